Background: an optimization exercise with open tools, aiming at small area. Do not read the settings as production practice. At most, simulation tests tie the RTL to the original design; equivalence was not proved. The runs stand in the order in which they began. Some may have run side by side, so a run need not build on the results above it, and the first need not be the original design. Not every run is shown, and edits may drop behaviour that the tests do not exercise. The RTL of runs 12 to 14, 23 and 26 was laid out without a check of its function.

==> flow/run.sh <==
#!/bin/bash
# synth_recipe.tcl (not shown) runs the flow's synth.tcl, then flattens the netlist and writes it again
# the make line also repeats each setting of config.mk as NAME=value (left out here)
make -C /OpenROAD-flow-scripts/flow DESIGN_CONFIG=/design/flow/config.mk WORK_HOME=/design/flow/orfs CLKGATE_MAP_FILE= SYNTH_SCRIPT=/design/flow/synth_recipe.tcl finish
==> flow/config.mk <==
export PLATFORM = sky130hd
export DESIGN_NAME = framebuffer_center_or_nn_scale_addr_top
export DESIGN_NICKNAME = framebuffer_center_or_nn_scale_addr_top
export VERILOG_FILES = /design/flow/design.v
export SDC_FILE = /design/flow/constraint.sdc
export NUM_CORES = 4
export LEC_CHECK = 0
export CAP_MARGIN = 20
export CORE_MARGIN = 2
export CORE_UTILIZATION = 40
export SLEW_MARGIN = 20
==> flow/constraint.sdc <==
create_clock -name core_clock -period 10.0 [get_ports {clk}]
set_input_delay 2.0000 -clock core_clock [delete_from_list [all_inputs] [get_ports {clk}]]
set_output_delay 2.0000 -clock core_clock [all_outputs]
set_load 0.01 [all_outputs]
==> flow/design.v <==
package fbnn_pkg;
    localparam int unsigned FracBits = 16;
    localparam int unsigned DimW   = 10;
    localparam int unsigned IdxW   = 20;
    localparam int unsigned AccW   = 27;
    localparam int unsigned StepW  = 26;
    localparam int unsigned CountW = 30;
    localparam int unsigned FsizeW = 19;
    localparam int unsigned OffW   = 9;
    localparam int unsigned ModeW  = 3;
    localparam logic [2:0] RegEnabled = 3'd0;
    localparam logic [2:0] RegMode    = 3'd1;
    localparam logic [2:0] RegPal     = 3'd2;
    localparam logic [2:0] RegWidth   = 3'd3;
    localparam logic [2:0] RegHeight  = 3'd4;
    localparam logic [ModeW-1:0] ModeNtsc = 3'd0;
    localparam logic [ModeW-1:0] ModePal  = 3'd2;
    typedef struct packed {
        logic              reject;
        logic              fits;
        logic [DimW-1:0]   w;
        logic [DimW-1:0]   h;
        logic [DimW-1:0]   rw;
        logic [DimW-1:0]   rl;
        logic [FsizeW-1:0] fsize;
        logic [OffW-1:0]   xo;
        logic [OffW-1:0]   yo;
    } fbnn_geom_t;
    typedef struct packed {
        logic wr;
        logic clr_count;
    } fbnn_cfg_evt_t;
    typedef struct packed {
        logic reject;
        logic buf_sel;
    } fbnn_item_t;
    typedef struct packed {
        logic             start;
        logic [StepW-1:0] dividend;
        logic [DimW-1:0]  divisor;
    } fbnn_div_req_t;
    typedef struct packed {
        logic             done;
        logic [StepW-1:0] quotient;
    } fbnn_div_rsp_t;
    typedef enum logic [2:0] {
        BK_IDLE,
        BK_DIV_COL,
        BK_DIV_ROW,
        BK_MUL,
        BK_SUM
    } fbnn_bk_state_t;
endpackage
import fbnn_pkg::*;
module fbnn_cfg #(
    parameter int unsigned MAX_CANVAS_DIM = 1024
) (
    input  logic                   clk,
    input  logic                   rst_n,
    input  logic                   psel,
    input  logic                   penable,
    input  logic                   pwrite,
    input  logic [4:0]             paddr,
    input  logic [31:0]            pwdata,
    output logic [31:0]            prdata,
    output fbnn_pkg::fbnn_geom_t   geom,
    output fbnn_pkg::fbnn_cfg_evt_t evt
);
    localparam int unsigned DimMax = MAX_CANVAS_DIM - 1;
    logic             enabled_reg, enabled_next;
    logic [ModeW-1:0] mode_reg, mode_next;
    logic             pal_reg, pal_next;
    logic [DimW-1:0]  width_reg, width_next;
    logic [DimW-1:0]  height_reg, height_next;
    logic [2:0]       idx;
    logic             wr;
    logic [DimW-1:0]  val;
    logic [ModeW-1:0] eff_old, eff_new, eff;
    logic [DimW-1:0]  w_sat, h_sat, rw, rl, dx, dy;
    assign idx = paddr[4:2];
    assign wr  = psel && penable && pwrite;
    assign val = pwdata[DimW-1:0];
    always_comb
    begin
        enabled_next = enabled_reg;
        mode_next    = mode_reg;
        pal_next     = pal_reg;
        width_next   = width_reg;
        height_next  = height_reg;
        if (wr)
        begin
            unique case (idx)
                RegEnabled: enabled_next = val[0];
                RegMode:    mode_next    = val[ModeW-1:0];
                RegPal:     pal_next     = val[0];
                RegWidth:   width_next   = val;
                RegHeight:  height_next  = val;
                default:    ;
            endcase
        end
    end
    assign eff_old = (mode_reg != '0) ? mode_reg : (pal_reg ? ModePal : ModeNtsc);
    assign eff_new = (mode_next != '0) ? mode_next : (pal_next ? ModePal : ModeNtsc);
    assign eff     = eff_old;
    always_comb
    begin
        evt.wr        = wr && (idx <= RegHeight);
        evt.clr_count = 1'b0;
        if (wr && idx == RegEnabled && val[0] && !enabled_reg)
        begin
            evt.clr_count = 1'b1;
        end
        if (wr && (idx == RegMode || idx == RegPal) && enabled_reg && eff_new != eff_old)
        begin
            evt.clr_count = 1'b1;
        end
    end
    always_comb
    begin
        unique case (idx)
            RegEnabled: prdata = {31'b0, enabled_reg};
            RegMode:    prdata = {29'b0, mode_reg};
            RegPal:     prdata = {31'b0, pal_reg};
            RegWidth:   prdata = {22'b0, width_reg};
            RegHeight:  prdata = {22'b0, height_reg};
            default:    prdata = '0;
        endcase
    end
    assign w_sat = (32'(width_reg) > DimMax) ? DimW'(DimMax) : width_reg;
    assign h_sat = (32'(height_reg) > DimMax) ? DimW'(DimMax) : height_reg;
    logic [FsizeW-1:0] fsize;
    always_comb
    begin
        unique case (eff)
            3'd0:    begin rw = 10'd320; rl = 10'd240; fsize = 19'd76800;  end
            3'd1:    begin rw = 10'd640; rl = 10'd480; fsize = 19'd307200; end
            3'd2:    begin rw = 10'd352; rl = 10'd288; fsize = 19'd101376; end
            3'd3:    begin rw = 10'd720; rl = 10'd480; fsize = 19'd345600; end
            3'd4:    begin rw = 10'd720; rl = 10'd576; fsize = 19'd414720; end
            3'd5:    begin rw = 10'd720; rl = 10'd480; fsize = 19'd345600; end
            3'd6:    begin rw = 10'd720; rl = 10'd576; fsize = 19'd414720; end
            default: begin rw = 10'd640; rl = 10'd480; fsize = 19'd307200; end
        endcase
    end
    assign dx    = rw - w_sat;
    assign dy    = rl - h_sat;
    always_comb
    begin
        geom.reject = !enabled_reg || (w_sat < 10'd2) || (h_sat < 10'd2);
        geom.fits   = (w_sat <= rw) && (h_sat <= rl);
        geom.w      = w_sat;
        geom.h      = h_sat;
        geom.rw     = rw;
        geom.rl     = rl;
        geom.fsize  = fsize;
        geom.xo     = dx[DimW-1:1];
        geom.yo     = dy[DimW-1:1];
    end
    always_ff @(posedge clk or negedge rst_n)
    begin
        if (!rst_n)
        begin
            enabled_reg <= 1'b0;
            mode_reg    <= '0;
            pal_reg     <= 1'b0;
            width_reg   <= 10'd320;
            height_reg  <= 10'd240;
        end
        else
        begin
            enabled_reg <= enabled_next;
            mode_reg    <= mode_next;
            pal_reg     <= pal_next;
            width_reg   <= width_next;
            height_reg  <= height_next;
        end
    end
endmodule
import fbnn_pkg::*;
module fbnn_front (
    input  logic                 clk,
    input  logic                 rst_n,
    input  logic                 req_valid,
    output logic                 req_ready,
    input  logic                 buffer_select,
    input  logic                 reject,
    output logic                 q_valid,
    output fbnn_pkg::fbnn_item_t q_item,
    input  logic                 q_pop
);
    localparam int unsigned QDepth = 2;
    localparam int unsigned QAw    = $clog2(QDepth);
    logic [1:0]         q_mem [0:QDepth-1];
    logic [QAw-1:0]     wptr_reg, wptr_next;
    logic [QAw-1:0]     rptr_reg, rptr_next;
    logic [QAw:0]       cnt_reg, cnt_next;
    logic               push;
    logic               pop;
    assign req_ready = (cnt_reg != (QAw+1)'(QDepth));
    assign push      = req_valid && req_ready;
    assign q_valid   = (cnt_reg != '0);
    assign pop       = q_pop && q_valid;
    assign q_item    = q_mem[rptr_reg];
    always_comb
    begin
        wptr_next = wptr_reg;
        rptr_next = rptr_reg;
        cnt_next  = cnt_reg;
        if (push)
        begin
            wptr_next = (wptr_reg == QAw'(QDepth - 1)) ? '0 : wptr_reg + 1'b1;
        end
        if (pop)
        begin
            rptr_next = (rptr_reg == QAw'(QDepth - 1)) ? '0 : rptr_reg + 1'b1;
        end
        if (push && !pop)
        begin
            cnt_next = cnt_reg + 1'b1;
        end
        else if (pop && !push)
        begin
            cnt_next = cnt_reg - 1'b1;
        end
    end
    always_ff @(posedge clk)
    begin
        if (push)
        begin
            q_mem[wptr_reg] <= {reject, buffer_select};
        end
    end
    always_ff @(posedge clk or negedge rst_n)
    begin
        if (!rst_n)
        begin
            wptr_reg <= '0;
            rptr_reg <= '0;
            cnt_reg  <= '0;
        end
        else
        begin
            wptr_reg <= wptr_next;
            rptr_reg <= rptr_next;
            cnt_reg  <= cnt_next;
        end
    end
endmodule
import fbnn_pkg::*;
module fbnn_div (
    input  logic                    clk,
    input  logic                    rst_n,
    input  fbnn_pkg::fbnn_div_req_t req,
    output fbnn_pkg::fbnn_div_rsp_t rsp
);
    localparam int unsigned CntW = $clog2(StepW);
    logic               busy_reg, busy_next;
    logic               done_reg, done_next;
    logic [CntW-1:0]    cnt_reg, cnt_next;
    logic [DimW-1:0]    rem_reg, rem_next;
    logic [StepW-1:0]   quo_reg, quo_next;
    logic [DimW-1:0]    dvs_reg, dvs_next;
    logic [DimW:0]      shifted;
    logic [DimW+1:0]    diff;
    logic               ge;
    assign shifted = {rem_reg, quo_reg[StepW-1]};
    assign diff    = {1'b0, shifted} - {2'b0, dvs_reg};
    assign ge      = !diff[DimW+1];
    always_comb
    begin
        busy_next = busy_reg;
        done_next = 1'b0;
        cnt_next  = cnt_reg;
        rem_next  = rem_reg;
        quo_next  = quo_reg;
        dvs_next  = dvs_reg;
        if (req.start)
        begin
            busy_next = 1'b1;
            cnt_next  = '0;
            rem_next  = '0;
            quo_next  = req.dividend;
            dvs_next  = req.divisor;
        end
        else if (busy_reg)
        begin
            rem_next = ge ? diff[DimW-1:0] : shifted[DimW-1:0];
            quo_next = {quo_reg[StepW-2:0], ge};
            if (cnt_reg == CntW'(StepW - 1))
            begin
                busy_next = 1'b0;
                done_next = 1'b1;
            end
            else
            begin
                cnt_next = cnt_reg + 1'b1;
            end
        end
    end
    assign rsp.done     = done_reg;
    assign rsp.quotient = quo_reg;
    always_ff @(posedge clk)
    begin
        cnt_reg <= cnt_next;
        rem_reg <= rem_next;
        quo_reg <= quo_next;
        dvs_reg <= dvs_next;
    end
    always_ff @(posedge clk or negedge rst_n)
    begin
        if (!rst_n)
        begin
            busy_reg <= 1'b0;
            done_reg <= 1'b0;
        end
        else
        begin
            busy_reg <= busy_next;
            done_reg <= done_next;
        end
    end
endmodule
import fbnn_pkg::*;
module fbnn_back (
    input  logic                    clk,
    input  logic                    rst_n,
    input  fbnn_pkg::fbnn_geom_t    geom,
    input  fbnn_pkg::fbnn_cfg_evt_t evt,
    input  logic                    q_valid,
    input  fbnn_pkg::fbnn_item_t    q_item,
    output logic                    q_pop,
    output fbnn_pkg::fbnn_div_req_t div_req,
    input  fbnn_pkg::fbnn_div_rsp_t div_rsp,
    output logic                    rsp_valid,
    input  logic                    rsp_ready,
    output logic                    status,
    output logic [19:0]             source_index,
    output logic [19:0]             dest_index,
    output logic                    frame_last,
    output logic [31:0]             control_word
);
    fbnn_pkg::fbnn_bk_state_t     state_reg;
    fbnn_pkg::fbnn_bk_state_t     state_next;
    logic               in_frame_reg, in_frame_next;
    logic               latched_reg, latched_next;
    logic [DimW-1:0]    col_reg, col_next;
    logic [DimW-1:0]    row_reg, row_next;
    logic [AccW-1:0]    col_acc_reg, col_acc_next;
    logic [AccW-1:0]    row_acc_reg, row_acc_next;
    logic [StepW-1:0]   col_step_reg, col_step_next;
    logic [StepW-1:0]   row_step_reg, row_step_next;
    logic [CountW-1:0]  fc_reg, fc_next;
    logic [2*DimW:0]    prod_a_reg, prod_a_next;
    logic [2*DimW:0]    prod_b_reg, prod_b_next;
    logic [DimW:0]      add_a_reg, add_a_next;
    logic [DimW:0]      add_b_reg, add_b_next;
    logic               out_valid_reg, out_valid_next;
    logic               status_reg, status_next;
    logic [IdxW-1:0]    src_reg, src_next;
    logic [IdxW-1:0]    dst_reg, dst_next;
    logic               last_reg, last_next;
    logic [31:0]        ctrl_reg, ctrl_next;
    logic               out_free;
    logic [DimW:0]      col_inc;
    logic [DimW:0]      mul_a_l, mul_b_l;
    logic [FsizeW-1:0]  base;
    logic               is_last;
    logic [CountW-1:0]  fc_inc;
    assign out_free = !out_valid_reg || rsp_ready;
    assign col_inc  = {1'b0, col_reg} + 1'b1;
    assign base     = latched_reg ? geom.fsize : '0;
    assign fc_inc   = fc_reg + 1'b1;
    assign is_last  = geom.fits ?
        (col_reg == geom.w - 1'b1) && (row_reg == geom.h - 1'b1) :
        (col_reg == geom.rw - 1'b1) && (row_reg == geom.rl - 1'b1);
    assign mul_a_l = geom.fits ? {1'b0, row_reg} : row_acc_reg[AccW-1:FracBits];
    assign mul_b_l = geom.fits ? {1'b0, row_reg} + {2'b0, geom.yo} : {1'b0, row_reg};
    always_comb
    begin
        state_next = state_reg;
        unique case (state_reg)
            BK_IDLE:
            begin
                if (q_valid && !q_item.reject)
                begin
                    state_next = (!in_frame_reg && !geom.fits) ? BK_DIV_COL : BK_MUL;
                end
            end
            BK_DIV_COL:
            begin
                if (div_rsp.done)
                begin
                    state_next = BK_DIV_ROW;
                end
            end
            BK_DIV_ROW:
            begin
                if (div_rsp.done)
                begin
                    state_next = BK_MUL;
                end
            end
            BK_MUL:
            begin
                state_next = BK_SUM;
            end
            BK_SUM:
            begin
                if (out_free)
                begin
                    state_next = BK_IDLE;
                end
            end
            default:
            begin
                state_next = BK_IDLE;
            end
        endcase
    end
    always_comb
    begin
        q_pop          = 1'b0;
        div_req        = {1'b0, geom.w, 16'b0, geom.rw};
        in_frame_next  = in_frame_reg;
        latched_next   = latched_reg;
        col_next       = col_reg;
        row_next       = row_reg;
        col_acc_next   = col_acc_reg;
        row_acc_next   = row_acc_reg;
        col_step_next  = col_step_reg;
        row_step_next  = row_step_reg;
        fc_next        = fc_reg;
        prod_a_next    = prod_a_reg;
        prod_b_next    = prod_b_reg;
        add_a_next     = add_a_reg;
        add_b_next     = add_b_reg;
        out_valid_next = out_valid_reg && !rsp_ready;
        status_next    = status_reg;
        src_next       = src_reg;
        dst_next       = dst_reg;
        last_next      = last_reg;
        ctrl_next      = ctrl_reg;
        unique case (state_reg)
            BK_IDLE:
            begin
                if (q_valid && q_item.reject)
                begin
                    if (out_free)
                    begin
                        q_pop          = 1'b1;
                        in_frame_next  = 1'b0;
                        out_valid_next = 1'b1;
                        status_next    = 1'b1;
                        src_next       = '0;
                        dst_next       = '0;
                        last_next      = 1'b0;
                        ctrl_next      = '0;
                    end
                end
                else if (q_valid)
                begin
                    q_pop = 1'b1;
                    if (!in_frame_reg)
                    begin
                        latched_next = q_item.buf_sel;
                        col_next     = '0;
                        row_next     = '0;
                        if (geom.fits)
                        begin
                            in_frame_next = 1'b1;
                        end
                        else
                        begin
                            div_req.start = 1'b1;
                        end
                    end
                end
            end
            BK_DIV_COL:
            begin
                if (div_rsp.done)
                begin
                    col_step_next = div_rsp.quotient;
                    col_acc_next  = {2'b0, div_rsp.quotient[StepW-1:1]};
                    div_req       = {1'b1, geom.h, 16'b0, geom.rl};
                end
            end
            BK_DIV_ROW:
            begin
                if (div_rsp.done)
                begin
                    row_step_next = div_rsp.quotient;
                    row_acc_next  = {2'b0, div_rsp.quotient[StepW-1:1]};
                    in_frame_next = 1'b1;
                end
            end
            BK_MUL:
            begin
                prod_a_next = {10'b0, mul_a_l} * {11'b0, geom.w};
                prod_b_next = {10'b0, mul_b_l} * {11'b0, geom.rw};
                add_a_next  = geom.fits ? {1'b0, col_reg} : col_acc_reg[AccW-1:FracBits];
                add_b_next  = geom.fits ? {1'b0, col_reg} + {2'b0, geom.xo}
                                        : {1'b0, col_reg};
            end
            BK_SUM:
            begin
                if (out_free)
                begin
                    out_valid_next = 1'b1;
                    status_next    = 1'b0;
                    src_next       = IdxW'(prod_a_reg + {10'b0, add_a_reg});
                    dst_next       = IdxW'({3'b0, base} + {1'b0, prod_b_reg}
                                           + {11'b0, add_b_reg});
                    last_next      = is_last;
                    ctrl_next      = '0;
                    if (is_last)
                    begin
                        fc_next       = fc_inc;
                        ctrl_next     = {fc_inc, 1'b0, latched_reg};
                        in_frame_next = 1'b0;
                    end
                    if (geom.fits)
                    begin
                        if (col_inc >= {1'b0, geom.w})
                        begin
                            col_next = '0;
                            row_next = row_reg + 1'b1;
                        end
                        else
                        begin
                            col_next = col_inc[DimW-1:0];
                        end
                    end
                    else
                    begin
                        col_acc_next = col_acc_reg + {1'b0, col_step_reg};
                        if (col_inc >= {1'b0, geom.rw})
                        begin
                            col_next     = '0;
                            col_acc_next = {2'b0, col_step_reg[StepW-1:1]};
                            row_next     = row_reg + 1'b1;
                            row_acc_next = row_acc_reg + {1'b0, row_step_reg};
                        end
                        else
                        begin
                            col_next = col_inc[DimW-1:0];
                        end
                    end
                end
            end
            default:
            begin
            end
        endcase
        if (evt.wr)
        begin
            in_frame_next = 1'b0;
        end
        if (evt.clr_count)
        begin
            fc_next = '0;
        end
    end
    assign rsp_valid    = out_valid_reg;
    assign status       = status_reg;
    assign source_index = src_reg;
    assign dest_index   = dst_reg;
    assign frame_last   = last_reg;
    assign control_word = ctrl_reg;
    always_ff @(posedge clk)
    begin
        latched_reg  <= latched_next;
        col_acc_reg  <= col_acc_next;
        row_acc_reg  <= row_acc_next;
        col_step_reg <= col_step_next;
        row_step_reg <= row_step_next;
        prod_a_reg   <= prod_a_next;
        prod_b_reg   <= prod_b_next;
        add_a_reg    <= add_a_next;
        add_b_reg    <= add_b_next;
        status_reg   <= status_next;
        src_reg      <= src_next;
        dst_reg      <= dst_next;
        last_reg     <= last_next;
        ctrl_reg     <= ctrl_next;
    end
    always_ff @(posedge clk or negedge rst_n)
    begin
        if (!rst_n)
        begin
            state_reg     <= BK_IDLE;
            in_frame_reg  <= 1'b0;
            col_reg       <= '0;
            row_reg       <= '0;
            fc_reg        <= '0;
            out_valid_reg <= 1'b0;
        end
        else
        begin
            state_reg     <= state_next;
            in_frame_reg  <= in_frame_next;
            col_reg       <= col_next;
            row_reg       <= row_next;
            fc_reg        <= fc_next;
            out_valid_reg <= out_valid_next;
        end
    end
endmodule
import fbnn_pkg::*;
module framebuffer_center_or_nn_scale_addr_top #(
    parameter int unsigned MAX_CANVAS_DIM = 1024
) (
    input  logic        clk,
    input  logic        rst_n,
    input  logic        psel,
    input  logic        penable,
    input  logic        pwrite,
    input  logic [4:0]  paddr,
    input  logic [31:0] pwdata,
    output logic [31:0] prdata,
    output logic        pready,
    input  logic        req_valid,
    output logic        req_ready,
    input  logic        buffer_select,
    output logic        rsp_valid,
    input  logic        rsp_ready,
    output logic        status,
    output logic [19:0] source_index,
    output logic [19:0] dest_index,
    output logic        frame_last,
    output logic [31:0] control_word
);
    fbnn_pkg::fbnn_geom_t    geom;
    fbnn_pkg::fbnn_cfg_evt_t evt;
    fbnn_pkg::fbnn_item_t    q_item;
    fbnn_pkg::fbnn_div_req_t div_req;
    fbnn_pkg::fbnn_div_rsp_t div_rsp;
    logic          q_valid;
    logic          q_pop;
    assign pready = 1'b1;
    fbnn_cfg #(
        .MAX_CANVAS_DIM(MAX_CANVAS_DIM)
    ) u_cfg (
        .clk     (clk),
        .rst_n   (rst_n),
        .psel    (psel),
        .penable (penable),
        .pwrite  (pwrite),
        .paddr   (paddr),
        .pwdata  (pwdata),
        .prdata  (prdata),
        .geom    (geom),
        .evt     (evt)
    );
    fbnn_front u_front (
        .clk           (clk),
        .rst_n         (rst_n),
        .req_valid     (req_valid),
        .req_ready     (req_ready),
        .buffer_select (buffer_select),
        .reject        (geom.reject),
        .q_valid       (q_valid),
        .q_item        (q_item),
        .q_pop         (q_pop)
    );
    fbnn_div u_div (
        .clk   (clk),
        .rst_n (rst_n),
        .req   (div_req),
        .rsp   (div_rsp)
    );
    fbnn_back u_back (
        .clk          (clk),
        .rst_n        (rst_n),
        .geom         (geom),
        .evt          (evt),
        .q_valid      (q_valid),
        .q_item       (q_item),
        .q_pop        (q_pop),
        .div_req      (div_req),
        .div_rsp      (div_rsp),
        .rsp_valid    (rsp_valid),
        .rsp_ready    (rsp_ready),
        .status       (status),
        .source_index (source_index),
        .dest_index   (dest_index),
        .frame_last   (frame_last),
        .control_word (control_word)
    );
endmodule
==> qor.yml, run 1 <==
sta:
  hold_viol: 0
  clock_skew_ns: 0.0372
  rsz0062_at_grt: "false"
  worst_pin_slew_ns: 1.01
  max_slew_margin: 0.321
  final_max_slew_viol_count: 0
  final.setup.tns_ns: 0
  post-route-min-period_ns: 8.58
  fin_crit_sh: 0.858
  finalSetupViolations: 0
  max_freq_mhz: 117
route:
  via_per_inst: 5.43
  route.detailed.drc: 0
  ant_nets: 0
  drt_iter0_drc: 1501
  vias: 20700
  wl_per_cell_um: 18.3
  wl_met1_mm: 31.3
  route.met2.wl_mm: 31.3
  finalWirelength_mm: 70.0
  dr.pass1.iters: 6
  highest_layer: "met5"
  dr_wl_met3_mm: 4.58
grt:
  grt_max_degree: 74
  track_usage: 0.200
  grt_pass1_vias: 20900
  grt-ovfl-total: 0
  grt_pass1_wl_mm: 112
  antenna_found_initial: 3
worst_setup_path:
  cpPeakStageDelay_ns: 0.61
  r2r_end: "u_back.prod_b_reg[19]"
  rrSetupSlack_ns: 1.42
  crit_type: "reg -> reg"
  crit_fanout: 23
  reg2regPathDepth: 30
  critical_path.top_delay_family: "adder cells"
  cp_data_required_time_ns: 10.33
  critPathSlowestCell: "fa_1"
  rr_startpoint: "u_cfg.mode_reg[0]"
  crit_path_end_kind: "register"
  path_buf_inv: 5
  crit_path_start_kind: "register"
  crit_arrival_ns: 8.91
clocking:
  cts_root_buf: "clkbuf_16"
  worstSkewPairLatency_ns: 0.61
  cts_tree: "done"
  cts_sinks: 375
  cts_setup_buffers: 0
  htree_levels: 2
  cts_made_buffers: 44
  post_cts_resized: 0
  cts_hold_buf: 0
  cts_buffer_depth: 3
  clkTransAtPathRegs_ns: 0.06
yosys:
  synth_edf_count: 274
  synth_top_area_share: 0.299
  syn_avg_cell_area_um2: 9.74
  synthTopCellsByArea: "edfxtp_1 (30%), ha_1 (11%), fa_1 (8.3%)"
  ys_seq_area_frac: 0.388
  ys_seq_elements: 375
  syn-cell-area_mm2: 0.0275
  syn-instance-count: 2827
  async_flop_share: 0.229
  synth_ff_type: "edfxtp_1"
  ys_warn_count: 4
  synth_area_leader_cell: "edfxtp_1"
  yosys.cell_types.count: 81
hold_path:
  min_to: "u_back.col_step_reg[9]"
  hold_path.class: "reg -> reg"
  hold_path_depth: 0
  hold_start: "u_div.quo_reg[9]"
final_layout:
  largest_reg_flops: 31
  n_antenna_cell: 0
  drive_gt1_frac: 0.0497
  fill_cells: 6402
  area_delta_synth_final_pct: 12.3
  nNetsFinal: 3311
floorplan:
  fp.dieArea_mm2: 0.0710
  rows: 96
  io_pins: 154
  die_w_um: 266
  coreArea_mm2: 0.0683
  start_util: 0.403
  die_h_um: 266
run_status:
  outcome: "complete, no violations"
job:
  maxCapViolations: 0
placed_design:
  place_congestion: 0.908
  dp_hpwl_mm: 52.5
  portBuffers: 105
[routing by layer]
metal  up-vias  GRT usage
met5         -          0
met2       578      0.315
met1     10000      0.269
met3       169     0.0405
li1       9957          -
met4         4     0.0818
[how the worst max path moves through the flow]
stage	endpoint	cells after the start	slack (ns)	start
after floorplan	u_back.prod_a_reg[17]	31	1.73	u_cfg.mode_reg[1]
after global placement	u_back.prod_b_reg[19]	30	1.66	u_cfg.mode_reg[0]
after detailed placement	u_back.prod_b_reg[19]	30	1.48	u_cfg.mode_reg[0]
after CTS	u_back.prod_b_reg[19]	30	1.45	u_cfg.mode_reg[0]
after global routing	u_back.prod_b_reg[19]	30	0.75	u_cfg.mode_reg[0]
final	u_back.prod_b_reg[19]	30	1.42	u_cfg.mode_reg[0]
[placed cells by master, fill, tap and decap left out, drive strengths merged, types with 6 or more instances in the layout]
master and count:
edfxtp 274, dfxtp 15, mux2i 33, dfstp 6, or3 37, clkinv 24, nand4 16, dfrtp 80
mux2 7, a31oi 15, nand3 52, conb 24, nor2b 24, and3 44, a21o 39, ha 249
xnor2 127, fa 114, buf 37, o21ai 193, o21a 22, xor2 84, nand2 318, and2 44
nand2b 34, nor3 40, clkbuf 59, or4 10, o31ai 21, nor4 9, clkdlybuf4s50 104, inv 197
nor2 280, o211ai 12, nor3b 9, a21oi 169, a211oi 20, o21bai 19
[cell type report]
| type | instances | area [um2] | share of cell area |
|---|---|---|---|
| clock buffer | 59 | 1230 | 0.0398 |
| clock inverter | 23 | 214 | 0.00692 |
| inverter | 201 | 754 | 0.0244 |
| multi-input combinational | 2140 | 15600 | 0.505 |
| sequential | 375 | 10700 | 0.346 |
| tap | 882 | 1100 | 0.0357 |
| timing repair buffer | 141 | 1320 | 0.0427 |
[through the flow]
stage	setup WS [ns]	hold WS, ns	util	area [um2]	std cells
after floorplan	1.73	0.436	-	27600	2849
after global placement	1.66	0.476	0.431	29500	3739
after detailed placement	1.48	0.475	0.431	29500	3739
after CTS	1.45	0.474	0.452	30900	3821
after global routing	0.750	0.511	0.452	30900	3821
final	1.42	0.478	0.452	30900	3821
[synth_stat cells, types with 80 or more instances]
library cell  count
nor2_1          280
ha_1            249
dfrtp_1          80
inv_1           195
xor2_1           84
edfxtp_1        274
a21oi_1         168
fa_1            114
xnor2_1         127
clkbuf_1         93
o21ai_0         187
nand2_1         318
[kinds of logic (layout without fill, tap and decap cells)]
kind of cell	after synthesis	count (layout)	share of synthesized area
simple gates	938	938	0.158
compound gates	561	561	0.123
flops	375	375	0.388
fa+ha+maj	363	363	0.196
buf+inv	334	424	0.0503
xor+xnor	212	212	0.0679
mux	42	42	0.0165
other cells	2	24	0.000273
Power of run 1 is not shown: the default activity estimate is doubtful for this run.
==> run 2: changes to the inputs <==
==> flow/design.v (replaced) <==
package fbnn_pkg;
    localparam int unsigned FracBits = 16;
    localparam int unsigned DimW   = 10;
    localparam int unsigned IdxW   = 20;
    localparam int unsigned AccW   = 27;
    localparam int unsigned StepW  = 26;
    localparam int unsigned CountW = 30;
    localparam int unsigned FsizeW = 19;
    localparam int unsigned OffW   = 9;
    localparam int unsigned ModeW  = 3;
    localparam logic [2:0] RegEnabled = 3'd0;
    localparam logic [2:0] RegMode    = 3'd1;
    localparam logic [2:0] RegPal     = 3'd2;
    localparam logic [2:0] RegWidth   = 3'd3;
    localparam logic [2:0] RegHeight  = 3'd4;
    localparam logic [ModeW-1:0] ModeNtsc = 3'd0;
    localparam logic [ModeW-1:0] ModePal  = 3'd2;
    typedef struct packed {
        logic              reject;
        logic              fits;
        logic [DimW-1:0]   w;
        logic [DimW-1:0]   h;
        logic [DimW-1:0]   rw;
        logic [DimW-1:0]   rl;
        logic [FsizeW-1:0] fsize;
        logic [OffW-1:0]   xo;
        logic [OffW-1:0]   yo;
    } fbnn_geom_t;
    typedef struct packed {
        logic wr;
        logic clr_count;
    } fbnn_cfg_evt_t;
    typedef struct packed {
        logic reject;
        logic buf_sel;
    } fbnn_item_t;
    typedef struct packed {
        logic             start;
        logic [StepW-1:0] dividend;
        logic [DimW-1:0]  divisor;
    } fbnn_div_req_t;
    typedef struct packed {
        logic             done;
        logic [StepW-1:0] quotient;
    } fbnn_div_rsp_t;
    typedef enum logic [2:0] {
        BK_IDLE,
        BK_DIV_COL,
        BK_DIV_ROW,
        BK_MUL,
        BK_SUM
    } fbnn_bk_state_t;
endpackage
module framebuffer_center_or_nn_scale_addr_top #(
    parameter int unsigned MAX_CANVAS_DIM = 1024
) (
    input  logic        clk,
    input  logic        rst_n,
    input  logic        psel,
    input  logic        penable,
    input  logic        pwrite,
    input  logic [4:0]  paddr,
    input  logic [31:0] pwdata,
    output logic [31:0] prdata,
    output logic        pready,
    input  logic        req_valid,
    output logic        req_ready,
    input  logic        buffer_select,
    output logic        rsp_valid,
    input  logic        rsp_ready,
    output logic        status,
    output logic [19:0] source_index,
    output logic [19:0] dest_index,
    output logic        frame_last,
    output logic [31:0] control_word
);
    logic        en_reg;
    logic [2:0]  mode_reg;
    logic        pal_reg;
    logic [9:0]  w;
    logic [9:0]  h;
    logic [2:0]  idx;
    logic        wr;
    logic [2:0]  mode_new;
    logic        pal_new;
    logic [2:0]  eff_old, eff_new;
    logic        clr_count;
    assign idx = paddr[4:2];
    assign wr  = psel && penable && pwrite;
    assign pready = 1'b1;
    assign mode_new = (wr && idx == 3'd1) ? pwdata[2:0] : mode_reg;
    assign pal_new  = (wr && idx == 3'd2) ? pwdata[0] : pal_reg;
    assign eff_old  = (mode_reg != 3'd0) ? mode_reg : {1'b0, pal_reg, 1'b0};
    assign eff_new  = (mode_new != 3'd0) ? mode_new : {1'b0, pal_new, 1'b0};
    assign clr_count = wr && ((idx == 3'd0 && pwdata[0] && !en_reg) ||
                              ((idx == 3'd1 || idx == 3'd2) && en_reg && eff_new != eff_old));
    always_ff @(posedge clk or negedge rst_n)
    begin
        if (!rst_n)
        begin
            en_reg   <= 1'b0;
            mode_reg <= 3'd0;
            pal_reg  <= 1'b0;
            w        <= 10'd320;
            h        <= 10'd240;
        end
        else if (wr)
        begin
            case (idx)
                3'd0: en_reg   <= pwdata[0];
                3'd1: mode_reg <= pwdata[2:0];
                3'd2: pal_reg  <= pwdata[0];
                3'd3: w        <= pwdata[9:0];
                3'd4: h        <= pwdata[9:0];
                default: ;
            endcase
        end
    end
    always_comb
    begin
        case (idx)
            3'd0:    prdata = {31'b0, en_reg};
            3'd1:    prdata = {29'b0, mode_reg};
            3'd2:    prdata = {31'b0, pal_reg};
            3'd3:    prdata = {22'b0, w};
            3'd4:    prdata = {22'b0, h};
            default: prdata = 32'b0;
        endcase
    end
    logic [9:0]  rw, rl;
    logic [18:0] fsize;
    always_comb
    begin
        case (eff_old)
            3'd0:    begin rw = 10'd320; rl = 10'd240; fsize = 19'd76800;  end
            3'd1:    begin rw = 10'd640; rl = 10'd480; fsize = 19'd307200; end
            3'd2:    begin rw = 10'd352; rl = 10'd288; fsize = 19'd101376; end
            3'd3:    begin rw = 10'd720; rl = 10'd480; fsize = 19'd345600; end
            3'd4:    begin rw = 10'd720; rl = 10'd576; fsize = 19'd414720; end
            3'd5:    begin rw = 10'd720; rl = 10'd480; fsize = 19'd345600; end
            3'd6:    begin rw = 10'd720; rl = 10'd576; fsize = 19'd414720; end
            default: begin rw = 10'd640; rl = 10'd480; fsize = 19'd307200; end
        endcase
    end
    logic [10:0] dxw, dyw;
    logic        fits, reject;
    logic [9:0]  ncol, nrow;
    logic [9:0]  dx_eff;
    logic [8:0]  xo_eff, yo_eff;
    assign dxw    = {1'b0, rw} - {1'b0, w};
    assign dyw    = {1'b0, rl} - {1'b0, h};
    assign fits   = !dxw[10] && !dyw[10];
    assign reject = !en_reg || (w[9:1] == 9'd0) || (h[9:1] == 9'd0);
    assign ncol   = fits ? w : rw;
    assign nrow   = fits ? h : rl;
    assign dx_eff = fits ? dxw[9:0] : 10'd0;
    assign xo_eff = fits ? dxw[9:1] : 9'd0;
    assign yo_eff = fits ? dyw[9:1] : 9'd0;
    localparam logic [3:0] S_IDLE = 4'd0;    
    localparam logic [3:0] S_HOLD = 4'd1;    
    localparam logic [3:0] S_ADVL = 4'd2;    
    localparam logic [3:0] S_DC0  = 4'd3;    
    localparam logic [3:0] S_DC   = 4'd4;    
    localparam logic [3:0] S_DR0  = 4'd5;    
    localparam logic [3:0] S_DR   = 4'd6;    
    localparam logic [3:0] S_RI   = 4'd7;    
    localparam logic [3:0] S_RL   = 4'd8;    
    localparam logic [3:0] S_SK   = 4'd9;    
    localparam logic [3:0] S_ODD  = 4'd10;   
    logic [3:0]  st;
    logic        in_frame;
    logic        vld;
    logic        lat;
    logic [9:0]  col, row;
    logic [4:0]  k;
    logic [17:0] cstep;
    logic [18:0] rstep;
    logic [15:0] cfrac;
    logic [9:0]  cint;
    logic [15:0] rfrac;
    logic [19:0] rbase;
    logic [19:0] dst;
    logic [29:0] fc;
    logic        r_loop;
    logic [19:0] r_sum;
    assign r_loop = (st == S_ADVL) || (st == S_RL);
    assign r_sum  = rbase + {10'b0, r_loop ? w : cint};
    logic [9:0]  col_inc, row_inc;
    logic        col_end, row_end, is_last;
    assign col_inc = col + 10'd1;
    assign row_inc = row + 10'd1;
    assign col_end = (col_inc == ncol);
    assign row_end = (row_inc == nrow);
    assign is_last = col_end && row_end;
    logic [25:0] cacc_sum;
    logic [16:0] racc_sum;
    assign cacc_sum = {cint, cfrac} + {8'b0, cstep};
    assign racc_sum = {1'b0, rfrac} + {1'b0, rstep[15:0]};
    logic        div_row;
    logic [9:0]  dvd;
    logic        dbit;
    logic [10:0] rem2;
    logic [11:0] diff;
    logic        ge;
    assign div_row = (st == S_DR);
    assign dvd     = div_row ? h : w;
    assign dbit    = (k == 5'd0) ? dvd[2] : (k == 5'd1) ? dvd[1] : (k == 5'd2) ? dvd[0] : 1'b0;
    assign rem2    = {col, dbit};
    assign diff    = {1'b0, rem2} - {2'b0, div_row ? nrow : ncol};
    assign ge      = !diff[11];
    logic        k_last;
    logic [2:0]  k_target;
    logic        k_hit;
    assign k_last   = (k == 5'd18);
    assign k_target = (st == S_RL) ? {1'b0, rstep[18:17]} : rstep[18:16];
    assign k_hit    = (k == {2'b0, k_target});
    logic        skip_done;
    assign skip_done = (row[8:0] == {1'b0, yo_eff[8:1]});
    logic [10:0] dst_b;
    logic        dst_cin;
    logic [19:0] dst_sum;
    always_comb
    begin
        dst_b   = 11'd0;
        dst_cin = 1'b1;
        if (st == S_SK)
        begin
            dst_b   = {rw, 1'b0};
            dst_cin = 1'b0;
        end
        else if (st == S_ODD)
        begin
            dst_b   = yo_eff[0] ? {1'b0, rw} : 11'd0;
            dst_cin = 1'b0;
        end
        else if (col_end)
        begin
            dst_b = {1'b0, dx_eff};
        end
    end
    assign dst_sum = dst + {9'b0, dst_b} + {19'b0, dst_cin};
    logic        take;
    assign take = vld && rsp_ready;
    assign req_ready = (st == S_IDLE);
    always_ff @(posedge clk or negedge rst_n)
    begin
        if (!rst_n)
        begin
            st       <= S_IDLE;
            in_frame <= 1'b0;
            vld      <= 1'b0;
            fc       <= 30'd0;
        end
        else
        begin
            case (st)
                S_IDLE:
                begin
                    if (req_valid)
                    begin
                        if (reject)
                        begin
                            in_frame <= 1'b0;
                            vld      <= 1'b1;
                            st       <= S_HOLD;
                        end
                        else if (in_frame)
                        begin
                            vld <= 1'b1;
                            st  <= S_HOLD;
                            if (is_last)
                            begin
                                fc       <= fc + 30'd1;
                                in_frame <= 1'b0;
                            end
                        end
                        else
                        begin
                            st <= S_DC0;
                        end
                    end
                end
                S_HOLD:
                begin
                    if (rsp_ready)
                    begin
                        vld <= 1'b0;
                        st  <= (in_frame && col_end) ? S_ADVL : S_IDLE;
                    end
                end
                S_ADVL: if (k_hit) st <= S_IDLE;
                S_DC0:  st <= S_DC;
                S_DC:   if (k_last) st <= S_DR0;
                S_DR0:  st <= S_DR;
                S_DR:   if (k_last) st <= S_RI;
                S_RI:   st <= S_RL;
                S_RL:   if (k_hit) st <= S_SK;
                S_SK:   if (skip_done) st <= S_ODD;
                S_ODD:
                begin
                    in_frame <= 1'b1;
                    vld      <= 1'b1;
                    st       <= S_HOLD;
                end
                default: st <= S_IDLE;
            endcase
            if (wr && (idx <= 3'd4))
            begin
                in_frame <= 1'b0;
            end
            if (clr_count)
            begin
                fc <= 30'd0;
            end
        end
    end
    always_ff @(posedge clk)
    begin
        if (((st == S_DC) || (st == S_DR)) && !k_last)
            k <= k + 5'd1;
        else if (((st == S_ADVL) || (st == S_RL)) && !k_hit)
            k <= k + 5'd1;
        else
            k <= 5'd0;
        case (st)
            S_IDLE:
            begin
                if (req_valid && reject)
                begin
                    rbase <= 20'd0;
                    cint  <= 10'd0;
                    dst   <= 20'd0;
                end
                if (req_valid && !reject && !in_frame)
                begin
                    lat <= buffer_select;
                end
            end
            S_HOLD:
            begin
                if (rsp_ready && in_frame)
                begin
                    dst <= dst_sum;
                    if (col_end)
                    begin
                        col   <= 10'd0;
                        row   <= row_inc;
                        cfrac <= cstep[16:1];
                        cint  <= {9'b0, cstep[17]};
                    end
                    else
                    begin
                        col             <= col_inc;
                        {cint, cfrac}   <= cacc_sum;
                    end
                end
            end
            S_ADVL:
            begin
                if (!k_hit)
                begin
                    rbase <= r_sum;
                end
                else
                begin
                    rfrac <= racc_sum[15:0];
                    if (racc_sum[16])
                        rbase <= r_sum;
                end
            end
            S_DC0:
            begin
                col   <= {3'b0, w[9:3]};
                row   <= 10'd0;
                rbase <= 20'd0;
                dst   <= {1'b0, lat ? fsize : 19'd0} | {11'b0, xo_eff};
            end
            S_DC:
            begin
                col   <= ge ? diff[9:0] : rem2[9:0];
                cstep <= {cstep[16:0], ge};
            end
            S_DR0:
            begin
                col   <= {3'b0, h[9:3]};
                cfrac <= cstep[16:1];
                cint  <= {9'b0, cstep[17]};
            end
            S_DR:
            begin
                col   <= ge ? diff[9:0] : rem2[9:0];
                rstep <= {rstep[17:0], ge};
            end
            S_RI:
            begin
                rfrac <= rstep[16:1];
                col   <= 10'd0;
            end
            S_RL:
            begin
                if (!k_hit)
                    rbase <= r_sum;
            end
            S_SK:
            begin
                if (!skip_done)
                begin
                    dst <= dst_sum;
                    row <= row_inc;
                end
            end
            S_ODD:
            begin
                dst <= dst_sum;
                row <= 10'd0;
            end
            default: ;
        endcase
    end
    assign rsp_valid    = vld;
    assign status       = reject;
    assign source_index = r_sum;
    assign dest_index   = dst;
    assign frame_last   = !reject && !in_frame;
    assign control_word = frame_last ? {fc, 1'b0, lat} : 32'd0;
endmodule
==> run 2 against run 1 <==
Still clean on timing, DRC and antenna; synthesized cell count down 42%; cell area decreased by 44%; first-iteration DRC count decreased by 40%; setup slack improved by 0.99 ns; global-route usage rose by 0.18 points; clock skew fell by 0.023 ns; critical path type unchanged; largest cell class unchanged.
==> qor.yml, run 2 <==
clocking:
  htree_levels: 1  # -1
  cts_tree: "done"
  cts_hold_buf: 0  # unchanged
  cts_sinks: 206  # -45%
  worstSkewPairLatency_ns: 0.54  # -0.07 ns
  cts_root_buf: "clkbuf_16"
  cts_setup_buffers: 0  # unchanged
  cts_made_buffers: 26  # -41%
  clkTransAtPathRegs_ns: 0.06  # about the same
  post_cts_resized: 0  # unchanged
  cts_buffer_depth: 3  # unchanged
route:
  drt_iter0_drc: 901  # -40%
  vias: 12400  # -40%
  ant_nets: 0  # unchanged
  route.detailed.drc: 0  # unchanged
  dr.pass1.iters: 9  # +3
  via_per_inst: 5.52  # +1.7%
  wl_per_cell_um: 17.8  # -2.9%
  finalWirelength_mm: 39.9  # -43%
yosys:
  ys_seq_elements: 206  # -45%
  syn_avg_cell_area_um2: 9.25  # -5.0%
  syn-cell-area_mm2: 0.0151  # -45%
  synth_comb_area_leader: "simple AND/OR/NAND/NOR gates"
  synth_ff_type: "edfxtp_1"
  synth_area_leader_cell: "edfxtp_1"
  synth_mux_area_frac: 0.0474  # +0.0309
  synthTopCellsByArea: "edfxtp_1 (28%), dfrtp_1 (9.1%), ha_1 (7.0%)"
  yosys.cell_types.count: 82  # +1.2%
  ys_warn_count: 1  # -3
  synthTopCellsByCount: "nand2_1 (149), nor2_1 (147), edfxtp_1 (140)"
  syn-instance-count: 1634  # -42%
  synth_top_area_share: 0.278  # -0.0207
  async_flop_share: 0.296  # +0.0668
  synth_most_common_cell: "nand2_1"
  ys_seq_area_frac: 0.386  # -0.00191
  synthXorXnorAreaFrac: 0.0778  # +0.00988
  yosys.area_share.simple: 0.203  # +0.0452
  synth_edf_count: 140  # -49%
  synth-compound-area-share: 0.154  # +0.0309
  synthAdderAreaFrac: 0.0783  # -0.118
worst_setup_path:
  crit_type: "reg -> reg"
  critPathSlowestCell: "and4_1"
  crit_path_end_kind: "register"
  crit_arrival_ns: 7.86  # -1.05 ns
  cp_data_required_time_ns: 10.27  # -0.06 ns
  cpPeakStageDelay_ns: 0.68  # +0.07 ns
  path_buf_inv: 4  # -1
  critical_path.top_delay_family: "compound AO/OA/AOI/OAI gates"
  crit_fanout: 21  # -8.7%
  crit_path_start_kind: "register"
run_status:
  outcome: "complete, no violations"
floorplan:
  rows: 71  # -26%
  die_h_um: 198  # -26%
  start_util: 0.404  # +0.00127
  coreArea_mm2: 0.0374  # -45%
  fp.dieArea_mm2: 0.0394  # -45%
  die_w_um: 198  # -26%
  io_pins: 154  # unchanged
final_layout:
  area_delta_synth_final_pct: 15.4
  seq_area_mm2: 0.00584  # -45%
  drive_gt1_frac: 0.0785  # +0.0288
  nNetsFinal: 1848  # -44%
  multi_input_comb_area_mm2: 0.00860  # -45%
  finalInstanceArea_mm2: 0.0174  # -44%
  largest_reg_flops: 30  # -3.2%
  utilization: 0.466  # +0.0140
  fill_cells: 3588  # -44%
  layout_common_cells: "nand2_1 (149), nor2_1 (144), edfxtp_1 (140)"
  final_common_cell: "nand2_1"
  n_antenna_cell: 0  # unchanged
grt:
  grt_pass1_vias: 12100  # -42%
  antenna_found_initial: 0  # -3
  grt-ovfl-total: 0  # unchanged
  grt_max_degree: 62  # -16%
  grt_pass1_wl_mm: 63.4  # -43%
  track_usage: 0.202  # +0.00184
hold_path:
  hold_path.class: "reg -> reg"
sta:
  worst_pin_slew_ns: 1.06  # +0.0427 ns
  final.setup.tns_ns: 0  # unchanged
  rsz0062_at_grt: "false"
  finalSetupViolations: 0  # unchanged
  max_freq_mhz: 132  # +13%
  fin_crit_sh: 0.759  # -0.0989
  post-route-min-period_ns: 7.59  # -0.989 ns
  final_max_slew_viol_count: 0  # unchanged
  clock_skew_ns: 0.0137  # -0.0235 ns
  max_slew_margin: 0.292  # -0.0286
  hold_viol: 0  # unchanged
placed_design:
  portBuffers: 105  # unchanged
  placed_area_mm2: 0.0166  # -44%
  place_congestion: 0.920  # +1.4%
  dp_hpwl_mm: 29.0  # -45%
job:
  maxCapViolations: 0  # unchanged
run 2: final timing paths:
check                           cells after the start   startpoint        to  slack, ns
worst max-delay path                               26  mode_reg[0]   dst[18]       2.41
worst min-delay path                                0     cstep[0]  cstep[1]       0.47
worst max register to register                     26  mode_reg[0]   dst[18]       2.41
worst min register to register                      0     cstep[0]  cstep[1]       0.47
max in group asynchronous                           2        rst_n      w[5]       7.81
min in group asynchronous                           2        rst_n     st[2]       1.63
run 2: cells by family after synthesis:
family,after synthesis
AO/OA/AOI/OAI,362
XOR/XNOR,128
adder cells (fa/ha/maj),91
buffers and inverters,174
flip-flops,206
multiplexers,65
other,2
AND/OR/NAND/NOR,606
run 2: layer usage:
metal	GRT usage	part of all wire	wire length, um	vias up
met3	0.0342	0.055	2180	94
li1	-	-	-	6039
met2	0.340	0.47	18700	335
met4	0.0788	0.039	1560	0
met1	0.258	0.44	17500	5922
met5	0	0	0	-
run 2: layout make-up:
class	instances	share of cell area
Clock buffer	38	0.0471
Clock inverter	10	0.00323
Inverter	77	0.0166
Multi-Input combinational cell	1276	0.493
Sequential cell	206	0.335
Tap cell	511	0.0367
Timing Repair Buffer	125	0.0686
run 2: stage by stage:
stage | hold slack, ns | setup WS (ns) | instances
6_report | 0.468 | 2.41 | 2243
5_1_grt | 0.478 | 2.01 | 2243
4_1_cts | 0.468 | 2.45 | 2243
3_5_place_dp | 0.457 | 2.48 | 2195
3_3_place_gp | 0.443 | 2.58 | 2195
2_1_floorplan | 0.433 | 4.20 | 1656
Power of run 2 is not shown: the default activity estimate is doubtful for this run.
==> run 3: changes to the inputs <==
--- a/flow/config.mk
+++ b/flow/config.mk
@@ -7,2 +7,3 @@
 export LEC_CHECK = 0
+export ABC_AREA = 1
 export CAP_MARGIN = 20
==> run 3 against run 2 <==
Wire length grew 14%; still clean on timing, DRC and antenna; clock skew grew 0.0055 ns; count of clock-buffer cells in the layout shrank 8; hold slack gained 0.0019 ns; critical endpoint is now source_index[16]; final cell count grew 24%; via count grew 17%; register-to-register slack gained 0.64 ns; highest routed layer unchanged; die area grew 5.4%.
==> qor.yml, run 3 <==
placed_design:
  dp_hpwl_mm: 34.0  # +17%
  place_congestion: 0.917  # -0.37%
  portBuffers: 105  # unchanged
floorplan:
  die_w_um: 204  # +2.6%
  rows: 73  # +2.8%
  die_h_um: 204  # +2.6%
  start_util: 0.403  # -0.00106
  io_pins: 154  # unchanged
  fp.dieArea_mm2: 0.0415  # +5.4%
  coreArea_mm2: 0.0395  # +5.7%
worst_setup_path:
  crit_path_start_kind: "register"
  path_buf_inv: 3  # -1
  critical_path.top_delay_family: "simple AND/OR/NAND/NOR gates"
  crit_arrival_ns: 5.63  # -2.23 ns
  crit_type: "reg -> out"
  critPathMostFrequentCell: "nand2_1"
  crit_path_end_kind: "output port"
  critPathSlowestCell: "clkdlybuf4s50_1"
  crit_fanout: 32  # +52%
  crit_chain: "nor2_1 -> nand3_1 -> nand2_1 -> inv_1 -> o21ai_0 -> ha_1 -> fa_1 -> nand2_1 -> inv_1 -> o21ai_0 -> nand2_1 -> nand2_1 -> nand2_1 -> a21oi_1 -> o21bai_1 -> nand2_1 -> nor2_1 -> nand3_1 -> nor2_1 -> xor2_1 -> clkdlybuf4s50_1"
  cp_data_required_time_ns: 8.00  # -2.27 ns
  cpPeakStageDelay_ns: 0.57  # -0.11 ns
route:
  finalWirelength_mm: 45.3  # +14%
  dr.pass1.iters: 9  # unchanged
  vias: 14500  # +17%
  drt_iter0_drc: 1013  # +12%
  via_per_inst: 5.23  # -5.4%
  wl_per_cell_um: 16.3  # -8.3%
  route.detailed.drc: 0  # unchanged
  ant_nets: 0  # unchanged
yosys:
  ys_seq_elements: 206  # unchanged
  synth_edf_count: 140  # unchanged
  syn-cell-area_mm2: 0.0159  # +5.5%
  syn-instance-count: 2144  # +31%
  synth_area_leader_cell: "edfxtp_1"
  ys_warn_count: 1  # unchanged
  synthTopCellsByCount: "nand2_1 (469), inv_1 (321), nor2_1 (222)"
  synth_most_common_cell: "nand2_1"
  synthTopCellsByArea: "edfxtp_1 (26%), nand2_1 (11%), dfrtp_1 (8.6%)"
  syn_avg_cell_area_um2: 7.44  # -20%
  synth_ff_type: "edfxtp_1"
  async_flop_share: 0.296  # unchanged
  ys_seq_area_frac: 0.366  # -0.0200
  synth_top_area_share: 0.264  # -0.0144
  yosys.cell_types.count: 58  # -29%
final_layout:
  final_common_cell: "nand2_1"
  drive_gt1_frac: 0.0470  # -0.0315
  multi_input_comb_area_mm2: 0.00849  # -1.3%
  largest_reg_flops: 30  # unchanged
  layout_common_cells: "nand2_1 (468), inv_1 (321), nor2_1 (221)"
  seq_area_mm2: 0.00584  # unchanged
  area_delta_synth_final_pct: 15.0
  nNetsFinal: 2369  # +28%
  utilization: 0.464  # -0.00276
  fill_cells: 3948  # +10%
sta:
  post-route-min-period_ns: 7.63  # +0.0349 ns
  final_max_slew_viol_count: 0  # unchanged
  fin_crit_sh: 0.763  # +0.00349
  final.setup.tns_ns: 0  # unchanged
  rsz0062_at_grt: "false"
  finalSetupViolations: 0  # unchanged
  fin_hold_ws_ns: 0.470  # +0.00190 ns
  max_freq_mhz: 131  # -0.46%
  max_slew_margin: 0.290  # -0.00200
  hold_viol: 0  # unchanged
  clock_skew_ns: 0.0192  # +0.00548 ns
  worst_pin_slew_ns: 1.06  # +0.00314 ns
hold_path:
  hold_path.class: "reg -> reg"
clocking:
  post_cts_resized: 0  # unchanged
  htree_levels: 1  # unchanged
  cts_sinks: 206  # unchanged
  cts_hold_buf: 0  # unchanged
  cts_buffer_depth: 3  # unchanged
  cts_setup_buffers: 0  # unchanged
  cts_made_buffers: 27  # +3.8%
  clkTransAtPathRegs_ns: 0.06  # about the same
  cts_tree: "done"
  worstSkewPairLatency_ns: 0.56  # +0.02 ns
  cts_root_buf: "clkbuf_16"
grt:
  grt-ovfl-total: 0  # unchanged
  grt_pass1_vias: 14000  # +15%
  grt_pass1_wl_mm: 72.8  # +15%
  track_usage: 0.218  # +0.0159
  antenna_found_initial: 1  # +1
  grt_max_degree: 62  # unchanged
job:
  maxCapViolations: 0  # unchanged
run_status:
  outcome: "complete, no violations"
## run 3: cell count changes after synthesis, moves of 22 or more
cell      before  now
nor2b_1       23    0
and2_1        65    1
nand2_1      149  469
mux2_2        41    0
xor2_1        60   91
o21ai_0       95  145
xnor2_1       64   12
inv_1         76  321
nor2_1       147  222
clkbuf_1      59   26
or4_1         22    0
and3_1        27    1
nand4_1       10   65
nand3_1       56  146
## run 3: area by class of cell
class,count,share of cell area
multi-input combinational,1555,0.463
sequential,206,0.318
inverter,329,0.0674
timing repair buffer,114,0.0607
clock buffer,30,0.0398
tap,525,0.0358
clock inverter,19,0.0148
antenna,1,0.000136
## run 3: metal layers
metal | GRT usage | up-vias | part of all wire
li1 | - | 7280 | -
met1 | 0.291 | 6754 | 0.45
met3 | 0.0350 | 79 | 0.056
met5 | 0 | - | 0
met4 | 0.0761 | 0 | 0.034
met2 | 0.357 | 416 | 0.46
## run 3: worst paths after layout
kind | start | to | slack [ns] | cells after the start
hold / removal | rstep[0] | rstep[1] | 0.47 | 0
setup reg to reg | mode_reg[2] | dst[14] | 3.05 | 33
hold reg to reg | rstep[0] | rstep[1] | 0.47 | 0
setup / recovery | st[2] | source_index[16] | 2.37 | 21
max in group asynchronous | rst_n | st[3] | 7.78 | 2
min in group asynchronous | rst_n | fc[12] | 1.61 | 2
## run 3: cell families after synthesis
group | synth area share
simple gates | 0.276
other cells | 0.000471
buf+inv | 0.108
mux | 0.00126
fa+ha+maj | 0.0742
compound gates | 0.117
xor+xnor | 0.0566
flops | 0.366
## run 3: per-stage QoR
stage | cells | instance area, um2 | setup WS, ns
6_report | 2779 | 18300 | 2.37
5_1_grt | 2778 | 18300 | 1.80
4_1_cts | 2778 | 18300 | 2.33
3_5_place_dp | 2729 | 17300 | 2.94
3_3_place_gp | 2729 | 17300 | 3.01
2_1_floorplan | 2166 | 16000 | 4.78
Power of run 3 is not shown: the default activity estimate is doubtful for this run.
==> run 4: changes to the inputs <==
--- a/flow/design.v
+++ b/flow/design.v
@@ -76,2 +76,13 @@
 );
+    function automatic logic [26:0] rca(input logic [25:0] a, input logic [25:0] b,
+                                        input logic ci);
+        logic c;
+        c = ci;
+        for (int i = 0; i < 26; i++)
+        begin
+            rca[i] = a[i] ^ b[i] ^ c;
+            c = (a[i] & b[i]) | (c & (a[i] ^ b[i]));
+        end
+        rca[26] = c;
+    endfunction
     logic        en_reg;
@@ -144,2 +155,3 @@
     end
+    logic [26:0] dxs, dys;
     logic [10:0] dxw, dyw;
@@ -149,4 +161,6 @@
     logic [8:0]  xo_eff, yo_eff;
-    assign dxw    = {1'b0, rw} - {1'b0, w};
-    assign dyw    = {1'b0, rl} - {1'b0, h};
+    assign dxs    = rca({16'b0, rw}, {16'b0, ~w}, 1'b1);
+    assign dys    = rca({16'b0, rl}, {16'b0, ~h}, 1'b1);
+    assign dxw    = {!dxs[10], dxs[9:0]};
+    assign dyw    = {!dys[10], dys[9:0]};
     assign fits   = !dxw[10] && !dyw[10];
@@ -169,2 +183,3 @@
     localparam logic [3:0] S_ODD  = 4'd10;   
+    localparam logic [3:0] S_FC   = 4'd11;   
     logic [3:0]  st;
@@ -183,6 +198,10 @@
     logic [29:0] fc;
+    logic        fz;         
+    logic        fc_cy;
     logic        r_loop;
     logic [19:0] r_sum;
+    logic [26:0] r_full;
     assign r_loop = (st == S_ADVL) || (st == S_RL);
-    assign r_sum  = rbase + {10'b0, r_loop ? w : cint};
+    assign r_full = rca({6'b0, rbase}, {16'b0, r_loop ? w : cint}, 1'b0);
+    assign r_sum  = r_full[19:0];
     logic [9:0]  col_inc, row_inc;
@@ -196,4 +215,7 @@
     logic [16:0] racc_sum;
-    assign cacc_sum = {cint, cfrac} + {8'b0, cstep};
-    assign racc_sum = {1'b0, rfrac} + {1'b0, rstep[15:0]};
+    logic [26:0] cacc_full, racc_full;
+    assign cacc_full = rca({cint, cfrac}, {8'b0, cstep}, 1'b0);
+    assign racc_full = rca({10'b0, rfrac}, {10'b0, rstep[15:0]}, 1'b0);
+    assign cacc_sum  = cacc_full[25:0];
+    assign racc_sum  = racc_full[16:0];
     logic        div_row;
@@ -203,2 +225,3 @@
     logic [11:0] diff;
+    logic [26:0] diff_full;
     logic        ge;
@@ -208,4 +231,5 @@
     assign rem2    = {col, dbit};
-    assign diff    = {1'b0, rem2} - {2'b0, div_row ? nrow : ncol};
-    assign ge      = !diff[11];
+    assign diff_full = rca({15'b0, rem2}, {15'b0, 1'b1, ~(div_row ? nrow : ncol)}, 1'b1);
+    assign diff    = {!diff_full[11], diff_full[10:0]};
+    assign ge      = diff_full[11];
     logic        k_last;
@@ -240,3 +264,5 @@
     end
-    assign dst_sum = dst + {9'b0, dst_b} + {19'b0, dst_cin};
+    logic [26:0] dst_full;
+    assign dst_full = rca({6'b0, dst}, {15'b0, dst_b}, dst_cin);
+    assign dst_sum  = dst_full[19:0];
     logic        take;
@@ -251,3 +277,2 @@
             vld      <= 1'b0;
-            fc       <= 30'd0;
         end
@@ -272,4 +297,5 @@
                             begin
-                                fc       <= fc + 30'd1;
                                 in_frame <= 1'b0;
+                                vld      <= 1'b0;
+                                st       <= S_FC;
                             end
@@ -304,2 +330,10 @@
                 end
+                S_FC:
+                begin
+                    if (k_fc)
+                    begin
+                        vld <= 1'b1;
+                        st  <= S_HOLD;
+                    end
+                end
                 default: st <= S_IDLE;
@@ -310,6 +344,24 @@
             end
-            if (clr_count)
-            begin
-                fc <= 30'd0;
-            end
+        end
+    end
+    logic k_fc;
+    logic fc_b, fc_c;
+    assign k_fc = (k == 5'd29);
+    assign fc_b = fc[0] && !fz;
+    assign fc_c = (k == 5'd0) || fc_cy;
+    always_ff @(posedge clk or negedge rst_n)
+    begin
+        if (!rst_n)
+            fz <= 1'b1;
+        else if (clr_count)
+            fz <= 1'b1;
+        else if (st == S_FC && k_fc)
+            fz <= 1'b0;
+    end
+    always_ff @(posedge clk)
+    begin
+        if (st == S_FC)
+        begin
+            fc    <= {fc_b ^ fc_c, fc[29:1]};
+            fc_cy <= fc_b && fc_c;
         end
@@ -322,2 +374,4 @@
             k <= k + 5'd1;
+        else if ((st == S_FC) && !k_fc)
+            k <= k + 5'd1;
         else
@@ -424,3 +478,3 @@
     assign frame_last   = !reject && !in_frame;
-    assign control_word = frame_last ? {fc, 1'b0, lat} : 32'd0;
+    assign control_word = frame_last ? {fz ? 30'd0 : fc, 1'b0, lat} : 32'd0;
 endmodule
--- a/flow/config.mk
+++ b/flow/config.mk
@@ -7,3 +7,2 @@
 export LEC_CHECK = 0
-export ABC_AREA = 1
 export CAP_MARGIN = 20
==> run 4 against run 3 <==
Core utilization up 2.2 points; hold slack worse by 0.032 ns; synthesized area down 17%; setup slack worse by 1.9 ns; count of clock-buffer cells in the layout unchanged; sequential share of layout area up 6.4 points; global-route usage down 2.3 points; critical path type is now reg -> reg.
==> qor.yml, run 4 <==
yosys:
  syn-cell-area_mm2: 0.0132  # -17%
  synth_area_leader_cell: "edfxtp_1"
  synth_ff_type: "edfxtp_1"
  synthTopCellsByArea: "edfxtp_1 (39%), fa_1 (11%), dfrtp_1 (4.7%)"
  synth_most_common_cell: "edfxtp_1"
  async_flop_share: 0.154  # -0.142
  syn-instance-count: 1159  # -46%
  synth_top_area_share: 0.388  # +0.125
  ys_seq_area_frac: 0.457  # +0.0910
  synthTopCellsByCount: "edfxtp_1 (171), nand2_1 (91), inv_1 (90)"
  ys_seq_elements: 208  # +0.97%
  yosys.cell_types.count: 89  # +53%
  syn_avg_cell_area_um2: 11.4  # +53%
  synth_edf_count: 171  # +22%
  ys_warn_count: 1  # unchanged
hold_path:
  hold_path_depth: 0  # unchanged
  hold_path.class: "reg -> reg"
  hold_start: "fc[11]"
  min_to: "fc[10]"
job:
  maxCapViolations: 0  # unchanged
sta:
  worst_pin_slew_ns: 0.981  # -0.0796 ns
  post-route-min-period_ns: 9.50  # +1.88 ns
  max_freq_mhz: 105  # -20%
  fin_hold_ws_ns: 0.438  # -0.0323 ns
  max_slew_margin: 0.344  # +0.0538
  hold_viol: 0  # unchanged
  fin_crit_sh: 0.950  # +0.188
  clock_skew_ns: 0.00819  # -0.0110 ns
  final.setup.tns_ns: 0  # unchanged
  final_max_slew_viol_count: 0  # unchanged
  finalSetupViolations: 0  # unchanged
final_layout:
  n_antenna_cell: 0  # -1
  area_delta_synth_final_pct: 19.6
  drive_gt1_frac: 0.149  # +0.102
  layout_common_cells: "edfxtp_1 (171), clkdlybuf4s50_1 (105), nand2_1 (90)"
  nNetsFinal: 1445  # -39%
  utilization: 0.486  # +0.0225
  largest_reg_flops: 30  # unchanged
  finalInstanceArea_mm2: 0.0158  # -14%
  final_common_cell: "edfxtp_1"
route:
  wl_met1_mm: 15.3  # -26%
  vias: 9233  # -36%
  highest_layer: "met4"
  finalWirelength_mm: 32.7  # -28%
  route.detailed.drc: 0  # unchanged
  dr_wl_met3_mm: 2.05  # -20%
  dr.pass1.iters: 6  # -3
  drt_iter0_drc: 763  # -25%
  route.met2.wl_mm: 14.4  # -30%
  via_per_inst: 5.29  # +1.1%
  ant_nets: 0  # unchanged
  wl_per_cell_um: 18.7  # +15%
grt:
  track_usage: 0.195  # -0.0227
  grt-ovfl-total: 0  # unchanged
  grt_pass1_vias: 9343  # -33%
  antenna_found_initial: 1  # unchanged
  grt_pass1_wl_mm: 52.4  # -28%
  grt_max_degree: 33  # -47%
clocking:
  clkTransAtPathRegs_ns: 0.06  # about the same
  cts_sinks: 208  # +0.97%
  cts_tree: "done"
  worstSkewPairLatency_ns: 0.53  # -0.03 ns
  cts_hold_buf: 0  # unchanged
  htree_levels: 1  # unchanged
  cts_buffer_depth: 3  # unchanged
  cts_root_buf: "clkbuf_16"
  cts_made_buffers: 25  # -7.4%
floorplan:
  die_w_um: 186  # -8.8%
  fp.dieArea_mm2: 0.0345  # -17%
  rows: 66  # -9.6%
  die_h_um: 186  # -8.8%
  coreArea_mm2: 0.0325  # -18%
  io_pins: 154  # unchanged
  start_util: 0.406  # +0.00321
worst_setup_path:
  critPathMostFrequentCell: "fa_2"
  crit_cells: 45  # +110%
  critPathSlowestCell: "fa_2"
  reg2regPathDepth: 45  # +36%
  critical_path.top_delay_family: "adder cells"
  crit_path_start_kind: "register"
  rr_startpoint: "w[1]"
  r2r_end: "dst[18]"
  cpPeakStageDelay_ns: 0.41  # -0.16 ns
  rrSetupSlack_ns: 0.50  # -2.55 ns
  crit_type: "reg -> reg"
  cp_data_required_time_ns: 10.27  # +2.27 ns
  crit_fanout: 4  # -88%
  crit_arrival_ns: 9.77  # +4.14 ns
  path_buf_inv: 7  # +4
  crit_path_end_kind: "register"
placed_design:
  placed_area_mm2: 0.0149  # -14%
  place_congestion: 0.915  # -0.16%
  portBuffers: 105  # unchanged
  dp_hpwl_mm: 23.9  # -30%
run_status:
  outcome: "complete, no violations"
## run 4: cell types whose count changed after synthesis, sizes merged, moves of 72 or more
| cell | before | now |
|---|---|---|
| o21ai | 146 | 68 |
| nand3 | 151 | 26 |
| inv | 326 | 91 |
| nor2 | 226 | 83 |
| nand2 | 477 | 92 |
| xor2 | 91 | 19 |
## run 4: worst max-delay path by stage
stage | start | to | slack [ns]
floorplan | mode_reg[1] | dst[18] | 0.06
global placement | pal_reg | dst[18] | -0.17
detailed placement | pal_reg | dst[19] | -0.25
CTS | w[1] | dst[19] | -0.02
global route | w[1] | dst[18] | -0.02
finish | w[1] | dst[18] | 0.50
## run 4: logic make-up (layout without fill, tap and decap cells)
family,after synthesis,in the layout,synth area share
other,2,24,0.000568
AOI/OAI and AO/OA,188,188,0.0930
DFF,208,208,0.457
xor gates and xnor gates,54,54,0.0431
adders and majority gates,114,114,0.149
muxes,59,59,0.0529
and+or+nand+nor,361,361,0.146
buffers and inverters,173,297,0.0578
## run 4: metal layers
layer | vias to the layer above | track usage
li1 | 4318 | -
met5 | - | 0
met3 | 66 | 0.0354
met1 | 4565 | 0.286
met2 | 284 | 0.292
met4 | 0 | 0.0636
## run 4: area by class of cell
type / count / area, um2
Multi-Input combinational cell: 800 / 6600
Timing Repair Buffer: 160 / 1460
Clock inverter: 16 / 161
Fill cell: 3056 / 16700
Clock buffer: 30 / 654
Tap cell: 442 / 553
Inverter: 91 / 342
Sequential cell: 208 / 6040
## run 4: stage by stage
stage          std cells  setup slack (ns)
6_report            1747             0.499
2_1_floorplan       1181            0.0564
4_1_cts             1745           -0.0216
5_1_grt             1747           -0.0234
3_3_place_gp        1699            -0.175
3_5_place_dp        1699            -0.255
## run 4: repair_timing
item,4_1_cts,5_1_grt
setup buffers,0,2
gates resized for setup,5,23
pin swaps,0,7
endpoints found under the setup margin,5,8
Power of run 4 is not shown: the default activity estimate is doubtful for this run.
==> run 5: changes to the inputs <==
--- a/flow/config.mk
+++ b/flow/config.mk
@@ -10,2 +10,3 @@
 export CORE_UTILIZATION = 40
+export CTS_BUF_LIST = sky130_fd_sc_hd__clkbuf_8
 export SLEW_MARGIN = 20
==> run 5 against run 4 <==
Still clean; critical path depth fell by 4; first-iteration DRC count fell by 6.2%; setup slack improved by 0.012 ns; synthesized cell count did not move; count of clock-buffer cells in the layout rose by 12; core utilization fell by 0.37 points; via count rose by 0.34%; synthesized area did not move; global-route usage rose by 0.18 points; die area did not move; register-to-register slack barely moved.
==> qor.yml, run 5 <==
yosys:
  async_flop_share: 0.154  # unchanged
  synth_edf_count: 171  # unchanged
  ys_warn_count: 1  # unchanged
  ys_seq_area_frac: 0.457  # unchanged
  synth_area_leader_cell: "edfxtp_1"
  syn_avg_cell_area_um2: 11.4  # unchanged
  synth_most_common_cell: "edfxtp_1"
  syn-instance-count: 1159  # unchanged
  synthTopCellsByCount: "edfxtp_1 (171), nand2_1 (91), inv_1 (90)"
  synthTopCellsByArea: "edfxtp_1 (39%), fa_1 (11%), dfrtp_1 (4.7%)"
  synth_ff_type: "edfxtp_1"
  ys_seq_elements: 208  # unchanged
  yosys.cell_types.count: 89  # unchanged
  synth_top_area_share: 0.388  # unchanged
  syn-cell-area_mm2: 0.0132  # unchanged
grt:
  grt-ovfl-total: 0  # unchanged
  grt_max_degree: 33  # unchanged
  grt_pass1_wl_mm: 52.7  # +0.68%
  antenna_found_initial: 1  # unchanged
  grt_pass1_vias: 9470  # +1.4%
  track_usage: 0.197  # +0.00185
clocking:
  cts_made_buffers: 37  # +48%
  worstSkewPairLatency_ns: 0.54  # about the same
  cts_tree: "done"
  htree_levels: 2  # +1
  cts_sinks: 208  # unchanged
  cts_hold_buf: 0  # unchanged
  cts_buffer_depth: 3  # unchanged
  clkTransAtPathRegs_ns: 0.06  # about the same
  cts_root_buf: "clkbuf_8"
sta:
  final_max_slew_viol_count: 0  # unchanged
  max_slew_margin: 0.346  # +0.00192
  finalSetupViolations: 0  # unchanged
  max_freq_mhz: 105  # +0.12%
  worst_pin_slew_ns: 0.978  # -0.00287 ns
  hold_viol: 0  # unchanged
  final.setup.tns_ns: 0  # unchanged
  post-route-min-period_ns: 9.49  # -0.0115 ns
  clock_skew_ns: 0.0275  # +0.0193 ns
  fin_crit_sh: 0.949  # -0.00115
hold_path:
  hold_path.class: "reg -> reg"
final_layout:
  fill_cells: 3074  # +0.59%
  layout_common_cells: "edfxtp_1 (171), clkdlybuf4s50_1 (105), inv_1 (99)"
  area_delta_synth_final_pct: 18.7
  nNetsFinal: 1457  # +0.83%
  drive_gt1_frac: 0.155  # +0.00658
  final_common_cell: "edfxtp_1"
  largest_reg_flops: 30  # unchanged
worst_setup_path:
  critPathMostFrequentCell: "fa_2"
  cp_data_required_time_ns: 10.27  # about the same
  crit_type: "reg -> reg"
  crit_arrival_ns: 9.76  # about the same
  rrSetupSlack_ns: 0.51  # about the same
  crit_path_start_kind: "register"
  critPathSlowestCell: "or3b_4"
  crit_path_end_kind: "register"
  crit_fanout: 4  # unchanged
  cpPeakStageDelay_ns: 0.42  # about the same
placed_design:
  portBuffers: 105  # unchanged
  place_congestion: 0.915  # unchanged
  dp_hpwl_mm: 23.9  # unchanged
floorplan:
  die_h_um: 186  # unchanged
  coreArea_mm2: 0.0325  # unchanged
  fp.dieArea_mm2: 0.0345  # unchanged
  io_pins: 154  # unchanged
  rows: 66  # unchanged
  die_w_um: 186  # unchanged
  start_util: 0.406  # unchanged
run_status:
  outcome: "complete, no violations"
job:
  maxCapViolations: 0  # unchanged
route:
  drt_iter0_drc: 716  # -6.2%
  vias: 9264  # +0.34%
  via_per_inst: 5.23  # -0.97%
  route.detailed.drc: 0  # unchanged
  dr.pass1.iters: 5  # -1
  ant_nets: 0  # unchanged
  finalWirelength_mm: 32.8  # +0.39%
  wl_per_cell_um: 18.5  # -0.92%
run 5: cell counts after synthesis:
Identical to the previous run, type by type.
run 5: metal layers:
metal  up-vias  track usage  share of wire
li1       4347            -              -
met1      4543        0.285           0.46
met2       308        0.294           0.44
met3        66       0.0401          0.070
met4         0       0.0658          0.028
met5         -            0              0
run 5: path summary, 6_finish.rpt:
kind,endpoint,from,depth (start not counted)
min in group asynchronous,w[9],rst_n,2
max in group asynchronous,w[6],rst_n,2
setup reg to reg,dst[18],h[0],41
setup / recovery,dst[18],h[0],41
hold reg to reg,fc[1],fc[2],0
hold / removal,fc[1],fc[2],0
run 5: logic make-up (layout without fill, tap and decap cells):
| family | Yosys count | in the layout | share of synthesized area |
|---|---|---|---|
| buffers and inverters | 173 | 319 | 0.0578 |
| AO/OA/AOI/OAI | 188 | 188 | 0.0930 |
| other | 2 | 25 | 0.000568 |
| AND/OR/NAND/NOR | 361 | 361 | 0.146 |
| adder cells (fa/ha/maj) | 114 | 114 | 0.149 |
| XOR/XNOR | 54 | 54 | 0.0431 |
| flip-flops | 208 | 208 | 0.457 |
| multiplexers | 59 | 59 | 0.0529 |
run 5: worst max-delay path: cells and delay by family, from the launching register on:
family,cells,cell delay (ns)
fa+ha+maj,28,6.90
buf+inv,3,0.23
simple gates,7,1.48
flops,1,0.37
compound gates,3,0.24
run 5: through the flow:
step / setup WS (ns) / instance area, um2 / hold slack, ns / util / cells
floorplan: 0.0564 / 13300 / 0.417 / - / 1181
global placement: -0.175 / 14900 / 0.424 / 0.458 / 1699
detailed placement: -0.255 / 14900 / 0.426 / 0.458 / 1699
CTS: 0.00465 / 15600 / 0.444 / 0.480 / 1767
global route: -0.0200 / 15700 / 0.449 / 0.482 / 1769
finish: 0.510 / 15700 / 0.439 / 0.482 / 1770
run 5: cell type report:
class / count / area [um2] / share of cell area
clock buffer: 42 / 578 / 0.0368
timing repair buffer: 160 / 1460 / 0.0933
multi-input combinational: 800 / 6600 / 0.420
antenna: 1 / 2.50 / 0.000159
sequential: 208 / 6040 / 0.385
clock inverter: 26 / 116 / 0.00741
tap: 442 / 553 / 0.0352
inverter: 91 / 342 / 0.0218
run 5: timing repair:
| item | CTS | global route |
|---|---|---|
| hold endpoints to repair | 0 | 0 |
| resized for setup | 8 | 20 |
| pin swaps | 0 | 7 |
| setup buffers | 0 | 2 |
| setup endpoints to repair | 6 | 8 |
Power of run 5 is not shown: the default activity estimate is doubtful for this run.
==> run 6: changes to the inputs <==
--- a/flow/design.v
+++ b/flow/design.v
@@ -206,9 +206,10 @@
     assign r_sum  = r_full[19:0];
-    logic [9:0]  col_inc, row_inc;
-    logic        col_end, row_end, is_last;
-    assign col_inc = col + 10'd1;
-    assign row_inc = row + 10'd1;
-    assign col_end = (col_inc == ncol);
-    assign row_end = (row_inc == nrow);
-    assign is_last = col_end && row_end;
+    logic [9:0]  col_dec, row_dec;
+    logic        col_end, row_end, row_zero, is_last;
+    assign col_dec  = col - 10'd1;
+    assign row_dec  = row - 10'd1;
+    assign col_end  = (col == 10'd1);
+    assign row_zero = (row[9:1] == 9'd0) && !row[0];
+    assign row_end  = (row[9:1] == 9'd0) && row[0];
+    assign is_last  = col_end && row_end;
     logic [25:0] cacc_sum;
@@ -231,5 +232,5 @@
     assign rem2    = {col, dbit};
-    assign diff_full = rca({15'b0, rem2}, {15'b0, 1'b1, ~(div_row ? nrow : ncol)}, 1'b1);
+    assign diff_full = rca({15'b0, rem2}, {15'b0, 1'b1, ~(div_row ? rl : rw)}, 1'b1);
     assign diff    = {!diff_full[11], diff_full[10:0]};
-    assign ge      = diff_full[11];
+    assign ge      = fits ? (k == 5'd2) : diff_full[11];
     logic        k_last;
@@ -241,3 +242,3 @@
     logic        skip_done;
-    assign skip_done = (row[8:0] == {1'b0, yo_eff[8:1]});
+    assign skip_done = row_zero;
     logic [10:0] dst_b;
@@ -399,4 +400,4 @@
                     begin
-                        col   <= 10'd0;
-                        row   <= row_inc;
+                        col   <= ncol;
+                        row   <= row_dec;
                         cfrac <= cstep[16:1];
@@ -406,3 +407,3 @@
                     begin
-                        col             <= col_inc;
+                        col             <= col_dec;
                         {cint, cfrac}   <= cacc_sum;
@@ -427,3 +428,3 @@
                 col   <= {3'b0, w[9:3]};
-                row   <= 10'd0;
+                row   <= {2'b0, yo_eff[8:1]};
                 rbase <= 20'd0;
@@ -450,3 +451,2 @@
                 rfrac <= rstep[16:1];
-                col   <= 10'd0;
             end
@@ -462,3 +462,3 @@
                     dst <= dst_sum;
-                    row <= row_inc;
+                    row <= row_dec;
                 end
@@ -468,3 +468,4 @@
                 dst <= dst_sum;
-                row <= 10'd0;
+                col <= ncol;
+                row <= nrow;
             end
==> flow/flow/run.sh (new file) <==
#!/bin/bash
set -o pipefail
export BUFFER_PORTS_ARGS="-buffer_cell sky130_fd_sc_hd__buf_1"
bash standard.sh > standard.log 2>&1
status=$?
tail -20 standard.log
exit $status
==> flow/standard.sh (new file) <==
#!/bin/bash
# synth_recipe.tcl (not shown) runs the flow's synth.tcl, then flattens the netlist and writes it again
# the make line also repeats each setting of config.mk as NAME=value (left out here)
make -C /OpenROAD-flow-scripts/flow DESIGN_CONFIG=/design/flow/config.mk WORK_HOME=/design/flow/orfs CLKGATE_MAP_FILE= SYNTH_SCRIPT=/design/flow/synth_recipe.tcl "${@:-finish}"
--- a/flow/config.mk
+++ b/flow/config.mk
@@ -9,4 +9,3 @@
 export CORE_MARGIN = 2
-export CORE_UTILIZATION = 40
-export CTS_BUF_LIST = sky130_fd_sc_hd__clkbuf_8
+export CORE_UTILIZATION = 60
 export SLEW_MARGIN = 20
removed: flow/run.sh
==> run 6 against run 5 <==
Still clean on timing, DRC and antenna; first-iteration DRC count down 3.9%; count of clock-buffer cells in the layout down 18; critical path depth down 8; cell area down 12%; register-to-register slack better by 0.18 ns; wire length down 13%; clock skew down 0.0048 ns; flip-flop and latch count unchanged; sequential share of layout area up 5.1 points; setup slack better by 0.18 ns; global-route usage up 6.9 points; critical endpoint unchanged.
==> qor.yml, run 6 <==
final_layout:
  stdcell_count: 1445  # -18%
  n_antenna_cell: 0  # -1
  nNetsFinal: 1313  # -9.9%
  area_delta_synth_final_pct: 12.4
  final_common_cell: "edfxtp_1"
  drive_gt1_frac: 0.115  # -0.0403
  multi_input_comb_area_mm2: 0.00573  # -13%
  layout_common_cells: "edfxtp_1 (171), buf_1 (104), inv_1 (83)"
  seq_area_mm2: 0.00604  # unchanged
  largest_reg_flops: 30  # unchanged
  fill_cells: 1553  # -49%
yosys:
  synthTopCellsByArea: "edfxtp_1 (42%), fa_1 (11%), dfrtp_1 (5.1%)"
  ys_seq_area_frac: 0.490  # +0.0326
  ys_seq_elements: 208  # unchanged
  syn-instance-count: 1051  # -9.3%
  synth_area_leader_cell: "edfxtp_1"
  synth_edf_count: 171  # unchanged
  syn_avg_cell_area_um2: 11.7  # +2.9%
  synth_top_area_share: 0.416  # +0.0277
  syn-cell-area_mm2: 0.0123  # -6.7%
  synth_ff_type: "edfxtp_1"
  synth_most_common_cell: "edfxtp_1"
  ys_warn_count: 1  # unchanged
  yosys.cell_types.count: 73  # -18%
  async_flop_share: 0.154  # unchanged
  synthTopCellsByCount: "edfxtp_1 (171), inv_1 (83), nand2_1 (79)"
floorplan:
  io_pins: 154  # unchanged
  coreArea_mm2: 0.0202  # -38%
  die_w_um: 147  # -21%
  die_h_um: 147  # -21%
  start_util: 0.610  # +0.203
  rows: 52  # -21%
  fp.dieArea_mm2: 0.0217  # -37%
placed_design:
  place_congestion: 0.942  # +3.0%
  dp_hpwl_mm: 20.3  # -15%
  portBuffers: 105  # unchanged
  dpl.cell_count: 1401  # -18%
route:
  finalWirelength_mm: 28.6  # -13%
  route.detailed.drc: 0  # unchanged
  drt_iter0_drc: 688  # -3.9%
  vias: 8423  # -9.1%
  dr.pass1.iters: 4  # -1
  ant_nets: 0  # unchanged
  via_per_inst: 5.83  # +11%
  wl_per_cell_um: 19.8  # +6.9%
clocking:
  cts_sinks: 208  # unchanged
  post_cts_resized: 0  # -8
  cts_made_buffers: 24  # -35%
  cts_root_buf: "clkbuf_16"
  cts_tree: "done"
  htree_levels: 1  # -1
  clkTransAtPathRegs_ns: 0.06  # about the same
  cts_setup_buffers: 0  # unchanged
  cts_hold_buf: 0  # unchanged
  cts_buffer_depth: 3  # unchanged
  worstSkewPairLatency_ns: 0.52  # -0.02 ns
sta:
  worst_pin_slew_ns: 1.07  # +0.0874 ns
  max_freq_mhz: 107  # +1.9%
  rsz0062_at_grt: "false"
  final.setup.tns_ns: 0  # unchanged
  hold_viol: 0  # unchanged
  post-route-min-period_ns: 9.31  # -0.180 ns
  fin_crit_sh: 0.931  # -0.0180
  final_max_slew_viol_count: 0  # unchanged
  clock_skew_ns: 0.0227  # -0.00481 ns
  max_slew_margin: 0.289  # -0.0572
  finalSetupViolations: 0  # unchanged
run_status:
  outcome: "complete, no violations"
worst_setup_path:
  path_buf_inv: 2  # -1
  crit_path_end_kind: "register"
  crit_type: "reg -> reg"
  crit_arrival_ns: 9.55  # -0.21 ns
  cp_data_required_time_ns: 10.24  # -0.03 ns
  cpPeakStageDelay_ns: 0.52  # +0.10 ns
  crit_fanout: 9  # +5
  critPathSlowestCell: "dfrtp_1"
  crit_path_start_kind: "register"
  critical_path.top_delay_family: "adder cells"
  critPathMostFrequentCell: "fa_1"
grt:
  grt_pass1_vias: 8393  # -11%
  track_usage: 0.266  # +0.0690
  grt_max_degree: 33  # unchanged
  grt-ovfl-total: 0  # unchanged
  antenna_found_initial: 0  # -1
  grt_pass1_wl_mm: 45.6  # -14%
hold_path:
  hold_path.class: "reg -> reg"
job:
  maxCapViolations: 0  # unchanged
-- run 6: cell count changes after synthesis, sizes merged, moves of 7 or more --
cell / delta
xnor3: -7
xor2: -11
inv: -8
o22ai: +7
nand2: -13
nor3: -11
o21ai: -10
nor2: -14
a21oi: -9
and3: -14
clkbuf: -7
-- run 6: final timing paths --
path | startpoint | to | slack, ns | cells past startpoint
hold reg to reg | fc[1] | fc[0] | 0.43 | 0
setup / recovery | mode_reg[2] | dst[18] | 0.69 | 33
hold / removal | fc[1] | fc[0] | 0.43 | 0
min in group asynchronous | rst_n | mode_reg[1] | 1.57 | 1
max in group asynchronous | rst_n | st[3] | 7.89 | 1
setup reg to reg | mode_reg[2] | dst[18] | 0.69 | 33
-- run 6: logic make-up after synthesis --
family,after synthesis,synth area share
AO/OA/AOI/OAI,178,0.0969
buffers and inverters,154,0.0557
adder cells (fa/ha/maj),111,0.155
flip-flops,208,0.490
AND/OR/NAND/NOR,306,0.125
other,2,0.000609
XOR/XNOR,31,0.0220
multiplexers,61,0.0551
-- run 6: worst reg2reg max path: cells and delay by family (launching register included) --
| kind | cells | cell delay [ns] |
|---|---|---|
| and+or+nand+nor | 5 | 1.20 |
| buffers and inverters | 2 | 0.25 |
| adders and majority gates | 25 | 6.99 |
| AOI/OAI and AO/OA | 1 | 0.07 |
| DFF | 1 | 0.52 |
-- run 6: cell type report --
cell class / instances / share of cell area
clock buffers: 24 / 0.0433
clock inverters: 20 / 0.0190
inverters: 83 / 0.0225
multi-input cells: 711 / 0.413
flip-flops and latches: 208 / 0.436
well taps: 270 / 0.0244
repair buffers: 129 / 0.0415
-- run 6: through the flow --
step / cell area, um2 / setup slack, ns / hold slack, ns / utilization
2_1_floorplan: 12400 / 0.884 / 0.417 / -
3_3_place_gp: 13000 / 0.832 / 0.420 / 0.642
3_5_place_dp: 13000 / 0.766 / 0.423 / 0.642
4_1_cts: 13900 / 0.719 / 0.436 / 0.685
5_1_grt: 13900 / 0.299 / 0.450 / 0.685
6_report: 13900 / 0.691 / 0.432 / 0.685
-- run 6: layer usage --
metal	track usage	wire, um	vias up
met5	0	0	-
met4	0.0798	844	0
met3	0.0451	1920	56
met2	0.417	13200	319
met1	0.387	12700	4138
li1	-	-	3910
Power of run 6 is not shown: the default activity estimate is doubtful for this run.
==> run 7: changes to the inputs <==
==> flow/run.sh (new file) <==
#!/bin/bash
# synth_recipe.tcl (not shown) runs the flow's synth.tcl, then flattens the netlist and writes it again
# the make line also repeats each setting of config.mk as NAME=value (left out here)
make -C /OpenROAD-flow-scripts/flow DESIGN_CONFIG=/design/flow/config.mk WORK_HOME=/design/flow/orfs CLKGATE_MAP_FILE= SYNTH_SCRIPT=/design/flow/synth_recipe.tcl finish
--- a/flow/config.mk
+++ b/flow/config.mk
@@ -10,2 +10,5 @@
 export CORE_UTILIZATION = 60
+export CTS_BUF_LIST = sky130_fd_sc_hd__clkbuf_8
+export CTS_CLUSTER_DIAMETER = 80
+export CTS_CLUSTER_SIZE = 16
 export SLEW_MARGIN = 20
removed: flow/flow/run.sh
removed: flow/standard.sh
==> run 7 against run 6 <==
Via count fell by 0.55%; count of clock-buffer cells in the layout fell by 7; setup slack got worse by 0.062 ns; clock skew barely moved; sequential share of layout area fell by 0.22 points; first-iteration DRC count rose by 24%; hold slack got worse by 0.010 ns; final cell count fell by 1.2%; non-clock buffer count fell by 2; still clean on timing, DRC and antenna; critical path type is now reg -> out; flip-flop and latch count did not move.
==> qor.yml, run 7 <==
route:
  vias: 8377  # -0.55%
  dr.pass1.iters: 6  # +2
  finalWirelength_mm: 28.8  # +0.58%
  ant_nets: 0  # unchanged
  route.detailed.drc: 0  # unchanged
  via_per_inst: 5.87  # +0.64%
  wl_per_cell_um: 20.1  # +1.8%
  drt_iter0_drc: 855  # +24%
grt:
  grt_pass1_vias: 8355  # -0.45%
  grt_max_degree: 33  # unchanged
  antenna_found_initial: 0  # unchanged
  grt_pass1_wl_mm: 46.0  # +1.0%
  track_usage: 0.269  # +0.00271
  grt-ovfl-total: 0  # unchanged
clocking:
  cts_sinks: 208  # unchanged
  cts_buffer_depth: 3  # unchanged
  cts_hold_buf: 0  # unchanged
  cts_tree: "done"
  clkTransAtPathRegs_ns: 0.11  # +0.05 ns
  worstSkewPairLatency_ns: 0.51  # about the same
  htree_levels: 1  # unchanged
  cts_made_buffers: 17  # -29%
  cts_root_buf: "clkbuf_8"
sta:
  final_max_slew_viol_count: 0  # unchanged
  post-route-min-period_ns: 9.37  # +0.0624 ns
  clock_skew_ns: 0.0232  # +0.000494 ns
  fin_crit_sh: 0.937  # +0.00624
  final.setup.tns_ns: 0  # unchanged
  worst_slack_ns: 0.628  # -0.0624 ns
  finalSetupViolations: 0  # unchanged
  rsz0062_at_grt: "false"
  max_slew_margin: 0.252  # -0.0368
  max_freq_mhz: 107  # -0.67%
  hold_viol: 0  # unchanged
  fin_hold_ws_ns: 0.422  # -0.0101 ns
  worst_pin_slew_ns: 1.12  # +0.0564 ns
placed_design:
  portBuffers: 105  # unchanged
  pre_cts_ws_ns: 0.810  # +0.0445 ns
  place_congestion: 0.915  # -2.9%
  dp_hpwl_mm: 20.9  # +3.2%
floorplan:
  fp.dieArea_mm2: 0.0217  # unchanged
  die_w_um: 147  # unchanged
  coreArea_mm2: 0.0202  # unchanged
  io_pins: 154  # unchanged
  die_h_um: 147  # unchanged
  rows: 52  # unchanged
  start_util: 0.610  # unchanged
yosys:
  synth_ff_type: "edfxtp_1"
  synthTopCellsByCount: "edfxtp_1 (171), inv_1 (83), nand2_1 (79)"
  async_flop_share: 0.154  # unchanged
  synth_area_leader_cell: "edfxtp_1"
  synthTopCellsByArea: "edfxtp_1 (42%), fa_1 (11%), dfrtp_1 (5.1%)"
  syn-cell-area_mm2: 0.0123  # unchanged
  ys_warn_count: 1  # unchanged
  synth_top_area_share: 0.416  # unchanged
  syn_avg_cell_area_um2: 11.7  # unchanged
  synth_most_common_cell: "edfxtp_1"
  ys_seq_elements: 208  # unchanged
  ys_seq_area_frac: 0.490  # unchanged
  syn-instance-count: 1051  # unchanged
  yosys.cell_types.count: 73  # unchanged
  synth_edf_count: 171  # unchanged
final_layout:
  final_common_cell: "edfxtp_1"
  fill_cells: 1527  # -1.7%
  drive_gt1_frac: 0.0967  # -0.0182
  n_antenna_cell: 0  # unchanged
  largest_reg_flops: 30  # unchanged
  multi_input_comb_area_mm2: 0.00573  # about the same
  layout_common_cells: "edfxtp_1 (171), clkdlybuf4s50_1 (105), inv_1 (93)"
  seq_area_mm2: 0.00604  # unchanged
  nNetsFinal: 1304  # -0.69%
  area_delta_synth_final_pct: 12.9
worst_setup_path:
  crit_path_end_kind: "output port"
  crit_arrival_ns: 7.37  # -2.18 ns
  crit_type: "reg -> out"
  crit_path_start_kind: "register"
  cp_data_required_time_ns: 8.00  # -2.24 ns
  crit_fanout: 16  # +7
hold_path:
  hold_path.class: "reg -> reg"
job:
  maxCapViolations: 0  # unchanged
run_status:
  outcome: "complete, no violations"
run 7: metrics by stage:
step                cell area, um2  utilization  cells
floorplan                    12400            -   1073
global placement             13600        0.674   1399
detailed placement           13600        0.674   1399
CTS                          13900        0.688   1428
global route                 13900        0.689   1428
finish                       13900        0.689   1428
run 7: cell families (layout without fill, tap and decap cells):
logic type	after synthesis	in the layout	share of synthesized area
XOR/XNOR	31	31	0.0220
AND/OR/NAND/NOR	306	306	0.125
multiplexers	61	61	0.0551
other	2	24	0.000609
buffers and inverters	154	239	0.0557
AO/OA/AOI/OAI	178	178	0.0969
flip-flops	208	208	0.490
adder cells (fa/ha/maj)	111	111	0.155
run 7: final cells by class:
type / instances / share of cell area
timing repair buffer: 127 / 0.0873
tap: 270 / 0.0242
inverter: 83 / 0.0224
multi-input combinational: 711 / 0.411
sequential: 208 / 0.434
clock inverter: 12 / 0.00413
clock buffer: 17 / 0.0168
run 7: metal layers:
layer  vias to the layer above  global-route usage  wire (um)
met5                         -                   0          0
met4                         0              0.0692        625
met3                        40              0.0488       2180
met2                       349               0.419      13400
met1                      4113               0.395      12600
li1                       3875                   -          -
run 7: final timing paths:
| check | startpoint | to | slack (ns) | cells past startpoint |
|---|---|---|---|---|
| worst max-delay path | st[1] | source_index[19] | 0.63 | 27 |
| worst max register to register | mode_reg[2] | dst[18] | 0.73 | 33 |
| max in group asynchronous | rst_n | w[8] | 7.78 | 2 |
| worst min register to register | fc[9] | fc[8] | 0.42 | 0 |
| min in group asynchronous | rst_n | mode_reg[2] | 1.87 | 2 |
| worst min-delay path | fc[9] | fc[8] | 0.42 | 0 |
run 7: critical path, cell delays in order (launching register included):
cell             delay, ns
dfrtp_1               0.40
xor2_1                0.15
buf_4                 0.20
nand2_2               0.23
o21ai_0               0.24
ha_1                  0.19
fa_1                  0.16
inv_1                 0.05
fa_1                  0.37
fa_1                  0.39
fa_1                  0.39
fa_1                  0.40
fa_1                  0.40
fa_1                  0.41
fa_1                  0.40
fa_1                  0.38
inv_1                 0.07
ha_1                  0.13
ha_1                  0.13
ha_1                  0.14
ha_1                  0.14
ha_1                  0.14
ha_1                  0.14
ha_1                  0.14
ha_1                  0.14
ha_1                  0.16
xor2_1                0.19
clkdlybuf4s50_1       0.57
run 7: repair_timing:
action                                  CTS  global route
endpoints found under the setup margin    0             1
gates resized for setup                   0             1
setup buffers                             0             0
Power of run 7 is not shown: the default activity estimate is doubtful for this run.
==> run 8: changes to the inputs <==
==> flow/flow/run.sh (new file) <==
#!/bin/bash
# The standard layout (standard.sh), with two changes to how it is made:
#  - the port buffers use the smallest buffer cell, sky130_fd_sc_hd__buf_1;
#  - clock tree synthesis inserts no dummy loads.
# Everything else, including synthesis, is the standard flow unchanged.
set -o pipefail
export BUFFER_PORTS_ARGS="-buffer_cell sky130_fd_sc_hd__buf_1"
export CTS_ARGS="-sink_clustering_enable -repair_clock_nets -sink_clustering_size 16 -sink_clustering_max_diameter 80 -buf_list sky130_fd_sc_hd__clkbuf_8 -dont_use_dummy_load"
bash standard.sh > standard.log 2>&1
status=$?
tail -20 standard.log
exit $status
==> flow/standard.sh (new file) <==
#!/bin/bash
# synth_recipe.tcl (not shown) runs the flow's synth.tcl, then flattens the netlist and writes it again
# the make line also repeats each setting of config.mk as NAME=value (left out here)
make -C /OpenROAD-flow-scripts/flow DESIGN_CONFIG=/design/flow/config.mk WORK_HOME=/design/flow/orfs CLKGATE_MAP_FILE= SYNTH_SCRIPT=/design/flow/synth_recipe.tcl "${@:-finish}"
removed: flow/run.sh
==> run 8 against run 7 <==
First-iteration DRC count decreased by 30%; cell area decreased by 5.0%; critical path type is now reg -> reg; still clean on timing, DRC and antenna; clock skew increased by 0.033 ns; hold slack got worse by 0.040 ns; die area unchanged; global-route usage decreased by 0.66 points.
==> qor.yml, run 8 <==
run_status:
  outcome: "complete, no violations"
final_layout:
  fill_cells: 1625  # +6.4%
  n_antenna_cell: 0  # unchanged
  final_common_cell: "edfxtp_1"
  layout_common_cells: "edfxtp_1 (171), buf_1 (104), inv_1 (83)"
  seq_area_mm2: 0.00604  # unchanged
  drive_gt1_frac: 0.0976  # +0.000842
  area_delta_synth_final_pct: 7.24
  multi_input_comb_area_mm2: 0.00573  # about the same
  largest_reg_flops: 30  # unchanged
  nNetsFinal: 1306  # +0.15%
yosys:
  synthTopCellsByCount: "edfxtp_1 (171), inv_1 (83), nand2_1 (79)"
  synth_area_leader_cell: "edfxtp_1"
  synth_most_common_cell: "edfxtp_1"
  synth_ff_type: "edfxtp_1"
  ys_seq_elements: 208  # unchanged
  syn-instance-count: 1051  # unchanged
  yosys.cell_types.count: 73  # unchanged
  synth_top_area_share: 0.416  # unchanged
  ys_seq_area_frac: 0.490  # unchanged
  syn_avg_cell_area_um2: 11.7  # unchanged
  synth_edf_count: 171  # unchanged
  syn-cell-area_mm2: 0.0123  # unchanged
  synthTopCellsByArea: "edfxtp_1 (42%), fa_1 (11%), dfrtp_1 (5.1%)"
  ys_warn_count: 1  # unchanged
  async_flop_share: 0.154  # unchanged
clocking:
  cts_made_buffers: 17  # unchanged
  cts_sinks: 208  # unchanged
  worstSkewPairLatency_ns: 0.52  # about the same
  cts_tree: "done"
  post_cts_resized: 0  # unchanged
  clkTransAtPathRegs_ns: 0.09  # -0.02 ns
  cts_root_buf: "clkbuf_8"
  htree_levels: 1  # unchanged
  cts_hold_buf: 0  # unchanged
  cts_buffer_depth: 3  # unchanged
  cts_setup_buffers: 0  # unchanged
floorplan:
  fp.dieArea_mm2: 0.0217  # unchanged
  io_pins: 154  # unchanged
  die_h_um: 147  # unchanged
  rows: 52  # unchanged
  die_w_um: 147  # unchanged
  coreArea_mm2: 0.0202  # unchanged
  start_util: 0.610  # unchanged
grt:
  grt_max_degree: 33  # unchanged
  track_usage: 0.262  # -0.00657
  grt-ovfl-total: 0  # unchanged
  grt_pass1_wl_mm: 44.8  # -2.6%
  grt_pass1_vias: 8217  # -1.7%
  antenna_found_initial: 0  # unchanged
sta:
  worst_pin_slew_ns: 1.08  # -0.0458 ns
  final_max_slew_viol_count: 0  # unchanged
  fin_crit_sh: 0.931  # -0.00574
  max_freq_mhz: 107  # +0.62%
  max_slew_margin: 0.282  # +0.0297
  rsz0062_at_grt: "false"
  clock_skew_ns: 0.0560  # +0.0328 ns
  hold_viol: 0  # unchanged
  post-route-min-period_ns: 9.31  # -0.0574 ns
  final.setup.tns_ns: 0  # unchanged
  finalSetupViolations: 0  # unchanged
route:
  dr.pass1.iters: 5  # -1
  via_per_inst: 5.88  # +0.31%
  route.detailed.drc: 0  # unchanged
  wl_per_cell_um: 19.8  # -1.7%
  drt_iter0_drc: 599  # -30%
  finalWirelength_mm: 28.1  # -2.4%
  ant_nets: 0  # unchanged
  vias: 8344  # -0.39%
placed_design:
  place_congestion: 0.942  # +3.0%
  dp_hpwl_mm: 20.3  # -3.1%
  portBuffers: 105  # unchanged
worst_setup_path:
  crit_arrival_ns: 9.57  # +2.20 ns
  crit_path_start_kind: "register"
  critPathMostFrequentCell: "fa_1"
  crit_type: "reg -> reg"
  crit_fanout: 9  # -7
  crit_path_end_kind: "register"
  cpPeakStageDelay_ns: 0.53  # -0.04 ns
  critPathSlowestCell: "dfrtp_1"
  cp_data_required_time_ns: 10.26  # +2.26 ns
job:
  maxCapViolations: 0  # unchanged
hold_path:
  hold_path.class: "reg -> reg"
## run 8: cell counts after synthesis
Identical to the previous run, type by type.
## run 8: final timing paths
path,slack [ns],depth (start not counted),endpoint,from
setup / recovery,0.69,33,dst[18],mode_reg[2]
hold / removal,0.38,0,fc[17],fc[18]
setup reg to reg,0.69,33,dst[18],mode_reg[2]
hold reg to reg,0.38,0,fc[17],fc[18]
max in group asynchronous,7.89,1,st[0],rst_n
min in group asynchronous,1.57,1,mode_reg[1],rst_n
## run 8: routing by layer
layer | part of all wire | GRT usage | up-vias
met5 | 0 | 0 | -
met3 | 0.068 | 0.0444 | 62
met2 | 0.45 | 0.406 | 315
li1 | - | - | 3871
met1 | 0.45 | 0.387 | 4096
met4 | 0.032 | 0.0750 | 0
## run 8: cells by family (layout without fill, tap and decap cells)
kind of cell | Yosys count | in the layout | synth area share
compound gates | 178 | 178 | 0.0969
xor+xnor | 31 | 31 | 0.0220
fa+ha+maj | 111 | 111 | 0.155
buf+inv | 154 | 229 | 0.0557
flops | 208 | 208 | 0.490
mux | 61 | 61 | 0.0551
other cells | 2 | 24 | 0.000609
simple gates | 306 | 306 | 0.125
## run 8: worst max-delay path: cells and delay by family, from the launching register on
kind / cells / cell delay [ns]
AO/OA/AOI/OAI: 1 / 0.07
adder cells (fa/ha/maj): 25 / 7.02
buffers and inverters: 2 / 0.24
flip-flops: 1 / 0.53
AND/OR/NAND/NOR: 5 / 1.19
## run 8: layout make-up
type / instances / share of cell area
clock buffers: 17 / 0.0177
well taps: 270 / 0.0255
repair buffers: 129 / 0.0435
flip-flops and latches: 208 / 0.457
multi-input cells: 711 / 0.433
inverters: 83 / 0.0235
## run 8: per-stage QoR
| stage | std cells | area [um2] | utilization | worst slack (ns) | hold WS (ns) |
|---|---|---|---|---|---|
| 2_1_floorplan | 1073 | 12400 | - | 0.884 | 0.417 |
| 3_3_place_gp | 1401 | 13000 | 0.642 | 0.832 | 0.420 |
| 3_5_place_dp | 1401 | 13000 | 0.642 | 0.766 | 0.423 |
| 4_1_cts | 1418 | 13200 | 0.654 | 0.712 | 0.383 |
| 5_1_grt | 1418 | 13200 | 0.654 | 0.295 | 0.389 |
| 6_report | 1418 | 13200 | 0.654 | 0.686 | 0.382 |
Power of run 8 is not shown: the default activity estimate is doubtful for this run.
==> run 9: changes to the inputs <==
--- a/flow/design.v
+++ b/flow/design.v
@@ -189,3 +189,2 @@
     logic [9:0]  col, row;
-    logic [4:0]  k;
     logic [17:0] cstep;
@@ -201,2 +200,4 @@
     logic        r_loop;
+    logic        r_div;
+    logic [10:0] r_b;
     logic [19:0] r_sum;
@@ -204,3 +205,13 @@
     assign r_loop = (st == S_ADVL) || (st == S_RL);
-    assign r_full = rca({6'b0, rbase}, {16'b0, r_loop ? w : cint}, 1'b0);
+    assign r_div  = (st == S_DC) || (st == S_DR);
+    always_comb
+    begin
+        if (r_loop)
+            r_b = {1'b0, w};
+        else if (r_div)
+            r_b = {1'b1, ~((st == S_DR) ? rl : rw)};
+        else
+            r_b = {1'b0, cint};
+    end
+    assign r_full = rca({6'b0, rbase}, {15'b0, r_b}, r_div);
     assign r_sum  = r_full[19:0];
@@ -224,5 +235,3 @@
     logic        dbit;
-    logic [10:0] rem2;
-    logic [11:0] diff;
-    logic [26:0] diff_full;
+    logic [9:0]  rem_n;
     logic        ge;
@@ -230,13 +239,7 @@
     assign dvd     = div_row ? h : w;
-    assign dbit    = (k == 5'd0) ? dvd[2] : (k == 5'd1) ? dvd[1] : (k == 5'd2) ? dvd[0] : 1'b0;
-    assign rem2    = {col, dbit};
-    assign diff_full = rca({15'b0, rem2}, {15'b0, 1'b1, ~(div_row ? rl : rw)}, 1'b1);
-    assign diff    = {!diff_full[11], diff_full[10:0]};
-    assign ge      = fits ? (k == 5'd2) : diff_full[11];
-    logic        k_last;
-    logic [2:0]  k_target;
-    logic        k_hit;
-    assign k_last   = (k == 5'd18);
-    assign k_target = (st == S_RL) ? {1'b0, rstep[18:17]} : rstep[18:16];
-    assign k_hit    = (k == {2'b0, k_target});
+    assign dbit    = (col == 10'd18) ? dvd[1] : (col == 10'd17) ? dvd[0] : 1'b0;
+    assign ge      = fits ? (col == 10'd16) : r_sum[11];
+    assign rem_n   = r_sum[11] ? r_sum[9:0] : rbase[9:0];
+    logic        col_zero;
+    assign col_zero = (col == 10'd0);
     logic        skip_done;
@@ -317,9 +320,9 @@
                 end
-                S_ADVL: if (k_hit) st <= S_IDLE;
+                S_ADVL: if (col_zero) st <= S_IDLE;
                 S_DC0:  st <= S_DC;
-                S_DC:   if (k_last) st <= S_DR0;
+                S_DC:   if (col_zero) st <= S_DR0;
                 S_DR0:  st <= S_DR;
-                S_DR:   if (k_last) st <= S_RI;
+                S_DR:   if (col_zero) st <= S_RI;
                 S_RI:   st <= S_RL;
-                S_RL:   if (k_hit) st <= S_SK;
+                S_RL:   if (col_zero) st <= S_SK;
                 S_SK:   if (skip_done) st <= S_ODD;
@@ -333,3 +336,3 @@
                 begin
-                    if (k_fc)
+                    if (col_zero)
                     begin
@@ -347,7 +350,5 @@
     end
-    logic k_fc;
     logic fc_b, fc_c;
-    assign k_fc = (k == 5'd29);
     assign fc_b = fc[0] && !fz;
-    assign fc_c = (k == 5'd0) || fc_cy;
+    assign fc_c = (col == 10'd29) || fc_cy;
     always_ff @(posedge clk or negedge rst_n)
@@ -358,3 +359,3 @@
             fz <= 1'b1;
-        else if (st == S_FC && k_fc)
+        else if (st == S_FC && col_zero)
             fz <= 1'b0;
@@ -371,10 +372,5 @@
     begin
-        if (((st == S_DC) || (st == S_DR)) && !k_last)
-            k <= k + 5'd1;
-        else if (((st == S_ADVL) || (st == S_RL)) && !k_hit)
-            k <= k + 5'd1;
-        else if ((st == S_FC) && !k_fc)
-            k <= k + 5'd1;
-        else
-            k <= 5'd0;
+        if (((st == S_DC) || (st == S_DR) || (st == S_ADVL) || (st == S_RL) ||
+             (st == S_FC)) && !col_zero)
+            col <= col_dec;
         case (st)
@@ -392,2 +388,6 @@
                 end
+                if (req_valid && !reject && in_frame && is_last)
+                begin
+                    col <= 10'd29;
+                end
             end
@@ -400,3 +400,3 @@
                     begin
-                        col   <= ncol;
+                        col   <= {7'b0, rstep[18:16]};
                         row   <= row_dec;
@@ -414,3 +414,3 @@
             begin
-                if (!k_hit)
+                if (!col_zero)
                 begin
@@ -421,2 +421,3 @@
                     rfrac <= racc_sum[15:0];
+                    col   <= ncol;
                     if (racc_sum[16])
@@ -427,5 +428,5 @@
             begin
-                col   <= {3'b0, w[9:3]};
                 row   <= {2'b0, yo_eff[8:1]};
-                rbase <= 20'd0;
+                col   <= 10'd18;
+                rbase <= {12'b0, w[9:2]};
                 dst   <= {1'b0, lat ? fsize : 19'd0} | {11'b0, xo_eff};
@@ -434,3 +435,3 @@
             begin
-                col   <= ge ? diff[9:0] : rem2[9:0];
+                rbase <= {9'b0, rem_n, dbit};
                 cstep <= {cstep[16:0], ge};
@@ -439,3 +440,4 @@
             begin
-                col   <= {3'b0, h[9:3]};
+                rbase <= {12'b0, h[9:2]};
+                col   <= 10'd18;
                 cfrac <= cstep[16:1];
@@ -445,3 +447,3 @@
             begin
-                col   <= ge ? diff[9:0] : rem2[9:0];
+                rbase <= col_zero ? 20'd0 : {9'b0, rem_n, dbit};
                 rstep <= {rstep[17:0], ge};
@@ -451,2 +453,3 @@
                 rfrac <= rstep[16:1];
+                col   <= {8'b0, rstep[18:17]};
             end
@@ -454,3 +457,3 @@
             begin
-                if (!k_hit)
+                if (!col_zero)
                     rbase <= r_sum;
==> flow/run.sh (new file) <==
#!/bin/bash
# synth_recipe.tcl (not shown) runs the flow's synth.tcl, then flattens the netlist and writes it again
# the make line also repeats each setting of config.mk as NAME=value (left out here)
make -C /OpenROAD-flow-scripts/flow DESIGN_CONFIG=/design/flow/config.mk WORK_HOME=/design/flow/orfs CLKGATE_MAP_FILE= SYNTH_SCRIPT=/design/flow/synth_recipe.tcl finish
removed: flow/flow/run.sh
removed: flow/standard.sh
==> run 9 against run 8 <==
Core utilization rose by 4.8 points; cell area rose by 4.0%; setup slack got worse by 0.25 ns; critical path depth fell by 5; via count rose by 4.6%; flip-flop and latch count fell by 5; hold slack improved by 0.057 ns; critical endpoint is now source_index[19]; die area fell by 2.4%; count of clock-buffer cells in the layout did not move; still clean; non-clock buffer count rose by 14; synthesized area fell by 2.5%.
==> qor.yml, run 9 <==
sta:
  finalSetupViolations: 0  # unchanged
  worst_pin_slew_ns: 1.06  # -0.0207 ns
  post-route-min-period_ns: 9.57  # +0.254 ns
  final.setup.tns_ns: 0  # unchanged
  final_max_slew_viol_count: 0  # unchanged
  max_freq_mhz: 105  # -2.7%
  hold_viol: 0  # unchanged
  fin_crit_sh: 0.957  # +0.0254
  clock_skew_ns: 0.0292  # -0.0269 ns
  max_slew_margin: 0.294  # +0.0120
  worst_slack_ns: 0.431  # -0.254 ns
  fin_hold_ws_ns: 0.439  # +0.0575 ns
  rsz0062_at_grt: "false"
yosys:
  ys_seq_elements: 203  # -2.4%
  syn-instance-count: 1061  # +0.95%
  synth_area_leader_cell: "edfxtp_1"
  ys_warn_count: 1  # unchanged
  synthTopCellsByArea: "edfxtp_1 (40%), fa_1 (11%), dfrtp_1 (5.2%)"
  synth_top_area_share: 0.402  # -0.0144
  ys_seq_area_frac: 0.486  # -0.00421
  async_flop_share: 0.158  # +0.00379
  synth_edf_count: 161  # -5.8%
  synth_most_common_cell: "edfxtp_1"
  synth_ff_type: "edfxtp_1"
  syn_avg_cell_area_um2: 11.3  # -3.4%
  syn-cell-area_mm2: 0.0120  # -2.5%
  synthTopCellsByCount: "edfxtp_1 (161), nand2_1 (119), fa_1 (66)"
  yosys.cell_types.count: 77  # +5.5%
placed_design:
  pre_cts_ws_ns: 0.101  # -0.664 ns
  dp_hpwl_mm: 21.3  # +4.8%
  place_congestion: 0.983  # +4.3%
  portBuffers: 105  # unchanged
  placed_area_mm2: 0.0134  # +3.2%
grt:
  antenna_found_initial: 0  # unchanged
  track_usage: 0.283  # +0.0210
  grt-ovfl-total: 0  # unchanged
  grt_pass1_vias: 8584  # +4.5%
  grt_pass1_wl_mm: 47.6  # +6.2%
  grt_max_degree: 33  # unchanged
final_layout:
  layout_common_cells: "edfxtp_1 (161), nand2_1 (119), clkdlybuf4s50_1 (102)"
  multi_input_comb_area_mm2: 0.00572  # -0.15%
  area_delta_synth_final_pct: 14.3
  fill_cells: 1524  # -6.2%
  largest_reg_flops: 30  # unchanged
  drive_gt1_frac: 0.111  # +0.0136
  finalInstanceArea_mm2: 0.0138  # +4.0%
  nNetsFinal: 1317  # +0.84%
  n_antenna_cell: 0  # unchanged
  final_common_cell: "edfxtp_1"
  seq_area_mm2: 0.00585  # -3.3%
floorplan:
  die_w_um: 146  # -1.2%
  start_util: 0.614  # +0.00447
  coreArea_mm2: 0.0196  # -3.2%
  die_h_um: 146  # -1.2%
  io_pins: 154  # unchanged
  rows: 51  # -1.9%
  fp.dieArea_mm2: 0.0212  # -2.4%
worst_setup_path:
  cp_data_required_time_ns: 8.00  # -2.26 ns
  crit_fanout: 5  # -4
  rr_startpoint: "w[1]"
  crit_path_end_kind: "output port"
  critical_path.top_delay_family: "adder cells"
  crit_arrival_ns: 7.57  # -2.00 ns
  path_buf_inv: 4  # +2
  crit_path_start_kind: "register"
  critPathMostFrequentCell: "ha_1"
  rrSetupSlack_ns: 0.54  # -0.15 ns
  crit_cells: 28  # -15%
  cpPeakStageDelay_ns: 0.43  # -0.10 ns
  reg2regPathDepth: 41  # +24%
  crit_type: "reg -> out"
  critPathSlowestCell: "fa_1"
  r2r_end: "dst[18]"
hold_path:
  hold_start: "fc[23]"
  min_to: "fc[22]"
  hold_path_depth: 0  # unchanged
  hold_path.class: "reg -> reg"
job:
  maxCapViolations: 0  # unchanged
clocking:
  clkTransAtPathRegs_ns: 0.11  # +0.02 ns
  worstSkewPairLatency_ns: 0.54  # +0.02 ns
  cts_made_buffers: 16  # -1
  htree_levels: 1  # unchanged
  cts_sinks: 203  # -2.4%
  cts_root_buf: "clkbuf_8"
  cts_buffer_depth: 3  # unchanged
  cts_tree: "done"
route:
  dr.pass1.iters: 5  # unchanged
  finalWirelength_mm: 29.5  # +4.9%
  via_per_inst: 6.04  # +2.7%
  route.detailed.drc: 0  # unchanged
  ant_nets: 0  # unchanged
  vias: 8724  # +4.6%
  drt_iter0_drc: 974  # +63%
  wl_per_cell_um: 20.4  # +3.0%
run_status:
  outcome: "complete, no violations"
run 9: stage by stage:
stage               utilization  instances
finish                    0.702       1444
global route              0.702       1444
CTS                       0.701       1443
detailed placement        0.685       1416
global placement          0.685       1416
floorplan                     -       1083
run 9: layout make-up:
class,count,area share
sequential,203,0.425
timing repair buffer,143,0.0971
inverter,60,0.0164
clock buffer,17,0.0170
tap,265,0.0241
clock inverter,10,0.00464
multi-input combinational,746,0.416
run 9: cells by family after synthesis:
group           after synthesis  share of synthesized area
compound gates              214                      0.118
buf+inv                     134                     0.0523
mux                          45                     0.0404
other cells                   2                   0.000624
flops                       203                      0.486
simple gates                335                      0.137
fa+ha+maj                   102                      0.147
xor+xnor                     26                     0.0189
run 9: how the worst max path moves through the flow:
stage               startpoint                to
finish                   st[2]  source_index[19]
global route              w[1]           dst[19]
CTS                      st[2]  source_index[18]
detailed placement       st[0]  source_index[19]
global placement         st[0]  source_index[19]
floorplan                st[3]  source_index[19]
run 9: per-layer routing:
layer  vias up  GRT usage  part of all wire
li1       3987          -                 -
met1      4263      0.429              0.44
met2       421      0.422              0.45
met3        53     0.0580             0.094
met4         0     0.0735             0.022
met5         -          0                 0
run 9: worst register-to-register path, delay by kind of cell, from the launching register on:
kind,cells,cell delay (ns)
buffers and inverters,9,0.66
AOI/OAI and AO/OA,1,0.08
adders and majority gates,28,7.70
DFF,1,0.37
and+or+nand+nor,3,0.42
run 9: repair_timing:
action                     in CTS  in global routing
resized for setup              10                 10
hold buffers                    0                  0
setup buffers                   0                  1
setup endpoints to repair       3                  6
Power of run 9 is not shown: the default activity estimate is doubtful for this run.
==> run 10: changes to the inputs <==
==> flow/flow/run.sh (new file) <==
#!/bin/bash
# The standard layout (standard.sh), with two changes to how it is made:
#  - the port buffers use the smallest buffer cell, sky130_fd_sc_hd__buf_1;
#  - clock tree synthesis inserts no dummy loads.
# Everything else, including synthesis, is the standard flow unchanged.
set -o pipefail
export BUFFER_PORTS_ARGS="-buffer_cell sky130_fd_sc_hd__buf_1"
export CTS_ARGS="-sink_clustering_enable -repair_clock_nets -sink_clustering_size 16 -sink_clustering_max_diameter 80 -buf_list sky130_fd_sc_hd__clkbuf_8 -dont_use_dummy_load"
bash standard.sh > standard.log 2>&1
status=$?
tail -20 standard.log
exit $status
==> flow/standard.sh (new file) <==
#!/bin/bash
# synth_recipe.tcl (not shown) runs the flow's synth.tcl, then flattens the netlist and writes it again
# the make line also repeats each setting of config.mk as NAME=value (left out here)
make -C /OpenROAD-flow-scripts/flow DESIGN_CONFIG=/design/flow/config.mk WORK_HOME=/design/flow/orfs CLKGATE_MAP_FILE= SYNTH_SCRIPT=/design/flow/synth_recipe.tcl "${@:-finish}"
removed: flow/run.sh
==> run 10 against run 9 <==
Still clean on timing, DRC and antenna; maximum frequency fell by 0.58%; setup slack got worse by 0.056 ns; synthesized area did not move; via count fell by 1.3%; cell area fell by 4.9%; clock skew rose by 0.0055 ns; non-clock buffer count rose by 1; final cell count fell by 0.69%; critical endpoint unchanged; highest routed layer unchanged.
==> qor.yml, run 10 <==
yosys:
  ys_seq_area_frac: 0.486  # unchanged
  synth_edf_count: 161  # unchanged
  synth_most_common_cell: "edfxtp_1"
  syn-instance-count: 1061  # unchanged
  syn-cell-area_mm2: 0.0120  # unchanged
  ys_warn_count: 1  # unchanged
  synth_area_leader_cell: "edfxtp_1"
  synth_ff_type: "edfxtp_1"
  syn_avg_cell_area_um2: 11.3  # unchanged
  synth_top_area_share: 0.402  # unchanged
  async_flop_share: 0.158  # unchanged
  synthTopCellsByCount: "edfxtp_1 (161), nand2_1 (119), fa_1 (66)"
  synthTopCellsByArea: "edfxtp_1 (40%), fa_1 (11%), dfrtp_1 (5.2%)"
  ys_seq_elements: 203  # unchanged
  yosys.cell_types.count: 77  # unchanged
clocking:
  cts_sinks: 203  # unchanged
  cts_buffer_depth: 3  # unchanged
  htree_levels: 1  # unchanged
  worstSkewPairLatency_ns: 0.52  # -0.02 ns
  cts_hold_buf: 0  # unchanged
  cts_root_buf: "clkbuf_8"
  clkTransAtPathRegs_ns: 0.11  # about the same
  cts_tree: "done"
  cts_made_buffers: 16  # unchanged
floorplan:
  die_h_um: 146  # unchanged
  coreArea_mm2: 0.0196  # unchanged
  rows: 51  # unchanged
  io_pins: 154  # unchanged
  start_util: 0.614  # unchanged
  die_w_um: 146  # unchanged
  fp.dieArea_mm2: 0.0212  # unchanged
sta:
  worst_slack_ns: 0.375  # -0.0558 ns
  final_max_slew_viol_count: 0  # unchanged
  final.setup.tns_ns: 0  # unchanged
  finalSetupViolations: 0  # unchanged
  fin_crit_sh: 0.962  # +0.00558
  worst_pin_slew_ns: 1.08  # +0.0224 ns
  hold_viol: 0  # unchanged
  rsz0062_at_grt: "false"
  max_slew_margin: 0.279  # -0.0150
  post-route-min-period_ns: 9.62  # +0.0558 ns
  max_freq_mhz: 104  # -0.58%
  clock_skew_ns: 0.0347  # +0.00551 ns
worst_setup_path:
  crit_type: "reg -> out"
  crit_path_start_kind: "register"
  crit_path_end_kind: "output port"
  cp_data_required_time_ns: 8.00  # about the same
  crit_fanout: 14  # +9
  critPathSlowestCell: "dfrtp_2"
  crit_arrival_ns: 7.62  # +0.05 ns
  rrSetupSlack_ns: 0.49  # -0.05 ns
  cpPeakStageDelay_ns: 0.46  # +0.03 ns
  critPathMostFrequentCell: "ha_1"
placed_design:
  pre_cts_ws_ns: 0.0782  # -0.0233 ns
  place_congestion: 0.939  # -4.5%
  dpl.cell_count: 1415  # -0.071%
  dp_hpwl_mm: 21.2  # -0.35%
  portBuffers: 105  # unchanged
final_layout:
  seq_area_mm2: 0.00585  # unchanged
  utilization: 0.668  # -0.0344
  area_delta_synth_final_pct: 8.72
  final_common_cell: "edfxtp_1"
  drive_gt1_frac: 0.109  # -0.00162
  layout_common_cells: "edfxtp_1 (161), nand2_1 (119), buf_1 (103)"
  stdcell_count: 1434  # -0.69%
  largest_reg_flops: 30  # unchanged
  n_antenna_cell: 0  # unchanged
  fill_cells: 1622  # +6.4%
  multi_input_comb_area_mm2: 0.00572  # about the same
  nNetsFinal: 1318  # +0.076%
run_status:
  outcome: "complete, no violations"
grt:
  grt_max_degree: 33  # unchanged
  grt_pass1_wl_mm: 47.0  # -1.2%
  track_usage: 0.280  # -0.00336
  grt_pass1_vias: 8529  # -0.64%
  grt-ovfl-total: 0  # unchanged
  antenna_found_initial: 0  # unchanged
route:
  finalWirelength_mm: 29.3  # -0.56%
  drt_iter0_drc: 849  # -13%
  vias: 8610  # -1.3%
  wl_per_cell_um: 20.4  # +0.13%
  via_per_inst: 6.00  # -0.62%
  ant_nets: 0  # unchanged
  route.detailed.drc: 0  # unchanged
  dr.pass1.iters: 7  # +2
hold_path:
  hold_path.class: "reg -> reg"
job:
  maxCapViolations: 0  # unchanged
run 10: cell counts after synthesis:
No cell type changed its count.
run 10: per-layer routing:
metal  wire length [um]  track usage  part of all wire
met3               2620       0.0555             0.089
met5                  0            0                 0
met1              13000        0.431              0.44
met4                733       0.0686             0.025
met2              13000        0.412              0.44
run 10: final timing paths:
| check | cells after the start | startpoint | end |
|---|---|---|---|
| min in group asynchronous | 1 | rst_n | pal_reg |
| max | 28 | st[3] | source_index[19] |
| min | 0 | fc[11] | fc[10] |
| min reg2reg | 0 | fc[11] | fc[10] |
| max reg2reg | 41 | w[1] | dst[19] |
| max in group asynchronous | 1 | rst_n | st[3] |
run 10: per-stage QoR:
stage | cell area (um2) | hold WS (ns)
after CTS | 13000 | 0.453
after detailed placement | 12700 | 0.428
after global routing | 13100 | 0.462
after floorplan | 12100 | 0.417
after global placement | 12700 | 0.424
final | 13100 | 0.450
run 10: repair_timing:
| action | CTS | global route |
|---|---|---|
| gates cloned | 1 | 0 |
| pin swaps | 1 | 0 |
| gates resized for setup | 9 | 10 |
| setup buffers | 1 | 1 |
| setup endpoints to repair | 4 | 5 |
run 10: cell families (layout without fill, tap and decap cells):
family,count (synthesis),in the layout,synth area share
other,2,24,0.000624
and+or+nand+nor,335,335,0.137
adders and majority gates,102,102,0.147
AOI/OAI and AO/OA,214,214,0.118
DFF,203,203,0.486
xor gates and xnor gates,26,26,0.0189
buffers and inverters,134,220,0.0523
muxes,45,45,0.0404
run 10: worst max-delay path: cells and delay by family, from the launching register on:
| kind | cells | cell delay (ns) |
|---|---|---|
| flops | 1 | 0.46 |
| fa+ha+maj | 19 | 5.50 |
| compound gates | 1 | 0.09 |
| buf+inv | 5 | 0.60 |
| simple gates | 1 | 0.10 |
| xor+xnor | 2 | 0.35 |
run 10: final cells by class:
type	instances	share of cell area
multi-input cells	746	0.437
inverters	60	0.0172
clock buffers	16	0.0168
well taps	265	0.0253
flip-flops and latches	203	0.447
repair buffers	144	0.0568
Power of run 10 is not shown: the default activity estimate is doubtful for this run.
==> run 11: changes to the inputs <==
--- a/flow/design.v
+++ b/flow/design.v
@@ -142,2 +142,3 @@
     logic [18:0] fsize;
+    logic [24:0] mc, mr;     
     always_comb
@@ -154,2 +155,12 @@
         endcase
+        case (eff_old)
+            3'd0:    begin mc = 25'd13421773; mr = 25'd17895698; end
+            3'd1:    begin mc = 25'd6710887;  mr = 25'd8947849;  end
+            3'd2:    begin mc = 25'd12201612; mr = 25'd14913081; end
+            3'd3:    begin mc = 25'd5965233;  mr = 25'd8947849;  end
+            3'd4:    begin mc = 25'd5965233;  mr = 25'd7456541;  end
+            3'd5:    begin mc = 25'd5965233;  mr = 25'd8947849;  end
+            3'd6:    begin mc = 25'd5965233;  mr = 25'd7456541;  end
+            default: begin mc = 25'd6710887;  mr = 25'd8947849;  end
+        endcase
     end
@@ -174,12 +185,12 @@
     localparam logic [3:0] S_HOLD = 4'd1;    
-    localparam logic [3:0] S_ADVL = 4'd2;    
-    localparam logic [3:0] S_DC0  = 4'd3;    
-    localparam logic [3:0] S_DC   = 4'd4;    
-    localparam logic [3:0] S_DR0  = 4'd5;    
-    localparam logic [3:0] S_DR   = 4'd6;    
-    localparam logic [3:0] S_RI   = 4'd7;    
-    localparam logic [3:0] S_RL   = 4'd8;    
-    localparam logic [3:0] S_SK   = 4'd9;    
-    localparam logic [3:0] S_ODD  = 4'd10;   
-    localparam logic [3:0] S_FC   = 4'd11;   
+    localparam logic [3:0] S_CADV = 4'd2;    
+    localparam logic [3:0] S_RADV = 4'd3;    
+    localparam logic [3:0] S_RL   = 4'd4;    
+    localparam logic [3:0] S_GC   = 4'd5;    
+    localparam logic [3:0] S_GR   = 4'd6;    
+    localparam logic [3:0] S_AI   = 4'd7;    
+    localparam logic [3:0] S_RL0  = 4'd8;    
+    localparam logic [3:0] S_SK   = 4'd11;   
+    localparam logic [3:0] S_ODD  = 4'd9;    
+    localparam logic [3:0] S_FC   = 4'd10;   
     logic [3:0]  st;
@@ -189,7 +200,8 @@
     logic [9:0]  col, row;
+    logic [5:0]  k;
     logic [17:0] cstep;
     logic [18:0] rstep;
-    logic [15:0] cfrac;
-    logic [9:0]  cint;
+    logic [25:0] cacc;
     logic [15:0] rfrac;
+    logic        ccy, rcy;
     logic [19:0] rbase;
@@ -199,9 +211,13 @@
     logic        fc_cy;
+    logic [9:0]  cint;
+    assign cint = cacc[25:16];
+    logic        gen;
+    assign gen = (st == S_GC) || (st == S_GR);
+    logic        mbit;
+    assign mbit = (st == S_GC) ? mc[k[4:0]] && (k < 6'd25) : mr[k[4:0]] && (k < 6'd25);
     logic        r_loop;
-    logic        r_div;
-    logic [10:0] r_b;
+    logic [9:0]  r_b;
     logic [19:0] r_sum;
     logic [26:0] r_full;
-    assign r_loop = (st == S_ADVL) || (st == S_RL);
-    assign r_div  = (st == S_DC) || (st == S_DR);
+    assign r_loop = (st == S_RL) || (st == S_RL0);
     always_comb
@@ -209,9 +225,11 @@
         if (r_loop)
-            r_b = {1'b0, w};
-        else if (r_div)
-            r_b = {1'b1, ~((st == S_DR) ? rl : rw)};
+            r_b = w;
+        else if (st == S_GC)
+            r_b = mbit ? w : 10'd0;
+        else if (st == S_GR)
+            r_b = mbit ? h : 10'd0;
         else
-            r_b = {1'b0, cint};
+            r_b = reject ? 10'd0 : cint;
     end
-    assign r_full = rca({6'b0, rbase}, {15'b0, r_b}, r_div);
+    assign r_full = rca({6'b0, rbase}, {16'b0, r_b}, 1'b0);
     assign r_sum  = r_full[19:0];
@@ -225,23 +243,24 @@
     assign is_last  = col_end && row_end;
-    logic [25:0] cacc_sum;
-    logic [16:0] racc_sum;
-    logic [26:0] cacc_full, racc_full;
-    assign cacc_full = rca({cint, cfrac}, {8'b0, cstep}, 1'b0);
-    assign racc_full = rca({10'b0, rfrac}, {10'b0, rstep[15:0]}, 1'b0);
-    assign cacc_sum  = cacc_full[25:0];
-    assign racc_sum  = racc_full[16:0];
-    logic        div_row;
-    logic [9:0]  dvd;
-    logic        dbit;
-    logic [9:0]  rem_n;
-    logic        ge;
-    assign div_row = (st == S_DR);
-    assign dvd     = div_row ? h : w;
-    assign dbit    = (col == 10'd18) ? dvd[1] : (col == 10'd17) ? dvd[0] : 1'b0;
-    assign ge      = fits ? (col == 10'd16) : r_sum[11];
-    assign rem_n   = r_sum[11] ? r_sum[9:0] : rbase[9:0];
-    logic        col_zero;
-    assign col_zero = (col == 10'd0);
+    logic        k25, k_gc_end, k_gr_end, k_fc_end;
+    logic [2:0]  rl_target;
+    logic        rl_hit;
+    assign k25      = (k == 6'd25);
+    assign k_gc_end = (k == 6'd33);              
+    assign k_gr_end = (k == 6'd34);              
+    assign k_fc_end = (k == 6'd29);
+    assign rl_target = (st == S_RL0) ? {1'b0, rstep[18:17]} : rstep[18:16];
+    assign rl_hit    = (k[2:0] == rl_target);
+    logic        c_a, c_b, c_c, c_s;
+    logic        r_a, r_b1, r_c, r_s;
+    assign c_a = cacc[0];
+    assign c_b = (k < 6'd18) && cstep[0];
+    assign c_c = (k != 6'd0) && ccy;
+    assign c_s = c_a ^ c_b ^ c_c;
+    assign r_a = rfrac[0];
+    assign r_b1 = rstep[0];
+    assign r_c = (k != 6'd0) && rcy;
+    assign r_s = r_a ^ r_b1 ^ r_c;
+    logic        gbit;
+    assign gbit = fits ? (k == 6'd32) : r_sum[0];
     logic        skip_done;
-    assign skip_done = row_zero;
     logic [10:0] dst_b;
@@ -249,2 +268,4 @@
     logic [19:0] dst_sum;
+    logic [26:0] dst_full;
+    assign skip_done = row_zero;
     always_comb
@@ -268,8 +289,8 @@
     end
-    logic [26:0] dst_full;
     assign dst_full = rca({6'b0, dst}, {15'b0, dst_b}, dst_cin);
     assign dst_sum  = dst_full[19:0];
-    logic        take;
-    assign take = vld && rsp_ready;
     assign req_ready = (st == S_IDLE);
+    logic fc_b, fc_c;
+    assign fc_b = fc[0] && !fz;
+    assign fc_c = (k == 6'd0) || fc_cy;
     always_ff @(posedge clk or negedge rst_n)
@@ -281,2 +302,3 @@
             vld      <= 1'b0;
+            fz       <= 1'b1;
         end
@@ -297,4 +319,2 @@
                         begin
-                            vld <= 1'b1;
-                            st  <= S_HOLD;
                             if (is_last)
@@ -302,5 +322,9 @@
                                 in_frame <= 1'b0;
-                                vld      <= 1'b0;
                                 st       <= S_FC;
                             end
+                            else
+                            begin
+                                vld <= 1'b1;
+                                st  <= S_HOLD;
+                            end
                         end
@@ -308,3 +332,3 @@
                         begin
-                            st <= S_DC0;
+                            st <= S_GC;
                         end
@@ -317,12 +341,15 @@
                         vld <= 1'b0;
-                        st  <= (in_frame && col_end) ? S_ADVL : S_IDLE;
+                        if (in_frame)
+                            st <= col_end ? S_RADV : S_CADV;
+                        else
+                            st <= S_IDLE;
                     end
                 end
-                S_ADVL: if (col_zero) st <= S_IDLE;
-                S_DC0:  st <= S_DC;
-                S_DC:   if (col_zero) st <= S_DR0;
-                S_DR0:  st <= S_DR;
-                S_DR:   if (col_zero) st <= S_RI;
-                S_RI:   st <= S_RL;
-                S_RL:   if (col_zero) st <= S_SK;
+                S_CADV: if (k25) st <= S_IDLE;
+                S_RADV: if (k25) st <= S_RL;
+                S_RL:   if (rl_hit) st <= S_IDLE;
+                S_GC:   if (k_gc_end) st <= S_GR;
+                S_GR:   if (k_gr_end) st <= S_AI;
+                S_AI:   if (k25) st <= S_RL0;
+                S_RL0:  if (rl_hit) st <= S_SK;
                 S_SK:   if (skip_done) st <= S_ODD;
@@ -336,3 +363,3 @@
                 begin
-                    if (col_zero)
+                    if (k_fc_end)
                     begin
@@ -348,22 +375,6 @@
             end
-        end
-    end
-    logic fc_b, fc_c;
-    assign fc_b = fc[0] && !fz;
-    assign fc_c = (col == 10'd29) || fc_cy;
-    always_ff @(posedge clk or negedge rst_n)
-    begin
-        if (!rst_n)
-            fz <= 1'b1;
-        else if (clr_count)
-            fz <= 1'b1;
-        else if (st == S_FC && col_zero)
-            fz <= 1'b0;
-    end
-    always_ff @(posedge clk)
-    begin
-        if (st == S_FC)
-        begin
-            fc    <= {fc_b ^ fc_c, fc[29:1]};
-            fc_cy <= fc_b && fc_c;
+            if (clr_count)
+                fz <= 1'b1;
+            else if (st == S_FC && k_fc_end)
+                fz <= 1'b0;
         end
@@ -372,5 +383,14 @@
     begin
-        if (((st == S_DC) || (st == S_DR) || (st == S_ADVL) || (st == S_RL) ||
-             (st == S_FC)) && !col_zero)
-            col <= col_dec;
+        if (((st == S_CADV) || (st == S_RADV) || (st == S_AI)) && !k25)
+            k <= k + 6'd1;
+        else if ((st == S_GC) && !k_gc_end)
+            k <= k + 6'd1;
+        else if ((st == S_GR) && !k_gr_end)
+            k <= k + 6'd1;
+        else if (((st == S_RL) || (st == S_RL0)) && !rl_hit)
+            k <= k + 6'd1;
+        else if ((st == S_FC) && !k_fc_end)
+            k <= k + 6'd1;
+        else
+            k <= 6'd0;
         case (st)
@@ -378,15 +398,16 @@
             begin
-                if (req_valid && reject)
-                begin
-                    rbase <= 20'd0;
-                    cint  <= 10'd0;
-                    dst   <= 20'd0;
-                end
-                if (req_valid && !reject && !in_frame)
+                if (req_valid)
                 begin
-                    lat <= buffer_select;
-                end
-                if (req_valid && !reject && in_frame && is_last)
-                begin
-                    col <= 10'd29;
+                    if (reject)
+                    begin
+                        rbase <= 20'd0;
+                        dst   <= 20'd0;
+                    end
+                    else if (!in_frame)
+                    begin
+                        lat   <= buffer_select;
+                        rbase <= 20'd0;
+                        row   <= {2'b0, yo_eff[8:1]};
+                        dst   <= {1'b0, buffer_select ? fsize : 19'd0} | {11'b0, xo_eff};
+                    end
                 end
@@ -400,6 +421,4 @@
                     begin
-                        col   <= {7'b0, rstep[18:16]};
-                        row   <= row_dec;
-                        cfrac <= cstep[16:1];
-                        cint  <= {9'b0, cstep[17]};
+                        col <= ncol;
+                        row <= row_dec;
                     end
@@ -407,4 +426,3 @@
                     begin
-                        col             <= col_dec;
-                        {cint, cfrac}   <= cacc_sum;
+                        col <= col_dec;
                     end
@@ -412,48 +430,45 @@
             end
-            S_ADVL:
+            S_CADV:
             begin
-                if (!col_zero)
-                begin
-                    rbase <= r_sum;
-                end
-                else
+                cacc <= {c_s, cacc[25:1]};
+                ccy  <= (c_a & c_b) | (c_c & (c_a ^ c_b));
+                if (k < 6'd18)
+                    cstep <= {cstep[0], cstep[17:1]};
+            end
+            S_RADV, S_AI:
+            begin
+                cacc <= {(k < 6'd17) && cstep[1], cacc[25:1]};
+                if (k < 6'd18)
+                    cstep <= {cstep[0], cstep[17:1]};
+                if (k < 6'd16)
                 begin
-                    rfrac <= racc_sum[15:0];
-                    col   <= ncol;
-                    if (racc_sum[16])
-                        rbase <= r_sum;
+                    if (st == S_RADV)
+                        rfrac <= {r_s, rfrac[15:1]};
+                    else
+                        rfrac <= {rstep[1], rfrac[15:1]};
+                    rcy <= (r_a & r_b1) | (r_c & (r_a ^ r_b1));
                 end
+                if (k < 6'd19)
+                    rstep <= {rstep[0], rstep[18:1]};
             end
-            S_DC0:
-            begin
-                row   <= {2'b0, yo_eff[8:1]};
-                col   <= 10'd18;
-                rbase <= {12'b0, w[9:2]};
-                dst   <= {1'b0, lat ? fsize : 19'd0} | {11'b0, xo_eff};
-            end
-            S_DC:
-            begin
-                rbase <= {9'b0, rem_n, dbit};
-                cstep <= {cstep[16:0], ge};
-            end
-            S_DR0:
+            S_RL:
             begin
-                rbase <= {12'b0, h[9:2]};
-                col   <= 10'd18;
-                cfrac <= cstep[16:1];
-                cint  <= {9'b0, cstep[17]};
+                if (!rl_hit)
+                    rbase <= r_sum;
+                else if (rcy)
+                    rbase <= r_sum;
             end
-            S_DR:
+            S_GC:
             begin
-                rbase <= col_zero ? 20'd0 : {9'b0, rem_n, dbit};
-                rstep <= {rstep[17:0], ge};
+                cstep <= {gbit, cstep[17:1]};
+                rbase <= k_gc_end ? 20'd0 : {1'b0, r_sum[19:1]};
             end
-            S_RI:
+            S_GR:
             begin
-                rfrac <= rstep[16:1];
-                col   <= {8'b0, rstep[18:17]};
+                rstep <= {gbit, rstep[18:1]};
+                rbase <= k_gr_end ? 20'd0 : {1'b0, r_sum[19:1]};
             end
-            S_RL:
+            S_RL0:
             begin
-                if (!col_zero)
+                if (!rl_hit)
                     rbase <= r_sum;
@@ -474,2 +489,7 @@
             end
+            S_FC:
+            begin
+                fc    <= {fc_b ^ fc_c, fc[29:1]};
+                fc_cy <= fc_b && fc_c;
+            end
             default: ;
==> run 11 against run 10 <==
The layout now fails its checks (setup timing); sequential share of layout area is 2.9 points higher; via count is 5.4% lower; count of clock-buffer cells in the layout rose by 1; highest routed layer unchanged; synthesized area shrank 5.6%; critical path depth is 4 higher; register-to-register slack got worse by 0.03 ns; setup slack got worse by 0.48 ns; critical endpoint unchanged; flip-flop and latch count increased by 8; core utilization up 2.3 points; cell area decreased by 1.6%.
==> qor.yml, run 11 <==
sta:
  max_freq_mhz: 98.9  # -4.8%
  fin_crit_sh: 1.01  # +0.0482
  post-route-min-period_ns: 10.11  # +0.482 ns
  final.setup.tns_ns: -0.107  # -0.107 ns
  worst_pin_slew_ns: 1.04  # -0.0363 ns
  final_max_slew_viol_count: 0  # unchanged
  hold_viol: 0  # unchanged
  clock_skew_ns: 0.0531  # +0.0184 ns
  worst_slack_ns: -0.107  # -0.482 ns
  finalSetupViolations: 1  # +1
  max_slew_margin: 0.306  # +0.0269
  rsz0062_at_grt: "true"
final_layout:
  area_delta_synth_final_pct: 13.4
  drive_gt1_frac: 0.162  # +0.0525
  n_antenna_cell: 0  # unchanged
  finalInstanceArea_mm2: 0.0129  # -1.6%
  utilization: 0.691  # +0.0229
  nNetsFinal: 1250  # -5.2%
  largest_reg_flops: 30  # unchanged
  final_common_cell: "edfxtp_1"
  layout_common_cells: "edfxtp_1 (173), buf_1 (101), o21ai_0 (77)"
floorplan:
  io_pins: 154  # unchanged
  rows: 50  # -2.0%
  die_h_um: 142  # -2.8%
  die_w_um: 142  # -2.8%
  coreArea_mm2: 0.0186  # -4.8%
  fp.dieArea_mm2: 0.0201  # -5.4%
  start_util: 0.609  # -0.00490
yosys:
  synth_mux_area_frac: 0.0246  # -0.0159
  synthAdderAreaFrac: 0.0956  # -0.0516
  syn_avg_cell_area_um2: 11.4  # +0.87%
  ys_warn_count: 1  # unchanged
  synthXorXnorAreaFrac: 0.0262  # +0.00729
  yosys.area_share.simple: 0.134  # -0.00279
  synth_edf_count: 173  # +7.5%
  synth_most_common_cell: "edfxtp_1"
  ys_seq_area_frac: 0.539  # +0.0534
  ys_seq_elements: 211  # +3.9%
  syn-cell-area_mm2: 0.0114  # -5.6%
  synth_comb_area_leader: "simple AND/OR/NAND/NOR gates"
  synthTopCellsByCount: "edfxtp_1 (173), nand2_1 (77), o21ai_0 (77)"
  syn-instance-count: 993  # -6.4%
  synth_top_area_share: 0.457  # +0.0555
  synth_area_leader_cell: "edfxtp_1"
  yosys.cell_types.count: 78  # +1.3%
  synthTopCellsByArea: "edfxtp_1 (46%), fa_1 (5.8%), dfrtp_1 (5.5%)"
  async_flop_share: 0.152  # -0.00598
  synth_ff_type: "edfxtp_1"
  synth-compound-area-share: 0.127  # +0.00897
clocking:
  htree_levels: 1  # unchanged
  cts_hold_buf: 0  # unchanged
  cts_buffer_depth: 3  # unchanged
  cts_made_buffers: 17  # +1
  cts_root_buf: "clkbuf_8"
  cts_sinks: 211  # +3.9%
  worstSkewPairLatency_ns: 0.51  # about the same
  cts_tree: "done"
  clkTransAtPathRegs_ns: 0.10  # about the same
placed_design:
  placed_area_mm2: 0.0123  # -3.6%
  dp_hpwl_mm: 19.6  # -7.3%
  pre_cts_ws_ns: -0.0407  # -0.119 ns
  portBuffers: 105  # unchanged
  place_congestion: 0.937  # -0.15%
worst_setup_path:
  crit_path_end_kind: "output port"
  crit_fanout: 8  # -6
  crit_arrival_ns: 8.11  # +0.49 ns
  crit_type: "reg -> out"
  crit_path_start_kind: "register"
  cp_data_required_time_ns: 8.00  # about the same
  critPathSlowestCell: "or4_4"
  cpPeakStageDelay_ns: 0.60  # +0.14 ns
grt:
  grt_pass1_wl_mm: 42.3  # -10%
  grt-ovfl-total: 0  # unchanged
  antenna_found_initial: 0  # unchanged
  track_usage: 0.272  # -0.00794
  grt_max_degree: 33  # unchanged
  grt_pass1_vias: 7726  # -9.4%
route:
  route.detailed.drc: 0  # unchanged
  vias: 8149  # -5.4%
  finalWirelength_mm: 27.1  # -7.6%
  via_per_inst: 5.95  # -0.93%
  dr.pass1.iters: 5  # -2
  drt_iter0_drc: 758  # -11%
  ant_nets: 0  # unchanged
  wl_per_cell_um: 19.8  # -3.3%
hold_path:
  hold_path.class: "reg -> reg"
job:
  maxCapViolations: 0  # unchanged
run_status:
  violations: "setup timing"
  outcome: "finished with violations"
## run 11: repair_timing
action	CTS	global route
cloned	0	0
resized for setup	25	40
setup endpoints to repair	4	4
pin swaps	6	19
setup buffers	3	7
## run 11: per-layer routing
metal,wire length [um],global-route usage,up-vias
met3,1940,0.0422,39
met2,12000,0.402,320
met1,12600,0.427,3960
li1,-,-,3830
met5,0,0,-
met4,493,0.0637,0
## run 11: per-stage QoR
| step | hold slack, ns | cells |
|---|---|---|
| 2_1_floorplan | 0.400 | 1015 |
| 4_1_cts | 0.423 | 1363 |
| 6_report | 0.419 | 1370 |
| 3_3_place_gp | 0.402 | 1343 |
| 3_5_place_dp | 0.405 | 1343 |
| 5_1_grt | 0.428 | 1370 |
## run 11: final timing paths
kind / from / end / slack (ns) / cells after the start
max in group asynchronous: rst_n / mode_reg[1] / 7.78 / 1
worst min-delay path: rfrac[4] / rfrac[3] / 0.42 / 0
worst max-delay path: mode_reg[1] / source_index[19] / -0.11 / 32
min in group asynchronous: rst_n / w[7] / 1.60 / 1
worst max register to register: mode_reg[1] / dst[18] / 0.46 / 38
worst min register to register: rfrac[4] / rfrac[3] / 0.42 / 0
## run 11: cells by family after synthesis
group / Yosys count
AOI/OAI and AO/OA: 218
xor gates and xnor gates: 34
adders and majority gates: 67
buffers and inverters: 134
DFF: 211
muxes: 24
other: 2
and+or+nand+nor: 303
## run 11: cell type report
| type | count | area, um2 |
|---|---|---|
| multi-input cells | 670 | 5000 |
| flip-flops and latches | 211 | 6130 |
| well taps | 234 | 293 |
| inverters | 55 | 206 |
| clock buffers | 17 | 234 |
| repair buffers | 183 | 1020 |
| fillers | 1462 | 5760 |
## run 11: worst max-delay path: cells and delay by family, from the launching register on
family,cells,cell delay [ns]
buffers and inverters,4,0.29
AOI/OAI and AO/OA,6,0.93
DFF,1,0.49
xor gates and xnor gates,2,0.34
and+or+nand+nor,1,0.60
adders and majority gates,19,4.92
Power of run 11 is not shown: the default activity estimate is doubtful for this run.
==> run 12: changes to the inputs <==
--- a/flow/design.v
+++ b/flow/design.v
@@ -205,3 +205,3 @@
     logic [15:0] rfrac;
-    logic        ccy, rcy;
+    logic        cy;         
     logic [19:0] rbase;
@@ -210,3 +210,2 @@
     logic        fz;         
-    logic        fc_cy;
     logic [9:0]  cint;
@@ -256,3 +255,3 @@
     assign c_b = (k < 6'd18) && cstep[0];
-    assign c_c = (k != 6'd0) && ccy;
+    assign c_c = (k != 6'd0) && cy;
     assign c_s = c_a ^ c_b ^ c_c;
@@ -260,3 +259,3 @@
     assign r_b1 = rstep[0];
-    assign r_c = (k != 6'd0) && rcy;
+    assign r_c = (k != 6'd0) && cy;
     assign r_s = r_a ^ r_b1 ^ r_c;
@@ -294,3 +293,3 @@
     assign fc_b = fc[0] && !fz;
-    assign fc_c = (k == 6'd0) || fc_cy;
+    assign fc_c = (k == 6'd0) || cy;
     always_ff @(posedge clk or negedge rst_n)
@@ -433,3 +432,3 @@
                 cacc <= {c_s, cacc[25:1]};
-                ccy  <= (c_a & c_b) | (c_c & (c_a ^ c_b));
+                cy  <= (c_a & c_b) | (c_c & (c_a ^ c_b));
                 if (k < 6'd18)
@@ -448,3 +447,3 @@
                         rfrac <= {rstep[1], rfrac[15:1]};
-                    rcy <= (r_a & r_b1) | (r_c & (r_a ^ r_b1));
+                    cy <= (r_a & r_b1) | (r_c & (r_a ^ r_b1));
                 end
@@ -457,3 +456,3 @@
                     rbase <= r_sum;
-                else if (rcy)
+                else if (cy)
                     rbase <= r_sum;
@@ -492,3 +491,3 @@
                 fc    <= {fc_b ^ fc_c, fc[29:1]};
-                fc_cy <= fc_b && fc_c;
+                cy <= fc_b && fc_c;
             end
--- a/flow/flow/run.sh
+++ b/flow/flow/run.sh
@@ -7,3 +7,3 @@
 export BUFFER_PORTS_ARGS="-buffer_cell sky130_fd_sc_hd__buf_1"
-export CTS_ARGS="-sink_clustering_enable -repair_clock_nets -sink_clustering_size 16 -sink_clustering_max_diameter 80 -buf_list sky130_fd_sc_hd__clkbuf_8 -dont_use_dummy_load"
+export CTS_ARGS="-sink_clustering_enable -repair_clock_nets -sink_clustering_size 12 -sink_clustering_max_diameter 60 -buf_list sky130_fd_sc_hd__clkbuf_8 -dont_use_dummy_load"
 bash standard.sh > standard.log 2>&1
--- a/flow/config.mk
+++ b/flow/config.mk
@@ -10,5 +10,3 @@
 export CORE_UTILIZATION = 60
-export CTS_BUF_LIST = sky130_fd_sc_hd__clkbuf_8
-export CTS_CLUSTER_DIAMETER = 80
-export CTS_CLUSTER_SIZE = 16
+export SETUP_SLACK_MARGIN = 0.3
 export SLEW_MARGIN = 20
==> run 12 against run 11 <==
Now clean on timing, DRC and antenna; maximum frequency rose by 4.4%; count of clock-buffer cells in the layout rose by 5; final cell count rose by 1.3%; flip-flop and latch count fell by 2; critical path depth rose by 7; critical path type unchanged; first-iteration DRC count rose by 7.3%.
==> qor.yml, run 12 <==
run_status:
  outcome: "complete, no violations"
route:
  route.detailed.drc: 0  # unchanged
  dr.pass1.iters: 5  # unchanged
  wl_per_cell_um: 19.6  # -0.60%
  vias: 8185  # +0.44%
  drt_iter0_drc: 813  # +7.3%
  finalWirelength_mm: 27.3  # +0.71%
  via_per_inst: 5.90  # -0.86%
  ant_nets: 0  # unchanged
worst_setup_path:
  critPathSlowestCell: "dfrtp_2"
  path_buf_inv: 12  # +8
  crit_fanout: 5  # -3
  crit_type: "reg -> out"
  crit_path_start_kind: "register"
  cp_data_required_time_ns: 8.00  # about the same
  crit_path_end_kind: "output port"
  critical_path.top_delay_family: "adder cells"
  crit_arrival_ns: 7.68  # -0.43 ns
  cpPeakStageDelay_ns: 0.41  # -0.19 ns
placed_design:
  pre_cts_ws_ns: 0.184  # +0.225 ns
  place_congestion: 0.952  # +1.5%
  dp_hpwl_mm: 19.2  # -2.2%
  portBuffers: 105  # unchanged
clocking:
  cts_root_buf: "clkbuf_8"
  clkTransAtPathRegs_ns: 0.08  # -0.02 ns
  cts_buffer_depth: 3  # unchanged
  cts_tree: "done"
  htree_levels: 1  # unchanged
  cts_made_buffers: 22  # +5
  worstSkewPairLatency_ns: 0.55  # +0.04 ns
  cts_sinks: 209  # -0.95%
yosys:
  yosys.area_share.simple: 0.142  # +0.00827
  synth_mux_area_frac: 0.0153  # -0.00930
  synth_most_common_cell: "edfxtp_1"
  syn-cell-area_mm2: 0.0113  # -0.40%
  synthTopCellsByArea: "edfxtp_1 (45%), fa_1 (5.8%), dfrtp_1 (5.5%)"
  synth_comb_area_leader: "simple AND/OR/NAND/NOR gates"
  yosys.cell_types.count: 78  # unchanged
  syn-instance-count: 1008  # +1.5%
  synthAdderAreaFrac: 0.0960  # +0.000381
  ys_seq_elements: 209  # -0.95%
  ys_seq_area_frac: 0.536  # -0.00316
  synth-compound-area-share: 0.126  # -0.000711
  synth_area_leader_cell: "edfxtp_1"
  ys_warn_count: 1  # unchanged
  syn_avg_cell_area_um2: 11.2  # -1.9%
  synth_edf_count: 171  # -1.2%
  synth_ff_type: "edfxtp_1"
  synthTopCellsByCount: "edfxtp_1 (171), nand2_1 (91), o21ai_0 (74)"
  async_flop_share: 0.153  # +0.00145
  synth_top_area_share: 0.454  # -0.00349
  synthXorXnorAreaFrac: 0.0255  # -0.000670
sta:
  post-route-min-period_ns: 9.68  # -0.422 ns
  worst_slack_ns: 0.315  # +0.422 ns
  finalSetupViolations: 0  # -1
  fin_hold_ws_ns: 0.388  # -0.0310 ns
  clock_skew_ns: 0.0579  # +0.00482 ns
  hold_viol: 0  # unchanged
  rsz0062_at_grt: "true"
  max_freq_mhz: 103  # +4.4%
  fin_crit_sh: 0.968  # -0.0422
  worst_pin_slew_ns: 0.851  # -0.190 ns
  max_slew_margin: 0.432  # +0.127
  final.setup.tns_ns: 0  # +0.107 ns
  final_max_slew_viol_count: 0  # unchanged
grt:
  grt-ovfl-total: 0  # unchanged
  grt_pass1_vias: 7965  # +3.1%
  antenna_found_initial: 0  # unchanged
  grt_pass1_wl_mm: 42.8  # +1.2%
  grt_max_degree: 33  # unchanged
  track_usage: 0.275  # +0.00292
final_layout:
  area_delta_synth_final_pct: 14.7
  largest_reg_flops: 30  # unchanged
  seq_area_mm2: 0.00607  # -0.90%
  fill_cells: 1398  # -4.4%
  utilization: 0.698  # +0.00744
  n_antenna_cell: 0  # unchanged
  nNetsFinal: 1268  # +1.4%
  final_common_cell: "edfxtp_1"
  drive_gt1_frac: 0.165  # +0.00267
  multi_input_comb_area_mm2: 0.00502  # +0.50%
  layout_common_cells: "edfxtp_1 (171), buf_1 (101), nand2_1 (89)"
job:
  maxCapViolations: 0  # unchanged
floorplan:
  io_pins: 154  # unchanged
  fp.dieArea_mm2: 0.0200  # -0.39%
  start_util: 0.609  # about the same
  die_w_um: 141  # -0.19%
  die_h_um: 141  # -0.19%
  coreArea_mm2: 0.0186  # -0.34%
  rows: 50  # unchanged
hold_path:
  hold_path.class: "reg -> reg"
-- run 12: cell types whose count changed in the layout (fill, tap and decap cells not counted), moves of 6 or more --
cell     change
nand2_1     +13
inv_1       +10
nor3_1      -10
mux2_2       -9
o31ai_1      +7
a21oi_1      -6
-- run 12: cell type report --
cell class              count  share of cell area
flip-flops and latches    209               0.468
multi-input cells         673               0.387
repair buffers            181              0.0787
clock buffers              22              0.0233
well taps                 234              0.0226
inverters                  69              0.0202
-- run 12: kinds of logic after synthesis --
| logic type | Yosys count |
|---|---|
| multiplexers | 15 |
| flip-flops | 209 |
| AND/OR/NAND/NOR | 319 |
| other | 2 |
| AO/OA/AOI/OAI | 215 |
| XOR/XNOR | 33 |
| adder cells (fa/ha/maj) | 67 |
| buffers and inverters | 148 |
-- run 12: final timing paths --
path / startpoint / end / slack (ns) / depth (start not counted)
min in group asynchronous: rst_n / pal_reg / 1.56 / 1
worst min register to register: cacc[9] / cacc[8] / 0.39 / 0
max in group asynchronous: rst_n / st[2] / 7.83 / 1
worst max-delay path: st[2] / source_index[19] / 0.32 / 39
worst min-delay path: cacc[9] / cacc[8] / 0.39 / 0
worst max register to register: mode_reg[0] / dst[18] / 0.77 / 39
-- run 12: metal layers --
layer / vias to the layer above / share of wire / routed length (um) / track usage
met5: - / 0 / 0 / 0
met4: 0 / 0.025 / 692 / 0.0858
met3: 46 / 0.079 / 2150 / 0.0486
met2: 344 / 0.45 / 12100 / 0.416
met1: 3930 / 0.45 / 12300 / 0.410
li1: 3865 / - / - / -
-- run 12: through the flow --
stage / instance area [um2] / std cells
after detailed placement: 12100 / 1341
after global routing: 13000 / 1388
after global placement: 12100 / 1341
after CTS: 12800 / 1385
final: 13000 / 1388
after floorplan: 11400 / 1030
-- run 12: timing repair --
item	CTS	global route
setup buffers	21	3
hold endpoints to repair	0	0
endpoints found under the setup margin	7	8
cloned	1	0
hold buffers	0	0
resized for setup	65	28
pin swaps	24	23
Power of run 12 is not shown: the default activity estimate is doubtful for this run.
==> run 13: changes to the inputs <==
==> flow/run.sh (new file) <==
#!/bin/bash
# synth_recipe.tcl (not shown) runs the flow's synth.tcl, then flattens the netlist and writes it again
# the make line also repeats each setting of config.mk as NAME=value (left out here)
make -C /OpenROAD-flow-scripts/flow DESIGN_CONFIG=/design/flow/config.mk WORK_HOME=/design/flow/orfs CLKGATE_MAP_FILE= SYNTH_SCRIPT=/design/flow/synth_recipe.tcl finish
--- a/flow/config.mk
+++ b/flow/config.mk
@@ -10,2 +10,5 @@
 export CORE_UTILIZATION = 60
+export CTS_BUF_LIST = sky130_fd_sc_hd__clkbuf_8
+export CTS_CLUSTER_DIAMETER = 60
+export CTS_CLUSTER_SIZE = 12
 export SETUP_SLACK_MARGIN = 0.3
removed: flow/flow/run.sh
removed: flow/standard.sh
==> run 13 against run 12 <==
Wire length is 2.9% higher; sequential share of layout area is 3.2 points lower; synthesized area stayed put; setup slack worse by 0.038 ns; die area stayed put; critical path depth is 2 lower; cell area is 7.3% higher; maximum frequency is 0.39% lower; critical path type unchanged; largest cell class unchanged.
==> qor.yml, run 13 <==
route:
  route.detailed.drc: 0  # unchanged
  wl_met1_mm: 12.5  # +2.0%
  finalWirelength_mm: 28.0  # +2.9%
  drt_iter0_drc: 786  # -3.3%
  dr_wl_met3_mm: 2.03  # -5.4%
  via_per_inst: 5.90  # +0.11%
  ant_nets: 0  # unchanged
  route.met2.wl_mm: 12.7  # +4.2%
  wl_per_cell_um: 19.7  # +0.15%
  highest_layer: "met4"
  dr.pass1.iters: 6  # +1
  vias: 8418  # +2.8%
sta:
  max_freq_mhz: 103  # -0.39%
  clock_skew_ns: 0.0203  # -0.0376 ns
  final_max_slew_viol_count: 0  # unchanged
  worst_slack_ns: 0.278  # -0.0375 ns
  max_slew_margin: 0.427  # -0.00495
  rsz0062_at_grt: "true"
  hold_viol: 0  # unchanged
  finalSetupViolations: 0  # unchanged
  worst_pin_slew_ns: 0.856  # +0.00426 ns
  fin_crit_sh: 0.972  # +0.00375
  post-route-min-period_ns: 9.72  # +0.0375 ns
worst_setup_path:
  crit_type: "reg -> out"
  crit_path_end_kind: "output port"
  path_buf_inv: 10  # -2
  cpPeakStageDelay_ns: 0.44  # +0.03 ns
  critPathSlowestCell: "dfrtp_1"
  cp_data_required_time_ns: 8.00  # about the same
  crit_path_start_kind: "register"
  crit_fanout: 4  # -1
  critical_path.top_delay_family: "adder cells"
  crit_arrival_ns: 7.72  # +0.04 ns
clocking:
  cts_root_buf: "clkbuf_8"
  cts_sinks: 209  # unchanged
  clkTransAtPathRegs_ns: 0.08  # about the same
  cts_made_buffers: 23  # +4.5%
  htree_levels: 1  # unchanged
  cts_tree: "done"
  worstSkewPairLatency_ns: 0.55  # about the same
  cts_hold_buf: 0  # unchanged
  cts_buffer_depth: 3  # unchanged
placed_design:
  dp_hpwl_mm: 19.8  # +2.8%
  portBuffers: 105  # unchanged
  dpl.cell_count: 1365  # +1.8%
  place_congestion: 0.933  # -2.0%
  pre_cts_ws_ns: -0.133  # -0.316 ns
final_layout:
  nNetsFinal: 1287  # +1.5%
  n_antenna_cell: 0  # unchanged
  area_delta_synth_final_pct: 23.0
  largest_reg_flops: 30  # unchanged
  stdcell_count: 1426  # +2.7%
  layout_common_cells: "edfxtp_1 (171), clkdlybuf4s50_1 (100), nand2_1 (88)"
  drive_gt1_frac: 0.185  # +0.0208
  final_common_cell: "edfxtp_1"
yosys:
  ys_seq_area_frac: 0.536  # unchanged
  synth_edf_count: 171  # unchanged
  ys_seq_elements: 209  # unchanged
  synth_top_area_share: 0.454  # unchanged
  ys_warn_count: 1  # unchanged
  syn-cell-area_mm2: 0.0113  # unchanged
  synthTopCellsByCount: "edfxtp_1 (171), nand2_1 (91), o21ai_0 (74)"
  synth_ff_type: "edfxtp_1"
  async_flop_share: 0.153  # unchanged
  syn-instance-count: 1008  # unchanged
  synthTopCellsByArea: "edfxtp_1 (45%), fa_1 (5.8%), dfrtp_1 (5.5%)"
  syn_avg_cell_area_um2: 11.2  # unchanged
  yosys.cell_types.count: 78  # unchanged
  synth_most_common_cell: "edfxtp_1"
  synth_area_leader_cell: "edfxtp_1"
floorplan:
  die_h_um: 141  # unchanged
  start_util: 0.609  # unchanged
  fp.dieArea_mm2: 0.0200  # unchanged
  coreArea_mm2: 0.0186  # unchanged
  die_w_um: 141  # unchanged
  io_pins: 154  # unchanged
  rows: 50  # unchanged
grt:
  grt_max_degree: 33  # unchanged
  grt-ovfl-total: 0  # unchanged
  grt_pass1_wl_mm: 44.6  # +4.4%
  track_usage: 0.284  # +0.00970
  antenna_found_initial: 0  # unchanged
  grt_pass1_vias: 8286  # +4.0%
job:
  maxCapViolations: 0  # unchanged
run_status:
  outcome: "complete, no violations"
hold_path:
  hold_path.class: "reg -> reg"
## run 13: final cells by class
type | instances | area (um2)
fill | 1304 | 4660
timing repair buffer | 199 | 1770
sequential | 209 | 6070
tap | 234 | 293
clock buffer | 23 | 317
multi-input combinational | 673 | 5010
inverter | 69 | 260
clock inverter | 19 | 190
## run 13: path summary, 6_finish.rpt
path	start	to	slack (ns)	cells past startpoint
min in group asynchronous	rst_n	w[7]	1.85	2
min reg2reg	rstep[10]	rstep[9]	0.42	0
max	mode_reg[1]	source_index[19]	0.28	37
min	rstep[10]	rstep[9]	0.42	0
max reg2reg	mode_reg[1]	dst[18]	0.69	38
max in group asynchronous	rst_n	st[2]	7.80	2
## run 13: stage by stage
| stage | utilization | instance area, um2 | TNS (ns) | hold WS (ns) |
|---|---|---|---|---|
| 2_1_floorplan | - | 11400 | 0 | 0.400 |
| 3_3_place_gp | 0.696 | 12900 | -0.00723 | 0.402 |
| 3_5_place_dp | 0.696 | 12900 | -0.193 | 0.405 |
| 4_1_cts | 0.743 | 13800 | 0 | 0.420 |
| 5_1_grt | 0.749 | 13900 | 0 | 0.429 |
| 6_report | 0.749 | 13900 | 0 | 0.420 |
## run 13: logic make-up after synthesis
family                     share of synthesized area
AOI/OAI and AO/OA                              0.126
xor gates and xnor gates                      0.0255
adders and majority gates                     0.0960
buffers and inverters                         0.0580
DFF                                            0.536
muxes                                         0.0153
other                                       0.000664
and+or+nand+nor                                0.142
## run 13: metal layers
metal  vias to the layer above  track usage
met5                         -            0
met4                         0       0.0747
met3                        70       0.0479
met2                       369        0.439
met1                      4061        0.425
li1                       3918            -
## run 13: timing repair
action,in CTS,in global routing
gates cloned,2,0
setup buffers,13,4
pin swaps,25,25
resized for setup,79,25
setup endpoints to repair,7,11
Power of run 13 is not shown: the default activity estimate is doubtful for this run.
==> run 14: changes to the inputs <==
==> flow/flow/run.sh (new file) <==
#!/bin/bash
# The standard layout (standard.sh), with two changes to how it is made:
#  - the port buffers use the smallest buffer cell, sky130_fd_sc_hd__buf_1;
#  - clock tree synthesis inserts no dummy loads.
# Everything else, including synthesis, is the standard flow unchanged.
set -o pipefail
export BUFFER_PORTS_ARGS="-buffer_cell sky130_fd_sc_hd__buf_1"
export CTS_ARGS="-sink_clustering_enable -repair_clock_nets -sink_clustering_size 12 -sink_clustering_max_diameter 60 -buf_list sky130_fd_sc_hd__clkbuf_8 -dont_use_dummy_load"
bash standard.sh > standard.log 2>&1
status=$?
tail -20 standard.log
exit $status
==> flow/standard.sh (new file) <==
#!/bin/bash
# synth_recipe.tcl (not shown) runs the flow's synth.tcl, then flattens the netlist and writes it again
# the make line also repeats each setting of config.mk as NAME=value (left out here)
make -C /OpenROAD-flow-scripts/flow DESIGN_CONFIG=/design/flow/config.mk WORK_HOME=/design/flow/orfs CLKGATE_MAP_FILE= SYNTH_SCRIPT=/design/flow/synth_recipe.tcl "${@:-finish}"
--- a/flow/config.mk
+++ b/flow/config.mk
@@ -10,5 +10,3 @@
 export CORE_UTILIZATION = 60
-export CTS_BUF_LIST = sky130_fd_sc_hd__clkbuf_8
-export CTS_CLUSTER_DIAMETER = 60
-export CTS_CLUSTER_SIZE = 12
+export GPL_TIMING_DRIVEN = 0
 export SETUP_SLACK_MARGIN = 0.3
removed: flow/run.sh
==> run 14 against run 13 <==
Via count is 0.89% higher; first-iteration DRC count rose by 37%; core utilization is 4.4 points lower; sequential share of layout area rose by 2.7 points; critical path depth increased by 2; clock skew up 0.019 ns; flip-flop and latch count did not move; synthesized area stayed put; hold slack worse by 0.0073 ns; cell area down 5.9%; non-clock buffer count is 16 higher; synthesized cell count stayed put; critical path type unchanged; critical endpoint unchanged.
==> qor.yml, run 14 <==
route:
  ant_nets: 0  # unchanged
  finalWirelength_mm: 28.0  # -0.22%
  drt_iter0_drc: 1075  # +37%
  route.detailed.drc: 0  # unchanged
  vias: 8493  # +0.89%
  wl_per_cell_um: 19.7  # +0.13%
  dr.pass1.iters: 6  # unchanged
  via_per_inst: 5.98  # +1.2%
yosys:
  async_flop_share: 0.153  # unchanged
  syn-cell-area_mm2: 0.0113  # unchanged
  syn-instance-count: 1008  # unchanged
  synth_top_area_share: 0.454  # unchanged
  synth_ff_type: "edfxtp_1"
  synth_area_leader_cell: "edfxtp_1"
  synthTopCellsByCount: "edfxtp_1 (171), nand2_1 (91), o21ai_0 (74)"
  yosys.cell_types.count: 78  # unchanged
  synth_most_common_cell: "edfxtp_1"
  synthTopCellsByArea: "edfxtp_1 (45%), fa_1 (5.8%), dfrtp_1 (5.5%)"
  syn_avg_cell_area_um2: 11.2  # unchanged
  ys_seq_area_frac: 0.536  # unchanged
  synth_edf_count: 171  # unchanged
  ys_warn_count: 1  # unchanged
  ys_seq_elements: 209  # unchanged
sta:
  fin_crit_sh: 0.972  # about the same
  finalSetupViolations: 0  # unchanged
  max_slew_margin: 0.290  # -0.137
  max_freq_mhz: 103  # about the same
  fin_hold_ws_ns: 0.413  # -0.00734 ns
  final.setup.tns_ns: 0  # unchanged
  worst_slack_ns: 0.276  # -0.00148 ns
  rsz0062_at_grt: "true"
  final_max_slew_viol_count: 0  # unchanged
  post-route-min-period_ns: 9.72  # +0.00148 ns
  hold_viol: 0  # unchanged
  worst_pin_slew_ns: 1.06  # +0.201 ns
  clock_skew_ns: 0.0391  # +0.0188 ns
grt:
  grt_pass1_wl_mm: 43.4  # -2.8%
  grt-ovfl-total: 0  # unchanged
  grt_max_degree: 30  # -9.1%
  track_usage: 0.277  # -0.00698
  antenna_found_initial: 1  # +1
  grt_pass1_vias: 7984  # -3.6%
floorplan:
  coreArea_mm2: 0.0186  # unchanged
  die_w_um: 141  # unchanged
  io_pins: 154  # unchanged
  die_h_um: 141  # unchanged
  rows: 50  # unchanged
  start_util: 0.609  # unchanged
  fp.dieArea_mm2: 0.0200  # unchanged
worst_setup_path:
  crit_arrival_ns: 7.72  # about the same
  crit_path_end_kind: "output port"
  critPathSlowestCell: "dfrtp_2"
  cpPeakStageDelay_ns: 0.45  # about the same
  critPathMostFrequentCell: "fa_2"
  crit_type: "reg -> out"
  r2r_end: "dst[18]"
  cp_data_required_time_ns: 8.00  # about the same
  crit_path_start_kind: "register"
  rrSetupSlack_ns: 0.52  # -0.17 ns
  crit_fanout: 10  # +6
  reg2regPathDepth: 40  # +5.3%
  rr_startpoint: "mode_reg[0]"
hold_path:
  hold_path_depth: 0  # unchanged
  hold_start: "cstep[16]"
  min_to: "cstep[15]"
  hold_path.class: "reg -> reg"
placed_design:
  placed_area_mm2: 0.0122  # -5.4%
  portBuffers: 103  # -1.9%
  pre_cts_ws_ns: -0.633  # -0.500 ns
  place_congestion: 0.977  # +4.7%
  dp_hpwl_mm: 20.0  # +1.5%
final_layout:
  multi_input_comb_area_mm2: 0.00501  # about the same
  final_common_cell: "edfxtp_1"
  n_antenna_cell: 0  # unchanged
  finalInstanceArea_mm2: 0.0131  # -5.9%
  layout_common_cells: "edfxtp_1 (171), buf_1 (101), nand2_1 (87)"
  seq_area_mm2: 0.00607  # -0.10%
  nNetsFinal: 1301  # +1.1%
  drive_gt1_frac: 0.156  # -0.0295
  area_delta_synth_final_pct: 15.7
  fill_cells: 1400  # +7.4%
  largest_reg_flops: 30  # unchanged
clocking:
  clkTransAtPathRegs_ns: 0.09  # about the same
  cts_root_buf: "clkbuf_8"
  cts_tree: "done"
  cts_buffer_depth: 3  # unchanged
  cts_sinks: 209  # unchanged
  cts_made_buffers: 21  # -8.7%
  htree_levels: 1  # unchanged
  worstSkewPairLatency_ns: 0.54  # about the same
run_status:
  outcome: "complete, no violations"
job:
  maxCapViolations: 0  # unchanged
## run 14: cell count changes in the layout (fill, tap and decap cells not counted), sizes merged
| cell | before | now |
|---|---|---|
| buf | 97 | 172 |
| dlygate4sd2 | 2 | 0 |
| clkdlybuf4s50 | 100 | 0 |
| clkinv | 5 | 2 |
| inv | 78 | 66 |
| bufinv | 4 | 0 |
| clkbuf | 23 | 64 |
## run 14: cell families (layout without fill, tap and decap cells)
group | Yosys count | after routing | share of synthesized area
compound gates | 215 | 215 | 0.126
xor+xnor | 33 | 33 | 0.0255
fa+ha+maj | 67 | 67 | 0.0960
buf+inv | 148 | 305 | 0.0580
flops | 209 | 209 | 0.536
mux | 15 | 15 | 0.0153
other cells | 2 | 24 | 0.000664
simple gates | 319 | 319 | 0.142
## run 14: area by class of cell
| type | instances | share of cell area |
|---|---|---|
| flip-flops and latches | 209 | 0.463 |
| multi-input cells | 673 | 0.383 |
| repair buffers | 136 | 0.0535 |
| plain buffers | 79 | 0.0351 |
| well taps | 234 | 0.0224 |
| clock buffers | 21 | 0.0221 |
| inverters | 69 | 0.0208 |
## run 14: layer usage
layer	vias up	share of wire	wire length, um	track usage
met5	-	0	0	0
met4	0	0.032	900	0.0889
met3	78	0.084	2350	0.0564
met2	395	0.44	12300	0.417
met1	4094	0.45	12500	0.411
li1	3926	-	-	-
## run 14: worst max path at each step
stage                startpoint               end  depth (start not counted)
finish                    st[3]  source_index[19]                         39
global route        mode_reg[1]           dst[19]                         40
CTS                       st[3]  source_index[19]                         38
detailed placement  mode_reg[0]           dst[18]                         39
global placement    mode_reg[2]  source_index[19]                         36
floorplan           mode_reg[0]           dst[18]                         39
## run 14: critical path: cells and delay by family, from the launching register on
| family | cells | cell delay [ns] |
|---|---|---|
| AO/OA/AOI/OAI | 7 | 1.16 |
| AND/OR/NAND/NOR | 1 | 0.20 |
| buffers and inverters | 12 | 1.22 |
| flip-flops | 1 | 0.45 |
| adder cells (fa/ha/maj) | 18 | 4.00 |
| XOR/XNOR | 1 | 0.13 |
## run 14: timing repair
item / 4_1_cts / 5_1_grt
pin swaps: 13 / 5
endpoints found under the setup margin: 17 / 11
hold buffers: 0 / 0
resized for setup: 68 / 53
setup buffers: 19 / 5
## run 14: metrics by stage
step / cells / util
global route: 1421 / 0.705
floorplan: 1030 / -
CTS: 1416 / 0.694
finish: 1421 / 0.705
detailed placement: 1376 / 0.659
global placement: 1367 / 0.650
Power of run 14 is not shown: the default activity estimate is doubtful for this run.
==> run 15: changes to the inputs <==
--- a/flow/design.v
+++ b/flow/design.v
@@ -215,3 +215,2 @@
     logic        mbit;
-    assign mbit = (st == S_GC) ? mc[k[4:0]] && (k < 6'd25) : mr[k[4:0]] && (k < 6'd25);
     logic        r_loop;
@@ -246,4 +245,4 @@
     assign k25      = (k == 6'd25);
-    assign k_gc_end = (k == 6'd33);              
-    assign k_gr_end = (k == 6'd34);              
+    assign k_gc_end = (k == 6'd34);              
+    assign k_gr_end = (k == 6'd35);              
     assign k_fc_end = (k == 6'd29);
@@ -262,3 +261,3 @@
     logic        gbit;
-    assign gbit = fits ? (k == 6'd32) : r_sum[0];
+    assign gbit = fits ? (k == 6'd33) : r_sum[0];
     logic        skip_done;
@@ -382,2 +381,8 @@
     begin
+        if ((st == S_GC) && (k < 6'd25))
+            mbit <= mc[k[4:0]];
+        else if ((st == S_GR) && (k < 6'd25))
+            mbit <= mr[k[4:0]];
+        else
+            mbit <= 1'b0;
         if (((st == S_CADV) || (st == S_RADV) || (st == S_AI)) && !k25)
--- a/flow/config.mk
+++ b/flow/config.mk
@@ -10,4 +10,2 @@
 export CORE_UTILIZATION = 60
-export GPL_TIMING_DRIVEN = 0
-export SETUP_SLACK_MARGIN = 0.3
 export SLEW_MARGIN = 20
==> run 15 against run 14 <==
Still clean; synthesized area grew 1.7%; global-route usage shrank 0.58 points; synthesized cell count grew 1.9%; first-iteration DRC count shrank 32%; flip-flop and latch count grew 1; die area grew 1.6%; critical path depth shrank 9; non-clock buffer count shrank 82; register-to-register slack lost 0.05 ns; largest cell class unchanged; highest routed layer unchanged.
==> qor.yml, run 15 <==
run_status:
  outcome: "complete, no violations"
yosys:
  syn-cell-area_mm2: 0.0115  # +1.7%
  yosys.cell_types.count: 83  # +6.4%
  synth_top_area_share: 0.446  # -0.00745
  ys_seq_area_frac: 0.529  # -0.00706
  syn-instance-count: 1027  # +1.9%
  syn_avg_cell_area_um2: 11.2  # -0.21%
  synth_ff_type: "edfxtp_1"
  synth_edf_count: 171  # unchanged
  synth_most_common_cell: "edfxtp_1"
  ys_seq_elements: 210  # +0.48%
  synthTopCellsByArea: "edfxtp_1 (45%), fa_1 (5.7%), dfrtp_1 (5.4%)"
  synthTopCellsByCount: "edfxtp_1 (171), nand2_1 (97), o21ai_0 (72)"
  async_flop_share: 0.152  # -0.000729
  synth_area_leader_cell: "edfxtp_1"
  ys_warn_count: 1  # unchanged
sta:
  post-route-min-period_ns: 9.61  # -0.110 ns
  max_freq_mhz: 104  # +1.1%
  max_slew_margin: 0.235  # -0.0553
  finalSetupViolations: 0  # unchanged
  hold_viol: 0  # unchanged
  final_max_slew_viol_count: 0  # unchanged
  fin_crit_sh: 0.961  # -0.0110
  rsz0062_at_grt: "false"
  final.setup.tns_ns: 0  # unchanged
  clock_skew_ns: 0.0562  # +0.0171 ns
  fin_hold_ws_ns: 0.412  # -0.000595 ns
  worst_pin_slew_ns: 1.15  # +0.0911 ns
final_layout:
  drive_gt1_frac: 0.0981  # -0.0577
  final_common_cell: "edfxtp_1"
  nNetsFinal: 1235  # -5.1%
  largest_reg_flops: 30  # unchanged
  area_delta_synth_final_pct: 8.68
  fill_cells: 1502  # +7.3%
  multi_input_comb_area_mm2: 0.00498  # -0.62%
  layout_common_cells: "edfxtp_1 (171), buf_1 (104), nand2_1 (96)"
  n_antenna_cell: 0  # unchanged
  finalInstanceArea_mm2: 0.0125  # -4.5%
  stdcell_count: 1355  # -4.6%
  seq_area_mm2: 0.00609  # +0.37%
worst_setup_path:
  crit_path_start_kind: "register"
  r2r_end: "dst[19]"
  crit_fanout: 10  # unchanged
  crit_path_end_kind: "output port"
  reg2regPathDepth: 37  # -7.5%
  critPathSlowestCell: "dfrtp_2"
  crit_type: "reg -> out"
  cp-startpoint: "w[5]"
  critPathMostFrequentCell: "ha_1"
  cp_data_required_time_ns: 8.00  # about the same
  crit_arrival_ns: 7.61  # -0.11 ns
  endpoint: "source_index[19]"
  rr_startpoint: "mode_reg[1]"
  rrSetupSlack_ns: 0.47  # -0.05 ns
  cpPeakStageDelay_ns: 0.45  # about the same
placed_design:
  portBuffers: 105  # +1.9%
  place_congestion: 0.955  # -2.3%
  dpl.cell_count: 1331  # -3.3%
  placed_area_mm2: 0.0121  # -1.1%
  dp_hpwl_mm: 19.7  # -1.9%
grt:
  antenna_found_initial: 0  # -1
  grt_pass1_vias: 7707  # -3.5%
  grt_pass1_wl_mm: 42.8  # -1.4%
  track_usage: 0.271  # -0.00583
  grt_max_degree: 35  # +17%
  grt-ovfl-total: 0  # unchanged
floorplan:
  die_h_um: 142  # +0.81%
  die_w_um: 142  # +0.81%
  fp.dieArea_mm2: 0.0203  # +1.6%
  start_util: 0.613  # +0.00398
  io_pins: 154  # unchanged
  rows: 50  # unchanged
  coreArea_mm2: 0.0188  # +1.0%
clocking:
  cts_buffer_depth: 3  # unchanged
  clkTransAtPathRegs_ns: 0.08  # about the same
  cts_root_buf: "clkbuf_8"
  cts_sinks: 210  # +0.48%
  cts_tree: "done"
  htree_levels: 1  # unchanged
  worstSkewPairLatency_ns: 0.55  # about the same
  cts_made_buffers: 22  # +4.8%
route:
  finalWirelength_mm: 27.5  # -1.9%
  drt_iter0_drc: 726  # -32%
  via_per_inst: 6.11  # +2.2%
  vias: 8276  # -2.6%
  dr.pass1.iters: 5  # -1
  route.detailed.drc: 0  # unchanged
  ant_nets: 0  # unchanged
  wl_per_cell_um: 20.3  # +2.9%
job:
  maxCapViolations: 0  # unchanged
hold_path:
  hold_path.class: "reg -> reg"
[run 15: changes by cell type after synthesis, sizes merged, moves of 5 or more]
cell    delta
a21oi     +12
buf        +8
a22o       +7
inv        -7
mux2       +7
o221ai     +7
a221o      -6
nor3       +6
nand2      +5
[run 15: cell families (layout without fill, tap and decap cells)]
family	after synthesis	count (layout)	share of synthesized area
other cells	2	24	0.000653
compound gates	241	241	0.140
xor+xnor	33	33	0.0251
flops	210	210	0.529
simple gates	312	312	0.135
mux	19	19	0.0196
fa+ha+maj	67	67	0.0944
buf+inv	143	215	0.0561
[run 15: area by class of cell]
type,count,share of cell area
inverter,60,0.0180
timing repair buffer,133,0.0487
sequential,210,0.487
tap,234,0.0234
multi-input combinational,696,0.399
clock buffer,22,0.0242
[run 15: what timing repair did]
action	4_1_cts	5_1_grt
gates resized for setup	1	18
setup buffers	0	1
gates cloned	0	0
endpoints found under the setup margin	1	3
hold buffers	0	0
pin swaps	0	3
[run 15: per-stage QoR]
step                      worst slack (ns)  utilization
after global placement               0.531        0.645
after global routing                0.0163        0.666
after CTS                          0.00202        0.661
after detailed placement             0.536        0.645
after floorplan                      0.347            -
final                                0.386        0.666
[run 15: how the worst min path moves through the flow]
stage | start | endpoint | slack [ns] | depth (start not counted)
floorplan | cacc[1] | cacc[0] | 0.40 | 0
global placement | rstep[4] | rstep[3] | 0.40 | 0
detailed placement | cacc[11] | cacc[10] | 0.41 | 0
CTS | rstep[13] | rstep[12] | 0.42 | 0
global route | cstep[17] | cstep[16] | 0.43 | 0
finish | cstep[17] | cstep[16] | 0.41 | 0
[run 15: layer usage]
layer	GRT usage	part of all wire
met4	0.0813	0.028
met5	0	0
met3	0.0511	0.083
met1	0.403	0.43
met2	0.411	0.46
[run 15: critical path, delay by kind of cell, from the launching register on]
kind / cells / cell delay [ns]
XOR/XNOR: 1 / 0.18
buffers and inverters: 4 / 0.31
AND/OR/NAND/NOR: 4 / 0.69
flip-flops: 1 / 0.45
adder cells (fa/ha/maj): 19 / 5.14
AO/OA/AOI/OAI: 2 / 0.31
Power of run 15 is not shown: the default activity estimate is doubtful for this run.
==> run 16: changes to the inputs <==
==> flow/run.sh (new file) <==
#!/bin/bash
# synth_recipe.tcl (not shown) runs the flow's synth.tcl, then flattens the netlist and writes it again
# the make line also repeats each setting of config.mk as NAME=value (left out here)
make -C /OpenROAD-flow-scripts/flow DESIGN_CONFIG=/design/flow/config.mk WORK_HOME=/design/flow/orfs CLKGATE_MAP_FILE= SYNTH_SCRIPT=/design/flow/synth_recipe.tcl finish
--- a/flow/config.mk
+++ b/flow/config.mk
@@ -10,2 +10,5 @@
 export CORE_UTILIZATION = 60
+export CTS_BUF_LIST = sky130_fd_sc_hd__clkbuf_8
+export CTS_CLUSTER_DIAMETER = 60
+export CTS_CLUSTER_SIZE = 12
 export SLEW_MARGIN = 20
removed: flow/flow/run.sh
removed: flow/standard.sh
==> run 16 against run 15 <==
Flip-flop and latch count is the same; non-clock buffer count grew 10; final cell count grew 2.1%; largest cell class unchanged; synthesized cell count is the same; critical path depth is the same; global-route usage grew 0.58 points; register-to-register slack gained 0.10 ns; clock skew shrank 0.043 ns; cell area grew 6.5%; count of clock-buffer cells in the layout is the same.
==> qor.yml, run 16 <==
job:
  maxCapViolations: 0  # unchanged
yosys:
  synthTopCellsByCount: "edfxtp_1 (171), nand2_1 (97), o21ai_0 (72)"
  synth_ff_type: "edfxtp_1"
  yosys.cell_types.count: 83  # unchanged
  syn_avg_cell_area_um2: 11.2  # unchanged
  syn-instance-count: 1027  # unchanged
  synth_edf_count: 171  # unchanged
  synth_area_leader_cell: "edfxtp_1"
  async_flop_share: 0.152  # unchanged
  synth_top_area_share: 0.446  # unchanged
  synthTopCellsByArea: "edfxtp_1 (45%), fa_1 (5.7%), dfrtp_1 (5.4%)"
  synth_most_common_cell: "edfxtp_1"
  ys_seq_area_frac: 0.529  # unchanged
  syn-cell-area_mm2: 0.0115  # unchanged
  ys_warn_count: 1  # unchanged
  ys_seq_elements: 210  # unchanged
grt:
  grt-ovfl-total: 0  # unchanged
  grt_pass1_wl_mm: 43.7  # +2.2%
  grt_max_degree: 34  # -2.9%
  track_usage: 0.277  # +0.00582
  grt_pass1_vias: 8025  # +4.1%
  antenna_found_initial: 0  # unchanged
final_layout:
  fill_cells: 1407  # -6.3%
  drive_gt1_frac: 0.106  # +0.00805
  layout_common_cells: "edfxtp_1 (171), clkdlybuf4s50_1 (102), nand2_1 (97)"
  n_antenna_cell: 0  # unchanged
  nNetsFinal: 1245  # +0.81%
  utilization: 0.710  # +0.0436
  largest_reg_flops: 30  # unchanged
  final_common_cell: "edfxtp_1"
  area_delta_synth_final_pct: 15.8
clocking:
  cts_sinks: 210  # unchanged
  cts_root_buf: "clkbuf_8"
  cts_buffer_depth: 3  # unchanged
  htree_levels: 1  # unchanged
  cts_tree: "done"
  worstSkewPairLatency_ns: 0.55  # about the same
  cts_hold_buf: 0  # unchanged
  clkTransAtPathRegs_ns: 0.09  # about the same
  cts_made_buffers: 22  # unchanged
sta:
  finalSetupViolations: 0  # unchanged
  hold_viol: 0  # unchanged
  max_slew_margin: 0.330  # +0.0951
  post-route-min-period_ns: 9.59  # -0.0270 ns
  max_freq_mhz: 104  # +0.28%
  fin_crit_sh: 0.959  # -0.00270
  worst_pin_slew_ns: 1.00  # -0.146 ns
  clock_skew_ns: 0.0130  # -0.0432 ns
  final_max_slew_viol_count: 0  # unchanged
  final.setup.tns_ns: 0  # unchanged
hold_path:
  hold_path.class: "reg -> reg"
route:
  wl_per_cell_um: 20.2  # -0.55%
  finalWirelength_mm: 27.9  # +1.5%
  route.detailed.drc: 0  # unchanged
  dr.pass1.iters: 6  # +1
  vias: 8432  # +1.9%
  ant_nets: 0  # unchanged
  via_per_inst: 6.10  # -0.18%
  drt_iter0_drc: 832  # +15%
worst_setup_path:
  cp_data_required_time_ns: 8.00  # about the same
  crit_path_end_kind: "output port"
  crit_fanout: 3  # -7
  critPathMostFrequentCell: "ha_1"
  critPathSlowestCell: "dfrtp_1"
  cpPeakStageDelay_ns: 0.40  # -0.05 ns
  crit_type: "reg -> out"
  crit_path_start_kind: "register"
  crit_arrival_ns: 7.59  # -0.02 ns
placed_design:
  portBuffers: 105  # unchanged
  place_congestion: 0.950  # -0.51%
  dp_hpwl_mm: 20.1  # +2.1%
floorplan:
  fp.dieArea_mm2: 0.0203  # unchanged
  io_pins: 154  # unchanged
  rows: 50  # unchanged
  die_h_um: 142  # unchanged
  die_w_um: 142  # unchanged
  start_util: 0.613  # unchanged
  coreArea_mm2: 0.0188  # unchanged
run_status:
  outcome: "complete, no violations"
## run 16: cell counts after synthesis
No cell type changed its count.
## run 16: cell families (layout without fill, tap and decap cells)
kind of cell | count (synthesis) | after routing | synth area share
fa+ha+maj | 67 | 67 | 0.0944
flops | 210 | 210 | 0.529
simple gates | 312 | 312 | 0.135
compound gates | 241 | 241 | 0.140
xor+xnor | 33 | 33 | 0.0251
mux | 19 | 19 | 0.0196
other cells | 2 | 24 | 0.000653
buf+inv | 143 | 243 | 0.0561
## run 16: worst paths after layout
check | start | slack, ns | to | cells past startpoint
worst max-delay path | w[3] | 0.41 | source_index[19] | 30
worst min-delay path | cstep[17] | 0.41 | cstep[16] | 0
worst max register to register | h[1] | 0.57 | dst[19] | 38
worst min register to register | cstep[17] | 0.41 | cstep[16] | 0
max in group asynchronous | rst_n | 7.81 | fz | 2
min in group asynchronous | rst_n | 1.85 | w[3] | 2
## run 16: cell type report
class	instances	area [um2]	area share
Sequential cell	210	6090	0.457
Multi-Input combinational cell	696	4960	0.372
Timing Repair Buffer	143	1350	0.101
Clock buffer	22	303	0.0227
Tap cell	234	293	0.0220
Inverter	60	225	0.0169
Clock inverter	18	106	0.00798
## run 16: per-stage QoR
stage          cell area [um2]  setup WS, ns  instances  hold slack, ns
2_1_floorplan            11600         0.347       1049           0.400
3_3_place_gp             12800         0.498       1338           0.402
3_5_place_dp             12800         0.264       1338           0.405
4_1_cts                  13300       0.00321       1380           0.412
5_1_grt                  13300     -0.000100       1383           0.428
6_report                 13300         0.413       1383           0.412
## run 16: critical path, delay by kind of cell, from the launching register on
kind,cells,cell delay (ns)
adder cells (fa/ha/maj),19,5.12
AND/OR/NAND/NOR,4,0.69
flip-flops,1,0.40
buffers and inverters,4,0.35
AO/OA/AOI/OAI,2,0.29
XOR/XNOR,1,0.17
## run 16: per-layer routing
layer  up-vias  GRT usage  share of wire
met5         -          0              0
met3        52     0.0559          0.085
met4         0     0.0709          0.020
met2       384      0.434           0.46
met1      4108      0.402           0.43
li1       3888          -              -
## run 16: timing repair
| item | in CTS | in global routing |
|---|---|---|
| setup buffers | 2 | 1 |
| pin swaps | 2 | 3 |
| hold endpoints to repair | 0 | 0 |
| endpoints found under the setup margin | 3 | 3 |
| resized for setup | 13 | 7 |
Power of run 16 is not shown: the default activity estimate is doubtful for this run.
==> run 17: changes to the inputs <==
==> flow/flow/run.sh (new file) <==
#!/bin/bash
# The standard layout (standard.sh), with these changes to how it is made:
#  - the port buffers use the smallest buffer cell, sky130_fd_sc_hd__buf_1;
#  - clock tree synthesis clusters at most 12 sinks within 60 um per clkbuf_8
#    and inserts no dummy loads;
set -o pipefail
export BUFFER_PORTS_ARGS="-buffer_cell sky130_fd_sc_hd__buf_1"
export CTS_ARGS="-sink_clustering_enable -repair_clock_nets -sink_clustering_size 12 -sink_clustering_max_diameter 60 -buf_list sky130_fd_sc_hd__clkbuf_8 -dont_use_dummy_load"
export REMOVE_ABC_BUFFERS=1
bash standard.sh > standard.log 2>&1
status=$?
tail -20 standard.log
exit $status
==> flow/standard.sh (new file) <==
#!/bin/bash
# synth_recipe.tcl (not shown) runs the flow's synth.tcl, then flattens the netlist and writes it again
# the make line also repeats each setting of config.mk as NAME=value (left out here)
make -C /OpenROAD-flow-scripts/flow DESIGN_CONFIG=/design/flow/config.mk WORK_HOME=/design/flow/orfs CLKGATE_MAP_FILE= SYNTH_SCRIPT=/design/flow/synth_recipe.tcl "${@:-finish}"
--- a/flow/config.mk
+++ b/flow/config.mk
@@ -10,5 +10,3 @@
 export CORE_UTILIZATION = 60
-export CTS_BUF_LIST = sky130_fd_sc_hd__clkbuf_8
-export CTS_CLUSTER_DIAMETER = 60
-export CTS_CLUSTER_SIZE = 12
+export GPL_TIMING_DRIVEN = 0
 export SLEW_MARGIN = 20
removed: flow/run.sh
==> run 17 against run 16 <==
Final cell count fell by 1.4%; critical path depth did not move; count of clock-buffer cells in the layout did not move; maximum frequency fell by 1.0%; die area did not move; first-iteration DRC count fell by 16%; critical endpoint unchanged.
==> qor.yml, run 17 <==
run_status:
  outcome: "complete, no violations"
yosys:
  synth_ff_type: "edfxtp_1"
  syn-cell-area_mm2: 0.0115  # unchanged
  synth_area_leader_cell: "edfxtp_1"
  synth-compound-area-share: 0.140  # unchanged
  ys_seq_elements: 210  # unchanged
  synth_top_area_share: 0.446  # unchanged
  synth_most_common_cell: "edfxtp_1"
  ys_seq_area_frac: 0.529  # unchanged
  syn_avg_cell_area_um2: 11.2  # unchanged
  yosys.area_share.simple: 0.135  # unchanged
  async_flop_share: 0.152  # unchanged
  synthXorXnorAreaFrac: 0.0251  # unchanged
  yosys.cell_types.count: 83  # unchanged
  synthTopCellsByArea: "edfxtp_1 (45%), fa_1 (5.7%), dfrtp_1 (5.4%)"
  synth_mux_area_frac: 0.0196  # unchanged
  synthTopCellsByCount: "edfxtp_1 (171), nand2_1 (97), o21ai_0 (72)"
  synthAdderAreaFrac: 0.0944  # unchanged
  syn-instance-count: 1027  # unchanged
  synth_comb_area_leader: "compound AO/OA/AOI/OAI gates"
  ys_warn_count: 1  # unchanged
  synth_edf_count: 171  # unchanged
clocking:
  cts_root_buf: "clkbuf_8"
  htree_levels: 1  # unchanged
  cts_tree: "done"
  cts_made_buffers: 22  # unchanged
  worstSkewPairLatency_ns: 0.55  # about the same
  cts_buffer_depth: 3  # unchanged
  cts_sinks: 210  # unchanged
  clkTransAtPathRegs_ns: 0.10  # about the same
  cts_hold_buf: 0  # unchanged
placed_design:
  placed_area_mm2: 0.0120  # -6.0%
  place_congestion: 0.916  # -3.5%
  portBuffers: 105  # unchanged
  dp_hpwl_mm: 19.1  # -4.8%
route:
  ant_nets: 0  # unchanged
  vias: 8421  # -0.13%
  finalWirelength_mm: 27.8  # -0.16%
  wl_per_cell_um: 20.4  # +1.3%
  dr.pass1.iters: 6  # unchanged
  route.detailed.drc: 0  # unchanged
  drt_iter0_drc: 702  # -16%
  via_per_inst: 6.18  # +1.3%
sta:
  fin_hold_ws_ns: 0.406  # -0.00587 ns
  final.setup.tns_ns: 0  # unchanged
  hold_viol: 0  # unchanged
  finalSetupViolations: 0  # unchanged
  fin_crit_sh: 0.969  # +0.00993
  worst_pin_slew_ns: 1.08  # +0.0822 ns
  clock_skew_ns: 0.0724  # +0.0594 ns
  post-route-min-period_ns: 9.69  # +0.0993 ns
  final_max_slew_viol_count: 0  # unchanged
  max_slew_margin: 0.275  # -0.0550
  max_freq_mhz: 103  # -1.0%
final_layout:
  largest_reg_flops: 30  # unchanged
  fill_cells: 1449  # +3.0%
  finalInstanceArea_mm2: 0.0127  # -4.6%
  final_common_cell: "edfxtp_1"
  area_delta_synth_final_pct: 10.5
  layout_common_cells: "edfxtp_1 (171), buf_1 (104), nand2_1 (95)"
  nNetsFinal: 1243  # -0.16%
  n_antenna_cell: 0  # unchanged
  drive_gt1_frac: 0.120  # +0.0134
hold_path:
  hold_path.class: "reg -> reg"
  hold_path_depth: 0  # unchanged
  hold_start: "rfrac[8]"
  min_to: "rfrac[7]"
grt:
  met3_usage: 0.0538  # -0.00202
  grt_pass1_vias: 7666  # -4.5%
  grt_use_met2: 0.405  # -0.0286
  grt_pass1_wl_mm: 42.2  # -3.5%
  grt_max_degree: 31  # -8.8%
  grt-ovfl-total: 0  # unchanged
  grt_busiest_layer: "met2"
  antenna_found_initial: 0  # unchanged
  track_usage: 0.268  # -0.00918
  use_met1: 0.404  # +0.00197
floorplan:
  die_w_um: 142  # unchanged
  die_h_um: 142  # unchanged
  io_pins: 154  # unchanged
  coreArea_mm2: 0.0188  # unchanged
  fp.dieArea_mm2: 0.0203  # unchanged
  start_util: 0.613  # unchanged
  rows: 50  # unchanged
worst_setup_path:
  crit_type: "reg -> out"
  cp-startpoint: "h[2]"
  cpPeakStageDelay_ns: 0.46  # +0.06 ns
  critPathMostFrequentCell: "ha_1"
  crit_fanout: 10  # +7
  crit_path_end_kind: "output port"
  crit_arrival_ns: 7.69  # +0.10 ns
  rrSetupSlack_ns: 0.36  # -0.21 ns
  critPathSlowestCell: "dfrtp_1"
  crit_path_start_kind: "register"
  reg2regPathDepth: 36  # -5.3%
  r2r_end: "dst[19]"
  cp_data_required_time_ns: 8.00  # about the same
  rr_startpoint: "mode_reg[0]"
job:
  maxCapViolations: 0  # unchanged
-- run 17: cell counts after synthesis --
No cell type changed its count.
-- run 17: worst max-delay path by stage --
stage                  endpoint  cells after the start
2_1_floorplan           dst[18]                     36
3_3_place_gp            dst[18]                     36
3_5_place_dp            dst[18]                     36
4_1_cts        source_index[19]                     28
5_1_grt                 dst[19]                     36
6_report       source_index[19]                     30
-- run 17: kinds of logic after synthesis --
kind of cell,Yosys count
simple gates,312
compound gates,241
flops,210
buf+inv,143
fa+ha+maj,67
xor+xnor,33
mux,19
other cells,2
-- run 17: layout make-up --
type / instances / area (um2) / share of cell area
clock buffer: 22 / 303 / 0.0238
inverter: 60 / 230 / 0.0181
tap: 234 / 293 / 0.0230
multi-input combinational: 698 / 5070 / 0.399
sequential: 210 / 6110 / 0.481
timing repair buffer: 139 / 708 / 0.0557
-- run 17: per-stage QoR --
stage | utilization | instances | worst slack [ns]
global route | 0.677 | 1363 | -0.0124
finish | 0.677 | 1363 | 0.314
CTS | 0.665 | 1344 | 0.0234
detailed placement | 0.641 | 1313 | -0.982
global placement | 0.632 | 1305 | -0.887
floorplan | - | 966 | 0.285
-- run 17: worst max-delay path, delay by kind of cell (launching register included) --
kind | cells | cell delay [ns]
buffers and inverters | 4 | 0.36
adder cells (fa/ha/maj) | 19 | 5.09
AND/OR/NAND/NOR | 4 | 0.77
AO/OA/AOI/OAI | 2 | 0.34
flip-flops | 1 | 0.46
XOR/XNOR | 1 | 0.15
-- run 17: routing by layer --
layer / vias up / part of all wire
met1: 4101 / 0.44
met3: 46 / 0.092
li1: 3894 / -
met5: - / 0
met2: 380 / 0.45
met4: 0 / 0.019
-- run 17: timing repair --
item | in CTS | in global routing
gates cloned | 2 | 0
resized for setup | 24 | 22
setup endpoints to repair | 14 | 7
pin swaps | 3 | 4
setup buffers | 7 | 19
Power of run 17 is not shown: the default activity estimate is doubtful for this run.
==> run 18: changes to the inputs <==
==> flow/flow/run.sh (replaced) <==
#!/bin/bash
# The standard layout (standard.sh), with two changes to how it is made:
#  - the port buffers use the smallest buffer cell, sky130_fd_sc_hd__buf_1;
#  - clock tree synthesis inserts no dummy loads.
# Everything else, including synthesis, is the standard flow unchanged.
set -o pipefail
export BUFFER_PORTS_ARGS="-buffer_cell sky130_fd_sc_hd__buf_1"
export CTS_ARGS="-sink_clustering_enable -repair_clock_nets -sink_clustering_size 16 -sink_clustering_max_diameter 80 -buf_list sky130_fd_sc_hd__clkbuf_8 -dont_use_dummy_load"
bash standard.sh > standard.log 2>&1
status=$?
tail -20 standard.log
exit $status
--- a/flow/config.mk
+++ b/flow/config.mk
@@ -10,3 +10,2 @@
 export CORE_UTILIZATION = 60
-export GPL_TIMING_DRIVEN = 0
 export SLEW_MARGIN = 20
==> run 18 against run 17 <==
Critical path depth unchanged; setup slack better by 0.062 ns; via count is 1.6% lower; flip-flop and latch count did not move; highest routed layer unchanged.
==> qor.yml, run 18 <==
grt:
  antenna_found_initial: 0  # unchanged
  grt-ovfl-total: 0  # unchanged
  grt_pass1_wl_mm: 42.4  # +0.46%
  grt_max_degree: 35  # +13%
  track_usage: 0.269  # +0.00102
  grt_pass1_vias: 7569  # -1.3%
floorplan:
  die_w_um: 142  # unchanged
  start_util: 0.613  # unchanged
  coreArea_mm2: 0.0188  # unchanged
  io_pins: 154  # unchanged
  rows: 50  # unchanged
  fp.dieArea_mm2: 0.0203  # unchanged
  die_h_um: 142  # unchanged
route:
  wl_per_cell_um: 20.3  # -0.53%
  dr.pass1.iters: 5  # -1
  ant_nets: 0  # unchanged
  drt_iter0_drc: 742  # +5.7%
  via_per_inst: 6.14  # -0.66%
  finalWirelength_mm: 27.4  # -1.5%
  route.detailed.drc: 0  # unchanged
  vias: 8286  # -1.6%
yosys:
  ys_warn_count: 1  # unchanged
  synth_edf_count: 171  # unchanged
  synth_area_leader_cell: "edfxtp_1"
  synth_most_common_cell: "edfxtp_1"
  ys_seq_elements: 210  # unchanged
  synthTopCellsByCount: "edfxtp_1 (171), nand2_1 (97), o21ai_0 (72)"
  synth_ff_type: "edfxtp_1"
  yosys.cell_types.count: 83  # unchanged
  syn_avg_cell_area_um2: 11.2  # unchanged
  ys_seq_area_frac: 0.529  # unchanged
  syn-instance-count: 1027  # unchanged
  syn-cell-area_mm2: 0.0115  # unchanged
  async_flop_share: 0.152  # unchanged
  synth_top_area_share: 0.446  # unchanged
  synthTopCellsByArea: "edfxtp_1 (45%), fa_1 (5.7%), dfrtp_1 (5.4%)"
final_layout:
  final_common_cell: "edfxtp_1"
  n_antenna_cell: 0  # unchanged
  fill_cells: 1486  # +2.6%
  area_delta_synth_final_pct: 8.03
  nNetsFinal: 1230  # -1.0%
  layout_common_cells: "edfxtp_1 (171), buf_1 (104), nand2_1 (96)"
  drive_gt1_frac: 0.0950  # -0.0246
  largest_reg_flops: 30  # unchanged
  utilization: 0.662  # -0.0149
placed_design:
  dp_hpwl_mm: 19.7  # +2.9%
  portBuffers: 105  # unchanged
  place_congestion: 0.955  # +4.2%
clocking:
  worstSkewPairLatency_ns: 0.52  # -0.03 ns
  cts_sinks: 210  # unchanged
  cts_tree: "done"
  cts_hold_buf: 0  # unchanged
  cts_buffer_depth: 3  # unchanged
  cts_made_buffers: 17  # -23%
  htree_levels: 1  # unchanged
  cts_root_buf: "clkbuf_8"
  clkTransAtPathRegs_ns: 0.12  # +0.02 ns
sta:
  finalSetupViolations: 0  # unchanged
  post-route-min-period_ns: 9.62  # -0.0619 ns
  final_max_slew_viol_count: 0  # unchanged
  hold_viol: 0  # unchanged
  fin_crit_sh: 0.962  # -0.00619
  clock_skew_ns: 0.0419  # -0.0304 ns
  max_freq_mhz: 104  # +0.64%
  final.setup.tns_ns: 0  # unchanged
  worst_pin_slew_ns: 1.12  # +0.0357 ns
  max_slew_margin: 0.254  # -0.0211
  rsz0062_at_grt: "false"
worst_setup_path:
  reg2regPathDepth: 37  # +2.8%
  rrSetupSlack_ns: 0.52  # +0.16 ns
  cp-startpoint: "w[3]"
  critPathMostFrequentCell: "ha_1"
  critical_path.top_delay_family: "adder cells"
  crit_path_end_kind: "output port"
  crit_path_start_kind: "register"
  endpoint: "source_index[19]"
  crit_fanout: 10  # unchanged
  crit_arrival_ns: 7.62  # -0.07 ns
  cpPeakStageDelay_ns: 0.49  # +0.03 ns
  cp_data_required_time_ns: 8.00  # about the same
  critPathSlowestCell: "dfrtp_1"
  r2r_end: "dst[19]"
  crit_cells: 30  # unchanged
  crit_type: "reg -> out"
  rr_startpoint: "mode_reg[1]"
  path_buf_inv: 4  # unchanged
hold_path:
  hold_path.class: "reg -> reg"
  hold_path_depth: 0  # unchanged
job:
  maxCapViolations: 0  # unchanged
run_status:
  outcome: "complete, no violations"
-- run 18: cell counts after synthesis --
No cell type changed its count.
-- run 18: cell families after synthesis --
| group | Yosys count | share of synthesized area |
|---|---|---|
| AO/OA/AOI/OAI | 241 | 0.140 |
| XOR/XNOR | 33 | 0.0251 |
| adder cells (fa/ha/maj) | 67 | 0.0944 |
| buffers and inverters | 143 | 0.0561 |
| flip-flops | 210 | 0.529 |
| multiplexers | 19 | 0.0196 |
| other | 2 | 0.000653 |
| AND/OR/NAND/NOR | 312 | 0.135 |
-- run 18: how the worst min path moves through the flow --
stage	startpoint	end	slack, ns
floorplan	cacc[1]	cacc[0]	0.40
global placement	rstep[4]	rstep[3]	0.40
detailed placement	cacc[11]	cacc[10]	0.41
CTS	cstep[9]	cstep[8]	0.39
global route	rstep[6]	rstep[5]	0.39
finish	cstep[9]	cstep[8]	0.39
-- run 18: layout make-up --
class | instances | area (um2) | share of cell area
Sequential cell | 210 | 6090 | 0.490
Multi-Input combinational cell | 696 | 4980 | 0.400
Timing Repair Buffer | 133 | 609 | 0.0490
Tap cell | 234 | 293 | 0.0236
Clock buffer | 17 | 234 | 0.0188
Inverter | 60 | 225 | 0.0181
-- run 18: metrics by stage --
step / hold slack [ns] / cells / area, um2 / setup WS, ns
6_report: 0.386 / 1350 / 12400 / 0.375
5_1_grt: 0.395 / 1350 / 12400 / 0.0249
4_1_cts: 0.389 / 1348 / 12300 / 0.0145
3_5_place_dp: 0.405 / 1331 / 12100 / 0.536
3_3_place_gp: 0.403 / 1331 / 12100 / 0.531
2_1_floorplan: 0.400 / 1049 / 11600 / 0.347
-- run 18: repair_timing --
action	CTS	global route
setup buffers	0	1
setup endpoints to repair	1	3
pin swaps	0	2
gates resized for setup	1	18
-- run 18: metal layers --
| metal | up-vias | share of wire | global-route usage |
|---|---|---|---|
| met3 | 49 | 0.090 | 0.0528 |
| li1 | 3842 | - | - |
| met1 | 4018 | 0.43 | 0.401 |
| met2 | 377 | 0.46 | 0.407 |
| met5 | - | 0 | 0 |
| met4 | 0 | 0.026 | 0.0750 |
Power of run 18 is not shown: the default activity estimate is doubtful for this run.
==> run 19: changes to the inputs <==
--- a/flow/flow/run.sh
+++ b/flow/flow/run.sh
@@ -7,3 +7,3 @@
 export BUFFER_PORTS_ARGS="-buffer_cell sky130_fd_sc_hd__buf_1"
-export CTS_ARGS="-sink_clustering_enable -repair_clock_nets -sink_clustering_size 16 -sink_clustering_max_diameter 80 -buf_list sky130_fd_sc_hd__clkbuf_8 -dont_use_dummy_load"
+export CTS_ARGS="-sink_clustering_enable -repair_clock_nets -sink_clustering_size 24 -sink_clustering_max_diameter 100 -buf_list sky130_fd_sc_hd__clkbuf_16 -dont_use_dummy_load"
 bash standard.sh > standard.log 2>&1
==> run 19 against run 18 <==
Still clean; first-iteration DRC count increased by 9.2%; cell area increased by 0.45%; register-to-register slack improved by 0.04 ns.
==> qor.yml, run 19 <==
grt:
  grt_pass1_vias: 7572  # +0.040%
  antenna_found_initial: 0  # unchanged
  track_usage: 0.269  # about the same
  grt-ovfl-total: 0  # unchanged
  grt_max_degree: 35  # unchanged
  grt_pass1_wl_mm: 42.4  # about the same
route:
  wl_per_cell_um: 20.3  # about the same
  via_per_inst: 6.15  # +0.27%
  drt_iter0_drc: 810  # +9.2%
  route.detailed.drc: 0  # unchanged
  finalWirelength_mm: 27.4  # -0.27%
  ant_nets: 0  # unchanged
  vias: 8278  # -0.097%
  dr.pass1.iters: 5  # unchanged
worst_setup_path:
  crit_fanout: 10  # unchanged
  critPathMostFrequentCell: "ha_1"
  crit_arrival_ns: 7.64  # +0.02 ns
  critPathSlowestCell: "dfrtp_1"
  crit_cells: 30  # unchanged
  cp-startpoint: "w[7]"
  crit_path_start_kind: "register"
  crit_type: "reg -> out"
  cpPeakStageDelay_ns: 0.54  # +0.05 ns
  endpoint: "source_index[19]"
  reg2regPathDepth: 37  # unchanged
  rr_startpoint: "mode_reg[1]"
  path_buf_inv: 4  # unchanged
  cp_data_required_time_ns: 8.00  # about the same
  critical_path.top_delay_family: "adder cells"
  rrSetupSlack_ns: 0.56  # +0.04 ns
  crit_path_end_kind: "output port"
  r2r_end: "dst[19]"
sta:
  worst_pin_slew_ns: 1.20  # +0.0804 ns
  final.setup.tns_ns: 0  # unchanged
  fin_crit_sh: 0.964  # +0.00143
  final_max_slew_viol_count: 0  # unchanged
  max_slew_margin: 0.200  # -0.0536
  max_freq_mhz: 104  # -0.15%
  hold_viol: 0  # unchanged
  finalSetupViolations: 0  # unchanged
  worst_slack_ns: 0.361  # -0.0143 ns
  post-route-min-period_ns: 9.64  # +0.0143 ns
  clock_skew_ns: 0.0353  # -0.00663 ns
yosys:
  syn_avg_cell_area_um2: 11.2  # unchanged
  yosys.cell_types.count: 83  # unchanged
  synth_edf_count: 171  # unchanged
  synth_most_common_cell: "edfxtp_1"
  synthTopCellsByCount: "edfxtp_1 (171), nand2_1 (97), o21ai_0 (72)"
  syn-instance-count: 1027  # unchanged
  syn-cell-area_mm2: 0.0115  # unchanged
  synth_ff_type: "edfxtp_1"
  synth_top_area_share: 0.446  # unchanged
  synthTopCellsByArea: "edfxtp_1 (45%), fa_1 (5.7%), dfrtp_1 (5.4%)"
  ys_seq_area_frac: 0.529  # unchanged
  synth_area_leader_cell: "edfxtp_1"
  async_flop_share: 0.152  # unchanged
  ys_warn_count: 1  # unchanged
  ys_seq_elements: 210  # unchanged
placed_design:
  dp_hpwl_mm: 19.7  # unchanged
  place_congestion: 0.955  # unchanged
  dpl.cell_count: 1331  # unchanged
  portBuffers: 105  # unchanged
  pre_cts_ws_ns: 0.536  # unchanged
floorplan:
  start_util: 0.613  # unchanged
  rows: 50  # unchanged
  fp.dieArea_mm2: 0.0203  # unchanged
  die_w_um: 142  # unchanged
  io_pins: 154  # unchanged
  die_h_um: 142  # unchanged
  coreArea_mm2: 0.0188  # unchanged
clocking:
  cts_root_buf: "clkbuf_16"
  cts_buffer_depth: 3  # unchanged
  cts_made_buffers: 12  # -5
  cts_hold_buf: 0  # unchanged
  cts_sinks: 210  # unchanged
  htree_levels: 1  # unchanged
  clkTransAtPathRegs_ns: 0.10  # -0.02 ns
  worstSkewPairLatency_ns: 0.48  # -0.04 ns
  cts_tree: "done"
job:
  maxCapViolations: 0  # unchanged
hold_path:
  hold_path.class: "reg -> reg"
final_layout:
  nNetsFinal: 1225  # -0.41%
  largest_reg_flops: 30  # unchanged
  n_antenna_cell: 0  # unchanged
  layout_common_cells: "edfxtp_1 (171), buf_1 (104), nand2_1 (96)"
  drive_gt1_frac: 0.0873  # -0.00767
  utilization: 0.665  # +0.00300
  area_delta_synth_final_pct: 8.52
  final_common_cell: "edfxtp_1"
  stdcell_count: 1345  # -0.37%
run_status:
  outcome: "complete, no violations"
## run 19: per-stage QoR
step,instance area (um2),hold WS (ns)
5_1_grt,12500,0.422
6_report,12500,0.402
2_1_floorplan,11600,0.400
3_3_place_gp,12100,0.403
4_1_cts,12400,0.402
3_5_place_dp,12100,0.405
## run 19: final cells by class
type | count | area (um2)
fillers | 1474 | 6280
flip-flops and latches | 210 | 6090
multi-input cells | 696 | 4970
repair buffers | 133 | 609
clock buffers | 12 | 300
well taps | 234 | 293
inverters | 60 | 225
## run 19: cells by family after synthesis
group,after synthesis,share of synthesized area
buffers and inverters,143,0.0561
other,2,0.000653
DFF,210,0.529
AOI/OAI and AO/OA,241,0.140
adders and majority gates,67,0.0944
muxes,19,0.0196
and+or+nand+nor,312,0.135
xor gates and xnor gates,33,0.0251
## run 19: how the worst min path moves through the flow
stage	from	endpoint	depth (start not counted)
after floorplan	cacc[1]	cacc[0]	0
after global placement	rstep[4]	rstep[3]	0
after detailed placement	cacc[11]	cacc[10]	0
after CTS	rstep[13]	rstep[12]	0
after global routing	rstep[13]	rstep[12]	0
final	rstep[13]	rstep[12]	0
## run 19: worst reg2reg max path: cells and delay by family, from the launching register on
| family | cells | cell delay, ns |
|---|---|---|
| xor gates and xnor gates | 3 | 0.68 |
| and+or+nand+nor | 4 | 0.55 |
| AOI/OAI and AO/OA | 1 | 0.12 |
| buffers and inverters | 5 | 0.77 |
| adders and majority gates | 24 | 6.63 |
| DFF | 1 | 0.45 |
## run 19: layer usage
| metal | GRT usage | part of all wire | vias to the layer above |
|---|---|---|---|
| met4 | 0.0750 | 0.028 | 0 |
| met5 | 0 | 0 | - |
| met3 | 0.0417 | 0.087 | 49 |
| li1 | - | - | 3824 |
| met1 | 0.405 | 0.43 | 4017 |
| met2 | 0.411 | 0.46 | 388 |
## run 19: repair_timing
action	CTS	global route
pin swaps	0	1
hold endpoints to repair	0	0
cloned	0	0
resized for setup	1	13
setup buffers	0	1
endpoints found under the setup margin	1	2
Power of run 19 is not shown: the default activity estimate is doubtful for this run.
==> run 20: changes to the inputs <==
--- a/flow/design.v
+++ b/flow/design.v
@@ -143,2 +143,5 @@
     logic [24:0] mc, mr;     
+    logic        c2x, r2x;
+    assign c2x = (eff_old == 3'd1) || (eff_old == 3'd7);     
+    assign r2x = (eff_old != 3'd0) && (eff_old != 3'd2);     
     always_comb
@@ -157,9 +160,9 @@
             3'd0:    begin mc = 25'd13421773; mr = 25'd17895698; end
-            3'd1:    begin mc = 25'd6710887;  mr = 25'd8947849;  end
+            3'd1:    begin mc = 25'd13421773; mr = 25'd17895698; end
             3'd2:    begin mc = 25'd12201612; mr = 25'd14913081; end
-            3'd3:    begin mc = 25'd5965233;  mr = 25'd8947849;  end
-            3'd4:    begin mc = 25'd5965233;  mr = 25'd7456541;  end
-            3'd5:    begin mc = 25'd5965233;  mr = 25'd8947849;  end
-            3'd6:    begin mc = 25'd5965233;  mr = 25'd7456541;  end
-            default: begin mc = 25'd6710887;  mr = 25'd8947849;  end
+            3'd3:    begin mc = 25'd5965233;  mr = 25'd17895698; end
+            3'd4:    begin mc = 25'd5965233;  mr = 25'd14913081; end
+            3'd5:    begin mc = 25'd5965233;  mr = 25'd17895698; end
+            3'd6:    begin mc = 25'd5965233;  mr = 25'd14913081; end
+            default: begin mc = 25'd13421773; mr = 25'd17895698; end
         endcase
@@ -245,4 +248,4 @@
     assign k25      = (k == 6'd25);
-    assign k_gc_end = (k == 6'd34);              
-    assign k_gr_end = (k == 6'd35);              
+    assign k_gc_end = (k == {5'd17, c2x});       
+    assign k_gr_end = r2x ? (k == 6'd36) : (k == 6'd35);    
     assign k_fc_end = (k == 6'd29);
@@ -261,3 +264,5 @@
     logic        gbit;
-    assign gbit = fits ? (k == 6'd33) : r_sum[0];
+    logic        g2x;
+    assign g2x  = (st == S_GC) ? c2x : r2x;
+    assign gbit = fits ? (g2x ? (k == 6'd34) : (k == 6'd33)) : r_sum[0];
     logic        skip_done;
--- a/flow/flow/run.sh
+++ b/flow/flow/run.sh
@@ -7,3 +7,3 @@
 export BUFFER_PORTS_ARGS="-buffer_cell sky130_fd_sc_hd__buf_1"
-export CTS_ARGS="-sink_clustering_enable -repair_clock_nets -sink_clustering_size 24 -sink_clustering_max_diameter 100 -buf_list sky130_fd_sc_hd__clkbuf_16 -dont_use_dummy_load"
+export CTS_ARGS="-sink_clustering_enable -repair_clock_nets -sink_clustering_size 16 -sink_clustering_max_diameter 80 -buf_list sky130_fd_sc_hd__clkbuf_8 -dont_use_dummy_load"
 bash standard.sh > standard.log 2>&1
==> run 20 against run 19 <==
Still clean on timing, DRC and antenna; synthesized area is 0.94% lower; setup slack better by 0.083 ns; critical path depth stayed put; first-iteration DRC count is 11% lower; count of clock-buffer cells in the layout is 5 higher; global-route usage is 0.37 points lower; final cell count hardly changed; core utilization hardly changed; flip-flop and latch count stayed put; via count is 2.0% lower; largest cell class unchanged.
==> qor.yml, run 20 <==
run_status:
  outcome: "complete, no violations"
yosys:
  synthTopCellsByCount: "edfxtp_1 (171), nand2_1 (100), o21ai_0 (65)"
  ys_seq_elements: 210  # unchanged
  synth_edf_count: 171  # unchanged
  syn-instance-count: 1007  # -1.9%
  synthTopCellsByArea: "edfxtp_1 (45%), fa_1 (5.8%), dfrtp_1 (5.5%)"
  async_flop_share: 0.152  # unchanged
  synth_ff_type: "edfxtp_1"
  synth_area_leader_cell: "edfxtp_1"
  yosys.cell_types.count: 75  # -9.6%
  synth_most_common_cell: "edfxtp_1"
  syn_avg_cell_area_um2: 11.3  # +1.0%
  syn-cell-area_mm2: 0.0114  # -0.94%
  synth_top_area_share: 0.451  # +0.00421
  ys_seq_area_frac: 0.534  # +0.00499
  ys_warn_count: 1  # unchanged
route:
  route.detailed.drc: 0  # unchanged
  vias: 8109  # -2.0%
  ant_nets: 0  # unchanged
  wl_per_cell_um: 19.8  # -2.4%
  dr.pass1.iters: 6  # +1
  drt_iter0_drc: 717  # -11%
  finalWirelength_mm: 26.7  # -2.4%
  via_per_inst: 6.02  # -2.1%
sta:
  fin_crit_sh: 0.956  # -0.00834
  hold_viol: 0  # unchanged
  final.setup.tns_ns: 0  # unchanged
  final_max_slew_viol_count: 0  # unchanged
  max_slew_margin: 0.320  # +0.119
  post-route-min-period_ns: 9.56  # -0.0834 ns
  worst_pin_slew_ns: 1.02  # -0.182 ns
  finalSetupViolations: 0  # unchanged
  max_freq_mhz: 105  # +0.87%
  clock_skew_ns: 0.0396  # +0.00426 ns
  fin_hold_ws_ns: 0.404  # +0.00164 ns
grt:
  track_usage: 0.266  # -0.00373
  grt-ovfl-total: 0  # unchanged
  grt_pass1_wl_mm: 41.3  # -2.4%
  antenna_found_initial: 0  # unchanged
  grt_max_degree: 35  # unchanged
  grt_pass1_vias: 7605  # +0.44%
floorplan:
  start_util: 0.611  # -0.00166
  die_w_um: 142  # -0.45%
  coreArea_mm2: 0.0186  # -0.67%
  die_h_um: 142  # -0.45%
  fp.dieArea_mm2: 0.0201  # -0.90%
  io_pins: 154  # unchanged
  rows: 50  # unchanged
worst_setup_path:
  crit_type: "reg -> out"
  crit_arrival_ns: 7.56  # -0.08 ns
  crit_path_start_kind: "register"
  crit_path_end_kind: "output port"
  path_buf_inv: 4  # unchanged
  cp_data_required_time_ns: 8.00  # about the same
  critical_path.top_delay_family: "adder cells"
  critPathSlowestCell: "dfstp_2"
  critPathMostFrequentCell: "ha_1"
  crit_fanout: 3  # -7
  cpPeakStageDelay_ns: 0.40  # -0.14 ns
clocking:
  cts_sinks: 210  # unchanged
  htree_levels: 1  # unchanged
  cts_hold_buf: 0  # unchanged
  worstSkewPairLatency_ns: 0.53  # +0.05 ns
  cts_tree: "done"
  clkTransAtPathRegs_ns: 0.11  # about the same
  cts_root_buf: "clkbuf_8"
  cts_made_buffers: 17  # +5
  cts_buffer_depth: 3  # unchanged
final_layout:
  final_common_cell: "edfxtp_1"
  area_delta_synth_final_pct: 8.79
  nNetsFinal: 1229  # +0.33%
  largest_reg_flops: 30  # unchanged
  layout_common_cells: "edfxtp_1 (171), buf_1 (103), nand2_1 (100)"
  drive_gt1_frac: 0.0944  # +0.00712
  n_antenna_cell: 0  # unchanged
job:
  maxCapViolations: 0  # unchanged
hold_path:
  hold_path.class: "reg -> reg"
placed_design:
  portBuffers: 105  # unchanged
  place_congestion: 0.902  # -5.5%
  dp_hpwl_mm: 19.2  # -2.4%
[run 20: final timing paths]
path / from / to / slack, ns / cells past startpoint
worst max-delay path: w[8] / source_index[19] / 0.44 / 30
worst min-delay path: cacc[1] / cacc[0] / 0.40 / 0
worst max register to register: mode_reg[0] / dst[18] / 0.51 / 36
worst min register to register: cacc[1] / cacc[0] / 0.40 / 0
max in group asynchronous: rst_n / w[3] / 7.79 / 1
min in group asynchronous: rst_n / st[3] / 1.58 / 1
[run 20: cell type report]
class / instances / area, um2
clock buffer: 17 / 234
fill: 1500 / 6240
inverter: 63 / 239
multi-input combinational: 678 / 4850
sequential: 210 / 6090
tap: 234 / 293
timing repair buffer: 144 / 689
[run 20: worst register-to-register path: cells and delay by family, from the launching register on]
family / cells / cell delay [ns]
flip-flops: 1 / 0.65
XOR/XNOR: 2 / 0.53
AND/OR/NAND/NOR: 4 / 0.66
AO/OA/AOI/OAI: 2 / 0.19
buffers and inverters: 3 / 0.19
adder cells (fa/ha/maj): 25 / 7.03
[run 20: cells by family after synthesis]
kind of cell / synth area share
xor+xnor: 0.0246
mux: 0.0150
fa+ha+maj: 0.0986
simple gates: 0.136
flops: 0.534
buf+inv: 0.0565
other cells: 0.000659
compound gates: 0.135
[run 20: metrics by stage]
step / worst slack (ns) / instances / cell area [um2] / util
floorplan: 0.798 / 1029 / 11500 / -
global placement: 0.653 / 1322 / 12000 / 0.646
detailed placement: 0.593 / 1322 / 12000 / 0.646
CTS: 0.0432 / 1339 / 12300 / 0.659
global route: -0.0107 / 1346 / 12400 / 0.665
finish: 0.445 / 1346 / 12400 / 0.665
[run 20: timing repair]
action                                  in CTS  in global routing
resized for setup                            0                 20
hold endpoints to repair                     0                  0
endpoints found under the setup margin       0                  3
setup buffers                                0                  7
[run 20: metal layers]
metal	share of wire	global-route usage	up-vias
met5	0	0	-
met4	0.026	0.0716	0
met3	0.063	0.0402	49
met2	0.47	0.417	284
met1	0.44	0.391	3963
li1	-	-	3813
Power of run 20 is not shown: the default activity estimate is doubtful for this run.
==> run 21: changes to the inputs <==
--- a/flow/flow/run.sh
+++ b/flow/flow/run.sh
@@ -7,3 +7,3 @@
 export BUFFER_PORTS_ARGS="-buffer_cell sky130_fd_sc_hd__buf_1"
-export CTS_ARGS="-sink_clustering_enable -repair_clock_nets -sink_clustering_size 16 -sink_clustering_max_diameter 80 -buf_list sky130_fd_sc_hd__clkbuf_8 -dont_use_dummy_load"
+export CTS_ARGS="-sink_clustering_enable -repair_clock_nets -sink_clustering_size 24 -sink_clustering_max_diameter 100 -buf_list sky130_fd_sc_hd__clkbuf_16 -dont_use_dummy_load"
 bash standard.sh > standard.log 2>&1
==> run 21 against run 20 <==
Critical endpoint unchanged; final cell count fell by 0.59%; critical path type unchanged; still clean on timing, DRC and antenna; highest routed layer unchanged; core utilization rose by 0.17 points; hold slack improved by 0.0078 ns.
==> qor.yml, run 21 <==
route:
  wl_per_cell_um: 20.0  # +0.67%
  vias: 8106  # -0.037%
  finalWirelength_mm: 26.7  # about the same
  via_per_inst: 6.06  # +0.56%
  drt_iter0_drc: 729  # +1.7%
  route.detailed.drc: 0  # unchanged
  ant_nets: 0  # unchanged
  dr.pass1.iters: 5  # -1
yosys:
  synth_comb_area_leader: "simple AND/OR/NAND/NOR gates"
  synthXorXnorAreaFrac: 0.0246  # unchanged
  ys_seq_area_frac: 0.534  # unchanged
  synthTopCellsByCount: "edfxtp_1 (171), nand2_1 (100), o21ai_0 (65)"
  async_flop_share: 0.152  # unchanged
  synth_top_area_share: 0.451  # unchanged
  yosys.area_share.simple: 0.136  # unchanged
  yosys.cell_types.count: 75  # unchanged
  synth_area_leader_cell: "edfxtp_1"
  synth_edf_count: 171  # unchanged
  syn_avg_cell_area_um2: 11.3  # unchanged
  synth_most_common_cell: "edfxtp_1"
  ys_warn_count: 1  # unchanged
  synth_mux_area_frac: 0.0150  # unchanged
  synth-compound-area-share: 0.135  # unchanged
  ys_seq_elements: 210  # unchanged
  syn-cell-area_mm2: 0.0114  # unchanged
  synth_ff_type: "edfxtp_1"
  synthAdderAreaFrac: 0.0986  # unchanged
  synthTopCellsByArea: "edfxtp_1 (45%), fa_1 (5.8%), dfrtp_1 (5.5%)"
  syn-instance-count: 1007  # unchanged
worst_setup_path:
  cpPeakStageDelay_ns: 0.43  # +0.03 ns
  critPathSlowestCell: "dfstp_2"
  crit_arrival_ns: 7.58  # +0.02 ns
  rrSetupSlack_ns: 0.49  # -0.02 ns
  cp_data_required_time_ns: 8.00  # about the same
  crit_fanout: 5  # +2
  crit_type: "reg -> out"
  crit_path_end_kind: "output port"
  crit_path_start_kind: "register"
  critPathMostFrequentCell: "ha_1"
hold_path:
  hold_path.class: "reg -> reg"
final_layout:
  fill_cells: 1494  # -0.40%
  layout_common_cells: "edfxtp_1 (171), buf_1 (103), nand2_1 (100)"
  finalInstanceArea_mm2: 0.0124  # +0.25%
  final_common_cell: "edfxtp_1"
  nNetsFinal: 1221  # -0.65%
  largest_reg_flops: 30  # unchanged
  utilization: 0.667  # +0.00168
  area_delta_synth_final_pct: 9.07
  drive_gt1_frac: 0.0851  # -0.00928
  n_antenna_cell: 0  # unchanged
clocking:
  cts_sinks: 210  # unchanged
  cts_root_buf: "clkbuf_16"
  cts_made_buffers: 12  # -5
  htree_levels: 1  # unchanged
  worstSkewPairLatency_ns: 0.47  # -0.06 ns
  cts_tree: "done"
  clkTransAtPathRegs_ns: 0.09  # -0.02 ns
  cts_buffer_depth: 3  # unchanged
grt:
  grt_pass1_vias: 7572  # -0.43%
  antenna_found_initial: 0  # unchanged
  grt_max_degree: 35  # unchanged
  track_usage: 0.264  # -0.00118
  grt-ovfl-total: 0  # unchanged
  grt_pass1_wl_mm: 41.1  # -0.53%
run_status:
  outcome: "complete, no violations"
sta:
  hold_viol: 0  # unchanged
  post-route-min-period_ns: 9.58  # +0.0291 ns
  clock_skew_ns: 0.0276  # -0.0120 ns
  max_freq_mhz: 104  # -0.30%
  rsz0062_at_grt: "false"
  final_max_slew_viol_count: 0  # unchanged
  final.setup.tns_ns: 0  # unchanged
  worst_pin_slew_ns: 1.01  # -0.00395 ns
  fin_crit_sh: 0.958  # +0.00291
  max_slew_margin: 0.322  # +0.00264
  finalSetupViolations: 0  # unchanged
floorplan:
  io_pins: 154  # unchanged
  die_h_um: 142  # unchanged
  coreArea_mm2: 0.0186  # unchanged
  die_w_um: 142  # unchanged
  rows: 50  # unchanged
  fp.dieArea_mm2: 0.0201  # unchanged
  start_util: 0.611  # unchanged
placed_design:
  placed_area_mm2: 0.0120  # unchanged
  place_congestion: 0.902  # unchanged
  portBuffers: 105  # unchanged
  dp_hpwl_mm: 19.2  # unchanged
job:
  maxCapViolations: 0  # unchanged
[run 21: cell counts after synthesis]
No cell type changed its count.
[run 21: cells by family (layout without fill, tap and decap cells)]
| logic type | count (synthesis) | in the layout |
|---|---|---|
| DFF | 210 | 210 |
| xor gates and xnor gates | 32 | 32 |
| other | 2 | 24 |
| adders and majority gates | 70 | 70 |
| AOI/OAI and AO/OA | 225 | 225 |
| and+or+nand+nor | 312 | 312 |
| muxes | 15 | 15 |
| buffers and inverters | 141 | 216 |
[run 21: final timing paths]
kind / cells after the start / from / endpoint
setup / recovery: 30 / w[8] / source_index[19]
hold / removal: 0 / cacc[12] / cacc[11]
setup reg to reg: 36 / mode_reg[0] / dst[18]
hold reg to reg: 0 / cacc[12] / cacc[11]
max in group asynchronous: 1 / rst_n / w[3]
min in group asynchronous: 1 / rst_n / st[1]
[run 21: repair_timing]
action,4_1_cts,5_1_grt
setup endpoints to repair,0,2
hold buffers,0,0
hold endpoints to repair,0,0
setup buffers,0,4
gates resized for setup,0,16
[run 21: routing by layer]
metal | track usage | routed length, um | vias to the layer above | part of all wire
met5 | 0 | 0 | - | 0
met4 | 0.0721 | 641 | 0 | 0.024
met3 | 0.0412 | 1770 | 42 | 0.066
met2 | 0.414 | 12400 | 293 | 0.46
met1 | 0.390 | 11900 | 3970 | 0.45
li1 | - | - | 3801 | -
[run 21: final cells by class]
class	instances	area, um2	area share
inverters	63	239	0.0192
multi-input cells	678	4840	0.390
repair buffers	141	667	0.0536
clock buffers	12	300	0.0242
well taps	234	293	0.0236
flip-flops and latches	210	6090	0.490
[run 21: metrics by stage]
step | cells | setup slack [ns] | hold slack [ns]
after floorplan | 1029 | 0.798 | 0.400
final | 1338 | 0.416 | 0.412
after global routing | 1338 | 0.0107 | 0.424
after CTS | 1334 | 0.0642 | 0.420
after global placement | 1322 | 0.653 | 0.403
after detailed placement | 1322 | 0.593 | 0.406
[run 21: worst max-delay path, delay by kind of cell, from the launching register on]
family / cells / cell delay [ns]
fa+ha+maj: 19 / 5.16
simple gates: 4 / 0.78
flops: 1 / 0.43
buf+inv: 4 / 0.37
compound gates: 2 / 0.26
xor+xnor: 1 / 0.16
Power of run 21 is not shown: the default activity estimate is doubtful for this run.
==> run 22: changes to the inputs <==
--- a/flow/design.v
+++ b/flow/design.v
@@ -179,3 +179,4 @@
     assign dyw    = {!dys[10], dys[9:0]};
-    assign fits   = !dxw[10] && !dyw[10];
+    always_ff @(posedge clk)
+        fits <= !dxw[10] && !dyw[10];
     assign reject = !en_reg || (w[9:1] == 9'd0) || (h[9:1] == 9'd0);
@@ -418,4 +419,2 @@
                         rbase <= 20'd0;
-                        row   <= {2'b0, yo_eff[8:1]};
-                        dst   <= {1'b0, buffer_select ? fsize : 19'd0} | {11'b0, xo_eff};
                     end
@@ -471,2 +470,7 @@
             begin
+                if (k == 6'd0)
+                begin
+                    row <= {2'b0, yo_eff[8:1]};
+                    dst <= {1'b0, lat ? fsize : 19'd0} | {11'b0, xo_eff};
+                end
                 cstep <= {gbit, cstep[17:1]};
--- a/flow/flow/run.sh
+++ b/flow/flow/run.sh
@@ -7,3 +7,3 @@
 export BUFFER_PORTS_ARGS="-buffer_cell sky130_fd_sc_hd__buf_1"
-export CTS_ARGS="-sink_clustering_enable -repair_clock_nets -sink_clustering_size 24 -sink_clustering_max_diameter 100 -buf_list sky130_fd_sc_hd__clkbuf_16 -dont_use_dummy_load"
+export CTS_ARGS="-sink_clustering_enable -repair_clock_nets -sink_clustering_size 16 -sink_clustering_max_diameter 80 -buf_list sky130_fd_sc_hd__clkbuf_8 -dont_use_dummy_load"
 bash standard.sh > standard.log 2>&1
==> run 22 against run 21 <==
Critical path depth unchanged; critical path type unchanged; synthesized cell count decreased by 0.40%; hold slack got worse by 0.023 ns; core utilization down 1.1 points; die area grew 0.44%; final cell count decreased by 0.60%; register-to-register slack better by 2.0 ns; sequential share of layout area grew 0.81 points; clock skew increased by 0.025 ns; maximum frequency up 0.27%; critical endpoint unchanged; still clean on timing, DRC and antenna.
==> qor.yml, run 22 <==
yosys:
  synth_top_area_share: 0.449  # -0.00202
  synth_area_leader_cell: "edfxtp_1"
  syn-cell-area_mm2: 0.0114  # +0.45%
  async_flop_share: 0.152  # -0.000722
  syn-instance-count: 1003  # -0.40%
  ys_seq_elements: 211  # +0.48%
  synth_most_common_cell: "edfxtp_1"
  ys_warn_count: 1  # unchanged
  synth_edf_count: 171  # unchanged
  synthTopCellsByArea: "edfxtp_1 (45%), fa_1 (5.9%), dfrtp_1 (5.5%)"
  synthTopCellsByCount: "edfxtp_1 (171), nand2_1 (103), o21ai_0 (81)"
  syn_avg_cell_area_um2: 11.4  # +0.85%
  ys_seq_area_frac: 0.533  # -0.000644
  yosys.cell_types.count: 82  # +9.3%
  synth_ff_type: "edfxtp_1"
final_layout:
  largest_reg_flops: 30  # unchanged
  n_antenna_cell: 0  # unchanged
  fill_cells: 1526  # +2.1%
  area_delta_synth_final_pct: 7.13
  nNetsFinal: 1213  # -0.66%
  final_common_cell: "edfxtp_1"
  layout_common_cells: "edfxtp_1 (171), buf_1 (103), nand2_1 (102)"
  drive_gt1_frac: 0.0858  # +0.000621
worst_setup_path:
  crit_arrival_ns: 7.56  # -0.02 ns
  rrSetupSlack_ns: 2.51  # +2.02 ns
  crit_path_start_kind: "register"
  critPathSlowestCell: "dfstp_2"
  crit_fanout: 10  # +5
  r2r_end: "rbase[18]"
  critPathMostFrequentCell: "ha_1"
  cpPeakStageDelay_ns: 0.45  # +0.02 ns
  reg2regPathDepth: 31  # -14%
  crit_path_end_kind: "output port"
  crit_type: "reg -> out"
  rr_startpoint: "w[6]"
  cp_data_required_time_ns: 8.00  # about the same
placed_design:
  portBuffers: 105  # unchanged
  place_congestion: 0.935  # +3.6%
  dp_hpwl_mm: 19.6  # +2.1%
run_status:
  outcome: "complete, no violations"
clocking:
  cts_sinks: 211  # +0.48%
  clkTransAtPathRegs_ns: 0.10  # about the same
  cts_root_buf: "clkbuf_8"
  cts_tree: "done"
  cts_made_buffers: 17  # +5
  htree_levels: 1  # unchanged
  cts_hold_buf: 0  # unchanged
  worstSkewPairLatency_ns: 0.54  # +0.07 ns
  cts_buffer_depth: 3  # unchanged
grt:
  grt_pass1_wl_mm: 41.9  # +2.0%
  track_usage: 0.271  # +0.00644
  antenna_found_initial: 0  # unchanged
  grt_max_degree: 38  # +8.6%
  grt_pass1_vias: 7595  # +0.30%
  grt-ovfl-total: 0  # unchanged
route:
  wl_per_cell_um: 20.3  # +1.5%
  drt_iter0_drc: 738  # +1.2%
  finalWirelength_mm: 27.0  # +0.89%
  vias: 7953  # -1.9%
  ant_nets: 0  # unchanged
  dr.pass1.iters: 8  # +3
  via_per_inst: 5.98  # -1.3%
  route.detailed.drc: 0  # unchanged
hold_path:
  min_to: "cacc[4]"
  hold_path.class: "reg -> reg"
  hold_start: "cacc[5]"
  hold_path_depth: 0  # unchanged
floorplan:
  fp.dieArea_mm2: 0.0202  # +0.44%
  start_util: 0.612  # +0.000698
  io_pins: 154  # unchanged
  coreArea_mm2: 0.0187  # +0.34%
  rows: 50  # unchanged
  die_h_um: 142  # +0.22%
  die_w_um: 142  # +0.22%
sta:
  max_slew_margin: 0.291  # -0.0316
  hold_viol: 0  # unchanged
  fin_crit_sh: 0.956  # -0.00262
  clock_skew_ns: 0.0527  # +0.0251 ns
  final.setup.tns_ns: 0  # unchanged
  final_max_slew_viol_count: 0  # unchanged
  finalSetupViolations: 0  # unchanged
  worst_pin_slew_ns: 1.06  # +0.0505 ns
  rsz0062_at_grt: "false"
  post-route-min-period_ns: 9.56  # -0.0262 ns
  max_freq_mhz: 105  # +0.27%
job:
  maxCapViolations: 0  # unchanged
==> run 22: worst max path at each step <==
stage	start	to	slack (ns)	depth (start not counted)
2_1_floorplan	st[2]	source_index[19]	1.13	29
3_3_place_gp	st[3]	source_index[19]	0.78	28
3_5_place_dp	st[3]	source_index[19]	0.67	28
4_1_cts	st[3]	source_index[19]	0.13	28
5_1_grt	w[6]	source_index[19]	0.05	30
6_report	w[6]	source_index[19]	0.44	30
==> run 22: layer usage <==
layer | wire [um] | GRT usage | part of all wire | up-vias
met2 | 12400 | 0.430 | 0.46 | 281
met3 | 1730 | 0.0431 | 0.064 | 43
li1 | - | - | - | 3756
met5 | 0 | 0 | 0 | -
met1 | 12300 | 0.396 | 0.46 | 3873
met4 | 575 | 0.0658 | 0.021 | 0
==> run 22: logic make-up (layout without fill, tap and decap cells) <==
| logic type | after synthesis | after routing | share of synthesized area |
|---|---|---|---|
| AOI/OAI and AO/OA | 218 | 218 | 0.125 |
| adders and majority gates | 70 | 70 | 0.0988 |
| xor gates and xnor gates | 29 | 29 | 0.0222 |
| and+or+nand+nor | 316 | 316 | 0.140 |
| buffers and inverters | 130 | 201 | 0.0546 |
| other | 2 | 24 | 0.000656 |
| muxes | 27 | 27 | 0.0255 |
| DFF | 211 | 211 | 0.533 |
==> run 22: timing repair <==
action	in CTS	in global routing
setup buffers	0	1
gates resized for setup	0	12
setup endpoints to repair	0	2
==> run 22: worst max-delay path, delay by kind of cell, from the launching register on <==
kind | cells | cell delay (ns)
compound gates | 2 | 0.25
fa+ha+maj | 19 | 5.07
flops | 1 | 0.45
buf+inv | 4 | 0.35
xor+xnor | 1 | 0.14
simple gates | 4 | 0.76
==> run 22: through the flow <==
| step | instance area, um2 | utilization | hold slack [ns] | worst slack (ns) | cells |
|---|---|---|---|---|---|
| 2_1_floorplan | 11500 | - | 0.400 | 1.13 | 1025 |
| 3_3_place_gp | 12000 | 0.641 | 0.403 | 0.777 | 1312 |
| 3_5_place_dp | 12000 | 0.641 | 0.405 | 0.671 | 1312 |
| 4_1_cts | 12200 | 0.654 | 0.389 | 0.125 | 1329 |
| 5_1_grt | 12300 | 0.656 | 0.380 | 0.0536 | 1330 |
| 6_report | 12300 | 0.656 | 0.389 | 0.442 | 1330 |
==> run 22: area by class of cell <==
cell class | count | area, um2 | area share
well taps | 234 | 293 | 0.0239
repair buffers | 125 | 547 | 0.0446
clock buffers | 17 | 234 | 0.0191
multi-input cells | 684 | 4860 | 0.396
inverters | 59 | 226 | 0.0185
flip-flops and latches | 211 | 6110 | 0.498
Power of run 22 is not shown: the default activity estimate is doubtful for this run.
==> run 23: changes to the inputs <==
--- a/flow/design.v
+++ b/flow/design.v
@@ -220,3 +220,4 @@
     logic        r_loop;
-    logic [9:0]  r_b;
+    logic [19:0] r_b;
+    logic        r_ci;
     logic [19:0] r_sum;
@@ -226,12 +227,27 @@
     begin
+        r_b  = 20'd0;
+        r_ci = 1'b0;
         if (r_loop)
-            r_b = w;
+        begin
+            if (!rl_hit || ((st == S_RL) && cy))
+                r_b = {10'b0, w};
+            if (rl_hit)
+                r_ci = cstep[17];
+        end
         else if (st == S_GC)
-            r_b = mbit ? w : 10'd0;
+            r_b = {10'b0, mbit ? w : 10'd0};
         else if (st == S_GR)
-            r_b = mbit ? h : 10'd0;
+            r_b = {10'b0, mbit ? h : 10'd0};
+        else if (st == S_CADV)
+        begin
+            r_b  = {18'b0, cstep[1:0]};
+            r_ci = cy;
+        end
         else
-            r_b = reject ? 10'd0 : cint;
+        begin
+            r_b  = {10'h3ff, ~cint};
+            r_ci = 1'b1;
+        end
     end
-    assign r_full = rca({6'b0, rbase}, {16'b0, r_b}, 1'b0);
+    assign r_full = rca({6'b0, rbase}, {6'b0, r_b}, r_ci);
     assign r_sum  = r_full[19:0];
@@ -429,4 +445,5 @@
                     begin
-                        col <= ncol;
-                        row <= row_dec;
+                        col   <= ncol;
+                        row   <= row_dec;
+                        rbase <= r_sum;
                     end
@@ -440,2 +457,4 @@
             begin
+                if (k == 6'd16)
+                    rbase <= r_sum;
                 cacc <= {c_s, cacc[25:1]};
@@ -463,6 +482,3 @@
             begin
-                if (!rl_hit)
-                    rbase <= r_sum;
-                else if (cy)
-                    rbase <= r_sum;
+                rbase <= r_sum;
             end
@@ -485,4 +501,3 @@
             begin
-                if (!rl_hit)
-                    rbase <= r_sum;
+                rbase <= r_sum;
             end
@@ -512,3 +527,3 @@
     assign status       = reject;
-    assign source_index = r_sum;
+    assign source_index = rbase;
     assign dest_index   = dst;
==> run 23 against run 22 <==
Still clean; final cell count rose by 2.0%; via count rose by 3.0%; maximum frequency rose by 4.2%; non-clock buffer count fell by 6; cell area rose by 1.0%; wire length rose by 2.4%.
==> qor.yml, run 23 <==
yosys:
  syn-instance-count: 1014  # +1.1%
  synthTopCellsByArea: "edfxtp_1 (44%), fa_1 (7.6%), dfrtp_1 (5.4%)"
  synth_area_leader_cell: "edfxtp_1"
  synth_ff_type: "edfxtp_1"
  ys_seq_area_frac: 0.527  # -0.00639
  async_flop_share: 0.152  # unchanged
  ys_warn_count: 1  # unchanged
  synth_most_common_cell: "edfxtp_1"
  synth_edf_count: 171  # unchanged
  synth_top_area_share: 0.443  # -0.00538
  syn-cell-area_mm2: 0.0116  # +1.2%
  ys_seq_elements: 211  # unchanged
  syn_avg_cell_area_um2: 11.4  # +0.12%
  synthTopCellsByCount: "edfxtp_1 (171), nand2_1 (90), o21ai_0 (70)"
  yosys.cell_types.count: 79  # -3.7%
placed_design:
  place_congestion: 0.910  # -2.7%
  dp_hpwl_mm: 20.0  # +2.1%
  portBuffers: 105  # unchanged
clocking:
  cts_sinks: 211  # unchanged
  cts_root_buf: "clkbuf_8"
  cts_tree: "done"
  cts_buffer_depth: 3  # unchanged
  cts_hold_buf: 0  # unchanged
  htree_levels: 1  # unchanged
  clkTransAtPathRegs_ns: 0.10  # about the same
  cts_setup_buffers: 0  # unchanged
  post_cts_resized: 0  # unchanged
  cts_made_buffers: 17  # unchanged
  worstSkewPairLatency_ns: 0.53  # about the same
worst_setup_path:
  crit_path_end_kind: "register"
  rrSetupSlack_ns: 0.83  # -1.68 ns
  crit_path_start_kind: "register"
  critPathSlowestCell: "dfrtp_1"
  crit_type: "reg -> reg"
  cp_data_required_time_ns: 10.27  # +2.27 ns
  cpPeakStageDelay_ns: 0.72  # +0.27 ns
  crit_fanout: 18  # +8
  critPathMostFrequentCell: "fa_1"
  crit_arrival_ns: 9.44  # +1.88 ns
final_layout:
  area_delta_synth_final_pct: 6.92
  n_antenna_cell: 0  # unchanged
  largest_reg_flops: 30  # unchanged
  layout_common_cells: "edfxtp_1 (171), buf_1 (104), nand2_1 (90)"
  final_common_cell: "edfxtp_1"
  nNetsFinal: 1214  # +0.082%
  drive_gt1_frac: 0.0693  # -0.0165
sta:
  worst_pin_slew_ns: 1.15  # +0.0893 ns
  final_max_slew_viol_count: 0  # unchanged
  rsz0062_at_grt: "false"
  post-route-min-period_ns: 9.17  # -0.389 ns
  max_slew_margin: 0.226  # -0.0647
  fin_crit_sh: 0.917  # -0.0389
  clock_skew_ns: 0.0449  # -0.00777 ns
  hold_viol: 0  # unchanged
  max_freq_mhz: 109  # +4.2%
  finalSetupViolations: 0  # unchanged
  final.setup.tns_ns: 0  # unchanged
route:
  finalWirelength_mm: 27.6  # +2.4%
  vias: 8192  # +3.0%
  route.detailed.drc: 0  # unchanged
  wl_per_cell_um: 20.4  # +0.41%
  via_per_inst: 6.04  # +0.96%
  ant_nets: 0  # unchanged
  drt_iter0_drc: 616  # -17%
  dr.pass1.iters: 7  # -1
floorplan:
  die_w_um: 143  # +0.59%
  rows: 50  # unchanged
  io_pins: 154  # unchanged
  start_util: 0.615  # +0.00331
  coreArea_mm2: 0.0188  # +0.67%
  fp.dieArea_mm2: 0.0204  # +1.2%
  die_h_um: 143  # +0.59%
hold_path:
  hold_path.class: "reg -> reg"
grt:
  grt_pass1_vias: 7506  # -1.2%
  antenna_found_initial: 0  # unchanged
  grt-ovfl-total: 0  # unchanged
  grt_pass1_wl_mm: 42.6  # +1.7%
  track_usage: 0.275  # +0.00433
  grt_max_degree: 36  # -5.3%
job:
  maxCapViolations: 0  # unchanged
run_status:
  outcome: "complete, no violations"
run 23: area by class of cell:
type	instances	area [um2]
clock buffer	17	234
fill	1542	6440
inverter	64	240
multi-input combinational	686	4980
sequential	211	6100
tap	260	325
timing repair buffer	119	508
run 23: logic make-up (layout without fill, tap and decap cells):
| family | after synthesis | after routing | share of synthesized area |
|---|---|---|---|
| flops | 211 | 211 | 0.527 |
| buf+inv | 139 | 200 | 0.0544 |
| simple gates | 316 | 316 | 0.142 |
| fa+ha+maj | 71 | 71 | 0.105 |
| compound gates | 221 | 221 | 0.125 |
| other cells | 2 | 24 | 0.000648 |
| xor+xnor | 30 | 30 | 0.0227 |
| mux | 24 | 24 | 0.0233 |
run 23: worst max-delay path, delay by kind of cell, from the launching register on:
kind                     cells  cell delay, ns
AO/OA/AOI/OAI                5            1.13
XOR/XNOR                     2            0.35
adder cells (fa/ha/maj)     19            5.84
buffers and inverters        2            0.12
flip-flops                   1            0.72
AND/OR/NAND/NOR              2            0.70
run 23: routing by layer:
metal	wire length (um)	share of wire	up-vias	track usage
met3	2360	0.086	44	0.0486
met1	12800	0.46	4005	0.438
met2	11700	0.43	377	0.391
li1	-	-	3766	-
met5	0	0	-	0
met4	695	0.025	0	0.0719
run 23: final timing paths:
check	to	cells after the start	start
setup / recovery	rbase[18]	30	st[3]
hold / removal	cacc[14]	0	cacc[15]
setup reg to reg	rbase[18]	30	st[3]
hold reg to reg	cacc[14]	0	cacc[15]
max in group asynchronous	w[1]	1	rst_n
min in group asynchronous	h[9]	1	rst_n
run 23: per-stage QoR:
stage,hold slack (ns),worst slack [ns],util,cell area [um2],std cells
global route,0.383,0.392,0.658,12400,1357
CTS,0.382,0.864,0.657,12400,1356
finish,0.384,0.831,0.658,12400,1357
floorplan,0.400,1.66,-,11700,1036
global placement,0.402,1.03,0.645,12100,1339
detailed placement,0.405,0.876,0.645,12100,1339
Power of run 23 is not shown: the default activity estimate is doubtful for this run.
==> run 24: changes to the inputs <==
--- a/flow/design.v
+++ b/flow/design.v
@@ -220,4 +220,3 @@
     logic        r_loop;
-    logic [19:0] r_b;
-    logic        r_ci;
+    logic [9:0]  r_b;
     logic [19:0] r_sum;
@@ -227,27 +226,12 @@
     begin
-        r_b  = 20'd0;
-        r_ci = 1'b0;
         if (r_loop)
-        begin
-            if (!rl_hit || ((st == S_RL) && cy))
-                r_b = {10'b0, w};
-            if (rl_hit)
-                r_ci = cstep[17];
-        end
+            r_b = w;
         else if (st == S_GC)
-            r_b = {10'b0, mbit ? w : 10'd0};
+            r_b = mbit ? w : 10'd0;
         else if (st == S_GR)
-            r_b = {10'b0, mbit ? h : 10'd0};
-        else if (st == S_CADV)
-        begin
-            r_b  = {18'b0, cstep[1:0]};
-            r_ci = cy;
-        end
+            r_b = mbit ? h : 10'd0;
         else
-        begin
-            r_b  = {10'h3ff, ~cint};
-            r_ci = 1'b1;
-        end
+            r_b = reject ? 10'd0 : cint;
     end
-    assign r_full = rca({6'b0, rbase}, {6'b0, r_b}, r_ci);
+    assign r_full = rca({6'b0, rbase}, {16'b0, r_b}, 1'b0);
     assign r_sum  = r_full[19:0];
@@ -445,5 +429,4 @@
                     begin
-                        col   <= ncol;
-                        row   <= row_dec;
-                        rbase <= r_sum;
+                        col <= ncol;
+                        row <= row_dec;
                     end
@@ -457,4 +440,2 @@
             begin
-                if (k == 6'd16)
-                    rbase <= r_sum;
                 cacc <= {c_s, cacc[25:1]};
@@ -482,3 +463,6 @@
             begin
-                rbase <= r_sum;
+                if (!rl_hit)
+                    rbase <= r_sum;
+                else if (cy)
+                    rbase <= r_sum;
             end
@@ -501,3 +485,4 @@
             begin
-                rbase <= r_sum;
+                if (!rl_hit)
+                    rbase <= r_sum;
             end
@@ -527,3 +512,3 @@
     assign status       = reject;
-    assign source_index = rbase;
+    assign source_index = r_sum;
     assign dest_index   = dst;
--- a/flow/config.mk
+++ b/flow/config.mk
@@ -9,3 +9,3 @@
 export CORE_MARGIN = 2
-export CORE_UTILIZATION = 60
+export CORE_UTILIZATION = 72
 export SLEW_MARGIN = 20
==> run 24 against run 23 <==
Setup slack worse by 0.45 ns; flip-flop and latch count stayed put; non-clock buffer count is 5 higher; highest routed layer unchanged; maximum frequency is 4.7% lower; die area is 17% lower; final cell count is 3.4% lower; count of clock-buffer cells in the layout stayed put.
==> qor.yml, run 24 <==
yosys:
  synth_most_common_cell: "edfxtp_1"
  syn-cell-area_mm2: 0.0114  # -1.2%
  yosys.area_share.simple: 0.140  # -0.00265
  synth_area_leader_cell: "edfxtp_1"
  synth_mux_area_frac: 0.0255  # +0.00214
  yosys.cell_types.count: 82  # +3.8%
  synthTopCellsByArea: "edfxtp_1 (45%), fa_1 (5.9%), dfrtp_1 (5.5%)"
  synth-compound-area-share: 0.125  # +0.000532
  ys_seq_area_frac: 0.533  # +0.00639
  synth_comb_area_leader: "simple AND/OR/NAND/NOR gates"
  ys_seq_elements: 211  # unchanged
  synthTopCellsByCount: "edfxtp_1 (171), nand2_1 (103), o21ai_0 (81)"
  synthXorXnorAreaFrac: 0.0222  # -0.000490
  synthAdderAreaFrac: 0.0988  # -0.00616
  ys_warn_count: 1  # unchanged
  syn-instance-count: 1003  # -1.1%
  synth_ff_type: "edfxtp_1"
  synth_edf_count: 171  # unchanged
  syn_avg_cell_area_um2: 11.4  # -0.12%
  synth_top_area_share: 0.449  # +0.00538
  async_flop_share: 0.152  # unchanged
clocking:
  cts_tree: "done"
  cts_root_buf: "clkbuf_8"
  htree_levels: 1  # unchanged
  cts_made_buffers: 17  # unchanged
  cts_sinks: 211  # unchanged
  clkTransAtPathRegs_ns: 0.11  # about the same
  cts_hold_buf: 0  # unchanged
  worstSkewPairLatency_ns: 0.52  # about the same
  cts_buffer_depth: 3  # unchanged
sta:
  final_max_slew_viol_count: 0  # unchanged
  worst_pin_slew_ns: 1.07  # -0.0831 ns
  max_slew_margin: 0.286  # +0.0598
  fin_crit_sh: 0.962  # +0.0452
  max_freq_mhz: 104  # -4.7%
  worst_slack_ns: 0.379  # -0.452 ns
  finalSetupViolations: 0  # unchanged
  fin_hold_ws_ns: 0.400  # +0.0159 ns
  clock_skew_ns: 0.0544  # +0.00946 ns
  post-route-min-period_ns: 9.62  # +0.452 ns
  hold_viol: 0  # unchanged
hold_path:
  hold_path_depth: 0  # unchanged
  hold_path.class: "reg -> reg"
final_layout:
  final_common_cell: "edfxtp_1"
  drive_gt1_frac: 0.0904  # +0.0211
  stdcell_count: 1311  # -3.4%
  largest_reg_flops: 30  # unchanged
  layout_common_cells: "edfxtp_1 (171), buf_1 (103), nand2_1 (101)"
  nNetsFinal: 1212  # -0.16%
  n_antenna_cell: 0  # unchanged
  utilization: 0.780  # +0.122
  area_delta_synth_final_pct: 7.05
route:
  wl_per_cell_um: 20.4  # about the same
  vias: 8135  # -0.70%
  via_per_inst: 6.21  # +2.8%
  drt_iter0_drc: 1000  # +62%
  ant_nets: 0  # unchanged
  finalWirelength_mm: 26.7  # -3.3%
  route.detailed.drc: 0  # unchanged
  dr.pass1.iters: 6  # -1
worst_setup_path:
  crit_arrival_ns: 7.62  # -1.82 ns
  reg2regPathDepth: 24  # -20%
  critPathMostFrequentCell: "ha_1"
  crit_path_end_kind: "output port"
  crit_fanout: 10  # -8
  cp_data_required_time_ns: 8.00  # -2.27 ns
  cp-startpoint: "w[2]"
  crit_type: "reg -> out"
  r2r_end: "dst[18]"
  rr_startpoint: "mode_reg[0]"
  critPathSlowestCell: "dfrtp_2"
  endpoint: "source_index[19]"
  rrSetupSlack_ns: 2.57  # +1.74 ns
  crit_path_start_kind: "register"
  cpPeakStageDelay_ns: 0.47  # -0.25 ns
floorplan:
  rows: 46  # -8.0%
  die_w_um: 130  # -9.0%
  die_h_um: 130  # -9.0%
  start_util: 0.729  # +0.113
  coreArea_mm2: 0.0157  # -17%
  fp.dieArea_mm2: 0.0169  # -17%
  io_pins: 154  # unchanged
placed_design:
  pre_cts_ws_ns: 0.494  # -0.382 ns
  dpl.cell_count: 1291  # -3.6%
  dp_hpwl_mm: 19.2  # -3.8%
  place_congestion: 0.965  # +6.0%
  portBuffers: 105  # unchanged
grt:
  grt_max_degree: 47  # +31%
  antenna_found_initial: 0  # unchanged
  track_usage: 0.315  # +0.0397
  grt-ovfl-total: 0  # unchanged
  grt_pass1_vias: 7447  # -0.79%
  grt_pass1_wl_mm: 40.4  # -5.2%
job:
  maxCapViolations: 0  # unchanged
run_status:
  outcome: "complete, no violations"
## run 24: logic make-up (layout without fill, tap and decap cells)
| logic type | after synthesis | after routing |
|---|---|---|
| flops | 211 | 211 |
| fa+ha+maj | 70 | 70 |
| other cells | 2 | 24 |
| buf+inv | 130 | 200 |
| xor+xnor | 29 | 29 |
| simple gates | 316 | 316 |
| mux | 27 | 27 |
| compound gates | 218 | 218 |
## run 24: layer usage
layer  vias up  global-route usage  wire, um
met5         -                   0         0
met4         0               0.102       872
met3        67              0.0426      2060
met2       397               0.488     12400
met1      3918               0.471     11400
li1       3753                   -         -
## run 24: final cells by class
| class | instances | area, um2 |
|---|---|---|
| fill | 1063 | 3460 |
| clock buffer | 17 | 234 |
| multi-input combinational | 684 | 4880 |
| timing repair buffer | 124 | 539 |
| sequential | 211 | 6110 |
| inverter | 59 | 226 |
| tap | 216 | 270 |
## run 24: through the flow
step	setup TNS, ns	area (um2)
final	0	12300
after global routing	-0.0484	12300
after CTS	0	12200
after detailed placement	0	11900
after global placement	0	11900
after floorplan	0	11500
## run 24: worst min path at each step
stage / startpoint / endpoint / slack (ns)
floorplan: cacc[1] / cacc[0] / 0.40
global placement: cacc[11] / cacc[10] / 0.40
detailed placement: rfrac[7] / rfrac[6] / 0.40
CTS: rstep[5] / rstep[4] / 0.41
global route: rstep[2] / rstep[1] / 0.42
finish: rstep[5] / rstep[4] / 0.40
## run 24: critical path, delay by kind of cell (launching register included)
family	cells	cell delay [ns]
AO/OA/AOI/OAI	2	0.24
XOR/XNOR	1	0.18
buffers and inverters	4	0.34
flip-flops	1	0.47
AND/OR/NAND/NOR	4	0.72
adder cells (fa/ha/maj)	19	5.15
## run 24: timing repair
action                     4_1_cts  5_1_grt
setup buffers                    0        3
pin swaps                        0        2
resized for setup                1       20
setup endpoints to repair        1        4
Power of run 24 is not shown: the default activity estimate is doubtful for this run.
==> run 25: changes to the inputs <==
==> flow/flow/run.sh (replaced) <==
#!/bin/bash
# The standard layout (standard.sh), with these changes to how it is made:
#  - the port buffers use the smallest buffer cell, sky130_fd_sc_hd__buf_1;
#  - clock tree synthesis clusters at most 16 sinks within 80 um per
#    clkbuf_8 and inserts no dummy loads;
#  - timing-driven global placement keeps none of its trial buffering
#    (GPL_KEEP_OVERFLOW=0); the repair steps after it fix what timing needs.
# Everything else, including synthesis, is the standard flow unchanged.
set -o pipefail
export BUFFER_PORTS_ARGS="-buffer_cell sky130_fd_sc_hd__buf_1"
export GPL_KEEP_OVERFLOW=0
export CTS_ARGS="-sink_clustering_enable -repair_clock_nets -sink_clustering_size 16 -sink_clustering_max_diameter 80 -buf_list sky130_fd_sc_hd__clkbuf_8 -dont_use_dummy_load"
bash standard.sh > standard.log 2>&1
status=$?
tail -20 standard.log
exit $status
--- a/flow/config.mk
+++ b/flow/config.mk
@@ -9,3 +9,3 @@
 export CORE_MARGIN = 2
-export CORE_UTILIZATION = 72
+export CORE_UTILIZATION = 60
 export SLEW_MARGIN = 20
==> run 25 against run 24 <==
Setup slack improved by 0.013 ns; final cell count rose by 0.84%; highest routed layer unchanged; maximum frequency increased by 0.13%; sequential share of layout area down 0.21 points; synthesized area unchanged; non-clock buffer count fell by 7; wire length grew 1.6%; global-route usage shrank 4.8 points; critical path type unchanged; clock skew fell by 0.0095 ns; die area grew 19%; cell area up 0.53%.
==> qor.yml, run 25 <==
sta:
  max_freq_mhz: 104  # +0.13%
  clock_skew_ns: 0.0449  # -0.00946 ns
  fin_crit_sh: 0.961  # -0.00130
  finalSetupViolations: 0  # unchanged
  worst_pin_slew_ns: 1.05  # -0.0196 ns
  hold_viol: 0  # unchanged
  final_max_slew_viol_count: 0  # unchanged
  post-route-min-period_ns: 9.61  # -0.0130 ns
  max_slew_margin: 0.300  # +0.0139
yosys:
  synthTopCellsByCount: "edfxtp_1 (171), nand2_1 (103), o21ai_0 (81)"
  synth_edf_count: 171  # unchanged
  ys_seq_area_frac: 0.533  # unchanged
  async_flop_share: 0.152  # unchanged
  syn-cell-area_mm2: 0.0114  # unchanged
  synth_top_area_share: 0.449  # unchanged
  ys_seq_elements: 211  # unchanged
  syn-instance-count: 1003  # unchanged
  yosys.cell_types.count: 82  # unchanged
  synth_ff_type: "edfxtp_1"
  synth_area_leader_cell: "edfxtp_1"
  syn_avg_cell_area_um2: 11.4  # unchanged
  synthTopCellsByArea: "edfxtp_1 (45%), fa_1 (5.9%), dfrtp_1 (5.5%)"
  ys_warn_count: 1  # unchanged
  synth_most_common_cell: "edfxtp_1"
worst_setup_path:
  critPathMostFrequentCell: "ha_1"
  cp_data_required_time_ns: 8.00  # about the same
  cp-startpoint: "w[6]"
  crit_arrival_ns: 7.61  # about the same
  cpPeakStageDelay_ns: 0.45  # -0.02 ns
  path_buf_inv: 4  # unchanged
  crit_fanout: 10  # unchanged
  endpoint: "source_index[19]"
  r2r_end: "dst[19]"
  reg2regPathDepth: 24  # unchanged
  crit_type: "reg -> out"
  crit_cells: 30  # unchanged
  critPathSlowestCell: "dfstp_2"
  critical_path.top_delay_family: "adder cells"
  crit_path_end_kind: "output port"
  rr_startpoint: "mode_reg[0]"
  crit_path_start_kind: "register"
  rrSetupSlack_ns: 2.63  # +0.06 ns
placed_design:
  portBuffers: 105  # unchanged
  dpl.cell_count: 1302  # +0.85%
  placed_area_mm2: 0.0120  # +0.39%
  dp_hpwl_mm: 19.9  # +3.4%
  place_congestion: 0.966  # +0.19%
floorplan:
  fp.dieArea_mm2: 0.0202  # +19%
  coreArea_mm2: 0.0187  # +19%
  io_pins: 154  # unchanged
  start_util: 0.612  # -0.117
  rows: 50  # +8.7%
  die_w_um: 142  # +9.3%
  die_h_um: 142  # +9.3%
final_layout:
  nNetsFinal: 1205  # -0.58%
  area_delta_synth_final_pct: 7.62
  final_common_cell: "edfxtp_1"
  stdcell_count: 1322  # +0.84%
  n_antenna_cell: 0  # unchanged
  largest_reg_flops: 30  # unchanged
  finalInstanceArea_mm2: 0.0123  # +0.53%
  drive_gt1_frac: 0.0928  # +0.00242
  fill_cells: 1535  # +44%
  layout_common_cells: "edfxtp_1 (171), buf_1 (103), nand2_1 (100)"
clocking:
  cts_root_buf: "clkbuf_8"
  cts_buffer_depth: 3  # unchanged
  cts_hold_buf: 0  # unchanged
  cts_tree: "done"
  worstSkewPairLatency_ns: 0.54  # +0.02 ns
  cts_made_buffers: 17  # unchanged
  clkTransAtPathRegs_ns: 0.10  # about the same
  htree_levels: 1  # unchanged
  cts_sinks: 211  # unchanged
grt:
  grt_pass1_vias: 7414  # -0.44%
  grt-ovfl-total: 0  # unchanged
  antenna_found_initial: 0  # unchanged
  grt_max_degree: 30  # -36%
  met3_usage: 0.0387  # -0.00395
  track_usage: 0.267  # -0.0480
  use_met1: 0.400  # -0.0704
  grt_use_met2: 0.415  # -0.0726
  grt_busiest_layer: "met2"
  grt_pass1_wl_mm: 41.4  # +2.5%
route:
  finalWirelength_mm: 27.1  # +1.6%
  wl_per_cell_um: 20.5  # +0.74%
  via_per_inst: 6.09  # -1.9%
  vias: 8049  # -1.1%
  dr.pass1.iters: 6  # unchanged
  drt_iter0_drc: 727  # -27%
  ant_nets: 0  # unchanged
  route.detailed.drc: 0  # unchanged
hold_path:
  hold_path.class: "reg -> reg"
run_status:
  outcome: "complete, no violations"
job:
  maxCapViolations: 0  # unchanged
run 25: cell counts after synthesis:
No cell type changed its count.
run 25: repair_timing:
item,4_1_cts,5_1_grt
endpoints found under the setup margin,3,3
gates cloned,0,0
resized for setup,5,20
endpoints found under the hold margin,0,0
setup buffers,0,3
pin swaps,0,1
run 25: cells by family after synthesis:
| logic type | synth area share |
|---|---|
| other | 0.000656 |
| buffers and inverters | 0.0546 |
| xor gates and xnor gates | 0.0222 |
| and+or+nand+nor | 0.140 |
| adders and majority gates | 0.0988 |
| muxes | 0.0255 |
| DFF | 0.533 |
| AOI/OAI and AO/OA | 0.125 |
run 25: stage by stage:
step	TNS [ns]	hold slack (ns)	utilization	setup WS, ns
after global placement	-0.183	0.402	0.632	-0.159
after global routing	-0.0620	0.396	0.659	-0.0583
after CTS	0	0.394	0.654	0.0185
after floorplan	0	0.400	-	1.13
final	0	0.385	0.659	0.391
after detailed placement	0	0.405	0.641	0.131
run 25: layer usage:
layer  vias to the layer above  share of wire
met5                         -              0
met2                       301           0.46
met3                        41          0.066
li1                       3742              -
met1                      3965           0.45
met4                         0          0.023
run 25: worst min-delay path by stage:
| stage | startpoint | to | slack [ns] | depth (start not counted) |
|---|---|---|---|---|
| after global placement | cstep[2] | cstep[1] | 0.40 | 0 |
| after CTS | cacc[4] | cacc[3] | 0.39 | 0 |
| after global routing | cacc[4] | cacc[3] | 0.40 | 0 |
| after floorplan | cacc[1] | cacc[0] | 0.40 | 0 |
| final | cacc[4] | cacc[3] | 0.38 | 0 |
| after detailed placement | rstep[3] | rstep[2] | 0.41 | 0 |
run 25: worst reg2reg max path, cell delays in order, from the launching register on:
cell	delay (ns)
dfrtp_1	0.75
nand2_1	0.14
xor2_1	0.52
inv_1	0.31
fa_1	0.48
fa_1	0.48
nand2_1	0.08
o21ai_0	0.08
a22o_1	0.26
fa_1	0.40
fa_1	0.39
fa_1	0.38
fa_1	0.38
fa_1	0.39
fa_1	0.38
ha_1	0.19
ha_1	0.19
ha_1	0.18
ha_1	0.19
ha_1	0.18
ha_1	0.18
ha_1	0.18
ha_1	0.19
xnor2_1	0.16
nor2_1	0.05
run 25: cell type report:
| type | instances | area [um2] | area share |
|---|---|---|---|
| timing repair buffer | 117 | 543 | 0.0441 |
| tap | 234 | 293 | 0.0238 |
| inverter | 59 | 230 | 0.0187 |
| sequential | 211 | 6110 | 0.496 |
| multi-input combinational | 684 | 4910 | 0.398 |
| clock buffer | 17 | 234 | 0.0190 |
Power of run 25 is not shown: the default activity estimate is doubtful for this run.
==> run 26: changes to the inputs <==
--- a/flow/design.v
+++ b/flow/design.v
@@ -142,9 +142,12 @@
     logic [18:0] fsize;
-    logic [24:0] mc, mr;     
+    logic [24:0] mc, mr;
+    logic [2:0]  eff;
+    always_ff @(posedge clk)
+        eff <= eff_old;     
     logic        c2x, r2x;
-    assign c2x = (eff_old == 3'd1) || (eff_old == 3'd7);     
-    assign r2x = (eff_old != 3'd0) && (eff_old != 3'd2);     
+    assign c2x = (eff == 3'd1) || (eff == 3'd7);     
+    assign r2x = (eff != 3'd0) && (eff != 3'd2);     
     always_comb
     begin
-        case (eff_old)
+        case (eff)
             3'd0:    begin rw = 10'd320; rl = 10'd240; fsize = 19'd76800;  end
@@ -158,3 +161,3 @@
         endcase
-        case (eff_old)
+        case (eff)
             3'd0:    begin mc = 25'd13421773; mr = 25'd17895698; end
@@ -470,3 +473,3 @@
             begin
-                if (k == 6'd0)
+                if (k == 6'd1)
                 begin
==> flow/flow/run.sh (replaced) <==
#!/bin/bash
# The standard layout (standard.sh), with two changes to how it is made:
#  - the port buffers use the smallest buffer cell, sky130_fd_sc_hd__buf_1;
#  - clock tree synthesis inserts no dummy loads.
# Everything else, including synthesis, is the standard flow unchanged.
set -o pipefail
export BUFFER_PORTS_ARGS="-buffer_cell sky130_fd_sc_hd__buf_1"
export CTS_ARGS="-sink_clustering_enable -repair_clock_nets -sink_clustering_size 16 -sink_clustering_max_diameter 80 -buf_list sky130_fd_sc_hd__clkbuf_8 -dont_use_dummy_load"
bash standard.sh > standard.log 2>&1
status=$?
tail -20 standard.log
exit $status
==> run 26 against run 25 <==
Sequential share of layout area rose by 0.20 points; hold slack worse by 0.023 ns; register-to-register slack gained 0.12 ns; synthesized area is 0.84% higher; critical endpoint unchanged; still clean; first-iteration DRC count down 5.5%; setup slack gained 0.13 ns; non-clock buffer count is 8 higher.
==> qor.yml, run 26 <==
run_status:
  outcome: "complete, no violations"
yosys:
  synth_most_common_cell: "edfxtp_1"
  ys_seq_area_frac: 0.534  # +0.000752
  syn-cell-area_mm2: 0.0115  # +0.84%
  synth_mux_area_frac: 0.0258  # +0.000329
  ys_warn_count: 1  # unchanged
  synth_area_leader_cell: "edfxtp_1"
  synth_edf_count: 171  # unchanged
  syn-instance-count: 1007  # +0.40%
  yosys.cell_types.count: 81  # -1.2%
  synth_top_area_share: 0.445  # -0.00374
  synth-compound-area-share: 0.130  # +0.00470
  synthXorXnorAreaFrac: 0.0234  # +0.00122
  yosys.area_share.simple: 0.133  # -0.00702
  ys_seq_elements: 214  # +1.4%
  syn_avg_cell_area_um2: 11.5  # +0.44%
  synth_ff_type: "edfxtp_1"
  synthTopCellsByCount: "edfxtp_1 (171), nand2_1 (96), inv_1 (63)"
  async_flop_share: 0.150  # -0.00213
  synthAdderAreaFrac: 0.0980  # -0.000824
  synth_comb_area_leader: "simple AND/OR/NAND/NOR gates"
  synthTopCellsByArea: "edfxtp_1 (44%), fa_1 (5.9%), dfrtp_1 (5.4%)"
sta:
  final_max_slew_viol_count: 0  # unchanged
  finalSetupViolations: 0  # unchanged
  rsz0062_at_grt: "false"
  post-route-min-period_ns: 9.48  # -0.133 ns
  max_freq_mhz: 106  # +1.4%
  hold_viol: 0  # unchanged
  worst_pin_slew_ns: 1.06  # +0.00639 ns
  max_slew_margin: 0.292  # -0.00745
  clock_skew_ns: 0.0630  # +0.0181 ns
  fin_crit_sh: 0.948  # -0.0133
  final.setup.tns_ns: 0  # unchanged
route:
  ant_nets: 0  # unchanged
  finalWirelength_mm: 26.1  # -3.8%
  wl_per_cell_um: 19.7  # -4.1%
  via_per_inst: 6.07  # -0.38%
  dr.pass1.iters: 5  # -1
  route.detailed.drc: 0  # unchanged
  vias: 8049  # unchanged
  drt_iter0_drc: 687  # -5.5%
clocking:
  htree_levels: 1  # unchanged
  cts_buffer_depth: 3  # unchanged
  cts_made_buffers: 17  # unchanged
  cts_tree: "done"
  worstSkewPairLatency_ns: 0.54  # about the same
  cts_setup_buffers: 0  # unchanged
  post_cts_resized: 0  # -5
  cts_sinks: 214  # +1.4%
  cts_hold_buf: 0  # unchanged
  cts_root_buf: "clkbuf_8"
  clkTransAtPathRegs_ns: 0.11  # about the same
placed_design:
  portBuffers: 105  # unchanged
  place_congestion: 0.919  # -4.9%
  dp_hpwl_mm: 18.7  # -6.0%
floorplan:
  io_pins: 154  # unchanged
  start_util: 0.615  # +0.00309
  fp.dieArea_mm2: 0.0204  # +0.82%
  coreArea_mm2: 0.0188  # +0.33%
  die_w_um: 143  # +0.41%
  die_h_um: 143  # +0.41%
  rows: 50  # unchanged
grt:
  antenna_found_initial: 0  # unchanged
  grt-ovfl-total: 0  # unchanged
  track_usage: 0.259  # -0.00800
  grt_pass1_vias: 7454  # +0.54%
  grt_pass1_wl_mm: 40.9  # -1.2%
  grt_max_degree: 38  # +27%
final_layout:
  seq_area_mm2: 0.00617  # +0.86%
  largest_reg_flops: 30  # unchanged
  final_common_cell: "edfxtp_1"
  area_delta_synth_final_pct: 7.20
  layout_common_cells: "edfxtp_1 (171), buf_1 (104), nand2_1 (96)"
  drive_gt1_frac: 0.0814  # -0.0114
  fill_cells: 1497  # -2.5%
  nNetsFinal: 1210  # +0.41%
  multi_input_comb_area_mm2: 0.00490  # -0.20%
  n_antenna_cell: 0  # unchanged
worst_setup_path:
  rr_startpoint: "eff[2]"
  cp_data_required_time_ns: 8.00  # about the same
  crit_fanout: 10  # unchanged
  crit_path_start_kind: "register"
  crit_type: "reg -> out"
  cp-startpoint: "w[2]"
  critPathSlowestCell: "dfrtp_1"
  crit_arrival_ns: 7.48  # -0.13 ns
  crit_path_end_kind: "output port"
  critPathMostFrequentCell: "ha_1"
  cpPeakStageDelay_ns: 0.49  # +0.04 ns
  rrSetupSlack_ns: 2.75  # +0.12 ns
hold_path:
  hold_path.class: "reg -> reg"
  hold_start: "rfrac[12]"
job:
  maxCapViolations: 0  # unchanged
run 26: layout make-up:
class                   count  share of cell area
clock buffers              17              0.0189
well taps                 234              0.0237
inverters                  64              0.0194
repair buffers            125              0.0441
flip-flops and latches    214               0.498
multi-input cells         673               0.396
run 26: final timing paths:
check,endpoint,depth (start not counted)
max,source_index[19],34
min,rfrac[11],0
max reg2reg,dst[19],23
min reg2reg,rfrac[11],0
max in group asynchronous,st[0],1
min in group asynchronous,w[9],1
run 26: cell families (layout without fill, tap and decap cells):
logic type,count (synthesis),in the layout
compound gates,225,225
buf+inv,142,206
simple gates,298,298
mux,26,26
fa+ha+maj,70,70
flops,214,214
other cells,2,24
xor+xnor,30,30
run 26: worst max-delay path, delay by kind of cell (launching register included):
kind | cells | cell delay (ns)
AND/OR/NAND/NOR | 4 | 0.71
XOR/XNOR | 1 | 0.24
buffers and inverters | 8 | 0.73
AO/OA/AOI/OAI | 2 | 0.26
flip-flops | 1 | 0.49
adder cells (fa/ha/maj) | 19 | 4.52
run 26: per-layer routing:
| layer | wire length [um] | GRT usage | vias to the layer above |
|---|---|---|---|
| met4 | 651 | 0.0620 | 0 |
| met1 | 12100 | 0.400 | 3900 |
| met5 | 0 | 0 | - |
| met3 | 1940 | 0.0392 | 46 |
| li1 | - | - | 3765 |
| met2 | 11400 | 0.389 | 338 |
run 26: stage by stage:
step	instances	instance area, um2	utilization	hold slack, ns	worst slack, ns
after floorplan	1029	11600	-	0.400	1.53
after global placement	1310	12100	0.646	0.402	0.939
after detailed placement	1310	12100	0.646	0.405	0.809
after CTS	1327	12400	0.658	0.380	0.221
after global routing	1327	12400	0.659	0.387	0.0219
final	1327	12400	0.659	0.362	0.524
Power of run 26 is not shown: the default activity estimate is doubtful for this run.
==> run 27: changes to the inputs <==
--- a/flow/design.v
+++ b/flow/design.v
@@ -142,12 +142,9 @@
     logic [18:0] fsize;
-    logic [24:0] mc, mr;
-    logic [2:0]  eff;
-    always_ff @(posedge clk)
-        eff <= eff_old;     
+    logic [24:0] mc, mr;     
     logic        c2x, r2x;
-    assign c2x = (eff == 3'd1) || (eff == 3'd7);     
-    assign r2x = (eff != 3'd0) && (eff != 3'd2);     
+    assign c2x = (eff_old == 3'd1) || (eff_old == 3'd7);     
+    assign r2x = (eff_old != 3'd0) && (eff_old != 3'd2);     
     always_comb
     begin
-        case (eff)
+        case (eff_old)
             3'd0:    begin rw = 10'd320; rl = 10'd240; fsize = 19'd76800;  end
@@ -161,3 +158,3 @@
         endcase
-        case (eff)
+        case (eff_old)
             3'd0:    begin mc = 25'd13421773; mr = 25'd17895698; end
@@ -473,3 +470,3 @@
             begin
-                if (k == 6'd1)
+                if (k == 6'd0)
                 begin
--- a/flow/flow/run.sh
+++ b/flow/flow/run.sh
@@ -7,3 +7,3 @@
 export BUFFER_PORTS_ARGS="-buffer_cell sky130_fd_sc_hd__buf_1"
-export CTS_ARGS="-sink_clustering_enable -repair_clock_nets -sink_clustering_size 16 -sink_clustering_max_diameter 80 -buf_list sky130_fd_sc_hd__clkbuf_8 -dont_use_dummy_load"
+export CTS_ARGS="-sink_clustering_enable -repair_clock_nets -sink_clustering_size 10 -sink_clustering_max_diameter 60 -buf_list sky130_fd_sc_hd__clkbuf_4 -dont_use_dummy_load"
 bash standard.sh > standard.log 2>&1
==> run 27 against run 26 <==
Still clean; sequential share of layout area shrank 0.26 points; maximum frequency shrank 1.7%; register-to-register slack got worse by 0.14 ns; global-route usage is 1.2 points higher; critical path depth decreased by 4; die area is 0.81% lower; final cell count up 1.7%; synthesized area fell by 0.83%; critical path type unchanged; highest routed layer unchanged.
==> qor.yml, run 27 <==
grt:
  grt_max_degree: 38  # unchanged
  antenna_found_initial: 1  # +1
  grt_pass1_wl_mm: 42.0  # +2.7%
  track_usage: 0.271  # +0.0121
  grt_pass1_vias: 7667  # +2.9%
  grt-ovfl-total: 0  # unchanged
sta:
  max_slew_margin: 0.293  # +0.000582
  final.setup.tns_ns: 0  # unchanged
  post-route-min-period_ns: 9.64  # +0.164 ns
  worst_slack_ns: 0.360  # -0.164 ns
  clock_skew_ns: 0.0517  # -0.0113 ns
  hold_viol: 0  # unchanged
  final_max_slew_viol_count: 0  # unchanged
  finalSetupViolations: 0  # unchanged
  fin_crit_sh: 0.964  # +0.0164
  worst_pin_slew_ns: 1.06  # +0.00391 ns
  max_freq_mhz: 104  # -1.7%
final_layout:
  seq_area_mm2: 0.00611  # -0.93%
  utilization: 0.659  # about the same
  fill_cells: 1534  # +2.5%
  drive_gt1_frac: 0.105  # +0.0236
  nNetsFinal: 1231  # +1.7%
  final_common_cell: "edfxtp_1"
  stdcell_count: 1349  # +1.7%
  multi_input_comb_area_mm2: 0.00488  # -0.23%
  area_delta_synth_final_pct: 7.66
  largest_reg_flops: 30  # unchanged
  layout_common_cells: "edfxtp_1 (171), buf_1 (103), nand2_1 (102)"
floorplan:
  start_util: 0.612  # -0.00309
  die_h_um: 142  # -0.41%
  io_pins: 154  # unchanged
  fp.dieArea_mm2: 0.0202  # -0.81%
  coreArea_mm2: 0.0187  # -0.33%
  die_w_um: 142  # -0.41%
  rows: 50  # unchanged
route:
  ant_nets: 0  # unchanged
  via_per_inst: 5.99  # -1.3%
  vias: 8077  # +0.35%
  route.detailed.drc: 0  # unchanged
  drt_iter0_drc: 794  # +16%
  finalWirelength_mm: 27.3  # +4.7%
  wl_per_cell_um: 20.3  # +3.0%
  dr.pass1.iters: 6  # +1
clocking:
  cts_buffer_depth: 3  # unchanged
  clkTransAtPathRegs_ns: 0.11  # about the same
  htree_levels: 1  # unchanged
  cts_sinks: 211  # -1.4%
  worstSkewPairLatency_ns: 0.67  # +0.13 ns
  cts_root_buf: "clkbuf_4"
  cts_made_buffers: 25  # +8
  cts_tree: "done"
yosys:
  syn-instance-count: 1003  # -0.40%
  yosys.cell_types.count: 82  # +1.2%
  async_flop_share: 0.152  # +0.00213
  ys_warn_count: 1  # unchanged
  synthTopCellsByCount: "edfxtp_1 (171), nand2_1 (103), o21ai_0 (81)"
  ys_seq_area_frac: 0.533  # -0.000752
  synth_top_area_share: 0.449  # +0.00374
  synth_area_leader_cell: "edfxtp_1"
  syn-cell-area_mm2: 0.0114  # -0.83%
  synth_most_common_cell: "edfxtp_1"
  synth_edf_count: 171  # unchanged
  synthTopCellsByArea: "edfxtp_1 (45%), fa_1 (5.9%), dfrtp_1 (5.5%)"
  ys_seq_elements: 211  # -1.4%
  synth_ff_type: "edfxtp_1"
  syn_avg_cell_area_um2: 11.4  # -0.44%
hold_path:
  hold_path.class: "reg -> reg"
job:
  maxCapViolations: 0  # unchanged
worst_setup_path:
  crit_arrival_ns: 7.64  # +0.16 ns
  critPathSlowestCell: "dfrtp_1"
  cp_data_required_time_ns: 8.00  # about the same
  crit_type: "reg -> out"
  crit_path_start_kind: "register"
  crit_fanout: 10  # unchanged
  critPathMostFrequentCell: "ha_1"
  cpPeakStageDelay_ns: 0.48  # about the same
  crit_path_end_kind: "output port"
placed_design:
  dpl.cell_count: 1312  # +0.15%
  pre_cts_ws_ns: 0.671  # -0.138 ns
  portBuffers: 105  # unchanged
  dp_hpwl_mm: 19.6  # +4.8%
  place_congestion: 0.935  # +1.7%
run_status:
  outcome: "complete, no violations"
[run 27: cells by family (layout without fill, tap and decap cells)]
| kind of cell | Yosys count | after routing | synth area share |
|---|---|---|---|
| AO/OA/AOI/OAI | 218 | 218 | 0.125 |
| XOR/XNOR | 29 | 29 | 0.0222 |
| adder cells (fa/ha/maj) | 70 | 70 | 0.0988 |
| buffers and inverters | 130 | 219 | 0.0546 |
| flip-flops | 211 | 211 | 0.533 |
| multiplexers | 27 | 27 | 0.0255 |
| other | 2 | 25 | 0.000656 |
| AND/OR/NAND/NOR | 316 | 316 | 0.140 |
[run 27: path summary, 6_finish.rpt]
check                      slack [ns]  cells after the start          endpoint  startpoint
hold / removal                   0.39                      0           cacc[2]     cacc[3]
hold reg to reg                  0.39                      0           cacc[2]     cacc[3]
setup reg to reg                 2.61                     31         rbase[18]        w[5]
setup / recovery                 0.36                     30  source_index[19]        w[5]
min in group asynchronous        1.45                      1            en_reg       rst_n
max in group asynchronous        7.92                      1              w[2]       rst_n
[run 27: routing by layer]
| layer | share of wire | up-vias | wire [um] | global-route usage |
|---|---|---|---|---|
| met5 | 0 | - | 0 | 0 |
| met4 | 0.021 | 0 | 572 | 0.0732 |
| met3 | 0.074 | 43 | 2010 | 0.0421 |
| met2 | 0.46 | 350 | 12500 | 0.431 |
| met1 | 0.45 | 3877 | 12300 | 0.393 |
| li1 | - | 3807 | - | - |
[run 27: what timing repair did]
action,in CTS,in global routing
setup buffers,0,11
endpoints found under the hold margin,0,0
setup endpoints to repair,1,3
pin swaps,0,1
hold buffers,0,0
gates resized for setup,2,17
[run 27: stage by stage]
| step | hold WS [ns] | area (um2) |
|---|---|---|
| after floorplan | 0.400 | 11500 |
| after global placement | 0.403 | 12000 |
| after detailed placement | 0.405 | 12000 |
| after CTS | 0.401 | 12200 |
| after global routing | 0.407 | 12300 |
| final | 0.395 | 12300 |
[run 27: layout make-up]
class,instances,share of cell area
repair buffers,135,0.0505
clock buffers,25,0.0152
flip-flops and latches,211,0.496
inverters,59,0.0184
diodes,1,0.000203
well taps,234,0.0238
multi-input cells,684,0.396
[run 27: worst max-delay path, delay by kind of cell, from the launching register on]
kind | cells | cell delay, ns
adders and majority gates | 19 | 5.06
and+or+nand+nor | 3 | 0.50
buffers and inverters | 5 | 0.55
xor gates and xnor gates | 1 | 0.14
DFF | 1 | 0.48
AOI/OAI and AO/OA | 2 | 0.25
Power of run 27 is not shown: the default activity estimate is doubtful for this run.
==> run 28: changes to the inputs <==
--- a/flow/flow/run.sh
+++ b/flow/flow/run.sh
@@ -7,3 +7,3 @@
 export BUFFER_PORTS_ARGS="-buffer_cell sky130_fd_sc_hd__buf_1"
-export CTS_ARGS="-sink_clustering_enable -repair_clock_nets -sink_clustering_size 10 -sink_clustering_max_diameter 60 -buf_list sky130_fd_sc_hd__clkbuf_4 -dont_use_dummy_load"
+export CTS_ARGS="-sink_clustering_enable -repair_clock_nets -sink_clustering_size 16 -sink_clustering_max_diameter 80 -buf_list sky130_fd_sc_hd__clkbuf_8 -dont_use_dummy_load"
 bash standard.sh > standard.log 2>&1
--- a/flow/config.mk
+++ b/flow/config.mk
@@ -10,2 +10,3 @@
 export CORE_UTILIZATION = 60
+export SETUP_SLACK_MARGIN = -0.2
 export SLEW_MARGIN = 20
==> run 28 against run 27 <==
Cell area is 0.68% lower; non-clock buffer count is 11 lower; setup slack worse by 0.17 ns; register-to-register slack worse by 0.20 ns; via count is 1.1% lower; critical path type unchanged; hold slack worse by 0.0046 ns; first-iteration DRC count is 6.8% lower; core utilization is 0.45 points lower; sequential share of layout area is 0.31 points higher; die area stayed put; synthesized cell count stayed put.
==> qor.yml, run 28 <==
final_layout:
  largest_reg_flops: 30  # unchanged
  finalInstanceArea_mm2: 0.0122  # -0.68%
  utilization: 0.654  # -0.00448
  layout_common_cells: "edfxtp_1 (171), buf_1 (104), nand2_1 (103)"
  nNetsFinal: 1212  # -1.5%
  final_common_cell: "edfxtp_1"
  multi_input_comb_area_mm2: 0.00484  # -0.82%
  area_delta_synth_final_pct: 6.93
  seq_area_mm2: 0.00611  # about the same
  fill_cells: 1522  # -0.78%
  drive_gt1_frac: 0.0795  # -0.0256
  n_antenna_cell: 0  # -1
sta:
  max_freq_mhz: 102  # -1.7%
  post-route-min-period_ns: 9.81  # +0.165 ns
  final_max_slew_viol_count: 0  # unchanged
  final.setup.tns_ns: 0  # unchanged
  fin_crit_sh: 0.981  # +0.0165
  max_slew_margin: 0.302  # +0.00953
  fin_hold_ws_ns: 0.390  # -0.00461 ns
  clock_skew_ns: 0.0530  # +0.00123 ns
  worst_pin_slew_ns: 1.05  # -0.0143 ns
  finalSetupViolations: 0  # unchanged
  hold_viol: 0  # unchanged
floorplan:
  fp.dieArea_mm2: 0.0202  # unchanged
  die_h_um: 142  # unchanged
  io_pins: 154  # unchanged
  start_util: 0.612  # unchanged
  die_w_um: 142  # unchanged
  coreArea_mm2: 0.0187  # unchanged
  rows: 50  # unchanged
grt:
  grt_max_degree: 38  # unchanged
  antenna_found_initial: 0  # -1
  grt_pass1_vias: 7595  # -0.94%
  grt_pass1_wl_mm: 41.9  # -0.26%
  grt-ovfl-total: 0  # unchanged
  track_usage: 0.271  # about the same
route:
  ant_nets: 0  # unchanged
  wl_per_cell_um: 20.3  # +0.12%
  via_per_inst: 6.01  # +0.39%
  wl_met1_mm: 12.2  # -0.43%
  dr_wl_met3_mm: 1.86  # -7.7%
  route.detailed.drc: 0  # unchanged
  finalWirelength_mm: 27.0  # -1.4%
  drt_iter0_drc: 740  # -6.8%
  vias: 7988  # -1.1%
  route.met2.wl_mm: 12.3  # -1.4%
  dr.pass1.iters: 5  # -1
  highest_layer: "met4"
yosys:
  synthTopCellsByCount: "edfxtp_1 (171), nand2_1 (103), o21ai_0 (81)"
  synth_most_common_cell: "edfxtp_1"
  synth_ff_type: "edfxtp_1"
  synth_top_area_share: 0.449  # unchanged
  syn_avg_cell_area_um2: 11.4  # unchanged
  async_flop_share: 0.152  # unchanged
  syn-instance-count: 1003  # unchanged
  yosys.cell_types.count: 82  # unchanged
  synth_area_leader_cell: "edfxtp_1"
  ys_seq_area_frac: 0.533  # unchanged
  synthTopCellsByArea: "edfxtp_1 (45%), fa_1 (5.9%), dfrtp_1 (5.5%)"
  syn-cell-area_mm2: 0.0114  # unchanged
  ys_seq_elements: 211  # unchanged
  synth_edf_count: 171  # unchanged
  ys_warn_count: 1  # unchanged
clocking:
  htree_levels: 1  # unchanged
  cts_root_buf: "clkbuf_8"
  clkTransAtPathRegs_ns: 0.10  # about the same
  cts_tree: "done"
  cts_made_buffers: 17  # -32%
  cts_buffer_depth: 3  # unchanged
  worstSkewPairLatency_ns: 0.54  # -0.13 ns
  cts_sinks: 211  # unchanged
placed_design:
  place_congestion: 0.935  # unchanged
  placed_area_mm2: 0.0120  # unchanged
  dp_hpwl_mm: 19.6  # unchanged
  portBuffers: 105  # unchanged
worst_setup_path:
  critPathSlowestCell: "dfstp_2"
  cp_data_required_time_ns: 8.00  # about the same
  crit_type: "reg -> out"
  rr_startpoint: "w[6]"
  crit_fanout: 10  # unchanged
  reg2regPathDepth: 30  # -3.2%
  path_buf_inv: 4  # -1
  r2r_end: "rbase[18]"
  critPathMostFrequentCell: "ha_1"
  cpPeakStageDelay_ns: 0.45  # -0.03 ns
  rrSetupSlack_ns: 2.41  # -0.20 ns
  critical_path.top_delay_family: "adder cells"
  crit_path_end_kind: "output port"
  crit_path_start_kind: "register"
  crit_arrival_ns: 7.81  # +0.17 ns
job:
  maxCapViolations: 0  # unchanged
hold_path:
  min_to: "cacc[4]"
  hold_path_depth: 0  # unchanged
  hold_start: "cacc[5]"
  hold_path.class: "reg -> reg"
run_status:
  outcome: "complete, no violations"
==> run 28: cell counts after synthesis <==
Identical to the previous run, type by type.
==> run 28: kinds of logic after synthesis <==
group / after synthesis / synth area share
xor gates and xnor gates: 29 / 0.0222
and+or+nand+nor: 316 / 0.140
muxes: 27 / 0.0255
other: 2 / 0.000656
DFF: 211 / 0.533
buffers and inverters: 130 / 0.0546
adders and majority gates: 70 / 0.0988
AOI/OAI and AO/OA: 218 / 0.125
==> run 28: timing repair <==
item / CTS / global route
setup endpoints to repair: 0 / 1
setup buffers: 0 / 0
hold buffers: 0 / 0
gates resized for setup: 0 / 4
==> run 28: cell type report <==
type,instances,area share
flip-flops and latches,211,0.499
multi-input cells,684,0.396
clock buffers,17,0.0191
repair buffers,124,0.0439
well taps,234,0.0239
inverters,59,0.0185
==> run 28: worst max path at each step <==
stage | from | endpoint | depth (start not counted)
after floorplan | st[2] | source_index[19] | 29
after global placement | st[3] | source_index[19] | 28
after detailed placement | st[3] | source_index[19] | 28
after CTS | st[3] | source_index[19] | 28
after global routing | st[3] | source_index[19] | 27
final | w[6] | source_index[19] | 30
==> run 28: metal layers <==
layer / GRT usage / vias to the layer above
li1: - / 3753
met1: 0.396 / 3892
met2: 0.430 / 305
met3: 0.0431 / 38
met4: 0.0658 / 0
met5: 0 / -
==> run 28: metrics by stage <==
stage	setup slack (ns)	cells
floorplan	1.13	1025
global placement	0.777	1312
detailed placement	0.671	1312
CTS	0.125	1329
global route	-0.192	1329
finish	0.195	1329
Power of run 28 is not shown: the default activity estimate is doubtful for this run.
==> run 29: changes to the inputs <==
--- a/flow/config.mk
+++ b/flow/config.mk
@@ -10,3 +10,3 @@
 export CORE_UTILIZATION = 60
-export SETUP_SLACK_MARGIN = -0.2
+export SETUP_SLACK_MARGIN = -0.5
 export SLEW_MARGIN = 20
==> run 29 against run 28 <==
Wire length is 0.27% higher; synthesized area did not move; cell area down 0.14%; highest routed layer unchanged; sequential share of layout area rose by 0.061 points; setup slack worse by 0.072 ns; first-iteration DRC count rose by 6.4%; largest cell class unchanged; global-route usage unchanged; core utilization fell by 0.094 points; synthesized cell count unchanged; via count is 0.14% lower.
==> qor.yml, run 29 <==
yosys:
  ys_seq_area_frac: 0.533  # unchanged
  synth_top_area_share: 0.449  # unchanged
  synthTopCellsByArea: "edfxtp_1 (45%), fa_1 (5.9%), dfrtp_1 (5.5%)"
  synthTopCellsByCount: "edfxtp_1 (171), nand2_1 (103), o21ai_0 (81)"
  async_flop_share: 0.152  # unchanged
  ys_seq_elements: 211  # unchanged
  synth_ff_type: "edfxtp_1"
  syn-cell-area_mm2: 0.0114  # unchanged
  yosys.cell_types.count: 82  # unchanged
  ys_warn_count: 1  # unchanged
  synth_area_leader_cell: "edfxtp_1"
  synth_edf_count: 171  # unchanged
  syn_avg_cell_area_um2: 11.4  # unchanged
  synth_most_common_cell: "edfxtp_1"
  syn-instance-count: 1003  # unchanged
clocking:
  clkTransAtPathRegs_ns: 0.09  # about the same
  cts_buffer_depth: 3  # unchanged
  post_cts_resized: 0  # unchanged
  cts_sinks: 211  # unchanged
  worstSkewPairLatency_ns: 0.54  # about the same
  cts_made_buffers: 17  # unchanged
  cts_root_buf: "clkbuf_8"
  cts_tree: "done"
  htree_levels: 1  # unchanged
  cts_setup_buffers: 0  # unchanged
  cts_hold_buf: 0  # unchanged
final_layout:
  n_antenna_cell: 0  # unchanged
  area_delta_synth_final_pct: 6.78
  drive_gt1_frac: 0.0758  # -0.00365
  nNetsFinal: 1212  # unchanged
  utilization: 0.654  # -0.000936
  final_common_cell: "edfxtp_1"
  largest_reg_flops: 30  # unchanged
  layout_common_cells: "edfxtp_1 (171), buf_1 (104), nand2_1 (103)"
grt:
  track_usage: 0.271  # unchanged
  grt-ovfl-total: 0  # unchanged
  antenna_found_initial: 0  # unchanged
  grt_max_degree: 38  # unchanged
  grt_pass1_vias: 7595  # unchanged
  grt_pass1_wl_mm: 41.9  # unchanged
worst_setup_path:
  crit_path_end_kind: "output port"
  reg2regPathDepth: 28  # -6.7%
  path_buf_inv: 3  # -1
  crit_fanout: 14  # +4
  crit_cells: 28  # -6.7%
  crit_arrival_ns: 7.88  # +0.07 ns
  rrSetupSlack_ns: 2.39  # -0.02 ns
  cp-startpoint: "st[3]"
  crit_type: "reg -> out"
  rr_startpoint: "st[3]"
  cp_data_required_time_ns: 8.00  # about the same
  endpoint: "source_index[19]"
  cpPeakStageDelay_ns: 0.56  # +0.11 ns
  critical_path.top_delay_family: "adder cells"
  crit_path_start_kind: "register"
  critPathMostFrequentCell: "ha_1"
  r2r_end: "rbase[18]"
  critPathSlowestCell: "dfrtp_1"
route:
  ant_nets: 0  # unchanged
  drt_iter0_drc: 787  # +6.4%
  route.detailed.drc: 0  # unchanged
  vias: 7977  # -0.14%
  via_per_inst: 6.00  # -0.14%
  finalWirelength_mm: 27.0  # +0.27%
  dr.pass1.iters: 5  # unchanged
  wl_per_cell_um: 20.3  # +0.27%
run_status:
  outcome: "complete, no violations"
hold_path:
  hold_path.class: "reg -> reg"
floorplan:
  start_util: 0.612  # unchanged
  coreArea_mm2: 0.0187  # unchanged
  io_pins: 154  # unchanged
  rows: 50  # unchanged
  fp.dieArea_mm2: 0.0202  # unchanged
  die_h_um: 142  # unchanged
  die_w_um: 142  # unchanged
sta:
  post-route-min-period_ns: 9.88  # +0.0723 ns
  clock_skew_ns: 0.0521  # -0.000840 ns
  finalSetupViolations: 0  # unchanged
  worst_pin_slew_ns: 1.07  # +0.0216 ns
  final_max_slew_viol_count: 0  # unchanged
  hold_viol: 0  # unchanged
  max_freq_mhz: 101  # -0.73%
  fin_crit_sh: 0.988  # +0.00723
  max_slew_margin: 0.288  # -0.0144
job:
  maxCapViolations: 0  # unchanged
placed_design:
  place_congestion: 0.935  # unchanged
  portBuffers: 105  # unchanged
  dp_hpwl_mm: 19.6  # unchanged
==> run 29: cell counts after synthesis <==
No cell type changed its count.
==> run 29: cell families (layout without fill, tap and decap cells) <==
family,Yosys count,in the layout,synth area share
fa+ha+maj,70,70,0.0988
compound gates,218,218,0.125
buf+inv,130,200,0.0546
xor+xnor,29,29,0.0222
simple gates,316,316,0.140
other cells,2,24,0.000656
mux,27,27,0.0255
flops,211,211,0.533
==> run 29: worst min-delay path by stage <==
stage / to / slack (ns) / depth (start not counted) / start
after floorplan: cacc[0] / 0.40 / 0 / cacc[1]
after global placement: rstep[8] / 0.40 / 0 / rstep[9]
after detailed placement: rfrac[9] / 0.40 / 0 / rfrac[10]
after CTS: cacc[4] / 0.39 / 0 / cacc[5]
after global routing: cacc[4] / 0.38 / 0 / cacc[5]
final: cacc[4] / 0.39 / 0 / cacc[5]
==> run 29: metal layers <==
| metal | wire (um) | vias to the layer above | track usage |
|---|---|---|---|
| met1 | 12100 | 3854 | 0.396 |
| met3 | 1970 | 40 | 0.0431 |
| met5 | 0 | - | 0 |
| li1 | - | 3762 | - |
| met4 | 622 | 0 | 0.0658 |
| met2 | 12300 | 321 | 0.430 |
==> run 29: final cells by class <==
type	count	area (um2)
fillers	1524	6480
flip-flops and latches	211	6100
multi-input cells	684	4830
repair buffers	124	538
well taps	234	293
clock buffers	17	234
inverters	59	226
==> run 29: per-stage QoR <==
step,cell area [um2],hold slack (ns),std cells,setup TNS (ns),worst slack (ns)
CTS,12200,0.389,1329,0,0.125
detailed placement,12000,0.405,1312,0,0.671
global route,12200,0.380,1329,-0.493,-0.323
floorplan,11500,0.400,1025,0,1.13
global placement,12000,0.403,1312,0,0.777
finish,12200,0.391,1329,0,0.122
Power of run 29 is not shown: the default activity estimate is doubtful for this run.
==> run 30: changes to the inputs <==
--- a/flow/config.mk
+++ b/flow/config.mk
@@ -7,2 +7,3 @@
 export LEC_CHECK = 0
+export ABC_AREA = 1
 export CAP_MARGIN = 20
@@ -10,3 +11,2 @@
 export CORE_UTILIZATION = 60
-export SETUP_SLACK_MARGIN = -0.5
 export SLEW_MARGIN = 20
==> run 30 against run 29 <==
Still clean on timing, DRC and antenna; critical path type unchanged; setup slack improved by 0.26 ns; first-iteration DRC count increased by 4.3%; clock skew rose by 0.0031 ns; core utilization is 0.42 points higher; flip-flop and latch count unchanged.
==> qor.yml, run 30 <==
route:
  vias: 8653  # +8.5%
  drt_iter0_drc: 821  # +4.3%
  via_per_inst: 5.61  # -6.5%
  finalWirelength_mm: 27.0  # about the same
  wl_per_cell_um: 17.5  # -14%
  dr.pass1.iters: 5  # unchanged
  route.detailed.drc: 0  # unchanged
  ant_nets: 0  # unchanged
worst_setup_path:
  cp_data_required_time_ns: 8.00  # about the same
  critPathSlowestCell: "dfrtp_1"
  path_buf_inv: 6  # +3
  r2r_end: "rbase[18]"
  cpPeakStageDelay_ns: 0.44  # -0.12 ns
  crit_path_end_kind: "output port"
  crit_fanout: 8  # -6
  cp-startpoint: "st[3]"
  critPathMostFrequentCell: "ha_1"
  rrSetupSlack_ns: 2.67  # +0.28 ns
  reg2regPathDepth: 31  # +11%
  rr_startpoint: "st[3]"
  crit_path_start_kind: "register"
  crit_type: "reg -> out"
  crit_arrival_ns: 7.61  # -0.27 ns
  critical_path.top_delay_family: "adder cells"
final_layout:
  nNetsFinal: 1425  # +18%
  finalInstanceArea_mm2: 0.0123  # +0.97%
  final_common_cell: "nand2_1"
  area_delta_synth_final_pct: 7.10
  seq_area_mm2: 0.00611  # about the same
  n_antenna_cell: 0  # unchanged
  drive_gt1_frac: 0.0604  # -0.0154
  multi_input_comb_area_mm2: 0.00449  # -7.0%
  layout_common_cells: "nand2_1 (223), inv_1 (172), edfxtp_1 (171)"
  fill_cells: 1629  # +6.9%
  largest_reg_flops: 30  # unchanged
sta:
  finalSetupViolations: 0  # unchanged
  final_max_slew_viol_count: 0  # unchanged
  hold_viol: 0  # unchanged
  max_slew_margin: 0.381  # +0.0930
  worst_pin_slew_ns: 0.927  # -0.141 ns
  post-route-min-period_ns: 9.61  # -0.263 ns
  clock_skew_ns: 0.0552  # +0.00310 ns
  max_freq_mhz: 104  # +2.7%
  fin_crit_sh: 0.961  # -0.0263
floorplan:
  start_util: 0.614  # +0.00203
  fp.dieArea_mm2: 0.0203  # +0.64%
  rows: 50  # unchanged
  die_h_um: 143  # +0.32%
  io_pins: 154  # unchanged
  coreArea_mm2: 0.0188  # +0.33%
  die_w_um: 143  # +0.32%
yosys:
  synthTopCellsByCount: "nand2_1 (224), inv_1 (173), edfxtp_1 (171)"
  synth_top_area_share: 0.446  # -0.00297
  ys_seq_area_frac: 0.530  # -0.00353
  ys_seq_elements: 211  # unchanged
  syn_avg_cell_area_um2: 9.55  # -16%
  yosys.cell_types.count: 49  # -40%
  synthTopCellsByArea: "edfxtp_1 (45%), nand2_1 (7.3%), fa_1 (5.9%)"
  ys_warn_count: 1  # unchanged
  async_flop_share: 0.152  # unchanged
  synth_most_common_cell: "nand2_1"
  synth_ff_type: "edfxtp_1"
  synth_area_leader_cell: "edfxtp_1"
  syn-instance-count: 1207  # +20%
  synth_edf_count: 171  # unchanged
  syn-cell-area_mm2: 0.0115  # +0.67%
hold_path:
  min_to: "cacc[13]"
  hold_path.class: "reg -> reg"
  hold_start: "cacc[14]"
  hold_path_depth: 0  # unchanged
clocking:
  cts_buffer_depth: 3  # unchanged
  worstSkewPairLatency_ns: 0.54  # about the same
  cts_sinks: 211  # unchanged
  htree_levels: 1  # unchanged
  cts_made_buffers: 17  # unchanged
  cts_tree: "done"
  clkTransAtPathRegs_ns: 0.10  # about the same
  cts_root_buf: "clkbuf_8"
placed_design:
  portBuffers: 105  # unchanged
  dp_hpwl_mm: 19.6  # +0.27%
  placed_area_mm2: 0.0120  # +0.36%
  place_congestion: 0.923  # -1.4%
grt:
  grt_max_degree: 35  # -7.9%
  grt_pass1_vias: 8096  # +6.6%
  grt-ovfl-total: 0  # unchanged
  grt_pass1_wl_mm: 42.1  # +0.31%
  antenna_found_initial: 0  # unchanged
  track_usage: 0.267  # -0.00339
job:
  maxCapViolations: 0  # unchanged
run_status:
  outcome: "complete, no violations"
[run 30: cells by family after synthesis]
logic type	share of synthesized area
compound gates	0.107
simple gates	0.166
xor+xnor	0.00836
buf+inv	0.0898
other cells	0.000652
flops	0.530
fa+ha+maj	0.0981
[run 30: repair_timing]
action / CTS / global route
setup buffers: 0 / 7
gates resized for setup: 0 / 7
endpoints found under the hold margin: 0 / 0
hold buffers: 0 / 0
endpoints found under the setup margin: 0 / 2
[run 30: worst max-delay path by stage]
stage / endpoint / slack [ns] / depth (start not counted)
3_5_place_dp: source_index[19] / 0.65 / 33
4_1_cts: source_index[19] / 0.04 / 33
3_3_place_gp: source_index[19] / 0.82 / 33
5_1_grt: source_index[19] / -0.02 / 32
2_1_floorplan: source_index[19] / 1.37 / 30
6_report: source_index[19] / 0.39 / 32
[run 30: layer usage]
layer / wire length (um) / up-vias / share of wire / track usage
li1: - / 4187 / - / -
met1: 11900 / 4065 / 0.44 / 0.378
met2: 12500 / 336 / 0.46 / 0.432
met3: 1610 / 65 / 0.059 / 0.0286
met4: 1010 / 0 / 0.037 / 0.101
met5: 0 / - / 0 / 0
[run 30: layout make-up]
cell class                      instances  area share
Sequential cell                       211       0.495
Multi-Input combinational cell        775       0.364
Inverter                              182      0.0559
Timing Repair Buffer                  123      0.0430
Tap cell                              234      0.0237
Clock buffer                           17      0.0190
[run 30: through the flow]
stage / worst slack, ns / hold WS, ns / instances / setup TNS (ns) / util
2_1_floorplan: 1.37 / 0.400 / 1229 / 0 / -
6_report: 0.385 / 0.413 / 1542 / 0 / 0.658
3_5_place_dp: 0.651 / 0.405 / 1518 / 0 / 0.641
4_1_cts: 0.0423 / 0.410 / 1535 / 0 / 0.654
3_3_place_gp: 0.823 / 0.404 / 1517 / 0 / 0.641
5_1_grt: -0.0247 / 0.427 / 1542 / -0.0247 / 0.658
[run 30: worst register-to-register path, delay by kind of cell (launching register included)]
family / cells / cell delay, ns
adders and majority gates: 19 / 5.07
and+or+nand+nor: 4 / 0.61
DFF: 1 / 0.44
buffers and inverters: 4 / 0.42
AOI/OAI and AO/OA: 3 / 0.27
xor gates and xnor gates: 1 / 0.21
Power of run 30 is not shown: the default activity estimate is doubtful for this run.
==> run 31: changes to the inputs <==
--- a/flow/design.v
+++ b/flow/design.v
@@ -187,14 +187,14 @@
     assign yo_eff = fits ? dyw[9:1] : 9'd0;
-    localparam logic [3:0] S_IDLE = 4'd0;    
-    localparam logic [3:0] S_HOLD = 4'd1;    
-    localparam logic [3:0] S_CADV = 4'd2;    
-    localparam logic [3:0] S_RADV = 4'd3;    
-    localparam logic [3:0] S_RL   = 4'd4;    
-    localparam logic [3:0] S_GC   = 4'd5;    
-    localparam logic [3:0] S_GR   = 4'd6;    
-    localparam logic [3:0] S_AI   = 4'd7;    
-    localparam logic [3:0] S_RL0  = 4'd8;    
-    localparam logic [3:0] S_SK   = 4'd11;   
-    localparam logic [3:0] S_ODD  = 4'd9;    
-    localparam logic [3:0] S_FC   = 4'd10;   
+    localparam logic [3:0] S_IDLE = 4'b0000;    
+    localparam logic [3:0] S_HOLD = 4'b0001;    
+    localparam logic [3:0] S_CADV = 4'b0100;    
+    localparam logic [3:0] S_RADV = 4'b0110;    
+    localparam logic [3:0] S_RL   = 4'b1000;    
+    localparam logic [3:0] S_GC   = 4'b1100;    
+    localparam logic [3:0] S_GR   = 4'b1101;    
+    localparam logic [3:0] S_AI   = 4'b0111;    
+    localparam logic [3:0] S_RL0  = 4'b1001;    
+    localparam logic [3:0] S_SK   = 4'b1010;   
+    localparam logic [3:0] S_ODD  = 4'b1011;    
+    localparam logic [3:0] S_FC   = 4'b0010;   
     logic [3:0]  st;
--- a/flow/config.mk
+++ b/flow/config.mk
@@ -7,3 +7,2 @@
 export LEC_CHECK = 0
-export ABC_AREA = 1
 export CAP_MARGIN = 20
==> run 31 against run 30 <==
Wire length decreased by 1.6%; non-clock buffer count increased by 2; still clean on timing, DRC and antenna; cell area decreased by 1.9%; critical path type unchanged; die area decreased by 2.5%; maximum frequency decreased by 0.62%; clock skew decreased by 0.025 ns; register-to-register slack got worse by 0.06 ns; via count decreased by 8.7%.
==> qor.yml, run 31 <==
run_status:
  outcome: "complete, no violations"
grt:
  grt_max_degree: 34  # -2.9%
  antenna_found_initial: 0  # unchanged
  grt_pass1_wl_mm: 41.2  # -2.1%
  track_usage: 0.267  # -0.000871
  grt_pass1_vias: 7401  # -8.6%
  grt-ovfl-total: 0  # unchanged
clocking:
  cts_made_buffers: 17  # unchanged
  cts_buffer_depth: 3  # unchanged
  cts_sinks: 211  # unchanged
  cts_tree: "done"
  cts_setup_buffers: 0  # unchanged
  worstSkewPairLatency_ns: 0.53  # about the same
  clkTransAtPathRegs_ns: 0.11  # about the same
  cts_root_buf: "clkbuf_8"
  htree_levels: 1  # unchanged
yosys:
  syn-cell-area_mm2: 0.0112  # -2.6%
  synth_area_leader_cell: "edfxtp_1"
  syn-instance-count: 977  # -19%
  syn_avg_cell_area_um2: 11.5  # +20%
  synth_ff_type: "edfxtp_1"
  synthTopCellsByCount: "edfxtp_1 (171), nand2_1 (83), o21ai_0 (63)"
  synthTopCellsByArea: "edfxtp_1 (46%), fa_1 (6.1%), dfrtp_1 (5.6%)"
  async_flop_share: 0.152  # unchanged
  ys_seq_elements: 211  # unchanged
  synth_most_common_cell: "edfxtp_1"
  synth_top_area_share: 0.457  # +0.0118
  ys_seq_area_frac: 0.544  # +0.0140
  yosys.cell_types.count: 70  # +43%
  ys_warn_count: 1  # unchanged
  synth_edf_count: 171  # unchanged
sta:
  finalSetupViolations: 0  # unchanged
  final_max_slew_viol_count: 0  # unchanged
  fin_crit_sh: 0.968  # +0.00604
  worst_pin_slew_ns: 0.948  # +0.0211 ns
  max_freq_mhz: 103  # -0.62%
  post-route-min-period_ns: 9.68  # +0.0604 ns
  clock_skew_ns: 0.0299  # -0.0253 ns
  hold_viol: 0  # unchanged
  max_slew_margin: 0.363  # -0.0181
route:
  finalWirelength_mm: 26.6  # -1.6%
  wl_per_cell_um: 20.5  # +17%
  drt_iter0_drc: 622  # -24%
  ant_nets: 0  # unchanged
  dr.pass1.iters: 5  # unchanged
  route.detailed.drc: 0  # unchanged
  vias: 7901  # -8.7%
  via_per_inst: 6.08  # +8.3%
worst_setup_path:
  crit_type: "reg -> out"
  critPathSlowestCell: "dfrtp_1"
  crit_fanout: 10  # +2
  crit_path_end_kind: "output port"
  crit_path_start_kind: "register"
  critPathMostFrequentCell: "ha_1"
  cp_data_required_time_ns: 8.00  # about the same
  cpPeakStageDelay_ns: 0.40  # -0.04 ns
  crit_arrival_ns: 7.68  # +0.07 ns
final_layout:
  final_common_cell: "edfxtp_1"
  drive_gt1_frac: 0.0807  # +0.0203
  area_delta_synth_final_pct: 7.87
  n_antenna_cell: 0  # unchanged
  fill_cells: 1489  # -8.6%
  utilization: 0.654  # -0.00368
  largest_reg_flops: 30  # unchanged
  stdcell_count: 1300  # -16%
  nNetsFinal: 1183  # -17%
  layout_common_cells: "edfxtp_1 (171), buf_1 (104), nand2_1 (82)"
floorplan:
  die_h_um: 141  # -1.3%
  coreArea_mm2: 0.0185  # -1.3%
  start_util: 0.606  # -0.00778
  io_pins: 154  # unchanged
  rows: 50  # unchanged
  die_w_um: 141  # -1.3%
  fp.dieArea_mm2: 0.0198  # -2.5%
placed_design:
  place_congestion: 0.909  # -1.4%
  dp_hpwl_mm: 19.0  # -3.2%
  portBuffers: 105  # unchanged
  dpl.cell_count: 1283  # -15%
hold_path:
  hold_path.class: "reg -> reg"
job:
  maxCapViolations: 0  # unchanged
run 31: worst max-delay path: cells and delay by family, from the launching register on:
kind,cells,cell delay (ns)
buf+inv,4,0.49
compound gates,2,0.29
fa+ha+maj,19,5.13
flops,1,0.40
simple gates,3,0.60
xor+xnor,1,0.22
run 31: repair_timing:
item | CTS | global route
hold buffers | 0 | 0
endpoints found under the setup margin | 0 | 1
hold endpoints to repair | 0 | 0
resized for setup | 0 | 4
run 31: worst paths after layout:
kind | startpoint | endpoint | slack, ns | cells after the start
worst max-delay path | st[3] | source_index[19] | 0.32 | 29
worst min-delay path | rstep[11] | rstep[10] | 0.41 | 0
worst max register to register | st[3] | rbase[18] | 2.61 | 30
worst min register to register | rstep[11] | rstep[10] | 0.41 | 0
max in group asynchronous | rst_n | in_frame | 7.87 | 1
min in group asynchronous | rst_n | st[1] | 1.57 | 1
run 31: per-layer routing:
| layer | track usage | share of wire | vias up |
|---|---|---|---|
| li1 | - | - | 3674 |
| met3 | 0.0435 | 0.067 | 56 |
| met5 | 0 | 0 | - |
| met2 | 0.410 | 0.46 | 299 |
| met1 | 0.400 | 0.45 | 3872 |
| met4 | 0.0721 | 0.027 | 0 |
run 31: area by class of cell:
| type | count | area, um2 | area share |
|---|---|---|---|
| clock buffer | 17 | 234 | 0.0193 |
| tap | 234 | 293 | 0.0242 |
| multi-input combinational | 656 | 4720 | 0.390 |
| inverter | 57 | 214 | 0.0177 |
| sequential | 211 | 6100 | 0.504 |
| timing repair buffer | 125 | 546 | 0.0450 |
run 31: per-stage QoR:
stage,setup TNS [ns],setup slack [ns],cell area (um2),hold WS (ns)
global route,-0.0146,-0.0146,12100,0.410
finish,0,0.325,12100,0.409
floorplan,0,1.21,11300,0.400
CTS,0,0.292,12100,0.417
global placement,0,0.933,11800,0.401
detailed placement,0,0.883,11800,0.405
run 31: logic make-up after synthesis:
logic type	count (synthesis)	synth area share
mux	24	0.0236
flops	211	0.544
fa+ha+maj	70	0.101
compound gates	207	0.122
xor+xnor	34	0.0265
buf+inv	132	0.0525
other cells	2	0.000669
simple gates	297	0.130
Power of run 31 is not shown: the default activity estimate is doubtful for this run.
==> run 32: changes to the inputs <==
--- a/flow/flow/run.sh
+++ b/flow/flow/run.sh
@@ -3,3 +3,4 @@
 #  - the port buffers use the smallest buffer cell, sky130_fd_sc_hd__buf_1;
-#  - clock tree synthesis inserts no dummy loads.
+#  - clock tree synthesis clusters at most 16 sinks within 80 um per
+#    clkbuf_8 and inserts no dummy loads.
 # Everything else, including synthesis, is the standard flow unchanged.
==> run 32 against run 31 <==
Die area is the same; wire length is the same; maximum frequency is the same; critical path depth is the same; non-clock buffer count is the same; synthesized area is the same; flip-flop and latch count is the same; count of clock-buffer cells in the layout is the same; via count is the same; critical endpoint unchanged; largest cell class unchanged; highest routed layer unchanged.
==> qor.yml, run 32 <==
run_status:
  outcome: "complete, no violations"
worst_setup_path:
  r2r_end: "rbase[18]"
  critical_path.top_delay_family: "adder cells"
  path_buf_inv: 4  # unchanged
  crit_path_start_kind: "register"
  cp_data_required_time_ns: 8.00  # about the same
  rr_startpoint: "st[3]"
  crit_path_end_kind: "output port"
  crit_fanout: 10  # unchanged
  critPathSlowestCell: "dfrtp_1"
  crit_type: "reg -> out"
  cp-startpoint: "st[3]"
  crit_arrival_ns: 7.68  # about the same
  rrSetupSlack_ns: 2.61  # about the same
  cpPeakStageDelay_ns: 0.40  # about the same
  critPathMostFrequentCell: "ha_1"
  reg2regPathDepth: 30  # unchanged
  crit_cells: 29  # unchanged
placed_design:
  dp_hpwl_mm: 19.0  # unchanged
  portBuffers: 105  # unchanged
  place_congestion: 0.909  # unchanged
clocking:
  htree_levels: 1  # unchanged
  worstSkewPairLatency_ns: 0.53  # about the same
  cts_buffer_depth: 3  # unchanged
  clkTransAtPathRegs_ns: 0.11  # about the same
  cts_made_buffers: 17  # unchanged
  cts_sinks: 211  # unchanged
  cts_tree: "done"
  cts_root_buf: "clkbuf_8"
route:
  ant_nets: 0  # unchanged
  wl_per_cell_um: 20.5  # unchanged
  dr.pass1.iters: 5  # unchanged
  vias: 7901  # unchanged
  drt_iter0_drc: 622  # unchanged
  finalWirelength_mm: 26.6  # unchanged
  via_per_inst: 6.08  # unchanged
  route.detailed.drc: 0  # unchanged
final_layout:
  nNetsFinal: 1183  # unchanged
  area_delta_synth_final_pct: 7.87  # unchanged
  layout_common_cells: "edfxtp_1 (171), buf_1 (104), nand2_1 (82)"
  final_common_cell: "edfxtp_1"
  fill_cells: 1489  # unchanged
  n_antenna_cell: 0  # unchanged
  multi_input_comb_area_mm2: 0.00472  # unchanged
  largest_reg_flops: 30  # unchanged
  drive_gt1_frac: 0.0807  # unchanged
  seq_area_mm2: 0.00610  # unchanged
floorplan:
  coreArea_mm2: 0.0185  # unchanged
  die_h_um: 141  # unchanged
  rows: 50  # unchanged
  io_pins: 154  # unchanged
  fp.dieArea_mm2: 0.0198  # unchanged
  die_w_um: 141  # unchanged
  start_util: 0.606  # unchanged
hold_path:
  hold_path.class: "reg -> reg"
  min_to: "rstep[10]"
  hold_path_depth: 0  # unchanged
  hold_start: "rstep[11]"
yosys:
  async_flop_share: 0.152  # unchanged
  synth_most_common_cell: "edfxtp_1"
  synth_ff_type: "edfxtp_1"
  ys_seq_area_frac: 0.544  # unchanged
  syn_avg_cell_area_um2: 11.5  # unchanged
  yosys.cell_types.count: 70  # unchanged
  ys_warn_count: 1  # unchanged
  synthTopCellsByArea: "edfxtp_1 (46%), fa_1 (6.1%), dfrtp_1 (5.6%)"
  synth_edf_count: 171  # unchanged
  ys_seq_elements: 211  # unchanged
  syn-instance-count: 977  # unchanged
  synth_top_area_share: 0.457  # unchanged
  synthTopCellsByCount: "edfxtp_1 (171), nand2_1 (83), o21ai_0 (63)"
  syn-cell-area_mm2: 0.0112  # unchanged
  synth_area_leader_cell: "edfxtp_1"
grt:
  track_usage: 0.267  # unchanged
  grt_pass1_vias: 7401  # unchanged
  grt_pass1_wl_mm: 41.2  # unchanged
  antenna_found_initial: 0  # unchanged
  grt_max_degree: 34  # unchanged
  grt-ovfl-total: 0  # unchanged
sta:
  max_freq_mhz: 103  # unchanged
  worst_pin_slew_ns: 0.948  # unchanged
  hold_viol: 0  # unchanged
  fin_crit_sh: 0.968  # unchanged
  post-route-min-period_ns: 9.68  # unchanged
  max_slew_margin: 0.363  # unchanged
  finalSetupViolations: 0  # unchanged
  final_max_slew_viol_count: 0  # unchanged
  clock_skew_ns: 0.0299  # unchanged
  fin_hold_ws_ns: 0.409  # unchanged
job:
  maxCapViolations: 0  # unchanged
[run 32: cell families after synthesis]
kind of cell / synth area share
buffers and inverters: 0.0525
AO/OA/AOI/OAI: 0.122
other: 0.000669
XOR/XNOR: 0.0265
flip-flops: 0.544
adder cells (fa/ha/maj): 0.101
multiplexers: 0.0236
AND/OR/NAND/NOR: 0.130
[run 32: cell type report]
| type | count | share of cell area |
|---|---|---|
| Clock buffer | 17 | 0.0193 |
| Inverter | 57 | 0.0177 |
| Multi-Input combinational cell | 656 | 0.390 |
| Sequential cell | 211 | 0.504 |
| Tap cell | 234 | 0.0242 |
| Timing Repair Buffer | 125 | 0.0450 |
[run 32: worst max path at each step]
stage	to	slack, ns
5_1_grt	source_index[19]	-0.01
4_1_cts	source_index[19]	0.29
3_3_place_gp	source_index[19]	0.93
6_report	source_index[19]	0.32
2_1_floorplan	source_index[19]	1.21
3_5_place_dp	source_index[19]	0.88
[run 32: through the flow]
step / utilization / TNS (ns) / setup slack (ns) / std cells / instance area, um2
after CTS: 0.652 / 0 / 0.292 / 1300 / 12100
after global placement: 0.639 / 0 / 0.933 / 1283 / 11800
after global routing: 0.654 / -0.0146 / -0.0146 / 1300 / 12100
after floorplan: - / 0 / 1.21 / 999 / 11300
final: 0.654 / 0 / 0.325 / 1300 / 12100
after detailed placement: 0.640 / 0 / 0.883 / 1283 / 11800
[run 32: worst register-to-register path, delay by kind of cell (launching register included)]
family	cells	cell delay, ns
adder cells (fa/ha/maj)	19	5.13
buffers and inverters	3	0.29
AND/OR/NAND/NOR	4	0.66
XOR/XNOR	1	0.20
flip-flops	1	0.40
AO/OA/AOI/OAI	3	0.43
[run 32: repair_timing]
item                                    4_1_cts  5_1_grt
endpoints found under the setup margin        0        1
hold buffers                                  0        0
resized for setup                             0        4
setup buffers                                 0        0
[run 32: layer usage]
metal,share of wire,vias up,global-route usage
met2,0.46,299,0.410
met3,0.067,56,0.0435
li1,-,3674,-
met5,0,-,0
met1,0.45,3872,0.400
met4,0.027,0,0.0721
Power of run 32 is not shown: the default activity estimate is doubtful for this run.
==> run 33: changes to the inputs <==
==> flow/run.sh (new file) <==
#!/bin/bash
# synth_recipe.tcl (not shown) runs the flow's synth.tcl, then flattens the netlist and writes it again
# the make line also repeats each setting of config.mk as NAME=value (left out here)
make -C /OpenROAD-flow-scripts/flow DESIGN_CONFIG=/design/flow/config.mk WORK_HOME=/design/flow/orfs CLKGATE_MAP_FILE= SYNTH_SCRIPT=/design/flow/synth_recipe.tcl finish
--- a/flow/config.mk
+++ b/flow/config.mk
@@ -10,2 +10,5 @@
 export CORE_UTILIZATION = 60
+export CTS_BUF_LIST = sky130_fd_sc_hd__clkbuf_8
+export CTS_CLUSTER_DIAMETER = 60
+export CTS_CLUSTER_SIZE = 12
 export SLEW_MARGIN = 20
removed: flow/flow/run.sh
removed: flow/standard.sh
==> run 33 against run 32 <==
Cell area is 7.7% higher; register-to-register slack better by 0.09 ns; flip-flop and latch count is the same; critical path depth is the same; clock skew increased by 0.0083 ns; via count increased by 1.4%; synthesized area did not move; setup slack better by 0.088 ns; sequential share of layout area down 3.6 points; first-iteration DRC count grew 25%; count of clock-buffer cells in the layout rose by 9; critical path type unchanged; highest routed layer unchanged.
==> qor.yml, run 33 <==
sta:
  post-route-min-period_ns: 9.59  # -0.0879 ns
  finalSetupViolations: 0  # unchanged
  hold_viol: 0  # unchanged
  max_freq_mhz: 104  # +0.92%
  clock_skew_ns: 0.0382  # +0.00828 ns
  fin_crit_sh: 0.959  # -0.00879
  max_slew_margin: 0.361  # -0.00149
  final_max_slew_viol_count: 0  # unchanged
  worst_pin_slew_ns: 0.951  # +0.00222 ns
clocking:
  clkTransAtPathRegs_ns: 0.08  # -0.03 ns
  cts_buffer_depth: 3  # unchanged
  cts_sinks: 211  # unchanged
  cts_root_buf: "clkbuf_8"
  cts_tree: "done"
  cts_made_buffers: 23  # +6
  worstSkewPairLatency_ns: 0.56  # +0.03 ns
  htree_levels: 1  # unchanged
worst_setup_path:
  cp_data_required_time_ns: 8.00  # about the same
  cp-startpoint: "w[5]"
  rr_startpoint: "w[5]"
  crit_path_end_kind: "output port"
  path_buf_inv: 3  # -1
  cpPeakStageDelay_ns: 0.42  # +0.02 ns
  crit_type: "reg -> out"
  crit_arrival_ns: 7.59  # -0.09 ns
  critical_path.top_delay_family: "adder cells"
  critPathSlowestCell: "fa_1"
  critPathMostFrequentCell: "ha_1"
  crit_path_start_kind: "register"
  crit_fanout: 3  # -7
yosys:
  async_flop_share: 0.152  # unchanged
  synth_top_area_share: 0.457  # unchanged
  synthTopCellsByCount: "edfxtp_1 (171), nand2_1 (83), o21ai_0 (63)"
  synthTopCellsByArea: "edfxtp_1 (46%), fa_1 (6.1%), dfrtp_1 (5.6%)"
  ys_seq_area_frac: 0.544  # unchanged
  ys_seq_elements: 211  # unchanged
  synth_most_common_cell: "edfxtp_1"
  yosys.cell_types.count: 70  # unchanged
  syn-cell-area_mm2: 0.0112  # unchanged
  syn_avg_cell_area_um2: 11.5  # unchanged
  synth_ff_type: "edfxtp_1"
  synth_area_leader_cell: "edfxtp_1"
  syn-instance-count: 977  # unchanged
  ys_warn_count: 1  # unchanged
  synth_edf_count: 171  # unchanged
final_layout:
  stdcell_count: 1332  # +2.5%
  fill_cells: 1387  # -6.9%
  layout_common_cells: "edfxtp_1 (171), clkdlybuf4s50_1 (102), nand2_1 (81)"
  final_common_cell: "edfxtp_1"
  n_antenna_cell: 0  # unchanged
  largest_reg_flops: 30  # unchanged
  nNetsFinal: 1196  # +1.1%
  drive_gt1_frac: 0.102  # +0.0213
  utilization: 0.705  # +0.0505
  area_delta_synth_final_pct: 16.2
route:
  dr.pass1.iters: 6  # +1
  via_per_inst: 6.01  # -1.0%
  vias: 8011  # +1.4%
  wl_per_cell_um: 19.8  # -3.1%
  route.detailed.drc: 0  # unchanged
  ant_nets: 0  # unchanged
  drt_iter0_drc: 779  # +25%
  finalWirelength_mm: 26.4  # -0.69%
floorplan:
  die_w_um: 141  # unchanged
  coreArea_mm2: 0.0185  # unchanged
  io_pins: 154  # unchanged
  fp.dieArea_mm2: 0.0198  # unchanged
  rows: 50  # unchanged
  die_h_um: 141  # unchanged
  start_util: 0.606  # unchanged
placed_design:
  dpl.cell_count: 1286  # +0.23%
  dp_hpwl_mm: 18.9  # -0.65%
  place_congestion: 0.931  # +2.3%
  portBuffers: 105  # unchanged
grt:
  grt_pass1_wl_mm: 41.6  # +1.0%
  grt-ovfl-total: 0  # unchanged
  grt_pass1_vias: 7569  # +2.3%
  track_usage: 0.267  # +0.000535
  grt_max_degree: 40  # +18%
  antenna_found_initial: 0  # unchanged
hold_path:
  hold_path.class: "reg -> reg"
  hold_start: "rfrac[7]"
job:
  maxCapViolations: 0  # unchanged
run_status:
  outcome: "complete, no violations"
[run 33: per-stage QoR]
step | setup WS, ns | TNS [ns] | area (um2) | hold slack [ns]
after floorplan | 1.21 | 0 | 11300 | 0.400
after global placement | 0.580 | 0 | 12500 | 0.401
after detailed placement | 0.445 | 0 | 12500 | 0.405
after CTS | 0.00232 | 0 | 13000 | 0.410
after global routing | -0.0298 | -0.0298 | 13000 | 0.406
final | 0.413 | 0 | 13000 | 0.407
[run 33: logic make-up (layout without fill, tap and decap cells)]
kind of cell | Yosys count | in the layout | synth area share
and+or+nand+nor | 297 | 297 | 0.130
xor gates and xnor gates | 34 | 34 | 0.0265
muxes | 24 | 24 | 0.0236
AOI/OAI and AO/OA | 207 | 207 | 0.122
buffers and inverters | 132 | 231 | 0.0525
other | 2 | 24 | 0.000669
adders and majority gates | 70 | 70 | 0.101
DFF | 211 | 211 | 0.544
[run 33: final timing paths]
| path | end | slack, ns | depth (start not counted) |
|---|---|---|---|
| min in group asynchronous | w[3] | 1.84 | 2 |
| worst max-delay path | source_index[19] | 0.41 | 29 |
| worst min register to register | rfrac[6] | 0.41 | 0 |
| worst min-delay path | rfrac[6] | 0.41 | 0 |
| max in group asynchronous | h[4] | 7.82 | 2 |
| worst max register to register | rbase[18] | 2.70 | 30 |
[run 33: repair_timing]
item                                    in CTS  in global routing
hold buffers                                 0                  0
setup buffers                                1                  2
endpoints found under the setup margin       2                  4
resized for setup                            1                 12
pin swaps                                    0                  1
[run 33: final cells by class]
cell class	count	area (um2)	area share
flip-flops and latches	211	6110	0.468
multi-input cells	656	4740	0.363
repair buffers	132	1260	0.0964
clock buffers	26	358	0.0274
well taps	234	293	0.0224
inverters	57	214	0.0164
clock inverters	16	78.8	0.00604
[run 33: routing by layer]
layer	GRT usage	vias up	wire, um
met3	0.0414	57	1950
met4	0.0774	0	670
met2	0.407	324	12100
li1	-	3722	-
met1	0.403	3908	11700
met5	0	-	0
Power of run 33 is not shown: the default activity estimate is doubtful for this run.

[port drivers added, routing unchanged]
No port has a modelled driver above. Below, the same layouts with a new extraction and two added sets of constraints.
Step 1, drivers: a clkbuf_16 drives clk and a buf_2 each remaining input, both assumed.
Step 2, shift: input delay + t, output delay - t, t = (earliest + latest rising clock arrival at the registers) / 2. This alone moves slack from input paths to output paths.
Slacks: ideal / step 1 / step 2; pairs: ideal / step 1.
| run | t, ns | setup slack, ns | worst slew at a driven data input, ns |
|---|---|---|---|
| run 1 | 0.653 | 1.421 / 1.421 / 1.421 | 0.04 |
| run 2 | 0.591 | 2.409 / 2.409 / 2.409 | 0.07 |
| run 3 | 0.603 | 2.374 / 2.317 / 2.920 | 0.04 |
| run 4 | 0.577 | 0.499 / 0.499 / 0.499 | 0.06 |
| run 5 | 0.576 | 0.510 / 0.508 / 0.510 | 0.06 |
| run 6 | 0.556 | 0.691 / 0.691 / 0.691 | 0.05 |
| run 7 | 0.543 | 0.628 / 0.586 / 0.729 | 0.05 |
| run 8 | 0.532 | 0.686 / 0.686 / 0.686 | 0.05 |
| run 9 | 0.566 | 0.431 / 0.388 / 0.541 | 0.04 |
| run 10 | 0.544 | 0.375 / 0.334 / 0.485 | 0.03 |
| run 11 | 0.530 | -0.107 / -0.149 / 0.380 | 0.05 |
| run 12 | 0.557 | 0.315 / 0.275 / 0.771 | 0.06 |
| run 13 | 0.579 | 0.278 / 0.242 / 0.691 | 0.06 |
| run 14 | 0.564 | 0.276 / 0.236 / 0.525 | 0.07 |
| run 15 | 0.561 | 0.386 / 0.345 / 0.474 | 0.06 |
| run 16 | 0.591 | 0.413 / 0.370 / 0.565 | 0.04 |
| run 17 | 0.553 | 0.314 / 0.275 / 0.360 | 0.04 |
| run 18 | 0.541 | 0.375 / 0.335 / 0.516 | 0.06 |
| run 19 | 0.510 | 0.361 / 0.314 / 0.561 | 0.06 |
| run 20 | 0.551 | 0.445 / 0.401 / 0.507 | 0.04 |
| run 21 | 0.512 | 0.416 / 0.368 / 0.491 | 0.04 |
| run 22 | 0.557 | 0.442 / 0.398 / 0.955 | 0.04 |
| run 23 | 0.556 | 0.831 / 0.831 / 0.831 | 0.07 |
| run 24 | 0.534 | 0.379 / 0.336 / 0.870 | 0.04 |
| run 25 | 0.561 | 0.391 / 0.352 / 0.913 | 0.04 |
| run 26 | 0.550 | 0.524 / 0.481 / 1.031 | 0.04 |
| run 27 | 0.689 | 0.360 / 0.318 / 1.006 | 0.04 |
| run 28 | 0.556 | 0.195 / 0.150 / 0.707 | 0.04 |
| run 29 | 0.557 | 0.122 / 0.078 / 0.635 | 0.04 |
| run 30 | 0.561 | 0.385 / 0.339 / 0.900 | 0.03 |
| run 31 | 0.552 | 0.325 / 0.284 / 0.836 | 0.04 |
| run 32 | 0.552 | 0.325 / 0.284 / 0.836 | 0.04 |
| run 33 | 0.579 | 0.413 / 0.371 / 0.950 | 0.05 |
